What follows belongs to an exercise in optimizing a design on an open flow for small area and a short achievable clock period; a production flow would make more cautious choices.
Where RTL was checked, it was by simulation tests only, not by an equivalence proof against the original.
The runs stand in the order in which they began. Some may have run side by side, so a run need not build on the results above it, and the first need not be the original design.
Not every run is shown, and edits may drop behaviour that the tests do not exercise.
No functional check of the RTL was part of runs 5 to 11, 16, 24 and 34.

==> design.v <==
package neuron_pe_pkg;
	typedef logic signed [32-1:0] pe_word_t;
	typedef logic [$clog2(16)-1:0] wgt_idx_t;
	typedef logic [$clog2(8)-1:0]  in_idx_t;
	typedef logic [$clog2(4)-1:0] out_idx_t;
	typedef logic [2-1:0] pe_cnt_t;
	typedef enum logic [2:0] {
		op_idle    = 3'd0,
		op_load    = 3'd1,
		op_ma      = 3'd2,
		op_mab     = 3'd3,
		op_nop     = 3'd4,
		op_bias    = 3'd5,
		op_act     = 3'd6,
		op_act_clr = 3'd7
	} pe_op_t;
	typedef struct packed {
		pe_op_t op;
		logic   issue;
		logic   commit;
	} pe_step_t;
endpackage
module op_sequencer
(
	input  logic     clock,
	input  logic     reset,
	input  neuron_pe_pkg::pe_op_t   ctrl,
	output neuron_pe_pkg::pe_step_t step
);
	neuron_pe_pkg::pe_cnt_t cnt;
	neuron_pe_pkg::pe_cnt_t cnt_nxt;
	logic    timed;
	logic    last;
	always_comb
	begin
		case (ctrl)
			neuron_pe_pkg::op_load,
			neuron_pe_pkg::op_nop:  timed = 1'b0;
			default: timed = 1'b1;
		endcase
	end
	assign last = (cnt == neuron_pe_pkg::pe_cnt_t'(3));
	always_comb
	begin
		if (!timed || last)
			cnt_nxt = '0;
		else
			cnt_nxt = cnt + neuron_pe_pkg::pe_cnt_t'(1);
	end
	always_ff @(posedge clock)
	begin
		if (reset)
			cnt <= '0;
		else
			cnt <= cnt_nxt;
	end
	assign step.op     = ctrl;
	assign step.issue  = timed && (cnt == '0);
	assign step.commit = timed && last;
endmodule
module weight_store
(
	input  logic     clock,
	input  logic     reset,
	input  neuron_pe_pkg::pe_op_t   ctrl,
	input  neuron_pe_pkg::pe_word_t data_in,
	input  neuron_pe_pkg::pe_step_t step,
	output neuron_pe_pkg::pe_word_t weight
);
	neuron_pe_pkg::pe_word_t mem [16];
	neuron_pe_pkg::wgt_idx_t wr_ptr;
	neuron_pe_pkg::wgt_idx_t wr_ptr_nxt;
	neuron_pe_pkg::wgt_idx_t rd_ptr;
	neuron_pe_pkg::wgt_idx_t rd_ptr_nxt;
	logic     full;
	logic     load_en;
	logic     rd_adv;
	assign load_en = (ctrl == neuron_pe_pkg::op_load) && !full;
	assign rd_adv = step.commit && (step.op == neuron_pe_pkg::op_ma || step.op == neuron_pe_pkg::op_mab || step.op == neuron_pe_pkg::op_bias);
	always_comb
	begin
		if (wr_ptr == neuron_pe_pkg::wgt_idx_t'(16 - 1))
			wr_ptr_nxt = '0;
		else
			wr_ptr_nxt = wr_ptr + neuron_pe_pkg::wgt_idx_t'(1);
		if (rd_ptr == neuron_pe_pkg::wgt_idx_t'(16 - 1))
			rd_ptr_nxt = '0;
		else
			rd_ptr_nxt = rd_ptr + neuron_pe_pkg::wgt_idx_t'(1);
	end
	always_ff @(posedge clock)
	begin
		if (reset)
		begin
			wr_ptr <= '0;
			rd_ptr <= '0;
			full   <= 1'b0;
		end
		else
		begin
			if (load_en)
			begin
				wr_ptr <= wr_ptr_nxt;
				if (wr_ptr_nxt == rd_ptr)
					full <= 1'b1;
			end
			if (rd_adv)
				rd_ptr <= rd_ptr_nxt;
		end
	end
	always_ff @(posedge clock)
	begin
		if (load_en)
			mem[wr_ptr] <= data_in;
	end
	assign weight = mem[rd_ptr];
endmodule
module input_buffer
(
	input  logic     clock,
	input  logic     reset,
	input  neuron_pe_pkg::pe_word_t data_in,
	input  neuron_pe_pkg::pe_step_t step,
	output neuron_pe_pkg::pe_word_t replay
);
	neuron_pe_pkg::pe_word_t mem [8];
	neuron_pe_pkg::in_idx_t wr_ptr;
	neuron_pe_pkg::in_idx_t wr_ptr_nxt;
	neuron_pe_pkg::in_idx_t rd_ptr;
	neuron_pe_pkg::in_idx_t rd_ptr_nxt;
	neuron_pe_pkg::in_idx_t start_ptr;
	logic    full;
	logic    rec_en;
	assign rec_en = step.issue && (step.op == neuron_pe_pkg::op_ma) && !full;
	always_comb
	begin
		if (wr_ptr == neuron_pe_pkg::in_idx_t'(8 - 1))
			wr_ptr_nxt = '0;
		else
			wr_ptr_nxt = wr_ptr + neuron_pe_pkg::in_idx_t'(1);
		if (rd_ptr == neuron_pe_pkg::in_idx_t'(8 - 1))
			rd_ptr_nxt = '0;
		else
			rd_ptr_nxt = rd_ptr + neuron_pe_pkg::in_idx_t'(1);
	end
	always_ff @(posedge clock)
	begin
		if (reset)
		begin
			wr_ptr    <= '0;
			rd_ptr    <= '0;
			start_ptr <= '0;
			full      <= 1'b0;
		end
		else if (step.commit)
		begin
			case (step.op)
				neuron_pe_pkg::op_ma:
				begin
					if (!full)
					begin
						wr_ptr <= wr_ptr_nxt;
						if (wr_ptr_nxt == rd_ptr)
							full <= 1'b1;
					end
				end
				neuron_pe_pkg::op_mab:
					rd_ptr <= rd_ptr_nxt;
				neuron_pe_pkg::op_act:
					rd_ptr <= start_ptr;
				neuron_pe_pkg::op_act_clr:
				begin
					rd_ptr    <= wr_ptr;
					start_ptr <= wr_ptr;
					full      <= 1'b0;
				end
				default:
				begin
				end
			endcase
		end
	end
	always_ff @(posedge clock)
	begin
		if (rec_en)
			mem[wr_ptr] <= data_in;
	end
	assign replay = mem[rd_ptr];
endmodule
module mac_unit
(
	input  logic     clock,
	input  logic     reset,
	input  neuron_pe_pkg::pe_word_t data_in,
	input  neuron_pe_pkg::pe_word_t weight,
	input  neuron_pe_pkg::pe_word_t replay,
	input  neuron_pe_pkg::pe_step_t step,
	output neuron_pe_pkg::pe_word_t acc
);
	neuron_pe_pkg::pe_word_t op_sel;
	neuron_pe_pkg::pe_word_t mul_a;
	neuron_pe_pkg::pe_word_t mul_w;
	neuron_pe_pkg::pe_word_t prod;
	logic     is_mult;
	logic     is_act;
	logic     mul_pend;
	assign is_mult = (step.op == neuron_pe_pkg::op_ma || step.op == neuron_pe_pkg::op_mab || step.op == neuron_pe_pkg::op_bias);
	assign is_act  = (step.op == neuron_pe_pkg::op_act || step.op == neuron_pe_pkg::op_act_clr);
	always_comb
	begin
		case (step.op)
			neuron_pe_pkg::op_ma:   op_sel = data_in;
			neuron_pe_pkg::op_mab:  op_sel = replay;
			neuron_pe_pkg::op_bias: op_sel = neuron_pe_pkg::pe_word_t'(1);
			default: op_sel = '0;
		endcase
	end
	always_ff @(posedge clock)
	begin
		if (reset)
			mul_pend <= 1'b0;
		else
			mul_pend <= step.issue && is_mult;
	end
	always_ff @(posedge clock)
	begin
		if (step.issue && is_mult)
		begin
			mul_a <= op_sel;
			mul_w <= weight;
		end
	end
	always_ff @(posedge clock)
	begin
		if (mul_pend)
			prod <= mul_a * mul_w;
	end
	always_ff @(posedge clock)
	begin
		if (reset)
			acc <= '0;
		else if (step.commit && is_mult)
			acc <= acc + prod;
		else if (step.commit && is_act)
			acc <= '0;
	end
endmodule
module output_buffer
(
	input  logic     clock,
	input  logic     reset,
	input  neuron_pe_pkg::pe_step_t step,
	input  logic     output_ctrl,
	input  neuron_pe_pkg::pe_word_t acc,
	output neuron_pe_pkg::pe_word_t data_out
);
	neuron_pe_pkg::pe_word_t mem [4];
	neuron_pe_pkg::out_idx_t wr_ptr;
	neuron_pe_pkg::out_idx_t wr_ptr_nxt;
	neuron_pe_pkg::out_idx_t rd_ptr;
	neuron_pe_pkg::out_idx_t rd_ptr_nxt;
	logic     full;
	logic     push;
	logic     pop;
	assign push = step.commit && (step.op == neuron_pe_pkg::op_act || step.op == neuron_pe_pkg::op_act_clr) && !full;
	assign pop  = step.commit && (step.op == neuron_pe_pkg::op_idle) && output_ctrl;
	always_comb
	begin
		if (wr_ptr == neuron_pe_pkg::out_idx_t'(4 - 1))
			wr_ptr_nxt = '0;
		else
			wr_ptr_nxt = wr_ptr + neuron_pe_pkg::out_idx_t'(1);
		if (rd_ptr == neuron_pe_pkg::out_idx_t'(4 - 1))
			rd_ptr_nxt = '0;
		else
			rd_ptr_nxt = rd_ptr + neuron_pe_pkg::out_idx_t'(1);
	end
	always_ff @(posedge clock)
	begin
		if (reset)
		begin
			wr_ptr <= '0;
			rd_ptr <= '0;
			full   <= 1'b0;
		end
		else
		begin
			if (push)
			begin
				wr_ptr <= wr_ptr_nxt;
				if (wr_ptr_nxt == rd_ptr)
					full <= 1'b1;
			end
			if (pop)
				rd_ptr <= rd_ptr_nxt;
		end
	end
	always_ff @(posedge clock)
	begin
		if (push)
			mem[wr_ptr] <= acc;
	end
	assign data_out = mem[rd_ptr];
endmodule
module neuron_pe
(
	input  logic     clock,
	input  logic     reset,
	input  logic [2:0]  ctrl,
	input  logic        output_ctrl,
	input  logic [31:0] data_in,
	output logic [31:0] data_out,
	output logic     data_out_valid
);
	neuron_pe_pkg::pe_op_t   ctrl_op;
	neuron_pe_pkg::pe_step_t step;
	neuron_pe_pkg::pe_word_t weight;
	neuron_pe_pkg::pe_word_t replay;
	neuron_pe_pkg::pe_word_t acc;
	assign ctrl_op = neuron_pe_pkg::pe_op_t'(ctrl);
	assign data_out_valid = output_ctrl && (ctrl_op == neuron_pe_pkg::op_idle);
	op_sequencer i_op_sequencer (
		.clock (clock),
		.reset (reset),
		.ctrl  (ctrl_op),
		.step  (step)
	);
	weight_store i_weight_store (
		.clock   (clock),
		.reset   (reset),
		.ctrl    (ctrl_op),
		.data_in (data_in),
		.step    (step),
		.weight  (weight)
	);
	input_buffer i_input_buffer (
		.clock   (clock),
		.reset   (reset),
		.data_in (data_in),
		.step    (step),
		.replay  (replay)
	);
	mac_unit i_mac_unit (
		.clock   (clock),
		.reset   (reset),
		.data_in (data_in),
		.weight  (weight),
		.replay  (replay),
		.step    (step),
		.acc     (acc)
	);
	output_buffer i_output_buffer (
		.clock       (clock),
		.reset       (reset),
		.step        (step),
		.output_ctrl (output_ctrl),
		.acc         (acc),
		.data_out    (data_out)
	);
endmodule
==> run.sh <==
#!/bin/bash
# synth_recipe.tcl (not shown) runs the flow's synth.tcl, then flattens the netlist and writes it again
# the make line also repeats each setting of config.mk as NAME=value (left out here)
make -C /OpenROAD-flow-scripts/flow DESIGN_CONFIG=/design/flow/config.mk WORK_HOME=/design/flow/orfs CLKGATE_MAP_FILE= SYNTH_SCRIPT=/design/flow/synth_recipe.tcl finish
==> config.mk <==
export PLATFORM = sky130hd
export DESIGN_NAME = neuron_pe
export DESIGN_NICKNAME = neuron_pe
export VERILOG_FILES = /design/flow/design.v
export SDC_FILE = /design/flow/constraint.sdc
export NUM_CORES = 4
export LEC_CHECK = 0
export CAP_MARGIN = 20
export CORE_MARGIN = 2
export CORE_UTILIZATION = 40
export SLEW_MARGIN = 20
==> constraint.sdc <==
create_clock -name core_clock -period 8.0 [get_ports {clock}]
set_input_delay 1.6000 -clock core_clock [delete_from_list [all_inputs] [get_ports {clock}]]
set_output_delay 1.6000 -clock core_clock [all_outputs]
set_load 0.01 [all_outputs]
==> results of run 1 <==
[logic make-up (layout without fill, tap and decap cells)]
group           after synthesis  count (layout)  synth area share [%]
compound gates              253             253                  2.82
fa+ha+maj                   606             606                  18.7
mux                         298             298                  10.9
simple gates                771             771                  7.04
flops                      1056            1056                  54.5
other cells                   0               1                     0
xor+xnor                    124             124                  1.91
buf+inv                     627             828                  4.13
[cell type report]
type	instances	area (um2)	share of cell area, %
Antenna cell	1	2.50	0.00391
Clock buffer	131	2850	4.46
Clock inverter	72	746	1.17
Inverter	450	1690	2.64
Multi-Input combinational cell	2052	23700	37.1
Sequential cell	1056	31100	48.6
Tap cell	1890	2360	3.70
Timing Repair Buffer	175	1530	2.40
[flip-flops by register name (all words and copies together), names as in the netlist, named ones only]
| name | flops |
|---|---|
| i_weight_store.rd_ptr | 4 |
| i_output_buffer.mem | 128 |
| i_mac_unit.mul_a | 32 |
| i_input_buffer.full | 1 |
| i_input_buffer.wr_ptr | 3 |
| i_weight_store.wr_ptr | 4 |
| i_op_sequencer.cnt | 2 |
| i_input_buffer.mem | 256 |
| i_weight_store.full | 1 |
| i_input_buffer.start_ptr | 3 |
| i_mac_unit.mul_w | 32 |
| i_weight_store.mem | 512 |
| i_mac_unit.prod | 32 |
| i_mac_unit.mul_pend | 1 |
| i_input_buffer.rd_ptr | 3 |
| i_mac_unit.acc | 32 |
| i_output_buffer.rd_ptr | 2 |
| i_output_buffer.full | 1 |
| i_output_buffer.wr_ptr | 2 |
[metrics by stage]
| stage | setup WS, ns | std cells | instance area (um2) | utilization, % | hold slack (ns) |
|---|---|---|---|---|---|
| after floorplan | 0.851 | 3735 | 57000 | - | 0.417 |
| after global placement | 0.551 | 5623 | 60400 | 42.7 | 0.427 |
| after detailed placement | 0.408 | 5623 | 60400 | 42.7 | 0.447 |
| after CTS | 0.468 | 5826 | 64000 | 45.3 | 0.461 |
| after global routing | 0.176 | 5826 | 64000 | 45.3 | 0.479 |
| final | 0.488 | 5827 | 64000 | 45.3 | 0.455 |
[final timing paths]
kind | slack, ns | endpoint | depth (start not counted)
worst max-delay path | 0.49 | i_mac_unit.prod[31] | 21
worst min-delay path | 0.46 | i_op_sequencer.cnt[0] | 1
worst max register to register | 0.49 | i_mac_unit.prod[31] | 21
worst min register to register | 0.46 | i_op_sequencer.cnt[0] | 1
[placed cells by master, fill, tap and decap left out, types with 5 or more instances in the layout]
cell,instances
a211oi_1,11
a21o_1,33
a21oi_1,57
a22oi_1,14
a31oi_1,8
and2_1,378
buf_4,101
bufinv_16,9
clkbuf_1,19
clkbuf_16,110
clkdlybuf4s50_1,69
clkinv_1,22
clkinv_2,20
clkinvlp_4,5
dfxtp_1,56
edfxtp_1,992
fa_1,409
ha_1,197
inv_1,450
inv_6,5
mux2i_1,42
mux4_2,256
nand2_1,244
nand2b_1,5
nand3_1,14
nor2_1,63
nor2_4,19
nor2b_1,7
nor3_1,5
nor3_2,6
o21a_1,8
o21ai_0,74
o21bai_1,8
or3_1,6
xnor2_1,86
xor2_1,38
[per-layer routing]
| metal | up-vias | global-route usage, % |
|---|---|---|
| met4 | 10 | 5.69 |
| met1 | 15800 | 24.9 |
| met2 | 701 | 31.1 |
| li1 | 13400 | - |
| met3 | 188 | 2.96 |
| met5 | - | 0 |
[worst register-to-register path, cell delays in order (launching register included)]
cell	delay (ns)
edfxtp_1	0.99
and2_1	0.28
fa_1	0.44
fa_1	0.53
inv_1	0.05
fa_1	0.47
inv_1	0.04
ha_1	0.18
fa_1	0.46
fa_1	0.57
fa_1	0.43
fa_1	0.47
ha_1	0.38
a2111o_1	0.45
a311o_1	0.29
a31oi_1	0.19
o31ai_1	0.10
a21oi_1	0.23
o21bai_1	0.12
a41oi_1	0.30
o21ai_0	0.16
xnor2_1	0.14
==> summary.md, run 1 <==
| Metric | Value |
|---|---|
| Status | complete, no violations |
| I/O Buffers | 70 |
| Setup TNS | 0 ns |
| Fmax | 133 MHz |
| Num CTS Buffers | 110 |
| Leading post-synthesis cells by instance count | edfxtp_1 (992), inv_1 (450), fa_1 (409) |
| Worst Setup SP | i_mac_unit.mul_a[4] |
| Drt first-iter violations | 2,088 |
| Clk root buf | clkbuf_16 |
| Clock Tree Buf Depth | 3 |
| Setup Fix Bufs, Post-CTS | 0 |
| Count of final max-slew check failures | 0 |
| Arr. time, crit path | 8.00 ns |
| M1 WL | 56.6 mm |
| Total wire length | 133 mm |
| Average footprint of a synthesized cell | 15.3 um2 |
| Worst Path Buf+Inv | 2 |
| Metal3 WL | 6.45 mm |
| Slowest stage delay, CP | 0.99 ns |
| Final #Nets | 4,489 |
| Met2 wire length | 65.9 mm |
| Netlist cell types | 62 |
| # hold bufs at CTS | 0 |
| Clk sinks | 1,056 |
| DR vias | 30.1k |
| WP data required | 8.49 ns |
| # fillers | 12.4k |
| Cell Area, Synth | 57,000 um2 |
| Layout Area Growth over Synthesis | 12.3% |
| Crit-path max FO | 18 |
| Post-DRT Antenna Nets | 0 |
| Clk slew on worst S/H paths | 0.06 ns |
| Ys async rst share | 0% |
| Reg-to-reg critical path startpoint | i_mac_unit.mul_a[4] |
| Number of synthesized flops with an enable pin | 992 |
| Crit. End Element | flip-flop |
| Syn Inst Count | 3,735 |
| Fin crit period | 7.51 ns |
| Min-delay src | i_op_sequencer.cnt[0] |
| Area leader, netlist | edfxtp_1 |
| Ports | 71 |
| CP cell instances | and2_1 -> fa_1 -> fa_1 -> inv_1 -> fa_1 -> inv_1 -> ha_1 -> fa_1 -> fa_1 -> fa_1 -> fa_1 -> ha_1 -> a2111o_1 -> a311o_1 -> a31oi_1 -> o31ai_1 -> a21oi_1 -> o21bai_1 -> a41oi_1 -> o21ai_0 -> xnor2_1 |
| Max-cap check violation count | 0 |
| Cell mode on critical path | fa_1 |
| Relative max-transition margin | 27.1% |
| Endpoints failing setup | 0 |
| Die X | 381 um |
| CTS-repair resized insts | 0 |
| Setup CP Type | reg -> reg |
| Core ar. | 141,000 um2 |
| Post-Route Skew | 0.0681 ns |
| Gpl congestion | 0.870 |
| CTS tree | built |
| Ys Warns | 5 |
| Largest net degree at the start of global routing | 98 |
| Layout cell share with drive strength beyond 1 | 14.4% |
| Most common cell in the netlist | edfxtp_1 |
| WL/cell | 22.8 um |
| Flops & latches, synth | 1,056 |
| Crit share post-route | 93.9% |
| CP max-delay cell | edfxtp_1 |
| Die area | 145,000 um2 |
| Final number of hold-violating endpoints | 0 |
| Top Layer Used | met5 |
| Post-synthesis net count | 4,379 |
| Delay-heaviest family, CP | adder cells |
| Critical Path Start Type | flip-flop |
| H-tree Lvls | 3 |
| Ranking of synthesized cells by area | edfxtp_1 (52%), fa_1 (14%), mux4_2 (10%) |
| First-pass GRT wire length | 202 mm |
| Vias in the first global route | 31.6k |
| Slew @ Worst Pin | 1.08 ns |
| Worst hold-check path type | reg -> reg |
| Total gr overflow | 0 |
| Vias per cell | 5.16 |
| Drt first pass iters | 5 |
| Ys flop type | edfxtp_1 |
| Sequential share of the synthesized area | 54.5% |
| Unrepaired setup endpoints after global routing | no |
| Initial antenna violation count | 15 |
| Chip height | 381 um |
| Hpwl dp | 89.4 mm |
| Initial Utilization | 40.3% |
| Total global-route track usage | 18.5% |
| Synth top area share | 52.3% |
| Remaining DRCs | 0 |
| Row cnt | 138 |
| Skew-Pair Late Insertion Delay | 0.75 ns |
Power of run 1 is left out: the tool's default activity adds up to more than one toggle a clock period on the data nets, which glitch-free logic cannot reach.
==> inputs of run 2 (changes only) <==
==> design.v (replaced) <==
package neuron_pe_pkg;
	typedef logic signed [32-1:0] pe_word_t;
	typedef logic [$clog2(16)-1:0] wgt_idx_t;
	typedef logic [$clog2(8)-1:0]  in_idx_t;
	typedef logic [$clog2(4)-1:0] out_idx_t;
	typedef logic [2-1:0] pe_cnt_t;
	typedef enum logic [2:0] {
		op_idle    = 3'd0,
		op_load    = 3'd1,
		op_ma      = 3'd2,
		op_mab     = 3'd3,
		op_nop     = 3'd4,
		op_bias    = 3'd5,
		op_act     = 3'd6,
		op_act_clr = 3'd7
	} pe_op_t;
	typedef struct packed {
		pe_op_t op;
		logic   issue;
		logic   commit;
	} pe_step_t;
endpackage
module op_sequencer
(
	input  logic     clock,
	input  logic     reset,
	input  neuron_pe_pkg::pe_op_t   ctrl,
	output neuron_pe_pkg::pe_step_t step,
	output neuron_pe_pkg::pe_cnt_t  cnt
);
	logic    timed;
	assign timed = !(ctrl == neuron_pe_pkg::op_load || ctrl == neuron_pe_pkg::op_nop);
	always_ff @(posedge clock)
	begin
		if (reset || !timed)
			cnt <= '0;
		else
			cnt <= cnt + neuron_pe_pkg::pe_cnt_t'(1);
	end
	assign step.op     = ctrl;
	assign step.issue  = timed && (cnt == '0);
	assign step.commit = timed && (cnt == neuron_pe_pkg::pe_cnt_t'(3));
endmodule
module weight_store
(
	input  logic     clock,
	input  logic     reset,
	input  neuron_pe_pkg::pe_op_t   ctrl,
	input  neuron_pe_pkg::pe_word_t data_in,
	input  neuron_pe_pkg::pe_step_t step,
	input  neuron_pe_pkg::pe_cnt_t  cnt,
	output logic [7:0] wbyte
);
	neuron_pe_pkg::pe_word_t mem [16];
	neuron_pe_pkg::wgt_idx_t wr_ptr;
	neuron_pe_pkg::wgt_idx_t wr_ptr_nxt;
	neuron_pe_pkg::wgt_idx_t rd_ptr;
	logic     full;
	logic     load_en;
	logic     is_mult;
	neuron_pe_pkg::pe_word_t cur;
	assign load_en = (ctrl == neuron_pe_pkg::op_load) && !full;
	assign is_mult = (step.op == neuron_pe_pkg::op_ma || step.op == neuron_pe_pkg::op_mab || step.op == neuron_pe_pkg::op_bias);
	assign wr_ptr_nxt = wr_ptr + neuron_pe_pkg::wgt_idx_t'(1);
	always_ff @(posedge clock)
	begin
		if (reset)
		begin
			wr_ptr <= '0;
			rd_ptr <= '0;
			full   <= 1'b0;
		end
		else
		begin
			if (load_en)
			begin
				wr_ptr <= wr_ptr_nxt;
				if (wr_ptr_nxt == rd_ptr)
					full <= 1'b1;
			end
			if (step.commit && is_mult)
				rd_ptr <= rd_ptr + neuron_pe_pkg::wgt_idx_t'(1);
		end
	end
	always_ff @(posedge clock)
	begin
		if (load_en)
			mem[wr_ptr] <= data_in;
	end
	assign cur = mem[rd_ptr];
	always_ff @(posedge clock)
	begin
		if (reset || !is_mult)
			wbyte <= '0;
		else
			wbyte <= cur[8*cnt +: 8];
	end
endmodule
module input_buffer
(
	input  logic     clock,
	input  logic     reset,
	input  neuron_pe_pkg::pe_word_t data_in,
	input  neuron_pe_pkg::pe_step_t step,
	output neuron_pe_pkg::pe_word_t replay
);
	neuron_pe_pkg::pe_word_t mem [8];
	neuron_pe_pkg::in_idx_t wr_ptr;
	neuron_pe_pkg::in_idx_t wr_ptr_nxt;
	neuron_pe_pkg::in_idx_t rd_ptr;
	neuron_pe_pkg::in_idx_t start_ptr;
	logic    full;
	logic    rec_en;
	assign rec_en = step.issue && (step.op == neuron_pe_pkg::op_ma) && !full;
	assign wr_ptr_nxt = wr_ptr + neuron_pe_pkg::in_idx_t'(1);
	always_ff @(posedge clock)
	begin
		if (reset)
		begin
			wr_ptr    <= '0;
			rd_ptr    <= '0;
			start_ptr <= '0;
			full      <= 1'b0;
		end
		else if (step.commit)
		begin
			case (step.op)
				neuron_pe_pkg::op_ma:
				begin
					if (!full)
					begin
						wr_ptr <= wr_ptr_nxt;
						if (wr_ptr_nxt == rd_ptr)
							full <= 1'b1;
					end
				end
				neuron_pe_pkg::op_mab:
					rd_ptr <= rd_ptr + neuron_pe_pkg::in_idx_t'(1);
				neuron_pe_pkg::op_act:
					rd_ptr <= start_ptr;
				neuron_pe_pkg::op_act_clr:
				begin
					rd_ptr    <= wr_ptr;
					start_ptr <= wr_ptr;
					full      <= 1'b0;
				end
				default:
				begin
				end
			endcase
		end
	end
	always_ff @(posedge clock)
	begin
		if (rec_en)
			mem[wr_ptr] <= data_in;
	end
	assign replay = mem[rd_ptr];
endmodule
module mac_unit
(
	input  logic     clock,
	input  logic     reset,
	input  neuron_pe_pkg::pe_word_t data_in,
	input  logic [7:0] wbyte,
	input  neuron_pe_pkg::pe_word_t replay,
	input  neuron_pe_pkg::pe_step_t step,
	output neuron_pe_pkg::pe_word_t acc
);
	typedef logic [31:0] w32_t;
	w32_t mul_a;
	w32_t acc_s;
	w32_t acc_c;
	logic is_act;
	assign is_act = (step.op == neuron_pe_pkg::op_act || step.op == neuron_pe_pkg::op_act_clr);
	always_ff @(posedge clock)
	begin
		if (step.issue)
		begin
			case (step.op)
				neuron_pe_pkg::op_ma:   mul_a <= data_in;
				neuron_pe_pkg::op_mab:  mul_a <= replay;
				neuron_pe_pkg::op_bias: mul_a <= 32'd1;
				default:                mul_a <= '0;
			endcase
		end
		else
			mul_a <= {mul_a[23:0], 8'd0};
	end
	w32_t r0 [10];
	w32_t r1 [7];
	w32_t r2 [5];
	w32_t r3 [4];
	w32_t r4 [3];
	w32_t nxt_s;
	w32_t nxt_c;
	assign r0[0] = acc_s;
	assign r0[1] = acc_c;
	genvar j;
	generate
		for (j = 0; j < 8; j++)
		begin : g_pp
			assign r0[2 + j] = (mul_a << j) & {32{wbyte[j]}};
		end
	endgenerate
	assign r1[0] = r0[0] ^ r0[1] ^ r0[2];
	assign r1[1] = ((r0[0] & r0[1]) | (r0[0] & r0[2]) | (r0[1] & r0[2])) << 1;
	assign r1[2] = r0[3] ^ r0[4] ^ r0[5];
	assign r1[3] = ((r0[3] & r0[4]) | (r0[3] & r0[5]) | (r0[4] & r0[5])) << 1;
	assign r1[4] = r0[6] ^ r0[7] ^ r0[8];
	assign r1[5] = ((r0[6] & r0[7]) | (r0[6] & r0[8]) | (r0[7] & r0[8])) << 1;
	assign r1[6] = r0[9];
	assign r2[0] = r1[0] ^ r1[1] ^ r1[2];
	assign r2[1] = ((r1[0] & r1[1]) | (r1[0] & r1[2]) | (r1[1] & r1[2])) << 1;
	assign r2[2] = r1[3] ^ r1[4] ^ r1[5];
	assign r2[3] = ((r1[3] & r1[4]) | (r1[3] & r1[5]) | (r1[4] & r1[5])) << 1;
	assign r2[4] = r1[6];
	assign r3[0] = r2[0] ^ r2[1] ^ r2[2];
	assign r3[1] = ((r2[0] & r2[1]) | (r2[0] & r2[2]) | (r2[1] & r2[2])) << 1;
	assign r3[2] = r2[3];
	assign r3[3] = r2[4];
	assign r4[0] = r3[0] ^ r3[1] ^ r3[2];
	assign r4[1] = ((r3[0] & r3[1]) | (r3[0] & r3[2]) | (r3[1] & r3[2])) << 1;
	assign r4[2] = r3[3];
	assign nxt_s = r4[0] ^ r4[1] ^ r4[2];
	assign nxt_c = ((r4[0] & r4[1]) | (r4[0] & r4[2]) | (r4[1] & r4[2])) << 1;
	always_ff @(posedge clock)
	begin
		if (reset || (step.commit && is_act))
		begin
			acc_s <= '0;
			acc_c <= '0;
		end
		else
		begin
			acc_s <= nxt_s;
			acc_c <= nxt_c;
		end
	end
	assign acc = acc_s + acc_c;
endmodule
module output_buffer
(
	input  logic     clock,
	input  logic     reset,
	input  neuron_pe_pkg::pe_step_t step,
	input  logic     output_ctrl,
	input  neuron_pe_pkg::pe_word_t acc,
	output neuron_pe_pkg::pe_word_t data_out
);
	neuron_pe_pkg::pe_word_t mem [4];
	neuron_pe_pkg::out_idx_t wr_ptr;
	neuron_pe_pkg::out_idx_t wr_ptr_nxt;
	neuron_pe_pkg::out_idx_t rd_ptr;
	neuron_pe_pkg::out_idx_t rd_ptr_nxt;
	logic     full;
	logic     push;
	logic     pop;
	assign push = step.commit && (step.op == neuron_pe_pkg::op_act || step.op == neuron_pe_pkg::op_act_clr) && !full;
	assign pop  = step.commit && (step.op == neuron_pe_pkg::op_idle) && output_ctrl;
	assign wr_ptr_nxt = wr_ptr + neuron_pe_pkg::out_idx_t'(1);
	assign rd_ptr_nxt = rd_ptr + neuron_pe_pkg::out_idx_t'(1);
	always_ff @(posedge clock)
	begin
		if (reset)
		begin
			wr_ptr <= '0;
			rd_ptr <= '0;
			full   <= 1'b0;
		end
		else
		begin
			if (push)
			begin
				wr_ptr <= wr_ptr_nxt;
				if (wr_ptr_nxt == rd_ptr)
					full <= 1'b1;
			end
			if (pop)
				rd_ptr <= rd_ptr_nxt;
		end
	end
	always_ff @(posedge clock)
	begin
		if (push)
			mem[wr_ptr] <= acc;
	end
	assign data_out = mem[rd_ptr];
endmodule
module neuron_pe
(
	input  logic     clock,
	input  logic     reset,
	input  logic [2:0]  ctrl,
	input  logic        output_ctrl,
	input  logic [31:0] data_in,
	output logic [31:0] data_out,
	output logic     data_out_valid
);
	neuron_pe_pkg::pe_op_t   ctrl_op;
	neuron_pe_pkg::pe_step_t step;
	neuron_pe_pkg::pe_cnt_t  cnt;
	logic [7:0]              wbyte;
	neuron_pe_pkg::pe_word_t replay;
	neuron_pe_pkg::pe_word_t acc;
	assign ctrl_op = neuron_pe_pkg::pe_op_t'(ctrl);
	assign data_out_valid = output_ctrl && (ctrl_op == neuron_pe_pkg::op_idle);
	op_sequencer i_op_sequencer (
		.clock (clock),
		.reset (reset),
		.ctrl  (ctrl_op),
		.step  (step),
		.cnt   (cnt)
	);
	weight_store i_weight_store (
		.clock   (clock),
		.reset   (reset),
		.ctrl    (ctrl_op),
		.data_in (data_in),
		.step    (step),
		.cnt     (cnt),
		.wbyte   (wbyte)
	);
	input_buffer i_input_buffer (
		.clock   (clock),
		.reset   (reset),
		.data_in (data_in),
		.step    (step),
		.replay  (replay)
	);
	mac_unit i_mac_unit (
		.clock   (clock),
		.reset   (reset),
		.data_in (data_in),
		.wbyte   (wbyte),
		.replay  (replay),
		.step    (step),
		.acc     (acc)
	);
	output_buffer i_output_buffer (
		.clock       (clock),
		.reset       (reset),
		.step        (step),
		.output_ctrl (output_ctrl),
		.acc         (acc),
		.data_out    (data_out)
	);
endmodule
==> run 2 against run 1 <==
  * Still clean on timing, DRC and antenna
  * Cell count decreased by 27%
  * Largest cell class unchanged
  * Via count down 27%
  * Synthesized cell count down 31%
  * Clock skew decreased by 0.030 ns
  * Core utilization increased by 0.40 points
==> summary.md, run 2 <==
| Metric | Value |
|---|---|
| Syn Inst Count | 2,568 (-31%) |
| Largest net degree at the start of global routing | 80 (-18%) |
| Ports | 71 (unchanged) |
| Area leader, netlist | edfxtp_1 |
| Arr. time, crit path | 5.37 ns (-2.63 ns) |
| Clk sinks | 1,030 (-2.5%) |
| WL/cell | 21.9 um (-4.0%) |
| Flops & latches, synth | 1,030 (-2.5%) |
| First-pass GRT wire length | 146 mm (-28%) |
| Synth top area share | 58.7% (+6.4 points) |
| Critical Path Start Type | primary input |
| Biggest regs | i_weight_store.mem: 512 flops, i_input_buffer.mem: 256 flops, i_output_buffer.mem: 128 flops |
| Post-Route Skew | 0.0382 ns (-0.0299 ns) |
| WP data required | 8.33 ns (-0.16 ns) |
| Max FFs per register | 512 (unchanged) |
| Unrepaired setup endpoints after global routing | no |
| Remaining DRCs | 0 (unchanged) |
| Vias per cell | 5.16 (-0.11%) |
| Setup CP Type | in -> reg |
| Netlist cell types | 54 (-13%) |
| # fillers | 9,579 (-23%) |
| Final number of hold-violating endpoints | 0 (unchanged) |
| Die X | 342 um (-10%) |
| Clock Tree Buf Depth | 3 (unchanged) |
| Drt first-iter violations | 1,511 (-28%) |
| Status | complete, no violations |
| Most common cell in the netlist | edfxtp_1 |
| Final #Nets | 2,989 (-33%) |
| Setup Fix Bufs, Post-CTS | 0 (unchanged) |
| Endpoints failing setup | 0 (unchanged) |
| H-tree Lvls | 3 (unchanged) |
| Crit-path max FO | 32 (+14) |
| DR vias | 22.1k (-27%) |
| Delay-heaviest family, CP | simple AND/OR/NAND/NOR gates |
| Total wire length | 93.6 mm (-29%) |
| Fin crit period | 5.04 ns (-2.47 ns) |
| Slowest stage delay, CP | 0.84 ns (-0.15 ns) |
| Largest Register | i_weight_store.mem |
| Setup TNS | 0 ns (unchanged) |
| Initial antenna violation count | 5 (-10) |
| Gpl congestion | 0.777 (-11%) |
| Row cnt | 124 (-10%) |
| Ys Warns | 10 (+5) |
| Num CTS Buffers | 102 (-7.3%) |
| Total global-route track usage | 16.3% (-2.2 points) |
| CTS tree | built |
| Number of synthesized flops with an enable pin | 896 (-9.7%) |
| Chip height | 342 um (-10%) |
| Skew-Pair Late Insertion Delay | 0.68 ns (-0.07 ns) |
| Layout Area Growth over Synthesis | 13.6% |
| Clk root buf | clkbuf_16 |
| Layout cell share with drive strength beyond 1 | 18.4% (+4.0 points) |
| Worst hold-check path type | reg -> reg |
| I/O Buffers | 70 (unchanged) |
| CP cell instances | clkdlybuf4s50_1 -> nor2b_1 -> nand2_1 -> or4_1 -> nor3_2 -> buf_4 |
| Cell Area, Synth | 45,800 um2 (-20%) |
| Average footprint of a synthesized cell | 17.8 um2 (+17%) |
| Max-cap check violation count | 0 (unchanged) |
| Ranking of synthesized cells by area | edfxtp_1 (59%), mux4_2 (13%), fa_1 (9.3%) |
| Clk slew on worst S/H paths | 0.06 ns (about the same) |
| Vias in the first global route | 24.4k (-23%) |
| Core ar. | 114,000 um2 (-19%) |
| Total gr overflow | 0 (unchanged) |
| Post-DRT Antenna Nets | 0 (unchanged) |
| CTS-repair resized insts | 0 (unchanged) |
| Commonest non-fill, non-tap cell in the layout | edfxtp_1 |
| Hpwl dp | 59.6 mm (-33%) |
| Most frequent cells in the layout | edfxtp_1 (896), mux4_2 (264), fa_1 (213), and2_1 (198), inv_1 (158) |
| Count of final max-slew check failures | 0 (unchanged) |
| Initial Utilization | 40.2% (-0.11 points) |
| Fmax | 198 MHz (+49%) |
| CP max-delay cell | or4_1 |
| Crit. End Element | flip-flop |
| Flop-to-flop setup slack | 3.77 ns (+3.28 ns) |
| Drt first pass iters | 5 (unchanged) |
| Post-synthesis net count | 2,873 (-34%) |
| Die area | 117,000 um2 (-19%) |
| Worst Path Buf+Inv | 2 (unchanged) |
| # hold bufs at CTS | 0 (unchanged) |
| Ys async rst share | 0% (unchanged) |
| Ys flop type | edfxtp_1 |
| Sequential share of the synthesized area | 64.6% (+10 points) |
| Relative max-transition margin | 24.5% (-2.6 points) |
| Crit share post-route | 63.0% (-31 points) |
| Slew @ Worst Pin | 1.13 ns (+0.0490 ns) |
| Leading post-synthesis cells by instance count | edfxtp_1 (896), mux4_2 (264), fa_1 (213) |
==> run 2: area by class of cell <==
cell class | instances | area (um2) | share of cell area (%)
inverter | 159 | 597 | 1.15
timing repair buffer | 125 | 1240 | 2.37
multi-input combinational | 1266 | 15300 | 29.5
clock buffer | 125 | 2690 | 5.16
sequential | 1030 | 29600 | 56.9
antenna | 2 | 5.00 | 0.00961
clock inverter | 62 | 699 | 1.34
tap | 1512 | 1890 | 3.63
==> run 2: worst paths after layout <==
check,startpoint,depth (start not counted),end
setup / recovery,ctrl[1],6,i_input_buffer.mem[0][23]
hold / removal,i_input_buffer.start_ptr[2],2,i_input_buffer.start_ptr[2]
setup reg to reg,i_weight_store.wbyte[3],12,i_mac_unit.acc_s[31]
hold reg to reg,i_input_buffer.start_ptr[2],2,i_input_buffer.start_ptr[2]
==> run 2: through the flow <==
step                      hold WS (ns)  cell area (um2)  cells  util [%]  setup WS (ns)
after global placement           0.439            48500   4084      42.5           2.37
final                            0.463            52100   4281      45.7           2.96
after floorplan                  0.432            45800   2568         -           2.65
after CTS                        0.458            52000   4275      45.6           2.93
after global routing             0.487            52100   4279      45.6           2.57
after detailed placement         0.450            48600   4088      42.6           2.21
==> run 2: kinds of logic (layout without fill, tap and decap cells) <==
group	Yosys count	after routing	synth area share, %
DFF	1030	1030	64.6
adders and majority gates	267	267	10.8
other	0	2	0
AOI/OAI and AO/OA	136	136	1.83
buffers and inverters	272	471	2.30
and+or+nand+nor	499	499	5.50
muxes	302	302	13.8
xor gates and xnor gates	62	62	1.19
==> run 2: worst min-delay path: cells and delay by family (launching register included) <==
kind,cells,cell delay (ns)
DFF,1,0.31
and+or+nand+nor,1,0.05
AOI/OAI and AO/OA,1,0.05
==> run 2: metal layers <==
metal  global-route usage (%)  up-vias  share of wire, %
met3                     2.59      139               4.7
met4                     4.40        4               2.3
met1                     21.2    11600                42
met5                        0        -             0.025
li1                         -     9832                 -
met2                     28.6      477                51
Power of run 2 is not shown: the default activity estimate is doubtful for this run.
==> inputs of run 3 (changes only) <==
--- a/config.mk
+++ b/config.mk
@@ -6,6 +6,8 @@
 export NUM_CORES = 4
 export LEC_CHECK = 0
+export ABC_CLOCK_PERIOD_IN_PS = 3600
 export CAP_MARGIN = 20
 export CORE_MARGIN = 2
 export CORE_UTILIZATION = 40
+export SETUP_SLACK_MARGIN = 4.4
 export SLEW_MARGIN = 20
==> run 3 against run 2 <==
  * Synthesized cell count did not move
  * Still clean
  * Sequential share of layout area fell by 0.85 points
  * Cell count up 0.82%
  * Clock skew shrank 0.0090 ns
  * Critical path type is now in -> out
  * Global-route usage increased by 0.83 points
==> summary.md, run 3 <==
| Metric | Value |
|---|---|
| Fmax | 262 MHz (+32%) |
| Cell mode on critical path | buf_12 |
| Layout cell share with drive strength beyond 1 | 22.1% (+3.7 points) |
| Sequential share of the synthesized area | 64.6% (unchanged) |
| Worst hold-check path type | reg -> reg |
| Clock Tree Buf Depth | 3 (unchanged) |
| Relative max-transition margin | 27.8% (+3.3 points) |
| Drt first pass iters | 5 (unchanged) |
| Largest family of logic cells by synthesized area | multiplexers |
| Remaining DRCs | 0 (unchanged) |
| # fillers | 9,638 (+0.62%) |
| Fin crit period | 3.82 ns (-1.22 ns) |
| Largest Register | i_weight_store.mem |
| Endpoints failing setup | 0 (unchanged) |
| I/O Buffers | 70 (unchanged) |
| Final number of hold-violating endpoints | 0 (unchanged) |
| Skew-Pair Late Insertion Delay | 0.69 ns (about the same) |
| Synth top area share | 58.7% (unchanged) |
| Average footprint of a synthesized cell | 17.8 um2 (unchanged) |
| Commonest non-fill, non-tap cell in the layout | edfxtp_1 |
| Biggest regs | i_weight_store.mem: 512 flops, i_input_buffer.mem: 256 flops, i_output_buffer.mem: 128 flops |
| Final #Nets | 3,018 (+0.97%) |
| Leading post-synthesis cells by instance count | edfxtp_1 (896), mux4_2 (264), fa_1 (213) |
| Max FFs per register | 512 (unchanged) |
| Xor-xnor portion of the synthesized cell area | 1.19% (unchanged) |
| Critical Path Start Type | primary input |
| Most used routing layer | met2 |
| Die X | 342 um (unchanged) |
| Setup CP Type | in -> out |
| Compound-Gate Fraction of Synth Area | 1.83% (unchanged) |
| Met2 Resource Use GR | 29.3% (+0.69 points) |
| Syn Inst Count | 2,568 (unchanged) |
| Status | complete, no violations |
| Post-synthesis net count | 2,873 (unchanged) |
| GR Util met3 | 3.09% (+0.50 points) |
| Count of final max-slew check failures | 0 (unchanged) |
| Post-route cell area | 52,900 um2 (+1.7%) |
| Slew @ Worst Pin | 1.08 ns (-0.0475 ns) |
| Ports | 71 (unchanged) |
| Met1 Resource Use GR | 22.8% (+1.7 points) |
| Crit-path max FO | 2 (-94%) |
| Vias in the first global route | 24.3k (-0.46%) |
| CP max-delay cell | nor4b_4 |
| Setup TNS | 0 ns (unchanged) |
| Unrepaired setup endpoints after global routing | yes |
| Ranking of synthesized cells by area | edfxtp_1 (59%), mux4_2 (13%), fa_1 (9.3%) |
| Simple-Gate Fraction of Synth Area | 5.50% (unchanged) |
| WL/cell | 22.8 um (+4.3%) |
| Vias per cell | 5.19 (+0.70%) |
| Chip height | 342 um (unchanged) |
| Multiplexer share of the synthesized area | 13.8% (unchanged) |
| Total wire length | 98.4 mm (+5.1%) |
| CTS tree | built |
| Dpl cell area | 48,600 um2 (about the same) |
| Area leader, netlist | edfxtp_1 |
| Max-cap check violation count | 0 (unchanged) |
| Layout Area Growth over Synthesis | 15.5% |
| Largest net degree at the start of global routing | 65 (-19%) |
| Slowest stage delay, CP | 0.23 ns (-0.61 ns) |
| Adder-cell share of the synthesized area | 10.8% (unchanged) |
| Core ar. | 114,000 um2 (unchanged) |
| Gpl congestion | 0.753 (-3.1%) |
| Cell Area, Synth | 45,800 um2 (unchanged) |
| WP data required | 6.40 ns (-1.93 ns) |
| Ys Warns | 10 (unchanged) |
| Post-DRT Antenna Nets | 0 (unchanged) |
| Initial antenna violation count | 4 (-1) |
| Clk root buf | clkbuf_16 |
| Num CTS Buffers | 103 (+0.98%) |
| Post-Route Skew | 0.0292 ns (-0.00902 ns) |
| Die area | 117,000 um2 (unchanged) |
| Most common cell in the netlist | edfxtp_1 |
| First-pass GRT wire length | 152 mm (+4.0%) |
| Total gr overflow | 0 (unchanged) |
| Total global-route track usage | 17.2% (+0.83 points) |
| CP cell instances | buf_12 -> buf_12 -> nor4b_4 -> buf_2 |
| Hpwl dp | 60.7 mm (+1.8%) |
| # hold bufs at CTS | 0 (unchanged) |
| DR vias | 22.4k (+1.5%) |
| Clk slew on worst S/H paths | 0.06 ns (about the same) |
| Flops & latches, synth | 1,030 (unchanged) |
| Crit share post-route | 47.8% (-15 points) |
| Arr. time, crit path | 2.22 ns (-3.15 ns) |
| Row cnt | 124 (unchanged) |
| Netlist cell types | 54 (unchanged) |
| Clk sinks | 1,030 (unchanged) |
| Number of synthesized flops with an enable pin | 896 (unchanged) |
| Most frequent cells in the layout | edfxtp_1 (896), mux4_2 (264), fa_1 (207), and2_1 (194), inv_1 (158) |
| Initial Utilization | 40.2% (unchanged) |
| Ys async rst share | 0% (unchanged) |
| H-tree Lvls | 3 (unchanged) |
| Crit. End Element | primary output |
| Drt first-iter violations | 1,582 (+4.7%) |
| Ys flop type | edfxtp_1 |
run 3: critical path: cells and delay by family:
kind	cells	cell delay, ns
buffers and inverters	3	0.39
and+or+nand+nor	1	0.23
run 3: cell families (layout without fill, tap and decap cells):
logic type	count (synthesis)	in the layout
flops	1030	1030
simple gates	499	501
other cells	0	1
fa+ha+maj	267	267
xor+xnor	62	62
buf+inv	272	505
mux	302	302
compound gates	136	136
run 3: per-layer routing:
metal,share of wire [%],vias up,wire length [um]
li1,-,9905,-
met1,42,11800,41500
met2,50,558,49400
met3,5.4,136,5350
met4,2.1,2,2060
met5,0.014,-,14
run 3: worst paths after layout:
| check | start | end | slack, ns | cells past startpoint |
|---|---|---|---|---|
| setup / recovery | ctrl[0] | data_out_valid | 4.18 | 4 |
| hold / removal | i_input_buffer.start_ptr[2] | i_input_buffer.start_ptr[2] | 0.46 | 2 |
| setup reg to reg | i_weight_store.wbyte[0] | i_mac_unit.acc_s[20] | 4.46 | 10 |
| hold reg to reg | i_input_buffer.start_ptr[2] | i_input_buffer.start_ptr[2] | 0.46 | 2 |
run 3: per-stage QoR:
stage / util, % / hold WS [ns] / setup slack [ns] / instances
global route: 46.4 / 0.495 / 4.15 / 4315
CTS: 46.0 / 0.456 / 4.06 / 4301
global placement: 42.5 / 0.441 / 3.00 / 4067
finish: 46.4 / 0.456 / 4.18 / 4316
floorplan: - / 0.432 / 4.15 / 2568
detailed placement: 42.6 / 0.447 / 2.86 / 4072
run 3: final cells by class:
| cell class | count | area [um2] | area share (%) |
|---|---|---|---|
| sequential | 1030 | 29600 | 56.0 |
| inverter | 159 | 597 | 1.13 |
| clock buffer | 138 | 2770 | 5.23 |
| timing repair buffer | 151 | 1860 | 3.52 |
| tap | 1512 | 1890 | 3.57 |
| clock inverter | 57 | 681 | 1.29 |
| multi-input combinational | 1268 | 15500 | 29.2 |
| antenna | 1 | 2.50 | 0.00473 |
run 3: repair_timing:
item                                   in CTS  in global routing
setup buffers                              27                  7
setup endpoints to repair                 820                301
resized for setup                         187                 66
endpoints found under the hold margin       0                  0
pin swaps                                   2                  7
cloned                                      7                  2
Power of run 3 is not shown: the default activity estimate is doubtful for this run.
==> inputs of run 4 (changes only) <==
--- a/config.mk
+++ b/config.mk
@@ -6,5 +6,4 @@
 export NUM_CORES = 4
 export LEC_CHECK = 0
-export ABC_CLOCK_PERIOD_IN_PS = 3600
 export CAP_MARGIN = 20
 export CORE_MARGIN = 2
==> run 4 against run 3 <==
  * Still clean
  * Die area stayed put
  * Sequential share of layout area stayed put
  * Wire length stayed put
  * Hold slack stayed put
  * Worst setup slack stayed put
  * Clock skew stayed put
  * Critical path depth stayed put
  * Critical endpoint unchanged
==> summary.md, run 4 <==
| Metric | Value |
|---|---|
| Status | complete, no violations |
| Dpl cell area | 48,600 um2 (unchanged) |
| Gpl congestion | 0.753 (unchanged) |
| Clk root buf | clkbuf_16 |
| Number of synthesized flops with an enable pin | 896 (unchanged) |
| Setup CP Type | in -> out |
| Largest net degree at the start of global routing | 65 (unchanged) |
| Final #Nets | 3,018 (unchanged) |
| Initial antenna violation count | 4 (unchanged) |
| # fillers | 9,638 (unchanged) |
| DR vias | 22.4k (unchanged) |
| CP cell instances | buf_12 -> buf_12 -> nor4b_4 -> buf_2 |
| Reg-to-reg critical path startpoint | i_weight_store.wbyte[0] |
| Chip height | 342 um (unchanged) |
| Total wire length | 98.4 mm (unchanged) |
| Max-cap check violation count | 0 (unchanged) |
| Drt first pass iters | 5 (unchanged) |
| Most common cell in the netlist | edfxtp_1 |
| Setup TNS | 0 ns (unchanged) |
| Placed cell count | 4,072 (unchanged) |
| Netlist cell types | 54 (unchanged) |
| Clock Tree Buf Depth | 3 (unchanged) |
| Layout cell share with drive strength beyond 1 | 22.1% (unchanged) |
| Worst R2R End | i_mac_unit.acc_s[20] |
| Row cnt | 124 (unchanged) |
| Fin crit period | 3.82 ns (unchanged) |
| Slew @ Worst Pin | 1.08 ns (unchanged) |
| Worst Path Buf+Inv | 3 (unchanged) |
| Crit. End Element | primary output |
| Flops & latches, synth | 1,030 (unchanged) |
| Endpoints failing setup | 0 (unchanged) |
| Top Layer Used | met5 |
| Clk sinks | 1,030 (unchanged) |
| Core ar. | 114,000 um2 (unchanged) |
| Count of final max-slew check failures | 0 (unchanged) |
| Cell mode on critical path | buf_12 |
| Ports | 71 (unchanged) |
| Skew-Pair Late Insertion Delay | 0.69 ns (about the same) |
| Die X | 342 um (unchanged) |
| Delay-heaviest family, CP | buffers and inverters |
| Syn Inst Count | 2,568 (unchanged) |
| Crit share post-route | 47.8% (unchanged) |
| Total global-route track usage | 17.2% (unchanged) |
| Clk slew on worst S/H paths | 0.06 ns (about the same) |
| Die area | 117,000 um2 (unchanged) |
| Final std cells w/o fill | 4,316 (unchanged) |
| Post-Route Skew | 0.0292 ns (unchanged) |
| M1 WL | 41.5 mm (unchanged) |
| Crit-path max FO | 2 (unchanged) |
| Area leader, netlist | edfxtp_1 |
| Layout Area Growth over Synthesis | 15.5% (unchanged) |
| Worst-case reg-to-reg path depth | 10 (unchanged) |
| Biggest regs | i_weight_store.mem: 512 flops, i_input_buffer.mem: 256 flops, i_output_buffer.mem: 128 flops |
| H-tree Lvls | 3 (unchanged) |
| Flop-to-flop setup slack | 4.46 ns (about the same) |
| Average footprint of a synthesized cell | 17.8 um2 (unchanged) |
| WP data required | 6.40 ns (about the same) |
| Fmax | 262 MHz (unchanged) |
| Ranking of synthesized cells by area | edfxtp_1 (59%), mux4_2 (13%), fa_1 (9.3%) |
| Remaining DRCs | 0 (unchanged) |
| Max FFs per register | 512 (unchanged) |
| Metal3 WL | 5.35 mm (unchanged) |
| Ys flop type | edfxtp_1 |
| Worst hold slack | 0.456 ns (unchanged) |
| Largest Register | i_weight_store.mem |
| Ys Warns | 10 (unchanged) |
| Final number of hold-violating endpoints | 0 (unchanged) |
| Hpwl dp | 60.7 mm (unchanged) |
| Drt first-iter violations | 1,582 (unchanged) |
| Post-route cell area | 52,900 um2 (unchanged) |
| First-pass GRT wire length | 152 mm (unchanged) |
| Synth top area share | 58.7% (unchanged) |
| Most frequent cells in the layout | edfxtp_1 (896), mux4_2 (264), fa_1 (207), and2_1 (194), inv_1 (158) |
| Sequential share of the synthesized area | 64.6% (unchanged) |
| Cell Area, Synth | 45,800 um2 (unchanged) |
| Vias in the first global route | 24.3k (unchanged) |
| Leading post-synthesis cells by instance count | edfxtp_1 (896), mux4_2 (264), fa_1 (213) |
| Crit path to | data_out_valid |
| I/O Buffers | 70 (unchanged) |
| Post-synthesis net count | 2,873 (unchanged) |
| Min-delay src | i_input_buffer.start_ptr[2] |
| Post-DRT Antenna Nets | 0 (unchanged) |
| Worst hold-check path type | reg -> reg |
| Met2 wire length | 49.4 mm (unchanged) |
| WL/cell | 22.8 um (unchanged) |
| Critical Path Start Type | primary input |
| Ys async rst share | 0% (unchanged) |
| Critical path depth | 4 (unchanged) |
| Vias per cell | 5.19 (unchanged) |
| Num CTS Buffers | 103 (unchanged) |
| CTS tree | built |
| Unrepaired setup endpoints after global routing | yes |
| Slowest stage delay, CP | 0.23 ns (about the same) |
| Worst Setup SP | ctrl[0] |
| Initial Utilization | 40.2% (unchanged) |
| Relative max-transition margin | 27.8% (unchanged) |
| Arr. time, crit path | 2.22 ns (about the same) |
| Commonest non-fill, non-tap cell in the layout | edfxtp_1 |
| Total gr overflow | 0 (unchanged) |
| CP max-delay cell | nor4b_4 |
run 4: cell families (layout without fill, tap and decap cells):
| logic type | count (synthesis) | in the layout | synth area share [%] |
|---|---|---|---|
| flops | 1030 | 1030 | 64.6 |
| simple gates | 499 | 501 | 5.50 |
| mux | 302 | 302 | 13.8 |
| buf+inv | 272 | 505 | 2.30 |
| fa+ha+maj | 267 | 267 | 10.8 |
| compound gates | 136 | 136 | 1.83 |
| xor+xnor | 62 | 62 | 1.19 |
| other cells | 0 | 1 | 0 |
run 4: metrics by stage:
step	util, %	worst slack [ns]
6_report	46.4	4.18
5_1_grt	46.4	4.15
4_1_cts	46.0	4.06
3_5_place_dp	42.6	2.86
3_3_place_gp	42.5	3.00
2_1_floorplan	-	4.15
run 4: cell type report:
cell class | instances | area (um2) | share of cell area (%)
flip-flops and latches | 1030 | 29600 | 56.0
multi-input cells | 1268 | 15500 | 29.2
clock buffers | 138 | 2770 | 5.23
well taps | 1512 | 1890 | 3.57
repair buffers | 151 | 1860 | 3.52
clock inverters | 57 | 681 | 1.29
inverters | 159 | 597 | 1.13
diodes | 1 | 2.50 | 0.00473
run 4: worst register-to-register path, stage by stage, from the launching register on:
cell     delay (ns)
dfxtp_4        0.38
buf_12         0.16
buf_4          0.18
and2_1         0.16
fa_1           0.48
inv_1          0.06
fa_1           0.45
fa_1           0.51
fa_1           0.43
fa_1           0.51
nor2_1         0.05
run 4: worst min path at each step:
stage,end,slack [ns],cells after the start
2_1_floorplan,i_input_buffer.start_ptr[0],0.43,2
3_3_place_gp,i_input_buffer.start_ptr[0],0.44,2
3_5_place_dp,i_input_buffer.start_ptr[2],0.45,2
4_1_cts,i_input_buffer.start_ptr[2],0.46,2
5_1_grt,i_input_buffer.start_ptr[0],0.50,2
6_report,i_input_buffer.start_ptr[2],0.46,2
run 4: what timing repair did:
action                                  4_1_cts  5_1_grt
setup buffers                                27        7
hold buffers                                  0        0
endpoints found under the hold margin         0        0
pin swaps                                     2        7
endpoints found under the setup margin      820      301
cloned                                        7        2
resized for setup                           187       66
run 4: layer usage:
metal  vias up  global-route usage, %
met2       558                   29.3
met3       136                   3.09
met4         2                   4.23
li1       9905                      -
met1     11800                   22.8
met5         -                      0
Power of run 4 is not shown: the default activity estimate is doubtful for this run.
==> inputs of run 5 (changes only) <==
--- a/design.v
+++ b/design.v
@@ -55,5 +55,5 @@
 	neuron_pe_pkg::wgt_idx_t wr_ptr;
 	neuron_pe_pkg::wgt_idx_t wr_ptr_nxt;
-	neuron_pe_pkg::wgt_idx_t rd_ptr;
+	logic [16-1:0] rd_hot;
 	logic     full;
 	logic     load_en;
@@ -68,5 +68,5 @@
 		begin
 			wr_ptr <= '0;
-			rd_ptr <= '0;
+			rd_hot <= 16'(1);
 			full   <= 1'b0;
 		end
@@ -76,9 +76,11 @@
 			begin
 				wr_ptr <= wr_ptr_nxt;
-				if (wr_ptr_nxt == rd_ptr)
+				if (rd_hot[wr_ptr_nxt])
 					full <= 1'b1;
 			end
 			if (step.commit && is_mult)
-				rd_ptr <= rd_ptr + neuron_pe_pkg::wgt_idx_t'(1);
+			begin
+				rd_hot <= {rd_hot[16-2:0], rd_hot[16-1]};
+			end
 		end
 	end
@@ -88,5 +90,10 @@
 			mem[wr_ptr] <= data_in;
 	end
-	assign cur = mem[rd_ptr];
+	always_comb
+	begin
+		cur = '0;
+		for (int i = 0; i < 16; i++)
+			cur = cur | (mem[i] & {32{rd_hot[i]}});
+	end
 	always_ff @(posedge clock)
 	begin
@@ -105,13 +112,18 @@
 	output neuron_pe_pkg::pe_word_t replay
 );
+	typedef logic [8-1:0] hot_t;
 	neuron_pe_pkg::pe_word_t mem [8];
 	neuron_pe_pkg::in_idx_t wr_ptr;
 	neuron_pe_pkg::in_idx_t wr_ptr_nxt;
-	neuron_pe_pkg::in_idx_t rd_ptr;
+	hot_t    wr_dec;
+	hot_t    rd_hot;
 	neuron_pe_pkg::in_idx_t start_ptr;
+	hot_t    start_dec;
 	logic    full;
 	logic    rec_en;
 	assign rec_en = step.issue && (step.op == neuron_pe_pkg::op_ma) && !full;
 	assign wr_ptr_nxt = wr_ptr + neuron_pe_pkg::in_idx_t'(1);
+	assign wr_dec     = hot_t'(1) << wr_ptr;
+	assign start_dec  = hot_t'(1) << start_ptr;
 	always_ff @(posedge clock)
 	begin
@@ -119,5 +131,5 @@
 		begin
 			wr_ptr    <= '0;
-			rd_ptr    <= '0;
+			rd_hot    <= hot_t'(1);
 			start_ptr <= '0;
 			full      <= 1'b0;
@@ -131,15 +143,15 @@
 					begin
 						wr_ptr <= wr_ptr_nxt;
-						if (wr_ptr_nxt == rd_ptr)
+						if (rd_hot[wr_ptr_nxt])
 							full <= 1'b1;
 					end
 				end
 				neuron_pe_pkg::op_mab:
-					rd_ptr <= rd_ptr + neuron_pe_pkg::in_idx_t'(1);
+					rd_hot <= {rd_hot[8-2:0], rd_hot[8-1]};
 				neuron_pe_pkg::op_act:
-					rd_ptr <= start_ptr;
+					rd_hot <= start_dec;
 				neuron_pe_pkg::op_act_clr:
 				begin
-					rd_ptr    <= wr_ptr;
+					rd_hot    <= wr_dec;
 					start_ptr <= wr_ptr;
 					full      <= 1'b0;
@@ -153,8 +165,14 @@
 	always_ff @(posedge clock)
 	begin
-		if (rec_en)
-			mem[wr_ptr] <= data_in;
+		for (int i = 0; i < 8; i++)
+			if (rec_en && wr_ptr == i)
+				mem[i] <= data_in;
+	end
+	always_comb
+	begin
+		replay = '0;
+		for (int i = 0; i < 8; i++)
+			replay = replay | (mem[i] & {32{rd_hot[i]}});
 	end
-	assign replay = mem[rd_ptr];
 endmodule
 module mac_unit
--- a/config.mk
+++ b/config.mk
@@ -9,4 +9,5 @@
 export CORE_MARGIN = 2
 export CORE_UTILIZATION = 40
-export SETUP_SLACK_MARGIN = 4.4
+export CTS_BUF_LIST = sky130_fd_sc_hd__clkbuf_4 sky130_fd_sc_hd__clkbuf_8
+export SETUP_SLACK_MARGIN = 4.2
 export SLEW_MARGIN = 20
==> run 5 against run 4 <==
  * Still clean on timing, DRC and antenna
  * Critical path depth stayed put
  * Hold slack better by 0.015 ns
  * Non-clock buffer count is 9 lower
  * Worst setup slack worse by 0.055 ns
  * Critical endpoint unchanged
==> summary.md, run 5 <==
| Metric | Value |
|---|---|
| Total wire length | 116 mm (+18%) |
| H-tree Lvls | 4 (+1) |
| CP max-delay cell | nor4b_4 |
| Total global-route track usage | 20.4% (+3.2 points) |
| WL/cell | 24.9 um (+9.5%) |
| Unrepaired setup endpoints after global routing | yes |
| Endpoints failing setup | 0 (unchanged) |
| Ranking of synthesized cells by area | edfxtp_1 (60%), fa_1 (9.5%), dfxtp_1 (6.4%) |
| Die area | 115,000 um2 (-2.1%) |
| I/O Buffers | 70 (unchanged) |
| Cell Area, Synth | 44,800 um2 (-2.1%) |
| Simple-Gate Fraction of Synth Area | 6.80% (+1.3 points) |
| CP cell instances | buf_12 -> buf_12 -> nor4b_4 -> buf_2 |
| Number of synthesized flops with an enable pin | 896 (unchanged) |
| Commonest non-fill, non-tap cell in the layout | edfxtp_1 |
| Cell mode on critical path | buf_12 |
| Dpl ws | 2.94 ns (+0.0769 ns) |
| Fin crit period | 3.88 ns (+0.0545 ns) |
| Sequential share of the synthesized area | 66.4% (+1.8 points) |
| Max-cap check violation count | 0 (unchanged) |
| Row cnt | 122 (-1.6%) |
| Crit share post-route | 48.4% (+0.68 points) |
| Arr. time, crit path | 2.28 ns (+0.06 ns) |
| Clock Tree Buf Depth | 3 (unchanged) |
| Adder-cell share of the synthesized area | 11.1% (+0.32 points) |
| Initial Utilization | 40.4% (+0.24 points) |
| Slowest stage delay, CP | 0.28 ns (+0.05 ns) |
| Clk root buf | clkbuf_8 |
| Flops & latches, synth | 1,040 (+0.97%) |
| Largest family of logic cells by synthesized area | adder cells |
| Num CTS Buffers | 164 (+59%) |
| Layout cell share with drive strength beyond 1 | 14.7% (-7.4 points) |
| WP data required | 6.40 ns (about the same) |
| Most common cell in the netlist | edfxtp_1 |
| Layout Area Growth over Synthesis | 13.6% |
| Setup TNS | 0 ns (unchanged) |
| Clk sinks | 1,040 (+0.97%) |
| Gpl congestion | 0.818 (+8.6%) |
| # fillers | 9,659 (+0.22%) |
| Largest net degree at the start of global routing | 48 (-26%) |
| Compound-Gate Fraction of Synth Area | 10.0% (+8.2 points) |
| Placed cell count | 4,346 (+6.7%) |
| Final #Nets | 3,345 (+11%) |
| Final number of hold-violating endpoints | 0 (unchanged) |
| Most frequent cells in the layout | edfxtp_1 (896), fa_1 (213), and2_1 (209), clkbuf_8 (175), inv_1 (152) |
| Setup CP Type | in -> out |
| Count of final max-slew check failures | 0 (unchanged) |
| Area leader, netlist | edfxtp_1 |
| Post-DRT Antenna Nets | 0 (unchanged) |
| Crit-path max FO | 2 (unchanged) |
| Post-synthesis net count | 3,204 (+12%) |
| First-pass GRT wire length | 175 mm (+16%) |
| Chip height | 339 um (-1.0%) |
| Average footprint of a synthesized cell | 15.5 um2 (-13%) |
| Core ar. | 111,000 um2 (-2.7%) |
| Xor-xnor portion of the synthesized cell area | 0.937% (-0.25 points) |
| Slew @ Worst Pin | 1.10 ns (+0.0213 ns) |
| Post-Route Skew | 0.0653 ns (+0.0361 ns) |
| Hpwl dp | 66.6 mm (+9.7%) |
| Remaining DRCs | 0 (unchanged) |
| Crit. End Element | primary output |
| Fmax | 258 MHz (-1.4%) |
| Worst setup margin | 4.12 ns (-0.0545 ns) |
| Multiplexer share of the synthesized area | 2.03% (-12 points) |
| Ports | 71 (unchanged) |
| Ys Warns | 11 (+1) |
| DR vias | 26.1k (+17%) |
| Skew-Pair Late Insertion Delay | 0.88 ns (+0.19 ns) |
| Netlist cell types | 66 (+22%) |
| Total gr overflow | 0 (unchanged) |
| Clk slew on worst S/H paths | 0.05 ns (about the same) |
| Worst hold-check path type | reg -> reg |
| Relative max-transition margin | 26.1% (-1.7 points) |
| Biggest regs | i_weight_store.mem: 512 flops, i_input_buffer.mem: 256 flops, i_output_buffer.mem: 128 flops |
| Ys async rst share | 0% (unchanged) |
| Vias in the first global route | 27.8k (+14%) |
| Syn Inst Count | 2,896 (+13%) |
| Max FFs per register | 512 (unchanged) |
| Synth top area share | 60.0% (+1.3 points) |
| Drt first-iter violations | 2,418 (+53%) |
| Final std cells w/o fill | 4,652 (+7.8%) |
| Drt first pass iters | 6 (+1) |
| Status | complete, no violations |
| Die X | 339 um (-1.0%) |
| Initial antenna violation count | 13 (+9) |
| Leading post-synthesis cells by instance count | edfxtp_1 (896), fa_1 (213), and2_1 (211) |
| Ys flop type | edfxtp_1 |
| CTS tree | built |
| Vias per cell | 5.62 (+8.1%) |
| Critical Path Start Type | primary input |
| Largest Register | i_weight_store.mem |
[run 5: timing repair]
action	CTS	global route
setup buffers	6	1
cloned	4	0
pin swaps	1	1
gates resized for setup	194	17
setup endpoints to repair	379	59
hold buffers	0	0
[run 5: logic make-up after synthesis]
group,Yosys count
and+or+nand+nor,589
muxes,43
adders and majority gates,270
xor gates and xnor gates,48
AOI/OAI and AO/OA,587
buffers and inverters,319
DFF,1040
[run 5: layout make-up]
type	instances	area, um2	area share (%)
multi-input cells	1537	14000	27.6
repair buffers	142	1370	2.69
well taps	1488	1860	3.66
clock buffers	225	2780	5.47
clock inverters	64	485	0.953
flip-flops and latches	1040	29800	58.5
diodes	4	10.0	0.0197
inverters	152	571	1.12
[run 5: worst paths after layout]
check	from	endpoint	slack, ns	depth (start not counted)
worst max-delay path	ctrl[0]	data_out_valid	4.12	4
worst min-delay path	i_input_buffer.start_ptr[0]	i_input_buffer.start_ptr[0]	0.47	2
worst max register to register	i_weight_store.wbyte[3]	i_mac_unit.acc_s[31]	4.27	13
worst min register to register	i_input_buffer.start_ptr[0]	i_input_buffer.start_ptr[0]	0.47	2
[run 5: critical path, delay by kind of cell]
family	cells	cell delay, ns
buffers and inverters	3	0.39
AND/OR/NAND/NOR	1	0.28
[run 5: through the flow]
stage | utilization [%] | hold WS (ns) | area (um2)
floorplan | - | 0.437 | 45000
global placement | 42.7 | 0.456 | 47400
detailed placement | 42.7 | 0.462 | 47400
CTS | 45.8 | 0.469 | 50800
global route | 45.9 | 0.503 | 50900
finish | 45.9 | 0.471 | 50900
[run 5: per-layer routing]
metal | part of all wire (%) | vias up | global-route usage [%]
li1 | - | 11300 | -
met1 | 40 | 13400 | 26.4
met2 | 49 | 1227 | 34.3
met3 | 8.1 | 226 | 3.88
met4 | 2.8 | 4 | 7.21
met5 | 0.029 | - | 0
Power of run 5 is not shown: the default activity estimate is doubtful for this run.
==> inputs of run 6 (changes only) <==
--- a/config.mk
+++ b/config.mk
@@ -8,6 +8,6 @@
 export CAP_MARGIN = 20
 export CORE_MARGIN = 2
-export CORE_UTILIZATION = 40
-export CTS_BUF_LIST = sky130_fd_sc_hd__clkbuf_4 sky130_fd_sc_hd__clkbuf_8
+export CORE_UTILIZATION = 60
 export SETUP_SLACK_MARGIN = 4.2
 export SLEW_MARGIN = 20
+export TNS_END_PERCENT = 10
==> run 6 against run 5 <==
  * Global-route usage increased by 10 points
  * Sequential share of layout area increased by 0.76 points
  * Worst setup slack got worse by 0.064 ns
  * Design area decreased by 1.3%
  * Clock skew decreased by 0.033 ns
  * Count of clock-buffer cells in the layout shrank 86
  * Critical path depth unchanged
  * Synthesized cell count is the same
  * Core utilization grew 22 points
  * Via count down 0.43%
  * Critical path type unchanged
  * Critical endpoint unchanged
==> summary.md, run 6 <==
| Metric | Value |
|---|---|
| Status | complete, no violations |
| Ys async rst share | 0% (unchanged) |
| Post-synthesis net count | 3,204 (unchanged) |
| Chip height | 277 um (-18%) |
| Row cnt | 100 (-18%) |
| Ports | 71 (unchanged) |
| Max FFs per register | 512 (unchanged) |
| CP max-delay cell | nor4b_4 |
| Average footprint of a synthesized cell | 15.5 um2 (unchanged) |
| Crit. End Element | primary output |
| Biggest regs | i_weight_store.mem: 512 flops, i_input_buffer.mem: 256 flops, i_output_buffer.mem: 128 flops |
| Die area | 76,900 um2 (-33%) |
| Crit share post-route | 49.2% (+0.80 points) |
| Slew @ Worst Pin | 1.13 ns (+0.0249 ns) |
| Flop-to-flop setup slack | 4.30 ns (+0.03 ns) |
| DR vias | 26.0k (-0.43%) |
| CP cell instances | buf_2 -> buf_12 -> nor4b_4 -> buf_2 |
| Worst hold-check path type | reg -> reg |
| Hpwl dp | 67.4 mm (+1.2%) |
| Ranking of synthesized cells by area | edfxtp_1 (60%), fa_1 (9.5%), dfxtp_1 (6.4%) |
| Synth top area share | 60.0% (unchanged) |
| Crit-path max FO | 13 (+11) |
| Setup CP Type | in -> out |
| Most common cell in the netlist | edfxtp_1 |
| H-tree Lvls | 3 (-1) |
| Number of synthesized flops with an enable pin | 896 (unchanged) |
| Clk slew on worst S/H paths | 0.06 ns (about the same) |
| Clock Tree Buf Depth | 3 (unchanged) |
| Flops & latches, synth | 1,040 (unchanged) |
| Top Layer Used | met4 |
| Post-DRT Antenna Nets | 0 (unchanged) |
| Final number of hold-violating endpoints | 0 (unchanged) |
| Largest Register | i_weight_store.mem |
| Arr. time, crit path | 2.34 ns (+0.06 ns) |
| Commonest non-fill, non-tap cell in the layout | edfxtp_1 |
| CTS tree | built |
| WL/cell | 28.5 um (+14%) |
| WP data required | 6.40 ns (about the same) |
| Num CTS Buffers | 103 (-37%) |
| # fillers | 5,110 (-47%) |
| Vias in the first global route | 26.7k (-3.8%) |
| Ys flop type | edfxtp_1 |
| Drt first-iter violations | 3,111 (+29%) |
| Layout cell share with drive strength beyond 1 | 11.4% (-3.2 points) |
| Max-cap check violation count | 0 (unchanged) |
| Cell mode on critical path | buf_2 |
| Ys Warns | 11 (unchanged) |
| Initial Utilization | 60.4% (+20 points) |
| Count of final max-slew check failures | 0 (unchanged) |
| Setup TNS | 0 ns (unchanged) |
| Syn Inst Count | 2,896 (unchanged) |
| Area leader, netlist | edfxtp_1 |
| Vias per cell | 6.44 (+15%) |
| Largest net degree at the start of global routing | 48 (unchanged) |
| Clk sinks | 1,040 (unchanged) |
| Core ar. | 74,200 um2 (-33%) |
| Die X | 277 um (-18%) |
| Clk root buf | clkbuf_16 |
| I/O Buffers | 70 (unchanged) |
| Critical Path Start Type | primary input |
| Remaining DRCs | 0 (unchanged) |
| Endpoints failing setup | 0 (unchanged) |
| Slowest stage delay, CP | 0.22 ns (-0.06 ns) |
| Drt first pass iters | 9 (+3) |
| Fin crit period | 3.94 ns (+0.0640 ns) |
| Most frequent cells in the layout | edfxtp_1 (896), fa_1 (213), and2_1 (209), inv_1 (152) |
| Gpl congestion | 0.840 (+2.7%) |
| M1 WL | 45.3 mm (-1.9%) |
| Layout Area Growth over Synthesis | 12.1% |
| Initial antenna violation count | 5 (-8) |
| Relative max-transition margin | 24.5% (-1.7 points) |
| Fmax | 254 MHz (-1.6%) |
| Post-Route Skew | 0.0325 ns (-0.0328 ns) |
| Final #Nets | 3,287 (-1.7%) |
| Total global-route track usage | 30.4% (+10 points) |
| Met2 wire length | 57.3 mm (about the same) |
| Cell Area, Synth | 44,800 um2 (unchanged) |
| Leading post-synthesis cells by instance count | edfxtp_1 (896), fa_1 (213), and2_1 (211) |
| Sequential share of the synthesized area | 66.4% (unchanged) |
| First-pass GRT wire length | 172 mm (-1.8%) |
| Total gr overflow | 0 (unchanged) |
| Skew-Pair Late Insertion Delay | 0.67 ns (-0.21 ns) |
| Netlist cell types | 66 (unchanged) |
| Metal3 WL | 9.32 mm (-0.43%) |
| # hold bufs at CTS | 0 (unchanged) |
| Unrepaired setup endpoints after global routing | yes |
| Total wire length | 115 mm (-0.73%) |
-- run 6: cell counts after synthesis --
Identical to the previous run, type by type.
-- run 6: worst max-delay path: cells and delay by family --
kind          cells  cell delay (ns)
simple gates      1             0.22
buf+inv           3             0.52
-- run 6: repair_timing --
item                                    in CTS  in global routing
endpoints found under the setup margin     363                306
setup buffers                               12                  1
resized for setup                          125                 19
gates cloned                                 3                  0
pin swaps                                    1                  1
endpoints found under the hold margin        0                  0
-- run 6: per-stage QoR --
stage | util (%) | setup slack (ns) | hold WS [ns] | area [um2] | instances
2_1_floorplan | - | 4.00 | 0.437 | 44900 | 2896
3_3_place_gp | 63.0 | 3.04 | 0.452 | 46700 | 3827
3_5_place_dp | 63.0 | 2.99 | 0.467 | 46700 | 3827
4_1_cts | 67.7 | 4.01 | 0.480 | 50200 | 4038
5_1_grt | 67.8 | 4.02 | 0.492 | 50300 | 4042
6_report | 67.8 | 4.06 | 0.481 | 50300 | 4042
-- run 6: cells by family (layout without fill, tap and decap cells) --
logic type	Yosys count	in the layout	synth area share [%]
muxes	43	43	2.03
buffers and inverters	319	493	2.69
adders and majority gates	270	270	11.1
other	0	3	0
DFF	1040	1040	66.4
xor gates and xnor gates	48	48	0.937
and+or+nand+nor	589	589	6.80
AOI/OAI and AO/OA	587	587	10.0
-- run 6: metal layers --
layer	GRT usage (%)	up-vias
li1	-	11200
met1	41.0	13500
met2	51.3	1217
met3	4.87	189
met4	9.74	0
met5	0	-
-- run 6: area by class of cell --
class / instances / area (um2) / share of cell area (%)
Antenna cell: 3 / 7.51 / 0.0149
Inverter: 152 / 571 / 1.13
Tap cell: 969 / 1210 / 2.41
Clock inverter: 57 / 614 / 1.22
Clock buffer: 139 / 2760 / 5.50
Sequential cell: 1040 / 29800 / 59.3
Multi-Input combinational cell: 1537 / 14100 / 28.0
Timing Repair Buffer: 145 / 1240 / 2.48
-- run 6: final timing paths --
kind                               startpoint                     endpoint  cells after the start
setup / recovery                      ctrl[0]               data_out_valid                      4
hold / removal    i_input_buffer.start_ptr[0]  i_input_buffer.start_ptr[0]                      2
setup reg to reg         i_mac_unit.mul_a[19]         i_mac_unit.acc_s[23]                      8
hold reg to reg   i_input_buffer.start_ptr[0]  i_input_buffer.start_ptr[0]                      2
Power of run 6 is not shown: the default activity estimate is doubtful for this run.
==> inputs of run 7 (changes only) <==
--- a/config.mk
+++ b/config.mk
@@ -8,6 +8,8 @@
 export CAP_MARGIN = 20
 export CORE_MARGIN = 2
-export CORE_UTILIZATION = 60
+export CORE_UTILIZATION = 40
+export CTS_BUF_LIST = sky130_fd_sc_hd__clkbuf_8
+export CTS_CLUSTER_DIAMETER = 50
+export CTS_CLUSTER_SIZE = 20
 export SETUP_SLACK_MARGIN = 4.2
 export SLEW_MARGIN = 20
-export TNS_END_PERCENT = 10
==> run 7 against run 6 <==
  * Still clean on timing, DRC and antenna
  * Sequential share of layout area grew 0.28 points
  * Synthesized area is the same
  * Sequential cell count is the same
  * Maximum frequency shrank 0.34%
  * First-iteration DRC count shrank 26%
  * Clock skew grew 0.016 ns
  * Design area shrank 0.49%
  * Critical path type unchanged
  * Largest cell class unchanged
==> summary.md, run 7 <==
| Metric | Value |
|---|---|
| Drt first-iter violations | 2,315 (-26%) |
| Vias per cell | 5.66 (-12%) |
| Fin crit period | 3.95 ns (+0.0133 ns) |
| Die area | 115,000 um2 (+49%) |
| WL/cell | 25.3 um (-11%) |
| First-pass GRT wire length | 173 mm (+0.65%) |
| Drt first pass iters | 6 (-3) |
| Clock Tree Buf Depth | 3 (unchanged) |
| Syn Inst Count | 2,896 (unchanged) |
| Core ar. | 111,000 um2 (+50%) |
| Relative max-transition margin | 22.9% (-1.6 points) |
| Ys async rst share | 0% (unchanged) |
| Crit. End Element | primary output |
| Flops & latches, synth | 1,040 (unchanged) |
| Setup TNS | 0 ns (unchanged) |
| Unrepaired setup endpoints after global routing | yes |
| Number of synthesized flops with an enable pin | 896 (unchanged) |
| Ys flop type | edfxtp_1 |
| Average footprint of a synthesized cell | 15.5 um2 (unchanged) |
| Leading post-synthesis cells by instance count | edfxtp_1 (896), fa_1 (213), and2_1 (211) |
| Die X | 339 um (+22%) |
| Chip height | 339 um (+22%) |
| Setup CP Type | in -> out |
| Synth top area share | 60.0% (unchanged) |
| # fillers | 9,689 (+90%) |
| Largest net degree at the start of global routing | 48 (unchanged) |
| Hpwl dp | 66.6 mm (-1.2%) |
| Min-delay src | i_input_buffer.start_ptr[0] |
| Worst hold-check path type | reg -> reg |
| Total wire length | 115 mm (-0.11%) |
| Crit-path max FO | 13 (unchanged) |
| WP data required | 6.40 ns (about the same) |
| Post-synthesis net count | 3,204 (unchanged) |
| Num CTS Buffers | 98 (-4.9%) |
| Max FFs per register | 512 (unchanged) |
| Ys Warns | 11 (unchanged) |
| Ranking of synthesized cells by area | edfxtp_1 (60%), fa_1 (9.5%), dfxtp_1 (6.4%) |
| Post-DRT Antenna Nets | 0 (unchanged) |
| Arr. time, crit path | 2.35 ns (about the same) |
| Met1 Resource Use GR | 26.4% (-15 points) |
| Xor-xnor portion of the synthesized cell area | 0.937% (unchanged) |
| Met2 Resource Use GR | 34.1% (-17 points) |
| I/O Buffers | 70 (unchanged) |
| Post-Route Skew | 0.0481 ns (+0.0156 ns) |
| Max-cap check violation count | 0 (unchanged) |
| Layout cell share with drive strength beyond 1 | 12.1% (+0.66 points) |
| Remaining DRCs | 0 (unchanged) |
| CTS tree | built |
| Ports | 71 (unchanged) |
| Area leader, netlist | edfxtp_1 |
| Reg-to-reg critical path startpoint | i_op_sequencer.cnt[0] |
| Most frequent cells in the layout | edfxtp_1 (896), fa_1 (213), and2_1 (209), inv_1 (158) |
| Cell Area, Synth | 44,800 um2 (unchanged) |
| Netlist cell types | 66 (unchanged) |
| Total gr overflow | 0 (unchanged) |
| Total global-route track usage | 20.0% (-10 points) |
| Skew-Pair Late Insertion Delay | 0.77 ns (+0.10 ns) |
| Largest family of logic cells by synthesized area | adder cells |
| Initial Utilization | 40.4% (-20 points) |
| Initial antenna violation count | 13 (+8) |
| Flop-to-flop setup slack | 4.16 ns (-0.14 ns) |
| Vias in the first global route | 27.1k (+1.4%) |
| Worst-case reg-to-reg path depth | 7 (-1) |
| Worst R2R End | i_input_buffer.mem[2][26] |
| Status | complete, no violations |
| Clk root buf | clkbuf_8 |
| Commonest non-fill, non-tap cell in the layout | edfxtp_1 |
| Final #Nets | 3,276 (-0.33%) |
| H-tree Lvls | 3 (unchanged) |
| Most common cell in the netlist | edfxtp_1 |
| Compound-Gate Fraction of Synth Area | 10.0% (unchanged) |
| Row cnt | 122 (+22%) |
| Slew @ Worst Pin | 1.15 ns (+0.0235 ns) |
| WHS Endpoint | i_input_buffer.start_ptr[0] |
| Clk slew on worst S/H paths | 0.09 ns (+0.03 ns) |
| Count of final max-slew check failures | 0 (unchanged) |
| Multiplexer share of the synthesized area | 2.03% (unchanged) |
| Clk sinks | 1,040 (unchanged) |
| GR Util met3 | 2.97% (-1.9 points) |
| Sequential share of the synthesized area | 66.4% (unchanged) |
| Crit share post-route | 49.4% (+0.17 points) |
| Endpoints failing setup | 0 (unchanged) |
| Largest Register | i_weight_store.mem |
| Depth of the worst hold-timing path | 2 (unchanged) |
| Most used routing layer | met2 |
| Layout Area Growth over Synthesis | 11.6% |
| Gpl congestion | 0.818 (-2.7%) |
| DR vias | 25.7k (-1.2%) |
| Biggest regs | i_weight_store.mem: 512 flops, i_input_buffer.mem: 256 flops, i_output_buffer.mem: 128 flops |
| # hold bufs at CTS | 0 (unchanged) |
| Final number of hold-violating endpoints | 0 (unchanged) |
| Critical Path Start Type | primary input |
| Adder-cell share of the synthesized area | 11.1% (unchanged) |
| Fmax | 253 MHz (-0.34%) |
| Simple-Gate Fraction of Synth Area | 6.80% (unchanged) |
==> run 7: how the worst max path moves through the flow <==
stage / startpoint / endpoint / slack [ns] / cells past startpoint
floorplan: ctrl[0] / data_out_valid / 4.07 / 3
global placement: ctrl[2] / i_input_buffer.mem[6][25] / 2.99 / 6
detailed placement: ctrl[2] / i_input_buffer.mem[2][21] / 2.94 / 6
CTS: ctrl[1] / data_out_valid / 4.02 / 3
global route: i_op_sequencer.cnt[0] / i_input_buffer.mem[5][21] / 3.96 / 7
finish: ctrl[0] / data_out_valid / 4.05 / 4
==> run 7: logic make-up (layout without fill, tap and decap cells) <==
| group | count (synthesis) | in the layout |
|---|---|---|
| adders and majority gates | 270 | 270 |
| DFF | 1040 | 1040 |
| buffers and inverters | 319 | 475 |
| muxes | 43 | 43 |
| AOI/OAI and AO/OA | 587 | 587 |
| xor gates and xnor gates | 48 | 48 |
| other | 0 | 4 |
| and+or+nand+nor | 589 | 589 |
==> run 7: layout make-up <==
| type | count | area, um2 | share of cell area (%) |
|---|---|---|---|
| clock inverter | 83 | 1130 | 2.26 |
| antenna | 4 | 10.0 | 0.0200 |
| multi-input combinational | 1537 | 14000 | 28.0 |
| timing repair buffer | 139 | 1240 | 2.47 |
| tap | 1488 | 1860 | 3.72 |
| clock buffer | 101 | 1390 | 2.78 |
| sequential | 1040 | 29800 | 59.6 |
| inverter | 152 | 571 | 1.14 |
==> run 7: worst max-delay path, cell delays in order <==
cell and delay (ns):
buf_2 0.15, buf_12 0.16, nor4b_4 0.26, buf_2 0.17
==> run 7: per-stage QoR <==
stage | hold WS, ns | util, % | setup slack [ns] | cell area [um2] | cells
2_1_floorplan | 0.437 | - | 4.07 | 45000 | 2896
3_3_place_gp | 0.456 | 42.7 | 2.99 | 47400 | 4346
3_5_place_dp | 0.462 | 42.7 | 2.94 | 47400 | 4346
4_1_cts | 0.475 | 45.1 | 4.02 | 50000 | 4539
5_1_grt | 0.508 | 45.1 | 3.96 | 50000 | 4543
6_report | 0.475 | 45.1 | 4.05 | 50000 | 4544
==> run 7: per-layer routing <==
| metal | wire length [um] | vias up |
|---|---|---|
| met5 | 23 | - |
| met4 | 3550 | 4 |
| met3 | 8460 | 215 |
| met2 | 56700 | 1083 |
| met1 | 46300 | 13300 |
| li1 | - | 11100 |
==> run 7: timing repair <==
action                     CTS  global route
cloned                       4             0
gates resized for setup    121            27
setup endpoints to repair  394           301
setup buffers                5             1
pin swaps                    1             0
Power of run 7 is not shown: the default activity estimate is doubtful for this run.
==> inputs of run 8 (changes only) <==
--- a/config.mk
+++ b/config.mk
@@ -12,4 +12,5 @@
 export CTS_CLUSTER_DIAMETER = 50
 export CTS_CLUSTER_SIZE = 20
-export SETUP_SLACK_MARGIN = 4.2
+export SETUP_SLACK_MARGIN = 4.5
 export SLEW_MARGIN = 20
+export TNS_END_PERCENT = 1
==> run 8 against run 7 <==
  * Maximum frequency rose by 3.4%
  * Synthesized cell count did not move
  * Register-to-register slack improved by 0.15 ns
  * Non-clock buffer count fell by 3
  * Critical endpoint unchanged
  * Wire length barely moved
  * Sequential share of layout area rose by 0.49 points
  * Design area fell by 0.79%
  * Clock skew rose by 0.011 ns
  * Largest cell class unchanged
==> summary.md, run 8 <==
| Metric | Value |
|---|---|
| Post-DRT Antenna Nets | 0 (unchanged) |
| Core ar. | 111,000 um2 (unchanged) |
| Slowest stage delay, CP | 0.27 ns (about the same) |
| Clock Tree Buf Depth | 3 (unchanged) |
| Largest net degree at the start of global routing | 48 (unchanged) |
| Die area | 115,000 um2 (unchanged) |
| Setup CP Type | in -> out |
| Met1 Resource Use GR | 27.8% (+1.4 points) |
| Ports | 71 (unchanged) |
| Number of synthesized flops with an enable pin | 896 (unchanged) |
| WL/cell | 25.5 um (+0.54%) |
| Clk sinks | 1,040 (unchanged) |
| Netlist cell types | 66 (unchanged) |
| Area leader, netlist | edfxtp_1 |
| Vias in the first global route | 27.0k (-0.35%) |
| Cell Area, Synth | 44,800 um2 (unchanged) |
| Gpl congestion | 0.817 (-0.11%) |
| Drt first-iter violations | 2,599 (+12%) |
| Crit-path max FO | 11 (-2) |
| Remaining DRCs | 0 (unchanged) |
| Skew-Pair Late Insertion Delay | 0.80 ns (+0.03 ns) |
| Fmax | 262 MHz (+3.4%) |
| CTS tree | built |
| Die X | 339 um (unchanged) |
| Num CTS Buffers | 89 (-9.2%) |
| Unrepaired setup endpoints after global routing | yes |
| Clk root buf | clkbuf_8 |
| Relative max-transition margin | 19.9% (-3.0 points) |
| Flops & latches, synth | 1,040 (unchanged) |
| Clk slew on worst S/H paths | 0.11 ns (+0.02 ns) |
| Crit share post-route | 47.8% (-1.6 points) |
| Dpl ws | 2.80 ns (-0.138 ns) |
| Final number of hold-violating endpoints | 0 (unchanged) |
| First-pass GRT wire length | 172 mm (-0.45%) |
| CP cell instances | buf_4 -> nor4b_4 -> buf_2 |
| Biggest regs | i_weight_store.mem: 512 flops, i_input_buffer.mem: 256 flops, i_output_buffer.mem: 128 flops |
| Total wire length | 115 mm (about the same) |
| Ys async rst share | 0% (unchanged) |
| DR vias | 25.7k (-0.11%) |
| I/O Buffers | 70 (unchanged) |
| Layout Area Growth over Synthesis | 10.7% |
| Total gr overflow | 0 (unchanged) |
| Initial antenna violation count | 2 (-11) |
| Average footprint of a synthesized cell | 15.5 um2 (unchanged) |
| Most frequent cells in the layout | edfxtp_1 (896), fa_1 (213), and2_1 (209), inv_1 (157), a22oi_1 (138) |
| Worst setup margin | 4.18 ns (+0.130 ns) |
| Critical Path Start Type | primary input |
| Ys Warns | 11 (unchanged) |
| Fin crit period | 3.82 ns (-0.130 ns) |
| Xor-xnor portion of the synthesized cell area | 0.937% (unchanged) |
| Endpoints failing setup | 0 (unchanged) |
| GR Util met3 | 3.39% (+0.43 points) |
| Sequential share of the synthesized area | 66.4% (unchanged) |
| # hold bufs at CTS | 0 (unchanged) |
| Simple-Gate Fraction of Synth Area | 6.80% (unchanged) |
| Hpwl dp | 66.1 mm (-0.70%) |
| H-tree Lvls | 3 (unchanged) |
| Ys flop type | edfxtp_1 |
| Most common cell in the netlist | edfxtp_1 |
| Max-cap check violation count | 0 (unchanged) |
| Syn Inst Count | 2,896 (unchanged) |
| Total global-route track usage | 19.9% (-0.15 points) |
| Vias per cell | 5.68 (+0.35%) |
| Arr. time, crit path | 2.22 ns (-0.13 ns) |
| Multiplexer share of the synthesized area | 2.03% (unchanged) |
| Met2 Resource Use GR | 32.4% (-1.7 points) |
| Post-synthesis net count | 3,204 (unchanged) |
| Most used routing layer | met2 |
| Worst hold-check path type | reg -> reg |
| Largest Register | i_weight_store.mem |
| Compound-Gate Fraction of Synth Area | 10.0% (unchanged) |
| Row cnt | 122 (unchanged) |
| Adder-cell share of the synthesized area | 11.1% (unchanged) |
| Post-Route Skew | 0.0596 ns (+0.0115 ns) |
| Largest family of logic cells by synthesized area | adder cells |
| WP data required | 6.40 ns (about the same) |
| Delay-heaviest family, CP | buffers and inverters |
| Crit. End Element | primary output |
| Worst Path Buf+Inv | 2 (-1) |
| CP max-delay cell | nor4b_4 |
| Layout cell share with drive strength beyond 1 | 12.1% (-0.027 points) |
| Final #Nets | 3,265 (-0.34%) |
| Leading post-synthesis cells by instance count | edfxtp_1 (896), fa_1 (213), and2_1 (211) |
| Drt first pass iters | 6 (unchanged) |
| Setup TNS | 0 ns (unchanged) |
| Max FFs per register | 512 (unchanged) |
| Synth top area share | 60.0% (unchanged) |
| Chip height | 339 um (unchanged) |
| Initial Utilization | 40.4% (unchanged) |
| Status | complete, no violations |
| Count of final max-slew check failures | 0 (unchanged) |
| Commonest non-fill, non-tap cell in the layout | edfxtp_1 |
| Ranking of synthesized cells by area | edfxtp_1 (60%), fa_1 (9.5%), dfxtp_1 (6.4%) |
| Slew @ Worst Pin | 1.20 ns (+0.0451 ns) |
[run 8: cell counts after synthesis]
Identical to the previous run, type by type.
[run 8: layer usage]
metal,share of wire [%],up-vias,wire [um]
met4,2.0,2,2330
li1,-,11100,-
met5,0.0061,-,7
met3,7.9,175,9070
met1,43,13300,49400
met2,47,1120,54300
[run 8: cells by family (layout without fill, tap and decap cells)]
group / count (synthesis) / after routing
compound gates: 587 / 587
xor+xnor: 48 / 48
fa+ha+maj: 270 / 270
buf+inv: 319 / 456
flops: 1040 / 1040
mux: 43 / 43
other cells: 0 / 1
simple gates: 589 / 590
[run 8: stage by stage]
| stage | instance area (um2) | utilization, % | std cells | hold slack [ns] |
|---|---|---|---|---|
| floorplan | 45100 | - | 2896 | 0.437 |
| global placement | 47400 | 42.7 | 4342 | 0.455 |
| detailed placement | 47400 | 42.7 | 4342 | 0.460 |
| CTS | 49600 | 44.7 | 4520 | 0.476 |
| global route | 49600 | 44.7 | 4523 | 0.503 |
| finish | 49600 | 44.7 | 4523 | 0.474 |
[run 8: repair_timing]
| action | in CTS | in global routing |
|---|---|---|
| setup endpoints to repair | 494 | 527 |
| pin swaps | 1 | 1 |
| gates cloned | 4 | 1 |
| setup buffers | 6 | 1 |
| gates resized for setup | 162 | 15 |
[run 8: worst paths after layout]
check,cells past startpoint,slack (ns),end,startpoint
hold reg to reg,2,0.47,i_input_buffer.start_ptr[0],i_input_buffer.start_ptr[0]
setup / recovery,3,4.18,data_out_valid,ctrl[1]
hold / removal,2,0.47,i_input_buffer.start_ptr[0],i_input_buffer.start_ptr[0]
setup reg to reg,10,4.31,i_mac_unit.acc_s[28],i_weight_store.wbyte[6]
[run 8: area by class of cell]
type,instances,area (um2)
fill,9604,61300
sequential,1040,29800
multi-input combinational,1538,14100
tap,1488,1860
clock buffer,90,1240
timing repair buffer,136,1190
clock inverter,78,870
inverter,152,571
antenna,1,2.50
[run 8: worst register-to-register path, delay by kind of cell (launching register included)]
family                   cells  cell delay [ns]
AND/OR/NAND/NOR              2             0.16
buffers and inverters        3             0.32
adder cells (fa/ha/maj)      5             2.51
flip-flops                   1             0.51
Power of run 8 is not shown: the default activity estimate is doubtful for this run.
==> inputs of run 9 (changes only) <==
--- a/config.mk
+++ b/config.mk
@@ -9,8 +9,8 @@
 export CORE_MARGIN = 2
 export CORE_UTILIZATION = 40
-export CTS_BUF_LIST = sky130_fd_sc_hd__clkbuf_8
+export CTS_BUF_LIST = sky130_fd_sc_hd__clkbuf_16
 export CTS_CLUSTER_DIAMETER = 50
-export CTS_CLUSTER_SIZE = 20
+export CTS_CLUSTER_SIZE = 30
 export SETUP_SLACK_MARGIN = 4.5
 export SLEW_MARGIN = 20
-export TNS_END_PERCENT = 1
+export TNS_END_PERCENT = 5
==> run 9 against run 8 <==
  * Sequential cell count unchanged
  * Register-to-register slack improved by 0.08 ns
  * Non-clock buffer count grew 32
  * Clock skew down 0.0029 ns
  * Sequential share of layout area shrank 2.2 points
  * Largest cell class unchanged
  * Synthesized area unchanged
  * Wire length is 4.0% higher
  * Via count is 2.0% higher
  * Still clean
  * Core utilization grew 1.7 points
==> summary.md, run 9 <==
| Metric | Value |
|---|---|
| Drt first pass iters | 8 (+2) |
| Clk sinks | 1,040 (unchanged) |
| Leading post-synthesis cells by instance count | edfxtp_1 (896), fa_1 (213), and2_1 (211) |
| Setup CP Type | in -> out |
| Biggest regs | i_weight_store.mem: 512 flops, i_input_buffer.mem: 256 flops, i_output_buffer.mem: 128 flops |
| Area leader, netlist | edfxtp_1 |
| Critical Path Start Type | primary input |
| WP data required | 6.40 ns (about the same) |
| Ranking of synthesized cells by area | edfxtp_1 (60%), fa_1 (9.5%), dfxtp_1 (6.4%) |
| Max FFs per register | 512 (unchanged) |
| Layout cell share with drive strength beyond 1 | 13.7% (+1.7 points) |
| Initial Utilization | 40.4% (unchanged) |
| Hpwl dp | 67.2 mm (+1.6%) |
| Synth top area share | 60.0% (unchanged) |
| Fmax | 261 MHz (-0.14%) |
| Vias in the first global route | 27.3k (+1.1%) |
| Crit-path max FO | 3 (-8) |
| Most frequent cells in the layout | edfxtp_1 (896), fa_1 (208), and2_1 (203), inv_1 (151), a22oi_1 (138) |
| Num CTS Buffers | 96 (+7.9%) |
| Top Layer Used | met4 |
| Worst Setup SP | ctrl[0] |
| CTS tree | built |
| Count of final max-slew check failures | 0 (unchanged) |
| Initial antenna violation count | 6 (+4) |
| Flops & latches, synth | 1,040 (unchanged) |
| Min-delay src | i_input_buffer.start_ptr[0] |
| Chip height | 339 um (unchanged) |
| Reg-to-reg critical path startpoint | i_weight_store.wbyte[5] |
| DR vias | 26.2k (+2.0%) |
| Crit share post-route | 47.9% (+0.069 points) |
| M1 WL | 47.6 mm (-3.6%) |
| Final number of hold-violating endpoints | 0 (unchanged) |
| Clock Tree Buf Depth | 3 (unchanged) |
| Unrepaired setup endpoints after global routing | yes |
| Ports | 71 (unchanged) |
| Fin crit period | 3.83 ns (+0.00553 ns) |
| I/O Buffers | 70 (unchanged) |
| Flop-to-flop setup slack | 4.39 ns (+0.08 ns) |
| Syn Inst Count | 2,896 (unchanged) |
| Average footprint of a synthesized cell | 15.5 um2 (unchanged) |
| Most common cell in the netlist | edfxtp_1 |
| Vias per cell | 5.74 (+0.99%) |
| Final #Nets | 3,303 (+1.2%) |
| Netlist cell types | 66 (unchanged) |
| H-tree Lvls | 3 (unchanged) |
| Clk root buf | clkbuf_16 |
| Ys flop type | edfxtp_1 |
| Gpl congestion | 0.798 (-2.3%) |
| Die X | 339 um (unchanged) |
| Largest net degree at the start of global routing | 48 (unchanged) |
| Total global-route track usage | 20.2% (+0.26 points) |
| Die area | 115,000 um2 (unchanged) |
| Drt first-iter violations | 2,889 (+11%) |
| Remaining DRCs | 0 (unchanged) |
| Relative max-transition margin | 24.1% (+4.2 points) |
| Commonest non-fill, non-tap cell in the layout | edfxtp_1 |
| # fillers | 9,506 (-1.0%) |
| Setup TNS | 0 ns (unchanged) |
| Total gr overflow | 0 (unchanged) |
| Crit. End Element | primary output |
| Max-cap check violation count | 0 (unchanged) |
| Metal3 WL | 9.44 mm (+4.1%) |
| Row cnt | 122 (unchanged) |
| Ys Warns | 11 (unchanged) |
| Post-synthesis net count | 3,204 (unchanged) |
| Slew @ Worst Pin | 1.13 ns (-0.0633 ns) |
| Largest Register | i_weight_store.mem |
| WL/cell | 26.2 um (+3.0%) |
| Number of synthesized flops with an enable pin | 896 (unchanged) |
| Worst hold-check path type | reg -> reg |
| Cell Area, Synth | 44,800 um2 (unchanged) |
| Sequential share of the synthesized area | 66.4% (unchanged) |
| Met2 wire length | 58.2 mm (+7.1%) |
| Endpoints failing setup | 0 (unchanged) |
| Arr. time, crit path | 2.23 ns (about the same) |
| Layout Area Growth over Synthesis | 14.9% |
| Core ar. | 111,000 um2 (unchanged) |
| Skew-Pair Late Insertion Delay | 0.70 ns (-0.10 ns) |
| First-pass GRT wire length | 174 mm (+1.1%) |
| Status | complete, no violations |
| Clk slew on worst S/H paths | 0.06 ns (-0.05 ns) |
| Post-DRT Antenna Nets | 0 (unchanged) |
| Post-Route Skew | 0.0568 ns (-0.00286 ns) |
| Ys async rst share | 0% (unchanged) |
| Total wire length | 120 mm (+4.0%) |
## run 9: cell type report
class	count	area (um2)	share of cell area, %
tap	1488	1860	3.61
sequential	1040	29800	57.9
clock buffer	99	2480	4.81
clock inverter	81	1000	1.94
inverter	152	571	1.11
timing repair buffer	168	1660	3.22
antenna	2	5.00	0.00972
multi-input combinational	1537	14100	27.4
## run 9: final timing paths
kind                                                     to  depth (start not counted)
worst min register to register  i_input_buffer.start_ptr[0]                          2
worst max register to register         i_mac_unit.acc_s[24]                          9
worst max-delay path                         data_out_valid                          4
worst min-delay path            i_input_buffer.start_ptr[0]                          2
## run 9: metal layers
metal | vias to the layer above | GRT usage [%]
met4 | 0 | 7.75
met3 | 276 | 2.82
li1 | 11200 | -
met2 | 1251 | 33.6
met1 | 13500 | 26.8
met5 | - | 0
## run 9: timing repair
| action | 4_1_cts | 5_1_grt |
|---|---|---|
| pin swaps | 1 | 21 |
| resized for setup | 101 | 60 |
| setup buffers | 7 | 30 |
| cloned | 4 | 2 |
| endpoints found under the setup margin | 927 | 255 |
| hold buffers | 0 | 0 |
## run 9: critical path, stage by stage
cell	delay (ns)
buf_12	0.10
buf_12	0.12
nor4b_4	0.22
buf_2	0.18
## run 9: through the flow
stage / worst slack, ns / hold WS, ns / cell area [um2] / utilization [%] / instances
floorplan: 4.20 / 0.437 / 45100 / - / 2896
global placement: 2.87 / 0.454 / 47400 / 42.7 / 4342
detailed placement: 2.76 / 0.459 / 47400 / 42.7 / 4342
CTS: 4.16 / 0.466 / 51100 / 46.0 / 4533
global route: 4.13 / 0.504 / 51500 / 46.4 / 4567
finish: 4.17 / 0.472 / 51500 / 46.4 / 4567
## run 9: kinds of logic (layout without fill, tap and decap cells)
| kind of cell | count (synthesis) | in the layout | share of synthesized area [%] |
|---|---|---|---|
| and+or+nand+nor | 589 | 589 | 6.80 |
| other | 0 | 2 | 0 |
| DFF | 1040 | 1040 | 66.4 |
| adders and majority gates | 270 | 270 | 11.1 |
| muxes | 43 | 43 | 2.03 |
| xor gates and xnor gates | 48 | 48 | 0.937 |
| buffers and inverters | 319 | 500 | 2.69 |
| AOI/OAI and AO/OA | 587 | 587 | 10.0 |
Power of run 9 is not shown: the default activity estimate is doubtful for this run.
==> inputs of run 10 (changes only) <==
==> design.v (replaced) <==
package neuron_pe_pkg;
	typedef logic signed [32-1:0] pe_word_t;
	typedef logic [$clog2(16)-1:0] wgt_idx_t;
	typedef logic [$clog2(8)-1:0]  in_idx_t;
	typedef logic [$clog2(4)-1:0] out_idx_t;
	typedef logic [2-1:0] pe_cnt_t;
	typedef enum logic [2:0] {
		op_idle    = 3'd0,
		op_load    = 3'd1,
		op_ma      = 3'd2,
		op_mab     = 3'd3,
		op_nop     = 3'd4,
		op_bias    = 3'd5,
		op_act     = 3'd6,
		op_act_clr = 3'd7
	} pe_op_t;
	typedef struct packed {
		pe_op_t op;
		pe_op_t held;
		logic   issue;
		logic   commit;
	} pe_step_t;
endpackage
module csa_fa
(
	input  logic a,
	input  logic b,
	input  logic ci,
	output logic s,
	output logic co
);
	assign s  = a ^ b ^ ci;
	assign co = (a & b) | (a & ci) | (b & ci);
endmodule
module csa_ha
(
	input  logic a,
	input  logic b,
	output logic s,
	output logic co
);
	assign s  = a ^ b;
	assign co = a & b;
endmodule
module neuron_pe
(
	input  logic     clock,
	input  logic     reset,
	input  logic [2:0]  ctrl,
	input  logic        output_ctrl,
	input  logic [31:0] data_in,
	output logic [31:0] data_out,
	output logic     data_out_valid
);
	typedef logic [31:0] w32_t;
	neuron_pe_pkg::pe_op_t ctrl_op;
	assign ctrl_op = neuron_pe_pkg::pe_op_t'(ctrl);
	assign data_out_valid = output_ctrl && (ctrl_op == neuron_pe_pkg::op_idle);
	neuron_pe_pkg::pe_cnt_t cnt;
	neuron_pe_pkg::pe_op_t  held;
	logic timed;
	logic issue;
	logic commit;
	assign timed  = !(ctrl_op == neuron_pe_pkg::op_load || ctrl_op == neuron_pe_pkg::op_nop);
	assign issue  = timed && (cnt == '0);
	assign commit = (cnt == neuron_pe_pkg::pe_cnt_t'(3)) && !reset;
	always_ff @(posedge clock)
	begin
		if (reset || !timed)
			cnt <= '0;
		else
			cnt <= cnt + neuron_pe_pkg::pe_cnt_t'(1);
	end
	always_ff @(posedge clock)
	begin
		if (issue)
			held <= ctrl_op;
	end
	logic is_mult_now;
	logic mult_commit;
	logic act_commit;
	assign is_mult_now = (ctrl_op == neuron_pe_pkg::op_ma || ctrl_op == neuron_pe_pkg::op_mab || ctrl_op == neuron_pe_pkg::op_bias);
	assign mult_commit = commit && (held == neuron_pe_pkg::op_ma || held == neuron_pe_pkg::op_mab || held == neuron_pe_pkg::op_bias);
	assign act_commit  = commit && (held == neuron_pe_pkg::op_act || held == neuron_pe_pkg::op_act_clr);
	w32_t wgt_mem [16];
	neuron_pe_pkg::wgt_idx_t  w_wr;
	neuron_pe_pkg::wgt_idx_t  w_wr_nxt;
	logic [16-1:0] w_rd_hot;
	logic w_full;
	logic load_en;
	w32_t w_cur;
	assign load_en  = (ctrl_op == neuron_pe_pkg::op_load) && !w_full;
	assign w_wr_nxt = w_wr + neuron_pe_pkg::wgt_idx_t'(1);
	always_ff @(posedge clock)
	begin
		if (reset)
		begin
			w_wr     <= '0;
			w_rd_hot <= 16'(1);
			w_full   <= 1'b0;
		end
		else
		begin
			if (load_en)
			begin
				w_wr <= w_wr_nxt;
				if (w_rd_hot[w_wr_nxt])
					w_full <= 1'b1;
			end
			if (mult_commit)
				w_rd_hot <= {w_rd_hot[16-2:0], w_rd_hot[16-1]};
		end
	end
	always_ff @(posedge clock)
	begin
		if (load_en)
			wgt_mem[w_wr] <= data_in;
	end
	always_comb
	begin
		w_cur = '0;
		for (int i = 0; i < 16; i++)
			w_cur = w_cur | (wgt_mem[i] & {32{w_rd_hot[i]}});
	end
	w32_t mul_a;
	logic [8:0] wbits;
	w32_t replay;
	always_ff @(posedge clock)
	begin
		if (issue)
		begin
			case (ctrl_op)
				neuron_pe_pkg::op_ma:   mul_a <= data_in;
				neuron_pe_pkg::op_mab:  mul_a <= replay;
				neuron_pe_pkg::op_bias: mul_a <= 32'd1;
				default:                mul_a <= '0;
			endcase
		end
		else
			mul_a <= {mul_a[23:0], 8'd0};
	end
	always_ff @(posedge clock)
	begin
		if (reset || !is_mult_now)
			wbits <= '0;
		else
			wbits <= {w_cur, 1'b0} >> (8*cnt);
	end
	typedef logic [8-1:0] in_hot_t;
	w32_t in_mem [8];
	neuron_pe_pkg::in_idx_t in_wr;
	neuron_pe_pkg::in_idx_t in_wr_nxt;
	neuron_pe_pkg::in_idx_t in_start;
	in_hot_t in_rd_hot;
	logic    in_full;
	logic    rec_en;
	assign in_wr_nxt = in_wr + neuron_pe_pkg::in_idx_t'(1);
	always_ff @(posedge clock)
	begin
		rec_en <= issue && (ctrl_op == neuron_pe_pkg::op_ma) && !in_full;
	end
	always_ff @(posedge clock)
	begin
		if (reset)
		begin
			in_wr     <= '0;
			in_rd_hot <= in_hot_t'(1);
			in_start  <= '0;
			in_full   <= 1'b0;
		end
		else if (commit)
		begin
			case (held)
				neuron_pe_pkg::op_ma:
				begin
					if (!in_full)
					begin
						in_wr <= in_wr_nxt;
						if (in_rd_hot[in_wr_nxt])
							in_full <= 1'b1;
					end
				end
				neuron_pe_pkg::op_mab:
					in_rd_hot <= {in_rd_hot[8-2:0], in_rd_hot[8-1]};
				neuron_pe_pkg::op_act:
					in_rd_hot <= in_hot_t'(1) << in_start;
				neuron_pe_pkg::op_act_clr:
				begin
					in_rd_hot <= in_hot_t'(1) << in_wr;
					in_start  <= in_wr;
					in_full   <= 1'b0;
				end
				default:
				begin
				end
			endcase
		end
	end
	always_ff @(posedge clock)
	begin
		if (rec_en)
			in_mem[in_wr] <= mul_a;
	end
	always_comb
	begin
		replay = '0;
		for (int i = 0; i < 8; i++)
			replay = replay | (in_mem[i] & {32{in_rd_hot[i]}});
	end
	w32_t acc_s;
	w32_t acc_c;
	w32_t acc;
	w32_t nxt_s;
	w32_t nxt_c;
	w32_t pp [4];
	logic [3:0] neg;
	genvar j;
	generate
		for (j = 0; j < 4; j++)
		begin : g_pp
			logic one;
			logic two;
			assign one    = wbits[2*j+1] ^ wbits[2*j];
			assign two    = (wbits[2*j+2] & ~wbits[2*j+1] & ~wbits[2*j]) | (~wbits[2*j+2] & wbits[2*j+1] & wbits[2*j]);
			assign neg[j] = wbits[2*j+2];
			assign pp[j]  = (({32{one}} & mul_a) | ({32{two}} & {mul_a[30:0], 1'b0})) ^ {32{neg[j]}};
		end
	endgenerate
	logic t1;
	logic t2;
	logic t3;
	logic t4;
	logic t5;
	logic t6;
	logic t7;
	logic t8;
	logic t9;
	logic t10;
	logic t11;
	logic t12;
	logic t13;
	logic t14;
	logic t15;
	logic t16;
	logic t17;
	logic t18;
	logic t19;
	logic t20;
	logic t21;
	logic t22;
	logic t23;
	logic t24;
	logic t25;
	logic t26;
	logic t27;
	logic t28;
	logic t29;
	logic t30;
	logic t31;
	logic t32;
	logic t33;
	logic t34;
	logic t35;
	logic t36;
	logic t37;
	logic t38;
	logic t39;
	logic t40;
	logic t41;
	logic t42;
	logic t43;
	logic t44;
	logic t45;
	logic t46;
	logic t47;
	logic t48;
	logic t49;
	logic t50;
	logic t51;
	logic t52;
	logic t53;
	logic t54;
	logic t55;
	logic t56;
	logic t57;
	logic t58;
	logic t59;
	logic t60;
	logic t61;
	logic t62;
	logic t63;
	logic t64;
	logic t65;
	logic t66;
	logic t67;
	logic t68;
	logic t69;
	logic t70;
	logic t71;
	logic t72;
	logic t73;
	logic t74;
	logic t75;
	logic t76;
	logic t77;
	logic t78;
	logic t79;
	logic t80;
	logic t81;
	logic t82;
	logic t83;
	logic t84;
	logic t85;
	logic t86;
	logic t87;
	logic t88;
	logic t89;
	logic t90;
	logic t91;
	logic t92;
	logic t93;
	logic t94;
	logic t95;
	logic t96;
	logic t97;
	logic t98;
	logic t99;
	logic t100;
	logic t101;
	logic t102;
	logic t103;
	logic t104;
	logic t105;
	logic t106;
	logic t107;
	logic t108;
	logic t109;
	logic t110;
	logic t111;
	logic t112;
	logic t113;
	logic t114;
	logic t115;
	logic t116;
	logic t117;
	logic t118;
	logic t119;
	logic t120;
	logic t121;
	logic t122;
	logic t123;
	logic t124;
	logic t125;
	logic t126;
	logic t127;
	logic t128;
	logic t129;
	logic t130;
	logic t131;
	logic t132;
	logic t133;
	logic t134;
	logic t135;
	logic t136;
	logic t137;
	logic t138;
	logic t139;
	logic t140;
	logic t141;
	logic t142;
	logic t143;
	logic t144;
	logic t145;
	logic t146;
	logic t147;
	logic t148;
	logic t149;
	logic t150;
	logic t151;
	logic t152;
	logic t153;
	logic t154;
	logic t155;
	logic t156;
	logic t157;
	logic t158;
	logic t159;
	logic t160;
	logic t161;
	logic t162;
	logic t163;
	logic t164;
	logic t165;
	logic t166;
	logic t167;
	logic t168;
	logic t169;
	logic t170;
	logic t171;
	logic t172;
	logic t173;
	logic t174;
	logic t175;
	logic t176;
	logic t177;
	logic t178;
	logic t179;
	logic t180;
	logic t181;
	logic t182;
	logic t183;
	logic t184;
	logic t185;
	logic t186;
	logic t187;
	logic t188;
	logic t189;
	logic t190;
	logic t191;
	logic t192;
	logic t193;
	logic t194;
	logic t195;
	logic t196;
	logic t197;
	logic t198;
	logic t199;
	logic t200;
	logic t201;
	logic t202;
	logic t203;
	logic t204;
	logic t205;
	logic t206;
	logic t207;
	logic t208;
	logic t209;
	logic t210;
	logic t211;
	logic t212;
	logic t213;
	logic t214;
	logic t215;
	logic t216;
	logic t217;
	logic t218;
	logic t219;
	logic t220;
	logic t221;
	logic t222;
	logic t223;
	logic t224;
	logic t225;
	logic t226;
	logic t227;
	logic t228;
	logic t229;
	logic t230;
	logic t231;
	logic t232;
	logic t233;
	logic t234;
	logic t235;
	logic t236;
	logic t237;
	logic t238;
	logic t239;
	logic t240;
	logic t241;
	logic t242;
	logic t243;
	logic t244;
	logic t245;
	logic t246;
	logic t247;
	logic t248;
	logic t249;
	logic t250;
	logic t251;
	logic t252;
	logic t253;
	logic t254;
	logic t255;
	logic t256;
	logic t257;
	logic t258;
	logic t259;
	logic t260;
	logic t261;
	logic t262;
	logic t263;
	logic t264;
	logic t265;
	logic t266;
	logic t267;
	logic t268;
	logic t269;
	logic t270;
	logic t271;
	logic t272;
	logic t273;
	logic t274;
	logic t275;
	logic t276;
	logic t277;
	logic t278;
	logic t279;
	logic t280;
	logic t281;
	logic t282;
	logic t283;
	logic t284;
	logic t285;
	logic t286;
	logic t287;
	logic t288;
	logic t289;
	logic t290;
	logic t291;
	csa_ha u_csa1 (.a(acc_s[6]), .b(acc_c[6]), .s(t1), .co(t2));
	csa_ha u_csa2 (.a(acc_s[7]), .b(acc_c[7]), .s(t3), .co(t4));
	csa_ha u_csa3 (.a(acc_s[8]), .b(acc_c[8]), .s(t5), .co(t6));
	csa_ha u_csa4 (.a(acc_s[9]), .b(acc_c[9]), .s(t7), .co(t8));
	csa_ha u_csa5 (.a(acc_s[10]), .b(acc_c[10]), .s(t9), .co(t10));
	csa_ha u_csa6 (.a(acc_s[11]), .b(acc_c[11]), .s(t11), .co(t12));
	csa_ha u_csa7 (.a(acc_s[12]), .b(acc_c[12]), .s(t13), .co(t14));
	csa_ha u_csa8 (.a(acc_s[13]), .b(acc_c[13]), .s(t15), .co(t16));
	csa_ha u_csa9 (.a(acc_s[14]), .b(acc_c[14]), .s(t17), .co(t18));
	csa_ha u_csa10 (.a(acc_s[15]), .b(acc_c[15]), .s(t19), .co(t20));
	csa_ha u_csa11 (.a(acc_s[16]), .b(acc_c[16]), .s(t21), .co(t22));
	csa_ha u_csa12 (.a(acc_s[17]), .b(acc_c[17]), .s(t23), .co(t24));
	csa_ha u_csa13 (.a(acc_s[18]), .b(acc_c[18]), .s(t25), .co(t26));
	csa_ha u_csa14 (.a(acc_s[19]), .b(acc_c[19]), .s(t27), .co(t28));
	csa_ha u_csa15 (.a(acc_s[20]), .b(acc_c[20]), .s(t29), .co(t30));
	csa_ha u_csa16 (.a(acc_s[21]), .b(acc_c[21]), .s(t31), .co(t32));
	csa_ha u_csa17 (.a(acc_s[22]), .b(acc_c[22]), .s(t33), .co(t34));
	csa_ha u_csa18 (.a(acc_s[23]), .b(acc_c[23]), .s(t35), .co(t36));
	csa_ha u_csa19 (.a(acc_s[24]), .b(acc_c[24]), .s(t37), .co(t38));
	csa_ha u_csa20 (.a(acc_s[25]), .b(acc_c[25]), .s(t39), .co(t40));
	csa_ha u_csa21 (.a(acc_s[26]), .b(acc_c[26]), .s(t41), .co(t42));
	csa_ha u_csa22 (.a(acc_s[27]), .b(acc_c[27]), .s(t43), .co(t44));
	csa_ha u_csa23 (.a(acc_s[28]), .b(acc_c[28]), .s(t45), .co(t46));
	csa_ha u_csa24 (.a(acc_s[29]), .b(acc_c[29]), .s(t47), .co(t48));
	csa_ha u_csa25 (.a(acc_s[30]), .b(acc_c[30]), .s(t49), .co(t50));
	csa_ha u_csa26 (.a(acc_s[31]), .b(acc_c[31]), .s(t51), .co());
	csa_ha u_csa27 (.a(acc_s[2]), .b(acc_c[2]), .s(t52), .co(t53));
	csa_ha u_csa28 (.a(acc_s[3]), .b(acc_c[3]), .s(t54), .co(t55));
	csa_fa u_csa29 (.a(acc_s[4]), .b(acc_c[4]), .ci(pp[0][4]), .s(t56), .co(t57));
	csa_ha u_csa30 (.a(pp[1][2]), .b(pp[2][0]), .s(t58), .co(t59));
	csa_fa u_csa31 (.a(acc_s[5]), .b(acc_c[5]), .ci(pp[0][5]), .s(t60), .co(t61));
	csa_ha u_csa32 (.a(pp[1][3]), .b(pp[2][1]), .s(t62), .co(t63));
	csa_fa u_csa33 (.a(pp[0][6]), .b(pp[1][4]), .ci(pp[2][2]), .s(t64), .co(t65));
	csa_fa u_csa34 (.a(pp[3][0]), .b(neg[3]), .ci(t1), .s(t66), .co(t67));
	csa_fa u_csa35 (.a(pp[0][7]), .b(pp[1][5]), .ci(pp[2][3]), .s(t68), .co(t69));
	csa_fa u_csa36 (.a(pp[3][1]), .b(t3), .ci(t2), .s(t70), .co(t71));
	csa_fa u_csa37 (.a(pp[0][8]), .b(pp[1][6]), .ci(pp[2][4]), .s(t72), .co(t73));
	csa_fa u_csa38 (.a(pp[3][2]), .b(t5), .ci(t4), .s(t74), .co(t75));
	csa_fa u_csa39 (.a(pp[0][9]), .b(pp[1][7]), .ci(pp[2][5]), .s(t76), .co(t77));
	csa_fa u_csa40 (.a(pp[3][3]), .b(t7), .ci(t6), .s(t78), .co(t79));
	csa_fa u_csa41 (.a(pp[0][10]), .b(pp[1][8]), .ci(pp[2][6]), .s(t80), .co(t81));
	csa_fa u_csa42 (.a(pp[3][4]), .b(t9), .ci(t8), .s(t82), .co(t83));
	csa_fa u_csa43 (.a(pp[0][11]), .b(pp[1][9]), .ci(pp[2][7]), .s(t84), .co(t85));
	csa_fa u_csa44 (.a(pp[3][5]), .b(t11), .ci(t10), .s(t86), .co(t87));
	csa_fa u_csa45 (.a(pp[0][12]), .b(pp[1][10]), .ci(pp[2][8]), .s(t88), .co(t89));
	csa_fa u_csa46 (.a(pp[3][6]), .b(t13), .ci(t12), .s(t90), .co(t91));
	csa_fa u_csa47 (.a(pp[0][13]), .b(pp[1][11]), .ci(pp[2][9]), .s(t92), .co(t93));
	csa_fa u_csa48 (.a(pp[3][7]), .b(t15), .ci(t14), .s(t94), .co(t95));
	csa_fa u_csa49 (.a(pp[0][14]), .b(pp[1][12]), .ci(pp[2][10]), .s(t96), .co(t97));
	csa_fa u_csa50 (.a(pp[3][8]), .b(t17), .ci(t16), .s(t98), .co(t99));
	csa_fa u_csa51 (.a(pp[0][15]), .b(pp[1][13]), .ci(pp[2][11]), .s(t100), .co(t101));
	csa_fa u_csa52 (.a(pp[3][9]), .b(t19), .ci(t18), .s(t102), .co(t103));
	csa_fa u_csa53 (.a(pp[0][16]), .b(pp[1][14]), .ci(pp[2][12]), .s(t104), .co(t105));
	csa_fa u_csa54 (.a(pp[3][10]), .b(t21), .ci(t20), .s(t106), .co(t107));
	csa_fa u_csa55 (.a(pp[0][17]), .b(pp[1][15]), .ci(pp[2][13]), .s(t108), .co(t109));
	csa_fa u_csa56 (.a(pp[3][11]), .b(t23), .ci(t22), .s(t110), .co(t111));
	csa_fa u_csa57 (.a(pp[0][18]), .b(pp[1][16]), .ci(pp[2][14]), .s(t112), .co(t113));
	csa_fa u_csa58 (.a(pp[3][12]), .b(t25), .ci(t24), .s(t114), .co(t115));
	csa_fa u_csa59 (.a(pp[0][19]), .b(pp[1][17]), .ci(pp[2][15]), .s(t116), .co(t117));
	csa_fa u_csa60 (.a(pp[3][13]), .b(t27), .ci(t26), .s(t118), .co(t119));
	csa_fa u_csa61 (.a(pp[0][20]), .b(pp[1][18]), .ci(pp[2][16]), .s(t120), .co(t121));
	csa_fa u_csa62 (.a(pp[3][14]), .b(t29), .ci(t28), .s(t122), .co(t123));
	csa_fa u_csa63 (.a(pp[0][21]), .b(pp[1][19]), .ci(pp[2][17]), .s(t124), .co(t125));
	csa_fa u_csa64 (.a(pp[3][15]), .b(t31), .ci(t30), .s(t126), .co(t127));
	csa_fa u_csa65 (.a(pp[0][22]), .b(pp[1][20]), .ci(pp[2][18]), .s(t128), .co(t129));
	csa_fa u_csa66 (.a(pp[3][16]), .b(t33), .ci(t32), .s(t130), .co(t131));
	csa_fa u_csa67 (.a(pp[0][23]), .b(pp[1][21]), .ci(pp[2][19]), .s(t132), .co(t133));
	csa_fa u_csa68 (.a(pp[3][17]), .b(t35), .ci(t34), .s(t134), .co(t135));
	csa_fa u_csa69 (.a(pp[0][24]), .b(pp[1][22]), .ci(pp[2][20]), .s(t136), .co(t137));
	csa_fa u_csa70 (.a(pp[3][18]), .b(t37), .ci(t36), .s(t138), .co(t139));
	csa_fa u_csa71 (.a(pp[0][25]), .b(pp[1][23]), .ci(pp[2][21]), .s(t140), .co(t141));
	csa_fa u_csa72 (.a(pp[3][19]), .b(t39), .ci(t38), .s(t142), .co(t143));
	csa_fa u_csa73 (.a(pp[0][26]), .b(pp[1][24]), .ci(pp[2][22]), .s(t144), .co(t145));
	csa_fa u_csa74 (.a(pp[3][20]), .b(t41), .ci(t40), .s(t146), .co(t147));
	csa_fa u_csa75 (.a(pp[0][27]), .b(pp[1][25]), .ci(pp[2][23]), .s(t148), .co(t149));
	csa_fa u_csa76 (.a(pp[3][21]), .b(t43), .ci(t42), .s(t150), .co(t151));
	csa_fa u_csa77 (.a(pp[0][28]), .b(pp[1][26]), .ci(pp[2][24]), .s(t152), .co(t153));
	csa_fa u_csa78 (.a(pp[3][22]), .b(t45), .ci(t44), .s(t154), .co(t155));
	csa_fa u_csa79 (.a(pp[0][29]), .b(pp[1][27]), .ci(pp[2][25]), .s(t156), .co(t157));
	csa_fa u_csa80 (.a(pp[3][23]), .b(t47), .ci(t46), .s(t158), .co(t159));
	csa_fa u_csa81 (.a(pp[0][30]), .b(pp[1][28]), .ci(pp[2][26]), .s(t160), .co(t161));
	csa_fa u_csa82 (.a(pp[3][24]), .b(t49), .ci(t48), .s(t162), .co(t163));
	csa_fa u_csa83 (.a(pp[0][31]), .b(pp[1][29]), .ci(pp[2][27]), .s(t164), .co());
	csa_fa u_csa84 (.a(pp[3][25]), .b(t51), .ci(t50), .s(t165), .co());
	csa_ha u_csa85 (.a(acc_s[0]), .b(acc_c[0]), .s(t166), .co(t167));
	csa_ha u_csa86 (.a(acc_s[1]), .b(acc_c[1]), .s(t168), .co(t169));
	csa_fa u_csa87 (.a(pp[0][2]), .b(pp[1][0]), .ci(neg[1]), .s(t170), .co(t171));
	csa_fa u_csa88 (.a(pp[0][3]), .b(pp[1][1]), .ci(t54), .s(t172), .co(t173));
	csa_fa u_csa89 (.a(neg[2]), .b(t56), .ci(t58), .s(t174), .co(t175));
	csa_fa u_csa90 (.a(t60), .b(t62), .ci(t57), .s(t176), .co(t177));
	csa_fa u_csa91 (.a(t64), .b(t66), .ci(t61), .s(t178), .co(t179));
	csa_fa u_csa92 (.a(t68), .b(t70), .ci(t65), .s(t180), .co(t181));
	csa_fa u_csa93 (.a(t72), .b(t74), .ci(t69), .s(t182), .co(t183));
	csa_fa u_csa94 (.a(t76), .b(t78), .ci(t73), .s(t184), .co(t185));
	csa_fa u_csa95 (.a(t80), .b(t82), .ci(t77), .s(t186), .co(t187));
	csa_fa u_csa96 (.a(t84), .b(t86), .ci(t81), .s(t188), .co(t189));
	csa_fa u_csa97 (.a(t88), .b(t90), .ci(t85), .s(t190), .co(t191));
	csa_fa u_csa98 (.a(t92), .b(t94), .ci(t89), .s(t192), .co(t193));
	csa_fa u_csa99 (.a(t96), .b(t98), .ci(t93), .s(t194), .co(t195));
	csa_fa u_csa100 (.a(t100), .b(t102), .ci(t97), .s(t196), .co(t197));
	csa_fa u_csa101 (.a(t104), .b(t106), .ci(t101), .s(t198), .co(t199));
	csa_fa u_csa102 (.a(t108), .b(t110), .ci(t105), .s(t200), .co(t201));
	csa_fa u_csa103 (.a(t112), .b(t114), .ci(t109), .s(t202), .co(t203));
	csa_fa u_csa104 (.a(t116), .b(t118), .ci(t113), .s(t204), .co(t205));
	csa_fa u_csa105 (.a(t120), .b(t122), .ci(t117), .s(t206), .co(t207));
	csa_fa u_csa106 (.a(t124), .b(t126), .ci(t121), .s(t208), .co(t209));
	csa_fa u_csa107 (.a(t128), .b(t130), .ci(t125), .s(t210), .co(t211));
	csa_fa u_csa108 (.a(t132), .b(t134), .ci(t129), .s(t212), .co(t213));
	csa_fa u_csa109 (.a(t136), .b(t138), .ci(t133), .s(t214), .co(t215));
	csa_fa u_csa110 (.a(t140), .b(t142), .ci(t137), .s(t216), .co(t217));
	csa_fa u_csa111 (.a(t144), .b(t146), .ci(t141), .s(t218), .co(t219));
	csa_fa u_csa112 (.a(t148), .b(t150), .ci(t145), .s(t220), .co(t221));
	csa_fa u_csa113 (.a(t152), .b(t154), .ci(t149), .s(t222), .co(t223));
	csa_fa u_csa114 (.a(t156), .b(t158), .ci(t153), .s(t224), .co(t225));
	csa_fa u_csa115 (.a(t160), .b(t162), .ci(t157), .s(t226), .co(t227));
	csa_fa u_csa116 (.a(t164), .b(t165), .ci(t161), .s(t228), .co());
	csa_ha u_csa117 (.a(pp[0][0]), .b(neg[0]), .s(t229), .co(t230));
	csa_fa u_csa118 (.a(pp[0][1]), .b(t168), .ci(t167), .s(t231), .co(t232));
	csa_fa u_csa119 (.a(t52), .b(t170), .ci(t169), .s(t233), .co(t234));
	csa_fa u_csa120 (.a(t53), .b(t172), .ci(t171), .s(t235), .co(t236));
	csa_fa u_csa121 (.a(t55), .b(t174), .ci(t173), .s(t237), .co(t238));
	csa_fa u_csa122 (.a(t59), .b(t176), .ci(t175), .s(t239), .co(t240));
	csa_fa u_csa123 (.a(t63), .b(t178), .ci(t177), .s(t241), .co(t242));
	csa_fa u_csa124 (.a(t67), .b(t180), .ci(t179), .s(t243), .co(t244));
	csa_fa u_csa125 (.a(t71), .b(t182), .ci(t181), .s(t245), .co(t246));
	csa_fa u_csa126 (.a(t75), .b(t184), .ci(t183), .s(t247), .co(t248));
	csa_fa u_csa127 (.a(t79), .b(t186), .ci(t185), .s(t249), .co(t250));
	csa_fa u_csa128 (.a(t83), .b(t188), .ci(t187), .s(t251), .co(t252));
	csa_fa u_csa129 (.a(t87), .b(t190), .ci(t189), .s(t253), .co(t254));
	csa_fa u_csa130 (.a(t91), .b(t192), .ci(t191), .s(t255), .co(t256));
	csa_fa u_csa131 (.a(t95), .b(t194), .ci(t193), .s(t257), .co(t258));
	csa_fa u_csa132 (.a(t99), .b(t196), .ci(t195), .s(t259), .co(t260));
	csa_fa u_csa133 (.a(t103), .b(t198), .ci(t197), .s(t261), .co(t262));
	csa_fa u_csa134 (.a(t107), .b(t200), .ci(t199), .s(t263), .co(t264));
	csa_fa u_csa135 (.a(t111), .b(t202), .ci(t201), .s(t265), .co(t266));
	csa_fa u_csa136 (.a(t115), .b(t204), .ci(t203), .s(t267), .co(t268));
	csa_fa u_csa137 (.a(t119), .b(t206), .ci(t205), .s(t269), .co(t270));
	csa_fa u_csa138 (.a(t123), .b(t208), .ci(t207), .s(t271), .co(t272));
	csa_fa u_csa139 (.a(t127), .b(t210), .ci(t209), .s(t273), .co(t274));
	csa_fa u_csa140 (.a(t131), .b(t212), .ci(t211), .s(t275), .co(t276));
	csa_fa u_csa141 (.a(t135), .b(t214), .ci(t213), .s(t277), .co(t278));
	csa_fa u_csa142 (.a(t139), .b(t216), .ci(t215), .s(t279), .co(t280));
	csa_fa u_csa143 (.a(t143), .b(t218), .ci(t217), .s(t281), .co(t282));
	csa_fa u_csa144 (.a(t147), .b(t220), .ci(t219), .s(t283), .co(t284));
	csa_fa u_csa145 (.a(t151), .b(t222), .ci(t221), .s(t285), .co(t286));
	csa_fa u_csa146 (.a(t155), .b(t224), .ci(t223), .s(t287), .co(t288));
	csa_fa u_csa147 (.a(t159), .b(t226), .ci(t225), .s(t289), .co(t290));
	csa_fa u_csa148 (.a(t163), .b(t228), .ci(t227), .s(t291), .co());
	assign nxt_s[0] = t166;
	assign nxt_c[0] = t229;
	assign nxt_s[1] = t231;
	assign nxt_c[1] = t230;
	assign nxt_s[2] = t233;
	assign nxt_c[2] = t232;
	assign nxt_s[3] = t235;
	assign nxt_c[3] = t234;
	assign nxt_s[4] = t237;
	assign nxt_c[4] = t236;
	assign nxt_s[5] = t239;
	assign nxt_c[5] = t238;
	assign nxt_s[6] = t241;
	assign nxt_c[6] = t240;
	assign nxt_s[7] = t243;
	assign nxt_c[7] = t242;
	assign nxt_s[8] = t245;
	assign nxt_c[8] = t244;
	assign nxt_s[9] = t247;
	assign nxt_c[9] = t246;
	assign nxt_s[10] = t249;
	assign nxt_c[10] = t248;
	assign nxt_s[11] = t251;
	assign nxt_c[11] = t250;
	assign nxt_s[12] = t253;
	assign nxt_c[12] = t252;
	assign nxt_s[13] = t255;
	assign nxt_c[13] = t254;
	assign nxt_s[14] = t257;
	assign nxt_c[14] = t256;
	assign nxt_s[15] = t259;
	assign nxt_c[15] = t258;
	assign nxt_s[16] = t261;
	assign nxt_c[16] = t260;
	assign nxt_s[17] = t263;
	assign nxt_c[17] = t262;
	assign nxt_s[18] = t265;
	assign nxt_c[18] = t264;
	assign nxt_s[19] = t267;
	assign nxt_c[19] = t266;
	assign nxt_s[20] = t269;
	assign nxt_c[20] = t268;
	assign nxt_s[21] = t271;
	assign nxt_c[21] = t270;
	assign nxt_s[22] = t273;
	assign nxt_c[22] = t272;
	assign nxt_s[23] = t275;
	assign nxt_c[23] = t274;
	assign nxt_s[24] = t277;
	assign nxt_c[24] = t276;
	assign nxt_s[25] = t279;
	assign nxt_c[25] = t278;
	assign nxt_s[26] = t281;
	assign nxt_c[26] = t280;
	assign nxt_s[27] = t283;
	assign nxt_c[27] = t282;
	assign nxt_s[28] = t285;
	assign nxt_c[28] = t284;
	assign nxt_s[29] = t287;
	assign nxt_c[29] = t286;
	assign nxt_s[30] = t289;
	assign nxt_c[30] = t288;
	assign nxt_s[31] = t291;
	assign nxt_c[31] = t290;
	always_ff @(posedge clock)
	begin
		if (reset || act_commit)
		begin
			acc_s <= '0;
			acc_c <= '0;
		end
		else
		begin
			acc_s <= nxt_s;
			acc_c <= nxt_c;
		end
	end
	assign acc = acc_s + acc_c;
	w32_t out_mem [4];
	neuron_pe_pkg::out_idx_t o_wr;
	neuron_pe_pkg::out_idx_t o_wr_nxt;
	neuron_pe_pkg::out_idx_t o_rd;
	logic o_full;
	logic push;
	logic pop;
	assign push = act_commit && !o_full;
	assign pop  = commit && (held == neuron_pe_pkg::op_idle) && output_ctrl;
	assign o_wr_nxt = o_wr + neuron_pe_pkg::out_idx_t'(1);
	always_ff @(posedge clock)
	begin
		if (reset)
		begin
			o_wr   <= '0;
			o_rd   <= '0;
			o_full <= 1'b0;
		end
		else
		begin
			if (push)
			begin
				o_wr <= o_wr_nxt;
				if (o_wr_nxt == o_rd)
					o_full <= 1'b1;
			end
			if (pop)
				o_rd <= o_rd + neuron_pe_pkg::out_idx_t'(1);
		end
	end
	always_ff @(posedge clock)
	begin
		if (push)
			out_mem[o_wr] <= acc;
	end
	assign data_out = out_mem[o_rd];
endmodule
--- a/config.mk
+++ b/config.mk
@@ -9,8 +9,10 @@
 export CORE_MARGIN = 2
 export CORE_UTILIZATION = 40
-export CTS_BUF_LIST = sky130_fd_sc_hd__clkbuf_16
+export CTS_BUF_LIST = sky130_fd_sc_hd__clkbuf_8
 export CTS_CLUSTER_DIAMETER = 50
-export CTS_CLUSTER_SIZE = 30
+export CTS_CLUSTER_SIZE = 20
 export SETUP_SLACK_MARGIN = 4.5
 export SLEW_MARGIN = 20
-export TNS_END_PERCENT = 5
+export SYNTH_HIERARCHICAL = 1
+export SYNTH_MINIMUM_KEEP_SIZE = 0
+export TNS_END_PERCENT = 1
==> run 10 against run 9 <==
  * Worst setup slack lost 0.033 ns
  * Global-route usage increased by 1.1 points
  * Sequential share of layout area up 1.7 points
  * Maximum frequency is 0.87% lower
  * Design area down 2.1%
  * Synthesized cell count increased by 12%
  * Synthesized area up 1.6%
  * Highest routed layer is now met5
==> summary.md, run 10 <==
| Metric | Value |
|---|---|
| Vias per cell | 5.97 (+4.1%) |
| # fillers | 9,984 (+5.0%) |
| Arr. time, crit path | 2.26 ns (+0.03 ns) |
| Biggest regs | wgt_mem: 512 flops, in_mem: 256 flops, out_mem: 128 flops |
| WL/cell | 26.0 um (-0.81%) |
| Max-cap check violation count | 0 (unchanged) |
| Ys flop type | edfxtp_1 |
| Die area | 117,000 um2 (+1.6%) |
| Netlist cell types | 75 (+14%) |
| Largest net degree at the start of global routing | 65 (+35%) |
| Slowest stage delay, CP | 0.54 ns (+0.32 ns) |
| Fmax | 259 MHz (-0.87%) |
| Die X | 341 um (+0.78%) |
| CP cell instances | buf_6 -> bufbuf_16 -> mux4_2 -> buf_2 |
| Area leader, netlist | edfxtp_1 |
| Relative max-transition margin | 23.6% (-0.54 points) |
| Crit. End Element | primary output |
| Layout cell share with drive strength beyond 1 | 12.8% (-0.90 points) |
| Num CTS Buffers | 96 (unchanged) |
| Unrepaired setup endpoints after global routing | yes |
| Synth top area share | 59.3% (-0.74 points) |
| Ys Warns | 9 (-2) |
| Skew-Pair Late Insertion Delay | 0.79 ns (+0.09 ns) |
| Dpl ws | 3.22 ns (+0.459 ns) |
| Setup CP Type | reg -> out |
| WP data required | 6.40 ns (about the same) |
| Drt first pass iters | 7 (-1) |
| Total gr overflow | 0 (unchanged) |
| Clk root buf | clkbuf_8 |
| Ys async rst share | 0% (unchanged) |
| Post-DRT Antenna Nets | 0 (unchanged) |
| Finished Core Util | 44.8% (-1.6 points) |
| Post-Route Skew | 0.0637 ns (+0.00692 ns) |
| CTS tree | built |
| Worst Path Buf+Inv | 3 (unchanged) |
| Slew @ Worst Pin | 1.12 ns (-0.0173 ns) |
| Ports | 71 (unchanged) |
| Core ar. | 113,000 um2 (+1.5%) |
| Largest Register | wgt_mem |
| Final number of hold-violating endpoints | 0 (unchanged) |
| Commonest non-fill, non-tap cell in the layout | edfxtp_1 |
| Endpoints failing setup | 0 (unchanged) |
| Delay-heaviest family, CP | buffers and inverters |
| Ranking of synthesized cells by area | edfxtp_1 (59%), dfxtp_1 (6.6%), fa_1 (5.1%) |
| Final #Nets | 3,462 (+4.8%) |
| Flops & latches, synth | 1,050 (+0.96%) |
| I/O Buffers | 70 (unchanged) |
| Critical Path Start Type | flip-flop |
| Fin crit period | 3.86 ns (+0.0335 ns) |
| First-pass GRT wire length | 185 mm (+6.1%) |
| Crit-path max FO | 4 (+1) |
| Remaining DRCs | 0 (unchanged) |
| Crit share post-route | 48.3% (+0.42 points) |
| Worst hold-check path type | reg -> reg |
| Syn Inst Count | 3,251 (+12%) |
| Worst setup margin | 4.14 ns (-0.0335 ns) |
| # hold bufs at CTS | 0 (unchanged) |
| Multi-input gate area | 14,600 um2 (+3.8%) |
| CP max-delay cell | mux4_2 |
| Status | complete, no violations |
| Clk sinks | 1,050 (+0.96%) |
| Most common cell in the netlist | edfxtp_1 |
| Cell Area, Synth | 45,600 um2 (+1.6%) |
| Count of final max-slew check failures | 0 (unchanged) |
| Post-synthesis net count | 3,480 (+8.6%) |
| Row cnt | 123 (+0.82%) |
| H-tree Lvls | 3 (unchanged) |
| Reg area | 30,100 um2 (+0.73%) |
| Layout Area Growth over Synthesis | 10.7% |
| Initial Utilization | 40.4% (about the same) |
| Most frequent cells in the layout | edfxtp_1 (899), nand2_1 (291), a22oi_1 (213), nor2_1 (205), a21oi_1 (197) |
| Leading post-synthesis cells by instance count | edfxtp_1 (899), nand2_1 (295), nor2_1 (229) |
| DR vias | 28.8k (+9.9%) |
| Hpwl dp | 73.4 mm (+9.3%) |
| Vias in the first global route | 27.8k (+1.8%) |
| Sequential share of the synthesized area | 65.9% (-0.53 points) |
| Clk slew on worst S/H paths | 0.09 ns (+0.03 ns) |
| Total global-route track usage | 21.3% (+1.1 points) |
| Chip height | 341 um (+0.78%) |
| Total wire length | 125 mm (+4.7%) |
| Number of synthesized flops with an enable pin | 899 (+0.33%) |
| Average footprint of a synthesized cell | 14.0 um2 (-9.5%) |
| Drt first-iter violations | 3,011 (+4.2%) |
| Clock Tree Buf Depth | 3 (unchanged) |
| Gpl congestion | 0.811 (+1.6%) |
| Initial antenna violation count | 9 (+3) |
| Setup TNS | 0 ns (unchanged) |
| Max FFs per register | 512 (unchanged) |
## run 10: per-module statistics from Yosys (local to each module, per instance)
module / cell area (um2) / cells inside / flip-flops and latches / copies in the design
neuron_pe: 42800 / 3103 / 1050 / 1
csa_fa: 20.0 / 1 / 0 / 115
csa_ha: 12.5 / 1 / 0 / 33
## run 10: final timing paths
kind | start | to | slack [ns] | depth (start not counted)
worst min-delay path | in_start[1] | in_start[1] | 0.48 | 2
worst min register to register | in_start[1] | in_start[1] | 0.48 | 2
worst max register to register | wbits[4] | acc_s[29] | 4.35 | 10
worst max-delay path | flip-flop | data_out[27] | 4.14 | 4
## run 10: area by class of cell
type	instances	share of cell area (%)
Antenna cell	3	0.0149
Multi-Input combinational cell	1897	29.0
Clock buffer	99	2.70
Tap cell	1500	3.72
Clock inverter	82	1.94
Inverter	26	0.193
Timing Repair Buffer	162	2.85
Sequential cell	1050	59.6
## run 10: cell families (layout without fill, tap and decap cells)
| logic type | Yosys count | in the layout | share of synthesized area (%) |
|---|---|---|---|
| flip-flops | 1050 | 1050 | 65.9 |
| AO/OA/AOI/OAI | 857 | 857 | 13.8 |
| AND/OR/NAND/NOR | 738 | 738 | 7.20 |
| buffers and inverters | 304 | 369 | 2.63 |
| adder cells (fa/ha/maj) | 191 | 191 | 7.16 |
| multiplexers | 65 | 65 | 2.48 |
| XOR/XNOR | 46 | 46 | 0.884 |
| other | 0 | 3 | 0 |
## run 10: per-stage QoR
step                      cell area [um2]  std cells  hold slack (ns)
after floorplan                     45700       3251            0.423
after CTS                           50400       4813            0.475
after detailed placement            47900       4615            0.465
after global placement              47900       4614            0.460
after global routing                50500       4819            0.491
final                               50500       4819            0.477
## run 10: timing repair
action,4_1_cts,5_1_grt
setup buffers,15,1
setup endpoints to repair,393,106
gates cloned,2,0
gates resized for setup,157,8
## run 10: metal layers
layer | track usage [%] | routed length (um) | up-vias
met5 | 0 | 46 | -
met4 | 5.22 | 2470 | 6
met3 | 3.65 | 11200 | 155
met2 | 32.2 | 56500 | 1272
met1 | 31.8 | 55100 | 14800
li1 | - | - | 12600
## run 10: worst min-delay path, delay by kind of cell, from the launching register on
kind	cells	cell delay [ns]
AO/OA/AOI/OAI	1	0.05
flip-flops	1	0.33
AND/OR/NAND/NOR	1	0.06
Power of run 10 is not shown: the default activity estimate is doubtful for this run.
--- run 11: outline of the changes from run 10 ---
design.v: 782 -> 1013 lines; modules unchanged: 2
  neuron_pe: edited, 738 -> 969 lines, shown in part
==> module neuron_pe as of run 11, first 61 of 969 lines <==
module neuron_pe
(
	input  logic     clock,
	input  logic     reset,
	input  logic [2:0]  ctrl,
	input  logic        output_ctrl,
	input  logic [31:0] data_in,
	output logic [31:0] data_out,
	output logic     data_out_valid
);
	typedef logic [31:0] w32_t;
	neuron_pe_pkg::pe_op_t ctrl_op;
	assign ctrl_op = neuron_pe_pkg::pe_op_t'(ctrl);
	assign data_out_valid = output_ctrl && (ctrl_op == neuron_pe_pkg::op_idle);
	neuron_pe_pkg::pe_cnt_t cnt;
	neuron_pe_pkg::pe_op_t  held;
	logic timed;
	logic issue;
	logic commit;
	assign timed  = !(ctrl_op == neuron_pe_pkg::op_load || ctrl_op == neuron_pe_pkg::op_nop);
	assign issue  = timed && (cnt == '0);
	assign commit = (cnt == neuron_pe_pkg::pe_cnt_t'(3)) && !reset;
	always_ff @(posedge clock)
	begin
		if (reset || !timed)
			cnt <= '0;
		else
			cnt <= cnt + neuron_pe_pkg::pe_cnt_t'(1);
	end
	always_ff @(posedge clock)
	begin
		if (issue)
			held <= ctrl_op;
	end
	logic is_mult_now;
	logic mult_commit;
	logic act_commit;
	assign is_mult_now = (ctrl_op == neuron_pe_pkg::op_ma || ctrl_op == neuron_pe_pkg::op_mab || ctrl_op == neuron_pe_pkg::op_bias);
	assign mult_commit = commit && (held == neuron_pe_pkg::op_ma || held == neuron_pe_pkg::op_mab || held == neuron_pe_pkg::op_bias);
	assign act_commit  = commit && (held == neuron_pe_pkg::op_act || held == neuron_pe_pkg::op_act_clr);
	w32_t wgt_mem [16];
	neuron_pe_pkg::wgt_idx_t  w_wr;
	neuron_pe_pkg::wgt_idx_t  w_wr_nxt;
	logic [16-1:0] w_rd_hot;
	logic w_full;
	logic load_en;
	w32_t w_cur;
	assign load_en  = (ctrl_op == neuron_pe_pkg::op_load) && !w_full;
	assign w_wr_nxt = w_wr + neuron_pe_pkg::wgt_idx_t'(1);
	always_ff @(posedge clock)
	begin
		if (reset)
		begin
			w_wr     <= '0;
			w_rd_hot <= 16'(1);
			w_full   <= 1'b0;
		end
		else
		begin
			if (load_en)
			begin
==> run 11 against run 10 <==
  * Synthesized cell count is 12% lower
  * Sequential share of layout area is 0.071 points higher
  * Register-to-register slack worse by 0.13 ns
  * Critical path depth is 1 lower
  * Sequential cell count is 1 lower
  * Worst setup slack worse by 0.037 ns
  * Via count is 9.4% lower
  * Design area is 0.25% lower
  * Non-clock buffer count is 10 lower
  * Cell count is 6.2% lower
  * Wire length is 3.6% lower
  * Clock skew is 0.0044 ns higher
  * Highest routed layer unchanged
==> summary.md, run 11 <==
| Metric | Value |
|---|---|
| Gpl congestion | 0.799 (-1.5%) |
| Total gr overflow | 0 (unchanged) |
| Reg-to-reg critical path startpoint | mul_a[23] |
| Initial Utilization | 40.2% (-0.27 points) |
| Status | complete, no violations |
| Layout cell share with drive strength beyond 1 | 11.9% (-0.87 points) |
| # fillers | 9,690 (-2.9%) |
| Sequential share of the synthesized area | 66.6% (+0.68 points) |
| Row cnt | 123 (unchanged) |
| Flop-to-flop setup slack | 4.22 ns (-0.13 ns) |
| Ports | 71 (unchanged) |
| Die area | 115,000 um2 (-1.1%) |
| Core ar. | 112,000 um2 (-0.41%) |
| Crit share post-route | 48.7% (+0.47 points) |
| Count of final max-slew check failures | 0 (unchanged) |
| Drt first pass iters | 6 (-1) |
| Clk sinks | 1,049 (-0.095%) |
| Ys async rst share | 0% (unchanged) |
| Syn Inst Count | 2,850 (-12%) |
| Post-route cell area | 50,300 um2 (-0.25%) |
| Setup TNS | 0 ns (unchanged) |
| CTS tree | built |
| Fmax | 256 MHz (-0.96%) |
| Max FFs per register | 512 (unchanged) |
| Reg area | 30,000 um2 (-0.13%) |
| Commonest non-fill, non-tap cell in the layout | edfxtp_1 |
| Ys flop type | edfxtp_1 |
| Multi-input gate area | 14,600 um2 (-0.20%) |
| Fin crit period | 3.90 ns (+0.0374 ns) |
| Relative max-transition margin | 26.4% (+2.8 points) |
| Slew @ Worst Pin | 1.10 ns (-0.0163 ns) |
| Remaining DRCs | 0 (unchanged) |
| Ys Warns | 9 (unchanged) |
| Setup CP Type | in -> out |
| Clk root buf | clkbuf_8 |
| Chip height | 340 um (-0.54%) |
| First-pass GRT wire length | 178 mm (-3.7%) |
| Drt first-iter violations | 2,934 (-2.6%) |
| Critical Path Start Type | primary input |
| Vias in the first global route | 27.2k (-1.9%) |
| Num CTS Buffers | 99 (+3.1%) |
| Unrepaired setup endpoints after global routing | yes |
| H-tree Lvls | 3 (unchanged) |
| Die X | 340 um (-0.54%) |
| Worst hold-check path type | reg -> reg |
| Crit. End Element | primary output |
| Netlist cell types | 60 (-20%) |
| Worst R2R End | acc_s[23] |
| Initial antenna violation count | 11 (+2) |
| Arr. time, crit path | 2.30 ns (+0.04 ns) |
| Post-Route Skew | 0.0681 ns (+0.00444 ns) |
| Flops & latches, synth | 1,049 (-0.095%) |
| WL/cell | 26.7 um (+2.8%) |
| Ranking of synthesized cells by area | edfxtp_1 (60%), fa_1 (9.8%), dfxtp_1 (6.7%) |
| Endpoints failing setup | 0 (unchanged) |
| Layout Area Growth over Synthesis | 11.7% |
| # hold bufs at CTS | 0 (unchanged) |
| Area leader, netlist | edfxtp_1 |
| Average footprint of a synthesized cell | 15.8 um2 (+13%) |
| Post-DRT Antenna Nets | 0 (unchanged) |
| Post-synthesis net count | 3,159 (-9.2%) |
| Crit path to | data_out_valid |
| Hpwl dp | 68.2 mm (-7.1%) |
| Dpl cell area | 47,800 um2 (about the same) |
| Total wire length | 121 mm (-3.6%) |
| Worst-case reg-to-reg path depth | 7 (-3) |
| Clock Tree Buf Depth | 3 (unchanged) |
| Total global-route track usage | 20.8% (-0.41 points) |
| Biggest regs | wgt_mem: 512 flops, in_mem: 256 flops, out_mem: 128 flops |
| Final #Nets | 3,239 (-6.4%) |
| Largest Register | wgt_mem |
| WP data required | 6.40 ns (about the same) |
| Most common cell in the netlist | edfxtp_1 |
| Worst Setup SP | ctrl[2] |
| Clk slew on worst S/H paths | 0.09 ns (about the same) |
| Cell Area, Synth | 45,100 um2 (-1.1%) |
| I/O Buffers | 70 (unchanged) |
| Number of synthesized flops with an enable pin | 899 (unchanged) |
| Crit-path max FO | 2 (-2) |
| Max-cap check violation count | 0 (unchanged) |
| DR vias | 26.1k (-9.4%) |
| Final number of hold-violating endpoints | 0 (unchanged) |
| Vias per cell | 5.77 (-3.4%) |
| Leading post-synthesis cells by instance count | edfxtp_1 (899), and2_1 (296), a22oi_1 (262) |
| Most frequent cells in the layout | edfxtp_1 (899), and2_1 (296), a22oi_1 (262), fa_1 (221), dfxtp_1 (143) |
| Skew-Pair Late Insertion Delay | 0.82 ns (+0.03 ns) |
| Largest net degree at the start of global routing | 50 (-23%) |
| Synth top area share | 59.9% (+0.65 points) |
[run 11: cell count changes in the layout (fill, tap and decap cells not counted), moves of 14 or more]
| cell | change |
|---|---|
| and2_1 | +230 |
| nand2_1 | -214 |
| a221oi_1 | -148 |
| a21oi_1 | -119 |
| nor2_1 | -114 |
| fa_1 | +105 |
| a22oi_1 | +49 |
| a22o_1 | -36 |
| ha_1 | -25 |
| buf_2 | -20 |
| clkdlybuf4s15_1 | +14 |
[run 11: what timing repair did]
action,4_1_cts,5_1_grt
setup buffers,5,1
gates resized for setup,99,16
cloned,3,0
pin swaps,1,0
endpoints found under the setup margin,452,99
[run 11: cells by family (layout without fill, tap and decap cells)]
group	count (synthesis)	count (layout)	share of synthesized area, %
compound gates	605	605	9.77
xor+xnor	42	42	0.816
fa+ha+maj	271	271	11.2
buf+inv	192	356	1.64
flops	1049	1049	66.6
mux	63	63	2.46
other cells	0	4	0
simple gates	628	628	7.54
[run 11: per-layer routing]
layer / routed length [um] / vias to the layer above / global-route usage (%) / part of all wire [%]
li1: - / 11100 / - / -
met1: 48200 / 13600 / 26.9 / 40
met2: 59300 / 1121 / 35.4 / 49
met3: 9570 / 225 / 4.02 / 7.9
met4: 3630 / 2 / 6.73 / 3.0
met5: 12 / - / 0 / 0.0099
[run 11: worst min path at each step]
stage | cells past startpoint | to | slack [ns] | start
2_1_floorplan | 1 | rec_en | 0.42 | in_full
3_3_place_gp | 2 | in_start[1] | 0.46 | in_start[1]
3_5_place_dp | 2 | in_start[1] | 0.47 | in_start[1]
4_1_cts | 2 | in_start[1] | 0.49 | in_start[1]
5_1_grt | 1 | rec_en | 0.50 | in_full
6_report | 2 | in_start[1] | 0.49 | in_start[1]
[run 11: layout make-up]
type / count / share of cell area [%]
Sequential cell: 1049 / 59.6
Multi-Input combinational cell: 1609 / 29.0
Tap cell: 1500 / 3.73
Timing Repair Buffer: 152 / 2.88
Clock buffer: 101 / 2.76
Clock inverter: 84 / 1.81
Inverter: 19 / 0.142
Antenna cell: 4 / 0.0199
[run 11: critical path, cell delays in order]
cell and delay [ns]:
buf_12 0.10, nor4b_4 0.38, buf_2 0.21
[run 11: per-module statistics from Yosys, one instance, submodules excluded]
| module | area (um2) | flip-flops and latches | cells inside |
|---|---|---|---|
| csa_ha | 12.5 | 0 | 1 |
| neuron_pe | 40600 | 1049 | 2622 |
| csa_fa | 20.0 | 0 | 1 |
[run 11: per-stage QoR]
step	std cells	worst slack (ns)	hold slack, ns	util, %
2_1_floorplan	2850	4.26	0.423	-
3_3_place_gp	4318	2.97	0.460	42.6
3_5_place_dp	4320	3.00	0.467	42.6
5_1_grt	4517	4.06	0.497	44.9
6_report	4518	4.10	0.488	44.9
4_1_cts	4513	4.04	0.489	44.8
Power of run 11 is not shown: the default activity estimate is doubtful for this run.
==> inputs of run 12 (changes only) <==
==> design.v (replaced) <==
package neuron_pe_pkg;
	typedef logic signed [32-1:0] pe_word_t;
	typedef logic [$clog2(16)-1:0] wgt_idx_t;
	typedef logic [$clog2(8)-1:0]  in_idx_t;
	typedef logic [$clog2(4)-1:0] out_idx_t;
	typedef logic [2-1:0] pe_cnt_t;
	typedef enum logic [2:0] {
		op_idle    = 3'd0,
		op_load    = 3'd1,
		op_ma      = 3'd2,
		op_mab     = 3'd3,
		op_nop     = 3'd4,
		op_bias    = 3'd5,
		op_act     = 3'd6,
		op_act_clr = 3'd7
	} pe_op_t;
	typedef struct packed {
		pe_op_t op;
		pe_op_t held;
		logic   issue;
		logic   commit;
	} pe_step_t;
endpackage
module op_sequencer
(
	input  logic     clock,
	input  logic     reset,
	input  neuron_pe_pkg::pe_op_t   ctrl,
	output neuron_pe_pkg::pe_step_t step,
	output neuron_pe_pkg::pe_cnt_t  cnt
);
	logic    timed;
	assign timed = !(ctrl == neuron_pe_pkg::op_load || ctrl == neuron_pe_pkg::op_nop);
	always_ff @(posedge clock)
	begin
		if (reset || !timed)
			cnt <= '0;
		else
			cnt <= cnt + neuron_pe_pkg::pe_cnt_t'(1);
	end
	always_ff @(posedge clock)
	begin
		if (step.issue)
			step.held <= ctrl;
	end
	assign step.op     = ctrl;
	assign step.issue  = timed && (cnt == '0);
	assign step.commit = (cnt == neuron_pe_pkg::pe_cnt_t'(3)) && !reset;
endmodule
module weight_store
(
	input  logic     clock,
	input  logic     reset,
	input  neuron_pe_pkg::pe_op_t   ctrl,
	input  neuron_pe_pkg::pe_word_t data_in,
	input  neuron_pe_pkg::pe_step_t step,
	input  neuron_pe_pkg::pe_cnt_t  cnt,
	output logic [7:0] wbyte
);
	neuron_pe_pkg::pe_word_t mem [16];
	neuron_pe_pkg::wgt_idx_t wr_ptr;
	neuron_pe_pkg::wgt_idx_t wr_ptr_nxt;
	logic [16-1:0] rd_hot;
	logic     full;
	logic     load_en;
	logic     is_mult;
	logic     adv;
	neuron_pe_pkg::pe_word_t cur;
	assign load_en = (ctrl == neuron_pe_pkg::op_load) && !full;
	assign is_mult = (step.op == neuron_pe_pkg::op_ma || step.op == neuron_pe_pkg::op_mab || step.op == neuron_pe_pkg::op_bias);
	assign adv     = step.commit && (step.held == neuron_pe_pkg::op_ma || step.held == neuron_pe_pkg::op_mab || step.held == neuron_pe_pkg::op_bias);
	assign wr_ptr_nxt = wr_ptr + neuron_pe_pkg::wgt_idx_t'(1);
	always_ff @(posedge clock)
	begin
		if (reset)
		begin
			wr_ptr <= '0;
			rd_hot <= 16'(1);
			full   <= 1'b0;
		end
		else
		begin
			if (load_en)
			begin
				wr_ptr <= wr_ptr_nxt;
				if (rd_hot[wr_ptr_nxt])
					full <= 1'b1;
			end
			if (adv)
			begin
				rd_hot <= {rd_hot[16-2:0], rd_hot[16-1]};
			end
		end
	end
	always_ff @(posedge clock)
	begin
		if (load_en)
			mem[wr_ptr] <= data_in;
	end
	always_comb
	begin
		cur = '0;
		for (int i = 0; i < 16; i++)
			cur = cur | (mem[i] & {32{rd_hot[i]}});
	end
	always_ff @(posedge clock)
	begin
		if (reset || !is_mult)
			wbyte <= '0;
		else
			wbyte <= cur[8*cnt +: 8];
	end
endmodule
module input_buffer
(
	input  logic     clock,
	input  logic     reset,
	input  neuron_pe_pkg::pe_word_t mul_a,
	input  neuron_pe_pkg::pe_step_t step,
	output neuron_pe_pkg::pe_word_t replay
);
	typedef logic [8-1:0] hot_t;
	neuron_pe_pkg::pe_word_t mem [8];
	neuron_pe_pkg::in_idx_t wr_ptr;
	neuron_pe_pkg::in_idx_t wr_ptr_nxt;
	hot_t    wr_dec;
	hot_t    rd_hot;
	neuron_pe_pkg::in_idx_t start_ptr;
	hot_t    start_dec;
	logic    full;
	logic    rec_en;
	always_ff @(posedge clock)
	begin
		rec_en <= step.issue && (step.op == neuron_pe_pkg::op_ma) && !full;
	end
	assign wr_ptr_nxt = wr_ptr + neuron_pe_pkg::in_idx_t'(1);
	assign wr_dec     = hot_t'(1) << wr_ptr;
	assign start_dec  = hot_t'(1) << start_ptr;
	always_ff @(posedge clock)
	begin
		if (reset)
		begin
			wr_ptr    <= '0;
			rd_hot    <= hot_t'(1);
			start_ptr <= '0;
			full      <= 1'b0;
		end
		else if (step.commit)
		begin
			case (step.held)
				neuron_pe_pkg::op_ma:
				begin
					if (!full)
					begin
						wr_ptr <= wr_ptr_nxt;
						if (rd_hot[wr_ptr_nxt])
							full <= 1'b1;
					end
				end
				neuron_pe_pkg::op_mab:
					rd_hot <= {rd_hot[8-2:0], rd_hot[8-1]};
				neuron_pe_pkg::op_act:
					rd_hot <= start_dec;
				neuron_pe_pkg::op_act_clr:
				begin
					rd_hot    <= wr_dec;
					start_ptr <= wr_ptr;
					full      <= 1'b0;
				end
				default:
				begin
				end
			endcase
		end
	end
	always_ff @(posedge clock)
	begin
		for (int i = 0; i < 8; i++)
			if (rec_en && wr_ptr == i)
				mem[i] <= mul_a;
	end
	always_comb
	begin
		replay = '0;
		for (int i = 0; i < 8; i++)
			replay = replay | (mem[i] & {32{rd_hot[i]}});
	end
endmodule
module mac_unit
(
	input  logic     clock,
	input  logic     reset,
	input  neuron_pe_pkg::pe_word_t data_in,
	input  logic [7:0] wbyte,
	input  neuron_pe_pkg::pe_word_t replay,
	input  neuron_pe_pkg::pe_step_t step,
	output neuron_pe_pkg::pe_word_t acc,
	output neuron_pe_pkg::pe_word_t opnd
);
	typedef logic [31:0] w32_t;
	w32_t mul_a;
	w32_t acc_s;
	w32_t acc_c;
	logic is_act;
	assign is_act = (step.held == neuron_pe_pkg::op_act || step.held == neuron_pe_pkg::op_act_clr);
	always_ff @(posedge clock)
	begin
		if (step.issue)
		begin
			case (step.op)
				neuron_pe_pkg::op_ma:   mul_a <= data_in;
				neuron_pe_pkg::op_mab:  mul_a <= replay;
				neuron_pe_pkg::op_bias: mul_a <= 32'd1;
				default:                mul_a <= '0;
			endcase
		end
		else
			mul_a <= {mul_a[23:0], 8'd0};
	end
	w32_t r0 [10];
	w32_t r1 [7];
	w32_t r2 [5];
	w32_t r3 [4];
	w32_t r4 [3];
	w32_t nxt_s;
	w32_t nxt_c;
	assign r0[0] = acc_s;
	assign r0[1] = acc_c;
	genvar j;
	generate
		for (j = 0; j < 8; j++)
		begin : g_pp
			assign r0[2 + j] = (mul_a << j) & {32{wbyte[j]}};
		end
	endgenerate
	assign r1[0] = r0[0] ^ r0[1] ^ r0[2];
	assign r1[1] = ((r0[0] & r0[1]) | (r0[0] & r0[2]) | (r0[1] & r0[2])) << 1;
	assign r1[2] = r0[3] ^ r0[4] ^ r0[5];
	assign r1[3] = ((r0[3] & r0[4]) | (r0[3] & r0[5]) | (r0[4] & r0[5])) << 1;
	assign r1[4] = r0[6] ^ r0[7] ^ r0[8];
	assign r1[5] = ((r0[6] & r0[7]) | (r0[6] & r0[8]) | (r0[7] & r0[8])) << 1;
	assign r1[6] = r0[9];
	assign r2[0] = r1[0] ^ r1[1] ^ r1[2];
	assign r2[1] = ((r1[0] & r1[1]) | (r1[0] & r1[2]) | (r1[1] & r1[2])) << 1;
	assign r2[2] = r1[3] ^ r1[4] ^ r1[5];
	assign r2[3] = ((r1[3] & r1[4]) | (r1[3] & r1[5]) | (r1[4] & r1[5])) << 1;
	assign r2[4] = r1[6];
	assign r3[0] = r2[0] ^ r2[1] ^ r2[2];
	assign r3[1] = ((r2[0] & r2[1]) | (r2[0] & r2[2]) | (r2[1] & r2[2])) << 1;
	assign r3[2] = r2[3];
	assign r3[3] = r2[4];
	assign r4[0] = r3[0] ^ r3[1] ^ r3[2];
	assign r4[1] = ((r3[0] & r3[1]) | (r3[0] & r3[2]) | (r3[1] & r3[2])) << 1;
	assign r4[2] = r3[3];
	assign nxt_s = r4[0] ^ r4[1] ^ r4[2];
	assign nxt_c = ((r4[0] & r4[1]) | (r4[0] & r4[2]) | (r4[1] & r4[2])) << 1;
	always_ff @(posedge clock)
	begin
		if (reset || (step.commit && is_act))
		begin
			acc_s <= '0;
			acc_c <= '0;
		end
		else
		begin
			acc_s <= nxt_s;
			acc_c <= nxt_c;
		end
	end
	assign acc = acc_s + acc_c;
	assign opnd = mul_a;
endmodule
module output_buffer
(
	input  logic     clock,
	input  logic     reset,
	input  neuron_pe_pkg::pe_step_t step,
	input  logic     output_ctrl,
	input  neuron_pe_pkg::pe_word_t acc,
	output neuron_pe_pkg::pe_word_t data_out
);
	neuron_pe_pkg::pe_word_t mem [4];
	neuron_pe_pkg::out_idx_t wr_ptr;
	neuron_pe_pkg::out_idx_t wr_ptr_nxt;
	neuron_pe_pkg::out_idx_t rd_ptr;
	neuron_pe_pkg::out_idx_t rd_ptr_nxt;
	logic     full;
	logic     push;
	logic     pop;
	assign push = step.commit && (step.held == neuron_pe_pkg::op_act || step.held == neuron_pe_pkg::op_act_clr) && !full;
	assign pop  = step.commit && (step.held == neuron_pe_pkg::op_idle) && output_ctrl;
	assign wr_ptr_nxt = wr_ptr + neuron_pe_pkg::out_idx_t'(1);
	assign rd_ptr_nxt = rd_ptr + neuron_pe_pkg::out_idx_t'(1);
	always_ff @(posedge clock)
	begin
		if (reset)
		begin
			wr_ptr <= '0;
			rd_ptr <= '0;
			full   <= 1'b0;
		end
		else
		begin
			if (push)
			begin
				wr_ptr <= wr_ptr_nxt;
				if (wr_ptr_nxt == rd_ptr)
					full <= 1'b1;
			end
			if (pop)
				rd_ptr <= rd_ptr_nxt;
		end
	end
	always_ff @(posedge clock)
	begin
		if (push)
			mem[wr_ptr] <= acc;
	end
	assign data_out = mem[rd_ptr];
endmodule
module neuron_pe
(
	input  logic     clock,
	input  logic     reset,
	input  logic [2:0]  ctrl,
	input  logic        output_ctrl,
	input  logic [31:0] data_in,
	output logic [31:0] data_out,
	output logic     data_out_valid
);
	neuron_pe_pkg::pe_op_t   ctrl_op;
	neuron_pe_pkg::pe_step_t step;
	neuron_pe_pkg::pe_cnt_t  cnt;
	logic [7:0]              wbyte;
	neuron_pe_pkg::pe_word_t replay;
	neuron_pe_pkg::pe_word_t acc;
	neuron_pe_pkg::pe_word_t opnd;
	assign ctrl_op = neuron_pe_pkg::pe_op_t'(ctrl);
	assign data_out_valid = output_ctrl && (ctrl_op == neuron_pe_pkg::op_idle);
	op_sequencer i_op_sequencer (
		.clock (clock),
		.reset (reset),
		.ctrl  (ctrl_op),
		.step  (step),
		.cnt   (cnt)
	);
	weight_store i_weight_store (
		.clock   (clock),
		.reset   (reset),
		.ctrl    (ctrl_op),
		.data_in (data_in),
		.step    (step),
		.cnt     (cnt),
		.wbyte   (wbyte)
	);
	input_buffer i_input_buffer (
		.clock   (clock),
		.reset   (reset),
		.mul_a   (opnd),
		.step    (step),
		.replay  (replay)
	);
	mac_unit i_mac_unit (
		.clock   (clock),
		.reset   (reset),
		.data_in (data_in),
		.wbyte   (wbyte),
		.replay  (replay),
		.step    (step),
		.acc     (acc),
		.opnd    (opnd)
	);
	output_buffer i_output_buffer (
		.clock       (clock),
		.reset       (reset),
		.step        (step),
		.output_ctrl (output_ctrl),
		.acc         (acc),
		.data_out    (data_out)
	);
endmodule
--- a/config.mk
+++ b/config.mk
@@ -14,5 +14,3 @@
 export SETUP_SLACK_MARGIN = 4.5
 export SLEW_MARGIN = 20
-export SYNTH_HIERARCHICAL = 1
-export SYNTH_MINIMUM_KEEP_SIZE = 0
 export TNS_END_PERCENT = 1
==> run 12 against run 11 <==
  * Still clean on timing, DRC and antenna
  * Core utilization increased by 0.10 points
  * Synthesized cell count grew 1.4%
  * First-iteration DRC count is 3.7% higher
  * Die area shrank 0.35%
  * Wire length fell by 2.1%
  * Sequential share of layout area is 0.42 points higher
  * Worst setup slack gained 0.11 ns
  * Global-route usage is 0.16 points lower
  * Via count is 0.59% higher
  * Sequential cell count decreased by 5
  * Non-clock buffer count decreased by 16
  * Critical endpoint unchanged
  * Largest cell class unchanged
==> summary.md, run 12 <==
| Metric | Value |
|---|---|
| Status | complete, no violations |
| I/O Buffers | 70 (unchanged) |
| Ys Warns | 14 (+5) |
| Worst Path Buf+Inv | 2 (unchanged) |
| Setup CP Type | in -> out |
| Setup TNS | 0 ns (unchanged) |
| Largest net degree at the start of global routing | 49 (-2.0%) |
| Average footprint of a synthesized cell | 15.5 um2 (-1.8%) |
| WL/cell | 26.0 um (-2.6%) |
| Fmax | 264 MHz (+2.9%) |
| Largest Register | i_weight_store.mem |
| Count of final max-slew check failures | 0 (unchanged) |
| Biggest regs | i_weight_store.mem: 512 flops, i_input_buffer.mem: 256 flops, i_output_buffer.mem: 128 flops |
| Number of synthesized flops with an enable pin | 899 (unchanged) |
| Post-Route Skew | 0.0664 ns (-0.00168 ns) |
| Delay-heaviest family, CP | buffers and inverters |
| Die X | 339 um (-0.17%) |
| Relative max-transition margin | 26.9% (+0.56 points) |
| Post-synthesis net count | 3,199 (+1.3%) |
| Critical Path Start Type | primary input |
| Initial Utilization | 40.5% (+0.30 points) |
| Hpwl dp | 66.9 mm (-1.8%) |
| Fin crit period | 3.79 ns (-0.109 ns) |
| Drt first pass iters | 6 (unchanged) |
| First-pass GRT wire length | 179 mm (+0.28%) |
| Netlist cell types | 59 (-1.7%) |
| Total wire length | 118 mm (-2.1%) |
| Ys flop type | edfxtp_1 |
| Area leader, netlist | edfxtp_1 |
| Final #Nets | 3,271 (+0.99%) |
| Row cnt | 122 (-0.81%) |
| Most common cell in the netlist | edfxtp_1 |
| H-tree Lvls | 3 (unchanged) |
| Flops & latches, synth | 1,044 (-0.48%) |
| Clk root buf | clkbuf_8 |
| CP cell instances | buf_4 -> nor4b_4 -> buf_2 |
| Ports | 71 (unchanged) |
| Crit. End Element | primary output |
| # fillers | 9,735 (+0.46%) |
| Slowest stage delay, CP | 0.25 ns (-0.13 ns) |
| Die area | 115,000 um2 (-0.35%) |
| Sequential share of the synthesized area | 66.6% (about the same) |
| Total gr overflow | 0 (unchanged) |
| Slew @ Worst Pin | 1.09 ns (-0.00905 ns) |
| CP max-delay cell | nor4b_4 |
| WP data required | 6.40 ns (about the same) |
| Initial antenna violation count | 4 (-7) |
| Ranking of synthesized cells by area | edfxtp_1 (60%), fa_1 (9.5%), dfxtp_1 (6.5%) |
| Total global-route track usage | 20.7% (-0.16 points) |
| Unrepaired setup endpoints after global routing | yes |
| Cell Area, Synth | 44,900 um2 (-0.35%) |
| Synth top area share | 60.1% (+0.21 points) |
| Chip height | 339 um (-0.17%) |
| Endpoints failing setup | 0 (unchanged) |
| Leading post-synthesis cells by instance count | edfxtp_1 (899), fa_1 (213), and2_1 (211) |
| Worst hold-check path type | reg -> reg |
| Max FFs per register | 512 (unchanged) |
| DR vias | 26.2k (+0.59%) |
| Drt first-iter violations | 3,042 (+3.7%) |
| Most frequent cells in the layout | edfxtp_1 (899), fa_1 (213), and2_1 (210), inv_1 (165), a22oi_1 (144) |
| Crit-path max FO | 8 (+6) |
| Final number of hold-violating endpoints | 0 (unchanged) |
| Post-DRT Antenna Nets | 0 (unchanged) |
| Clk sinks | 1,044 (-0.48%) |
| Commonest non-fill, non-tap cell in the layout | edfxtp_1 |
| Arr. time, crit path | 2.19 ns (-0.11 ns) |
| Crit share post-route | 47.4% (-1.4 points) |
| Clock Tree Buf Depth | 3 (unchanged) |
| CTS tree | built |
| Core ar. | 111,000 um2 (-1.1%) |
| Remaining DRCs | 0 (unchanged) |
| Ys async rst share | 0% (unchanged) |
| Max-cap check violation count | 0 (unchanged) |
| Gpl congestion | 0.802 (+0.39%) |
| Layout Area Growth over Synthesis | 11.1% |
| Worst hold slack | 0.489 ns (+0.00109 ns) |
| Vias in the first global route | 27.4k (+0.61%) |
| Clk slew on worst S/H paths | 0.10 ns (about the same) |
| Vias per cell | 5.78 (about the same) |
| Num CTS Buffers | 99 (unchanged) |
| Skew-Pair Late Insertion Delay | 0.81 ns (about the same) |
| # hold bufs at CTS | 0 (unchanged) |
| Layout cell share with drive strength beyond 1 | 12.3% (+0.39 points) |
| Syn Inst Count | 2,891 (+1.4%) |
-- run 12: path summary, 6_finish.rpt --
check	cells after the start	from	to	slack (ns)
max	3	ctrl[2]	data_out_valid	4.21
min	1	i_input_buffer.full	i_input_buffer.rec_en	0.49
max reg2reg	9	i_mac_unit.mul_a[1]	i_mac_unit.acc_s[7]	4.31
min reg2reg	1	i_input_buffer.full	i_input_buffer.rec_en	0.49
-- run 12: kinds of logic (layout without fill, tap and decap cells) --
family	Yosys count	after routing	synth area share [%]
xor gates and xnor gates	49	49	0.956
AOI/OAI and AO/OA	569	569	9.70
muxes	61	61	2.42
adders and majority gates	270	270	11.1
DFF	1044	1044	66.6
buffers and inverters	321	479	2.69
other	0	3	0
and+or+nand+nor	577	577	6.56
-- run 12: layout make-up --
type | instances | area [um2] | area share, %
diodes | 3 | 7.51 | 0.0150
clock buffers | 100 | 1380 | 2.76
clock inverters | 87 | 877 | 1.76
inverters | 156 | 586 | 1.17
multi-input cells | 1526 | 14000 | 28.1
flip-flops and latches | 1044 | 30000 | 60.0
well taps | 1488 | 1860 | 3.73
repair buffers | 136 | 1200 | 2.42
-- run 12: stage by stage --
stage / utilization (%) / setup WS, ns / cells / cell area, um2
5_1_grt: 45.0 / 4.16 / 4538 / 49900
3_3_place_gp: 42.8 / 3.04 / 4345 / 47500
4_1_cts: 44.9 / 4.17 / 4537 / 49800
2_1_floorplan: - / 4.28 / 2891 / 45100
3_5_place_dp: 42.8 / 2.99 / 4345 / 47500
6_report: 45.0 / 4.21 / 4540 / 49900
-- run 12: timing repair --
action	4_1_cts	5_1_grt
cloned	3	0
pin swaps	0	1
gates resized for setup	161	28
setup buffers	2	0
endpoints found under the setup margin	459	140
-- run 12: per-layer routing --
layer  vias up  track usage [%]  share of wire (%)
li1      11100                -                  -
met1     13800             29.4                 42
met2      1206             33.4                 48
met3       162             2.83                7.9
met4         2             5.63                2.1
met5         -                0              0.011
-- run 12: worst register-to-register path: stages (launching register included) --
cell and delay [ns]:
dfxtp_1 0.73, and2_1 0.25, fa_1 0.42, fa_1 0.52, inv_1 0.06, fa_1 0.48, fa_1 0.49, inv_1 0.05
fa_1 0.44, and2_1 0.15
Power of run 12 is not shown: the default activity estimate is doubtful for this run.
==> inputs of run 13 (changes only) <==
--- a/config.mk
+++ b/config.mk
@@ -8,8 +8,9 @@
 export CAP_MARGIN = 20
 export CORE_MARGIN = 2
-export CORE_UTILIZATION = 40
+export CORE_UTILIZATION = 65
 export CTS_BUF_LIST = sky130_fd_sc_hd__clkbuf_8
 export CTS_CLUSTER_DIAMETER = 50
 export CTS_CLUSTER_SIZE = 20
+export PLACE_DENSITY = 0.75
 export SETUP_SLACK_MARGIN = 4.5
 export SLEW_MARGIN = 20
==> run 13 against run 12 <==
  * Via count is 1.5% higher
  * First-iteration DRC count grew 23%
  * Highest routed layer unchanged
  * Synthesized cell count is the same
  * Worst setup slack lost 0.049 ns
  * Sequential cell count unchanged
  * Die area fell by 38%
  * Count of clock-buffer cells in the layout fell by 10
  * Design area shrank 2.1%
  * Largest cell class unchanged
==> summary.md, run 13 <==
| Metric | Value |
|---|---|
| Status | complete, no violations |
| Clk sinks | 1,044 (unchanged) |
| Clk slew on worst S/H paths | 0.09 ns (about the same) |
| Average footprint of a synthesized cell | 15.5 um2 (unchanged) |
| Drt first-iter violations | 3,746 (+23%) |
| Netlist cell types | 59 (unchanged) |
| Core ar. | 68,500 um2 (-38%) |
| Slew @ Worst Pin | 1.11 ns (+0.0184 ns) |
| Row cnt | 96 (-21%) |
| Ys flop type | edfxtp_1 |
| Endpoints failing setup | 0 (unchanged) |
| Relative max-transition margin | 25.9% (-1.1 points) |
| Setup CP Type | in -> out |
| Hpwl dp | 64.2 mm (-4.0%) |
| Initial antenna violation count | 5 (+1) |
| Leading post-synthesis cells by instance count | edfxtp_1 (899), fa_1 (213), and2_1 (211) |
| Gpl congestion | 0.853 (+6.3%) |
| Vias in the first global route | 27.6k (+0.77%) |
| Post-synthesis net count | 3,199 (unchanged) |
| CTS tree | built |
| DR vias | 26.6k (+1.5%) |
| Post-Route Skew | 0.0581 ns (-0.00834 ns) |
| Cell Area, Synth | 44,900 um2 (unchanged) |
| Synth top area share | 60.1% (unchanged) |
| Unrepaired setup endpoints after global routing | yes |
| Remaining DRCs | 0 (unchanged) |
| Area leader, netlist | edfxtp_1 |
| Most frequent cells in the layout | edfxtp_1 (899), fa_1 (213), and2_1 (211), inv_1 (163), a22oi_1 (144) |
| Cell mode on critical path | buf_2 |
| Arr. time, crit path | 2.24 ns (+0.05 ns) |
| Placed cell count | 3,744 (-14%) |
| Initial Utilization | 65.6% (+25 points) |
| Flops & latches, synth | 1,044 (unchanged) |
| Largest Register | i_weight_store.mem |
| Fmax | 261 MHz (-1.3%) |
| Total gr overflow | 0 (unchanged) |
| Total wire length | 110 mm (-6.6%) |
| Sequential share of the synthesized area | 66.6% (unchanged) |
| Critical Path Start Type | primary input |
| Ys Warns | 14 (unchanged) |
| First-pass GRT wire length | 167 mm (-6.8%) |
| Slowest stage delay, CP | 0.29 ns (+0.04 ns) |
| Crit. End Element | primary output |
| Vias per cell | 6.80 (+18%) |
| Crit-path max FO | 8 (unchanged) |
| Final number of hold-violating endpoints | 0 (unchanged) |
| Finished Core Util | 71.3% (+26 points) |
| Clk root buf | clkbuf_8 |
| CP max-delay cell | nor4b_4 |
| Number of synthesized flops with an enable pin | 899 (unchanged) |
| Ys async rst share | 0% (unchanged) |
| Setup TNS | 0 ns (unchanged) |
| Die X | 267 um (-21%) |
| CP cell instances | buf_2 -> nor4b_4 -> buf_2 |
| I/O Buffers | 70 (unchanged) |
| Biggest regs | i_weight_store.mem: 512 flops, i_input_buffer.mem: 256 flops, i_output_buffer.mem: 128 flops |
| Max FFs per register | 512 (unchanged) |
| Worst Path Buf+Inv | 2 (unchanged) |
| Syn Inst Count | 2,891 (unchanged) |
| WP data required | 6.40 ns (about the same) |
| Ports | 71 (unchanged) |
| WL/cell | 28.2 um (+8.2%) |
| Max-cap check violation count | 0 (unchanged) |
| Layout Area Growth over Synthesis | 8.77% |
| Largest net degree at the start of global routing | 50 (+2.0%) |
| Final #Nets | 3,267 (-0.12%) |
| Drt first pass iters | 6 (unchanged) |
| # hold bufs at CTS | 0 (unchanged) |
| Delay-heaviest family, CP | buffers and inverters |
| Count of final max-slew check failures | 0 (unchanged) |
| Fin crit period | 3.84 ns (+0.0485 ns) |
| Post-DRT Antenna Nets | 0 (unchanged) |
| Worst hold-check path type | reg -> reg |
| H-tree Lvls | 3 (unchanged) |
| Commonest non-fill, non-tap cell in the layout | edfxtp_1 |
| Ranking of synthesized cells by area | edfxtp_1 (60%), fa_1 (9.5%), dfxtp_1 (6.5%) |
| Clock Tree Buf Depth | 3 (unchanged) |
| Most common cell in the netlist | edfxtp_1 |
| Worst hold slack | 0.469 ns (-0.0199 ns) |
| Crit share post-route | 48.0% (+0.61 points) |
| Die area | 71,200 um2 (-38%) |
| Num CTS Buffers | 87 (-12%) |
| Chip height | 267 um (-21%) |
| Total global-route track usage | 31.9% (+11 points) |
| Final std cells w/o fill | 3,919 (-14%) |
| Layout cell share with drive strength beyond 1 | 11.0% (-1.3 points) |
| Skew-Pair Late Insertion Delay | 0.74 ns (-0.07 ns) |
## run 13: cell counts after synthesis
No cell type changed its count.
## run 13: cell families (layout without fill, tap and decap cells)
group           count (synthesis)  in the layout  share of synthesized area, %
buf+inv                       321            462                          2.69
fa+ha+maj                     270            270                          11.1
xor+xnor                       49             49                         0.956
simple gates                  577            577                          6.56
compound gates                569            569                          9.70
mux                            61             61                          2.42
flops                        1044           1044                          66.6
other cells                     0              5                             0
## run 13: cell type report
| type | instances | area (um2) |
|---|---|---|
| repair buffers | 144 | 1270 |
| well taps | 882 | 1100 |
| diodes | 5 | 12.5 |
| clock inverters | 72 | 692 |
| clock buffers | 90 | 1240 |
| fillers | 4331 | 19600 |
| inverters | 156 | 586 |
| flip-flops and latches | 1044 | 29900 |
| multi-input cells | 1526 | 14000 |
## run 13: layer usage
layer  vias to the layer above  GRT usage (%)  wire, um
met5                         -              0        13
met4                         2           9.55      2880
met3                       209           6.37     13900
met2                      1784           49.2     51400
met1                     13600           46.7     42200
li1                      11100              -         -
## run 13: what timing repair did
item	in CTS	in global routing
resized for setup	122	14
setup buffers	5	0
setup endpoints to repair	542	119
cloned	3	0
## run 13: stage by stage
| step | area (um2) | worst slack (ns) |
|---|---|---|
| floorplan | 45100 | 4.28 |
| global placement | 46800 | 3.23 |
| detailed placement | 46800 | 3.18 |
| CTS | 48800 | 4.14 |
| global route | 48800 | 4.11 |
| finish | 48800 | 4.16 |
## run 13: final timing paths
check,cells after the start,from,end,slack (ns)
hold reg to reg,1,i_input_buffer.full,i_input_buffer.rec_en,0.47
setup reg to reg,8,i_mac_unit.mul_a[21],i_mac_unit.acc_s[26],4.24
setup / recovery,3,ctrl[2],data_out_valid,4.16
hold / removal,1,i_input_buffer.full,i_input_buffer.rec_en,0.47
Power of run 13 is not shown: the default activity estimate is doubtful for this run.
==> inputs of run 14 (changes only) <==
--- a/config.mk
+++ b/config.mk
@@ -8,10 +8,9 @@
 export CAP_MARGIN = 20
 export CORE_MARGIN = 2
-export CORE_UTILIZATION = 65
+export CORE_UTILIZATION = 40
 export CTS_BUF_LIST = sky130_fd_sc_hd__clkbuf_8
 export CTS_CLUSTER_DIAMETER = 50
 export CTS_CLUSTER_SIZE = 20
-export PLACE_DENSITY = 0.75
-export SETUP_SLACK_MARGIN = 4.5
+export SETUP_SLACK_MARGIN = 4.3
 export SLEW_MARGIN = 20
 export TNS_END_PERCENT = 1
==> run 14 against run 13 <==
  * Global-route usage fell by 11 points
  * Synthesized area did not move
  * Die area rose by 61%
  * First-iteration DRC count fell by 16%
  * Critical path depth did not move
  * Critical path type unchanged
  * Critical endpoint unchanged
  * Synthesized cell count did not move
  * Sequential share of layout area fell by 1.4 points
  * Still clean
  * Maximum frequency rose by 1.2%
==> summary.md, run 14 <==
| Metric | Value |
|---|---|
| Worst hold slack | 0.476 ns (+0.00633 ns) |
| Clk root buf | clkbuf_8 |
| Clk sinks | 1,044 (unchanged) |
| Most used routing layer | met2 |
| Die area | 115,000 um2 (+61%) |
| Vias in the first global route | 27.7k (+0.41%) |
| Post-DRT Antenna Nets | 0 (unchanged) |
| Ranking of synthesized cells by area | edfxtp_1 (60%), fa_1 (9.5%), dfxtp_1 (6.5%) |
| Post-Route Skew | 0.0657 ns (+0.00755 ns) |
| Total global-route track usage | 20.8% (-11 points) |
| Synth top area share | 60.1% (unchanged) |
| I/O Buffers | 70 (unchanged) |
| Relative max-transition margin | 27.8% (+1.9 points) |
| Slew @ Worst Pin | 1.06 ns (-0.0545 ns) |
| Average footprint of a synthesized cell | 15.5 um2 (unchanged) |
| Worst hold-check path type | reg -> reg |
| Ys flop type | edfxtp_1 |
| Final number of hold-violating endpoints | 0 (unchanged) |
| GR Util met3 | 4.37% (-2.0 points) |
| Setup CP Type | in -> out |
| Largest family of logic cells by synthesized area | adder cells |
| Crit-path max FO | 8 (unchanged) |
| Simple-Gate Fraction of Synth Area | 6.56% (unchanged) |
| Vias per cell | 5.77 (-15%) |
| Row cnt | 122 (+27%) |
| Number of synthesized flops with an enable pin | 899 (unchanged) |
| Ys Warns | 14 (unchanged) |
| Leading post-synthesis cells by instance count | edfxtp_1 (899), fa_1 (213), and2_1 (211) |
| Flop-to-flop setup slack | 4.29 ns (+0.05 ns) |
| Drt first pass iters | 6 (unchanged) |
| Compound-Gate Fraction of Synth Area | 9.70% (unchanged) |
| Gpl congestion | 0.792 (-7.1%) |
| Initial Utilization | 40.5% (-25 points) |
| Total gr overflow | 0 (unchanged) |
| Max FFs per register | 512 (unchanged) |
| Initial antenna violation count | 9 (+4) |
| Crit path to | data_out_valid |
| WL/cell | 26.1 um (-7.4%) |
| Unrepaired setup endpoints after global routing | yes |
| Die X | 339 um (+27%) |
| Core ar. | 111,000 um2 (+62%) |
| Max-cap check violation count | 0 (unchanged) |
| Met1 Resource Use GR | 29.6% (-17 points) |
| Reg-to-reg critical path startpoint | i_mac_unit.mul_a[10] |
| Flops & latches, synth | 1,044 (unchanged) |
| Post-synthesis net count | 3,199 (unchanged) |
| Endpoints failing setup | 0 (unchanged) |
| Biggest regs | i_weight_store.mem: 512 flops, i_input_buffer.mem: 256 flops, i_output_buffer.mem: 128 flops |
| Skew-Pair Late Insertion Delay | 0.81 ns (+0.07 ns) |
| H-tree Lvls | 3 (unchanged) |
| Worst R2R End | i_mac_unit.acc_s[15] |
| Cell Area, Synth | 44,900 um2 (unchanged) |
| Drt first-iter violations | 3,130 (-16%) |
| Count of final max-slew check failures | 0 (unchanged) |
| Syn Inst Count | 2,891 (unchanged) |
| Adder-cell share of the synthesized area | 11.1% (unchanged) |
| Hpwl dp | 68.4 mm (+6.5%) |
| Area leader, netlist | edfxtp_1 |
| Most common cell in the netlist | edfxtp_1 |
| Sequential share of the synthesized area | 66.6% (unchanged) |
| Clk slew on worst S/H paths | 0.09 ns (about the same) |
| CTS tree | built |
| Multiplexer share of the synthesized area | 2.42% (unchanged) |
| Status | complete, no violations |
| Met2 Resource Use GR | 32.5% (-17 points) |
| Clock Tree Buf Depth | 3 (unchanged) |
| Netlist cell types | 59 (unchanged) |
| Most frequent cells in the layout | edfxtp_1 (899), fa_1 (213), and2_1 (211), inv_1 (163), a22oi_1 (144) |
| Fmax | 264 MHz (+1.2%) |
| Arr. time, crit path | 2.19 ns (-0.05 ns) |
| First-pass GRT wire length | 179 mm (+7.3%) |
| Remaining DRCs | 0 (unchanged) |
| Worst-case reg-to-reg path depth | 8 (unchanged) |
| Crit. End Element | primary output |
| Ports | 71 (unchanged) |
| Xor-xnor portion of the synthesized cell area | 0.956% (unchanged) |
| Ys async rst share | 0% (unchanged) |
| Critical Path Start Type | primary input |
| Total wire length | 119 mm (+7.4%) |
| Fin crit period | 3.79 ns (-0.0445 ns) |
| # fillers | 9,637 (+120%) |
| Commonest non-fill, non-tap cell in the layout | edfxtp_1 |
| Num CTS Buffers | 97 (+11%) |
| Worst Setup SP | ctrl[1] |
| WP data required | 6.40 ns (about the same) |
| DR vias | 26.2k (-1.5%) |
| Layout cell share with drive strength beyond 1 | 12.5% (+1.5 points) |
| Layout Area Growth over Synthesis | 11.4% |
| Largest Register | i_weight_store.mem |
| Setup TNS | 0 ns (unchanged) |
| Final #Nets | 3,275 (+0.24%) |
| Crit share post-route | 47.4% (-0.56 points) |
| Chip height | 339 um (+27%) |
| Largest net degree at the start of global routing | 48 (-4.0%) |
[run 14: logic make-up after synthesis]
logic type	count (synthesis)
flops	1044
simple gates	577
compound gates	569
buf+inv	321
fa+ha+maj	270
mux	61
xor+xnor	49
[run 14: through the flow]
stage / setup slack [ns] / cell area [um2] / cells / utilization (%)
3_3_place_gp: 2.88 / 47500 / 4349 / 42.8
5_1_grt: 4.12 / 50000 / 4543 / 45.1
2_1_floorplan: 4.13 / 45000 / 2891 / -
3_5_place_dp: 2.91 / 47500 / 4349 / 42.8
4_1_cts: 4.18 / 50000 / 4538 / 45.0
6_report: 4.21 / 50000 / 4545 / 45.1
[run 14: area by class of cell]
cell class                 count  area (um2)  area share [%]
antenna                        6        15.0          0.0300
multi-input combinational   1526       14000            28.0
clock buffer                 101        1390            2.78
sequential                  1044       30000            59.9
clock inverter                82        1020            2.04
tap                         1488        1860            3.72
timing repair buffer         142        1210            2.43
inverter                     156         586            1.17
[run 14: worst min-delay path by stage]
stage	from	endpoint	slack, ns	cells after the start
after global routing	i_input_buffer.full	i_input_buffer.rec_en	0.51	1
after floorplan	i_input_buffer.full	i_input_buffer.rec_en	0.42	1
after global placement	i_input_buffer.full	i_input_buffer.rec_en	0.47	1
after detailed placement	i_input_buffer.full	i_input_buffer.rec_en	0.47	1
after CTS	i_input_buffer.full	i_input_buffer.rec_en	0.48	1
final	i_input_buffer.full	i_input_buffer.rec_en	0.48	1
[run 14: routing by layer]
metal | wire, um | up-vias
li1 | - | 11100
met4 | 2470 | 8
met3 | 11200 | 177
met2 | 55200 | 1260
met1 | 49600 | 13700
met5 | 45 | -
[run 14: timing repair]
action / in CTS / in global routing
endpoints found under the setup margin: 512 / 96
resized for setup: 174 / 25
hold buffers: 0 / 0
gates cloned: 3 / 0
setup buffers: 3 / 0
[run 14: worst max-delay path, cell delays in order]
cell     delay, ns
buf_2         0.19
nor4b_4       0.22
buf_2         0.18
Power of run 14 is not shown: the default activity estimate is doubtful for this run.
==> inputs of run 15 (changes only) <==
--- a/config.mk
+++ b/config.mk
@@ -12,5 +12,5 @@
 export CTS_CLUSTER_DIAMETER = 50
 export CTS_CLUSTER_SIZE = 20
-export SETUP_SLACK_MARGIN = 4.3
+export SETUP_SLACK_MARGIN = 4.7
 export SLEW_MARGIN = 20
 export TNS_END_PERCENT = 1
==> run 15 against run 14 <==
  * Critical path type unchanged
  * Core utilization is 0.12 points lower
  * Sequential cell count unchanged
  * Non-clock buffer count is 6 lower
  * Critical endpoint unchanged
  * Maximum frequency up 0.11%
  * First-iteration DRC count decreased by 2.7%
  * Via count is essentially flat
  * Wire length shrank 0.33%
  * Still clean
  * Critical path depth stayed put
  * Global-route usage decreased by 0.099 points
==> summary.md, run 15 <==
| Metric | Value |
|---|---|
| Status | complete, no violations |
| Post-DRT Antenna Nets | 0 (unchanged) |
| Initial Utilization | 40.5% (unchanged) |
| Die area | 115,000 um2 (unchanged) |
| Worst-case reg-to-reg path depth | 9 (+1) |
| Ys flop type | edfxtp_1 |
| Worst Setup SP | ctrl[2] |
| Row cnt | 122 (unchanged) |
| Vias in the first global route | 27.4k (-1.2%) |
| Final #Nets | 3,271 (-0.12%) |
| Min-delay src | i_input_buffer.full |
| CTS tree | built |
| Fin crit period | 3.79 ns (-0.00406 ns) |
| CP max-delay cell | nor4b_4 |
| Cell Area, Synth | 44,900 um2 (unchanged) |
| Max FFs per register | 512 (unchanged) |
| Flop-to-flop setup slack | 4.31 ns (+0.02 ns) |
| Final number of hold-violating endpoints | 0 (unchanged) |
| H-tree Lvls | 3 (unchanged) |
| Leading post-synthesis cells by instance count | edfxtp_1 (899), fa_1 (213), and2_1 (211) |
| Total gr overflow | 0 (unchanged) |
| Synth top area share | 60.1% (unchanged) |
| Crit. End Element | primary output |
| Count of final max-slew check failures | 0 (unchanged) |
| Average footprint of a synthesized cell | 15.5 um2 (unchanged) |
| Worst hold-check path type | reg -> reg |
| Ranking of synthesized cells by area | edfxtp_1 (60%), fa_1 (9.5%), dfxtp_1 (6.5%) |
| WL/cell | 26.0 um (-0.22%) |
| Layout Area Growth over Synthesis | 11.1% |
| Post-route cell area | 49,900 um2 (-0.27%) |
| Slew @ Worst Pin | 1.10 ns (+0.0492 ns) |
| Endpoints failing setup | 0 (unchanged) |
| Clk root buf | clkbuf_8 |
| Clk slew on worst S/H paths | 0.10 ns (about the same) |
| Worst Path Buf+Inv | 2 (unchanged) |
| Dpl cell area | 47,500 um2 (about the same) |
| Unrepaired setup endpoints after global routing | yes |
| Most common cell in the netlist | edfxtp_1 |
| Drt first-iter violations | 3,046 (-2.7%) |
| Critical Path Start Type | primary input |
| Sequential share of the synthesized area | 66.6% (unchanged) |
| Most frequent cells in the layout | edfxtp_1 (899), fa_1 (213), and2_1 (210), inv_1 (165), a22oi_1 (144) |
| Largest net degree at the start of global routing | 49 (+2.1%) |
| Num CTS Buffers | 99 (+2.1%) |
| Crit share post-route | 47.4% (-0.051 points) |
| Post-Route Skew | 0.0669 ns (+0.00122 ns) |
| WP data required | 6.40 ns (about the same) |
| Number of synthesized flops with an enable pin | 899 (unchanged) |
| Worst R2R End | i_mac_unit.acc_s[7] |
| First-pass GRT wire length | 179 mm (about the same) |
| Netlist cell types | 59 (unchanged) |
| CP cell instances | buf_4 -> nor4b_4 -> buf_2 |
| Hpwl dp | 66.9 mm (-2.2%) |
| Max-cap check violation count | 0 (unchanged) |
| Worst setup margin | 4.21 ns (+0.00406 ns) |
| Depth of the worst hold-timing path | 1 (unchanged) |
| Layout cell share with drive strength beyond 1 | 12.3% (-0.16 points) |
| Largest Register | i_weight_store.mem |
| Arr. time, crit path | 2.19 ns (about the same) |
| WHS Endpoint | i_input_buffer.rec_en |
| Clock Tree Buf Depth | 3 (unchanged) |
| Post-synthesis net count | 3,199 (unchanged) |
| Gpl congestion | 0.802 (+1.2%) |
| Initial antenna violation count | 4 (-5) |
| Drt first pass iters | 6 (unchanged) |
| Total wire length | 118 mm (-0.33%) |
| Chip height | 339 um (unchanged) |
| Skew-Pair Late Insertion Delay | 0.80 ns (about the same) |
| Flops & latches, synth | 1,044 (unchanged) |
| Vias per cell | 5.78 (+0.15%) |
| Commonest non-fill, non-tap cell in the layout | edfxtp_1 |
| DR vias | 26.3k (+0.038%) |
| Setup TNS | 0 ns (unchanged) |
| Core ar. | 111,000 um2 (unchanged) |
| Syn Inst Count | 2,891 (unchanged) |
| Area leader, netlist | edfxtp_1 |
| Slowest stage delay, CP | 0.25 ns (+0.03 ns) |
| Remaining DRCs | 0 (unchanged) |
| Ys async rst share | 0% (unchanged) |
| Setup CP Type | in -> out |
| Fmax | 264 MHz (+0.11%) |
| Ports | 71 (unchanged) |
| Total global-route track usage | 20.7% (-0.099 points) |
| Dpl ws | 2.99 ns (+0.0853 ns) |
| Biggest regs | i_weight_store.mem: 512 flops, i_input_buffer.mem: 256 flops, i_output_buffer.mem: 128 flops |
| Relative max-transition margin | 26.1% (-1.7 points) |
| I/O Buffers | 70 (unchanged) |
| Delay-heaviest family, CP | buffers and inverters |
| Crit-path max FO | 8 (unchanged) |
| Die X | 339 um (unchanged) |
| Reg-to-reg critical path startpoint | i_mac_unit.mul_a[1] |
| Ys Warns | 14 (unchanged) |
| Clk sinks | 1,044 (unchanged) |
run 15: cell counts after synthesis:
No cell type changed its count.
run 15: logic make-up (layout without fill, tap and decap cells):
logic type | count (synthesis) | count (layout) | synth area share [%]
buf+inv | 321 | 479 | 2.69
mux | 61 | 61 | 2.42
compound gates | 569 | 569 | 9.70
xor+xnor | 49 | 49 | 0.956
simple gates | 577 | 577 | 6.56
fa+ha+maj | 270 | 270 | 11.1
other cells | 0 | 3 | 0
flops | 1044 | 1044 | 66.6
run 15: cell type report:
| type | instances | area, um2 |
|---|---|---|
| multi-input combinational | 1526 | 14000 |
| fill | 9733 | 61100 |
| clock inverter | 87 | 877 |
| tap | 1488 | 1860 |
| antenna | 3 | 7.51 |
| clock buffer | 100 | 1380 |
| sequential | 1044 | 30000 |
| inverter | 156 | 586 |
| timing repair buffer | 136 | 1210 |
run 15: layer usage:
metal,part of all wire [%],vias up,track usage (%)
met2,48,1228,33.4
met5,0.011,-,0
met4,2.1,2,5.63
li1,-,11100,-
met3,7.9,162,2.83
met1,42,13800,29.4
run 15: repair_timing:
| action | CTS | global route |
|---|---|---|
| setup buffers | 2 | 0 |
| hold buffers | 0 | 0 |
| gates resized for setup | 162 | 28 |
| pin swaps | 0 | 1 |
| endpoints found under the setup margin | 573 | 183 |
| hold endpoints to repair | 0 | 0 |
| gates cloned | 3 | 0 |
run 15: worst max-delay path by stage:
stage | endpoint | slack [ns] | cells after the start
after global placement | i_weight_store.mem[2][20] | 3.04 | 6
after floorplan | i_weight_store.mem[3][0] | 4.28 | 5
after global routing | data_out[15] | 4.16 | 4
after CTS | data_out[17] | 4.17 | 4
after detailed placement | i_weight_store.mem[2][23] | 2.99 | 6
final | data_out_valid | 4.21 | 3
run 15: metrics by stage:
step,utilization [%],cells,hold slack (ns)
final,45.0,4540,0.489
after global routing,45.0,4538,0.536
after CTS,44.9,4537,0.489
after detailed placement,42.8,4345,0.468
after global placement,42.8,4345,0.471
after floorplan,-,2891,0.423
Power of run 15 is not shown: the default activity estimate is doubtful for this run.
==> inputs of run 16 (changes only) <==
--- a/design.v
+++ b/design.v
@@ -268,5 +268,31 @@
 		end
 	end
-	assign acc = acc_s + acc_c;
+	logic [31:0] bk_g [6];
+	logic [31:0] bk_p [6];
+	logic [31:0] bk_c;
+	always_comb
+	begin
+		bk_g[0] = acc_s & acc_c;
+		bk_p[0] = acc_s ^ acc_c;
+		for (int l = 1; l <= 5; l++)
+		begin
+			bk_g[l] = bk_g[l-1];
+			bk_p[l] = bk_p[l-1];
+			for (int i = 0; i < 32; i++)
+				if ((i % (1 << l)) == (1 << l) - 1)
+				begin
+					bk_g[l][i] = bk_g[l-1][i] | (bk_p[l-1][i] & bk_g[l-1][i - (1 << (l-1))]);
+					bk_p[l][i] = bk_p[l-1][i] & bk_p[l-1][i - (1 << (l-1))];
+				end
+		end
+		bk_c = bk_g[5];
+		for (int l = 4; l >= 1; l--)
+			for (int i = 0; i < 32; i++)
+				if ((i % (1 << l)) == (1 << (l-1)) - 1 && i >= (1 << l))
+					bk_c[i] = bk_g[l-1][i] | (bk_p[l-1][i] & bk_c[i - (1 << (l-1))]);
+		for (int i = 2; i < 32; i += 2)
+			bk_c[i] = bk_g[0][i] | (bk_p[0][i] & bk_c[i-1]);
+	end
+	assign acc = bk_p[0] ^ {bk_c[30:0], 1'b0};
 	assign opnd = mul_a;
 endmodule
--- a/config.mk
+++ b/config.mk
@@ -12,5 +12,5 @@
 export CTS_CLUSTER_DIAMETER = 50
 export CTS_CLUSTER_SIZE = 20
-export SETUP_SLACK_MARGIN = 4.7
+export SETUP_SLACK_MARGIN = 4.5
 export SLEW_MARGIN = 20
 export TNS_END_PERCENT = 1
==> run 16 against run 15 <==
  * Synthesized cell count fell by 1.1%
  * Sequential cell count did not move
  * Non-clock buffer count rose by 12
  * Wire length fell by 4.2%
  * First-iteration DRC count fell by 16%
  * Cell count fell by 0.35%
  * Largest cell class unchanged
  * Register-to-register slack got worse by 0.09 ns
  * Via count fell by 2.2%
  * Critical path type is now reg -> out
  * Global-route usage fell by 0.83 points
  * Worst setup slack got worse by 0.046 ns
  * Still clean
==> summary.md, run 16 <==
| Metric | Value |
|---|---|
| Worst Path Buf+Inv | 3 (+1) |
| Largest family of logic cells by synthesized area | adder cells |
| Total gr overflow | 0 (unchanged) |
| Most frequent cells in the layout | edfxtp_1 (899), a22oi_1 (326), fa_1 (225), and2_1 (212), inv_1 (161) |
| Dpl cell area | 47,400 um2 (-0.34%) |
| Max FFs per register | 512 (unchanged) |
| Arr. time, crit path | 2.24 ns (+0.05 ns) |
| Core ar. | 111,000 um2 (-0.14%) |
| Drt first-iter violations | 2,549 (-16%) |
| Commonest non-fill, non-tap cell in the layout | edfxtp_1 |
| Most common cell in the netlist | edfxtp_1 |
| Area leader, netlist | edfxtp_1 |
| GR Util met3 | 3.36% (+0.53 points) |
| Ys flop type | edfxtp_1 |
| Average footprint of a synthesized cell | 15.7 um2 (+0.76%) |
| Max-cap check violation count | 0 (unchanged) |
| Worst hold-check path type | reg -> reg |
| Final number of hold-violating endpoints | 0 (unchanged) |
| Synth top area share | 60.4% (+0.23 points) |
| Final std cells w/o fill | 4,524 (-0.35%) |
| Num CTS Buffers | 100 (+1.0%) |
| Largest net degree at the start of global routing | 50 (+2.0%) |
| Fin crit period | 3.84 ns (+0.0464 ns) |
| Leading post-synthesis cells by instance count | edfxtp_1 (899), a22oi_1 (326), fa_1 (225) |
| Chip height | 338 um (-0.19%) |
| Relative max-transition margin | 32.1% (+6.0 points) |
| First-pass GRT wire length | 171 mm (-4.1%) |
| Ranking of synthesized cells by area | edfxtp_1 (60%), fa_1 (10%), dfxtp_1 (6.5%) |
| WL/cell | 25.0 um (-3.8%) |
| CP max-delay cell | mux4_2 |
| Crit. End Element | primary output |
| Crit-path max FO | 4 (-4) |
| Final #Nets | 3,263 (-0.24%) |
| CTS tree | built |
| Count of final max-slew check failures | 0 (unchanged) |
| Row cnt | 122 (unchanged) |
| Largest Register | i_weight_store.mem |
| Cell Area, Synth | 44,700 um2 (-0.39%) |
| WP data required | 6.40 ns (about the same) |
| Total global-route track usage | 19.9% (-0.83 points) |
| Clk sinks | 1,044 (unchanged) |
| Placed cell count | 4,317 (-0.64%) |
| Flops & latches, synth | 1,044 (unchanged) |
| Post-DRT Antenna Nets | 0 (unchanged) |
| Skew-Pair Late Insertion Delay | 0.80 ns (about the same) |
| Syn Inst Count | 2,858 (-1.1%) |
| Status | complete, no violations |
| Delay-heaviest family, CP | multiplexers |
| I/O Buffers | 70 (unchanged) |
| Clk slew on worst S/H paths | 0.09 ns (about the same) |
| Layout Area Growth over Synthesis | 11.6% |
| Remaining DRCs | 0 (unchanged) |
| Compound-Gate Fraction of Synth Area | 9.15% (-0.55 points) |
| Simple-Gate Fraction of Synth Area | 6.39% (-0.18 points) |
| Endpoints failing setup | 0 (unchanged) |
| H-tree Lvls | 3 (unchanged) |
| Finished Core Util | 45.0% (+0.080 points) |
| # hold bufs at CTS | 0 (unchanged) |
| Drt first pass iters | 5 (-1) |
| Gpl congestion | 0.770 (-4.0%) |
| Multiplexer share of the synthesized area | 2.48% (+0.054 points) |
| # fillers | 9,652 (-0.83%) |
| Layout cell share with drive strength beyond 1 | 13.1% (+0.73 points) |
| Setup TNS | 0 ns (unchanged) |
| Post-synthesis net count | 3,177 (-0.69%) |
| Ys async rst share | 0% (unchanged) |
| Slowest stage delay, CP | 0.56 ns (+0.31 ns) |
| Netlist cell types | 54 (-8.5%) |
| Slew @ Worst Pin | 0.993 ns (-0.112 ns) |
| Initial antenna violation count | 7 (+3) |
| Vias in the first global route | 26.8k (-2.1%) |
| Sequential share of the synthesized area | 66.8% (+0.26 points) |
| Total wire length | 113 mm (-4.2%) |
| Fmax | 261 MHz (-1.2%) |
| Hpwl dp | 62.7 mm (-6.3%) |
| Met1 Resource Use GR | 27.7% (-1.7 points) |
| Clock Tree Buf Depth | 3 (unchanged) |
| Setup CP Type | reg -> out |
| Die area | 115,000 um2 (-0.38%) |
| Post-route cell area | 49,900 um2 (about the same) |
| Post-Route Skew | 0.0588 ns (-0.00811 ns) |
| Cell mode on critical path | buf_12 |
| Crit share post-route | 48.0% (+0.58 points) |
| CP cell instances | buf_12 -> buf_12 -> mux4_2 -> buf_6 |
| Xor-xnor portion of the synthesized cell area | 0.803% (-0.15 points) |
| Unrepaired setup endpoints after global routing | yes |
| DR vias | 25.7k (-2.2%) |
| Vias per cell | 5.68 (-1.9%) |
| Met2 Resource Use GR | 32.0% (-1.4 points) |
| Clk root buf | clkbuf_8 |
| Most used routing layer | met2 |
| Biggest regs | i_weight_store.mem: 512 flops, i_input_buffer.mem: 256 flops, i_output_buffer.mem: 128 flops |
| Die X | 338 um (-0.19%) |
| Ys Warns | 16 (+2) |
| Initial Utilization | 40.4% (-0.10 points) |
| Critical Path Start Type | flip-flop |
| Adder-cell share of the synthesized area | 11.6% (+0.55 points) |
| Number of synthesized flops with an enable pin | 899 (unchanged) |
| Ports | 71 (unchanged) |
==> run 16: path summary, 6_finish.rpt <==
kind / startpoint / end / slack (ns) / depth (start not counted)
setup / recovery: flip-flop / data_out[31] / 4.16 / 4
hold / removal: i_input_buffer.full / i_input_buffer.rec_en / 0.46 / 1
hold reg to reg: i_input_buffer.full / i_input_buffer.rec_en / 0.46 / 1
setup reg to reg: i_mac_unit.mul_a[13] / i_mac_unit.acc_s[18] / 4.22 / 8
==> run 16: logic make-up after synthesis <==
logic type,after synthesis
adder cells (fa/ha/maj),281
AND/OR/NAND/NOR,561
AO/OA/AOI/OAI,547
XOR/XNOR,41
flip-flops,1044
buffers and inverters,321
multiplexers,63
==> run 16: what timing repair did <==
item                                    in CTS  in global routing
gates cloned                                 3                  0
endpoints found under the setup margin     130                129
setup buffers                                9                  1
pin swaps                                    0                  3
gates resized for setup                    146                 31
==> run 16: through the flow <==
stage	setup slack (ns)	hold WS, ns
global route	4.09	0.490
floorplan	4.30	0.414
CTS	4.09	0.462
finish	4.16	0.460
global placement	3.28	0.450
detailed placement	3.20	0.448
==> run 16: final cells by class <==
type	instances	area [um2]	area share, %
inverters	157	589	1.18
repair buffers	148	1240	2.49
diodes	5	12.5	0.0251
flip-flops and latches	1044	30000	60.0
clock inverters	84	985	1.97
well taps	1488	1860	3.73
multi-input cells	1493	13800	27.7
clock buffers	105	1450	2.90
==> run 16: layer usage <==
metal	vias up	part of all wire, %
met5	-	0.018
met4	4	2.5
met3	186	8.0
met2	1126	48
met1	13400	42
li1	10900	-
Power of run 16 is not shown: the default activity estimate is doubtful for this run.
==> inputs of run 17 (changes only) <==
--- a/design.v
+++ b/design.v
@@ -309,6 +309,5 @@
 	neuron_pe_pkg::out_idx_t wr_ptr;
 	neuron_pe_pkg::out_idx_t wr_ptr_nxt;
-	neuron_pe_pkg::out_idx_t rd_ptr;
-	neuron_pe_pkg::out_idx_t rd_ptr_nxt;
+	logic [4-1:0] rd_hot;
 	logic     full;
 	logic     push;
@@ -317,5 +316,4 @@
 	assign pop  = step.commit && (step.held == neuron_pe_pkg::op_idle) && output_ctrl;
 	assign wr_ptr_nxt = wr_ptr + neuron_pe_pkg::out_idx_t'(1);
-	assign rd_ptr_nxt = rd_ptr + neuron_pe_pkg::out_idx_t'(1);
 	always_ff @(posedge clock)
 	begin
@@ -323,5 +321,5 @@
 		begin
 			wr_ptr <= '0;
-			rd_ptr <= '0;
+			rd_hot <= 4'(1);
 			full   <= 1'b0;
 		end
@@ -331,9 +329,9 @@
 			begin
 				wr_ptr <= wr_ptr_nxt;
-				if (wr_ptr_nxt == rd_ptr)
+				if (rd_hot[wr_ptr_nxt])
 					full <= 1'b1;
 			end
 			if (pop)
-				rd_ptr <= rd_ptr_nxt;
+				rd_hot <= {rd_hot[4-2:0], rd_hot[4-1]};
 		end
 	end
@@ -343,5 +341,10 @@
 			mem[wr_ptr] <= acc;
 	end
-	assign data_out = mem[rd_ptr];
+	always_comb
+	begin
+		data_out = '0;
+		for (int i = 0; i < 4; i++)
+			data_out = data_out | (mem[i] & {32{rd_hot[i]}});
+	end
 endmodule
 module neuron_pe
==> flow/run.sh (new file) <==
#!/bin/bash
# Layout flow: the standard layout (standard.sh, ORFS), with the pins
# of the combinational input-to-output path placed next to each other
# (flow/io_group.tcl, run just before ORFS places the pins).
set -euo pipefail
here=$(pwd)
bash standard.sh finish PRE_IO_PLACEMENT_TCL="$here/flow/io_group.tcl" > "$here/standard.log" 2>&1
==> flow/io_group.tcl (new file) <==
# The only input-to-output path, ctrl and output_ctrl to data_out_valid,
# is purely combinational; keep its five pins next to each other so that
# their port buffers and the gate between them sit together.
set_io_pin_constraint -group -order -pin_names {ctrl[0] ctrl[1] ctrl[2] output_ctrl data_out_valid}
==> standard.sh (new file) <==
#!/bin/bash
# synth_recipe.tcl (not shown) runs the flow's synth.tcl, then flattens the netlist and writes it again
# the make line also repeats each setting of config.mk as NAME=value (left out here)
make -C /OpenROAD-flow-scripts/flow DESIGN_CONFIG=/design/flow/config.mk WORK_HOME=/design/flow/orfs CLKGATE_MAP_FILE= SYNTH_SCRIPT=/design/flow/synth_recipe.tcl "${@:-finish}"
removed: run.sh
==> run 17 against run 16 <==
  * Wire length is 4.5% higher
  * Global-route usage is 0.68 points higher
  * Design area is 0.51% higher
  * Sequential cell count stayed put
  * Via count is 1.2% higher
  * Non-clock buffer count is 18 higher
  * Synthesized area is 0.26% higher
  * Critical path type is now reg -> reg
  * Critical endpoint is now i_mac_unit.acc_s[7]
  * Largest cell class unchanged
==> summary.md, run 17 <==
| Metric | Value |
|---|---|
| Worst hold-check path type | reg -> reg |
| Layout cell share with drive strength beyond 1 | 12.0% (-1.1 points) |
| Biggest regs | i_weight_store.mem: 512 flops, i_input_buffer.mem: 256 flops, i_output_buffer.mem: 128 flops |
| Ys Warns | 16 (unchanged) |
| DR vias | 26.0k (+1.2%) |
| Status | complete, no violations |
| Number of synthesized flops with an enable pin | 899 (unchanged) |
| Total gr overflow | 0 (unchanged) |
| Worst-case reg-to-reg path depth | 9 (+1) |
| Crit. End Element | flip-flop |
| Critical Path Start Type | flip-flop |
| # hold bufs at CTS | 0 (unchanged) |
| Num CTS Buffers | 97 (-3.0%) |
| Area leader, netlist | edfxtp_1 |
| Ys async rst share | 0% (unchanged) |
| Remaining DRCs | 0 (unchanged) |
| Initial Utilization | 40.4% (+0.049 points) |
| Relative max-transition margin | 26.8% (-5.2 points) |
| Row cnt | 122 (unchanged) |
| Vias in the first global route | 26.9k (+0.43%) |
| Max-cap check violation count | 0 (unchanged) |
| Crit-path max FO | 17 (+13) |
| Post-DRT Antenna Nets | 0 (unchanged) |
| Skew-Pair Late Insertion Delay | 0.82 ns (+0.02 ns) |
| Synth top area share | 60.2% (-0.16 points) |
| CTS tree | built |
| Final number of hold-violating endpoints | 0 (unchanged) |
| # fillers | 9,803 (+1.6%) |
| Chip height | 339 um (+0.13%) |
| First-pass GRT wire length | 176 mm (+2.7%) |
| Endpoints failing setup | 0 (unchanged) |
| Leading post-synthesis cells by instance count | edfxtp_1 (899), a22oi_1 (331), fa_1 (225) |
| Clock Tree Buf Depth | 3 (unchanged) |
| Final std cells w/o fill | 4,616 (+2.0%) |
| Commonest non-fill, non-tap cell in the layout | edfxtp_1 |
| Most common cell in the netlist | edfxtp_1 |
| Largest net degree at the start of global routing | 51 (+2.0%) |
| WP data required | 8.68 ns (+2.28 ns) |
| Drt first pass iters | 6 (+1) |
| Syn Inst Count | 2,946 (+3.1%) |
| Total global-route track usage | 20.5% (+0.68 points) |
| Drt first-iter violations | 2,651 (+4.0%) |
| Depth of the worst hold-timing path | 1 (unchanged) |
| Initial antenna violation count | 6 (-1) |
| Layout Area Growth over Synthesis | 11.9% |
| Clk slew on worst S/H paths | 0.11 ns (+0.02 ns) |
| Placed cell count | 4,406 (+2.1%) |
| Netlist cell types | 60 (+11%) |
| Unrepaired setup endpoints after global routing | yes |
| Max FFs per register | 512 (unchanged) |
| Post-synthesis net count | 3,265 (+2.8%) |
| Fin crit period | 3.70 ns (-0.138 ns) |
| Average footprint of a synthesized cell | 15.2 um2 (-2.7%) |
| Clk sinks | 1,044 (unchanged) |
| WL/cell | 25.6 um (+2.4%) |
| I/O Buffers | 70 (unchanged) |
| Crit share post-route | 46.2% (-1.7 points) |
| Fmax | 270 MHz (+3.7%) |
| Sequential share of the synthesized area | 66.7% (-0.17 points) |
| Ports | 71 (unchanged) |
| Hpwl dp | 68.2 mm (+8.7%) |
| H-tree Lvls | 3 (unchanged) |
| Die area | 115,000 um2 (+0.26%) |
| Final #Nets | 3,360 (+3.0%) |
| Die X | 339 um (+0.13%) |
| Slew @ Worst Pin | 1.10 ns (+0.104 ns) |
| Setup TNS | 0 ns (unchanged) |
| Ys flop type | edfxtp_1 |
| Count of final max-slew check failures | 0 (unchanged) |
| Ranking of synthesized cells by area | edfxtp_1 (60%), fa_1 (10%), dfxtp_1 (6.5%) |
| Total wire length | 118 mm (+4.5%) |
| Cell Area, Synth | 44,800 um2 (+0.26%) |
| Largest Register | i_weight_store.mem |
| Flops & latches, synth | 1,044 (unchanged) |
| Setup CP Type | reg -> reg |
| Vias per cell | 5.63 (-0.82%) |
| Core ar. | 111,000 um2 (+0.14%) |
| Arr. time, crit path | 4.37 ns (+2.13 ns) |
| Clk root buf | clkbuf_8 |
| Most frequent cells in the layout | edfxtp_1 (899), a22oi_1 (331), fa_1 (223), and2_1 (204), inv_1 (160) |
| Post-Route Skew | 0.0685 ns (+0.00973 ns) |
| Gpl congestion | 0.762 (-1.1%) |
## run 17: changes by cell type after synthesis, moves of 4 or more
cell / previous run / this run
a211oi_1: 5 / 1
a21o_2: 4 / 0
a21oi_1: 54 / 62
a221oi_1: 0 / 31
a22o_1: 0 / 31
a22oi_1: 326 / 331
a31oi_1: 10 / 41
a41oi_1: 31 / 3
buf_2: 5 / 61
buf_6: 0 / 7
clkbuf_1: 152 / 96
mux4_2: 38 / 4
nand2_1: 95 / 130
nor2_1: 146 / 154
## run 17: final timing paths
kind | from | endpoint | slack, ns
worst max-delay path | i_mac_unit.mul_a[3] | i_mac_unit.acc_s[7] | 4.30
worst max register to register | i_mac_unit.mul_a[3] | i_mac_unit.acc_s[7] | 4.30
worst min-delay path | i_input_buffer.full | i_input_buffer.rec_en | 0.46
worst min register to register | i_input_buffer.full | i_input_buffer.rec_en | 0.46
## run 17: worst max-delay path, cell delays in order (launching register included)
cell and delay [ns]:
dfxtp_1 0.76, and2_1 0.24, fa_1 0.44, fa_1 0.51, inv_1 0.06, fa_1 0.49
fa_1 0.50, inv_1 0.05, fa_1 0.41, and2_1 0.14
## run 17: routing by layer
layer	share of wire, %	up-vias	track usage [%]	wire length, um
met5	0.0084	-	0	10
met4	2.0	2	5.04	2330
met3	8.9	141	4.07	10500
met2	46	1100	32.2	54800
met1	43	13500	29.5	50700
li1	-	11200	-	-
## run 17: per-stage QoR
step / hold WS [ns] / setup WS (ns) / cell area, um2 / util (%)
after CTS: 0.479 / 4.29 / 49900 / 45.0
after global routing: 0.495 / 4.17 / 50200 / 45.2
final: 0.462 / 4.30 / 50200 / 45.2
after global placement: 0.467 / 3.25 / 47400 / 42.7
after floorplan: 0.427 / 4.28 / 44900 / -
after detailed placement: 0.477 / 3.20 / 47400 / 42.7
## run 17: repair_timing
item,in CTS,in global routing
gates resized for setup,115,34
setup buffers,11,7
pin swaps,6,6
hold endpoints to repair,0,0
setup endpoints to repair,251,113
cloned,4,2
## run 17: layout make-up
class                           instances  area [um2]  share of cell area [%]
Antenna cell                            4        10.0                  0.0200
Clock buffer                           99        1360                    2.72
Clock inverter                         83         922                    1.84
Inverter                              158         593                    1.18
Multi-Input combinational cell       1574       13800                    27.5
Sequential cell                      1044       30000                    59.8
Tap cell                             1488        1860                    3.71
Timing Repair Buffer                  166        1650                    3.29
## run 17: cells by family after synthesis
| kind of cell | count (synthesis) | synth area share [%] |
|---|---|---|
| buf+inv | 328 | 3.04 |
| simple gates | 611 | 6.84 |
| mux | 34 | 0.985 |
| xor+xnor | 38 | 0.742 |
| flops | 1044 | 66.7 |
| compound gates | 610 | 10.1 |
| fa+ha+maj | 281 | 11.6 |
Power of run 17 is not shown: the default activity estimate is doubtful for this run.
==> inputs of run 18 (changes only) <==
--- a/config.mk
+++ b/config.mk
@@ -9,5 +9,5 @@
 export CORE_MARGIN = 2
 export CORE_UTILIZATION = 40
-export CTS_BUF_LIST = sky130_fd_sc_hd__clkbuf_8
+export CTS_BUF_LIST = sky130_fd_sc_hd__clkbuf_4 sky130_fd_sc_hd__clkbuf_8
 export CTS_CLUSTER_DIAMETER = 50
 export CTS_CLUSTER_SIZE = 20
==> run 18 against run 17 <==
  * Sequential share of layout area is essentially flat
  * Die area did not move
  * First-iteration DRC count about the same
  * Worst setup slack gained 0.0014 ns
  * Synthesized cell count stayed put
  * Hold slack about the same
  * Sequential cell count unchanged
  * Design area hardly changed
  * Clock skew hardly changed
  * Critical path depth shrank 6
  * Critical path type is now in -> out
  * Critical endpoint is now data_out_valid
==> summary.md, run 18 <==
| Metric | Value |
|---|---|
| Reg area | 30,000 um2 (unchanged) |
| Fmax | 271 MHz (about the same) |
| Fin crit period | 3.70 ns (-0.00136 ns) |
| Largest Register | i_weight_store.mem |
| I/O Buffers | 70 (unchanged) |
| Xor-xnor portion of the synthesized cell area | 0.742% (unchanged) |
| Worst R2R End | i_mac_unit.acc_s[7] |
| Vias per cell | 5.62 (about the same) |
| Clock Tree Buf Depth | 3 (unchanged) |
| Clk slew on worst S/H paths | 0.11 ns (about the same) |
| H-tree Lvls | 3 (unchanged) |
| Layout Area Growth over Synthesis | 11.9% (about the same) |
| Leading post-synthesis cells by instance count | edfxtp_1 (899), a22oi_1 (331), fa_1 (225) |
| Adder-cell share of the synthesized area | 11.6% (unchanged) |
| Dpl cell area | 47,400 um2 (unchanged) |
| Post-synthesis net count | 3,265 (unchanged) |
| Ys async rst share | 0% (unchanged) |
| Crit path to | data_out_valid |
| Min-delay src | i_input_buffer.full |
| Chip height | 339 um (unchanged) |
| Ranking of synthesized cells by area | edfxtp_1 (60%), fa_1 (10%), dfxtp_1 (6.5%) |
| Arr. time, crit path | 2.10 ns (-2.27 ns) |
| Max-cap check violation count | 0 (unchanged) |
| Sequential share of the synthesized area | 66.7% (unchanged) |
| Slew @ Worst Pin | 1.10 ns (+0.00139 ns) |
| Synth top area share | 60.2% (unchanged) |
| Endpoints failing setup | 0 (unchanged) |
| Crit-path max FO | 2 (-15) |
| Gpl congestion | 0.762 (unchanged) |
| Multi-input gate area | 13,800 um2 (unchanged) |
| First-pass GRT wire length | 176 mm (unchanged) |
| Critical Path Start Type | primary input |
| Worst Setup SP | ctrl[2] |
| Setup CP Type | in -> out |
| # hold bufs at CTS | 0 (unchanged) |
| Layout cell share with drive strength beyond 1 | 12.1% (+0.064 points) |
| Largest net degree at the start of global routing | 51 (unchanged) |
| Drt first-iter violations | 2,653 (+0.075%) |
| Total gr overflow | 0 (unchanged) |
| Crit. End Element | primary output |
| Worst setup margin | 4.30 ns (+0.00136 ns) |
| Syn Inst Count | 2,946 (unchanged) |
| Reg-to-reg critical path startpoint | i_mac_unit.mul_a[3] |
| Largest family of logic cells by synthesized area | adder cells |
| Status | complete, no violations |
| DR vias | 26.0k (-0.081%) |
| CTS tree | built |
| Commonest non-fill, non-tap cell in the layout | edfxtp_1 |
| Clk root buf | clkbuf_8 |
| Flops & latches, synth | 1,044 (unchanged) |
| WP data required | 6.40 ns (-2.28 ns) |
| Remaining DRCs | 0 (unchanged) |
| Post-Route Skew | 0.0690 ns (+0.000483 ns) |
| Dpl ws | 3.20 ns (unchanged) |
| # fillers | 9,804 (+0.010%) |
| Max FFs per register | 512 (unchanged) |
| Skew-Pair Late Insertion Delay | 0.82 ns (about the same) |
| Relative max-transition margin | 24.9% (-2.0 points) |
| Row cnt | 122 (unchanged) |
| Post-DRT Antenna Nets | 0 (unchanged) |
| Most common cell in the netlist | edfxtp_1 |
| WL/cell | 25.6 um (about the same) |
| Average footprint of a synthesized cell | 15.2 um2 (unchanged) |
| Clk sinks | 1,044 (unchanged) |
| Worst-case reg-to-reg path depth | 9 (unchanged) |
| Initial Utilization | 40.4% (unchanged) |
| Die X | 339 um (unchanged) |
| Total global-route track usage | 20.5% (unchanged) |
| Drt first pass iters | 6 (unchanged) |
| Final #Nets | 3,360 (unchanged) |
| Vias in the first global route | 26.9k (unchanged) |
| Total wire length | 118 mm (about the same) |
| Post-route cell area | 50,200 um2 (about the same) |
| Crit share post-route | 46.2% (about the same) |
| Initial antenna violation count | 6 (unchanged) |
| Biggest regs | i_weight_store.mem: 512 flops, i_input_buffer.mem: 256 flops, i_output_buffer.mem: 128 flops |
| Die area | 115,000 um2 (unchanged) |
| Ys Warns | 16 (unchanged) |
| Final number of hold-violating endpoints | 0 (unchanged) |
| Cell Area, Synth | 44,800 um2 (unchanged) |
| Setup TNS | 0 ns (unchanged) |
| Core ar. | 111,000 um2 (unchanged) |
| Number of synthesized flops with an enable pin | 899 (unchanged) |
| Ys flop type | edfxtp_1 |
| Netlist cell types | 60 (unchanged) |
| Flop-to-flop setup slack | 4.31 ns (about the same) |
| Area leader, netlist | edfxtp_1 |
| Unrepaired setup endpoints after global routing | yes |
| Most frequent cells in the layout | edfxtp_1 (899), a22oi_1 (331), fa_1 (223), and2_1 (204), inv_1 (158) |
| Compound-Gate Fraction of Synth Area | 10.1% (unchanged) |
| Worst hold-check path type | reg -> reg |
| Count of final max-slew check failures | 0 (unchanged) |
| Hpwl dp | 68.2 mm (unchanged) |
| Simple-Gate Fraction of Synth Area | 6.84% (unchanged) |
| Ports | 71 (unchanged) |
| Multiplexer share of the synthesized area | 0.985% (unchanged) |
| Num CTS Buffers | 97 (unchanged) |
-- run 18: cell counts after synthesis --
Identical to the previous run, type by type.
-- run 18: layout make-up --
cell class | count | share of cell area [%]
Multi-Input combinational cell | 1574 | 27.5
Clock buffer | 101 | 2.75
Timing Repair Buffer | 166 | 3.29
Tap cell | 1488 | 3.71
Sequential cell | 1044 | 59.8
Clock inverter | 81 | 1.82
Inverter | 158 | 1.18
Antenna cell | 4 | 0.0199
-- run 18: how the worst min path moves through the flow --
stage	to	slack, ns	cells after the start
5_1_grt	i_input_buffer.rec_en	0.49	1
4_1_cts	i_input_buffer.rec_en	0.48	1
3_3_place_gp	i_input_buffer.start_ptr[2]	0.47	2
2_1_floorplan	i_input_buffer.rec_en	0.43	1
3_5_place_dp	i_input_buffer.rec_en	0.48	1
6_report	i_input_buffer.rec_en	0.46	1
-- run 18: stage by stage --
stage | hold WS (ns) | std cells | utilization (%)
after global routing | 0.495 | 4615 | 45.2
final | 0.462 | 4616 | 45.2
after global placement | 0.467 | 4406 | 42.7
after detailed placement | 0.477 | 4406 | 42.7
after CTS | 0.479 | 4603 | 45.0
after floorplan | 0.427 | 2946 | -
-- run 18: metal layers --
| layer | track usage (%) | wire length [um] | vias to the layer above |
|---|---|---|---|
| li1 | - | - | 11200 |
| met1 | 29.5 | 50600 | 13500 |
| met4 | 5.04 | 2290 | 2 |
| met2 | 32.2 | 54800 | 1110 |
| met3 | 4.07 | 10600 | 138 |
| met5 | 0 | 10 | - |
-- run 18: critical path, stage by stage --
cell,delay (ns)
buf_8,0.09
nor4b_2,0.24
buf_2,0.16
-- run 18: what timing repair did --
item | in CTS | in global routing
gates resized for setup | 115 | 34
gates cloned | 4 | 2
endpoints found under the setup margin | 251 | 113
pin swaps | 6 | 6
setup buffers | 11 | 7
-- run 18: cell families (layout without fill, tap and decap cells) --
| group | count (synthesis) | count (layout) |
|---|---|---|
| compound gates | 610 | 610 |
| other cells | 0 | 4 |
| buf+inv | 328 | 506 |
| xor+xnor | 38 | 38 |
| mux | 34 | 34 |
| fa+ha+maj | 281 | 281 |
| flops | 1044 | 1044 |
| simple gates | 611 | 611 |
Power of run 18 is not shown: the default activity estimate is doubtful for this run.
==> inputs of run 19 (changes only) <==
--- a/config.mk
+++ b/config.mk
@@ -9,7 +9,7 @@
 export CORE_MARGIN = 2
 export CORE_UTILIZATION = 40
-export CTS_BUF_LIST = sky130_fd_sc_hd__clkbuf_4 sky130_fd_sc_hd__clkbuf_8
-export CTS_CLUSTER_DIAMETER = 50
-export CTS_CLUSTER_SIZE = 20
+export CTS_BUF_LIST = sky130_fd_sc_hd__clkbuf_8
+export CTS_CLUSTER_DIAMETER = 40
+export CTS_CLUSTER_SIZE = 30
 export SETUP_SLACK_MARGIN = 4.5
 export SLEW_MARGIN = 20
==> run 19 against run 18 <==
  * Sequential cell count unchanged
  * Design area up 1.3%
  * Synthesized cell count unchanged
  * Clock skew down 0.032 ns
  * Count of clock-buffer cells in the layout up 39
  * Register-to-register slack about the same
  * Sequential share of layout area down 0.83 points
  * First-iteration DRC count up 1.6%
  * Hold slack better by 0.0099 ns
  * Worst setup slack unchanged
  * Global-route usage up 0.36 points
  * Via count up 1.4%
  * Critical endpoint unchanged
==> summary.md, run 19 <==
| Metric | Value |
|---|---|
| Status | complete, no violations |
| Final number of hold-violating endpoints | 0 (unchanged) |
| Endpoints failing setup | 0 (unchanged) |
| Row cnt | 122 (unchanged) |
| Post-synthesis net count | 3,265 (unchanged) |
| Gpl congestion | 0.762 (unchanged) |
| First-pass GRT wire length | 178 mm (+1.2%) |
| WL/cell | 25.5 um (-0.57%) |
| Arr. time, crit path | 2.10 ns (about the same) |
| Most frequent cells in the layout | edfxtp_1 (899), a22oi_1 (319), fa_1 (224), and2_1 (205), inv_1 (165) |
| Die area | 115,000 um2 (unchanged) |
| Syn Inst Count | 2,946 (unchanged) |
| Clk root buf | clkbuf_8 |
| Ys Warns | 16 (unchanged) |
| Total gr overflow | 0 (unchanged) |
| Worst-case reg-to-reg path depth | 8 (-1) |
| Depth of the worst hold-timing path | 1 (unchanged) |
| Ports | 71 (unchanged) |
| Largest Register | i_weight_store.mem |
| Fmax | 271 MHz (unchanged) |
| Netlist cell types | 60 (unchanged) |
| Relative max-transition margin | 25.4% (+0.55 points) |
| Core ar. | 111,000 um2 (unchanged) |
| Dpl cell area | 47,400 um2 (unchanged) |
| Ys flop type | edfxtp_1 |
| H-tree Lvls | 4 (+1) |
| Unrepaired setup endpoints after global routing | yes |
| Ranking of synthesized cells by area | edfxtp_1 (60%), fa_1 (10%), dfxtp_1 (6.5%) |
| Post-Route Skew | 0.0369 ns (-0.0321 ns) |
| Reg-to-reg critical path startpoint | i_mac_unit.mul_a[21] |
| Final #Nets | 3,391 (+0.92%) |
| Number of synthesized flops with an enable pin | 899 (unchanged) |
| Biggest regs | i_weight_store.mem: 512 flops, i_input_buffer.mem: 256 flops, i_output_buffer.mem: 128 flops |
| Largest net degree at the start of global routing | 51 (unchanged) |
| Critical Path Start Type | primary input |
| # fillers | 9,717 (-0.89%) |
| Post-DRT Antenna Nets | 0 (unchanged) |
| Min-delay src | i_input_buffer.full |
| Remaining DRCs | 0 (unchanged) |
| Drt first-iter violations | 2,696 (+1.6%) |
| Flop-to-flop setup slack | 4.32 ns (about the same) |
| Finished Core Util | 45.8% (+0.60 points) |
| Skew-Pair Late Insertion Delay | 0.84 ns (+0.02 ns) |
| Num CTS Buffers | 134 (+38%) |
| Max FFs per register | 512 (unchanged) |
| Average footprint of a synthesized cell | 15.2 um2 (unchanged) |
| # hold bufs at CTS | 0 (unchanged) |
| Leading post-synthesis cells by instance count | edfxtp_1 (899), a22oi_1 (331), fa_1 (225) |
| Crit share post-route | 46.2% (unchanged) |
| Cell Area, Synth | 44,800 um2 (unchanged) |
| Chip height | 339 um (unchanged) |
| Drt first pass iters | 9 (+3) |
| WHS Endpoint | i_input_buffer.rec_en |
| Total global-route track usage | 20.9% (+0.36 points) |
| Synth top area share | 60.2% (unchanged) |
| Worst hold slack | 0.472 ns (+0.00988 ns) |
| Layout Area Growth over Synthesis | 13.4% |
| I/O Buffers | 70 (unchanged) |
| Area leader, netlist | edfxtp_1 |
| Clock Tree Buf Depth | 3 (unchanged) |
| Crit. End Element | primary output |
| Layout cell share with drive strength beyond 1 | 14.1% (+2.0 points) |
| Fin crit period | 3.70 ns (unchanged) |
| CTS tree | built |
| Max-cap check violation count | 0 (unchanged) |
| Ys async rst share | 0% (unchanged) |
| Setup CP Type | in -> out |
| Hpwl dp | 68.2 mm (unchanged) |
| Slew @ Worst Pin | 1.12 ns (+0.0202 ns) |
| Worst R2R End | i_mac_unit.acc_s[27] |
| Worst hold-check path type | reg -> reg |
| Initial antenna violation count | 6 (unchanged) |
| DR vias | 26.3k (+1.4%) |
| Die X | 339 um (unchanged) |
| Sequential share of the synthesized area | 66.7% (unchanged) |
| Crit-path max FO | 2 (unchanged) |
| Vias in the first global route | 27.3k (+1.5%) |
| Initial Utilization | 40.4% (unchanged) |
| Total wire length | 119 mm (+0.58%) |
| Count of final max-slew check failures | 0 (unchanged) |
| Clk sinks | 1,044 (unchanged) |
| Clk slew on worst S/H paths | 0.07 ns (-0.04 ns) |
| Setup TNS | 0 ns (unchanged) |
| Most common cell in the netlist | edfxtp_1 |
| Flops & latches, synth | 1,044 (unchanged) |
| WP data required | 6.40 ns (about the same) |
| Commonest non-fill, non-tap cell in the layout | edfxtp_1 |
| Post-route cell area | 50,800 um2 (+1.3%) |
| Vias per cell | 5.64 (+0.24%) |
==> run 19: layer usage <==
layer	share of wire (%)	global-route usage, %	vias to the layer above
met5	0.0084	0	-
met4	2.5	6.38	2
met3	8.6	4.32	193
met2	46	32.3	1148
met1	43	29.8	13700
li1	-	-	11300
==> run 19: final cells by class <==
| cell class | count | area (um2) | share of cell area [%] |
|---|---|---|---|
| multi-input cells | 1574 | 13800 | 27.2 |
| clock buffers | 140 | 1930 | 3.79 |
| repair buffers | 160 | 1580 | 3.10 |
| diodes | 2 | 5.00 | 0.00984 |
| well taps | 1488 | 1860 | 3.66 |
| flip-flops and latches | 1044 | 30000 | 58.9 |
| clock inverters | 103 | 1080 | 2.12 |
| inverters | 158 | 593 | 1.17 |
==> run 19: how the worst max path moves through the flow <==
stage	cells after the start	end	from
finish	3	data_out_valid	ctrl[2]
floorplan	2	data_out_valid	ctrl[0]
detailed placement	7	i_weight_store.mem[1][22]	ctrl[1]
global placement	7	i_weight_store.mem[1][27]	ctrl[1]
CTS	3	data_out_valid	ctrl[2]
global route	14	i_mac_unit.acc_s[31]	i_weight_store.wbyte[6]
==> run 19: what timing repair did <==
action	in CTS	in global routing
endpoints found under the setup margin	186	112
pin swaps	8	5
resized for setup	177	14
setup buffers	13	0
gates cloned	5	0
==> run 19: critical path, stage by stage <==
cell and delay (ns):
buf_8 0.09, nor4b_2 0.24, buf_2 0.16
==> run 19: metrics by stage <==
step / worst slack, ns / instances
after CTS: 4.29 / 4667
after floorplan: 4.28 / 2946
after global routing: 4.14 / 4669
after global placement: 3.25 / 4406
final: 4.30 / 4669
after detailed placement: 3.20 / 4406
==> run 19: logic make-up after synthesis <==
kind of cell	count (synthesis)	synth area share (%)
DFF	1044	66.7
and+or+nand+nor	611	6.84
AOI/OAI and AO/OA	610	10.1
buffers and inverters	328	3.04
adders and majority gates	281	11.6
xor gates and xnor gates	38	0.742
muxes	34	0.985
Power of run 19 is not shown: the default activity estimate is doubtful for this run.
==> inputs of run 20 (changes only) <==
==> run.sh (new file) <==
#!/bin/bash
# synth_recipe.tcl (not shown) runs the flow's synth.tcl, then flattens the netlist and writes it again
# the make line also repeats each setting of config.mk as NAME=value (left out here)
make -C /OpenROAD-flow-scripts/flow DESIGN_CONFIG=/design/flow/config.mk WORK_HOME=/design/flow/orfs CLKGATE_MAP_FILE= SYNTH_SCRIPT=/design/flow/synth_recipe.tcl finish
--- a/config.mk
+++ b/config.mk
@@ -10,6 +10,6 @@
 export CORE_UTILIZATION = 40
 export CTS_BUF_LIST = sky130_fd_sc_hd__clkbuf_8
-export CTS_CLUSTER_DIAMETER = 40
-export CTS_CLUSTER_SIZE = 30
+export CTS_CLUSTER_DIAMETER = 50
+export CTS_CLUSTER_SIZE = 20
 export SETUP_SLACK_MARGIN = 4.5
 export SLEW_MARGIN = 20
removed: flow/run.sh
removed: flow/io_group.tcl
removed: standard.sh
==> run 20 against run 19 <==
  * Synthesized area unchanged
  * Largest cell class unchanged
  * Hold slack better by 0.0038 ns
  * Synthesized cell count is the same
  * Highest routed layer is now met4
  * Cell count down 1.3%
  * Via count fell by 1.2%
  * Core utilization is 0.64 points lower
  * Critical endpoint unchanged
  * Critical path type unchanged
  * Sequential share of layout area grew 0.89 points
==> summary.md, run 20 <==
| Metric | Value |
|---|---|
| Clock Tree Buf Depth | 3 (unchanged) |
| Arr. time, crit path | 2.11 ns (about the same) |
| WP data required | 6.40 ns (about the same) |
| Max FFs per register | 512 (unchanged) |
| Multiplexer share of the synthesized area | 0.985% (unchanged) |
| Simple-Gate Fraction of Synth Area | 6.84% (unchanged) |
| Ys async rst share | 0% (unchanged) |
| Clk sinks | 1,044 (unchanged) |
| I/O Buffers | 70 (unchanged) |
| WL/cell | 26.0 um (+1.9%) |
| Most common cell in the netlist | edfxtp_1 |
| Initial Utilization | 40.4% (unchanged) |
| Clk slew on worst S/H paths | 0.09 ns (+0.02 ns) |
| Fin crit period | 3.71 ns (+0.00852 ns) |
| Post-Route Skew | 0.0707 ns (+0.0338 ns) |
| Largest Register | i_weight_store.mem |
| Hpwl dp | 68.1 mm (about the same) |
| Skew-Pair Late Insertion Delay | 0.81 ns (-0.03 ns) |
| Layout cell share with drive strength beyond 1 | 12.3% (-1.8 points) |
| Xor-xnor portion of the synthesized cell area | 0.742% (unchanged) |
| Remaining DRCs | 0 (unchanged) |
| Adder-cell share of the synthesized area | 11.6% (unchanged) |
| Initial antenna violation count | 4 (-2) |
| Ranking of synthesized cells by area | edfxtp_1 (60%), fa_1 (10%), dfxtp_1 (6.5%) |
| Biggest regs | i_weight_store.mem: 512 flops, i_input_buffer.mem: 256 flops, i_output_buffer.mem: 128 flops |
| Number of synthesized flops with an enable pin | 899 (unchanged) |
| Ys Warns | 16 (unchanged) |
| Worst hold slack | 0.476 ns (+0.00384 ns) |
| Compound-Gate Fraction of Synth Area | 10.1% (unchanged) |
| Setup CP Type | in -> out |
| Largest net degree at the start of global routing | 51 (unchanged) |
| Crit. End Element | primary output |
| Drt first pass iters | 5 (-4) |
| Largest family of logic cells by synthesized area | adder cells |
| DR vias | 26.0k (-1.2%) |
| Cell Area, Synth | 44,800 um2 (unchanged) |
| Total wire length | 120 mm (+0.52%) |
| Ports | 71 (unchanged) |
| Num CTS Buffers | 97 (-28%) |
| Count of final max-slew check failures | 0 (unchanged) |
| Most frequent cells in the layout | edfxtp_1 (899), a22oi_1 (322), fa_1 (223), and2_1 (204), inv_1 (162) |
| Final number of hold-violating endpoints | 0 (unchanged) |
| Syn Inst Count | 2,946 (unchanged) |
| Layout Area Growth over Synthesis | 11.8% |
| Unrepaired setup endpoints after global routing | yes |
| Synth top area share | 60.2% (unchanged) |
| H-tree Lvls | 3 (-1) |
| Crit share post-route | 46.3% (+0.11 points) |
| Vias in the first global route | 27.4k (+0.069%) |
| Ys flop type | edfxtp_1 |
| Leading post-synthesis cells by instance count | edfxtp_1 (899), a22oi_1 (331), fa_1 (225) |
| Slew @ Worst Pin | 1.12 ns (+0.00390 ns) |
| Die area | 115,000 um2 (unchanged) |
| Clk root buf | clkbuf_8 |
| Final #Nets | 3,351 (-1.2%) |
| Status | complete, no violations |
| Netlist cell types | 60 (unchanged) |
| Flops & latches, synth | 1,044 (unchanged) |
| Vias per cell | 5.65 (+0.15%) |
| Core ar. | 111,000 um2 (unchanged) |
| Total global-route track usage | 20.9% (-0.043 points) |
| Gpl congestion | 0.776 (+1.8%) |
| First-pass GRT wire length | 179 mm (+0.25%) |
| Drt first-iter violations | 2,712 (+0.59%) |
| Max-cap check violation count | 0 (unchanged) |
| Post-DRT Antenna Nets | 0 (unchanged) |
| Endpoints failing setup | 0 (unchanged) |
| Average footprint of a synthesized cell | 15.2 um2 (unchanged) |
| Fmax | 270 MHz (-0.23%) |
| Area leader, netlist | edfxtp_1 |
| Worst hold-check path type | reg -> reg |
| Commonest non-fill, non-tap cell in the layout | edfxtp_1 |
| Total gr overflow | 0 (unchanged) |
| Crit-path max FO | 2 (unchanged) |
| Die X | 339 um (unchanged) |
| CTS tree | built |
| Sequential share of the synthesized area | 66.7% (unchanged) |
| Critical Path Start Type | primary input |
| Row cnt | 122 (unchanged) |
| Chip height | 339 um (unchanged) |
| Relative max-transition margin | 23.2% (-2.2 points) |
| Setup TNS | 0 ns (unchanged) |
| Post-synthesis net count | 3,265 (unchanged) |
-- run 20: stage by stage --
step / cell area, um2 / setup slack, ns / utilization [%] / instances
after CTS: 49900 / 4.30 / 45.0 / 4597
final: 50100 / 4.29 / 45.2 / 4608
after global routing: 50100 / 4.25 / 45.2 / 4607
after floorplan: 44900 / 4.28 / - / 2946
after detailed placement: 47300 / 3.17 / 42.7 / 4401
after global placement: 47300 / 3.16 / 42.7 / 4401
-- run 20: cell type report --
| type | count | area (um2) |
|---|---|---|
| tap | 1488 | 1860 |
| sequential | 1044 | 30000 |
| timing repair buffer | 157 | 1580 |
| antenna | 3 | 7.51 |
| inverter | 158 | 593 |
| clock buffer | 103 | 1420 |
| clock inverter | 81 | 851 |
| fill | 9793 | 60800 |
| multi-input combinational | 1574 | 13800 |
-- run 20: timing repair --
action	CTS	global route
setup buffers	7	5
cloned	5	2
setup endpoints to repair	272	151
resized for setup	136	36
hold buffers	0	0
pin swaps	6	8
-- run 20: worst paths after layout --
| path | from | end | slack (ns) | cells past startpoint |
|---|---|---|---|---|
| worst max-delay path | ctrl[2] | data_out_valid | 4.29 | 3 |
| worst min-delay path | i_input_buffer.full | i_input_buffer.rec_en | 0.48 | 1 |
| worst max register to register | i_weight_store.wbyte[4] | i_mac_unit.acc_s[21] | 4.40 | 10 |
| worst min register to register | i_input_buffer.full | i_input_buffer.rec_en | 0.48 | 1 |
-- run 20: logic make-up (layout without fill, tap and decap cells) --
group	after synthesis	after routing
AO/OA/AOI/OAI	610	610
other	0	3
buffers and inverters	328	499
flip-flops	1044	1044
multiplexers	34	34
adder cells (fa/ha/maj)	281	281
XOR/XNOR	38	38
AND/OR/NAND/NOR	611	611
-- run 20: critical path, cell delays in order --
cell and delay (ns):
buf_8 0.10, nor4b_4 0.24, buf_2 0.16
-- run 20: routing by layer --
| layer | global-route usage [%] | wire length (um) | vias up |
|---|---|---|---|
| met4 | 5.56 | 2620 | 0 |
| met1 | 29.8 | 51800 | 13600 |
| met5 | 0 | 0 | - |
| met3 | 3.84 | 9800 | 142 |
| met2 | 32.9 | 55400 | 1060 |
| li1 | - | - | 11200 |
Power of run 20 is not shown: the default activity estimate is doubtful for this run.
==> inputs of run 21 (changes only) <==
==> flow/run.sh (new file) <==
#!/bin/bash
# Layout flow: the standard layout (standard.sh, ORFS), with
# - the pins of the combinational input-to-output path placed next to each
#   other (flow/io_group.tcl, run just before ORFS places the pins);
set -euo pipefail
here=$(pwd)
cts="-sink_clustering_enable -repair_clock_nets -sink_clustering_size 20 -sink_clustering_max_diameter 50 -buf_list sky130_fd_sc_hd__clkbuf_8 -dont_use_dummy_load"
bash standard.sh finish \
	PRE_IO_PLACEMENT_TCL="$here/flow/io_group.tcl" \
	CTS_ARGS="$cts" \
	> "$here/standard.log" 2>&1
==> flow/io_group.tcl (new file) <==
# The only input-to-output path, ctrl and output_ctrl to data_out_valid,
# is purely combinational; keep its five pins next to each other so that
# their port buffers and the gate between them sit together.
set_io_pin_constraint -group -order -pin_names {ctrl[0] ctrl[1] ctrl[2] output_ctrl data_out_valid}
==> standard.sh (new file) <==
#!/bin/bash
# synth_recipe.tcl (not shown) runs the flow's synth.tcl, then flattens the netlist and writes it again
# the make line also repeats each setting of config.mk as NAME=value (left out here)
make -C /OpenROAD-flow-scripts/flow DESIGN_CONFIG=/design/flow/config.mk WORK_HOME=/design/flow/orfs CLKGATE_MAP_FILE= SYNTH_SCRIPT=/design/flow/synth_recipe.tcl "${@:-finish}"
removed: run.sh
==> run 21 against run 20 <==
  * Wire length fell by 1.9%
  * Synthesized cell count unchanged
  * Core utilization decreased by 0.92 points
  * Critical path type unchanged
  * Still clean on timing, DRC and antenna
==> summary.md, run 21 <==
| Metric | Value |
|---|---|
| Core ar. | 111,000 um2 (unchanged) |
| Worst hold slack | 0.447 ns (-0.0286 ns) |
| Die area | 115,000 um2 (unchanged) |
| Largest Register | i_weight_store.mem |
| Setup CP Type | in -> out |
| H-tree Lvls | 3 (unchanged) |
| Leading post-synthesis cells by instance count | edfxtp_1 (899), a22oi_1 (331), fa_1 (225) |
| Ys async rst share | 0% (unchanged) |
| Most common cell in the netlist | edfxtp_1 |
| Remaining DRCs | 0 (unchanged) |
| M1 WL | 50.3 mm (-3.0%) |
| I/O Buffers | 70 (unchanged) |
| Crit-path max FO | 8 (+6) |
| Vias in the first global route | 26.9k (-1.6%) |
| Hpwl dp | 68.2 mm (about the same) |
| Clk slew on worst S/H paths | 0.09 ns (about the same) |
| Sequential share of the synthesized area | 66.7% (unchanged) |
| WHS Endpoint | i_input_buffer.rec_en |
| Clk root buf | clkbuf_8 |
| Drt first pass iters | 6 (+1) |
| First-pass GRT wire length | 175 mm (-2.2%) |
| Cell Area, Synth | 44,800 um2 (unchanged) |
| Max FFs per register | 512 (unchanged) |
| Count of final max-slew check failures | 0 (unchanged) |
| Ranking of synthesized cells by area | edfxtp_1 (60%), fa_1 (10%), dfxtp_1 (6.5%) |
| Post-Route Skew | 0.137 ns (+0.0668 ns) |
| Total global-route track usage | 20.4% (-0.50 points) |
| Number of synthesized flops with an enable pin | 899 (unchanged) |
| Slowest stage delay, CP | 0.23 ns (about the same) |
| Initial antenna violation count | 6 (+2) |
| Arr. time, crit path | 2.10 ns (about the same) |
| Final number of hold-violating endpoints | 0 (unchanged) |
| Crit. End Element | primary output |
| CP cell instances | buf_8 -> nor4b_2 -> buf_2 |
| Worst hold-check path type | reg -> reg |
| Depth of the worst hold-timing path | 1 (unchanged) |
| Clk sinks | 1,044 (unchanged) |
| Ys Warns | 16 (unchanged) |
| Ports | 71 (unchanged) |
| DR vias | 25.7k (-1.0%) |
| Crit share post-route | 46.3% (-0.064 points) |
| Max-cap check violation count | 0 (unchanged) |
| Final std cells w/o fill | 4,524 (-1.8%) |
| Total gr overflow | 0 (unchanged) |
| Chip height | 339 um (unchanged) |
| Vias per cell | 5.69 (+0.79%) |
| Fin crit period | 3.70 ns (-0.00512 ns) |
| CTS tree | built |
| WL/cell | 26.0 um (about the same) |
| Post-synthesis net count | 3,265 (unchanged) |
| Row cnt | 122 (unchanged) |
| Skew-Pair Late Insertion Delay | 0.81 ns (about the same) |
| Synth top area share | 60.2% (unchanged) |
| Clock Tree Buf Depth | 3 (unchanged) |
| Biggest regs | i_weight_store.mem: 512 flops, i_input_buffer.mem: 256 flops, i_output_buffer.mem: 128 flops |
| Unrepaired setup endpoints after global routing | yes |
| Total wire length | 117 mm (-1.9%) |
| Slew @ Worst Pin | 1.12 ns (-0.00389 ns) |
| Placed cell count | 4,406 (+0.11%) |
| Initial Utilization | 40.4% (unchanged) |
| Worst-case reg-to-reg path depth | 14 (+4) |
| Num CTS Buffers | 97 (unchanged) |
| # fillers | 9,877 (+0.86%) |
| Setup TNS | 0 ns (unchanged) |
| Average footprint of a synthesized cell | 15.2 um2 (unchanged) |
| CP max-delay cell | nor4b_2 |
| Endpoints failing setup | 0 (unchanged) |
| Critical Path Start Type | primary input |
| WP data required | 6.40 ns (about the same) |
| Delay-heaviest family, CP | buffers and inverters |
| Metal3 WL | 10.3 mm (+5.5%) |
| Min-delay src | i_input_buffer.full |
| Drt first-iter violations | 2,643 (-2.5%) |
| Worst Setup SP | ctrl[1] |
| Status | complete, no violations |
| Top Layer Used | met5 |
| Relative max-transition margin | 23.5% (+0.27 points) |
| Flop-to-flop setup slack | 4.30 ns (-0.10 ns) |
| Worst Path Buf+Inv | 2 (unchanged) |
| Most frequent cells in the layout | edfxtp_1 (899), a22oi_1 (331), fa_1 (222), and2_1 (204), inv_1 (157) |
| Reg-to-reg critical path startpoint | i_weight_store.wbyte[4] |
| Worst R2R End | i_mac_unit.acc_s[31] |
| Ys flop type | edfxtp_1 |
| Largest net degree at the start of global routing | 51 (unchanged) |
| Final #Nets | 3,353 (+0.060%) |
| Post-DRT Antenna Nets | 0 (unchanged) |
| Layout cell share with drive strength beyond 1 | 9.60% (-2.7 points) |
| Gpl congestion | 0.762 (-1.8%) |
| Area leader, netlist | edfxtp_1 |
| Fmax | 270 MHz (+0.14%) |
| Commonest non-fill, non-tap cell in the layout | edfxtp_1 |
| Netlist cell types | 60 (unchanged) |
| Layout Area Growth over Synthesis | 9.51% |
| Flops & latches, synth | 1,044 (unchanged) |
| Met2 wire length | 54.5 mm (-1.6%) |
| Die X | 339 um (unchanged) |
| Syn Inst Count | 2,946 (unchanged) |
-- run 21: cell types whose count changed in the layout (fill, tap and decap cells not counted), moves of 7 or more --
cell	before	now
dlygate4sd2_1	28	21
inv_8	12	0
inv_6	15	0
clkinv_8	8	0
a22oi_2	9	0
a22oi_1	322	331
dfxtp_2	47	40
dfxtp_1	89	97
clkinv_2	9	0
clkdlybuf4s50_1	31	42
clkinv_4	11	0
-- run 21: worst reg2reg max path: cells and delay by family (launching register included) --
kind / cells / cell delay (ns)
XOR/XNOR: 5 / 0.82
adder cells (fa/ha/maj): 4 / 1.87
buffers and inverters: 3 / 0.28
flip-flops: 1 / 0.34
AND/OR/NAND/NOR: 2 / 0.26
-- run 21: kinds of logic (layout without fill, tap and decap cells) --
group / after synthesis / count (layout) / synth area share [%]
other: 0 / 4 / 0
AOI/OAI and AO/OA: 610 / 610 / 10.1
buffers and inverters: 328 / 414 / 3.04
muxes: 34 / 34 / 0.985
adders and majority gates: 281 / 281 / 11.6
DFF: 1044 / 1044 / 66.7
and+or+nand+nor: 611 / 611 / 6.84
xor gates and xnor gates: 38 / 38 / 0.742
-- run 21: final cells by class --
class | count | area, um2 | share of cell area [%]
diodes | 4 | 10.0 | 0.0204
clock buffers | 97 | 1340 | 2.72
inverters | 158 | 593 | 1.21
multi-input cells | 1574 | 13800 | 28.1
flip-flops and latches | 1044 | 30000 | 61.0
well taps | 1488 | 1860 | 3.79
repair buffers | 159 | 1540 | 3.14
-- run 21: worst max-delay path by stage --
| stage | cells past startpoint | to | slack, ns |
|---|---|---|---|
| finish | 3 | data_out_valid | 4.30 |
| CTS | 4 | data_out[26] | 4.28 |
| floorplan | 2 | data_out_valid | 4.28 |
| global route | 14 | i_mac_unit.acc_s[31] | 4.11 |
| detailed placement | 7 | i_weight_store.mem[1][22] | 3.20 |
| global placement | 7 | i_weight_store.mem[1][27] | 3.25 |
-- run 21: metrics by stage --
step	setup WS, ns	cell area (um2)	util, %
after floorplan	4.28	44900	-
after global placement	3.25	47400	42.7
after detailed placement	3.20	47400	42.7
after CTS	4.28	48900	44.1
after global routing	4.11	49100	44.3
final	4.30	49100	44.3
-- run 21: layer usage --
| metal | up-vias | track usage, % |
|---|---|---|
| li1 | 11100 | - |
| met1 | 13300 | 29.1 |
| met2 | 1110 | 32.3 |
| met3 | 169 | 3.73 |
| met4 | 2 | 4.95 |
| met5 | - | 0 |
-- run 21: repair_timing --
action,4_1_cts,5_1_grt
hold buffers,0,0
pin swaps,4,5
gates resized for setup,104,27
endpoints found under the setup margin,289,112
setup buffers,11,2
gates cloned,2,2
Power of run 21 is not shown: the default activity estimate is doubtful for this run.
==> inputs of run 22 (changes only) <==
--- a/flow/run.sh
+++ b/flow/run.sh
@@ -3,4 +3,6 @@
 # - the pins of the combinational input-to-output path placed next to each
 #   other (flow/io_group.tcl, run just before ORFS places the pins);
+# - plain buffers (buf_2) as the port buffers, which the resizer then sizes,
+#   instead of the delay cells buffer_ports picks by default.
 set -euo pipefail
 here=$(pwd)
@@ -9,3 +11,4 @@
 	PRE_IO_PLACEMENT_TCL="$here/flow/io_group.tcl" \
 	CTS_ARGS="$cts" \
+	BUFFER_PORTS_ARGS="-inputs -outputs -buffer_cell sky130_fd_sc_hd__buf_2" \
 	> "$here/standard.log" 2>&1
==> run 22 against run 21 <==
  * Still clean
  * First-iteration DRC count down 1.6%
  * Maximum frequency decreased by 0.24%
  * Count of clock-buffer cells in the layout up 1
  * Sequential share of layout area is 0.70 points higher
  * Die area unchanged
  * Non-clock buffer count shrank 14
  * Highest routed layer is now met4
==> summary.md, run 22 <==
| Metric | Value |
|---|---|
| Status | complete, no violations |
| Crit-path max FO | 2 (-6) |
| Hpwl dp | 68.0 mm (-0.23%) |
| Final #Nets | 3,340 (-0.39%) |
| Post-synthesis net count | 3,265 (unchanged) |
| Xor-xnor portion of the synthesized cell area | 0.742% (unchanged) |
| Synth top area share | 60.2% (unchanged) |
| Total wire length | 118 mm (about the same) |
| Ranking of synthesized cells by area | edfxtp_1 (60%), fa_1 (10%), dfxtp_1 (6.5%) |
| Max FFs per register | 512 (unchanged) |
| Count of final max-slew check failures | 0 (unchanged) |
| Num CTS Buffers | 98 (+1.0%) |
| Remaining DRCs | 0 (unchanged) |
| H-tree Lvls | 3 (unchanged) |
| Average footprint of a synthesized cell | 15.2 um2 (unchanged) |
| CTS tree | built |
| Min-delay src | i_output_buffer.rd_hot[0] |
| Syn Inst Count | 2,946 (unchanged) |
| Final number of hold-violating endpoints | 0 (unchanged) |
| Finished Core Util | 43.8% (-0.49 points) |
| Clock Tree Buf Depth | 3 (unchanged) |
| Relative max-transition margin | 26.4% (+2.9 points) |
| Initial antenna violation count | 7 (+1) |
| Worst Setup SP | ctrl[1] |
| Vias per cell | 5.72 (+0.52%) |
| Setup CP Type | in -> out |
| Skew-Pair Late Insertion Delay | 0.82 ns (about the same) |
| Layout cell share with drive strength beyond 1 | 11.3% (+1.7 points) |
| Flops & latches, synth | 1,044 (unchanged) |
| Adder-cell share of the synthesized area | 11.6% (unchanged) |
| Multiplexer share of the synthesized area | 0.985% (unchanged) |
| Delay-heaviest family, CP | buffers and inverters |
| Post-Route Skew | 0.158 ns (+0.0203 ns) |
| # hold bufs at CTS | 0 (unchanged) |
| Slew @ Worst Pin | 1.08 ns (-0.0427 ns) |
| Gpl congestion | 0.796 (+4.4%) |
| Crit share post-route | 46.4% (+0.11 points) |
| Initial Utilization | 40.4% (unchanged) |
| Clk slew on worst S/H paths | 0.07 ns (-0.02 ns) |
| Ys Warns | 16 (unchanged) |
| Crit. End Element | primary output |
| Largest net degree at the start of global routing | 51 (unchanged) |
| Ys async rst share | 0% (unchanged) |
| Biggest regs | i_weight_store.mem: 512 flops, i_input_buffer.mem: 256 flops, i_output_buffer.mem: 128 flops |
| CP max-delay cell | nor4b_4 |
| Commonest non-fill, non-tap cell in the layout | edfxtp_1 |
| Simple-Gate Fraction of Synth Area | 6.84% (unchanged) |
| Reg-to-reg critical path startpoint | i_weight_store.wbyte[6] |
| Core ar. | 111,000 um2 (unchanged) |
| Ports | 71 (unchanged) |
| I/O Buffers | 70 (unchanged) |
| Number of synthesized flops with an enable pin | 899 (unchanged) |
| Die X | 339 um (unchanged) |
| Slowest stage delay, CP | 0.24 ns (about the same) |
| Worst hold slack | 0.471 ns (+0.0232 ns) |
| Drt first-iter violations | 2,602 (-1.6%) |
| Largest family of logic cells by synthesized area | adder cells |
| Ys flop type | edfxtp_1 |
| Die area | 115,000 um2 (unchanged) |
| Arr. time, crit path | 2.11 ns (about the same) |
| DR vias | 25.8k (+0.25%) |
| Clk sinks | 1,044 (unchanged) |
| Layout Area Growth over Synthesis | 8.29% |
| Placed cell count | 4,400 (-0.14%) |
| Drt first pass iters | 5 (-1) |
| Area leader, netlist | edfxtp_1 |
| Worst Path Buf+Inv | 2 (unchanged) |
| Unrepaired setup endpoints after global routing | yes |
| Vias in the first global route | 26.7k (-0.89%) |
| Row cnt | 122 (unchanged) |
| Post-DRT Antenna Nets | 0 (unchanged) |
| Netlist cell types | 60 (unchanged) |
| Worst hold-check path type | reg -> reg |
| Total gr overflow | 0 (unchanged) |
| Total global-route track usage | 20.5% (+0.13 points) |
| Final std cells w/o fill | 4,512 (-0.27%) |
| Endpoints failing setup | 0 (unchanged) |
| Chip height | 339 um (unchanged) |
| Max-cap check violation count | 0 (unchanged) |
| WP data required | 6.40 ns (about the same) |
| Critical Path Start Type | primary input |
| Leading post-synthesis cells by instance count | edfxtp_1 (899), a22oi_1 (331), fa_1 (225) |
| Most common cell in the netlist | edfxtp_1 |
| Most frequent cells in the layout | edfxtp_1 (899), a22oi_1 (331), fa_1 (224), and2_1 (202), inv_1 (158) |
| Fin crit period | 3.71 ns (+0.00906 ns) |
| Setup TNS | 0 ns (unchanged) |
| Compound-Gate Fraction of Synth Area | 10.1% (unchanged) |
| Fmax | 270 MHz (-0.24%) |
| Sequential share of the synthesized area | 66.7% (unchanged) |
| CP cell instances | buf_12 -> nor4b_4 -> buf_2 |
| First-pass GRT wire length | 175 mm (+0.26%) |
| Largest Register | i_weight_store.mem |
| Cell Area, Synth | 44,800 um2 (unchanged) |
| WL/cell | 26.0 um (+0.35%) |
| Clk root buf | clkbuf_8 |
run 22: cell families after synthesis:
| family | count (synthesis) |
|---|---|
| fa+ha+maj | 281 |
| mux | 34 |
| simple gates | 611 |
| compound gates | 610 |
| flops | 1044 |
| buf+inv | 328 |
| xor+xnor | 38 |
run 22: per-layer routing:
metal	wire length, um	track usage (%)	vias to the layer above
met5	0	0	-
li1	-	-	11100
met2	55700	32.8	979
met1	50300	28.9	13600
met3	8940	3.70	161
met4	2560	5.31	0
run 22: layout make-up:
type                            count  area [um2]
Timing Repair Buffer              145         993
Clock buffer                       98        1350
Inverter                          158         593
Multi-Input combinational cell   1574       13800
Antenna cell                        5        12.5
Fill cell                        9869       62400
Sequential cell                  1044       30000
Tap cell                         1488        1860
run 22: stage by stage:
step | area [um2] | setup slack (ns)
2_1_floorplan | 44900 | 4.28
3_3_place_gp | 47000 | 3.90
3_5_place_dp | 47000 | 3.89
4_1_cts | 48400 | 4.28
5_1_grt | 48600 | 4.26
6_report | 48600 | 4.29
run 22: worst register-to-register path, cell delays in order, from the launching register on:
cell,delay [ns]
dfxtp_4,0.46
buf_6,0.19
nand2_1,0.10
fa_1,0.56
inv_1,0.07
fa_1,0.51
inv_1,0.06
fa_1,0.55
fa_1,0.45
fa_1,0.51
nor2_1,0.05
run 22: worst paths after layout:
check	endpoint	slack, ns	cells past startpoint
worst max-delay path	data_out_valid	4.29	3
worst min-delay path	i_output_buffer.rd_hot[0]	0.47	1
worst max register to register	i_mac_unit.acc_s[28]	4.37	10
worst min register to register	i_output_buffer.rd_hot[0]	0.47	1
run 22: what timing repair did:
action                     in CTS  in global routing
resized for setup              36                 27
setup buffers                   3                  4
setup endpoints to repair      85                 86
pin swaps                       1                  5
Power of run 22 is not shown: the default activity estimate is doubtful for this run.
==> inputs of run 23 (changes only) <==
--- a/flow/run.sh
+++ b/flow/run.sh
@@ -7,5 +7,5 @@
 set -euo pipefail
 here=$(pwd)
-cts="-sink_clustering_enable -repair_clock_nets -sink_clustering_size 20 -sink_clustering_max_diameter 50 -buf_list sky130_fd_sc_hd__clkbuf_8 -dont_use_dummy_load"
+cts="-sink_clustering_enable -repair_clock_nets -sink_clustering_size 32 -sink_clustering_max_diameter 50 -buf_list sky130_fd_sc_hd__clkbuf_16 -dont_use_dummy_load"
 bash standard.sh finish \
 	PRE_IO_PLACEMENT_TCL="$here/flow/io_group.tcl" \
==> run 23 against run 22 <==
  * Still clean on timing, DRC and antenna
  * Synthesized area did not move
  * First-iteration DRC count rose by 0.92%
  * Critical path depth did not move
  * Register-to-register slack barely moved
==> summary.md, run 23 <==
| Metric | Value |
|---|---|
| Status | complete, no violations |
| Setup TNS | 0 ns (unchanged) |
| Critical Path Start Type | primary input |
| Drt first-iter violations | 2,626 (+0.92%) |
| Relative max-transition margin | 21.9% (-4.5 points) |
| Synth top area share | 60.2% (unchanged) |
| Chip height | 339 um (unchanged) |
| Drt first pass iters | 6 (+1) |
| Flop-to-flop setup slack | 4.36 ns (about the same) |
| Post-Route Skew | 0.126 ns (-0.0318 ns) |
| Crit share post-route | 46.4% (about the same) |
| Remaining DRCs | 0 (unchanged) |
| DR vias | 25.8k (+0.089%) |
| Ys flop type | edfxtp_1 |
| Initial antenna violation count | 5 (-2) |
| # fillers | 9,707 (-1.6%) |
| Leading post-synthesis cells by instance count | edfxtp_1 (899), a22oi_1 (331), fa_1 (225) |
| Worst Path Buf+Inv | 2 (unchanged) |
| M1 WL | 50.5 mm (+0.34%) |
| Vias per cell | 5.71 (-0.11%) |
| Layout Area Growth over Synthesis | 11.1% |
| Layout cell share with drive strength beyond 1 | 11.7% (+0.41 points) |
| Die X | 339 um (unchanged) |
| Clk slew on worst S/H paths | 0.05 ns (-0.02 ns) |
| CP cell instances | buf_12 -> nor4b_4 -> buf_2 |
| Largest Register | i_weight_store.mem |
| Final number of hold-violating endpoints | 0 (unchanged) |
| Hpwl dp | 68.0 mm (unchanged) |
| Total global-route track usage | 20.5% (+0.036 points) |
| Worst hold-check path type | reg -> reg |
| Syn Inst Count | 2,946 (unchanged) |
| Metal3 WL | 9.73 mm (+8.8%) |
| Biggest regs | i_weight_store.mem: 512 flops, i_input_buffer.mem: 256 flops, i_output_buffer.mem: 128 flops |
| Ports | 71 (unchanged) |
| Row cnt | 122 (unchanged) |
| Vias in the first global route | 26.6k (-0.11%) |
| WP data required | 6.40 ns (about the same) |
| Critical path depth | 3 (unchanged) |
| Initial Utilization | 40.4% (unchanged) |
| Largest net degree at the start of global routing | 51 (unchanged) |
| Num CTS Buffers | 98 (unchanged) |
| Top Layer Used | met4 |
| Die area | 115,000 um2 (unchanged) |
| Max FFs per register | 512 (unchanged) |
| Number of synthesized flops with an enable pin | 899 (unchanged) |
| Min-delay src | i_output_buffer.rd_hot[0] |
| Skew-Pair Late Insertion Delay | 0.72 ns (-0.10 ns) |
| Ys async rst share | 0% (unchanged) |
| Clk root buf | clkbuf_16 |
| Worst R2R End | i_mac_unit.acc_s[28] |
| Total gr overflow | 0 (unchanged) |
| Setup CP Type | in -> out |
| Depth of the worst hold-timing path | 1 (unchanged) |
| # hold bufs at CTS | 0 (unchanged) |
| H-tree Lvls | 3 (unchanged) |
| Netlist cell types | 60 (unchanged) |
| Clk sinks | 1,044 (unchanged) |
| Worst-case reg-to-reg path depth | 10 (unchanged) |
| Clock Tree Buf Depth | 3 (unchanged) |
| CP max-delay cell | nor4b_4 |
| Average footprint of a synthesized cell | 15.2 um2 (unchanged) |
| Post-synthesis net count | 3,265 (unchanged) |
| Endpoints failing setup | 0 (unchanged) |
| Most common cell in the netlist | edfxtp_1 |
| WHS Endpoint | i_output_buffer.rd_hot[0] |
| Slew @ Worst Pin | 1.14 ns (+0.0658 ns) |
| Count of final max-slew check failures | 0 (unchanged) |
| Max-cap check violation count | 0 (unchanged) |
| First-pass GRT wire length | 175 mm (about the same) |
| Flops & latches, synth | 1,044 (unchanged) |
| Reg-to-reg critical path startpoint | i_mac_unit.mul_a[24] |
| Fmax | 270 MHz (about the same) |
| Ranking of synthesized cells by area | edfxtp_1 (60%), fa_1 (10%), dfxtp_1 (6.5%) |
| Crit. End Element | primary output |
| Gpl congestion | 0.796 (unchanged) |
| Commonest non-fill, non-tap cell in the layout | edfxtp_1 |
| Crit-path max FO | 2 (unchanged) |
| Delay-heaviest family, CP | buffers and inverters |
| Sequential share of the synthesized area | 66.7% (unchanged) |
| Post-DRT Antenna Nets | 0 (unchanged) |
| Unrepaired setup endpoints after global routing | yes |
| WL/cell | 26.2 um (+0.51%) |
| I/O Buffers | 70 (unchanged) |
| CTS tree | built |
| Met2 wire length | 55.5 mm (-0.32%) |
| Total wire length | 118 mm (+0.71%) |
| Fin crit period | 3.71 ns (+0.000130 ns) |
| Final #Nets | 3,353 (+0.39%) |
| Slowest stage delay, CP | 0.25 ns (about the same) |
| Cell Area, Synth | 44,800 um2 (unchanged) |
| Area leader, netlist | edfxtp_1 |
| Ys Warns | 16 (unchanged) |
| Core ar. | 111,000 um2 (unchanged) |
| Most frequent cells in the layout | edfxtp_1 (899), a22oi_1 (331), fa_1 (224), and2_1 (202), inv_1 (158) |
| Arr. time, crit path | 2.11 ns (about the same) |
run 23: worst max path at each step:
| stage | start | to | slack (ns) |
|---|---|---|---|
| 2_1_floorplan | ctrl[0] | data_out_valid | 4.28 |
| 3_3_place_gp | i_weight_store.wbyte[4] | i_mac_unit.acc_s[31] | 3.90 |
| 3_5_place_dp | i_weight_store.wbyte[4] | i_mac_unit.acc_s[31] | 3.89 |
| 4_1_cts | ctrl[2] | data_out_valid | 4.28 |
| 5_1_grt | i_mac_unit.mul_a[24] | i_mac_unit.acc_s[28] | 4.26 |
| 6_report | ctrl[1] | data_out_valid | 4.29 |
run 23: final cells by class:
cell class	instances	area, um2	area share, %
timing repair buffer	158	1150	2.31
clock buffer	98	2450	4.92
tap	1488	1860	3.74
multi-input combinational	1574	13800	27.6
antenna	1	2.50	0.00502
sequential	1044	30000	60.2
inverter	158	593	1.19
run 23: worst register-to-register path, cell delays in order, from the launching register on:
cell and delay, ns:
dfxtp_4 0.38, buf_4 0.15, buf_4 0.14, and2_1 0.17, fa_1 0.56, inv_1 0.07, fa_1 0.45, fa_1 0.53
fa_1 0.45, fa_1 0.51, nor2_1 0.05
run 23: timing repair:
action | in CTS | in global routing
hold endpoints to repair | 0 | 0
pin swaps | 1 | 8
setup endpoints to repair | 53 | 125
gates cloned | 0 | 2
setup buffers | 1 | 17
gates resized for setup | 40 | 33
run 23: kinds of logic after synthesis:
kind of cell,share of synthesized area (%)
AOI/OAI and AO/OA,10.1
xor gates and xnor gates,0.742
adders and majority gates,11.6
buffers and inverters,3.04
DFF,66.7
muxes,0.985
and+or+nand+nor,6.84
run 23: per-stage QoR:
step	instance area, um2	instances	hold slack [ns]	utilization (%)	setup WS (ns)
2_1_floorplan	44900	2946	0.427	-	4.28
3_3_place_gp	47000	4400	0.448	42.3	3.90
3_5_place_dp	47000	4400	0.456	42.3	3.89
4_1_cts	49500	4499	0.469	44.6	4.28
5_1_grt	49800	4520	0.490	44.9	4.26
6_report	49800	4521	0.469	44.9	4.29
run 23: per-layer routing:
layer,vias to the layer above,global-route usage (%)
met2,1047,32.7
met4,0,5.44
li1,11100,-
met5,-,0
met3,156,3.92
met1,13500,29.0
Power of run 23 is not shown: the default activity estimate is doubtful for this run.
--- run 24: outline of the changes from run 23 ---
design.v: 410 -> 1044 lines; modules unchanged: 0
  csa_fa: new, 11 lines
  csa_ha: new, 10 lines
  neuron_pe: edited, 61 -> 1000 lines, shown in part
  removed: op_sequencer, weight_store, input_buffer, mac_unit, output_buffer
==> module csa_fa as of run 24 <==
module csa_fa
(
	input  logic a,
	input  logic b,
	input  logic ci,
	output logic s,
	output logic co
);
	assign s  = a ^ b ^ ci;
	assign co = (a & b) | (a & ci) | (b & ci);
endmodule
==> module csa_ha as of run 24 <==
module csa_ha
(
	input  logic a,
	input  logic b,
	output logic s,
	output logic co
);
	assign s  = a ^ b;
	assign co = a & b;
endmodule
==> module neuron_pe, changes in run 24, first 71 of 1041 lines <==
@@ -9,53 +9,992 @@
 	output logic     data_out_valid
 );
-	neuron_pe_pkg::pe_op_t   ctrl_op;
-	neuron_pe_pkg::pe_step_t step;
-	neuron_pe_pkg::pe_cnt_t  cnt;
-	logic [7:0]              wbyte;
-	neuron_pe_pkg::pe_word_t replay;
-	neuron_pe_pkg::pe_word_t acc;
-	neuron_pe_pkg::pe_word_t opnd;
+	typedef logic [31:0] w32_t;
+	neuron_pe_pkg::pe_op_t ctrl_op;
 	assign ctrl_op = neuron_pe_pkg::pe_op_t'(ctrl);
 	assign data_out_valid = output_ctrl && (ctrl_op == neuron_pe_pkg::op_idle);
-	op_sequencer i_op_sequencer (
-		.clock (clock),
-		.reset (reset),
-		.ctrl  (ctrl_op),
-		.step  (step),
-		.cnt   (cnt)
-	);
-	weight_store i_weight_store (
-		.clock   (clock),
-		.reset   (reset),
-		.ctrl    (ctrl_op),
-		.data_in (data_in),
-		.step    (step),
-		.cnt     (cnt),
-		.wbyte   (wbyte)
-	);
-	input_buffer i_input_buffer (
-		.clock   (clock),
-		.reset   (reset),
-		.mul_a   (opnd),
-		.step    (step),
-		.replay  (replay)
-	);
-	mac_unit i_mac_unit (
-		.clock   (clock),
-		.reset   (reset),
-		.data_in (data_in),
-		.wbyte   (wbyte),
-		.replay  (replay),
-		.step    (step),
-		.acc     (acc),
-		.opnd    (opnd)
-	);
-	output_buffer i_output_buffer (
-		.clock       (clock),
-		.reset       (reset),
-		.step        (step),
-		.output_ctrl (output_ctrl),
-		.acc         (acc),
-		.data_out    (data_out)
-	);
+	neuron_pe_pkg::pe_cnt_t cnt;
+	neuron_pe_pkg::pe_op_t  held;
+	logic timed;
+	logic issue;
+	logic commit;
+	assign timed  = !(ctrl_op == neuron_pe_pkg::op_load || ctrl_op == neuron_pe_pkg::op_nop);
+	assign issue  = timed && (cnt == '0);
+	assign commit = (cnt == neuron_pe_pkg::pe_cnt_t'(3)) && !reset;
+	always_ff @(posedge clock)
+	begin
+		if (reset || !timed)
+			cnt <= '0;
+		else
+			cnt <= cnt + neuron_pe_pkg::pe_cnt_t'(1);
+	end
+	always_ff @(posedge clock)
--- a/flow/run.sh
+++ b/flow/run.sh
@@ -7,5 +7,5 @@
 set -euo pipefail
 here=$(pwd)
-cts="-sink_clustering_enable -repair_clock_nets -sink_clustering_size 32 -sink_clustering_max_diameter 50 -buf_list sky130_fd_sc_hd__clkbuf_16 -dont_use_dummy_load"
+cts="-sink_clustering_enable -repair_clock_nets -sink_clustering_size 20 -sink_clustering_max_diameter 50 -buf_list sky130_fd_sc_hd__clkbuf_8 -dont_use_dummy_load"
 bash standard.sh finish \
 	PRE_IO_PLACEMENT_TCL="$here/flow/io_group.tcl" \
--- a/config.mk
+++ b/config.mk
@@ -14,3 +14,5 @@
 export SETUP_SLACK_MARGIN = 4.5
 export SLEW_MARGIN = 20
+export SYNTH_HIERARCHICAL = 1
+export SYNTH_MINIMUM_KEEP_SIZE = 0
 export TNS_END_PERCENT = 1
==> run 24 against run 23 <==
  * Still clean
  * Cell count down 3.5%
  * Clock skew up 0.010 ns
  * Hold slack better by 0.0043 ns
  * Maximum frequency down 0.43%
  * Largest cell class unchanged
==> summary.md, run 24 <==
| Metric | Value |
|---|---|
| Largest net degree at the start of global routing | 65 (+27%) |
| Total gr overflow | 0 (unchanged) |
| Num CTS Buffers | 97 (-1.0%) |
| I/O Buffers | 70 (unchanged) |
| Ports | 71 (unchanged) |
| Clk root buf | clkbuf_8 |
| CP cell instances | buf_12 -> nor4b_4 -> buf_2 |
| Slew @ Worst Pin | 1.17 ns (+0.0298 ns) |
| Biggest regs | wgt_mem: 512 flops, in_mem: 256 flops, out_mem: 128 flops |
| Chip height | 338 um (-0.27%) |
| Total wire length | 120 mm (+1.7%) |
| Syn Inst Count | 2,792 (-5.2%) |
| Crit share post-route | 46.6% (+0.20 points) |
| Ys Warns | 13 (-3) |
| Reg-to-reg critical path startpoint | wbits[7] |
| Clock Tree Buf Depth | 3 (unchanged) |
| Post-Route Skew | 0.136 ns (+0.00997 ns) |
| Row cnt | 122 (unchanged) |
| Most common cell in the netlist | edfxtp_1 |
| Ys async rst share | 0% (unchanged) |
| Core ar. | 111,000 um2 (-0.27%) |
| Largest Register | wgt_mem |
| Unrepaired setup endpoints after global routing | yes |
| Remaining DRCs | 0 (unchanged) |
| CTS tree | built |
| Netlist cell types | 56 (-6.7%) |
| WP data required | 6.40 ns (about the same) |
| Ys flop type | edfxtp_1 |
| Delay-heaviest family, CP | buffers and inverters |
| Drt first-iter violations | 3,082 (+17%) |
| Status | complete, no violations |
| Post-synthesis net count | 3,114 (-4.6%) |
| Min-delay src | cnt[0] |
| First-pass GRT wire length | 178 mm (+1.5%) |
| Initial antenna violation count | 7 (+2) |
| Die area | 114,000 um2 (-0.54%) |
| # hold bufs at CTS | 0 (unchanged) |
| Relative max-transition margin | 21.8% (-0.12 points) |
| WL/cell | 27.6 um (+5.4%) |
| Vias in the first global route | 27.0k (+1.2%) |
| Synth top area share | 60.5% (+0.33 points) |
| Final number of hold-violating endpoints | 0 (unchanged) |
| Hpwl dp | 69.2 mm (+1.8%) |
| Sequential share of the synthesized area | 67.3% (+0.59 points) |
| Endpoints failing setup | 0 (unchanged) |
| Flops & latches, synth | 1,049 (+0.48%) |
| Die X | 338 um (-0.27%) |
| Flop-to-flop setup slack | 4.29 ns (-0.07 ns) |
| Arr. time, crit path | 2.13 ns (+0.02 ns) |
| Worst Path Buf+Inv | 2 (unchanged) |
| Total global-route track usage | 21.3% (+0.74 points) |
| Critical Path Start Type | primary input |
| Vias per cell | 5.90 (+3.3%) |
| Max FFs per register | 512 (unchanged) |
| Initial Utilization | 40.3% (-0.11 points) |
| CP max-delay cell | nor4b_4 |
| Clk slew on worst S/H paths | 0.09 ns (+0.04 ns) |
| Crit-path max FO | 3 (+1) |
| Most frequent cells in the layout | edfxtp_1 (899), and2_1 (294), fa_1 (234), a22oi_1 (202), dfxtp_1 (131) |
| Ranking of synthesized cells by area | edfxtp_1 (61%), fa_1 (11%), dfxtp_1 (6.7%) |
| Post-DRT Antenna Nets | 0 (unchanged) |
| Final #Nets | 3,194 (-4.7%) |
| Setup TNS | 0 ns (unchanged) |
| Gpl congestion | 0.795 (-0.15%) |
| Setup CP Type | in -> out |
| Fmax | 268 MHz (-0.43%) |
| Layout Area Growth over Synthesis | 8.90% |
| Crit. End Element | primary output |
| Slowest stage delay, CP | 0.25 ns (about the same) |
| Area leader, netlist | edfxtp_1 |
| Layout cell share with drive strength beyond 1 | 11.1% (-0.59 points) |
| Count of final max-slew check failures | 0 (unchanged) |
| Cell Area, Synth | 44,600 um2 (-0.55%) |
| Number of synthesized flops with an enable pin | 899 (unchanged) |
| Worst Setup SP | ctrl[0] |
| Average footprint of a synthesized cell | 16.0 um2 (+4.9%) |
| Commonest non-fill, non-tap cell in the layout | edfxtp_1 |
| DR vias | 25.8k (-0.28%) |
| Max-cap check violation count | 0 (unchanged) |
| Skew-Pair Late Insertion Delay | 0.80 ns (+0.08 ns) |
| Drt first pass iters | 6 (unchanged) |
| Leading post-synthesis cells by instance count | edfxtp_1 (899), and2_1 (294), fa_1 (236) |
| Worst hold-check path type | reg -> reg |
| H-tree Lvls | 3 (unchanged) |
| Fin crit period | 3.73 ns (+0.0160 ns) |
| Clk sinks | 1,049 (+0.48%) |
[run 24: cell count changes in the layout (fill, tap and decap cells not counted), moves of 59 or more]
cell,delta
a22o_1,+59
clkbuf_16,-100
clkbuf_8,+97
a22oi_1,-129
inv_1,-115
nor2_1,-74
and2_1,+92
a221oi_1,+63
[run 24: area by class of cell]
cell class / instances / area, um2
Antenna cell: 6 / 15.0
Clock buffer: 97 / 1340
Fill cell: 9715 / 62100
Inverter: 44 / 168
Multi-Input combinational cell: 1529 / 14100
Sequential cell: 1049 / 30000
Tap cell: 1488 / 1860
Timing Repair Buffer: 151 / 1040
[run 24: worst paths after layout]
path                         end  depth (start not counted)
setup / recovery  data_out_valid                          3
hold / removal            cnt[0]                          1
setup reg to reg       acc_s[31]                          6
hold reg to reg           cnt[0]                          1
[run 24: repair_timing]
item                       in CTS  in global routing
gates resized for setup        21                 14
pin swaps                       1                 11
setup endpoints to repair     157                253
setup buffers                   2                  9
[run 24: kinds of logic (layout without fill, tap and decap cells)]
group / after synthesis / in the layout / share of synthesized area, %
AOI/OAI and AO/OA: 600 / 600 / 10.4
xor gates and xnor gates: 26 / 26 / 0.511
adders and majority gates: 284 / 284 / 11.9
buffers and inverters: 214 / 292 / 1.81
DFF: 1049 / 1049 / 67.3
muxes: 38 / 38 / 1.05
other: 0 / 6 / 0
and+or+nand+nor: 581 / 581 / 7.05
[run 24: Yosys stat by module, one instance, submodules excluded]
module	flops+latches	cells inside	cell area, um2	times used
csa_fa	0	1	20.0	220
csa_ha	0	1	12.5	8
neuron_pe	1049	2564	40100	1
[run 24: metal layers]
| layer | global-route usage, % | vias to the layer above | part of all wire (%) | routed length, um |
|---|---|---|---|---|
| met5 | 0 | - | 0.0083 | 10 |
| met4 | 5.90 | 2 | 2.3 | 2830 |
| met3 | 3.73 | 202 | 9.1 | 10900 |
| met2 | 34.0 | 1257 | 48 | 57200 |
| met1 | 30.0 | 13500 | 41 | 49400 |
| li1 | - | 10800 | - | - |
[run 24: metrics by stage]
step | hold WS [ns] | cells | utilization (%) | instance area [um2] | worst slack, ns
2_1_floorplan | 0.423 | 2792 | - | 44700 | 4.27
3_3_place_gp | 0.451 | 4248 | 42.4 | 46900 | 3.51
3_5_place_dp | 0.462 | 4250 | 42.5 | 47000 | 3.42
4_1_cts | 0.476 | 4349 | 43.7 | 48400 | 4.27
5_1_grt | 0.508 | 4361 | 43.9 | 48600 | 4.18
6_report | 0.473 | 4364 | 43.9 | 48600 | 4.27
Power of run 24 is not shown: the default activity estimate is doubtful for this run.
==> inputs of run 25 (changes only) <==
==> design.v: back to that of run 17 <==
--- a/config.mk
+++ b/config.mk
@@ -6,5 +6,5 @@
 export NUM_CORES = 4
 export LEC_CHECK = 0
-export CAP_MARGIN = 20
+export CAP_MARGIN = 0
 export CORE_MARGIN = 2
 export CORE_UTILIZATION = 40
@@ -13,6 +13,4 @@
 export CTS_CLUSTER_SIZE = 20
 export SETUP_SLACK_MARGIN = 4.5
-export SLEW_MARGIN = 20
-export SYNTH_HIERARCHICAL = 1
-export SYNTH_MINIMUM_KEEP_SIZE = 0
+export SLEW_MARGIN = 0
 export TNS_END_PERCENT = 1
==> run 25 against run 24 <==
  * Still clean on timing, DRC and antenna
  * Critical path depth is the same
  * Clock skew grew 0.025 ns
  * Synthesized area grew 0.55%
  * Core utilization shrank 0.15 points
  * Non-clock buffer count shrank 8
  * Worst setup slack gained 0.016 ns
  * Wire length shrank 2.1%
  * Cell count grew 3.3%
  * Highest routed layer is now met4
==> summary.md, run 25 <==
| Metric | Value |
|---|---|
| Worst-case reg-to-reg path depth | 10 (+4) |
| Initial Utilization | 40.4% (+0.11 points) |
| Reg area | 30,000 um2 (-0.14%) |
| Synth top area share | 60.2% (-0.33 points) |
| Fmax | 270 MHz (+0.44%) |
| Ranking of synthesized cells by area | edfxtp_1 (60%), fa_1 (10%), dfxtp_1 (6.5%) |
| Largest Register | i_weight_store.mem |
| Met1 Resource Use GR | 28.9% (-1.0 points) |
| WL/cell | 26.1 um (-5.2%) |
| Skew-Pair Late Insertion Delay | 0.82 ns (+0.02 ns) |
| # fillers | 9,868 (+1.6%) |
| Layout cell share with drive strength beyond 1 | 11.2% (+0.088 points) |
| Multi-input gate area | 13,800 um2 (-2.5%) |
| Die X | 339 um (+0.27%) |
| Count of final max-slew check failures | 0 (unchanged) |
| Ys flop type | edfxtp_1 |
| Final number of hold-violating endpoints | 0 (unchanged) |
| Post-synthesis net count | 3,265 (+4.8%) |
| Flop-to-flop setup slack | 4.36 ns (+0.07 ns) |
| # hold bufs at CTS | 0 (unchanged) |
| Relative max-transition margin | 14.4% (-7.4 points) |
| Slew @ Worst Pin | 1.25 ns (+0.0797 ns) |
| Core ar. | 111,000 um2 (+0.28%) |
| Critical Path Start Type | primary input |
| Syn Inst Count | 2,946 (+5.5%) |
| Crit share post-route | 46.4% (-0.20 points) |
| GR Util met3 | 3.70% (-0.034 points) |
| Sequential share of the synthesized area | 66.7% (-0.59 points) |
| Endpoints failing setup | 0 (unchanged) |
| Crit. End Element | primary output |
| Initial antenna violation count | 7 (unchanged) |
| Final #Nets | 3,338 (+4.5%) |
| Total global-route track usage | 20.5% (-0.77 points) |
| Worst Setup SP | ctrl[1] |
| Max-cap check violation count | 0 (unchanged) |
| Biggest regs | i_weight_store.mem: 512 flops, i_input_buffer.mem: 256 flops, i_output_buffer.mem: 128 flops |
| Total gr overflow | 0 (unchanged) |
| Unrepaired setup endpoints after global routing | yes |
| Flops & latches, synth | 1,044 (-0.48%) |
| Area leader, netlist | edfxtp_1 |
| Most frequent cells in the layout | edfxtp_1 (899), a22oi_1 (331), fa_1 (224), and2_1 (202), inv_1 (158) |
| Fin crit period | 3.71 ns (-0.0162 ns) |
| Commonest non-fill, non-tap cell in the layout | edfxtp_1 |
| Clk sinks | 1,044 (-0.48%) |
| Setup TNS | 0 ns (unchanged) |
| Number of synthesized flops with an enable pin | 899 (unchanged) |
| Setup CP Type | in -> out |
| Vias per cell | 5.72 (-3.1%) |
| Total wire length | 118 mm (-2.1%) |
| CTS tree | built |
| Layout Area Growth over Synthesis | 8.22% |
| Clk root buf | clkbuf_8 |
| Post-Route Skew | 0.161 ns (+0.0252 ns) |
| Row cnt | 122 (unchanged) |
| Vias in the first global route | 26.7k (-1.1%) |
| Cell Area, Synth | 44,800 um2 (+0.55%) |
| Worst hold-check path type | reg -> reg |
| Crit-path max FO | 2 (-1) |
| Worst R2R End | i_mac_unit.acc_s[28] |
| Netlist cell types | 60 (+7.1%) |
| WP data required | 6.40 ns (about the same) |
| Chip height | 339 um (+0.27%) |
| H-tree Lvls | 3 (unchanged) |
| Crit path to | data_out_valid |
| Arr. time, crit path | 2.11 ns (-0.02 ns) |
| Remaining DRCs | 0 (unchanged) |
| Die area | 115,000 um2 (+0.55%) |
| Num CTS Buffers | 98 (+1.0%) |
| Largest net degree at the start of global routing | 51 (-22%) |
| First-pass GRT wire length | 175 mm (-1.5%) |
| Hpwl dp | 68.0 mm (-1.8%) |
| Ys Warns | 16 (+3) |
| Ys async rst share | 0% (unchanged) |
| I/O Buffers | 70 (unchanged) |
| Leading post-synthesis cells by instance count | edfxtp_1 (899), a22oi_1 (331), fa_1 (225) |
| Post-DRT Antenna Nets | 0 (unchanged) |
| Most common cell in the netlist | edfxtp_1 |
| Average footprint of a synthesized cell | 15.2 um2 (-4.7%) |
| Clk slew on worst S/H paths | 0.07 ns (-0.02 ns) |
| Gpl congestion | 0.796 (+0.15%) |
| Met2 Resource Use GR | 32.8% (-1.2 points) |
| DR vias | 25.8k (+0.15%) |
| Drt first pass iters | 6 (unchanged) |
| Max FFs per register | 512 (unchanged) |
| Status | complete, no violations |
| Clock Tree Buf Depth | 3 (unchanged) |
| Most used routing layer | met2 |
| Drt first-iter violations | 2,628 (-15%) |
| Ports | 71 (unchanged) |
| Reg-to-reg critical path startpoint | i_weight_store.wbyte[6] |
| Min-delay src | i_output_buffer.rd_hot[0] |
[run 25: cell count changes after synthesis, sizes merged, moves of 59 or more]
cell	change
a221oi	-63
a22o	-59
a22oi	+129
and2	-81
buf	+60
clkbuf	-60
inv	+114
nor2	+68
[run 25: cell type report]
| class | count | share of cell area, % |
|---|---|---|
| inverters | 158 | 1.22 |
| flip-flops and latches | 1044 | 61.8 |
| multi-input cells | 1574 | 28.4 |
| well taps | 1488 | 3.84 |
| repair buffers | 143 | 1.99 |
| diodes | 5 | 0.0258 |
| clock buffers | 98 | 2.78 |
[run 25: per-stage QoR]
stage | std cells | hold WS [ns] | util [%] | area, um2 | worst slack [ns]
2_1_floorplan | 2946 | 0.427 | - | 44900 | 4.28
3_3_place_gp | 4400 | 0.448 | 42.3 | 47000 | 3.90
3_5_place_dp | 4400 | 0.456 | 42.3 | 47000 | 3.89
4_1_cts | 4501 | 0.473 | 43.6 | 48400 | 4.28
5_1_grt | 4509 | 0.495 | 43.7 | 48500 | 4.26
6_report | 4510 | 0.471 | 43.7 | 48500 | 4.29
[run 25: repair_timing]
item	CTS	global route
pin swaps	1	5
setup buffers	3	4
resized for setup	36	27
endpoints found under the setup margin	85	86
[run 25: cell families (layout without fill, tap and decap cells)]
family	count (synthesis)	in the layout	synth area share [%]
DFF	1044	1044	66.7
and+or+nand+nor	611	611	6.84
AOI/OAI and AO/OA	610	610	10.1
buffers and inverters	328	399	3.04
adders and majority gates	281	281	11.6
xor gates and xnor gates	38	38	0.742
muxes	34	34	0.985
other	0	5	0
[run 25: critical path, cell delays in order]
cell and delay [ns]:
buf_12 0.10, nor4b_4 0.24, buf_2 0.16
[run 25: worst min-delay path by stage]
stage	endpoint	slack [ns]	cells past startpoint
floorplan	i_input_buffer.rec_en	0.43	1
CTS	i_output_buffer.rd_hot[0]	0.47	1
detailed placement	i_output_buffer.rd_hot[0]	0.46	1
finish	i_output_buffer.rd_hot[0]	0.47	1
global route	i_output_buffer.rd_hot[0]	0.50	1
global placement	i_output_buffer.rd_hot[0]	0.45	1
[run 25: per-layer routing]
metal  wire length [um]  vias to the layer above
li1                   -                    11100
met1              50400                    13600
met2              55700                     1011
met3               9140                      161
met4               2580                        0
met5                  0                        -
Power of run 25 is not shown: the default activity estimate is doubtful for this run.
==> inputs of run 26 (changes only) <==
--- a/config.mk
+++ b/config.mk
@@ -6,11 +6,11 @@
 export NUM_CORES = 4
 export LEC_CHECK = 0
-export CAP_MARGIN = 0
+export CAP_MARGIN = 20
 export CORE_MARGIN = 2
-export CORE_UTILIZATION = 40
+export CORE_UTILIZATION = 55
 export CTS_BUF_LIST = sky130_fd_sc_hd__clkbuf_8
 export CTS_CLUSTER_DIAMETER = 50
 export CTS_CLUSTER_SIZE = 20
 export SETUP_SLACK_MARGIN = 4.5
-export SLEW_MARGIN = 0
+export SLEW_MARGIN = 20
 export TNS_END_PERCENT = 1
==> run 26 against run 25 <==
  * Still clean on timing, DRC and antenna
  * Design area shrank 0.78%
  * Critical path depth grew 11
  * Die area shrank 27%
  * Worst setup slack lost 0.0094 ns
  * Global-route usage grew 8.6 points
  * First-iteration DRC count grew 3.6%
  * Count of clock-buffer cells in the layout grew 1
  * Hold slack gained 0.00094 ns
  * Sequential cell count is the same
  * Non-clock buffer count grew 8
  * Core utilization grew 16 points
  * Synthesized cell count is the same
  * Critical path type is now reg -> reg
  * Highest routed layer unchanged
==> summary.md, run 26 <==
| Metric | Value |
|---|---|
| Arr. time, crit path | 4.23 ns (+2.12 ns) |
| Worst-case reg-to-reg path depth | 14 (+4) |
| Gpl congestion | 0.812 (+2.1%) |
| First-pass GRT wire length | 177 mm (+0.97%) |
| Ranking of synthesized cells by area | edfxtp_1 (60%), fa_1 (10%), dfxtp_1 (6.5%) |
| Most frequent cells in the layout | edfxtp_1 (899), a22oi_1 (331), fa_1 (223), and2_1 (205), inv_1 (158) |
| Biggest regs | i_weight_store.mem: 512 flops, i_input_buffer.mem: 256 flops, i_output_buffer.mem: 128 flops |
| # hold bufs at CTS | 0 (unchanged) |
| Endpoints failing setup | 0 (unchanged) |
| Total global-route track usage | 29.1% (+8.6 points) |
| Row cnt | 104 (-15%) |
| Clk sinks | 1,044 (unchanged) |
| Post-Route Skew | 0.137 ns (-0.0236 ns) |
| WP data required | 8.51 ns (+2.11 ns) |
| Largest Register | i_weight_store.mem |
| Cell Area, Synth | 44,800 um2 (unchanged) |
| Slew @ Worst Pin | 1.14 ns (-0.109 ns) |
| Leading post-synthesis cells by instance count | edfxtp_1 (899), a22oi_1 (331), fa_1 (225) |
| Initial antenna violation count | 5 (-2) |
| DR vias | 26.0k (+0.82%) |
| Crit share post-route | 46.5% (+0.12 points) |
| Drt first pass iters | 7 (+1) |
| Min-delay src | i_input_buffer.full |
| Post-synthesis net count | 3,265 (unchanged) |
| Flops & latches, synth | 1,044 (unchanged) |
| Clk slew on worst S/H paths | 0.09 ns (+0.02 ns) |
| Num CTS Buffers | 99 (+1.0%) |
| Slowest stage delay, CP | 0.56 ns (+0.32 ns) |
| Post-route cell area | 48,200 um2 (-0.78%) |
| Max FFs per register | 512 (unchanged) |
| Remaining DRCs | 0 (unchanged) |
| CTS tree | built |
| H-tree Lvls | 3 (unchanged) |
| Commonest non-fill, non-tap cell in the layout | edfxtp_1 |
| Sequential share of the synthesized area | 66.7% (unchanged) |
| Flop-to-flop setup slack | 4.28 ns (-0.08 ns) |
| Ys flop type | edfxtp_1 |
| Area leader, netlist | edfxtp_1 |
| CP max-delay cell | fa_1 |
| Max-cap check violation count | 0 (unchanged) |
| Average footprint of a synthesized cell | 15.2 um2 (unchanged) |
| Worst R2R End | i_mac_unit.acc_s[31] |
| Worst hold-check path type | reg -> reg |
| Clock Tree Buf Depth | 3 (unchanged) |
| Die area | 83,800 um2 (-27%) |
| WL/cell | 29.2 um (+12%) |
| Fin crit period | 3.72 ns (+0.00945 ns) |
| Relative max-transition margin | 21.9% (+7.5 points) |
| Finished Core Util | 59.7% (+16 points) |
| Unrepaired setup endpoints after global routing | yes |
| Final number of hold-violating endpoints | 0 (unchanged) |
| Status | complete, no violations |
| Ys async rst share | 0% (unchanged) |
| Largest net degree at the start of global routing | 51 (unchanged) |
| Count of final max-slew check failures | 0 (unchanged) |
| Layout cell share with drive strength beyond 1 | 11.4% (+0.20 points) |
| Core ar. | 80,700 um2 (-27%) |
| WHS Endpoint | i_input_buffer.rec_en |
| Dpl cell area | 46,500 um2 (-1.1%) |
| Crit. End Element | flip-flop |
| Reg-to-reg critical path startpoint | i_weight_store.wbyte[1] |
| Synth top area share | 60.2% (unchanged) |
| Fmax | 269 MHz (-0.25%) |
| Netlist cell types | 60 (unchanged) |
| Vias in the first global route | 27.3k (+2.5%) |
| Hpwl dp | 69.5 mm (+2.2%) |
| Drt first-iter violations | 2,723 (+3.6%) |
| Ys Warns | 16 (unchanged) |
| Critical Path Start Type | flip-flop |
| Syn Inst Count | 2,946 (unchanged) |
| Dpl ws | 3.89 ns (+0.00342 ns) |
| Final #Nets | 3,347 (+0.27%) |
| Number of synthesized flops with an enable pin | 899 (unchanged) |
| Post-DRT Antenna Nets | 0 (unchanged) |
| CP cell instances | buf_12 -> and2_1 -> fa_1 -> inv_1 -> fa_1 -> fa_1 -> inv_1 -> fa_2 -> xor2_1 -> xnor2_1 -> xnor2_1 -> xnor2_1 -> xnor2_1 -> nor2_1 |
| I/O Buffers | 70 (unchanged) |
| Layout Area Growth over Synthesis | 7.38% |
| Setup TNS | 0 ns (unchanged) |
| Crit-path max FO | 16 (+14) |
| Total wire length | 120 mm (+1.4%) |
| Die X | 290 um (-15%) |
| Total gr overflow | 0 (unchanged) |
| Most common cell in the netlist | edfxtp_1 |
| Chip height | 290 um (-15%) |
| Depth of the worst hold-timing path | 1 (unchanged) |
| Ports | 71 (unchanged) |
| Initial Utilization | 55.6% (+15 points) |
| Setup CP Type | reg -> reg |
| Clk root buf | clkbuf_8 |
| Worst setup margin | 4.28 ns (-0.00945 ns) |
| Cell mode on critical path | xnor2_1 |
| Skew-Pair Late Insertion Delay | 0.78 ns (-0.04 ns) |
| Vias per cell | 6.36 (+11%) |
run 26: worst max path at each step:
stage	end	cells past startpoint	start
floorplan	data_out_valid	2	ctrl[0]
global placement	i_mac_unit.acc_s[31]	13	i_weight_store.wbyte[3]
detailed placement	i_mac_unit.acc_s[31]	13	i_weight_store.wbyte[3]
CTS	i_mac_unit.acc_s[31]	14	i_weight_store.wbyte[2]
global route	i_mac_unit.acc_s[31]	14	i_weight_store.wbyte[1]
finish	i_mac_unit.acc_s[31]	14	i_weight_store.wbyte[1]
run 26: per-stage QoR:
stage	hold slack, ns	instances
after floorplan	0.427	2946
after global placement	0.464	3973
after detailed placement	0.468	3973
after CTS	0.477	4084
after global routing	0.520	4088
final	0.472	4089
run 26: kinds of logic after synthesis:
family / after synthesis / synth area share, %
DFF: 1044 / 66.7
and+or+nand+nor: 611 / 6.84
AOI/OAI and AO/OA: 610 / 10.1
buffers and inverters: 328 / 3.04
adders and majority gates: 281 / 11.6
xor gates and xnor gates: 38 / 0.742
muxes: 34 / 0.985
run 26: per-layer routing:
metal | vias to the layer above | wire, um | track usage (%)
met1 | 13600 | 47000 | 39.2
li1 | 11100 | - | -
met3 | 175 | 9320 | 4.11
met2 | 1102 | 60500 | 50.2
met5 | - | 0 | 0
met4 | 0 | 2820 | 7.55
run 26: worst max-delay path, delay by kind of cell (launching register included):
| family | cells | cell delay (ns) |
|---|---|---|
| fa+ha+maj | 4 | 1.85 |
| xor+xnor | 5 | 0.79 |
| buf+inv | 3 | 0.28 |
| flops | 1 | 0.38 |
| simple gates | 2 | 0.22 |
run 26: what timing repair did:
| action | in CTS | in global routing |
|---|---|---|
| endpoints found under the setup margin | 89 | 127 |
| gates resized for setup | 64 | 2 |
| setup buffers | 10 | 0 |
| pin swaps | 12 | 0 |
| gates cloned | 2 | 1 |
run 26: cell type report:
cell class	instances	area, um2
diodes	3	7.51
clock buffers	99	1360
fillers	6293	32500
inverters	158	593
multi-input cells	1574	13800
flip-flops and latches	1044	30000
well taps	1060	1330
repair buffers	151	1110
Power of run 26 is not shown: the default activity estimate is doubtful for this run.
==> inputs of run 27 (changes only) <==
--- a/flow/run.sh
+++ b/flow/run.sh
@@ -7,5 +7,5 @@
 set -euo pipefail
 here=$(pwd)
-cts="-sink_clustering_enable -repair_clock_nets -sink_clustering_size 20 -sink_clustering_max_diameter 50 -buf_list sky130_fd_sc_hd__clkbuf_8 -dont_use_dummy_load"
+cts="-sink_clustering_enable -repair_clock_nets -sink_clustering_size 12 -sink_clustering_max_diameter 35 -buf_list {sky130_fd_sc_hd__clkbuf_4 sky130_fd_sc_hd__clkbuf_8} -dont_use_dummy_load"
 bash standard.sh finish \
 	PRE_IO_PLACEMENT_TCL="$here/flow/io_group.tcl" \
--- a/config.mk
+++ b/config.mk
@@ -8,5 +8,5 @@
 export CAP_MARGIN = 20
 export CORE_MARGIN = 2
-export CORE_UTILIZATION = 55
+export CORE_UTILIZATION = 40
 export CTS_BUF_LIST = sky130_fd_sc_hd__clkbuf_8
 export CTS_CLUSTER_DIAMETER = 50
==> run 27 against run 26 <==
  * Global-route usage fell by 8.4 points
  * Hold slack lost 0.0087 ns
  * First-iteration DRC count shrank 3.7%
  * Synthesized cell count did not move
  * Via count rose by 0.53%
  * Critical path depth decreased by 11
  * Sequential share of layout area down 1.7 points
  * Maximum frequency rose by 0.25%
  * Highest routed layer unchanged
==> summary.md, run 27 <==
| Metric | Value |
|---|---|
| H-tree Lvls | 4 (+1) |
| Total global-route track usage | 20.7% (-8.4 points) |
| Flop-to-flop setup slack | 4.37 ns (+0.09 ns) |
| Initial Utilization | 40.4% (-15 points) |
| Gpl congestion | 0.796 (-2.0%) |
| Worst Setup SP | ctrl[1] |
| I/O Buffers | 70 (unchanged) |
| Relative max-transition margin | 27.7% (+5.8 points) |
| Min-delay src | i_output_buffer.rd_hot[0] |
| Total gr overflow | 0 (unchanged) |
| Die area | 115,000 um2 (+37%) |
| Finished Core Util | 44.6% (-15 points) |
| Count of final max-slew check failures | 0 (unchanged) |
| Final #Nets | 3,406 (+1.8%) |
| # fillers | 9,777 (+55%) |
| Final std cells w/o fill | 4,574 (+12%) |
| Most frequent cells in the layout | edfxtp_1 (899), a22oi_1 (331), fa_1 (223), and2_1 (200), inv_1 (156) |
| Ys Warns | 16 (unchanged) |
| CTS tree | built |
| Post-DRT Antenna Nets | 0 (unchanged) |
| Endpoints failing setup | 0 (unchanged) |
| Placed cell count | 4,400 (+11%) |
| Most common cell in the netlist | edfxtp_1 |
| Skew-Pair Late Insertion Delay | 0.86 ns (+0.08 ns) |
| Largest Register | i_weight_store.mem |
| Row cnt | 122 (+17%) |
| Final number of hold-violating endpoints | 0 (unchanged) |
| Num CTS Buffers | 155 (+57%) |
| Fin crit period | 3.71 ns (-0.00945 ns) |
| Slew @ Worst Pin | 1.08 ns (-0.0577 ns) |
| Slowest stage delay, CP | 0.24 ns (-0.32 ns) |
| Max-cap check violation count | 0 (unchanged) |
| WP data required | 6.40 ns (-2.11 ns) |
| Crit-path max FO | 2 (-14) |
| Cell Area, Synth | 44,800 um2 (unchanged) |
| Largest net degree at the start of global routing | 51 (unchanged) |
| Vias in the first global route | 27.2k (-0.47%) |
| First-pass GRT wire length | 176 mm (-0.28%) |
| Vias per cell | 5.72 (-10%) |
| Flops & latches, synth | 1,044 (unchanged) |
| Setup TNS | 0 ns (unchanged) |
| Max FFs per register | 512 (unchanged) |
| Hpwl dp | 68.0 mm (-2.1%) |
| Clock Tree Buf Depth | 3 (unchanged) |
| Ports | 71 (unchanged) |
| Layout Area Growth over Synthesis | 10.4% |
| Commonest non-fill, non-tap cell in the layout | edfxtp_1 |
| Reg-to-reg critical path startpoint | i_weight_store.wbyte[5] |
| Syn Inst Count | 2,946 (unchanged) |
| Worst Path Buf+Inv | 2 (-1) |
| CP cell instances | buf_12 -> nor4b_4 -> buf_2 |
| Number of synthesized flops with an enable pin | 899 (unchanged) |
| Worst hold-check path type | reg -> reg |
| Drt first pass iters | 7 (unchanged) |
| Core ar. | 111,000 um2 (+38%) |
| Setup CP Type | in -> out |
| Biggest regs | i_weight_store.mem: 512 flops, i_input_buffer.mem: 256 flops, i_output_buffer.mem: 128 flops |
| Area leader, netlist | edfxtp_1 |
| Netlist cell types | 60 (unchanged) |
| Initial antenna violation count | 7 (+2) |
| Unrepaired setup endpoints after global routing | yes |
| WL/cell | 26.0 um (-11%) |
| Arr. time, crit path | 2.11 ns (-2.12 ns) |
| DR vias | 26.2k (+0.53%) |
| Ranking of synthesized cells by area | edfxtp_1 (60%), fa_1 (10%), dfxtp_1 (6.5%) |
| Layout cell share with drive strength beyond 1 | 13.4% (+2.0 points) |
| Post-Route Skew | 0.125 ns (-0.0124 ns) |
| Synth top area share | 60.2% (unchanged) |
| Fmax | 270 MHz (+0.25%) |
| Sequential share of the synthesized area | 66.7% (unchanged) |
| Die X | 339 um (+17%) |
| Crit share post-route | 46.4% (-0.12 points) |
| Remaining DRCs | 0 (unchanged) |
| Drt first-iter violations | 2,621 (-3.7%) |
| Ys flop type | edfxtp_1 |
| Leading post-synthesis cells by instance count | edfxtp_1 (899), a22oi_1 (331), fa_1 (225) |
| Delay-heaviest family, CP | buffers and inverters |
| CP max-delay cell | nor4b_4 |
| Critical Path Start Type | primary input |
| Clk sinks | 1,044 (unchanged) |
| Ys async rst share | 0% (unchanged) |
| Clk slew on worst S/H paths | 0.03 ns (-0.06 ns) |
| Crit. End Element | primary output |
| Status | complete, no violations |
| Clk root buf | clkbuf_8 |
| Post-synthesis net count | 3,265 (unchanged) |
| Average footprint of a synthesized cell | 15.2 um2 (unchanged) |
| Total wire length | 119 mm (-0.53%) |
| Chip height | 339 um (+17%) |
==> run 27: repair_timing <==
item                       in CTS  in global routing
gates cloned                    0                  2
setup buffers                   1                 13
pin swaps                       2                 12
resized for setup              45                 30
hold buffers                    0                  0
setup endpoints to repair      86                 83
==> run 27: kinds of logic after synthesis <==
group                    after synthesis  share of synthesized area (%)
multiplexers                          34                          0.985
flip-flops                          1044                           66.7
adder cells (fa/ha/maj)              281                           11.6
XOR/XNOR                              38                          0.742
AND/OR/NAND/NOR                      611                           6.84
AO/OA/AOI/OAI                        610                           10.1
buffers and inverters                328                           3.04
==> run 27: path summary, 6_finish.rpt <==
path	to	depth (start not counted)
max	data_out_valid	3
min reg2reg	i_output_buffer.rd_hot[0]	1
min	i_output_buffer.rd_hot[0]	1
max reg2reg	i_mac_unit.acc_s[27]	10
==> run 27: final cells by class <==
class	count	area, um2	area share (%)
well taps	1488	1860	3.76
clock buffers	155	2130	4.31
multi-input cells	1574	13800	27.8
repair buffers	154	1140	2.30
flip-flops and latches	1044	30000	60.6
inverters	158	593	1.20
diodes	1	2.50	0.00506
==> run 27: layer usage <==
metal	vias up	track usage [%]	part of all wire, %
met5	-	0	0
met1	13600	28.7	42
met2	1111	32.7	47
met3	222	4.21	8.4
met4	0	6.72	2.7
li1	11200	-	-
==> run 27: metrics by stage <==
| stage | setup slack, ns | hold WS [ns] | cell area (um2) |
|---|---|---|---|
| detailed placement | 3.89 | 0.456 | 47000 |
| CTS | 4.28 | 0.464 | 49200 |
| global placement | 3.90 | 0.448 | 47000 |
| global route | 4.26 | 0.485 | 49500 |
| floorplan | 4.28 | 0.427 | 44900 |
| finish | 4.29 | 0.463 | 49500 |
Power of run 27 is not shown: the default activity estimate is doubtful for this run.
==> inputs of run 28 (changes only) <==
--- a/flow/run.sh
+++ b/flow/run.sh
@@ -7,5 +7,5 @@
 set -euo pipefail
 here=$(pwd)
-cts="-sink_clustering_enable -repair_clock_nets -sink_clustering_size 12 -sink_clustering_max_diameter 35 -buf_list {sky130_fd_sc_hd__clkbuf_4 sky130_fd_sc_hd__clkbuf_8} -dont_use_dummy_load"
+cts="-sink_clustering_enable -repair_clock_nets -sink_clustering_size 20 -sink_clustering_max_diameter 50 -buf_list sky130_fd_sc_hd__clkbuf_8 -dont_use_dummy_load"
 bash standard.sh finish \
 	PRE_IO_PLACEMENT_TCL="$here/flow/io_group.tcl" \
--- a/config.mk
+++ b/config.mk
@@ -6,5 +6,5 @@
 export NUM_CORES = 4
 export LEC_CHECK = 0
-export CAP_MARGIN = 20
+export CAP_MARGIN = 0
 export CORE_MARGIN = 2
 export CORE_UTILIZATION = 40
@@ -12,5 +12,5 @@
 export CTS_CLUSTER_DIAMETER = 50
 export CTS_CLUSTER_SIZE = 20
-export SETUP_SLACK_MARGIN = 4.5
-export SLEW_MARGIN = 20
+export SETUP_SLACK_MARGIN = 4.35
+export SLEW_MARGIN = 0
 export TNS_END_PERCENT = 1
==> run 28 against run 27 <==
  * Count of clock-buffer cells in the layout shrank 60
  * Synthesized area did not move
  * Highest routed layer unchanged
  * Die area did not move
  * First-iteration DRC count up 6.8%
  * Still clean
==> summary.md, run 28 <==
| Metric | Value |
|---|---|
| Remaining DRCs | 0 (unchanged) |
| Num CTS Buffers | 95 (-39%) |
| Ys Warns | 16 (unchanged) |
| Post-synthesis net count | 3,265 (unchanged) |
| Met2 wire length | 54.7 mm (-1.8%) |
| Netlist cell types | 60 (unchanged) |
| Slew @ Worst Pin | 1.28 ns (+0.198 ns) |
| Total gr overflow | 0 (unchanged) |
| Max FFs per register | 512 (unchanged) |
| Syn Inst Count | 2,946 (unchanged) |
| Worst Setup SP | ctrl[0] |
| Final number of hold-violating endpoints | 0 (unchanged) |
| Fmax | 268 MHz (-0.48%) |
| Clock Tree Buf Depth | 3 (unchanged) |
| Most frequent cells in the layout | edfxtp_1 (899), a22oi_1 (331), fa_1 (224), and2_1 (203), inv_1 (158) |
| Row cnt | 122 (unchanged) |
| Post-DRT Antenna Nets | 0 (unchanged) |
| Ports | 71 (unchanged) |
| # hold bufs at CTS | 0 (unchanged) |
| Die X | 339 um (unchanged) |
| Gpl congestion | 0.777 (-2.3%) |
| Post-Route Skew | 0.124 ns (-0.000782 ns) |
| Setup TNS | 0 ns (unchanged) |
| Largest net degree at the start of global routing | 51 (unchanged) |
| Ranking of synthesized cells by area | edfxtp_1 (60%), fa_1 (10%), dfxtp_1 (6.5%) |
| H-tree Lvls | 3 (-1) |
| Max-cap check violation count | 0 (unchanged) |
| Number of synthesized flops with an enable pin | 899 (unchanged) |
| Drt first pass iters | 5 (-2) |
| Hpwl dp | 68.6 mm (+0.82%) |
| Metal3 WL | 10.3 mm (+2.6%) |
| Die area | 115,000 um2 (unchanged) |
| Core ar. | 111,000 um2 (unchanged) |
| Count of final max-slew check failures | 0 (unchanged) |
| Crit-path max FO | 10 (+8) |
| Flops & latches, synth | 1,044 (unchanged) |
| Clk root buf | clkbuf_8 |
| Clk slew on worst S/H paths | 0.08 ns (+0.05 ns) |
| Worst hold slack | 0.453 ns (-0.0103 ns) |
| Ys async rst share | 0% (unchanged) |
| Sequential share of the synthesized area | 66.7% (unchanged) |
| Vias per cell | 5.71 (about the same) |
| Chip height | 339 um (unchanged) |
| M1 WL | 49.7 mm (-0.57%) |
| Relative max-transition margin | 14.3% (-13 points) |
| Ys flop type | edfxtp_1 |
| Final std cells w/o fill | 4,494 (-1.7%) |
| Leading post-synthesis cells by instance count | edfxtp_1 (899), a22oi_1 (331), fa_1 (225) |
| Layout Area Growth over Synthesis | 7.85% |
| Biggest regs | i_weight_store.mem: 512 flops, i_input_buffer.mem: 256 flops, i_output_buffer.mem: 128 flops |
| Status | complete, no violations |
| Flop-to-flop setup slack | 4.33 ns (-0.04 ns) |
| Total wire length | 117 mm (-1.8%) |
| CTS tree | built |
| Vias in the first global route | 26.6k (-2.2%) |
| DR vias | 25.7k (-1.8%) |
| WP data required | 6.40 ns (about the same) |
| Top Layer Used | met4 |
| Layout cell share with drive strength beyond 1 | 10.6% (-2.8 points) |
| Commonest non-fill, non-tap cell in the layout | edfxtp_1 |
| Largest Register | i_weight_store.mem |
| I/O Buffers | 70 (unchanged) |
| Unrepaired setup endpoints after global routing | yes |
| Area leader, netlist | edfxtp_1 |
| Synth top area share | 60.2% (unchanged) |
| Clk sinks | 1,044 (unchanged) |
| Initial antenna violation count | 7 (unchanged) |
| Drt first-iter violations | 2,800 (+6.8%) |
| Placed cell count | 4,395 (-0.11%) |
| Most common cell in the netlist | edfxtp_1 |
| Arr. time, crit path | 2.13 ns (+0.02 ns) |
| First-pass GRT wire length | 175 mm (-1.0%) |
| WL/cell | 26.0 um (about the same) |
| Fin crit period | 3.73 ns (+0.0179 ns) |
| Setup CP Type | in -> out |
| Min-delay src | i_input_buffer.full |
| # fillers | 9,921 (+1.5%) |
| Crit share post-route | 46.6% (+0.22 points) |
| Endpoints failing setup | 0 (unchanged) |
| Final #Nets | 3,324 (-2.4%) |
| Total global-route track usage | 20.4% (-0.32 points) |
| Critical Path Start Type | primary input |
| Initial Utilization | 40.4% (unchanged) |
| Reg-to-reg critical path startpoint | i_weight_store.wbyte[5] |
| Crit. End Element | primary output |
| Skew-Pair Late Insertion Delay | 0.81 ns (-0.05 ns) |
| Worst hold-check path type | reg -> reg |
| Average footprint of a synthesized cell | 15.2 um2 (unchanged) |
| Cell Area, Synth | 44,800 um2 (unchanged) |
run 28: critical path, cell delays in order:
cell and delay [ns]:
buf_4 0.15, nor4b_2 0.21, buf_2 0.17
run 28: final cells by class:
cell class,count,area (um2),share of cell area [%]
Sequential cell,1044,30000,61.9
Timing Repair Buffer,132,870,1.80
Inverter,158,593,1.23
Tap cell,1488,1860,3.85
Antenna cell,3,7.51,0.0155
Multi-Input combinational cell,1574,13800,28.5
Clock buffer,95,1310,2.70
run 28: timing repair:
item                       in CTS  in global routing
hold endpoints to repair        0                  0
setup endpoints to repair      51                 57
resized for setup              38                 10
setup buffers                   1                  0
pin swaps                       4                  1
run 28: metal layers:
layer  up-vias  global-route usage [%]
li1      11000                       -
met1     13400                    29.7
met4         0                    4.48
met5         -                       0
met2      1054                    32.2
met3       139                    3.40
run 28: kinds of logic (layout without fill, tap and decap cells):
group                      Yosys count  in the layout  share of synthesized area [%]
buffers and inverters              328            385                           3.04
AOI/OAI and AO/OA                  610            610                           10.1
DFF                               1044           1044                           66.7
xor gates and xnor gates            38             38                          0.742
adders and majority gates          281            281                           11.6
and+or+nand+nor                    611            611                           6.84
other                                0              3                              0
muxes                               34             34                          0.985
run 28: worst paths after layout:
check / to / depth (start not counted)
min: i_input_buffer.rec_en / 1
max reg2reg: i_mac_unit.acc_s[31] / 14
min reg2reg: i_input_buffer.rec_en / 1
max: data_out_valid / 3
run 28: stage by stage:
stage	setup WS [ns]	utilization, %	area (um2)
floorplan	3.84	-	44900
global placement	3.58	42.3	46900
detailed placement	3.56	42.3	46900
CTS	4.26	43.6	48300
global route	4.17	43.6	48400
finish	4.27	43.6	48400
Power of run 28 is not shown: the default activity estimate is doubtful for this run.
==> inputs of run 29 (changes only) <==
--- a/config.mk
+++ b/config.mk
@@ -12,5 +12,6 @@
 export CTS_CLUSTER_DIAMETER = 50
 export CTS_CLUSTER_SIZE = 20
-export SETUP_SLACK_MARGIN = 4.35
+export GPL_TIMING_DRIVEN = 0
+export SETUP_SLACK_MARGIN = 4.5
 export SLEW_MARGIN = 0
 export TNS_END_PERCENT = 1
==> run 29 against run 28 <==
  * The layout now fails its checks (capacitance limit, slew limit)
  * Synthesized area stayed put
  * Synthesized cell count stayed put
  * Die area stayed put
  * Clock skew is 0.017 ns higher
==> summary.md, run 29 <==
| Metric | Value |
|---|---|
| Endpoints failing setup | 0 (unchanged) |
| Critical Path Start Type | primary input |
| Flop-to-flop setup slack | 4.25 ns (-0.08 ns) |
| Flops & latches, synth | 1,044 (unchanged) |
| Gpl congestion | 0.836 (+7.6%) |
| Synth top area share | 60.2% (unchanged) |
| WL/cell | 28.2 um (+8.7%) |
| Remaining DRCs | 0 (unchanged) |
| Die X | 339 um (unchanged) |
| Reg area | 30,000 um2 (about the same) |
| Worst Path Buf+Inv | 2 (unchanged) |
| Commonest non-fill, non-tap cell in the layout | edfxtp_1 |
| Min-delay src | i_output_buffer.full |
| Clk slew on worst S/H paths | 0.07 ns (about the same) |
| # hold bufs at CTS | 0 (unchanged) |
| Reg-to-reg critical path startpoint | i_weight_store.wbyte[3] |
| CP max-delay cell | nor4b_2 |
| Setup CP Type | in -> out |
| Unrepaired setup endpoints after global routing | yes |
| Fin crit period | 3.76 ns (+0.0306 ns) |
| Die area | 115,000 um2 (unchanged) |
| Post-Route Skew | 0.141 ns (+0.0166 ns) |
| First-pass GRT wire length | 191 mm (+9.2%) |
| Row cnt | 122 (unchanged) |
| Post-synthesis net count | 3,265 (unchanged) |
| Count of final max-slew check failures | 3 (+3) |
| Depth of the worst hold-timing path | 2 (+1) |
| Most frequent cells in the layout | edfxtp_1 (899), a22oi_1 (331), fa_1 (223), and2_1 (199), inv_1 (157) |
| Layout Area Growth over Synthesis | 11.0% |
| Status | complete, but fails checks |
| Initial Utilization | 40.4% (unchanged) |
| Slowest stage delay, CP | 0.25 ns (+0.04 ns) |
| Leading post-synthesis cells by instance count | edfxtp_1 (899), a22oi_1 (331), fa_1 (225) |
| Core ar. | 111,000 um2 (unchanged) |
| Ranking of synthesized cells by area | edfxtp_1 (60%), fa_1 (10%), dfxtp_1 (6.5%) |
| Total wire length | 132 mm (+13%) |
| Crit. End Element | primary output |
| Ys flop type | edfxtp_1 |
| Ys async rst share | 0% (unchanged) |
| Layout cell share with drive strength beyond 1 | 12.8% (+2.2 points) |
| Max-cap check violation count | 2 (+2) |
| WHS Endpoint | i_output_buffer.full |
| Violated checks | capacitance limit, slew limit |
| CP cell instances | buf_6 -> nor4b_2 -> buf_2 |
| DR vias | 26.9k (+4.8%) |
| Total gr overflow | 0 (unchanged) |
| Drt first pass iters | 7 (+2) |
| I/O Buffers | 70 (unchanged) |
| Biggest regs | i_weight_store.mem: 512 flops, i_input_buffer.mem: 256 flops, i_output_buffer.mem: 128 flops |
| Chip height | 339 um (unchanged) |
| Drt first-iter violations | 3,447 (+23%) |
| Sequential share of the synthesized area | 66.7% (unchanged) |
| Netlist cell types | 60 (unchanged) |
| Syn Inst Count | 2,946 (unchanged) |
| Area leader, netlist | edfxtp_1 |
| Final #Nets | 3,489 (+5.0%) |
| Number of synthesized flops with an enable pin | 899 (unchanged) |
| Initial antenna violation count | 14 (+7) |
| Clk root buf | clkbuf_8 |
| Delay-heaviest family, CP | buffers and inverters |
| Arr. time, crit path | 2.16 ns (+0.03 ns) |
| # fillers | 9,914 (-0.071%) |
| Crit share post-route | 47.0% (+0.38 points) |
| Fmax | 266 MHz (-0.81%) |
| Worst hold-check path type | reg -> reg |
| Vias in the first global route | 27.2k (+2.4%) |
| CTS tree | built |
| Relative max-transition margin | -8.15% (-22 points) |
| Worst R2R End | i_mac_unit.acc_s[8] |
| Average footprint of a synthesized cell | 15.2 um2 (unchanged) |
| Hpwl dp | 86.4 mm (+26%) |
| Total global-route track usage | 22.9% (+2.5 points) |
| Vias per cell | 5.77 (+0.95%) |
| Post-DRT Antenna Nets | 0 (unchanged) |
| WP data required | 6.40 ns (about the same) |
| Most common cell in the netlist | edfxtp_1 |
| Max FFs per register | 512 (unchanged) |
| Setup TNS | 0 ns (unchanged) |
| Multi-input gate area | 13,800 um2 (+0.12%) |
| H-tree Lvls | 3 (unchanged) |
| Clock Tree Buf Depth | 3 (unchanged) |
| Skew-Pair Late Insertion Delay | 0.84 ns (+0.03 ns) |
| Ports | 71 (unchanged) |
| Ys Warns | 16 (unchanged) |
| Clk sinks | 1,044 (unchanged) |
| Crit-path max FO | 7 (-3) |
| Cell Area, Synth | 44,800 um2 (unchanged) |
| Worst-case reg-to-reg path depth | 11 (-3) |
| Final number of hold-violating endpoints | 0 (unchanged) |
| Largest Register | i_weight_store.mem |
| Num CTS Buffers | 98 (+3.2%) |
| Slew @ Worst Pin | 1.58 ns (+0.299 ns) |
| Largest net degree at the start of global routing | 33 (-35%) |
run 29: cell counts after synthesis:
Identical to the previous run, type by type.
run 29: logic make-up after synthesis:
| family | synth area share (%) |
|---|---|
| compound gates | 10.1 |
| xor+xnor | 0.742 |
| fa+ha+maj | 11.6 |
| buf+inv | 3.04 |
| flops | 66.7 |
| mux | 0.985 |
| simple gates | 6.84 |
run 29: repair_timing:
item | CTS | global route
endpoints found under the hold margin | 0 | 0
setup buffers | 21 | 0
cloned | 2 | 0
resized for setup | 107 | 10
endpoints found under the setup margin | 88 | 86
pin swaps | 14 | 8
run 29: worst max-delay path by stage:
stage,to,slack [ns],depth (start not counted),from
global route,i_mac_unit.acc_s[31],4.16,14,i_weight_store.wbyte[1]
floorplan,data_out_valid,4.28,2,ctrl[0]
global placement,i_weight_store.mem[10][9],2.83,6,ctrl[0]
detailed placement,i_mac_unit.acc_s[31],3.32,15,i_weight_store.wbyte[3]
CTS,data_out_valid,4.24,4,ctrl[0]
finish,data_out_valid,4.24,3,ctrl[2]
run 29: metrics by stage:
| stage | setup slack, ns | utilization, % | instance area [um2] | hold WS, ns | instances |
|---|---|---|---|---|---|
| after global routing | 4.16 | 44.8 | 49800 | 0.536 | 4661 |
| after detailed placement | 3.32 | 43.2 | 47900 | 0.483 | 4535 |
| after floorplan | 4.28 | - | 44900 | 0.427 | 2946 |
| after global placement | 2.83 | 42.5 | 47200 | 0.469 | 4504 |
| after CTS | 4.24 | 44.8 | 49700 | 0.502 | 4656 |
| final | 4.24 | 44.9 | 49800 | 0.506 | 4666 |
run 29: worst reg2reg max path, cell delays in order (launching register included):
cell,delay (ns)
dfxtp_4,0.35
clkbuf_16,0.15
clkbuf_16,0.16
buf_4,0.17
and2_1,0.18
fa_1,0.54
inv_1,0.06
fa_1,0.57
fa_1,0.44
fa_1,0.50
fa_1,0.50
nor2_1,0.04
run 29: per-layer routing:
metal	routed length, um	share of wire, %	GRT usage [%]	vias up
met3	11900	9.0	4.40	251
li1	-	-	-	11400
met5	13	0.0099	0	-
met4	4550	3.5	7.74	2
met1	53600	41	31.3	14000
met2	61700	47	36.7	1297
run 29: area by class of cell:
cell class	count	area share, %
Sequential cell	1044	60.2
Antenna cell	10	0.0503
Tap cell	1488	3.74
Inverter	158	1.19
Timing Repair Buffer	124	2.52
Buffer	170	1.89
Clock buffer	98	2.71
Multi-Input combinational cell	1574	27.7
Power of run 29 is not shown: the default activity estimate is doubtful for this run.
==> inputs of run 30 (changes only) <==
--- a/config.mk
+++ b/config.mk
@@ -12,5 +12,5 @@
 export CTS_CLUSTER_DIAMETER = 50
 export CTS_CLUSTER_SIZE = 20
-export GPL_TIMING_DRIVEN = 0
+export PLACE_DENSITY = 0.75
 export SETUP_SLACK_MARGIN = 4.5
 export SLEW_MARGIN = 0
==> run 30 against run 29 <==
  * Now clean on timing, DRC and antenna
  * Synthesized area unchanged
  * Non-clock buffer count down 157
  * Count of clock-buffer cells in the layout down 13
  * Sequential cell count unchanged
  * Design area down 2.9%
  * Synthesized cell count unchanged
  * First-iteration DRC count up 4.2%
  * Maximum frequency up 0.76%
  * Sequential share of layout area up 1.8 points
  * Core utilization down 1.3 points
  * Hold slack worse by 0.069 ns
  * Cell count down 3.8%
==> summary.md, run 30 <==
| Metric | Value |
|---|---|
| Synth top area share | 60.2% (unchanged) |
| Fin crit period | 3.73 ns (-0.0285 ns) |
| Most common cell in the netlist | edfxtp_1 |
| Critical Path Start Type | flip-flop |
| DR vias | 26.2k (-2.7%) |
| Post-synthesis net count | 3,265 (unchanged) |
| Crit-path max FO | 17 (+10) |
| Commonest non-fill, non-tap cell in the layout | edfxtp_1 |
| Clk sinks | 1,044 (unchanged) |
| Endpoints failing setup | 0 (unchanged) |
| Count of final max-slew check failures | 0 (-3) |
| Die area | 115,000 um2 (unchanged) |
| Setup TNS | 0 ns (unchanged) |
| Ys async rst share | 0% (unchanged) |
| Largest net degree at the start of global routing | 51 (+55%) |
| Final number of hold-violating endpoints | 0 (unchanged) |
| Crit share post-route | 46.6% (-0.36 points) |
| First-pass GRT wire length | 168 mm (-12%) |
| Crit. End Element | flip-flop |
| Final #Nets | 3,319 (-4.9%) |
| Ports | 71 (unchanged) |
| Drt first pass iters | 7 (unchanged) |
| Multi-input gate area | 13,800 um2 (-0.16%) |
| Most frequent cells in the layout | edfxtp_1 (899), a22oi_1 (331), fa_1 (224), and2_1 (206), inv_1 (158) |
| WL/cell | 24.9 um (-12%) |
| Layout Area Growth over Synthesis | 7.76% |
| Depth of the worst hold-timing path | 1 (-1) |
| Number of synthesized flops with an enable pin | 899 (unchanged) |
| Cell Area, Synth | 44,800 um2 (unchanged) |
| Clock Tree Buf Depth | 3 (unchanged) |
| Netlist cell types | 60 (unchanged) |
| Remaining DRCs | 0 (unchanged) |
| Biggest regs | i_weight_store.mem: 512 flops, i_input_buffer.mem: 256 flops, i_output_buffer.mem: 128 flops |
| Clk root buf | clkbuf_8 |
| Skew-Pair Late Insertion Delay | 0.75 ns (-0.09 ns) |
| Die X | 339 um (unchanged) |
| Gpl congestion | 0.814 (-2.7%) |
| Average footprint of a synthesized cell | 15.2 um2 (unchanged) |
| Setup CP Type | reg -> reg |
| # fillers | 9,625 (-2.9%) |
| Reg area | 30,000 um2 (about the same) |
| Initial Utilization | 40.4% (unchanged) |
| Drt first-iter violations | 3,592 (+4.2%) |
| Area leader, netlist | edfxtp_1 |
| Post-DRT Antenna Nets | 0 (unchanged) |
| Initial antenna violation count | 10 (-4) |
| Relative max-transition margin | 10.2% (+18 points) |
| I/O Buffers | 70 (unchanged) |
| Ranking of synthesized cells by area | edfxtp_1 (60%), fa_1 (10%), dfxtp_1 (6.5%) |
| Ys flop type | edfxtp_1 |
| Sequential share of the synthesized area | 66.7% (unchanged) |
| Largest Register | i_weight_store.mem |
| H-tree Lvls | 3 (unchanged) |
| Core ar. | 111,000 um2 (unchanged) |
| WP data required | 8.61 ns (+2.21 ns) |
| Flops & latches, synth | 1,044 (unchanged) |
| Chip height | 339 um (unchanged) |
| Total wire length | 112 mm (-15%) |
| Worst hold-check path type | reg -> reg |
| Post-Route Skew | 0.100 ns (-0.0408 ns) |
| Status | complete, no violations |
| Max FFs per register | 512 (unchanged) |
| CTS tree | built |
| Leading post-synthesis cells by instance count | edfxtp_1 (899), a22oi_1 (331), fa_1 (225) |
| Slew @ Worst Pin | 1.34 ns (-0.237 ns) |
| Vias in the first global route | 27.1k (-0.66%) |
| Layout cell share with drive strength beyond 1 | 10.4% (-2.4 points) |
| Max-cap check violation count | 0 (-2) |
| Total global-route track usage | 19.3% (-3.6 points) |
| Row cnt | 122 (unchanged) |
| Clk slew on worst S/H paths | 0.10 ns (+0.03 ns) |
| Syn Inst Count | 2,946 (unchanged) |
| Total gr overflow | 0 (unchanged) |
| Ys Warns | 16 (unchanged) |
| Worst-case reg-to-reg path depth | 8 (-3) |
| Num CTS Buffers | 85 (-13%) |
| Vias per cell | 5.83 (+1.1%) |
| Arr. time, crit path | 4.34 ns (+2.18 ns) |
| Fmax | 268 MHz (+0.76%) |
| Unrepaired setup endpoints after global routing | yes |
| Hpwl dp | 66.3 mm (-23%) |
run 30: cell types whose count changed in the layout (fill, tap and decap cells not counted), moves of 8 or more:
| cell | before | now |
|---|---|---|
| buf_4 | 19 | 60 |
| buf_2 | 129 | 67 |
| dfxtp_2 | 27 | 42 |
| buf_6 | 9 | 1 |
| clkbuf_1 | 70 | 0 |
| clkbuf_8 | 101 | 85 |
| dfxtp_1 | 108 | 99 |
| clkbuf_2 | 16 | 0 |
| buf_12 | 19 | 4 |
| buf_16 | 11 | 0 |
run 30: cell type report:
type / instances / share of cell area, %
timing repair buffer: 137 / 1.99
multi-input combinational: 1574 / 28.5
sequential: 1044 / 62.0
tap: 1488 / 3.85
antenna: 5 / 0.0259
clock buffer: 85 / 2.42
inverter: 158 / 1.23
run 30: kinds of logic (layout without fill, tap and decap cells):
kind of cell / Yosys count / count (layout) / synth area share, %
flip-flops: 1044 / 1044 / 66.7
AND/OR/NAND/NOR: 611 / 611 / 6.84
AO/OA/AOI/OAI: 610 / 610 / 10.1
buffers and inverters: 328 / 380 / 3.04
adder cells (fa/ha/maj): 281 / 281 / 11.6
XOR/XNOR: 38 / 38 / 0.742
multiplexers: 34 / 34 / 0.985
other: 0 / 5 / 0
run 30: metal layers:
metal,up-vias,track usage (%),routed length (um)
li1,11000,-,-
met3,182,3.31,11800
met2,1495,31.4,53500
met5,-,0,30
met4,6,5.58,2760
met1,13500,26.6,43800
run 30: worst paths after layout:
check | slack, ns | from | to
max | 4.27 | i_mac_unit.mul_a[8] | i_mac_unit.acc_s[12]
min | 0.44 | i_input_buffer.full | i_input_buffer.rec_en
max reg2reg | 4.27 | i_mac_unit.mul_a[8] | i_mac_unit.acc_s[12]
min reg2reg | 0.44 | i_input_buffer.full | i_input_buffer.rec_en
run 30: metrics by stage:
step | util, % | setup WS (ns) | hold slack (ns) | std cells | instance area, um2
2_1_floorplan | - | 4.28 | 0.427 | 2946 | 44900
3_3_place_gp | 42.3 | 3.70 | 0.457 | 4392 | 46900
3_5_place_dp | 42.3 | 3.62 | 0.454 | 4392 | 46900
4_1_cts | 43.4 | 4.30 | 0.439 | 4480 | 48200
5_1_grt | 43.5 | 4.20 | 0.488 | 4488 | 48300
6_report | 43.5 | 4.27 | 0.437 | 4491 | 48300
run 30: what timing repair did:
action                                 CTS  global route
setup buffers                            3             5
hold buffers                             0             0
cloned                                   0             1
setup endpoints to repair              100           172
gates resized for setup                 36            22
pin swaps                                1             9
endpoints found under the hold margin    0             0
run 30: worst max-delay path, stage by stage (launching register included):
cell	delay, ns
dfxtp_1	0.80
and2_1	0.24
fa_1	0.43
fa_1	0.51
inv_1	0.05
fa_1	0.57
fa_1	0.46
fa_1	0.52
nor2_1	0.05
Power of run 30 is not shown: the default activity estimate is doubtful for this run.
==> inputs of run 31 (changes only) <==
--- a/config.mk
+++ b/config.mk
@@ -6,5 +6,5 @@
 export NUM_CORES = 4
 export LEC_CHECK = 0
-export CAP_MARGIN = 0
+export CAP_MARGIN = 20
 export CORE_MARGIN = 2
 export CORE_UTILIZATION = 40
@@ -12,6 +12,5 @@
 export CTS_CLUSTER_DIAMETER = 50
 export CTS_CLUSTER_SIZE = 20
-export PLACE_DENSITY = 0.75
 export SETUP_SLACK_MARGIN = 4.5
-export SLEW_MARGIN = 0
-export TNS_END_PERCENT = 1
+export SLEW_MARGIN = 20
+export TNS_END_PERCENT = 0
==> run 31 against run 30 <==
  * Synthesized area unchanged
  * Die area unchanged
  * Maximum frequency down 1.1%
  * Core utilization up 0.18 points
  * Wire length up 3.3%
  * Critical path depth down 5
  * Sequential share of layout area down 0.27 points
  * Global-route usage up 0.87 points
  * Clock skew up 0.045 ns
  * First-iteration DRC count down 24%
  * Non-clock buffer count up 2
==> summary.md, run 31 <==
| Metric | Value |
|---|---|
| CTS tree | built |
| Cell Area, Synth | 44,800 um2 (unchanged) |
| Initial antenna violation count | 8 (-2) |
| Delay-heaviest family, CP | buffers and inverters |
| Syn Inst Count | 2,946 (unchanged) |
| Average footprint of a synthesized cell | 15.2 um2 (unchanged) |
| Setup CP Type | in -> out |
| Slowest stage delay, CP | 0.25 ns (-0.55 ns) |
| Skew-Pair Late Insertion Delay | 0.83 ns (+0.08 ns) |
| Biggest regs | i_weight_store.mem: 512 flops, i_input_buffer.mem: 256 flops, i_output_buffer.mem: 128 flops |
| DR vias | 25.6k (-2.3%) |
| Crit. End Element | primary output |
| Ranking of synthesized cells by area | edfxtp_1 (60%), fa_1 (10%), dfxtp_1 (6.5%) |
| Chip height | 339 um (unchanged) |
| Drt first-iter violations | 2,738 (-24%) |
| Dpl cell area | 47,000 um2 (+0.17%) |
| Most frequent cells in the layout | edfxtp_1 (899), a22oi_1 (331), fa_1 (223), and2_1 (202), inv_1 (158) |
| Ys Warns | 16 (unchanged) |
| Clk slew on worst S/H paths | 0.07 ns (-0.03 ns) |
| Setup TNS | 0 ns (unchanged) |
| Commonest non-fill, non-tap cell in the layout | edfxtp_1 |
| Number of synthesized flops with an enable pin | 899 (unchanged) |
| Remaining DRCs | 0 (unchanged) |
| Metal3 WL | 10.1 mm (-14%) |
| Slew @ Worst Pin | 1.13 ns (-0.217 ns) |
| Ports | 71 (unchanged) |
| Leading post-synthesis cells by instance count | edfxtp_1 (899), a22oi_1 (331), fa_1 (225) |
| Sequential share of the synthesized area | 66.7% (unchanged) |
| Relative max-transition margin | 24.9% (+15 points) |
| Endpoints failing setup | 0 (unchanged) |
| # fillers | 9,942 (+3.3%) |
| Critical Path Start Type | primary input |
| Flops & latches, synth | 1,044 (unchanged) |
| Drt first pass iters | 8 (+1) |
| Crit-path max FO | 10 (-7) |
| Total wire length | 116 mm (+3.3%) |
| Vias in the first global route | 26.2k (-3.1%) |
| Arr. time, crit path | 2.17 ns (-2.17 ns) |
| Flop-to-flop setup slack | 4.31 ns (+0.04 ns) |
| Synth top area share | 60.2% (unchanged) |
| Largest Register | i_weight_store.mem |
| Count of final max-slew check failures | 0 (unchanged) |
| Hpwl dp | 68.2 mm (+3.0%) |
| Crit share post-route | 47.1% (+0.53 points) |
| Ys async rst share | 0% (unchanged) |
| Core ar. | 111,000 um2 (unchanged) |
| Fin crit period | 3.77 ns (+0.0428 ns) |
| Layout Area Growth over Synthesis | 8.21% |
| Clk sinks | 1,044 (unchanged) |
| Met2 wire length | 53.8 mm (+0.53%) |
| Fmax | 265 MHz (-1.1%) |
| Row cnt | 122 (unchanged) |
| Most common cell in the netlist | edfxtp_1 |
| Clock Tree Buf Depth | 3 (unchanged) |
| Initial Utilization | 40.4% (unchanged) |
| Gpl congestion | 0.775 (-4.7%) |
| Final number of hold-violating endpoints | 0 (unchanged) |
| Clk root buf | clkbuf_8 |
| Total global-route track usage | 20.1% (+0.87 points) |
| CP max-delay cell | nor4b_4 |
| Worst Path Buf+Inv | 2 (+1) |
| Ys flop type | edfxtp_1 |
| Area leader, netlist | edfxtp_1 |
| WP data required | 6.40 ns (-2.21 ns) |
| Status | complete, no violations |
| Top Layer Used | met5 |
| Unrepaired setup endpoints after global routing | yes |
| Max FFs per register | 512 (unchanged) |
| WL/cell | 25.6 um (+2.9%) |
| Layout cell share with drive strength beyond 1 | 10.9% (+0.57 points) |
| M1 WL | 48.9 mm (+12%) |
| Num CTS Buffers | 101 (+19%) |
| Max-cap check violation count | 0 (unchanged) |
| Total gr overflow | 0 (unchanged) |
| CP cell instances | buf_4 -> nor4b_4 -> buf_2 |
| Worst hold-check path type | reg -> reg |
| Die X | 339 um (unchanged) |
| Vias per cell | 5.68 (-2.6%) |
| Post-DRT Antenna Nets | 0 (unchanged) |
| First-pass GRT wire length | 172 mm (+2.3%) |
| Netlist cell types | 60 (unchanged) |
| H-tree Lvls | 3 (unchanged) |
| Post-synthesis net count | 3,265 (unchanged) |
| # hold bufs at CTS | 0 (unchanged) |
| Post-Route Skew | 0.146 ns (+0.0455 ns) |
| I/O Buffers | 70 (unchanged) |
| Final #Nets | 3,337 (+0.54%) |
| Largest net degree at the start of global routing | 51 (unchanged) |
| Die area | 115,000 um2 (unchanged) |
| Post-route cell area | 48,500 um2 (+0.42%) |
==> run 31: cell counts after synthesis <==
No cell type changed its count.
==> run 31: cell type report <==
type,count,area [um2],share of cell area [%]
flip-flops and latches,1044,30000,61.7
multi-input cells,1574,13800,28.4
well taps,1488,1860,3.84
clock buffers,101,1390,2.86
repair buffers,139,940,1.94
inverters,158,593,1.22
diodes,3,7.51,0.0155
==> run 31: final timing paths <==
kind                              from                     to  depth (start not counted)
hold / removal     i_input_buffer.full  i_input_buffer.rec_en                          1
setup reg to reg  i_mac_unit.mul_a[11]   i_mac_unit.acc_s[16]                          8
hold reg to reg    i_input_buffer.full  i_input_buffer.rec_en                          1
setup / recovery               ctrl[0]         data_out_valid                          3
==> run 31: logic make-up (layout without fill, tap and decap cells) <==
family / count (synthesis) / count (layout) / synth area share (%)
xor+xnor: 38 / 38 / 0.742
buf+inv: 328 / 398 / 3.04
flops: 1044 / 1044 / 66.7
mux: 34 / 34 / 0.985
other cells: 0 / 3 / 0
fa+ha+maj: 281 / 281 / 11.6
compound gates: 610 / 610 / 10.1
simple gates: 611 / 611 / 6.84
==> run 31: worst register-to-register path: cells and delay by family (launching register included) <==
kind | cells | cell delay, ns
DFF | 1 | 0.79
buffers and inverters | 1 | 0.05
and+or+nand+nor | 2 | 0.30
adders and majority gates | 5 | 2.43
==> run 31: what timing repair did <==
action	in CTS	in global routing
pin swaps	1	6
setup buffers	1	0
endpoints found under the setup margin	381	650
resized for setup	1	46
hold endpoints to repair	0	0
cloned	0	0
==> run 31: metrics by stage <==
stage | util [%] | instances | setup slack, ns | hold slack (ns)
final | 43.7 | 4507 | 4.23 | 0.463
after detailed placement | 42.3 | 4400 | 3.26 | 0.455
after global placement | 42.3 | 4399 | 3.23 | 0.458
after global routing | 43.7 | 4506 | 4.17 | 0.498
after floorplan | - | 2946 | 4.28 | 0.427
after CTS | 43.6 | 4502 | 4.10 | 0.465
==> run 31: routing by layer <==
| layer | global-route usage [%] | up-vias |
|---|---|---|
| met5 | 0 | - |
| met4 | 5.56 | 2 |
| met3 | 4.08 | 156 |
| met2 | 31.6 | 1041 |
| met1 | 28.5 | 13300 |
| li1 | - | 11100 |
Power of run 31 is not shown: the default activity estimate is doubtful for this run.
==> inputs of run 32 (changes only) <==
--- a/flow/run.sh
+++ b/flow/run.sh
@@ -3,5 +3,5 @@
 # - the pins of the combinational input-to-output path placed next to each
 #   other (flow/io_group.tcl, run just before ORFS places the pins);
-# - plain buffers (buf_2) as the port buffers, which the resizer then sizes,
+# - plain buffers (buf_1) as the port buffers, which the resizer then sizes,
 #   instead of the delay cells buffer_ports picks by default.
 set -euo pipefail
@@ -11,4 +11,4 @@
 	PRE_IO_PLACEMENT_TCL="$here/flow/io_group.tcl" \
 	CTS_ARGS="$cts" \
-	BUFFER_PORTS_ARGS="-inputs -outputs -buffer_cell sky130_fd_sc_hd__buf_2" \
+	BUFFER_PORTS_ARGS="-inputs -outputs -buffer_cell sky130_fd_sc_hd__buf_1" \
 	> "$here/standard.log" 2>&1
--- a/config.mk
+++ b/config.mk
@@ -14,3 +14,3 @@
 export SETUP_SLACK_MARGIN = 4.5
 export SLEW_MARGIN = 20
-export TNS_END_PERCENT = 0
+export TNS_END_PERCENT = 1
==> run 32 against run 31 <==
  * Sequential share of layout area is essentially flat
  * Highest routed layer is now met4
  * Non-clock buffer count grew 8
  * Still clean
  * Synthesized area is the same
  * Global-route usage grew 0.28 points
  * Die area is the same
  * Maximum frequency grew 1.8%
  * Via count grew 0.70%
  * First-iteration DRC count grew 0.11%
  * Critical path type unchanged
  * Clock skew shrank 0.028 ns
  * Critical path depth is the same
==> summary.md, run 32 <==
| Metric | Value |
|---|---|
| Status | complete, no violations |
| Flop-to-flop setup slack | 4.41 ns (+0.10 ns) |
| Worst-case reg-to-reg path depth | 14 (+6) |
| Clk sinks | 1,044 (unchanged) |
| Setup CP Type | in -> out |
| Slew @ Worst Pin | 1.18 ns (+0.0557 ns) |
| Num CTS Buffers | 94 (-6.9%) |
| I/O Buffers | 70 (unchanged) |
| Post-synthesis net count | 3,265 (unchanged) |
| Vias per cell | 5.71 (+0.63%) |
| Ys async rst share | 0% (unchanged) |
| Reg-to-reg critical path startpoint | i_weight_store.wbyte[0] |
| Total gr overflow | 0 (unchanged) |
| Total global-route track usage | 20.4% (+0.28 points) |
| WP data required | 6.40 ns (about the same) |
| Final #Nets | 3,338 (+0.030%) |
| Ys Warns | 16 (unchanged) |
| Clk root buf | clkbuf_8 |
| Worst R2R End | i_mac_unit.acc_s[31] |
| Initial antenna violation count | 8 (unchanged) |
| Crit share post-route | 46.3% (-0.83 points) |
| Row cnt | 122 (unchanged) |
| Critical Path Start Type | primary input |
| Leading post-synthesis cells by instance count | edfxtp_1 (899), a22oi_1 (331), fa_1 (225) |
| Remaining DRCs | 0 (unchanged) |
| WL/cell | 26.0 um (+1.3%) |
| Ports | 71 (unchanged) |
| Fin crit period | 3.71 ns (-0.0668 ns) |
| Multiplexer share of the synthesized area | 0.985% (unchanged) |
| Average footprint of a synthesized cell | 15.2 um2 (unchanged) |
| Count of final max-slew check failures | 0 (unchanged) |
| Crit path to | data_out_valid |
| Total wire length | 117 mm (+1.4%) |
| Simple-Gate Fraction of Synth Area | 6.84% (unchanged) |
| Syn Inst Count | 2,946 (unchanged) |
| Post-DRT Antenna Nets | 0 (unchanged) |
| Fmax | 270 MHz (+1.8%) |
| Worst Setup SP | ctrl[1] |
| Chip height | 339 um (unchanged) |
| Max FFs per register | 512 (unchanged) |
| Xor-xnor portion of the synthesized cell area | 0.742% (unchanged) |
| First-pass GRT wire length | 175 mm (+2.0%) |
| Adder-cell share of the synthesized area | 11.6% (unchanged) |
| Largest Register | i_weight_store.mem |
| Area leader, netlist | edfxtp_1 |
| Synth top area share | 60.2% (unchanged) |
| Core ar. | 111,000 um2 (unchanged) |
| Endpoints failing setup | 0 (unchanged) |
| Sequential share of the synthesized area | 66.7% (unchanged) |
| H-tree Lvls | 3 (unchanged) |
| Setup TNS | 0 ns (unchanged) |
| Layout cell share with drive strength beyond 1 | 9.18% (-1.8 points) |
| DR vias | 25.8k (+0.70%) |
| Most common cell in the netlist | edfxtp_1 |
| Max-cap check violation count | 0 (unchanged) |
| Cell Area, Synth | 44,800 um2 (unchanged) |
| Netlist cell types | 60 (unchanged) |
| Crit-path max FO | 3 (-7) |
| Flops & latches, synth | 1,044 (unchanged) |
| Crit. End Element | primary output |
| Skew-Pair Late Insertion Delay | 0.78 ns (-0.05 ns) |
| Largest net degree at the start of global routing | 51 (unchanged) |
| Hpwl dp | 68.5 mm (+0.40%) |
| Clock Tree Buf Depth | 3 (unchanged) |
| # hold bufs at CTS | 0 (unchanged) |
| Ys flop type | edfxtp_1 |
| Drt first-iter violations | 2,741 (+0.11%) |
| Largest family of logic cells by synthesized area | adder cells |
| Worst setup margin | 4.29 ns (+0.0668 ns) |
| Vias in the first global route | 26.7k (+1.6%) |
| Gpl congestion | 0.798 (+3.0%) |
| Placed cell count | 4,403 (+0.068%) |
| Post-route cell area | 48,500 um2 (about the same) |
| Clk slew on worst S/H paths | 0.06 ns (about the same) |
| Die area | 115,000 um2 (unchanged) |
| Number of synthesized flops with an enable pin | 899 (unchanged) |
| Final number of hold-violating endpoints | 0 (unchanged) |
| Dpl ws | 3.45 ns (+0.193 ns) |
| Ranking of synthesized cells by area | edfxtp_1 (60%), fa_1 (10%), dfxtp_1 (6.5%) |
| Die X | 339 um (unchanged) |
| Compound-Gate Fraction of Synth Area | 10.1% (unchanged) |
| Unrepaired setup endpoints after global routing | yes |
| Commonest non-fill, non-tap cell in the layout | edfxtp_1 |
| Drt first pass iters | 6 (-2) |
| CTS tree | built |
| Arr. time, crit path | 2.11 ns (-0.06 ns) |
| Worst hold-check path type | reg -> reg |
| Initial Utilization | 40.4% (unchanged) |
| Most frequent cells in the layout | edfxtp_1 (899), a22oi_1 (331), fa_1 (224), and2_1 (201), inv_1 (156) |
| Relative max-transition margin | 21.2% (-3.7 points) |
| Final std cells w/o fill | 4,510 (+0.067%) |
| Dpl cell area | 46,900 um2 (-0.11%) |
| Post-Route Skew | 0.117 ns (-0.0282 ns) |
| Biggest regs | i_weight_store.mem: 512 flops, i_input_buffer.mem: 256 flops, i_output_buffer.mem: 128 flops |
| Layout Area Growth over Synthesis | 8.16% (about the same) |
## run 32: logic make-up after synthesis
family	count (synthesis)
compound gates	610
simple gates	611
mux	34
fa+ha+maj	281
flops	1044
xor+xnor	38
buf+inv	328
## run 32: how the worst min path moves through the flow
stage                                         start  depth (start not counted)                        end  slack (ns)
final                           i_input_buffer.full                          1      i_input_buffer.rec_en        0.46
after CTS                       i_input_buffer.full                          1      i_input_buffer.rec_en        0.46
after floorplan                 i_input_buffer.full                          1      i_input_buffer.rec_en        0.43
after global routing      i_output_buffer.rd_hot[0]                          1  i_output_buffer.rd_hot[0]        0.49
after detailed placement  i_output_buffer.rd_hot[0]                          1  i_output_buffer.rd_hot[0]        0.45
after global placement    i_output_buffer.rd_hot[0]                          1  i_output_buffer.rd_hot[0]        0.45
## run 32: timing repair
| action | CTS | global route |
|---|---|---|
| pin swaps | 1 | 8 |
| cloned | 0 | 1 |
| setup buffers | 4 | 1 |
| endpoints found under the setup margin | 119 | 104 |
| resized for setup | 33 | 37 |
| hold endpoints to repair | 0 | 0 |
## run 32: layout make-up
class,count,area (um2)
multi-input cells,1574,13800
flip-flops and latches,1044,30000
repair buffers,147,992
clock buffers,94,1290
diodes,5,12.5
well taps,1488,1860
fillers,9875,62500
inverters,158,593
## run 32: metal layers
layer | up-vias | global-route usage, % | part of all wire (%)
met5 | - | 0 | 0
met4 | 0 | 5.00 | 1.9
met3 | 145 | 2.77 | 7.4
met2 | 1021 | 33.3 | 48
met1 | 13500 | 29.0 | 43
li1 | 11100 | - | -
## run 32: worst max-delay path: stages
cell and delay, ns:
buf_8 0.10, nor4b_4 0.24, buf_2 0.16
## run 32: stage by stage
| stage | hold slack [ns] | utilization (%) |
|---|---|---|
| after floorplan | 0.427 | - |
| after detailed placement | 0.451 | 42.3 |
| after global placement | 0.448 | 42.3 |
| after global routing | 0.493 | 43.7 |
| after CTS | 0.462 | 43.5 |
| final | 0.455 | 43.7 |
Power of run 32 is not shown: the default activity estimate is doubtful for this run.
==> inputs of run 33 (changes only) <==
--- a/flow/run.sh
+++ b/flow/run.sh
@@ -7,5 +7,5 @@
 set -euo pipefail
 here=$(pwd)
-cts="-sink_clustering_enable -repair_clock_nets -sink_clustering_size 20 -sink_clustering_max_diameter 50 -buf_list sky130_fd_sc_hd__clkbuf_8 -dont_use_dummy_load"
+cts="-sink_clustering_enable -repair_clock_nets -buf_list sky130_fd_sc_hd__clkbuf_8 -dont_use_dummy_load"
 bash standard.sh finish \
 	PRE_IO_PLACEMENT_TCL="$here/flow/io_group.tcl" \
==> run 33 against run 32 <==
  * Synthesized cell count did not move
  * Register-to-register slack is essentially flat
  * First-iteration DRC count decreased by 2.0%
  * Critical path type unchanged
  * Highest routed layer unchanged
==> summary.md, run 33 <==
| Metric | Value |
|---|---|
| Worst-case reg-to-reg path depth | 9 (-5) |
| Gpl congestion | 0.798 (unchanged) |
| Simple-Gate Fraction of Synth Area | 6.84% (unchanged) |
| Ys flop type | edfxtp_1 |
| Initial Utilization | 40.4% (unchanged) |
| Initial antenna violation count | 9 (+1) |
| Largest Register | i_weight_store.mem |
| Endpoints failing setup | 0 (unchanged) |
| Largest family of logic cells by synthesized area | adder cells |
| Layout Area Growth over Synthesis | 10.8% |
| Total gr overflow | 0 (unchanged) |
| Leading post-synthesis cells by instance count | edfxtp_1 (899), a22oi_1 (331), fa_1 (225) |
| Finished Core Util | 44.8% (+1.1 points) |
| Chip height | 339 um (unchanged) |
| Most common cell in the netlist | edfxtp_1 |
| Post-Route Skew | 0.152 ns (+0.0347 ns) |
| Post-DRT Antenna Nets | 0 (unchanged) |
| Ranking of synthesized cells by area | edfxtp_1 (60%), fa_1 (10%), dfxtp_1 (6.5%) |
| Hpwl dp | 68.5 mm (unchanged) |
| Biggest regs | i_weight_store.mem: 512 flops, i_input_buffer.mem: 256 flops, i_output_buffer.mem: 128 flops |
| Unrepaired setup endpoints after global routing | yes |
| Num CTS Buffers | 168 (+79%) |
| Min-delay src | i_input_buffer.full |
| Drt first-iter violations | 2,687 (-2.0%) |
| Crit. End Element | primary output |
| Drt first pass iters | 8 (+2) |
| Setup TNS | 0 ns (unchanged) |
| Core ar. | 111,000 um2 (unchanged) |
| I/O Buffers | 70 (unchanged) |
| WP data required | 6.40 ns (about the same) |
| Total wire length | 119 mm (+1.7%) |
| Multiplexer share of the synthesized area | 0.985% (unchanged) |
| Flops & latches, synth | 1,044 (unchanged) |
| Flop-to-flop setup slack | 4.41 ns (about the same) |
| Layout cell share with drive strength beyond 1 | 11.7% (+2.5 points) |
| Critical Path Start Type | primary input |
| Netlist cell types | 60 (unchanged) |
| Remaining DRCs | 0 (unchanged) |
| Vias per cell | 5.71 (-0.12%) |
| Reg-to-reg critical path startpoint | i_mac_unit.mul_a[5] |
| CTS tree | built |
| Ys Warns | 16 (unchanged) |
| H-tree Lvls | 4 (+1) |
| Status | complete, no violations |
| Sequential share of the synthesized area | 66.7% (unchanged) |
| Fin crit period | 3.70 ns (-0.00595 ns) |
| Cell Area, Synth | 44,800 um2 (unchanged) |
| Commonest non-fill, non-tap cell in the layout | edfxtp_1 |
| Count of final max-slew check failures | 0 (unchanged) |
| Post-route cell area | 49,700 um2 (+2.4%) |
| Row cnt | 122 (unchanged) |
| Compound-Gate Fraction of Synth Area | 10.1% (unchanged) |
| Crit-path max FO | 2 (-1) |
| Clk slew on worst S/H paths | 0.05 ns (about the same) |
| Area leader, netlist | edfxtp_1 |
| Adder-cell share of the synthesized area | 11.6% (unchanged) |
| Final number of hold-violating endpoints | 0 (unchanged) |
| Crit share post-route | 46.2% (-0.074 points) |
| # fillers | 9,773 (-1.0%) |
| Clk root buf | clkbuf_8 |
| Final #Nets | 3,419 (+2.4%) |
| WHS Endpoint | i_input_buffer.rec_en |
| Xor-xnor portion of the synthesized cell area | 0.742% (unchanged) |
| Most frequent cells in the layout | edfxtp_1 (899), a22oi_1 (331), fa_1 (222), and2_1 (199), clkbuf_8 (168) |
| # hold bufs at CTS | 0 (unchanged) |
| Depth of the worst hold-timing path | 1 (unchanged) |
| Arr. time, crit path | 2.10 ns (about the same) |
| Max FFs per register | 512 (unchanged) |
| Dpl cell area | 46,900 um2 (unchanged) |
| Syn Inst Count | 2,946 (unchanged) |
| Clk sinks | 1,044 (unchanged) |
| First-pass GRT wire length | 177 mm (+1.0%) |
| Die X | 339 um (unchanged) |
| Number of synthesized flops with an enable pin | 899 (unchanged) |
| Average footprint of a synthesized cell | 15.2 um2 (unchanged) |
| Relative max-transition margin | 18.8% (-2.3 points) |
| Max-cap check violation count | 0 (unchanged) |
| Die area | 115,000 um2 (unchanged) |
| Worst R2R End | i_mac_unit.acc_s[10] |
| Worst hold-check path type | reg -> reg |
| Post-synthesis net count | 3,265 (unchanged) |
| Ys async rst share | 0% (unchanged) |
| Synth top area share | 60.2% (unchanged) |
| Total global-route track usage | 20.7% (+0.28 points) |
| Clock Tree Buf Depth | 3 (unchanged) |
| Ports | 71 (unchanged) |
| Slew @ Worst Pin | 1.19 ns (+0.00404 ns) |
| Fmax | 270 MHz (+0.16%) |
| Skew-Pair Late Insertion Delay | 0.90 ns (+0.12 ns) |
| Setup CP Type | in -> out |
| WL/cell | 26.0 um (about the same) |
| Largest net degree at the start of global routing | 51 (unchanged) |
| DR vias | 26.2k (+1.6%) |
| Vias in the first global route | 27.3k (+2.5%) |
## run 33: worst max-delay path by stage
stage	start	to	slack (ns)	depth (start not counted)
2_1_floorplan	ctrl[0]	data_out_valid	4.28	2
3_3_place_gp	ctrl[0]	i_weight_store.mem[1][30]	3.54	6
3_5_place_dp	ctrl[0]	i_weight_store.mem[1][24]	3.45	6
4_1_cts	ctrl[1]	data_out_valid	4.30	3
5_1_grt	ctrl[1]	data_out_valid	4.27	3
6_report	ctrl[1]	data_out_valid	4.30	3
## run 33: stage by stage
step | instances | setup slack, ns | hold slack [ns]
6_report | 4590 | 4.30 | 0.454
5_1_grt | 4589 | 4.27 | 0.503
4_1_cts | 4573 | 4.30 | 0.460
3_5_place_dp | 4403 | 3.45 | 0.451
3_3_place_gp | 4402 | 3.54 | 0.448
2_1_floorplan | 2946 | 4.28 | 0.427
## run 33: what timing repair did
| item | in CTS | in global routing |
|---|---|---|
| resized for setup | 34 | 53 |
| cloned | 0 | 4 |
| endpoints found under the setup margin | 114 | 105 |
| pin swaps | 1 | 8 |
| setup buffers | 2 | 7 |
## run 33: cell families (layout without fill, tap and decap cells)
logic type      after synthesis  after routing
compound gates              610            610
mux                          34             34
other cells                   0              4
xor+xnor                     38             38
flops                      1044           1044
buf+inv                     328            480
fa+ha+maj                   281            281
simple gates                611            611
## run 33: routing by layer
layer	share of wire, %	up-vias	wire length (um)	GRT usage (%)
met5	0	-	0	0
met4	2.4	0	2890	6.56
li1	-	11300	-	-
met2	47	1101	56400	33.3
met1	42	13600	50500	28.7
met3	7.9	187	9430	3.62
## run 33: final cells by class
| class | count | area [um2] | share of cell area [%] |
|---|---|---|---|
| flip-flops and latches | 1044 | 30000 | 60.3 |
| well taps | 1488 | 1860 | 3.75 |
| multi-input cells | 1574 | 13800 | 27.8 |
| diodes | 4 | 10.0 | 0.0201 |
| inverters | 158 | 593 | 1.19 |
| repair buffers | 154 | 1130 | 2.28 |
| clock buffers | 168 | 2310 | 4.65 |
## run 33: worst max-delay path, cell delays in order
cell and delay [ns]:
buf_8 0.10, nor4b_4 0.24, buf_2 0.16
Power of run 33 is not shown: the default activity estimate is doubtful for this run.
==> inputs of run 34 (changes only) <==
--- a/design.v
+++ b/design.v
@@ -56,5 +56,5 @@
 	input  neuron_pe_pkg::pe_step_t step,
 	input  neuron_pe_pkg::pe_cnt_t  cnt,
-	output logic [7:0] wbyte
+	output logic [7:0] wsel
 );
 	neuron_pe_pkg::pe_word_t mem [16];
@@ -107,7 +107,8 @@
 	begin
 		if (reset || !is_mult)
-			wbyte <= '0;
+			wsel <= '0;
 		else
-			wbyte <= cur[8*cnt +: 8];
+			for (int r = 0; r < 8; r++)
+				wsel[r] <= cur[4*r + cnt];
 	end
 endmodule
@@ -192,5 +193,5 @@
 	input  logic     reset,
 	input  neuron_pe_pkg::pe_word_t data_in,
-	input  logic [7:0] wbyte,
+	input  logic [7:0] wsel,
 	input  neuron_pe_pkg::pe_word_t replay,
 	input  neuron_pe_pkg::pe_step_t step,
@@ -216,43 +217,640 @@
 		end
 		else
-			mul_a <= {mul_a[23:0], 8'd0};
+			mul_a <= {mul_a[30:0], 1'b0};
 	end
-	w32_t r0 [10];
-	w32_t r1 [7];
-	w32_t r2 [5];
-	w32_t r3 [4];
-	w32_t r4 [3];
+	w32_t pp [8];
 	w32_t nxt_s;
 	w32_t nxt_c;
-	assign r0[0] = acc_s;
-	assign r0[1] = acc_c;
 	genvar j;
 	generate
 		for (j = 0; j < 8; j++)
 		begin : g_pp
-			assign r0[2 + j] = (mul_a << j) & {32{wbyte[j]}};
+			assign pp[j] = mul_a & {32{wsel[j]}};
 		end
 	endgenerate
-	assign r1[0] = r0[0] ^ r0[1] ^ r0[2];
-	assign r1[1] = ((r0[0] & r0[1]) | (r0[0] & r0[2]) | (r0[1] & r0[2])) << 1;
-	assign r1[2] = r0[3] ^ r0[4] ^ r0[5];
-	assign r1[3] = ((r0[3] & r0[4]) | (r0[3] & r0[5]) | (r0[4] & r0[5])) << 1;
-	assign r1[4] = r0[6] ^ r0[7] ^ r0[8];
-	assign r1[5] = ((r0[6] & r0[7]) | (r0[6] & r0[8]) | (r0[7] & r0[8])) << 1;
-	assign r1[6] = r0[9];
-	assign r2[0] = r1[0] ^ r1[1] ^ r1[2];
-	assign r2[1] = ((r1[0] & r1[1]) | (r1[0] & r1[2]) | (r1[1] & r1[2])) << 1;
-	assign r2[2] = r1[3] ^ r1[4] ^ r1[5];
-	assign r2[3] = ((r1[3] & r1[4]) | (r1[3] & r1[5]) | (r1[4] & r1[5])) << 1;
-	assign r2[4] = r1[6];
-	assign r3[0] = r2[0] ^ r2[1] ^ r2[2];
-	assign r3[1] = ((r2[0] & r2[1]) | (r2[0] & r2[2]) | (r2[1] & r2[2])) << 1;
-	assign r3[2] = r2[3];
-	assign r3[3] = r2[4];
-	assign r4[0] = r3[0] ^ r3[1] ^ r3[2];
-	assign r4[1] = ((r3[0] & r3[1]) | (r3[0] & r3[2]) | (r3[1] & r3[2])) << 1;
-	assign r4[2] = r3[3];
-	assign nxt_s = r4[0] ^ r4[1] ^ r4[2];
-	assign nxt_c = ((r4[0] & r4[1]) | (r4[0] & r4[2]) | (r4[1] & r4[2])) << 1;
+	logic t1;
+	logic t2;
+	logic t3;
+	logic t4;
+	logic t5;
+	logic t6;
+	logic t7;
+	logic t8;
+	logic t9;
+	logic t10;
+	logic t11;
+	logic t12;
+	logic t13;
+	logic t14;
+	logic t15;
+	logic t16;
+	logic t17;
+	logic t18;
+	logic t19;
+	logic t20;
+	logic t21;
+	logic t22;
+	logic t23;
+	logic t24;
+	logic t25;
+	logic t26;
+	logic t27;
+	logic t28;
+	logic t29;
+	logic t30;
+	logic t31;
+	logic t32;
+	logic t33;
+	logic t34;
+	logic t35;
+	logic t36;
+	logic t37;
+	logic t38;
+	logic t39;
+	logic t40;
+	logic t41;
+	logic t42;
+	logic t43;
+	logic t44;
+	logic t45;
+	logic t46;
+	logic t47;
+	logic t48;
+	logic t49;
+	logic t50;
+	logic t51;
+	logic t52;
+	logic t53;
+	logic t54;
+	logic t55;
+	logic t56;
+	logic t57;
+	logic t58;
+	logic t59;
+	logic t60;
+	logic t61;
+	logic t62;
+	logic t63;
+	logic t64;
+	logic t65;
+	logic t66;
+	logic t67;
+	logic t68;
+	logic t69;
+	logic t70;
+	logic t71;
+	logic t72;
+	logic t73;
+	logic t74;
+	logic t75;
+	logic t76;
+	logic t77;
+	logic t78;
+	logic t79;
+	logic t80;
+	logic t81;
+	logic t82;
+	logic t83;
+	logic t84;
+	logic t85;
+	logic t86;
+	logic t87;
+	logic t88;
+	logic t89;
+	logic t90;
+	logic t91;
+	logic t92;
+	logic t93;
+	logic t94;
+	logic t95;
+	logic t96;
+	logic t97;
+	logic t98;
+	logic t99;
+	logic t100;
+	logic t101;
+	logic t102;
+	logic t103;
+	logic t104;
+	logic t105;
+	logic t106;
+	logic t107;
+	logic t108;
+	logic t109;
+	logic t110;
+	logic t111;
+	logic t112;
+	logic t113;
+	logic t114;
+	logic t115;
+	logic t116;
+	logic t117;
+	logic t118;
+	logic t119;
+	logic t120;
+	logic t121;
+	logic t122;
+	logic t123;
+	logic t124;
+	logic t125;
+	logic t126;
+	logic t127;
+	logic t128;
+	logic t129;
+	logic t130;
+	logic t131;
+	logic t132;
+	logic t133;
+	logic t134;
+	logic t135;
+	logic t136;
+	logic t137;
+	logic t138;
+	logic t139;
+	logic t140;
+	logic t141;
+	logic t142;
+	logic t143;
+	logic t144;
+	logic t145;
+	logic t146;
+	logic t147;
+	logic t148;
+	logic t149;
+	logic t150;
+	logic t151;
+	logic t152;
+	logic t153;
+	logic t154;
+	logic t155;
+	logic t156;
+	logic t157;
+	logic t158;
+	logic t159;
+	logic t160;
+	logic t161;
+	logic t162;
+	logic t163;
+	logic t164;
+	logic t165;
+	logic t166;
+	logic t167;
+	logic t168;
+	logic t169;
+	logic t170;
+	logic t171;
+	logic t172;
+	logic t173;
+	logic t174;
+	logic t175;
+	logic t176;
+	logic t177;
+	logic t178;
+	logic t179;
+	logic t180;
+	logic t181;
+	logic t182;
+	logic t183;
+	logic t184;
+	logic t185;
+	logic t186;
+	logic t187;
+	logic t188;
+	logic t189;
+	logic t190;
+	logic t191;
+	logic t192;
+	logic t193;
+	logic t194;
+	logic t195;
+	logic t196;
+	logic t197;
+	logic t198;
+	logic t199;
+	logic t200;
+	logic t201;
+	logic t202;
+	logic t203;
+	logic t204;
+	logic t205;
+	logic t206;
+	logic t207;
+	logic t208;
+	logic t209;
+	logic t210;
+	logic t211;
+	logic t212;
+	logic t213;
+	logic t214;
+	logic t215;
+	logic t216;
+	logic t217;
+	logic t218;
+	logic t219;
+	logic t220;
+	logic t221;
+	logic t222;
+	logic t223;
+	logic t224;
+	logic t225;
+	logic t226;
+	logic t227;
+	logic t228;
+	logic t229;
+	logic t230;
+	logic t231;
+	logic t232;
+	logic t233;
+	logic t234;
+	logic t235;
+	logic t236;
+	logic t237;
+	logic t238;
+	logic t239;
+	logic t240;
+	logic t241;
+	logic t242;
+	logic t243;
+	logic t244;
+	logic t245;
+	logic t246;
+	logic t247;
+	logic t248;
+	logic t249;
+	logic t250;
+	logic t251;
+	logic t252;
+	logic t253;
+	logic t254;
+	logic t255;
+	logic t256;
+	logic t257;
+	logic t258;
+	logic t259;
+	logic t260;
+	logic t261;
+	logic t262;
+	logic t263;
+	logic t264;
+	logic t265;
+	logic t266;
+	logic t267;
+	logic t268;
+	logic t269;
+	logic t270;
+	logic t271;
+	logic t272;
+	logic t273;
+	logic t274;
+	logic t275;
+	logic t276;
+	logic t277;
+	logic t278;
+	logic t279;
+	logic t280;
+	assign t1 = acc_s[28] ^ acc_c[28];
+	assign t2 = acc_s[28] & acc_c[28];
+	assign t3 = acc_s[29] ^ acc_c[29] ^ pp[0][29];
+	assign t4 = (acc_s[29] & acc_c[29]) | (acc_s[29] & pp[0][29]) | (acc_c[29] & pp[0][29]);
+	assign t5 = acc_s[30] ^ acc_c[30] ^ pp[0][30];
+	assign t6 = (acc_s[30] & acc_c[30]) | (acc_s[30] & pp[0][30]) | (acc_c[30] & pp[0][30]);
+	assign t7 = acc_s[31] ^ acc_c[31] ^ pp[0][31];
+	assign t8 = acc_s[16] ^ acc_c[16];
+	assign t9 = acc_s[16] & acc_c[16];
+	assign t10 = acc_s[17] ^ acc_c[17] ^ pp[0][17];
+	assign t11 = (acc_s[17] & acc_c[17]) | (acc_s[17] & pp[0][17]) | (acc_c[17] & pp[0][17]);
+	assign t12 = acc_s[18] ^ acc_c[18] ^ pp[0][18];
+	assign t13 = (acc_s[18] & acc_c[18]) | (acc_s[18] & pp[0][18]) | (acc_c[18] & pp[0][18]);
+	assign t14 = acc_s[19] ^ acc_c[19] ^ pp[0][19];
+	assign t15 = (acc_s[19] & acc_c[19]) | (acc_s[19] & pp[0][19]) | (acc_c[19] & pp[0][19]);
+	assign t16 = acc_s[20] ^ acc_c[20] ^ pp[0][20];
+	assign t17 = (acc_s[20] & acc_c[20]) | (acc_s[20] & pp[0][20]) | (acc_c[20] & pp[0][20]);
+	assign t18 = pp[1][16] ^ pp[2][12];
+	assign t19 = pp[1][16] & pp[2][12];
+	assign t20 = acc_s[21] ^ acc_c[21] ^ pp[0][21];
+	assign t21 = (acc_s[21] & acc_c[21]) | (acc_s[21] & pp[0][21]) | (acc_c[21] & pp[0][21]);
+	assign t22 = pp[1][17] ^ pp[2][13] ^ pp[3][9];
+	assign t23 = (pp[1][17] & pp[2][13]) | (pp[1][17] & pp[3][9]) | (pp[2][13] & pp[3][9]);
+	assign t24 = acc_s[22] ^ acc_c[22] ^ pp[0][22];
+	assign t25 = (acc_s[22] & acc_c[22]) | (acc_s[22] & pp[0][22]) | (acc_c[22] & pp[0][22]);
+	assign t26 = pp[1][18] ^ pp[2][14] ^ pp[3][10];
+	assign t27 = (pp[1][18] & pp[2][14]) | (pp[1][18] & pp[3][10]) | (pp[2][14] & pp[3][10]);
+	assign t28 = acc_s[23] ^ acc_c[23] ^ pp[0][23];
+	assign t29 = (acc_s[23] & acc_c[23]) | (acc_s[23] & pp[0][23]) | (acc_c[23] & pp[0][23]);
+	assign t30 = pp[1][19] ^ pp[2][15] ^ pp[3][11];
+	assign t31 = (pp[1][19] & pp[2][15]) | (pp[1][19] & pp[3][11]) | (pp[2][15] & pp[3][11]);
+	assign t32 = acc_s[24] ^ acc_c[24] ^ pp[0][24];
+	assign t33 = (acc_s[24] & acc_c[24]) | (acc_s[24] & pp[0][24]) | (acc_c[24] & pp[0][24]);
+	assign t34 = pp[1][20] ^ pp[2][16] ^ pp[3][12];
+	assign t35 = (pp[1][20] & pp[2][16]) | (pp[1][20] & pp[3][12]) | (pp[2][16] & pp[3][12]);
+	assign t36 = pp[4][8] ^ pp[5][4];
+	assign t37 = pp[4][8] & pp[5][4];
+	assign t38 = acc_s[25] ^ acc_c[25] ^ pp[0][25];
+	assign t39 = (acc_s[25] & acc_c[25]) | (acc_s[25] & pp[0][25]) | (acc_c[25] & pp[0][25]);
+	assign t40 = pp[1][21] ^ pp[2][17] ^ pp[3][13];
+	assign t41 = (pp[1][21] & pp[2][17]) | (pp[1][21] & pp[3][13]) | (pp[2][17] & pp[3][13]);
+	assign t42 = pp[4][9] ^ pp[5][5] ^ pp[6][1];
+	assign t43 = (pp[4][9] & pp[5][5]) | (pp[4][9] & pp[6][1]) | (pp[5][5] & pp[6][1]);
+	assign t44 = acc_s[26] ^ acc_c[26] ^ pp[0][26];
+	assign t45 = (acc_s[26] & acc_c[26]) | (acc_s[26] & pp[0][26]) | (acc_c[26] & pp[0][26]);
+	assign t46 = pp[1][22] ^ pp[2][18] ^ pp[3][14];
+	assign t47 = (pp[1][22] & pp[2][18]) | (pp[1][22] & pp[3][14]) | (pp[2][18] & pp[3][14]);
+	assign t48 = pp[4][10] ^ pp[5][6] ^ pp[6][2];
+	assign t49 = (pp[4][10] & pp[5][6]) | (pp[4][10] & pp[6][2]) | (pp[5][6] & pp[6][2]);
+	assign t50 = acc_s[27] ^ acc_c[27] ^ pp[0][27];
+	assign t51 = (acc_s[27] & acc_c[27]) | (acc_s[27] & pp[0][27]) | (acc_c[27] & pp[0][27]);
+	assign t52 = pp[1][23] ^ pp[2][19] ^ pp[3][15];
+	assign t53 = (pp[1][23] & pp[2][19]) | (pp[1][23] & pp[3][15]) | (pp[2][19] & pp[3][15]);
+	assign t54 = pp[4][11] ^ pp[5][7] ^ pp[6][3];
+	assign t55 = (pp[4][11] & pp[5][7]) | (pp[4][11] & pp[6][3]) | (pp[5][7] & pp[6][3]);
+	assign t56 = pp[0][28] ^ pp[1][24] ^ pp[2][20];
+	assign t57 = (pp[0][28] & pp[1][24]) | (pp[0][28] & pp[2][20]) | (pp[1][24] & pp[2][20]);
+	assign t58 = pp[3][16] ^ pp[4][12] ^ pp[5][8];
+	assign t59 = (pp[3][16] & pp[4][12]) | (pp[3][16] & pp[5][8]) | (pp[4][12] & pp[5][8]);
+	assign t60 = pp[6][4] ^ pp[7][0] ^ t1;
+	assign t61 = (pp[6][4] & pp[7][0]) | (pp[6][4] & t1) | (pp[7][0] & t1);
+	assign t62 = pp[1][25] ^ pp[2][21] ^ pp[3][17];
+	assign t63 = (pp[1][25] & pp[2][21]) | (pp[1][25] & pp[3][17]) | (pp[2][21] & pp[3][17]);
+	assign t64 = pp[4][13] ^ pp[5][9] ^ pp[6][5];
+	assign t65 = (pp[4][13] & pp[5][9]) | (pp[4][13] & pp[6][5]) | (pp[5][9] & pp[6][5]);
+	assign t66 = pp[7][1] ^ t3 ^ t2;
+	assign t67 = (pp[7][1] & t3) | (pp[7][1] & t2) | (t3 & t2);
+	assign t68 = pp[1][26] ^ pp[2][22] ^ pp[3][18];
+	assign t69 = (pp[1][26] & pp[2][22]) | (pp[1][26] & pp[3][18]) | (pp[2][22] & pp[3][18]);
+	assign t70 = pp[4][14] ^ pp[5][10] ^ pp[6][6];
+	assign t71 = (pp[4][14] & pp[5][10]) | (pp[4][14] & pp[6][6]) | (pp[5][10] & pp[6][6]);
+	assign t72 = pp[7][2] ^ t5 ^ t4;
+	assign t73 = (pp[7][2] & t5) | (pp[7][2] & t4) | (t5 & t4);
+	assign t74 = pp[1][27] ^ pp[2][23] ^ pp[3][19];
+	assign t75 = pp[4][15] ^ pp[5][11] ^ pp[6][7];
+	assign t76 = pp[7][3] ^ t7 ^ t6;
+	assign t77 = acc_s[8] ^ acc_c[8];
+	assign t78 = acc_s[8] & acc_c[8];
+	assign t79 = acc_s[9] ^ acc_c[9] ^ pp[0][9];
+	assign t80 = (acc_s[9] & acc_c[9]) | (acc_s[9] & pp[0][9]) | (acc_c[9] & pp[0][9]);
+	assign t81 = acc_s[10] ^ acc_c[10] ^ pp[0][10];
+	assign t82 = (acc_s[10] & acc_c[10]) | (acc_s[10] & pp[0][10]) | (acc_c[10] & pp[0][10]);
+	assign t83 = acc_s[11] ^ acc_c[11] ^ pp[0][11];
+	assign t84 = (acc_s[11] & acc_c[11]) | (acc_s[11] & pp[0][11]) | (acc_c[11] & pp[0][11]);
+	assign t85 = acc_s[12] ^ acc_c[12] ^ pp[0][12];
+	assign t86 = (acc_s[12] & acc_c[12]) | (acc_s[12] & pp[0][12]) | (acc_c[12] & pp[0][12]);
+	assign t87 = pp[1][8] ^ pp[2][4];
+	assign t88 = pp[1][8] & pp[2][4];
+	assign t89 = acc_s[13] ^ acc_c[13] ^ pp[0][13];
+	assign t90 = (acc_s[13] & acc_c[13]) | (acc_s[13] & pp[0][13]) | (acc_c[13] & pp[0][13]);
+	assign t91 = pp[1][9] ^ pp[2][5] ^ pp[3][1];
+	assign t92 = (pp[1][9] & pp[2][5]) | (pp[1][9] & pp[3][1]) | (pp[2][5] & pp[3][1]);
+	assign t93 = acc_s[14] ^ acc_c[14] ^ pp[0][14];
+	assign t94 = (acc_s[14] & acc_c[14]) | (acc_s[14] & pp[0][14]) | (acc_c[14] & pp[0][14]);
+	assign t95 = pp[1][10] ^ pp[2][6] ^ pp[3][2];
+	assign t96 = (pp[1][10] & pp[2][6]) | (pp[1][10] & pp[3][2]) | (pp[2][6] & pp[3][2]);
+	assign t97 = acc_s[15] ^ acc_c[15] ^ pp[0][15];
+	assign t98 = (acc_s[15] & acc_c[15]) | (acc_s[15] & pp[0][15]) | (acc_c[15] & pp[0][15]);
+	assign t99 = pp[1][11] ^ pp[2][7] ^ pp[3][3];
+	assign t100 = (pp[1][11] & pp[2][7]) | (pp[1][11] & pp[3][3]) | (pp[2][7] & pp[3][3]);
+	assign t101 = pp[0][16] ^ pp[1][12] ^ pp[2][8];
+	assign t102 = (pp[0][16] & pp[1][12]) | (pp[0][16] & pp[2][8]) | (pp[1][12] & pp[2][8]);
+	assign t103 = pp[3][4] ^ pp[4][0] ^ t8;
+	assign t104 = (pp[3][4] & pp[4][0]) | (pp[3][4] & t8) | (pp[4][0] & t8);
+	assign t105 = pp[1][13] ^ pp[2][9] ^ pp[3][5];
+	assign t106 = (pp[1][13] & pp[2][9]) | (pp[1][13] & pp[3][5]) | (pp[2][9] & pp[3][5]);
+	assign t107 = pp[4][1] ^ t10 ^ t9;
+	assign t108 = (pp[4][1] & t10) | (pp[4][1] & t9) | (t10 & t9);
+	assign t109 = pp[1][14] ^ pp[2][10] ^ pp[3][6];
+	assign t110 = (pp[1][14] & pp[2][10]) | (pp[1][14] & pp[3][6]) | (pp[2][10] & pp[3][6]);
+	assign t111 = pp[4][2] ^ t12 ^ t11;
+	assign t112 = (pp[4][2] & t12) | (pp[4][2] & t11) | (t12 & t11);
+	assign t113 = pp[1][15] ^ pp[2][11] ^ pp[3][7];
+	assign t114 = (pp[1][15] & pp[2][11]) | (pp[1][15] & pp[3][7]) | (pp[2][11] & pp[3][7]);
+	assign t115 = pp[4][3] ^ t14 ^ t13;
+	assign t116 = (pp[4][3] & t14) | (pp[4][3] & t13) | (t14 & t13);
+	assign t117 = pp[3][8] ^ pp[4][4] ^ pp[5][0];
+	assign t118 = (pp[3][8] & pp[4][4]) | (pp[3][8] & pp[5][0]) | (pp[4][4] & pp[5][0]);
+	assign t119 = t16 ^ t18 ^ t15;
+	assign t120 = (t16 & t18) | (t16 & t15) | (t18 & t15);
+	assign t121 = pp[4][5] ^ pp[5][1] ^ t20;
+	assign t122 = (pp[4][5] & pp[5][1]) | (pp[4][5] & t20) | (pp[5][1] & t20);
+	assign t123 = t22 ^ t17 ^ t19;
+	assign t124 = (t22 & t17) | (t22 & t19) | (t17 & t19);
+	assign t125 = pp[4][6] ^ pp[5][2] ^ t24;
+	assign t126 = (pp[4][6] & pp[5][2]) | (pp[4][6] & t24) | (pp[5][2] & t24);
+	assign t127 = t26 ^ t21 ^ t23;
+	assign t128 = (t26 & t21) | (t26 & t23) | (t21 & t23);
+	assign t129 = pp[4][7] ^ pp[5][3] ^ t28;
+	assign t130 = (pp[4][7] & pp[5][3]) | (pp[4][7] & t28) | (pp[5][3] & t28);
+	assign t131 = t30 ^ t25 ^ t27;
+	assign t132 = (t30 & t25) | (t30 & t27) | (t25 & t27);
+	assign t133 = pp[6][0] ^ t32 ^ t34;
+	assign t134 = (pp[6][0] & t32) | (pp[6][0] & t34) | (t32 & t34);
+	assign t135 = t36 ^ t29 ^ t31;
+	assign t136 = (t36 & t29) | (t36 & t31) | (t29 & t31);
+	assign t137 = t38 ^ t40 ^ t42;
+	assign t138 = (t38 & t40) | (t38 & t42) | (t40 & t42);
+	assign t139 = t33 ^ t35 ^ t37;
+	assign t140 = (t33 & t35) | (t33 & t37) | (t35 & t37);
+	assign t141 = t44 ^ t46 ^ t48;
+	assign t142 = (t44 & t46) | (t44 & t48) | (t46 & t48);
+	assign t143 = t39 ^ t41 ^ t43;
+	assign t144 = (t39 & t41) | (t39 & t43) | (t41 & t43);
+	assign t145 = t50 ^ t52 ^ t54;
+	assign t146 = (t50 & t52) | (t50 & t54) | (t52 & t54);
+	assign t147 = t45 ^ t47 ^ t49;
+	assign t148 = (t45 & t47) | (t45 & t49) | (t47 & t49);
+	assign t149 = t56 ^ t58 ^ t60;
+	assign t150 = (t56 & t58) | (t56 & t60) | (t58 & t60);
+	assign t151 = t51 ^ t53 ^ t55;
+	assign t152 = (t51 & t53) | (t51 & t55) | (t53 & t55);
+	assign t153 = t62 ^ t64 ^ t66;
+	assign t154 = (t62 & t64) | (t62 & t66) | (t64 & t66);
+	assign t155 = t57 ^ t59 ^ t61;
+	assign t156 = (t57 & t59) | (t57 & t61) | (t59 & t61);
+	assign t157 = t68 ^ t70 ^ t72;
+	assign t158 = (t68 & t70) | (t68 & t72) | (t70 & t72);
+	assign t159 = t63 ^ t65 ^ t67;
+	assign t160 = (t63 & t65) | (t63 & t67) | (t65 & t67);
+	assign t161 = t74 ^ t75 ^ t76;
+	assign t162 = t69 ^ t71 ^ t73;
+	assign t163 = acc_s[4] ^ acc_c[4];
+	assign t164 = acc_s[4] & acc_c[4];
+	assign t165 = acc_s[5] ^ acc_c[5] ^ pp[0][5];
+	assign t166 = (acc_s[5] & acc_c[5]) | (acc_s[5] & pp[0][5]) | (acc_c[5] & pp[0][5]);
+	assign t167 = acc_s[6] ^ acc_c[6] ^ pp[0][6];
+	assign t168 = (acc_s[6] & acc_c[6]) | (acc_s[6] & pp[0][6]) | (acc_c[6] & pp[0][6]);
+	assign t169 = acc_s[7] ^ acc_c[7] ^ pp[0][7];
+	assign t170 = (acc_s[7] & acc_c[7]) | (acc_s[7] & pp[0][7]) | (acc_c[7] & pp[0][7]);
+	assign t171 = pp[0][8] ^ pp[1][4] ^ pp[2][0];
+	assign t172 = (pp[0][8] & pp[1][4]) | (pp[0][8] & pp[2][0]) | (pp[1][4] & pp[2][0]);
+	assign t173 = pp[1][5] ^ pp[2][1] ^ t79;
+	assign t174 = (pp[1][5] & pp[2][1]) | (pp[1][5] & t79) | (pp[2][1] & t79);
+	assign t175 = pp[1][6] ^ pp[2][2] ^ t81;
+	assign t176 = (pp[1][6] & pp[2][2]) | (pp[1][6] & t81) | (pp[2][2] & t81);
+	assign t177 = pp[1][7] ^ pp[2][3] ^ t83;
+	assign t178 = (pp[1][7] & pp[2][3]) | (pp[1][7] & t83) | (pp[2][3] & t83);
+	assign t179 = pp[3][0] ^ t85 ^ t87;
+	assign t180 = (pp[3][0] & t85) | (pp[3][0] & t87) | (t85 & t87);
+	assign t181 = t89 ^ t91 ^ t86;
+	assign t182 = (t89 & t91) | (t89 & t86) | (t91 & t86);
+	assign t183 = t93 ^ t95 ^ t90;
+	assign t184 = (t93 & t95) | (t93 & t90) | (t95 & t90);
+	assign t185 = t97 ^ t99 ^ t94;
+	assign t186 = (t97 & t99) | (t97 & t94) | (t99 & t94);
+	assign t187 = t101 ^ t103 ^ t98;
+	assign t188 = (t101 & t103) | (t101 & t98) | (t103 & t98);
+	assign t189 = t105 ^ t107 ^ t102;
+	assign t190 = (t105 & t107) | (t105 & t102) | (t107 & t102);
+	assign t191 = t109 ^ t111 ^ t106;
+	assign t192 = (t109 & t111) | (t109 & t106) | (t111 & t106);
+	assign t193 = t113 ^ t115 ^ t110;
+	assign t194 = (t113 & t115) | (t113 & t110) | (t115 & t110);
+	assign t195 = t117 ^ t119 ^ t114;
+	assign t196 = (t117 & t119) | (t117 & t114) | (t119 & t114);
+	assign t197 = t121 ^ t123 ^ t118;
+	assign t198 = (t121 & t123) | (t121 & t118) | (t123 & t118);
+	assign t199 = t125 ^ t127 ^ t122;
+	assign t200 = (t125 & t127) | (t125 & t122) | (t127 & t122);
+	assign t201 = t129 ^ t131 ^ t126;
+	assign t202 = (t129 & t131) | (t129 & t126) | (t131 & t126);
+	assign t203 = t133 ^ t135 ^ t130;
+	assign t204 = (t133 & t135) | (t133 & t130) | (t135 & t130);
+	assign t205 = t137 ^ t139 ^ t134;
+	assign t206 = (t137 & t139) | (t137 & t134) | (t139 & t134);
+	assign t207 = t141 ^ t143 ^ t138;
+	assign t208 = (t141 & t143) | (t141 & t138) | (t143 & t138);
+	assign t209 = t145 ^ t147 ^ t142;
+	assign t210 = (t145 & t147) | (t145 & t142) | (t147 & t142);
+	assign t211 = t149 ^ t151 ^ t146;
+	assign t212 = (t149 & t151) | (t149 & t146) | (t151 & t146);
+	assign t213 = t153 ^ t155 ^ t150;
+	assign t214 = (t153 & t155) | (t153 & t150) | (t155 & t150);
+	assign t215 = t157 ^ t159 ^ t154;
+	assign t216 = (t157 & t159) | (t157 & t154) | (t159 & t154);
+	assign t217 = t161 ^ t162 ^ t158;
+	assign t218 = acc_s[0] ^ acc_c[0];
+	assign t219 = acc_s[0] & acc_c[0];
+	assign t220 = acc_s[1] ^ acc_c[1] ^ pp[0][1];
+	assign t221 = (acc_s[1] & acc_c[1]) | (acc_s[1] & pp[0][1]) | (acc_c[1] & pp[0][1]);
+	assign t222 = acc_s[2] ^ acc_c[2] ^ pp[0][2];
+	assign t223 = (acc_s[2] & acc_c[2]) | (acc_s[2] & pp[0][2]) | (acc_c[2] & pp[0][2]);
+	assign t224 = acc_s[3] ^ acc_c[3] ^ pp[0][3];
+	assign t225 = (acc_s[3] & acc_c[3]) | (acc_s[3] & pp[0][3]) | (acc_c[3] & pp[0][3]);
+	assign t226 = pp[0][4] ^ pp[1][0] ^ t163;
+	assign t227 = (pp[0][4] & pp[1][0]) | (pp[0][4] & t163) | (pp[1][0] & t163);
+	assign t228 = pp[1][1] ^ t165 ^ t164;
+	assign t229 = (pp[1][1] & t165) | (pp[1][1] & t164) | (t165 & t164);
+	assign t230 = pp[1][2] ^ t167 ^ t166;
+	assign t231 = (pp[1][2] & t167) | (pp[1][2] & t166) | (t167 & t166);
+	assign t232 = pp[1][3] ^ t169 ^ t168;
+	assign t233 = (pp[1][3] & t169) | (pp[1][3] & t168) | (t169 & t168);
+	assign t234 = t77 ^ t171 ^ t170;
+	assign t235 = (t77 & t171) | (t77 & t170) | (t171 & t170);
+	assign t236 = t78 ^ t173 ^ t172;
+	assign t237 = (t78 & t173) | (t78 & t172) | (t173 & t172);
+	assign t238 = t80 ^ t175 ^ t174;
+	assign t239 = (t80 & t175) | (t80 & t174) | (t175 & t174);
+	assign t240 = t82 ^ t177 ^ t176;
+	assign t241 = (t82 & t177) | (t82 & t176) | (t177 & t176);
+	assign t242 = t84 ^ t179 ^ t178;
+	assign t243 = (t84 & t179) | (t84 & t178) | (t179 & t178);
+	assign t244 = t88 ^ t181 ^ t180;
+	assign t245 = (t88 & t181) | (t88 & t180) | (t181 & t180);
+	assign t246 = t92 ^ t183 ^ t182;
+	assign t247 = (t92 & t183) | (t92 & t182) | (t183 & t182);
+	assign t248 = t96 ^ t185 ^ t184;
+	assign t249 = (t96 & t185) | (t96 & t184) | (t185 & t184);
+	assign t250 = t100 ^ t187 ^ t186;
+	assign t251 = (t100 & t187) | (t100 & t186) | (t187 & t186);
+	assign t252 = t104 ^ t189 ^ t188;
+	assign t253 = (t104 & t189) | (t104 & t188) | (t189 & t188);
+	assign t254 = t108 ^ t191 ^ t190;
+	assign t255 = (t108 & t191) | (t108 & t190) | (t191 & t190);
+	assign t256 = t112 ^ t193 ^ t192;
+	assign t257 = (t112 & t193) | (t112 & t192) | (t193 & t192);
+	assign t258 = t116 ^ t195 ^ t194;
+	assign t259 = (t116 & t195) | (t116 & t194) | (t195 & t194);
+	assign t260 = t120 ^ t197 ^ t196;
+	assign t261 = (t120 & t197) | (t120 & t196) | (t197 & t196);
+	assign t262 = t124 ^ t199 ^ t198;
+	assign t263 = (t124 & t199) | (t124 & t198) | (t199 & t198);
+	assign t264 = t128 ^ t201 ^ t200;
+	assign t265 = (t128 & t201) | (t128 & t200) | (t201 & t200);
+	assign t266 = t132 ^ t203 ^ t202;
+	assign t267 = (t132 & t203) | (t132 & t202) | (t203 & t202);
+	assign t268 = t136 ^ t205 ^ t204;
+	assign t269 = (t136 & t205) | (t136 & t204) | (t205 & t204);
+	assign t270 = t140 ^ t207 ^ t206;
+	assign t271 = (t140 & t207) | (t140 & t206) | (t207 & t206);
+	assign t272 = t144 ^ t209 ^ t208;
+	assign t273 = (t144 & t209) | (t144 & t208) | (t209 & t208);
+	assign t274 = t148 ^ t211 ^ t210;
+	assign t275 = (t148 & t211) | (t148 & t210) | (t211 & t210);
+	assign t276 = t152 ^ t213 ^ t212;
+	assign t277 = (t152 & t213) | (t152 & t212) | (t213 & t212);
+	assign t278 = t156 ^ t215 ^ t214;
+	assign t279 = (t156 & t215) | (t156 & t214) | (t215 & t214);
+	assign t280 = t160 ^ t217 ^ t216;
+	assign nxt_s[0] = pp[0][0];
+	assign nxt_c[0] = t218;
+	assign nxt_s[1] = t220;
+	assign nxt_c[1] = t219;
+	assign nxt_s[2] = t222;
+	assign nxt_c[2] = t221;
+	assign nxt_s[3] = t224;
+	assign nxt_c[3] = t223;
+	assign nxt_s[4] = t226;
+	assign nxt_c[4] = t225;
+	assign nxt_s[5] = t228;
+	assign nxt_c[5] = t227;
+	assign nxt_s[6] = t230;
+	assign nxt_c[6] = t229;
+	assign nxt_s[7] = t232;
+	assign nxt_c[7] = t231;
+	assign nxt_s[8] = t234;
+	assign nxt_c[8] = t233;
+	assign nxt_s[9] = t236;
+	assign nxt_c[9] = t235;
+	assign nxt_s[10] = t238;
+	assign nxt_c[10] = t237;
+	assign nxt_s[11] = t240;
+	assign nxt_c[11] = t239;
+	assign nxt_s[12] = t242;
+	assign nxt_c[12] = t241;
+	assign nxt_s[13] = t244;
+	assign nxt_c[13] = t243;
+	assign nxt_s[14] = t246;
+	assign nxt_c[14] = t245;
+	assign nxt_s[15] = t248;
+	assign nxt_c[15] = t247;
+	assign nxt_s[16] = t250;
+	assign nxt_c[16] = t249;
+	assign nxt_s[17] = t252;
+	assign nxt_c[17] = t251;
+	assign nxt_s[18] = t254;
+	assign nxt_c[18] = t253;
+	assign nxt_s[19] = t256;
+	assign nxt_c[19] = t255;
+	assign nxt_s[20] = t258;
+	assign nxt_c[20] = t257;
+	assign nxt_s[21] = t260;
+	assign nxt_c[21] = t259;
+	assign nxt_s[22] = t262;
+	assign nxt_c[22] = t261;
+	assign nxt_s[23] = t264;
+	assign nxt_c[23] = t263;
+	assign nxt_s[24] = t266;
+	assign nxt_c[24] = t265;
+	assign nxt_s[25] = t268;
+	assign nxt_c[25] = t267;
+	assign nxt_s[26] = t270;
+	assign nxt_c[26] = t269;
+	assign nxt_s[27] = t272;
+	assign nxt_c[27] = t271;
+	assign nxt_s[28] = t274;
+	assign nxt_c[28] = t273;
+	assign nxt_s[29] = t276;
+	assign nxt_c[29] = t275;
+	assign nxt_s[30] = t278;
+	assign nxt_c[30] = t277;
+	assign nxt_s[31] = t280;
+	assign nxt_c[31] = t279;
 	always_ff @(posedge clock)
 	begin
@@ -361,5 +959,5 @@
 	neuron_pe_pkg::pe_step_t step;
 	neuron_pe_pkg::pe_cnt_t  cnt;
-	logic [7:0]              wbyte;
+	logic [7:0]              wsel;
 	neuron_pe_pkg::pe_word_t replay;
 	neuron_pe_pkg::pe_word_t acc;
@@ -381,5 +979,5 @@
 		.step    (step),
 		.cnt     (cnt),
-		.wbyte   (wbyte)
+		.wsel   (wsel)
 	);
 	input_buffer i_input_buffer (
@@ -394,5 +992,5 @@
 		.reset   (reset),
 		.data_in (data_in),
-		.wbyte   (wbyte),
+		.wsel   (wsel),
 		.replay  (replay),
 		.step    (step),
--- a/flow/run.sh
+++ b/flow/run.sh
@@ -7,5 +7,5 @@
 set -euo pipefail
 here=$(pwd)
-cts="-sink_clustering_enable -repair_clock_nets -buf_list sky130_fd_sc_hd__clkbuf_8 -dont_use_dummy_load"
+cts="-sink_clustering_enable -repair_clock_nets -sink_clustering_size 20 -sink_clustering_max_diameter 50 -buf_list sky130_fd_sc_hd__clkbuf_8 -dont_use_dummy_load"
 bash standard.sh finish \
 	PRE_IO_PLACEMENT_TCL="$here/flow/io_group.tcl" \
==> run 34 against run 33 <==
  * Critical path depth rose by 4
  * Non-clock buffer count fell by 8
  * Synthesized cell count fell by 4.5%
  * Maximum frequency barely moved
  * Design area fell by 6.5%
  * First-iteration DRC count rose by 4.2%
  * Hold slack improved by 0.024 ns
  * Via count fell by 4.8%
  * Core utilization fell by 1.3 points
  * Sequential share of layout area rose by 4.3 points
  * Global-route usage rose by 0.23 points
  * Critical path type is now in -> reg
  * Largest cell class unchanged
==> summary.md, run 34 <==
| Metric | Value |
|---|---|
| Critical Path Start Type | primary input |
| Number of synthesized flops with an enable pin | 899 (unchanged) |
| Gpl congestion | 0.826 (+3.5%) |
| Xor-xnor portion of the synthesized cell area | 0.776% (+0.034 points) |
| Crit share post-route | 46.3% (about the same) |
| Post-synthesis net count | 3,044 (-6.8%) |
| Compound-Gate Fraction of Synth Area | 10.6% (+0.51 points) |
| Sequential share of the synthesized area | 70.0% (+3.3 points) |
| Netlist cell types | 58 (-3.3%) |
| Area leader, netlist | edfxtp_1 |
| Clk sinks | 1,049 (+0.48%) |
| Synth top area share | 63.0% (+2.8 points) |
| Vias per cell | 5.80 (+1.7%) |
| Max-cap check violation count | 0 (unchanged) |
| Post-DRT Antenna Nets | 0 (unchanged) |
| Skew-Pair Late Insertion Delay | 0.81 ns (-0.09 ns) |
| Fmax | 270 MHz (about the same) |
| Status | complete, no violations |
| Largest Register | i_weight_store.mem |
| Largest net degree at the start of global routing | 57 (+12%) |
| Leading post-synthesis cells by instance count | edfxtp_1 (899), a22oi_1 (326), inv_1 (178) |
| Flop-to-flop setup slack | 4.38 ns (-0.03 ns) |
| Layout cell share with drive strength beyond 1 | 9.10% (-2.5 points) |
| Reg-to-reg critical path startpoint | i_mac_unit.mul_a[17] |
| Drt first-iter violations | 2,800 (+4.2%) |
| Crit-path max FO | 11 (+9) |
| Total gr overflow | 0 (unchanged) |
| Count of final max-slew check failures | 0 (unchanged) |
| Initial antenna violation count | 8 (-1) |
| Average footprint of a synthesized cell | 15.2 um2 (about the same) |
| Row cnt | 120 (-1.6%) |
| Endpoints failing setup | 0 (unchanged) |
| Die area | 110,000 um2 (-4.4%) |
| Clk slew on worst S/H paths | 0.08 ns (+0.03 ns) |
| CTS tree | built |
| Slowest stage delay, CP | 0.58 ns (+0.34 ns) |
| Biggest regs | i_weight_store.mem: 512 flops, i_input_buffer.mem: 256 flops, i_output_buffer.mem: 128 flops |
| Worst hold-check path type | reg -> reg |
| Max FFs per register | 512 (unchanged) |
| Worst R2R End | i_mac_unit.acc_s[21] |
| Ranking of synthesized cells by area | edfxtp_1 (63%), dfxtp_1 (7.0%), fa_1 (6.7%) |
| Most common cell in the netlist | edfxtp_1 |
| DR vias | 24.9k (-4.8%) |
| Post-route cell area | 46,500 um2 (-6.5%) |
| First-pass GRT wire length | 170 mm (-3.8%) |
| Setup TNS | 0 ns (unchanged) |
| Clk root buf | clkbuf_8 |
| Clock Tree Buf Depth | 3 (unchanged) |
| Cell mode on critical path | buf_4 |
| Final #Nets | 3,121 (-8.7%) |
| Vias in the first global route | 25.9k (-5.1%) |
| # hold bufs at CTS | 0 (unchanged) |
| Worst-case reg-to-reg path depth | 9 (unchanged) |
| Crit. End Element | flip-flop |
| Adder-cell share of the synthesized area | 8.13% (-3.5 points) |
| Ys Warns | 12 (-4) |
| Ys flop type | edfxtp_1 |
| H-tree Lvls | 3 (-1) |
| I/O Buffers | 70 (unchanged) |
| Chip height | 331 um (-2.2%) |
| Dpl cell area | 44,900 um2 (-4.4%) |
| Die X | 331 um (-2.2%) |
| Simple-Gate Fraction of Synth Area | 6.19% (-0.65 points) |
| Core ar. | 107,000 um2 (-3.8%) |
| Min-delay src | i_input_buffer.full |
| Initial Utilization | 40.2% (-0.25 points) |
| Post-Route Skew | 0.163 ns (+0.0105 ns) |
| Hpwl dp | 67.0 mm (-2.2%) |
| WP data required | 8.46 ns (+2.06 ns) |
| Worst hold slack | 0.479 ns (+0.0245 ns) |
| Arr. time, crit path | 4.16 ns (+2.06 ns) |
| Fin crit period | 3.70 ns (+0.00202 ns) |
| Slew @ Worst Pin | 1.15 ns (-0.0325 ns) |
| Setup CP Type | in -> reg |
| Layout Area Growth over Synthesis | 8.36% |
| Relative max-transition margin | 23.0% (+4.2 points) |
| Num CTS Buffers | 99 (-41%) |
| # fillers | 9,390 (-3.9%) |
| Largest family of logic cells by synthesized area | compound AO/OA/AOI/OAI gates |
| Flops & latches, synth | 1,049 (+0.48%) |
| Total wire length | 116 mm (-3.1%) |
| Remaining DRCs | 0 (unchanged) |
| Cell Area, Synth | 42,900 um2 (-4.4%) |
| Ys async rst share | 0% (unchanged) |
| WL/cell | 26.9 um (+3.6%) |
| Unrepaired setup endpoints after global routing | yes |
| CP cell instances | buf_12 -> buf_4 -> nor3b_2 -> nor2b_2 -> nand2_1 -> nor2_4 -> buf_4 |
| Syn Inst Count | 2,814 (-4.5%) |
| CP max-delay cell | nor2_4 |
| Drt first pass iters | 6 (-2) |
| Most frequent cells in the layout | edfxtp_1 (899), a22oi_1 (326), inv_1 (178), nand2_1 (161), and2_1 (146) |
| Multiplexer share of the synthesized area | 0.984% (-0.0013 points) |
| Total global-route track usage | 20.9% (+0.23 points) |
| Depth of the worst hold-timing path | 1 (unchanged) |
| Ports | 71 (unchanged) |
| Final number of hold-violating endpoints | 0 (unchanged) |
| Commonest non-fill, non-tap cell in the layout | edfxtp_1 |
| WHS Endpoint | i_input_buffer.rec_en |
==> run 34: changes by cell type after synthesis, moves of 7 or more <==
cell | previous run | this run
and2_1 | 212 | 151
fa_1 | 225 | 144
ha_1 | 56 | 48
inv_1 | 158 | 178
nand2_1 | 130 | 163
nand2b_1 | 13 | 6
nor2_1 | 154 | 101
o21ai_0 | 27 | 38
==> run 34: metrics by stage <==
| stage | cells | util [%] | setup slack [ns] |
|---|---|---|---|
| finish | 4296 | 43.5 | 4.30 |
| global route | 4294 | 43.5 | 4.25 |
| CTS | 4286 | 43.4 | 4.29 |
| floorplan | 2814 | - | 4.35 |
| global placement | 4181 | 42.0 | 2.85 |
| detailed placement | 4183 | 42.0 | 2.78 |
==> run 34: final cells by class <==
class	count	area, um2	share of cell area [%]
inverter	178	668	1.44
sequential	1049	30000	64.7
antenna	4	10.0	0.0215
tap	1403	1760	3.78
clock buffer	99	1360	2.93
multi-input combinational	1417	11700	25.1
timing repair buffer	146	970	2.09
==> run 34: kinds of logic after synthesis <==
logic type	count (synthesis)
flip-flops	1049
XOR/XNOR	38
multiplexers	33
AO/OA/AOI/OAI	619
adder cells (fa/ha/maj)	192
buffers and inverters	349
AND/OR/NAND/NOR	534
==> run 34: critical path, delay by kind of cell <==
family / cells / cell delay, ns
buf+inv: 3 / 0.53
simple gates: 4 / 2.01
==> run 34: timing repair <==
item,4_1_cts,5_1_grt
endpoints found under the setup margin,522,295
gates resized for setup,18,15
setup buffers,3,1
hold endpoints to repair,0,0
gates cloned,1,1
pin swaps,4,5
==> run 34: metal layers <==
layer / GRT usage [%] / vias to the layer above / routed length (um)
met5: 0 / - / 0
met4: 6.24 / 0 / 3470
met3: 3.30 / 212 / 8880
met2: 35.1 / 1057 / 56300
met1: 28.2 / 13000 / 46900
li1: - / 10700 / -
==> run 34: how the worst max path moves through the flow <==
stage                                endpoint    start  slack (ns)
floorplan                      data_out_valid  ctrl[0]        4.35
global placement    i_weight_store.mem[2][26]  ctrl[0]        2.85
detailed placement  i_weight_store.mem[2][21]  ctrl[0]        2.78
CTS                            data_out_valid  ctrl[0]        4.29
global route                   data_out_valid  ctrl[2]        4.25
finish               i_weight_store.mem[8][1]  ctrl[0]        4.30
Power of run 34 is not shown: the default activity estimate is doubtful for this run.
==> inputs of run 35 (changes only) <==
==> design.v (replaced) <==
package neuron_pe_pkg;
	typedef logic signed [32-1:0] pe_word_t;
	typedef logic [$clog2(16)-1:0] wgt_idx_t;
	typedef logic [$clog2(8)-1:0]  in_idx_t;
	typedef logic [$clog2(4)-1:0] out_idx_t;
	typedef logic [2-1:0] pe_cnt_t;
	typedef enum logic [2:0] {
		op_idle    = 3'd0,
		op_load    = 3'd1,
		op_ma      = 3'd2,
		op_mab     = 3'd3,
		op_nop     = 3'd4,
		op_bias    = 3'd5,
		op_act     = 3'd6,
		op_act_clr = 3'd7
	} pe_op_t;
	typedef struct packed {
		pe_op_t op;
		pe_op_t held;
		logic   issue;
		logic   commit;
	} pe_step_t;
endpackage
module csa_fa
(
	input  logic a,
	input  logic b,
	input  logic ci,
	output logic s,
	output logic co
);
	assign s  = a ^ b ^ ci;
	assign co = (a & b) | (a & ci) | (b & ci);
endmodule
module csa_ha
(
	input  logic a,
	input  logic b,
	output logic s,
	output logic co
);
	assign s  = a ^ b;
	assign co = a & b;
endmodule
module neuron_pe
(
	input  logic     clock,
	input  logic     reset,
	input  logic [2:0]  ctrl,
	input  logic        output_ctrl,
	input  logic [31:0] data_in,
	output logic [31:0] data_out,
	output logic     data_out_valid
);
	typedef logic [31:0] w32_t;
	neuron_pe_pkg::pe_op_t ctrl_op;
	assign ctrl_op = neuron_pe_pkg::pe_op_t'(ctrl);
	assign data_out_valid = output_ctrl && (ctrl_op == neuron_pe_pkg::op_idle);
	neuron_pe_pkg::pe_cnt_t cnt;
	neuron_pe_pkg::pe_op_t  held;
	logic timed;
	logic issue;
	logic commit;
	assign timed  = !(ctrl_op == neuron_pe_pkg::op_load || ctrl_op == neuron_pe_pkg::op_nop);
	assign issue  = timed && (cnt == '0);
	assign commit = (cnt == neuron_pe_pkg::pe_cnt_t'(3)) && !reset;
	always_ff @(posedge clock)
	begin
		if (reset || !timed)
			cnt <= '0;
		else
			cnt <= cnt + neuron_pe_pkg::pe_cnt_t'(1);
	end
	always_ff @(posedge clock)
	begin
		if (issue)
			held <= ctrl_op;
	end
	logic is_mult_now;
	logic mult_commit;
	logic act_commit;
	assign is_mult_now = (ctrl_op == neuron_pe_pkg::op_ma || ctrl_op == neuron_pe_pkg::op_mab || ctrl_op == neuron_pe_pkg::op_bias);
	assign mult_commit = commit && (held == neuron_pe_pkg::op_ma || held == neuron_pe_pkg::op_mab || held == neuron_pe_pkg::op_bias);
	assign act_commit  = commit && (held == neuron_pe_pkg::op_act || held == neuron_pe_pkg::op_act_clr);
	w32_t wgt_mem [16];
	neuron_pe_pkg::wgt_idx_t  w_wr;
	neuron_pe_pkg::wgt_idx_t  w_wr_nxt;
	logic [16-1:0] w_rd_hot;
	logic w_full;
	logic load_en;
	w32_t w_cur;
	assign load_en  = (ctrl_op == neuron_pe_pkg::op_load) && !w_full;
	assign w_wr_nxt = w_wr + neuron_pe_pkg::wgt_idx_t'(1);
	always_ff @(posedge clock)
	begin
		if (reset)
		begin
			w_wr     <= '0;
			w_rd_hot <= 16'(1);
			w_full   <= 1'b0;
		end
		else
		begin
			if (load_en)
			begin
				w_wr <= w_wr_nxt;
				if (w_rd_hot[w_wr_nxt])
					w_full <= 1'b1;
			end
			if (mult_commit)
				w_rd_hot <= {w_rd_hot[16-2:0], w_rd_hot[16-1]};
		end
	end
	always_ff @(posedge clock)
	begin
		if (load_en)
			wgt_mem[w_wr] <= data_in;
	end
	always_comb
	begin
		w_cur = '0;
		for (int i = 0; i < 16; i++)
			w_cur = w_cur | (wgt_mem[i] & {32{w_rd_hot[i]}});
	end
	w32_t mul_a;
	logic [7:0] wbits;
	w32_t replay;
	always_ff @(posedge clock)
	begin
		if (issue)
		begin
			case (ctrl_op)
				neuron_pe_pkg::op_ma:   mul_a <= data_in;
				neuron_pe_pkg::op_mab:  mul_a <= replay;
				neuron_pe_pkg::op_bias: mul_a <= 32'd1;
				default:                mul_a <= '0;
			endcase
		end
		else
			mul_a <= {mul_a[30:0], 1'b0};
	end
	always_ff @(posedge clock)
	begin
		if (reset || !is_mult_now)
			wbits <= '0;
		else
			for (int r = 0; r < 8; r++)
				wbits[r] <= w_cur[4*r + cnt];
	end
	typedef logic [8-1:0] in_hot_t;
	w32_t in_mem [8];
	neuron_pe_pkg::in_idx_t in_wr;
	neuron_pe_pkg::in_idx_t in_wr_nxt;
	neuron_pe_pkg::in_idx_t in_start;
	in_hot_t in_rd_hot;
	logic    in_full;
	logic    rec_en;
	assign in_wr_nxt = in_wr + neuron_pe_pkg::in_idx_t'(1);
	always_ff @(posedge clock)
	begin
		rec_en <= issue && (ctrl_op == neuron_pe_pkg::op_ma) && !in_full;
	end
	always_ff @(posedge clock)
	begin
		if (reset)
		begin
			in_wr     <= '0;
			in_rd_hot <= in_hot_t'(1);
			in_start  <= '0;
			in_full   <= 1'b0;
		end
		else if (commit)
		begin
			case (held)
				neuron_pe_pkg::op_ma:
				begin
					if (!in_full)
					begin
						in_wr <= in_wr_nxt;
						if (in_rd_hot[in_wr_nxt])
							in_full <= 1'b1;
					end
				end
				neuron_pe_pkg::op_mab:
					in_rd_hot <= {in_rd_hot[8-2:0], in_rd_hot[8-1]};
				neuron_pe_pkg::op_act:
					in_rd_hot <= in_hot_t'(1) << in_start;
				neuron_pe_pkg::op_act_clr:
				begin
					in_rd_hot <= in_hot_t'(1) << in_wr;
					in_start  <= in_wr;
					in_full   <= 1'b0;
				end
				default:
				begin
				end
			endcase
		end
	end
	always_ff @(posedge clock)
	begin
		if (rec_en)
			in_mem[in_wr] <= mul_a;
	end
	always_comb
	begin
		replay = '0;
		for (int i = 0; i < 8; i++)
			replay = replay | (in_mem[i] & {32{in_rd_hot[i]}});
	end
	w32_t acc_s;
	w32_t acc_c;
	w32_t acc;
	w32_t nxt_s;
	w32_t nxt_c;
	w32_t pp [8];
	genvar j;
	generate
		for (j = 0; j < 8; j++)
		begin : g_pp
			assign pp[j] = mul_a & {32{wbits[j]}};
		end
	endgenerate
	logic t1;
	logic t2;
	logic t3;
	logic t4;
	logic t5;
	logic t6;
	logic t7;
	logic t8;
	logic t9;
	logic t10;
	logic t11;
	logic t12;
	logic t13;
	logic t14;
	logic t15;
	logic t16;
	logic t17;
	logic t18;
	logic t19;
	logic t20;
	logic t21;
	logic t22;
	logic t23;
	logic t24;
	logic t25;
	logic t26;
	logic t27;
	logic t28;
	logic t29;
	logic t30;
	logic t31;
	logic t32;
	logic t33;
	logic t34;
	logic t35;
	logic t36;
	logic t37;
	logic t38;
	logic t39;
	logic t40;
	logic t41;
	logic t42;
	logic t43;
	logic t44;
	logic t45;
	logic t46;
	logic t47;
	logic t48;
	logic t49;
	logic t50;
	logic t51;
	logic t52;
	logic t53;
	logic t54;
	logic t55;
	logic t56;
	logic t57;
	logic t58;
	logic t59;
	logic t60;
	logic t61;
	logic t62;
	logic t63;
	logic t64;
	logic t65;
	logic t66;
	logic t67;
	logic t68;
	logic t69;
	logic t70;
	logic t71;
	logic t72;
	logic t73;
	logic t74;
	logic t75;
	logic t76;
	logic t77;
	logic t78;
	logic t79;
	logic t80;
	logic t81;
	logic t82;
	logic t83;
	logic t84;
	logic t85;
	logic t86;
	logic t87;
	logic t88;
	logic t89;
	logic t90;
	logic t91;
	logic t92;
	logic t93;
	logic t94;
	logic t95;
	logic t96;
	logic t97;
	logic t98;
	logic t99;
	logic t100;
	logic t101;
	logic t102;
	logic t103;
	logic t104;
	logic t105;
	logic t106;
	logic t107;
	logic t108;
	logic t109;
	logic t110;
	logic t111;
	logic t112;
	logic t113;
	logic t114;
	logic t115;
	logic t116;
	logic t117;
	logic t118;
	logic t119;
	logic t120;
	logic t121;
	logic t122;
	logic t123;
	logic t124;
	logic t125;
	logic t126;
	logic t127;
	logic t128;
	logic t129;
	logic t130;
	logic t131;
	logic t132;
	logic t133;
	logic t134;
	logic t135;
	logic t136;
	logic t137;
	logic t138;
	logic t139;
	logic t140;
	logic t141;
	logic t142;
	logic t143;
	logic t144;
	logic t145;
	logic t146;
	logic t147;
	logic t148;
	logic t149;
	logic t150;
	logic t151;
	logic t152;
	logic t153;
	logic t154;
	logic t155;
	logic t156;
	logic t157;
	logic t158;
	logic t159;
	logic t160;
	logic t161;
	logic t162;
	logic t163;
	logic t164;
	logic t165;
	logic t166;
	logic t167;
	logic t168;
	logic t169;
	logic t170;
	logic t171;
	logic t172;
	logic t173;
	logic t174;
	logic t175;
	logic t176;
	logic t177;
	logic t178;
	logic t179;
	logic t180;
	logic t181;
	logic t182;
	logic t183;
	logic t184;
	logic t185;
	logic t186;
	logic t187;
	logic t188;
	logic t189;
	logic t190;
	logic t191;
	logic t192;
	logic t193;
	logic t194;
	logic t195;
	logic t196;
	logic t197;
	logic t198;
	logic t199;
	logic t200;
	logic t201;
	logic t202;
	logic t203;
	logic t204;
	logic t205;
	logic t206;
	logic t207;
	logic t208;
	logic t209;
	logic t210;
	logic t211;
	logic t212;
	logic t213;
	logic t214;
	logic t215;
	logic t216;
	logic t217;
	logic t218;
	logic t219;
	logic t220;
	logic t221;
	logic t222;
	logic t223;
	logic t224;
	logic t225;
	logic t226;
	logic t227;
	logic t228;
	logic t229;
	logic t230;
	logic t231;
	logic t232;
	logic t233;
	logic t234;
	logic t235;
	logic t236;
	logic t237;
	logic t238;
	logic t239;
	logic t240;
	logic t241;
	logic t242;
	logic t243;
	logic t244;
	logic t245;
	logic t246;
	logic t247;
	logic t248;
	logic t249;
	logic t250;
	logic t251;
	logic t252;
	logic t253;
	logic t254;
	logic t255;
	logic t256;
	logic t257;
	logic t258;
	logic t259;
	logic t260;
	logic t261;
	logic t262;
	logic t263;
	logic t264;
	logic t265;
	logic t266;
	logic t267;
	logic t268;
	logic t269;
	logic t270;
	logic t271;
	logic t272;
	logic t273;
	logic t274;
	logic t275;
	logic t276;
	logic t277;
	logic t278;
	logic t279;
	logic t280;
	csa_ha u_csa1 (.a(acc_s[28]), .b(acc_c[28]), .s(t1), .co(t2));
	csa_fa u_csa2 (.a(acc_s[29]), .b(acc_c[29]), .ci(pp[0][29]), .s(t3), .co(t4));
	csa_fa u_csa3 (.a(acc_s[30]), .b(acc_c[30]), .ci(pp[0][30]), .s(t5), .co(t6));
	csa_fa u_csa4 (.a(acc_s[31]), .b(acc_c[31]), .ci(pp[0][31]), .s(t7), .co());
	csa_ha u_csa5 (.a(acc_s[16]), .b(acc_c[16]), .s(t8), .co(t9));
	csa_fa u_csa6 (.a(acc_s[17]), .b(acc_c[17]), .ci(pp[0][17]), .s(t10), .co(t11));
	csa_fa u_csa7 (.a(acc_s[18]), .b(acc_c[18]), .ci(pp[0][18]), .s(t12), .co(t13));
	csa_fa u_csa8 (.a(acc_s[19]), .b(acc_c[19]), .ci(pp[0][19]), .s(t14), .co(t15));
	csa_fa u_csa9 (.a(acc_s[20]), .b(acc_c[20]), .ci(pp[0][20]), .s(t16), .co(t17));
	csa_ha u_csa10 (.a(pp[1][16]), .b(pp[2][12]), .s(t18), .co(t19));
	csa_fa u_csa11 (.a(acc_s[21]), .b(acc_c[21]), .ci(pp[0][21]), .s(t20), .co(t21));
	csa_fa u_csa12 (.a(pp[1][17]), .b(pp[2][13]), .ci(pp[3][9]), .s(t22), .co(t23));
	csa_fa u_csa13 (.a(acc_s[22]), .b(acc_c[22]), .ci(pp[0][22]), .s(t24), .co(t25));
	csa_fa u_csa14 (.a(pp[1][18]), .b(pp[2][14]), .ci(pp[3][10]), .s(t26), .co(t27));
	csa_fa u_csa15 (.a(acc_s[23]), .b(acc_c[23]), .ci(pp[0][23]), .s(t28), .co(t29));
	csa_fa u_csa16 (.a(pp[1][19]), .b(pp[2][15]), .ci(pp[3][11]), .s(t30), .co(t31));
	csa_fa u_csa17 (.a(acc_s[24]), .b(acc_c[24]), .ci(pp[0][24]), .s(t32), .co(t33));
	csa_fa u_csa18 (.a(pp[1][20]), .b(pp[2][16]), .ci(pp[3][12]), .s(t34), .co(t35));
	csa_ha u_csa19 (.a(pp[4][8]), .b(pp[5][4]), .s(t36), .co(t37));
	csa_fa u_csa20 (.a(acc_s[25]), .b(acc_c[25]), .ci(pp[0][25]), .s(t38), .co(t39));
	csa_fa u_csa21 (.a(pp[1][21]), .b(pp[2][17]), .ci(pp[3][13]), .s(t40), .co(t41));
	csa_fa u_csa22 (.a(pp[4][9]), .b(pp[5][5]), .ci(pp[6][1]), .s(t42), .co(t43));
	csa_fa u_csa23 (.a(acc_s[26]), .b(acc_c[26]), .ci(pp[0][26]), .s(t44), .co(t45));
	csa_fa u_csa24 (.a(pp[1][22]), .b(pp[2][18]), .ci(pp[3][14]), .s(t46), .co(t47));
	csa_fa u_csa25 (.a(pp[4][10]), .b(pp[5][6]), .ci(pp[6][2]), .s(t48), .co(t49));
	csa_fa u_csa26 (.a(acc_s[27]), .b(acc_c[27]), .ci(pp[0][27]), .s(t50), .co(t51));
	csa_fa u_csa27 (.a(pp[1][23]), .b(pp[2][19]), .ci(pp[3][15]), .s(t52), .co(t53));
	csa_fa u_csa28 (.a(pp[4][11]), .b(pp[5][7]), .ci(pp[6][3]), .s(t54), .co(t55));
	csa_fa u_csa29 (.a(pp[0][28]), .b(pp[1][24]), .ci(pp[2][20]), .s(t56), .co(t57));
	csa_fa u_csa30 (.a(pp[3][16]), .b(pp[4][12]), .ci(pp[5][8]), .s(t58), .co(t59));
	csa_fa u_csa31 (.a(pp[6][4]), .b(pp[7][0]), .ci(t1), .s(t60), .co(t61));
	csa_fa u_csa32 (.a(pp[1][25]), .b(pp[2][21]), .ci(pp[3][17]), .s(t62), .co(t63));
	csa_fa u_csa33 (.a(pp[4][13]), .b(pp[5][9]), .ci(pp[6][5]), .s(t64), .co(t65));
	csa_fa u_csa34 (.a(pp[7][1]), .b(t3), .ci(t2), .s(t66), .co(t67));
	csa_fa u_csa35 (.a(pp[1][26]), .b(pp[2][22]), .ci(pp[3][18]), .s(t68), .co(t69));
	csa_fa u_csa36 (.a(pp[4][14]), .b(pp[5][10]), .ci(pp[6][6]), .s(t70), .co(t71));
	csa_fa u_csa37 (.a(pp[7][2]), .b(t5), .ci(t4), .s(t72), .co(t73));
	csa_fa u_csa38 (.a(pp[1][27]), .b(pp[2][23]), .ci(pp[3][19]), .s(t74), .co());
	csa_fa u_csa39 (.a(pp[4][15]), .b(pp[5][11]), .ci(pp[6][7]), .s(t75), .co());
	csa_fa u_csa40 (.a(pp[7][3]), .b(t7), .ci(t6), .s(t76), .co());
	csa_ha u_csa41 (.a(acc_s[8]), .b(acc_c[8]), .s(t77), .co(t78));
	csa_fa u_csa42 (.a(acc_s[9]), .b(acc_c[9]), .ci(pp[0][9]), .s(t79), .co(t80));
	csa_fa u_csa43 (.a(acc_s[10]), .b(acc_c[10]), .ci(pp[0][10]), .s(t81), .co(t82));
	csa_fa u_csa44 (.a(acc_s[11]), .b(acc_c[11]), .ci(pp[0][11]), .s(t83), .co(t84));
	csa_fa u_csa45 (.a(acc_s[12]), .b(acc_c[12]), .ci(pp[0][12]), .s(t85), .co(t86));
	csa_ha u_csa46 (.a(pp[1][8]), .b(pp[2][4]), .s(t87), .co(t88));
	csa_fa u_csa47 (.a(acc_s[13]), .b(acc_c[13]), .ci(pp[0][13]), .s(t89), .co(t90));
	csa_fa u_csa48 (.a(pp[1][9]), .b(pp[2][5]), .ci(pp[3][1]), .s(t91), .co(t92));
	csa_fa u_csa49 (.a(acc_s[14]), .b(acc_c[14]), .ci(pp[0][14]), .s(t93), .co(t94));
	csa_fa u_csa50 (.a(pp[1][10]), .b(pp[2][6]), .ci(pp[3][2]), .s(t95), .co(t96));
	csa_fa u_csa51 (.a(acc_s[15]), .b(acc_c[15]), .ci(pp[0][15]), .s(t97), .co(t98));
	csa_fa u_csa52 (.a(pp[1][11]), .b(pp[2][7]), .ci(pp[3][3]), .s(t99), .co(t100));
	csa_fa u_csa53 (.a(pp[0][16]), .b(pp[1][12]), .ci(pp[2][8]), .s(t101), .co(t102));
	csa_fa u_csa54 (.a(pp[3][4]), .b(pp[4][0]), .ci(t8), .s(t103), .co(t104));
	csa_fa u_csa55 (.a(pp[1][13]), .b(pp[2][9]), .ci(pp[3][5]), .s(t105), .co(t106));
	csa_fa u_csa56 (.a(pp[4][1]), .b(t10), .ci(t9), .s(t107), .co(t108));
	csa_fa u_csa57 (.a(pp[1][14]), .b(pp[2][10]), .ci(pp[3][6]), .s(t109), .co(t110));
	csa_fa u_csa58 (.a(pp[4][2]), .b(t12), .ci(t11), .s(t111), .co(t112));
	csa_fa u_csa59 (.a(pp[1][15]), .b(pp[2][11]), .ci(pp[3][7]), .s(t113), .co(t114));
	csa_fa u_csa60 (.a(pp[4][3]), .b(t14), .ci(t13), .s(t115), .co(t116));
	csa_fa u_csa61 (.a(pp[3][8]), .b(pp[4][4]), .ci(pp[5][0]), .s(t117), .co(t118));
	csa_fa u_csa62 (.a(t16), .b(t18), .ci(t15), .s(t119), .co(t120));
	csa_fa u_csa63 (.a(pp[4][5]), .b(pp[5][1]), .ci(t20), .s(t121), .co(t122));
	csa_fa u_csa64 (.a(t22), .b(t17), .ci(t19), .s(t123), .co(t124));
	csa_fa u_csa65 (.a(pp[4][6]), .b(pp[5][2]), .ci(t24), .s(t125), .co(t126));
	csa_fa u_csa66 (.a(t26), .b(t21), .ci(t23), .s(t127), .co(t128));
	csa_fa u_csa67 (.a(pp[4][7]), .b(pp[5][3]), .ci(t28), .s(t129), .co(t130));
	csa_fa u_csa68 (.a(t30), .b(t25), .ci(t27), .s(t131), .co(t132));
	csa_fa u_csa69 (.a(pp[6][0]), .b(t32), .ci(t34), .s(t133), .co(t134));
	csa_fa u_csa70 (.a(t36), .b(t29), .ci(t31), .s(t135), .co(t136));
	csa_fa u_csa71 (.a(t38), .b(t40), .ci(t42), .s(t137), .co(t138));
	csa_fa u_csa72 (.a(t33), .b(t35), .ci(t37), .s(t139), .co(t140));
	csa_fa u_csa73 (.a(t44), .b(t46), .ci(t48), .s(t141), .co(t142));
	csa_fa u_csa74 (.a(t39), .b(t41), .ci(t43), .s(t143), .co(t144));
	csa_fa u_csa75 (.a(t50), .b(t52), .ci(t54), .s(t145), .co(t146));
	csa_fa u_csa76 (.a(t45), .b(t47), .ci(t49), .s(t147), .co(t148));
	csa_fa u_csa77 (.a(t56), .b(t58), .ci(t60), .s(t149), .co(t150));
	csa_fa u_csa78 (.a(t51), .b(t53), .ci(t55), .s(t151), .co(t152));
	csa_fa u_csa79 (.a(t62), .b(t64), .ci(t66), .s(t153), .co(t154));
	csa_fa u_csa80 (.a(t57), .b(t59), .ci(t61), .s(t155), .co(t156));
	csa_fa u_csa81 (.a(t68), .b(t70), .ci(t72), .s(t157), .co(t158));
	csa_fa u_csa82 (.a(t63), .b(t65), .ci(t67), .s(t159), .co(t160));
	csa_fa u_csa83 (.a(t74), .b(t75), .ci(t76), .s(t161), .co());
	csa_fa u_csa84 (.a(t69), .b(t71), .ci(t73), .s(t162), .co());
	csa_ha u_csa85 (.a(acc_s[4]), .b(acc_c[4]), .s(t163), .co(t164));
	csa_fa u_csa86 (.a(acc_s[5]), .b(acc_c[5]), .ci(pp[0][5]), .s(t165), .co(t166));
	csa_fa u_csa87 (.a(acc_s[6]), .b(acc_c[6]), .ci(pp[0][6]), .s(t167), .co(t168));
	csa_fa u_csa88 (.a(acc_s[7]), .b(acc_c[7]), .ci(pp[0][7]), .s(t169), .co(t170));
	csa_fa u_csa89 (.a(pp[0][8]), .b(pp[1][4]), .ci(pp[2][0]), .s(t171), .co(t172));
	csa_fa u_csa90 (.a(pp[1][5]), .b(pp[2][1]), .ci(t79), .s(t173), .co(t174));
	csa_fa u_csa91 (.a(pp[1][6]), .b(pp[2][2]), .ci(t81), .s(t175), .co(t176));
	csa_fa u_csa92 (.a(pp[1][7]), .b(pp[2][3]), .ci(t83), .s(t177), .co(t178));
	csa_fa u_csa93 (.a(pp[3][0]), .b(t85), .ci(t87), .s(t179), .co(t180));
	csa_fa u_csa94 (.a(t89), .b(t91), .ci(t86), .s(t181), .co(t182));
	csa_fa u_csa95 (.a(t93), .b(t95), .ci(t90), .s(t183), .co(t184));
	csa_fa u_csa96 (.a(t97), .b(t99), .ci(t94), .s(t185), .co(t186));
	csa_fa u_csa97 (.a(t101), .b(t103), .ci(t98), .s(t187), .co(t188));
	csa_fa u_csa98 (.a(t105), .b(t107), .ci(t102), .s(t189), .co(t190));
	csa_fa u_csa99 (.a(t109), .b(t111), .ci(t106), .s(t191), .co(t192));
	csa_fa u_csa100 (.a(t113), .b(t115), .ci(t110), .s(t193), .co(t194));
	csa_fa u_csa101 (.a(t117), .b(t119), .ci(t114), .s(t195), .co(t196));
	csa_fa u_csa102 (.a(t121), .b(t123), .ci(t118), .s(t197), .co(t198));
	csa_fa u_csa103 (.a(t125), .b(t127), .ci(t122), .s(t199), .co(t200));
	csa_fa u_csa104 (.a(t129), .b(t131), .ci(t126), .s(t201), .co(t202));
	csa_fa u_csa105 (.a(t133), .b(t135), .ci(t130), .s(t203), .co(t204));
	csa_fa u_csa106 (.a(t137), .b(t139), .ci(t134), .s(t205), .co(t206));
	csa_fa u_csa107 (.a(t141), .b(t143), .ci(t138), .s(t207), .co(t208));
	csa_fa u_csa108 (.a(t145), .b(t147), .ci(t142), .s(t209), .co(t210));
	csa_fa u_csa109 (.a(t149), .b(t151), .ci(t146), .s(t211), .co(t212));
	csa_fa u_csa110 (.a(t153), .b(t155), .ci(t150), .s(t213), .co(t214));
	csa_fa u_csa111 (.a(t157), .b(t159), .ci(t154), .s(t215), .co(t216));
	csa_fa u_csa112 (.a(t161), .b(t162), .ci(t158), .s(t217), .co());
	csa_ha u_csa113 (.a(acc_s[0]), .b(acc_c[0]), .s(t218), .co(t219));
	csa_fa u_csa114 (.a(acc_s[1]), .b(acc_c[1]), .ci(pp[0][1]), .s(t220), .co(t221));
	csa_fa u_csa115 (.a(acc_s[2]), .b(acc_c[2]), .ci(pp[0][2]), .s(t222), .co(t223));
	csa_fa u_csa116 (.a(acc_s[3]), .b(acc_c[3]), .ci(pp[0][3]), .s(t224), .co(t225));
	csa_fa u_csa117 (.a(pp[0][4]), .b(pp[1][0]), .ci(t163), .s(t226), .co(t227));
	csa_fa u_csa118 (.a(pp[1][1]), .b(t165), .ci(t164), .s(t228), .co(t229));
	csa_fa u_csa119 (.a(pp[1][2]), .b(t167), .ci(t166), .s(t230), .co(t231));
	csa_fa u_csa120 (.a(pp[1][3]), .b(t169), .ci(t168), .s(t232), .co(t233));
	csa_fa u_csa121 (.a(t77), .b(t171), .ci(t170), .s(t234), .co(t235));
	csa_fa u_csa122 (.a(t78), .b(t173), .ci(t172), .s(t236), .co(t237));
	csa_fa u_csa123 (.a(t80), .b(t175), .ci(t174), .s(t238), .co(t239));
	csa_fa u_csa124 (.a(t82), .b(t177), .ci(t176), .s(t240), .co(t241));
	csa_fa u_csa125 (.a(t84), .b(t179), .ci(t178), .s(t242), .co(t243));
	csa_fa u_csa126 (.a(t88), .b(t181), .ci(t180), .s(t244), .co(t245));
	csa_fa u_csa127 (.a(t92), .b(t183), .ci(t182), .s(t246), .co(t247));
	csa_fa u_csa128 (.a(t96), .b(t185), .ci(t184), .s(t248), .co(t249));
	csa_fa u_csa129 (.a(t100), .b(t187), .ci(t186), .s(t250), .co(t251));
	csa_fa u_csa130 (.a(t104), .b(t189), .ci(t188), .s(t252), .co(t253));
	csa_fa u_csa131 (.a(t108), .b(t191), .ci(t190), .s(t254), .co(t255));
	csa_fa u_csa132 (.a(t112), .b(t193), .ci(t192), .s(t256), .co(t257));
	csa_fa u_csa133 (.a(t116), .b(t195), .ci(t194), .s(t258), .co(t259));
	csa_fa u_csa134 (.a(t120), .b(t197), .ci(t196), .s(t260), .co(t261));
	csa_fa u_csa135 (.a(t124), .b(t199), .ci(t198), .s(t262), .co(t263));
	csa_fa u_csa136 (.a(t128), .b(t201), .ci(t200), .s(t264), .co(t265));
	csa_fa u_csa137 (.a(t132), .b(t203), .ci(t202), .s(t266), .co(t267));
	csa_fa u_csa138 (.a(t136), .b(t205), .ci(t204), .s(t268), .co(t269));
	csa_fa u_csa139 (.a(t140), .b(t207), .ci(t206), .s(t270), .co(t271));
	csa_fa u_csa140 (.a(t144), .b(t209), .ci(t208), .s(t272), .co(t273));
	csa_fa u_csa141 (.a(t148), .b(t211), .ci(t210), .s(t274), .co(t275));
	csa_fa u_csa142 (.a(t152), .b(t213), .ci(t212), .s(t276), .co(t277));
	csa_fa u_csa143 (.a(t156), .b(t215), .ci(t214), .s(t278), .co(t279));
	csa_fa u_csa144 (.a(t160), .b(t217), .ci(t216), .s(t280), .co());
	assign nxt_s[0] = pp[0][0];
	assign nxt_c[0] = t218;
	assign nxt_s[1] = t220;
	assign nxt_c[1] = t219;
	assign nxt_s[2] = t222;
	assign nxt_c[2] = t221;
	assign nxt_s[3] = t224;
	assign nxt_c[3] = t223;
	assign nxt_s[4] = t226;
	assign nxt_c[4] = t225;
	assign nxt_s[5] = t228;
	assign nxt_c[5] = t227;
	assign nxt_s[6] = t230;
	assign nxt_c[6] = t229;
	assign nxt_s[7] = t232;
	assign nxt_c[7] = t231;
	assign nxt_s[8] = t234;
	assign nxt_c[8] = t233;
	assign nxt_s[9] = t236;
	assign nxt_c[9] = t235;
	assign nxt_s[10] = t238;
	assign nxt_c[10] = t237;
	assign nxt_s[11] = t240;
	assign nxt_c[11] = t239;
	assign nxt_s[12] = t242;
	assign nxt_c[12] = t241;
	assign nxt_s[13] = t244;
	assign nxt_c[13] = t243;
	assign nxt_s[14] = t246;
	assign nxt_c[14] = t245;
	assign nxt_s[15] = t248;
	assign nxt_c[15] = t247;
	assign nxt_s[16] = t250;
	assign nxt_c[16] = t249;
	assign nxt_s[17] = t252;
	assign nxt_c[17] = t251;
	assign nxt_s[18] = t254;
	assign nxt_c[18] = t253;
	assign nxt_s[19] = t256;
	assign nxt_c[19] = t255;
	assign nxt_s[20] = t258;
	assign nxt_c[20] = t257;
	assign nxt_s[21] = t260;
	assign nxt_c[21] = t259;
	assign nxt_s[22] = t262;
	assign nxt_c[22] = t261;
	assign nxt_s[23] = t264;
	assign nxt_c[23] = t263;
	assign nxt_s[24] = t266;
	assign nxt_c[24] = t265;
	assign nxt_s[25] = t268;
	assign nxt_c[25] = t267;
	assign nxt_s[26] = t270;
	assign nxt_c[26] = t269;
	assign nxt_s[27] = t272;
	assign nxt_c[27] = t271;
	assign nxt_s[28] = t274;
	assign nxt_c[28] = t273;
	assign nxt_s[29] = t276;
	assign nxt_c[29] = t275;
	assign nxt_s[30] = t278;
	assign nxt_c[30] = t277;
	assign nxt_s[31] = t280;
	assign nxt_c[31] = t279;
	always_ff @(posedge clock)
	begin
		if (reset || act_commit)
		begin
			acc_s <= '0;
			acc_c <= '0;
		end
		else
		begin
			acc_s <= nxt_s;
			acc_c <= nxt_c;
		end
	end
	logic [31:0] bk_g [6];
	logic [31:0] bk_p [6];
	logic [31:0] bk_c;
	always_comb
	begin
		bk_g[0] = acc_s & acc_c;
		bk_p[0] = acc_s ^ acc_c;
		for (int l = 1; l <= 5; l++)
		begin
			bk_g[l] = bk_g[l-1];
			bk_p[l] = bk_p[l-1];
			for (int i = 0; i < 32; i++)
				if ((i % (1 << l)) == (1 << l) - 1)
				begin
					bk_g[l][i] = bk_g[l-1][i] | (bk_p[l-1][i] & bk_g[l-1][i - (1 << (l-1))]);
					bk_p[l][i] = bk_p[l-1][i] & bk_p[l-1][i - (1 << (l-1))];
				end
		end
		bk_c = bk_g[5];
		for (int l = 4; l >= 1; l--)
			for (int i = 0; i < 32; i++)
				if ((i % (1 << l)) == (1 << (l-1)) - 1 && i >= (1 << l))
					bk_c[i] = bk_g[l-1][i] | (bk_p[l-1][i] & bk_c[i - (1 << (l-1))]);
		for (int i = 2; i < 32; i += 2)
			bk_c[i] = bk_g[0][i] | (bk_p[0][i] & bk_c[i-1]);
	end
	assign acc = bk_p[0] ^ {bk_c[30:0], 1'b0};
	w32_t out_mem [4];
	neuron_pe_pkg::out_idx_t o_wr;
	neuron_pe_pkg::out_idx_t o_wr_nxt;
	logic [4-1:0] o_rd_hot;
	logic o_full;
	logic push;
	logic pop;
	assign push = act_commit && !o_full;
	assign pop  = commit && (held == neuron_pe_pkg::op_idle) && output_ctrl;
	assign o_wr_nxt = o_wr + neuron_pe_pkg::out_idx_t'(1);
	always_ff @(posedge clock)
	begin
		if (reset)
		begin
			o_wr   <= '0;
			o_rd_hot <= 4'(1);
			o_full <= 1'b0;
		end
		else
		begin
			if (push)
			begin
				o_wr <= o_wr_nxt;
				if (o_rd_hot[o_wr_nxt])
					o_full <= 1'b1;
			end
			if (pop)
				o_rd_hot <= {o_rd_hot[4-2:0], o_rd_hot[4-1]};
		end
	end
	always_ff @(posedge clock)
	begin
		if (push)
			out_mem[o_wr] <= acc;
	end
	always_comb
	begin
		data_out = '0;
		for (int i = 0; i < 4; i++)
			data_out = data_out | (out_mem[i] & {32{o_rd_hot[i]}});
	end
endmodule
--- a/config.mk
+++ b/config.mk
@@ -14,3 +14,5 @@
 export SETUP_SLACK_MARGIN = 4.5
 export SLEW_MARGIN = 20
+export SYNTH_HIERARCHICAL = 1
+export SYNTH_MINIMUM_KEEP_SIZE = 0
 export TNS_END_PERCENT = 1
==> run 35 against run 34 <==
  * Hold slack gained 0.012 ns
  * Sequential cell count stayed put
  * Global-route usage shrank 0.13 points
  * Highest routed layer is now met5
==> summary.md, run 35 <==
| Metric | Value |
|---|---|
| Ranking of synthesized cells by area | edfxtp_1 (64%), fa_1 (7.2%), dfxtp_1 (7.1%) |
| Total gr overflow | 0 (unchanged) |
| Number of synthesized flops with an enable pin | 899 (unchanged) |
| Ports | 71 (unchanged) |
| Clk slew on worst S/H paths | 0.07 ns (about the same) |
| Largest Register | wgt_mem |
| Critical Path Start Type | primary input |
| Area leader, netlist | edfxtp_1 |
| Leading post-synthesis cells by instance count | edfxtp_1 (899), and2_1 (210), a22oi_1 (202) |
| Flop-to-flop setup slack | 4.38 ns (about the same) |
| CTS tree | built |
| Crit share post-route | 46.4% (+0.090 points) |
| Synth top area share | 63.6% (+0.63 points) |
| First-pass GRT wire length | 166 mm (-2.8%) |
| WP data required | 6.40 ns (-2.06 ns) |
| Final #Nets | 2,941 (-5.8%) |
| Final number of hold-violating endpoints | 0 (unchanged) |
| Worst hold-check path type | reg -> reg |
| Vias in the first global route | 25.1k (-3.4%) |
| Post-DRT Antenna Nets | 0 (unchanged) |
| Slew @ Worst Pin | 1.08 ns (-0.0702 ns) |
| Core ar. | 105,000 um2 (-1.4%) |
| Layout cell share with drive strength beyond 1 | 9.37% (+0.26 points) |
| Cell Area, Synth | 42,400 um2 (-0.98%) |
| Ys flop type | edfxtp_1 |
| Crit. End Element | primary output |
| WL/cell | 27.6 um (+2.5%) |
| Layout Area Growth over Synthesis | 8.67% |
| Clk sinks | 1,049 (unchanged) |
| Total global-route track usage | 20.8% (-0.13 points) |
| Ys Warns | 13 (+1) |
| Initial Utilization | 40.3% (+0.17 points) |
| H-tree Lvls | 3 (unchanged) |
| I/O Buffers | 70 (unchanged) |
| Largest net degree at the start of global routing | 65 (+14%) |
| Clk root buf | clkbuf_8 |
| Count of final max-slew check failures | 0 (unchanged) |
| Biggest regs | wgt_mem: 512 flops, in_mem: 256 flops, out_mem: 128 flops |
| Fmax | 270 MHz (-0.19%) |
| Commonest non-fill, non-tap cell in the layout | edfxtp_1 |
| Arr. time, crit path | 2.11 ns (-2.05 ns) |
| Netlist cell types | 60 (+3.4%) |
| Worst R2R End | acc_s[29] |
| Flops & latches, synth | 1,049 (unchanged) |
| WHS Endpoint | o_full |
| Total wire length | 113 mm (-2.3%) |
| Row cnt | 119 (-0.83%) |
| Hpwl dp | 64.5 mm (-3.7%) |
| Chip height | 330 um (-0.49%) |
| Num CTS Buffers | 97 (-2.0%) |
| Clock Tree Buf Depth | 3 (unchanged) |
| Endpoints failing setup | 0 (unchanged) |
| Post-Route Skew | 0.149 ns (-0.0138 ns) |
| Ys async rst share | 0% (unchanged) |
| Post-synthesis net count | 2,858 (-6.1%) |
| Drt first-iter violations | 2,750 (-1.8%) |
| DR vias | 24.2k (-2.8%) |
| Status | complete, no violations |
| Average footprint of a synthesized cell | 16.2 um2 (+6.3%) |
| Max FFs per register | 512 (unchanged) |
| Gpl congestion | 0.832 (+0.71%) |
| Sequential share of the synthesized area | 70.7% (+0.70 points) |
| Unrepaired setup endpoints after global routing | yes |
| Setup CP Type | in -> out |
| Skew-Pair Late Insertion Delay | 0.82 ns (about the same) |
| Die X | 330 um (-0.49%) |
| Fin crit period | 3.71 ns (+0.00719 ns) |
| Vias per cell | 5.92 (+2.0%) |
| Crit-path max FO | 2 (-9) |
| Min-delay src | o_full |
| Max-cap check violation count | 0 (unchanged) |
| Initial antenna violation count | 7 (-1) |
| Depth of the worst hold-timing path | 2 (+1) |
| Most common cell in the netlist | edfxtp_1 |
| Die area | 109,000 um2 (-0.97%) |
| Setup TNS | 0 ns (unchanged) |
| Syn Inst Count | 2,620 (-6.9%) |
| Remaining DRCs | 0 (unchanged) |
| Relative max-transition margin | 27.6% (+4.6 points) |
| Drt first pass iters | 6 (unchanged) |
| Most frequent cells in the layout | edfxtp_1 (899), and2_1 (210), a22oi_1 (202), fa_1 (151), dfxtp_1 (134) |
| Worst-case reg-to-reg path depth | 8 (-1) |
| Reg-to-reg critical path startpoint | wbits[0] |
[run 35: cell types whose count changed in the layout (fill, tap and decap cells not counted), moves of 10 or more]
cell,previous run,this run
nand2_1,161,93
nor2_1,87,63
and2_1,146,210
a21oi_1,66,47
a221oi_1,34,96
a22o_1,32,90
a211o_1,3,13
inv_1,178,41
a22oi_1,326,202
[run 35: modules after synthesis, one instance, submodules excluded]
| module | flops+latches | cells inside |
|---|---|---|
| csa_ha | 0 | 1 |
| csa_fa | 0 | 1 |
| neuron_pe | 1049 | 2476 |
[run 35: cell families after synthesis]
family | synth area share, %
flip-flops | 70.7
adder cells (fa/ha/maj) | 8.58
XOR/XNOR | 0.536
multiplexers | 1.11
AND/OR/NAND/NOR | 6.18
buffers and inverters | 1.88
AO/OA/AOI/OAI | 11.0
[run 35: layout make-up]
| type | instances | area (um2) |
|---|---|---|
| fill | 9181 | 59100 |
| sequential | 1049 | 30000 |
| multi-input combinational | 1368 | 12000 |
| tap | 1391 | 1740 |
| clock buffer | 97 | 1340 |
| timing repair buffer | 146 | 928 |
| inverter | 41 | 154 |
| antenna | 2 | 5.00 |
[run 35: worst max-delay path, cell delays in order]
cell     delay, ns
buf_12        0.10
nor4b_4       0.24
buf_2         0.16
[run 35: worst max-delay path by stage]
| stage | from | endpoint | slack (ns) | depth (start not counted) |
|---|---|---|---|---|
| 6_report | ctrl[2] | data_out_valid | 4.29 | 3 |
| 5_1_grt | ctrl[2] | data_out_valid | 4.28 | 3 |
| 4_1_cts | ctrl[0] | data_out_valid | 4.29 | 3 |
| 3_5_place_dp | ctrl[0] | wgt_mem[3][22] | 3.37 | 6 |
| 3_3_place_gp | ctrl[0] | wgt_mem[3][26] | 3.42 | 6 |
| 2_1_floorplan | ctrl[0] | wgt_mem[3][0] | 4.26 | 5 |
[run 35: stage by stage]
stage / instances / utilization (%) / hold WS [ns] / instance area (um2) / worst slack [ns]
after floorplan: 2620 / - / 0.424 / 42700 / 4.26
after global placement: 3989 / 42.4 / 0.464 / 44600 / 3.42
after detailed placement: 3990 / 42.4 / 0.474 / 44600 / 3.37
after CTS: 4089 / 43.7 / 0.491 / 46000 / 4.29
after global routing: 4094 / 43.8 / 0.527 / 46100 / 4.28
final: 4094 / 43.8 / 0.491 / 46100 / 4.29
[run 35: timing repair]
item | CTS | global route
endpoints found under the setup margin | 141 | 159
setup buffers | 2 | 0
endpoints found under the hold margin | 0 | 0
gates resized for setup | 16 | 6
hold buffers | 0 | 0
pin swaps | 1 | 4
[run 35: routing by layer]
| layer | vias to the layer above | GRT usage (%) | routed length, um |
|---|---|---|---|
| met5 | - | 0.609 | 93 |
| met4 | 2 | 6.99 | 3280 |
| met3 | 217 | 3.61 | 8820 |
| met2 | 1087 | 34.9 | 55400 |
| met1 | 12700 | 27.4 | 45400 |
| li1 | 10300 | - | - |
Power of run 35 is not shown: the default activity estimate is doubtful for this run.
==> inputs of run 36 (changes only) <==
--- a/flow/run.sh
+++ b/flow/run.sh
@@ -7,5 +7,5 @@
 set -euo pipefail
 here=$(pwd)
-cts="-sink_clustering_enable -repair_clock_nets -sink_clustering_size 20 -sink_clustering_max_diameter 50 -buf_list sky130_fd_sc_hd__clkbuf_8 -dont_use_dummy_load"
+cts="-sink_clustering_enable -repair_clock_nets -sink_clustering_size 16 -sink_clustering_max_diameter 40 -buf_list sky130_fd_sc_hd__clkbuf_8 -dont_use_dummy_load"
 bash standard.sh finish \
 	PRE_IO_PLACEMENT_TCL="$here/flow/io_group.tcl" \
--- a/config.mk
+++ b/config.mk
@@ -10,6 +10,6 @@
 export CORE_UTILIZATION = 40
 export CTS_BUF_LIST = sky130_fd_sc_hd__clkbuf_8
-export CTS_CLUSTER_DIAMETER = 50
-export CTS_CLUSTER_SIZE = 20
+export CTS_CLUSTER_DIAMETER = 40
+export CTS_CLUSTER_SIZE = 16
 export SETUP_SLACK_MARGIN = 4.5
 export SLEW_MARGIN = 20
==> run 36 against run 35 <==
  * Hold slack got worse by 0.0015 ns
  * Critical path type unchanged
  * Register-to-register slack improved by 0.03 ns
  * Core utilization increased by 0.23 points
  * Design area increased by 0.52%
  * Highest routed layer is now met4
  * Clock skew decreased by 0.032 ns
  * Global-route usage about the same
  * Still clean on timing, DRC and antenna
  * Die area unchanged
  * Via count increased by 0.19%
  * Synthesized cell count unchanged
  * First-iteration DRC count increased by 1.5%
  * Worst setup slack improved by 0.0022 ns
==> summary.md, run 36 <==
| Metric | Value |
|---|---|
| Status | complete, no violations |
| H-tree Lvls | 3 (unchanged) |
| Post-DRT Antenna Nets | 0 (unchanged) |
| Skew-Pair Late Insertion Delay | 0.79 ns (-0.03 ns) |
| Critical Path Start Type | primary input |
| Setup CP Type | in -> out |
| Crit. End Element | primary output |
| Reg-to-reg critical path startpoint | wbits[0] |
| Worst R2R End | acc_s[29] |
| Total gr overflow | 0 (unchanged) |
| Crit share post-route | 46.3% (about the same) |
| Worst-case reg-to-reg path depth | 8 (unchanged) |
| Total global-route track usage | 20.8% (about the same) |
| CTS tree | built |
| Chip height | 330 um (unchanged) |
| Count of final max-slew check failures | 0 (unchanged) |
| Synth top area share | 63.6% (unchanged) |
| Final number of hold-violating endpoints | 0 (unchanged) |
| First-pass GRT wire length | 166 mm (about the same) |
| Drt first pass iters | 8 (+2) |
| Average footprint of a synthesized cell | 16.2 um2 (unchanged) |
| Hpwl dp | 64.5 mm (unchanged) |
| Area leader, netlist | edfxtp_1 |
| Post-synthesis net count | 2,858 (unchanged) |
| Vias in the first global route | 25.1k (+0.21%) |
| Relative max-transition margin | 26.9% (-0.78 points) |
| Fin crit period | 3.71 ns (-0.00222 ns) |
| Worst hold-check path type | reg -> reg |
| Endpoints failing setup | 0 (unchanged) |
| Clk slew on worst S/H paths | 0.04 ns (-0.03 ns) |
| I/O Buffers | 70 (unchanged) |
| Slew @ Worst Pin | 1.10 ns (+0.0117 ns) |
| Initial antenna violation count | 7 (unchanged) |
| Depth of the worst hold-timing path | 2 (unchanged) |
| Largest net degree at the start of global routing | 65 (unchanged) |
| Gpl congestion | 0.832 (unchanged) |
| Unrepaired setup endpoints after global routing | yes |
| Fmax | 270 MHz (about the same) |
| Clk sinks | 1,049 (unchanged) |
| WL/cell | 27.5 um (-0.15%) |
| Leading post-synthesis cells by instance count | edfxtp_1 (899), and2_1 (210), a22oi_1 (202) |
| Sequential share of the synthesized area | 70.7% (unchanged) |
| Number of synthesized flops with an enable pin | 899 (unchanged) |
| Ranking of synthesized cells by area | edfxtp_1 (64%), fa_1 (7.2%), dfxtp_1 (7.1%) |
| Flop-to-flop setup slack | 4.41 ns (+0.03 ns) |
| DR vias | 24.3k (+0.19%) |
| Syn Inst Count | 2,620 (unchanged) |
| Max-cap check violation count | 0 (unchanged) |
| Min-delay src | o_full |
| Arr. time, crit path | 2.11 ns (about the same) |
| Crit-path max FO | 2 (unchanged) |
| Layout Area Growth over Synthesis | 9.23% |
| WHS Endpoint | o_full |
| Num CTS Buffers | 115 (+19%) |
| Clock Tree Buf Depth | 3 (unchanged) |
| Commonest non-fill, non-tap cell in the layout | edfxtp_1 |
| Most common cell in the netlist | edfxtp_1 |
| Final #Nets | 2,959 (+0.61%) |
| Die area | 109,000 um2 (unchanged) |
| Clk root buf | clkbuf_8 |
| # hold bufs at CTS | 0 (unchanged) |
| Most frequent cells in the layout | edfxtp_1 (899), and2_1 (210), a22oi_1 (202), fa_1 (152), dfxtp_1 (134) |
| Setup TNS | 0 ns (unchanged) |
| Post-Route Skew | 0.116 ns (-0.0324 ns) |
| Largest Register | wgt_mem |
| Die X | 330 um (unchanged) |
| Ys flop type | edfxtp_1 |
| Netlist cell types | 60 (unchanged) |
| Core ar. | 105,000 um2 (unchanged) |
| Ys Warns | 13 (unchanged) |
| Initial Utilization | 40.3% (unchanged) |
| Row cnt | 119 (unchanged) |
| Biggest regs | wgt_mem: 512 flops, in_mem: 256 flops, out_mem: 128 flops |
| Flops & latches, synth | 1,049 (unchanged) |
| Cell Area, Synth | 42,400 um2 (unchanged) |
| Ys async rst share | 0% (unchanged) |
| Total wire length | 113 mm (+0.31%) |
| WP data required | 6.40 ns (about the same) |
| Max FFs per register | 512 (unchanged) |
| Drt first-iter violations | 2,791 (+1.5%) |
| Remaining DRCs | 0 (unchanged) |
| Ports | 71 (unchanged) |
| Layout cell share with drive strength beyond 1 | 9.89% (+0.53 points) |
| Vias per cell | 5.90 (-0.28%) |
-- run 36: logic make-up (layout without fill, tap and decap cells) --
family | count (synthesis) | in the layout | synth area share, %
compound gates | 606 | 606 | 11.0
fa+ha+maj | 200 | 200 | 8.58
flops | 1049 | 1049 | 70.7
buf+inv | 203 | 302 | 1.88
mux | 38 | 38 | 1.11
simple gates | 498 | 498 | 6.18
xor+xnor | 26 | 26 | 0.536
other cells | 0 | 3 | 0
-- run 36: modules after synthesis (local to each module, per instance) --
| module | flops+latches | copies in the design |
|---|---|---|
| csa_ha | 0 | 8 |
| csa_fa | 0 | 136 |
| neuron_pe | 1049 | 1 |
-- run 36: through the flow --
| stage | hold slack (ns) | cell area, um2 | cells | setup WS, ns | utilization [%] |
|---|---|---|---|---|---|
| after floorplan | 0.424 | 42700 | 2620 | 4.26 | - |
| after global placement | 0.464 | 44600 | 3989 | 3.42 | 42.4 |
| after detailed placement | 0.474 | 44600 | 3990 | 3.37 | 42.4 |
| after CTS | 0.485 | 46300 | 4107 | 4.29 | 44.0 |
| after global routing | 0.519 | 46400 | 4112 | 4.28 | 44.0 |
| final | 0.490 | 46400 | 4113 | 4.29 | 44.0 |
-- run 36: routing by layer --
layer | up-vias | global-route usage, % | share of wire [%]
met3 | 193 | 3.71 | 7.6
met2 | 1009 | 35.1 | 49
li1 | 10300 | - | -
met1 | 12800 | 27.4 | 41
met4 | 0 | 6.66 | 2.7
met5 | - | 0 | 0
-- run 36: worst max path at each step --
stage	startpoint	to	slack [ns]
floorplan	ctrl[0]	wgt_mem[3][0]	4.26
global placement	ctrl[0]	wgt_mem[3][26]	3.42
detailed placement	ctrl[0]	wgt_mem[3][22]	3.37
CTS	ctrl[0]	data_out_valid	4.29
global route	acc_s[0]	out_mem[1][31]	4.28
finish	ctrl[2]	data_out_valid	4.29
-- run 36: worst max-delay path, cell delays in order --
cell and delay [ns]:
buf_12 0.10, nor4b_4 0.24, buf_2 0.16
-- run 36: layout make-up --
cell class / instances / area, um2
multi-input combinational: 1368 / 11900
clock buffer: 115 / 1580
tap: 1391 / 1740
fill: 9173 / 58900
timing repair buffer: 146 / 925
inverter: 41 / 154
sequential: 1049 / 30000
antenna: 3 / 7.51
-- run 36: timing repair --
| action | 4_1_cts | 5_1_grt |
|---|---|---|
| cloned | 0 | 0 |
| setup endpoints to repair | 141 | 135 |
| pin swaps | 1 | 1 |
| setup buffers | 2 | 0 |
| gates resized for setup | 15 | 4 |
Power of run 36 is not shown: the default activity estimate is doubtful for this run.
==> inputs of run 37 (changes only) <==
--- a/flow/run.sh
+++ b/flow/run.sh
@@ -7,5 +7,5 @@
 set -euo pipefail
 here=$(pwd)
-cts="-sink_clustering_enable -repair_clock_nets -sink_clustering_size 16 -sink_clustering_max_diameter 40 -buf_list sky130_fd_sc_hd__clkbuf_8 -dont_use_dummy_load"
+cts="-sink_clustering_enable -repair_clock_nets -sink_clustering_size 18 -sink_clustering_max_diameter 45 -buf_list sky130_fd_sc_hd__clkbuf_8 -dont_use_dummy_load"
 bash standard.sh finish \
 	PRE_IO_PLACEMENT_TCL="$here/flow/io_group.tcl" \
--- a/config.mk
+++ b/config.mk
@@ -10,6 +10,6 @@
 export CORE_UTILIZATION = 40
 export CTS_BUF_LIST = sky130_fd_sc_hd__clkbuf_8
-export CTS_CLUSTER_DIAMETER = 40
-export CTS_CLUSTER_SIZE = 16
+export CTS_CLUSTER_DIAMETER = 45
+export CTS_CLUSTER_SIZE = 18
 export SETUP_SLACK_MARGIN = 4.5
 export SLEW_MARGIN = 20
==> run 37 against run 36 <==
  * Synthesized cell count is the same
  * Largest cell class unchanged
  * Global-route usage hardly changed
  * First-iteration DRC count grew 0.64%
  * Worst setup slack hardly changed
==> summary.md, run 37 <==
| Metric | Value |
|---|---|
| Top Layer Used | met5 |
| Compound-Gate Fraction of Synth Area | 11.0% (unchanged) |
| I/O Buffers | 70 (unchanged) |
| Die X | 330 um (unchanged) |
| Sequential share of the synthesized area | 70.7% (unchanged) |
| Area leader, netlist | edfxtp_1 |
| Netlist cell types | 60 (unchanged) |
| Crit share post-route | 46.3% (about the same) |
| Biggest regs | wgt_mem: 512 flops, in_mem: 256 flops, out_mem: 128 flops |
| Final number of hold-violating endpoints | 0 (unchanged) |
| Initial Utilization | 40.3% (unchanged) |
| DR vias | 24.3k (+0.12%) |
| Post-Route Skew | 0.144 ns (+0.0272 ns) |
| Worst hold slack | 0.489 ns (-0.000582 ns) |
| Worst hold-check path type | reg -> reg |
| Met2 wire length | 55.6 mm (-0.25%) |
| CTS tree | built |
| H-tree Lvls | 3 (unchanged) |
| WP data required | 6.40 ns (about the same) |
| Hpwl dp | 64.5 mm (unchanged) |
| Ys flop type | edfxtp_1 |
| Cell Area, Synth | 42,400 um2 (unchanged) |
| Largest family of logic cells by synthesized area | compound AO/OA/AOI/OAI gates |
| Core ar. | 105,000 um2 (unchanged) |
| Xor-xnor portion of the synthesized cell area | 0.536% (unchanged) |
| Count of final max-slew check failures | 0 (unchanged) |
| Layout cell share with drive strength beyond 1 | 9.77% (-0.12 points) |
| Relative max-transition margin | 26.9% (about the same) |
| Num CTS Buffers | 108 (-6.1%) |
| Initial antenna violation count | 7 (unchanged) |
| Largest Register | wgt_mem |
| Ys Warns | 13 (unchanged) |
| First-pass GRT wire length | 166 mm (about the same) |
| Setup CP Type | in -> out |
| Worst Setup SP | ctrl[2] |
| Simple-Gate Fraction of Synth Area | 6.18% (unchanged) |
| Dpl cell area | 44,600 um2 (unchanged) |
| Min-delay src | o_full |
| Worst-case reg-to-reg path depth | 8 (unchanged) |
| Post-route cell area | 46,300 um2 (-0.18%) |
| Most common cell in the netlist | edfxtp_1 |
| Die area | 109,000 um2 (unchanged) |
| Unrepaired setup endpoints after global routing | yes |
| Post-DRT Antenna Nets | 0 (unchanged) |
| Clock Tree Buf Depth | 3 (unchanged) |
| Total global-route track usage | 20.8% (about the same) |
| Drt first-iter violations | 2,809 (+0.64%) |
| Total wire length | 114 mm (+0.28%) |
| Average footprint of a synthesized cell | 16.2 um2 (unchanged) |
| Reg-to-reg critical path startpoint | wbits[0] |
| Critical Path Start Type | primary input |
| Flop-to-flop setup slack | 4.39 ns (-0.02 ns) |
| Max FFs per register | 512 (unchanged) |
| Slew @ Worst Pin | 1.10 ns (+0.00134 ns) |
| Clk sinks | 1,049 (unchanged) |
| Crit path to | data_out_valid |
| Multiplexer share of the synthesized area | 1.11% (unchanged) |
| Number of synthesized flops with an enable pin | 899 (unchanged) |
| Ys async rst share | 0% (unchanged) |
| Clk slew on worst S/H paths | 0.04 ns (about the same) |
| Flops & latches, synth | 1,049 (unchanged) |
| Crit. End Element | primary output |
| Skew-Pair Late Insertion Delay | 0.80 ns (about the same) |
| Synth top area share | 63.6% (unchanged) |
| Remaining DRCs | 0 (unchanged) |
| Adder-cell share of the synthesized area | 8.58% (unchanged) |
| Gpl congestion | 0.832 (unchanged) |
| Ports | 71 (unchanged) |
| Vias per cell | 5.92 (+0.29%) |
| Final #Nets | 2,952 (-0.24%) |
| Chip height | 330 um (unchanged) |
| Layout Area Growth over Synthesis | 9.04% |
| Arr. time, crit path | 2.11 ns (about the same) |
| Metal3 WL | 9.08 mm (+6.1%) |
| Total gr overflow | 0 (unchanged) |
| Vias in the first global route | 25.1k (+0.18%) |
| WL/cell | 27.7 um (+0.45%) |
| Endpoints failing setup | 0 (unchanged) |
| Commonest non-fill, non-tap cell in the layout | edfxtp_1 |
| Ranking of synthesized cells by area | edfxtp_1 (64%), fa_1 (7.2%), dfxtp_1 (7.1%) |
| Fmax | 270 MHz (about the same) |
| Leading post-synthesis cells by instance count | edfxtp_1 (899), and2_1 (210), a22oi_1 (202) |
| Status | complete, no violations |
| Post-synthesis net count | 2,858 (unchanged) |
| Most frequent cells in the layout | edfxtp_1 (899), and2_1 (210), a22oi_1 (202), fa_1 (151), dfxtp_1 (134) |
| Crit-path max FO | 2 (unchanged) |
| M1 WL | 45.8 mm (-0.24%) |
| Setup TNS | 0 ns (unchanged) |
| Fin crit period | 3.71 ns (+0.000220 ns) |
| Largest net degree at the start of global routing | 65 (unchanged) |
| Drt first pass iters | 6 (-2) |
| Row cnt | 119 (unchanged) |
| Finished Core Util | 44.0% (-0.080 points) |
| Max-cap check violation count | 0 (unchanged) |
| Clk root buf | clkbuf_8 |
| Syn Inst Count | 2,620 (unchanged) |
| Worst R2R End | acc_s[29] |
## run 37: cells by family (layout without fill, tap and decap cells)
| group | count (synthesis) | in the layout |
|---|---|---|
| compound gates | 606 | 606 |
| xor+xnor | 26 | 26 |
| fa+ha+maj | 200 | 200 |
| buf+inv | 203 | 295 |
| flops | 1049 | 1049 |
| mux | 38 | 38 |
| other cells | 0 | 3 |
| simple gates | 498 | 498 |
## run 37: worst max-delay path, stage by stage
cell     delay, ns
buf_12        0.10
nor4b_4       0.24
buf_2         0.16
## run 37: timing repair
item / in CTS / in global routing
setup buffers: 2 / 0
endpoints found under the setup margin: 144 / 174
gates resized for setup: 15 / 6
hold buffers: 0 / 0
pin swaps: 1 / 4
## run 37: how the worst min path moves through the flow
stage	end	slack (ns)	depth (start not counted)
2_1_floorplan	rec_en	0.42	1
3_3_place_gp	o_full	0.46	2
3_5_place_dp	o_full	0.47	2
4_1_cts	o_full	0.48	2
5_1_grt	o_full	0.52	2
6_report	o_full	0.49	2
## run 37: metrics by stage
stage	instances	worst slack [ns]
after floorplan	2620	4.26
after global placement	3989	3.42
after detailed placement	3990	3.37
after CTS	4100	4.29
after global routing	4105	4.28
final	4106	4.29
## run 37: routing by layer
layer | vias to the layer above | global-route usage (%)
met5 | - | 0
met4 | 2 | 6.68
met3 | 214 | 3.86
met2 | 1040 | 35.1
met1 | 12800 | 27.3
li1 | 10300 | -
## run 37: final cells by class
class,count,area (um2)
Antenna cell,3,7.51
Tap cell,1391,1740
Timing Repair Buffer,146,921
Inverter,41,154
Multi-Input combinational cell,1368,12000
Fill cell,9167,59000
Sequential cell,1049,30000
Clock buffer,108,1490
## run 37: Yosys stat by module, one instance, submodules excluded
module	cell area (um2)	flip-flops and latches
csa_ha	12.5	0
neuron_pe	39600	1049
csa_fa	20.0	0
Power of run 37 is not shown: the default activity estimate is doubtful for this run.
==> inputs of run 38 (changes only) <==
--- a/config.mk
+++ b/config.mk
@@ -12,5 +12,5 @@
 export CTS_CLUSTER_DIAMETER = 45
 export CTS_CLUSTER_SIZE = 18
-export SETUP_SLACK_MARGIN = 4.5
+export SETUP_SLACK_MARGIN = 4.35
 export SLEW_MARGIN = 20
 export SYNTH_HIERARCHICAL = 1
==> run 38 against run 37 <==
  * Critical path depth stayed put
  * Non-clock buffer count is 5 higher
  * Count of clock-buffer cells in the layout did not move
  * Register-to-register slack worse by 0.04 ns
  * Die area stayed put
  * Via count shrank 0.80%
  * Worst setup slack better by 0.0065 ns
  * Wire length fell by 1.2%
  * Clock skew decreased by 0.0014 ns
  * Hold slack lost 0.011 ns
==> summary.md, run 38 <==
| Metric | Value |
|---|---|
| Status | complete, no violations |
| WL/cell | 27.3 um (-1.3%) |
| Die X | 330 um (unchanged) |
| Syn Inst Count | 2,620 (unchanged) |
| Max-cap check violation count | 0 (unchanged) |
| Most frequent cells in the layout | edfxtp_1 (899), and2_1 (210), a22oi_1 (202), fa_1 (152), dfxtp_1 (138) |
| Relative max-transition margin | 26.7% (-0.16 points) |
| Setup CP Type | in -> out |
| First-pass GRT wire length | 165 mm (-0.80%) |
| Worst setup margin | 4.30 ns (+0.00646 ns) |
| Final number of hold-violating endpoints | 0 (unchanged) |
| H-tree Lvls | 3 (unchanged) |
| Drt first pass iters | 8 (+2) |
| Ranking of synthesized cells by area | edfxtp_1 (64%), fa_1 (7.2%), dfxtp_1 (7.1%) |
| Clk sinks | 1,049 (unchanged) |
| Total gr overflow | 0 (unchanged) |
| Layout cell share with drive strength beyond 1 | 9.53% (-0.24 points) |
| Commonest non-fill, non-tap cell in the layout | edfxtp_1 |
| Ys Warns | 13 (unchanged) |
| Netlist cell types | 60 (unchanged) |
| Fin crit period | 3.70 ns (-0.00646 ns) |
| Hpwl dp | 63.5 mm (-1.5%) |
| Crit share post-route | 46.2% (-0.081 points) |
| Ports | 71 (unchanged) |
| Vias per cell | 5.87 (-0.90%) |
| Post-Route Skew | 0.142 ns (-0.00144 ns) |
| Flops & latches, synth | 1,049 (unchanged) |
| Dpl ws | 3.18 ns (-0.189 ns) |
| Skew-Pair Late Insertion Delay | 0.80 ns (about the same) |
| Number of synthesized flops with an enable pin | 899 (unchanged) |
| Biggest regs | wgt_mem: 512 flops, in_mem: 256 flops, out_mem: 128 flops |
| Arr. time, crit path | 2.10 ns (about the same) |
| Final #Nets | 2,957 (+0.17%) |
| Leading post-synthesis cells by instance count | edfxtp_1 (899), and2_1 (210), a22oi_1 (202) |
| Slew @ Worst Pin | 1.10 ns (+0.00236 ns) |
| Area leader, netlist | edfxtp_1 |
| Ys flop type | edfxtp_1 |
| Fmax | 270 MHz (+0.17%) |
| Crit. End Element | primary output |
| Total global-route track usage | 20.6% (-0.20 points) |
| Chip height | 330 um (unchanged) |
| Clk root buf | clkbuf_8 |
| Initial antenna violation count | 7 (unchanged) |
| WP data required | 6.40 ns (about the same) |
| CTS tree | built |
| # hold bufs at CTS | 0 (unchanged) |
| Synth top area share | 63.6% (unchanged) |
| Row cnt | 119 (unchanged) |
| Largest Register | wgt_mem |
| Met1 Resource Use GR | 28.3% (+0.98 points) |
| Post-DRT Antenna Nets | 0 (unchanged) |
| Die area | 109,000 um2 (unchanged) |
| Max FFs per register | 512 (unchanged) |
| Ys async rst share | 0% (unchanged) |
| Layout Area Growth over Synthesis | 8.94% (about the same) |
| Sequential share of the synthesized area | 70.7% (unchanged) |
| Largest net degree at the start of global routing | 65 (unchanged) |
| Clock Tree Buf Depth | 3 (unchanged) |
| Unrepaired setup endpoints after global routing | yes |
| Endpoints failing setup | 0 (unchanged) |
| Crit-path max FO | 2 (unchanged) |
| Vias in the first global route | 24.7k (-1.9%) |
| # fillers | 9,067 (-1.1%) |
| Total wire length | 112 mm (-1.2%) |
| I/O Buffers | 70 (unchanged) |
| Most common cell in the netlist | edfxtp_1 |
| GR Util met3 | 3.53% (-0.33 points) |
| Average footprint of a synthesized cell | 16.2 um2 (unchanged) |
| Clk slew on worst S/H paths | 0.06 ns (+0.02 ns) |
| Post-synthesis net count | 2,858 (unchanged) |
| Most used routing layer | met2 |
| Worst hold-check path type | reg -> reg |
| Critical Path Start Type | primary input |
| Gpl congestion | 0.811 (-2.5%) |
| Count of final max-slew check failures | 0 (unchanged) |
| Setup TNS | 0 ns (unchanged) |
| Remaining DRCs | 0 (unchanged) |
| Initial Utilization | 40.3% (unchanged) |
| Met2 Resource Use GR | 33.7% (-1.4 points) |
| Drt first-iter violations | 2,562 (-8.8%) |
| Cell Area, Synth | 42,400 um2 (unchanged) |
| Core ar. | 105,000 um2 (unchanged) |
| DR vias | 24.1k (-0.80%) |
| Num CTS Buffers | 108 (unchanged) |
-- run 38: repair_timing --
item,CTS,global route
setup buffers,4,2
gates resized for setup,18,2
hold endpoints to repair,0,0
cloned,0,0
pin swaps,1,1
endpoints found under the setup margin,58,50
-- run 38: final timing paths --
path / from / to / slack, ns / depth (start not counted)
min: in_full / rec_en / 0.48 / 1
max reg2reg: wbits[0] / acc_s[29] / 4.35 / 8
min reg2reg: in_full / rec_en / 0.48 / 1
max: ctrl[0] / data_out_valid / 4.30 / 3
-- run 38: cell type report --
type / count / area [um2] / area share (%)
antenna: 2 / 5.00 / 0.0108
clock buffer: 108 / 1490 / 3.21
inverter: 41 / 154 / 0.333
multi-input combinational: 1368 / 11900 / 25.7
sequential: 1049 / 30000 / 64.9
tap: 1391 / 1740 / 3.76
timing repair buffer: 151 / 960 / 2.08
-- run 38: routing by layer --
metal / part of all wire [%] / wire, um
met1: 41 / 46200
met2: 48 / 53600
met3: 8.3 / 9310
met4: 2.7 / 3050
met5: 0.020 / 22
-- run 38: through the flow --
stage / std cells / utilization, % / hold slack [ns] / area, um2
floorplan: 2620 / - / 0.424 / 42500
global placement: 3991 / 42.3 / 0.447 / 44600
detailed placement: 3993 / 42.4 / 0.467 / 44600
CTS: 4105 / 43.9 / 0.480 / 46200
global route: 4109 / 43.9 / 0.492 / 46200
finish: 4110 / 43.9 / 0.478 / 46200
-- run 38: per-module statistics from Yosys, one instance, submodules excluded --
module / cells inside / times used / cell area [um2]
neuron_pe: 2476 / 1 / 39600
csa_ha: 1 / 8 / 12.5
csa_fa: 1 / 136 / 20.0
-- run 38: logic make-up after synthesis --
logic type	count (synthesis)	share of synthesized area, %
AOI/OAI and AO/OA	606	11.0
xor gates and xnor gates	26	0.536
adders and majority gates	200	8.58
buffers and inverters	203	1.88
DFF	1049	70.7
muxes	38	1.11
and+or+nand+nor	498	6.18
-- run 38: worst max-delay path, stage by stage --
cell and delay [ns]:
buf_12 0.10, nor4b_2 0.23, buf_2 0.16
Power of run 38 is not shown: the default activity estimate is doubtful for this run.

[port drivers added, routing unchanged]
The flow's constraints put no driver on any port. The routed layouts listed below were extracted and timed again, unchanged, in two steps. Step 1, drivers: a clkbuf_16 drives clock and a buf_2 each remaining input, both assumed. Step 2 times the ports against the registers' clock, not the clock port: input delays grow and output delays shrink by t, the midpoint of the rising clock arrivals with the driver on. Three values: ideal ports, drivers, drivers and shift; two values: the first two.
run	t, ns	setup WS [ns]	slew at the worst register clock pin (ns)
run 1	0.793	0.488 / 0.488 / 0.488	0.07 / 0.07
run 2	0.730	2.958 / 2.950 / 2.265	0.07 / 0.07
run 3	0.740	4.179 / 4.132 / 3.868	0.07 / 0.07
run 4	0.740	4.179 / 4.132 / 3.868	0.07 / 0.07
run 5	0.911	4.124 / 4.074 / 3.502	0.07 / 0.07
run 6	0.728	4.060 / 4.035 / 3.718	0.07 / 0.07
run 7	0.821	4.047 / 4.020 / 3.429	0.12 / 0.12
run 8	0.835	4.177 / 4.127 / 3.595	0.11 / 0.11
run 9	0.742	4.172 / 4.123 / 3.615	0.09 / 0.09
run 10	0.833	4.138 / 4.072 / 3.781	0.12 / 0.12
run 11	0.851	4.101 / 3.963 / 3.516	0.11 / 0.11
run 12	0.840	4.210 / 4.069 / 3.647	0.11 / 0.11
run 13	0.780	4.161 / 4.116 / 3.725	0.12 / 0.12
run 14	0.840	4.206 / 4.074 / 3.452	0.11 / 0.11
run 15	0.839	4.210 / 4.069 / 3.659	0.11 / 0.11
run 16	0.847	4.164 / 4.096 / 3.640	0.11 / 0.11
run 17	0.853	4.302 / 4.264 / 3.606	0.11 / 0.11
run 18	0.853	4.303 / 4.264 / 3.602	0.11 / 0.11
run 19	0.891	4.303 / 4.264 / 3.613	0.10 / 0.10
run 20	0.846	4.295 / 4.255 / 3.583	0.12 / 0.12
run 21	0.809	4.300 / 4.259 / 3.604	0.11 / 0.11
run 22	0.801	4.291 / 4.243 / 3.774	0.11 / 0.11
run 23	0.726	4.291 / 4.243 / 3.771	0.08 / 0.08
run 24	0.807	4.275 / 4.220 / 3.528	0.12 / 0.12
run 25	0.804	4.291 / 4.243 / 3.787	0.11 / 0.11
run 26	0.774	4.281 / 4.259 / 3.813	0.11 / 0.11
run 27	0.866	4.291 / 4.243 / 3.766	0.08 / 0.08
run 28	0.807	4.273 / 4.241 / 3.763	0.12 / 0.12
run 29	0.833	4.242 / 4.203 / 4.015	0.12 / 0.12
run 30	0.755	4.271 / 4.270 / 3.777	0.12 / 0.12
run 31	0.818	4.228 / 4.207 / 3.759	0.11 / 0.11
run 32	0.789	4.295 / 4.257 / 3.763	0.11 / 0.11
run 33	0.893	4.301 / 4.263 / 3.586	0.07 / 0.07
run 34	0.790	4.299 / 4.255 / 3.509	0.12 / 0.12
run 35	0.806	4.292 / 4.242 / 3.635	0.12 / 0.12
run 36	0.806	4.294 / 4.244 / 3.672	0.10 / 0.10
run 37	0.802	4.294 / 4.244 / 3.662	0.10 / 0.10
run 38	0.792	4.300 / 4.252 / 3.655	0.10 / 0.10
For run 34, which loses most, drivers alone change the setup slack by -0.044 ns; drivers and shift together by -0.790 ns.
